This is an optimization exercise on Yosys and OpenROAD, whose aim is small area, a short achievable clock period and few clock cycles per item, not a production implementation. RTL that was checked went through simulation tests only; none was proved equivalent to the original. The runs stand in the order in which they began. Some may have run side by side, so a run need not build on the results above it, and the first need not be the original design. The series may have gaps, and a smaller design here may also do less where the tests do not look. Only the layout flow was run in runs 2 to 9, 25 and 28; the RTL was not checked for function there.

## flow/design.v

```verilog
`timescale 1ns / 1ps
package zmrp_pkg;
  localparam int KEY_BITS = 64;
  localparam int KEY_W    = 64;
  localparam int PAGE_W   = 32;
  localparam int RCNT_W   = 32;
  localparam int PSUM_W   = 48;
  localparam int REASON_W = 3;
  localparam int DATA_W    = 64;
  localparam int ADDR_W    = 6;
  localparam int REG_IDX_W = 3;
  localparam int QUEUE_DEPTH = 2;
  localparam int QPTR_W      = $clog2(QUEUE_DEPTH);
  localparam int QCNT_W      = $clog2(QUEUE_DEPTH + 1);
  localparam logic [REASON_W-1:0] REASON_PRUNED       = 3'd0;
  localparam logic [REASON_W-1:0] REASON_NO_VERSION   = 3'd1;
  localparam logic [REASON_W-1:0] REASON_NO_SECURITY  = 3'd2;
  localparam logic [REASON_W-1:0] REASON_META_MISSING = 3'd3;
  localparam logic [REASON_W-1:0] REASON_STALE        = 3'd4;
  localparam logic [REASON_W-1:0] REASON_INCOMPATIBLE = 3'd5;
  localparam logic [REASON_W-1:0] REASON_NO_BOUNDS    = 3'd6;
  localparam logic [REASON_W-1:0] REASON_NO_PROOF     = 3'd7;
  localparam logic [REG_IDX_W-1:0] REG_LOWER_KEY    = 3'd0;
  localparam logic [REG_IDX_W-1:0] REG_UPPER_KEY    = 3'd1;
  localparam logic [REG_IDX_W-1:0] REG_LOWER_EN     = 3'd2;
  localparam logic [REG_IDX_W-1:0] REG_UPPER_EN     = 3'd3;
  localparam logic [REG_IDX_W-1:0] REG_LOWER_INCL   = 3'd4;
  localparam logic [REG_IDX_W-1:0] REG_UPPER_INCL   = 3'd5;
  localparam logic [REG_IDX_W-1:0] REG_VERSION_PLAN = 3'd6;
  localparam logic [REG_IDX_W-1:0] REG_SECURE_PLAN  = 3'd7;
  typedef struct packed {
    logic [KEY_W-1:0] lower_bound_key;
    logic [KEY_W-1:0] upper_bound_key;
    logic             lower_enable;
    logic             upper_enable;
    logic             lower_incl;
    logic             upper_incl;
    logic             version_recheck_planned;
    logic             security_recheck_planned;
  } cfg_t;
  typedef struct packed {
    logic                pruned;
    logic [REASON_W-1:0] reason_code;
    logic [PAGE_W-1:0]   page_span;
  } cls_t;
endpackage
`timescale 1ns / 1ps
import zmrp_pkg::*;
module zmrp_front (
  input  logic                        ranges_valid,
  output logic                        ranges_ready,
  input  logic [zmrp_pkg::KEY_W-1:0]  ranges_range_min_key,
  input  logic [zmrp_pkg::KEY_W-1:0]  ranges_range_max_key,
  input  logic                        ranges_min_known,
  input  logic                        ranges_max_known,
  input  logic                        ranges_min_incl,
  input  logic                        ranges_max_incl,
  input  logic                        ranges_type_conflict,
  input  logic                        ranges_meta_present,
  input  logic                        ranges_meta_current,
  input  logic                        ranges_pred_compatible,
  input  logic [zmrp_pkg::PAGE_W-1:0] ranges_page_span,
  input  zmrp_pkg::cfg_t              cfg,
  input  logic                        full,
  output logic                        push,
  output zmrp_pkg::cls_t              cls
);
  logic [KEY_BITS-1:0] kmin;
  logic [KEY_BITS-1:0] kmax;
  logic [KEY_BITS-1:0] lo;
  logic [KEY_BITS-1:0] hi;
  logic                below_lower;
  logic                above_upper;
  logic                excluded;
  assign kmin = ranges_range_min_key[KEY_BITS-1:0];
  assign kmax = ranges_range_max_key[KEY_BITS-1:0];
  assign lo   = cfg.lower_bound_key[KEY_BITS-1:0];
  assign hi   = cfg.upper_bound_key[KEY_BITS-1:0];
  assign below_lower = (kmax < lo) ||
                       ((kmax == lo) && (!ranges_max_incl || !cfg.lower_incl));
  assign above_upper = (kmin > hi) ||
                       ((kmin == hi) && (!ranges_min_incl || !cfg.upper_incl));
  assign excluded    = (cfg.lower_enable && below_lower) ||
                       (cfg.upper_enable && above_upper);
  always_comb begin
    cls.pruned    = 1'b0;
    cls.page_span = ranges_page_span;
    if (!cfg.version_recheck_planned) begin
      cls.reason_code = REASON_NO_VERSION;
    end else if (!cfg.security_recheck_planned) begin
      cls.reason_code = REASON_NO_SECURITY;
    end else if (!ranges_meta_present) begin
      cls.reason_code = REASON_META_MISSING;
    end else if (!ranges_meta_current) begin
      cls.reason_code = REASON_STALE;
    end else if (!ranges_pred_compatible) begin
      cls.reason_code = REASON_INCOMPATIBLE;
    end else if (!ranges_min_known || !ranges_max_known) begin
      cls.reason_code = REASON_NO_BOUNDS;
    end else if (!ranges_type_conflict && excluded) begin
      cls.pruned      = 1'b1;
      cls.reason_code = REASON_PRUNED;
    end else begin
      cls.reason_code = REASON_NO_PROOF;
    end
  end
  assign ranges_ready = !full;
  assign push         = ranges_valid && !full;
endmodule
`timescale 1ns / 1ps
import zmrp_pkg::*;
module zmrp_queue (
  input  logic            clk,
  input  logic            rst,
  input  logic            push,
  input  zmrp_pkg::cls_t  din,
  input  logic            pop,
  output zmrp_pkg::cls_t  dout,
  output logic            full,
  output logic            empty
);
  logic [REASON_W+PAGE_W:0] entries [0:QUEUE_DEPTH-1];
  logic [QPTR_W-1:0] wr_ptr;
  logic [QPTR_W-1:0] rd_ptr;
  logic [QCNT_W-1:0] count;
  assign full  = (count == QCNT_W'(QUEUE_DEPTH));
  assign empty = (count == '0);
  assign dout  = entries[rd_ptr];
  always_ff @(posedge clk) begin
    if (push) begin
      entries[wr_ptr] <= din;
    end
  end
  always_ff @(posedge clk) begin
    if (rst) begin
      wr_ptr <= '0;
      rd_ptr <= '0;
      count  <= '0;
    end else begin
      if (push) begin
        wr_ptr <= wr_ptr + 1'b1;
      end
      if (pop) begin
        rd_ptr <= rd_ptr + 1'b1;
      end
      unique case ({push, pop})
        2'b10:   count <= count + 1'b1;
        2'b01:   count <= count - 1'b1;
        default: count <= count;
      endcase
    end
  end
endmodule
`timescale 1ns / 1ps
import zmrp_pkg::*;
module zmrp_back (
  input  logic                          clk,
  input  logic                          rst,
  input  logic                          empty,
  input  zmrp_pkg::cls_t                head,
  output logic                          pop,
  output logic                          results_valid,
  input  logic                          results_ready,
  output logic                          results_pruned,
  output logic [zmrp_pkg::REASON_W-1:0] results_reason_code,
  output logic [zmrp_pkg::RCNT_W-1:0]   results_ranges_pruned_total,
  output logic [zmrp_pkg::RCNT_W-1:0]   results_ranges_scanned_total,
  output logic [zmrp_pkg::PSUM_W-1:0]   results_pages_pruned_total,
  output logic [zmrp_pkg::PSUM_W-1:0]   results_pages_scanned_total,
  output logic                          results_any_pruned_flag
);
  logic                out_valid;
  logic                pruned;
  logic [REASON_W-1:0] reason_code;
  logic [RCNT_W-1:0]   pruned_range_count;
  logic [RCNT_W-1:0]   scanned_range_count;
  logic [PSUM_W-1:0]   pruned_page_sum;
  logic [PSUM_W-1:0]   scanned_page_sum;
  logic                seen_prune;
  logic [RCNT_W-1:0]   rcnt;
  logic [PSUM_W-1:0]   psum;
  logic [RCNT_W-1:0]   range_count_next;
  logic [PSUM_W:0]     page_sum_wide;
  logic [PSUM_W-1:0]   page_sum_next;
  assign pop = !empty && (!out_valid || results_ready);
  always_comb begin
    rcnt = head.pruned ? pruned_range_count : scanned_range_count;
    psum = head.pruned ? pruned_page_sum : scanned_page_sum;
    range_count_next = (rcnt == '1) ? rcnt : rcnt + 1'b1;
    page_sum_wide    = {1'b0, psum} + {{(PSUM_W + 1 - PAGE_W){1'b0}}, head.page_span};
    page_sum_next    = page_sum_wide[PSUM_W] ? '1 : page_sum_wide[PSUM_W-1:0];
  end
  always_ff @(posedge clk) begin
    if (rst) begin
      out_valid           <= 1'b0;
      pruned_range_count  <= '0;
      scanned_range_count <= '0;
      pruned_page_sum     <= '0;
      scanned_page_sum    <= '0;
      seen_prune          <= 1'b0;
    end else begin
      if (pop) begin
        out_valid <= 1'b1;
        if (head.pruned) begin
          pruned_range_count <= range_count_next;
          pruned_page_sum    <= page_sum_next;
          seen_prune         <= 1'b1;
        end else begin
          scanned_range_count <= range_count_next;
          scanned_page_sum    <= page_sum_next;
        end
      end else if (results_ready) begin
        out_valid <= 1'b0;
      end
    end
  end
  always_ff @(posedge clk) begin
    if (pop) begin
      pruned      <= head.pruned;
      reason_code <= head.reason_code;
    end
  end
  assign results_valid                = out_valid;
  assign results_pruned               = pruned;
  assign results_reason_code          = reason_code;
  assign results_ranges_pruned_total  = pruned_range_count;
  assign results_ranges_scanned_total = scanned_range_count;
  assign results_pages_pruned_total   = pruned_page_sum;
  assign results_pages_scanned_total  = scanned_page_sum;
  assign results_any_pruned_flag      = seen_prune;
endmodule
`timescale 1ns / 1ps
import zmrp_pkg::*;
module zone_map_range_pruner (
  input  logic                          clk,
  input  logic                          rst,
  input  logic                          psel,
  input  logic                          penable,
  input  logic                          pwrite,
  input  logic [zmrp_pkg::ADDR_W-1:0]   paddr,
  input  logic [zmrp_pkg::DATA_W-1:0]   pwdata,
  output logic [zmrp_pkg::DATA_W-1:0]   prdata,
  output logic                          pready,
  input  logic                          ranges_valid,
  output logic                          ranges_ready,
  input  logic [zmrp_pkg::KEY_W-1:0]    ranges_range_min_key,
  input  logic [zmrp_pkg::KEY_W-1:0]    ranges_range_max_key,
  input  logic                          ranges_min_known,
  input  logic                          ranges_max_known,
  input  logic                          ranges_min_incl,
  input  logic                          ranges_max_incl,
  input  logic                          ranges_type_conflict,
  input  logic                          ranges_meta_present,
  input  logic                          ranges_meta_current,
  input  logic                          ranges_pred_compatible,
  input  logic [zmrp_pkg::PAGE_W-1:0]   ranges_page_span,
  output logic                          results_valid,
  input  logic                          results_ready,
  output logic                          results_pruned,
  output logic [zmrp_pkg::REASON_W-1:0] results_reason_code,
  output logic [zmrp_pkg::RCNT_W-1:0]   results_ranges_pruned_total,
  output logic [zmrp_pkg::RCNT_W-1:0]   results_ranges_scanned_total,
  output logic [zmrp_pkg::PSUM_W-1:0]   results_pages_pruned_total,
  output logic [zmrp_pkg::PSUM_W-1:0]   results_pages_scanned_total,
  output logic                          results_any_pruned_flag
);
  zmrp_pkg::cfg_t       cfg;
  logic                 cfg_wr;
  logic [REG_IDX_W-1:0] reg_idx;
  logic push;
  logic pop;
  logic full;
  logic empty;
  zmrp_pkg::cls_t cls;
  zmrp_pkg::cls_t head;
  assign pready  = 1'b1;
  assign cfg_wr  = psel && penable && pwrite;
  assign reg_idx = paddr[ADDR_W-1:3];
  always_ff @(posedge clk) begin
    if (rst) begin
      cfg <= '0;
    end else if (cfg_wr) begin
      case (reg_idx)
        REG_LOWER_KEY:    cfg.lower_bound_key          <= pwdata[KEY_W-1:0];
        REG_UPPER_KEY:    cfg.upper_bound_key          <= pwdata[KEY_W-1:0];
        REG_LOWER_EN:     cfg.lower_enable             <= pwdata[0];
        REG_UPPER_EN:     cfg.upper_enable             <= pwdata[0];
        REG_LOWER_INCL:   cfg.lower_incl               <= pwdata[0];
        REG_UPPER_INCL:   cfg.upper_incl               <= pwdata[0];
        REG_VERSION_PLAN: cfg.version_recheck_planned  <= pwdata[0];
        REG_SECURE_PLAN:  cfg.security_recheck_planned <= pwdata[0];
        default:          cfg                          <= cfg;
      endcase
    end
  end
  always_comb begin
    case (reg_idx)
      REG_LOWER_KEY:    prdata = DATA_W'(cfg.lower_bound_key);
      REG_UPPER_KEY:    prdata = DATA_W'(cfg.upper_bound_key);
      REG_LOWER_EN:     prdata = {{(DATA_W-1){1'b0}}, cfg.lower_enable};
      REG_UPPER_EN:     prdata = {{(DATA_W-1){1'b0}}, cfg.upper_enable};
      REG_LOWER_INCL:   prdata = {{(DATA_W-1){1'b0}}, cfg.lower_incl};
      REG_UPPER_INCL:   prdata = {{(DATA_W-1){1'b0}}, cfg.upper_incl};
      REG_VERSION_PLAN: prdata = {{(DATA_W-1){1'b0}}, cfg.version_recheck_planned};
      REG_SECURE_PLAN:  prdata = {{(DATA_W-1){1'b0}}, cfg.security_recheck_planned};
      default:          prdata = '0;
    endcase
  end
  zmrp_front u_front (
    .ranges_valid           (ranges_valid),
    .ranges_ready           (ranges_ready),
    .ranges_range_min_key   (ranges_range_min_key),
    .ranges_range_max_key   (ranges_range_max_key),
    .ranges_min_known       (ranges_min_known),
    .ranges_max_known       (ranges_max_known),
    .ranges_min_incl        (ranges_min_incl),
    .ranges_max_incl        (ranges_max_incl),
    .ranges_type_conflict   (ranges_type_conflict),
    .ranges_meta_present    (ranges_meta_present),
    .ranges_meta_current    (ranges_meta_current),
    .ranges_pred_compatible (ranges_pred_compatible),
    .ranges_page_span       (ranges_page_span),
    .cfg                    (cfg),
    .full                   (full),
    .push                   (push),
    .cls                    (cls)
  );
  zmrp_queue u_queue (
    .clk   (clk),
    .rst   (rst),
    .push  (push),
    .din   (cls),
    .pop   (pop),
    .dout  (head),
    .full  (full),
    .empty (empty)
  );
  zmrp_back u_back (
    .clk                          (clk),
    .rst                          (rst),
    .empty                        (empty),
    .head                         (head),
    .pop                          (pop),
    .results_valid                (results_valid),
    .results_ready                (results_ready),
    .results_pruned               (results_pruned),
    .results_reason_code          (results_reason_code),
    .results_ranges_pruned_total  (results_ranges_pruned_total),
    .results_ranges_scanned_total (results_ranges_scanned_total),
    .results_pages_pruned_total   (results_pages_pruned_total),
    .results_pages_scanned_total  (results_pages_scanned_total),
    .results_any_pruned_flag      (results_any_pruned_flag)
  );
endmodule
```

## flow/config.mk

```make
export PLATFORM = sky130hd
export DESIGN_NAME = zone_map_range_pruner
export DESIGN_NICKNAME = zone_map_range_pruner
export VERILOG_FILES = /design/flow/design.v
export SDC_FILE = /design/flow/constraint.sdc
export NUM_CORES = 4
export LEC_CHECK = 0
export CAP_MARGIN = 20
export CORE_MARGIN = 2
export CORE_UTILIZATION = 40
export SLEW_MARGIN = 20
```

## flow/run.sh

```bash
#!/bin/bash
# synth_recipe.tcl (not shown) runs the flow's synth.tcl, then flattens the netlist and writes it again
# the make line also repeats each setting of config.mk as NAME=value (left out here)
make -C /OpenROAD-flow-scripts/flow DESIGN_CONFIG=/design/flow/config.mk WORK_HOME=/design/flow/orfs CLKGATE_MAP_FILE= SYNTH_SCRIPT=/design/flow/synth_recipe.tcl finish
```

## flow/constraint.sdc

```tcl
create_clock -name core_clock -period 5.0 [get_ports {clk}]
set_input_delay 1.0000 -clock core_clock [delete_from_list [all_inputs] [get_ports {clk}]]
set_output_delay 1.0000 -clock core_clock [all_outputs]
set_load 0.01 [all_outputs]
```

==> results.json, run 1 <==
{
  "final-max-slew-violation-count": 0,
  "synth_edf_count": 76,
  "clock_skew_ns": 0.02232,
  "drc": 0,
  "hold-worst-slack_ns": 0.4691,
  "synth_ff_type": "dfxtp_1",
  "num_vias": 19660,
  "dieArea_um2": 54110,
  "required_ns": 5.52,
  "fin_crit_ns": 4.544,
  "worstHoldPathType": "flip-flop to flip-flop",
  "finalWirelength_um": 71800,
  "portBuffers": 472,
  "worst_slack_ns": 0.4564,
  "cap_violations": 0,
  "grt_pass1_vias": 19130,
  "setup_tns_ns": 0,
  "critPathKind": "flip-flop to flip-flop",
  "worst_slew_pin_slew_ns": 1.011,
  "dp_slack_ns": 0.5107,
  "n_fill_cell": 4856,
  "num_rows": 83,
  "period_share_pct": 90.87,
  "gp_congestion": 0.9106,
  "timing.fmax_mhz": 220.1,
  "hold_viol_final": 0,
  "cts_sinks": 377,
  "dr.first_iter.drc_count": 1258,
  "synth-seq-cells": 377,
  "clock_path_buffers": 3,
  "postSynthCellCount": 2505,
  "ant_nets": 0,
  "syn_nets": 2913,
  "async_reset_ff_share_pct": 0,
  "cts_root_buffer": "clkbuf_16",
  "post_cts_buffers": 0,
  "cp-end-kind": "flip-flop",
  "yosysSeqAreaShare_pct": 39.74,
  "startpoint_type": "flip-flop",
  "core_area_um2": 51510,
  "seqCellArea_um2": 8309,
  "drt-pass1-iter-count": 5,
  "numCtsBuffers": 45,
  "htree_levels": 2,
  "hpwl_um": 52200,
  "start_util_pct": 40.59,
  "fin_util_pct": 53.78,
  "grt_start_max_net_pins": 143,
  "overflow": 0,
  "nNetsFinal": 3319,
  "arrival_ns": 5.07,
  "yosys_warnings": 4,
  "insertion_delay_ns": 0.58,
  "clk_pin_slew_ns": 0.06,
  "final_common_cell": "clkdlybuf4s50_1",
  "area_growth_pct": 32.50,
  "rsz0062_at_grt": "no",
  "drive_above_1_share_pct": 5.571,
  "hold_start": "cfg[111]$_SDFFE_PP0P_",
  "die_y_um": 232.6,
  "grt_pass1_wl_um": 108800,
  "critPathMaxFanout": 61,
  "hold_buffers": 0,
  "outcome": "complete, no violations",
  "io_pins": 477,
  "syn_area_per_cell_um2": 8.346,
  "cts_tree": "built",
  "die_w_um": 232.6,
  "viasPerCell": 5.417,
  "grt_use_total_pct": 25.64,
  "cts_resized": 0,
  "finalSetupViolations": 0,
  "antenna_found_initial": 16,
  "synth_cell_type_count": 77,
  "post_drt_wl_per_cell_um": 19.79,
  "syn_area_um2": 20910,
  "multi_input_area_um2": 11550,
  "mostFrequentLayoutCells": "clkdlybuf4s50_1, nand2_1, dfxtp_1",
  "slew_headroom_pct": 32.58
}
cells in the mapped netlist (all sizes together) (58+ instances only):
master / count / share of area [%]
a211oi: 65 / 2.4
a21oi: 244 / 5.8
a22o: 64 / 2.7
clkbuf: 106 / 1.9
dfxtp: 301 / 29
edfxtp: 76 / 11
ha: 162 / 9.7
inv: 143 / 2.6
nand2: 451 / 8.1
nand3: 62 / 1.6
nor2: 229 / 4.1
o21ai: 61 / 1.5
xnor2: 58 / 2.4
state kept, by name (all words and copies together), names as in the netlist, named ones only:
name                        count
u_back.scanned_page_sum        48
u_back.reason_code              3
u_back.pruned_range_count      32
u_queue.count                   2
u_back.seen_prune               1
u_back.scanned_range_count     32
u_back.out_valid                1
u_back.pruned                   1
u_queue.rd_ptr                  1
u_queue.entries                72
cfg                           134
u_queue.wr_ptr                  1
u_back.pruned_page_sum         48
final cells by class:
| class | instances | share of cell area (%) |
|---|---|---|
| flip-flops and latches | 377 | 30.00 |
| well taps | 680 | 3.071 |
| clock buffers | 70 | 4.846 |
| multi-input cells | 1847 | 41.71 |
| repair buffers | 497 | 18.02 |
| diodes | 5 | 0.04517 |
| inverters | 143 | 1.938 |
| clock inverters | 10 | 0.3749 |
per-layer routing:
metal  wire length, um  up-vias  share of wire (%)  global-route usage [%]
met2             34110      661                 47                   43.83
met1             29610     9214                 41                   30.96
li1                  -     9623                  -                       -
met3              5655      138                7.9                   7.010
met4              2299       22                3.2                   8.658
met5               135        -               0.19                       0
path summary, 6_finish.rpt:
check / end / slack, ns / cells past startpoint
worst max-delay path: u_back.scanned_page_sum[23]$_SDFFE_PP0P_ / 0.46 / 16
worst min-delay path: cfg[111]$_SDFFE_PP0P_ / 0.47 / 2
worst max register to register: u_back.scanned_page_sum[23]$_SDFFE_PP0P_ / 0.46 / 16
worst min register to register: cfg[111]$_SDFFE_PP0P_ / 0.47 / 2
logic make-up after synthesis:
| kind of cell | Yosys count | share of synthesized area [%] |
|---|---|---|
| buffers and inverters | 281 | 5.261 |
| xor gates and xnor gates | 83 | 3.477 |
| and+or+nand+nor | 928 | 19.40 |
| other | 1 | 0.01794 |
| DFF | 377 | 39.74 |
| AOI/OAI and AO/OA | 614 | 19.25 |
| muxes | 58 | 3.070 |
| adders and majority gates | 163 | 9.791 |
metrics by stage:
step / std cells / area (um2)
final: 3629 / 27700
after global placement: 3544 / 26240
after CTS: 3624 / 27690
after floorplan: 2505 / 20910
after detailed placement: 3544 / 26240
after global routing: 3629 / 27700
critical path: stages (launching register included):
cell and delay (ns):
dfxtp_2 0.38, mux2i_4 0.31, buf_12 0.33, nand2_1 0.09, nand2_1 0.08, ha_1 0.23
fa_1 0.26, nand3_1 0.09, a31oi_1 0.35, o31ai_1 0.20, a21oi_1 0.38, o211ai_1 0.15
buf_4 0.18, a211o_1 0.40, o21ai_0 0.70, o22ai_1 0.20, nor2_1 0.12
Testbench counts, summed over its fixed seeds: cycles 16,064, items 16,000.
Power of run 1 is not shown: the default activity estimate is doubtful for this run.
==> run 2, diff against run 1 <==
--- a/flow/design.v
+++ b/flow/design.v
@@ -48,63 +48,50 @@
 import zmrp_pkg::*;
 module zmrp_front (
-  input  logic                        ranges_valid,
-  output logic                        ranges_ready,
-  input  logic [zmrp_pkg::KEY_W-1:0]  ranges_range_min_key,
-  input  logic [zmrp_pkg::KEY_W-1:0]  ranges_range_max_key,
-  input  logic                        ranges_min_known,
-  input  logic                        ranges_max_known,
-  input  logic                        ranges_min_incl,
-  input  logic                        ranges_max_incl,
-  input  logic                        ranges_type_conflict,
-  input  logic                        ranges_meta_present,
-  input  logic                        ranges_meta_current,
-  input  logic                        ranges_pred_compatible,
-  input  logic [zmrp_pkg::PAGE_W-1:0] ranges_page_span,
-  input  zmrp_pkg::cfg_t              cfg,
-  input  logic                        full,
-  output logic                        push,
-  output zmrp_pkg::cls_t              cls
+  input  logic [zmrp_pkg::KEY_W-1:0]    ranges_range_min_key,
+  input  logic [zmrp_pkg::KEY_W-1:0]    ranges_range_max_key,
+  input  logic                          ranges_min_known,
+  input  logic                          ranges_max_known,
+  input  logic                          ranges_min_incl,
+  input  logic                          ranges_max_incl,
+  input  logic                          ranges_type_conflict,
+  input  logic                          ranges_meta_present,
+  input  logic                          ranges_meta_current,
+  input  logic                          ranges_pred_compatible,
+  input  zmrp_pkg::cfg_t                cfg,
+  output logic                          pruned,
+  output logic [zmrp_pkg::REASON_W-1:0] reason_code
 );
-  logic [KEY_BITS-1:0] kmin;
-  logic [KEY_BITS-1:0] kmax;
-  logic [KEY_BITS-1:0] lo;
-  logic [KEY_BITS-1:0] hi;
-  logic                below_lower;
-  logic                above_upper;
-  logic                excluded;
-  assign kmin = ranges_range_min_key[KEY_BITS-1:0];
-  assign kmax = ranges_range_max_key[KEY_BITS-1:0];
-  assign lo   = cfg.lower_bound_key[KEY_BITS-1:0];
-  assign hi   = cfg.upper_bound_key[KEY_BITS-1:0];
-  assign below_lower = (kmax < lo) ||
-                       ((kmax == lo) && (!ranges_max_incl || !cfg.lower_incl));
-  assign above_upper = (kmin > hi) ||
-                       ((kmin == hi) && (!ranges_min_incl || !cfg.upper_incl));
+  logic below_lower;
+  logic above_upper;
+  logic excluded;
+  assign below_lower = (ranges_range_max_key < cfg.lower_bound_key) ||
+                       ((ranges_range_max_key == cfg.lower_bound_key) &&
+                        (!ranges_max_incl || !cfg.lower_incl));
+  assign above_upper = (ranges_range_min_key > cfg.upper_bound_key) ||
+                       ((ranges_range_min_key == cfg.upper_bound_key) &&
+                        (!ranges_min_incl || !cfg.upper_incl));
   assign excluded    = (cfg.lower_enable && below_lower) ||
                        (cfg.upper_enable && above_upper);
   always_comb begin
-    cls.pruned    = 1'b0;
-    cls.page_span = ranges_page_span;
+    pruned = 1'b0;
     if (!cfg.version_recheck_planned) begin
-      cls.reason_code = REASON_NO_VERSION;
+      reason_code = REASON_NO_VERSION;
     end else if (!cfg.security_recheck_planned) begin
-      cls.reason_code = REASON_NO_SECURITY;
+      reason_code = REASON_NO_SECURITY;
     end else if (!ranges_meta_present) begin
-      cls.reason_code = REASON_META_MISSING;
+      reason_code = REASON_META_MISSING;
     end else if (!ranges_meta_current) begin
-      cls.reason_code = REASON_STALE;
+      reason_code = REASON_STALE;
     end else if (!ranges_pred_compatible) begin
-      cls.reason_code = REASON_INCOMPATIBLE;
+      reason_code = REASON_INCOMPATIBLE;
     end else if (!ranges_min_known || !ranges_max_known) begin
-      cls.reason_code = REASON_NO_BOUNDS;
+      reason_code = REASON_NO_BOUNDS;
     end else if (!ranges_type_conflict && excluded) begin
-      cls.pruned      = 1'b1;
-      cls.reason_code = REASON_PRUNED;
+      pruned      = 1'b1;
+      reason_code = REASON_PRUNED;
     end else begin
-      cls.reason_code = REASON_NO_PROOF;
+      reason_code = REASON_NO_PROOF;
     end
   end
-  assign ranges_ready = !full;
-  assign push         = ranges_valid && !full;
 endmodule
 `timescale 1ns / 1ps
@@ -113,40 +100,26 @@
   input  logic            clk,
   input  logic            rst,
-  input  logic            push,
+  input  logic            in_valid,
+  output logic            in_ready,
   input  zmrp_pkg::cls_t  din,
-  input  logic            pop,
-  output zmrp_pkg::cls_t  dout,
-  output logic            full,
-  output logic            empty
+  output logic            out_valid,
+  input  logic            out_ready,
+  output zmrp_pkg::cls_t  dout
 );
-  logic [REASON_W+PAGE_W:0] entries [0:QUEUE_DEPTH-1];
-  logic [QPTR_W-1:0] wr_ptr;
-  logic [QPTR_W-1:0] rd_ptr;
-  logic [QCNT_W-1:0] count;
-  assign full  = (count == QCNT_W'(QUEUE_DEPTH));
-  assign empty = (count == '0);
-  assign dout  = entries[rd_ptr];
+  logic           valid;
+  zmrp_pkg::cls_t data;
+  assign in_ready  = !valid || out_ready;
+  assign out_valid = valid;
+  assign dout      = data;
   always_ff @(posedge clk) begin
-    if (push) begin
-      entries[wr_ptr] <= din;
+    if (rst) begin
+      valid <= 1'b0;
+    end else if (in_ready) begin
+      valid <= in_valid;
     end
   end
   always_ff @(posedge clk) begin
-    if (rst) begin
-      wr_ptr <= '0;
-      rd_ptr <= '0;
-      count  <= '0;
-    end else begin
-      if (push) begin
-        wr_ptr <= wr_ptr + 1'b1;
-      end
-      if (pop) begin
-        rd_ptr <= rd_ptr + 1'b1;
-      end
-      unique case ({push, pop})
-        2'b10:   count <= count + 1'b1;
-        2'b01:   count <= count - 1'b1;
-        default: count <= count;
-      endcase
+    if (in_ready) begin
+      data <= din;
     end
   end
@@ -157,7 +130,7 @@
   input  logic                          clk,
   input  logic                          rst,
-  input  logic                          empty,
+  input  logic                          in_valid,
+  output logic                          in_ready,
   input  zmrp_pkg::cls_t                head,
-  output logic                          pop,
   output logic                          results_valid,
   input  logic                          results_ready,
@@ -178,4 +151,5 @@
   logic [PSUM_W-1:0]   scanned_page_sum;
   logic                seen_prune;
+  logic                pop;
   logic [RCNT_W-1:0]   rcnt;
   logic [PSUM_W-1:0]   psum;
@@ -183,5 +157,6 @@
   logic [PSUM_W:0]     page_sum_wide;
   logic [PSUM_W-1:0]   page_sum_next;
-  assign pop = !empty && (!out_valid || results_ready);
+  assign in_ready = !out_valid || results_ready;
+  assign pop      = in_valid && in_ready;
   always_comb begin
     rcnt = head.pruned ? pruned_range_count : scanned_range_count;
@@ -200,6 +175,8 @@
       seen_prune          <= 1'b0;
     end else begin
+      if (in_ready) begin
+        out_valid <= in_valid;
+      end
       if (pop) begin
-        out_valid <= 1'b1;
         if (head.pruned) begin
           pruned_range_count <= range_count_next;
@@ -210,6 +187,4 @@
           scanned_page_sum    <= page_sum_next;
         end
-      end else if (results_ready) begin
-        out_valid <= 1'b0;
       end
     end
@@ -268,10 +243,11 @@
   logic                 cfg_wr;
   logic [REG_IDX_W-1:0] reg_idx;
-  logic push;
-  logic pop;
-  logic full;
-  logic empty;
-  zmrp_pkg::cls_t cls;
-  zmrp_pkg::cls_t head;
+  logic [REG_IDX_W-1:0] rd_idx;
+  logic                 cls_pruned;
+  logic [REASON_W-1:0]  cls_reason;
+  zmrp_pkg::cls_t       cls;
+  zmrp_pkg::cls_t       head;
+  logic                 head_valid;
+  logic                 head_ready;
   assign pready  = 1'b1;
   assign cfg_wr  = psel && penable && pwrite;
@@ -294,6 +270,9 @@
     end
   end
+  always_ff @(posedge clk) begin
+    rd_idx <= reg_idx;
+  end
   always_comb begin
-    case (reg_idx)
+    case (rd_idx)
       REG_LOWER_KEY:    prdata = DATA_W'(cfg.lower_bound_key);
       REG_UPPER_KEY:    prdata = DATA_W'(cfg.upper_bound_key);
@@ -308,6 +287,4 @@
   end
   zmrp_front u_front (
-    .ranges_valid           (ranges_valid),
-    .ranges_ready           (ranges_ready),
     .ranges_range_min_key   (ranges_range_min_key),
     .ranges_range_max_key   (ranges_range_max_key),
@@ -320,26 +297,27 @@
     .ranges_meta_current    (ranges_meta_current),
     .ranges_pred_compatible (ranges_pred_compatible),
-    .ranges_page_span       (ranges_page_span),
     .cfg                    (cfg),
-    .full                   (full),
-    .push                   (push),
-    .cls                    (cls)
+    .pruned                 (cls_pruned),
+    .reason_code            (cls_reason)
   );
+  assign cls.pruned      = cls_pruned;
+  assign cls.reason_code = cls_reason;
+  assign cls.page_span   = ranges_page_span;
   zmrp_queue u_queue (
-    .clk   (clk),
-    .rst   (rst),
-    .push  (push),
-    .din   (cls),
-    .pop   (pop),
-    .dout  (head),
-    .full  (full),
-    .empty (empty)
+    .clk       (clk),
+    .rst       (rst),
+    .in_valid  (ranges_valid),
+    .in_ready  (ranges_ready),
+    .din       (cls),
+    .out_valid (head_valid),
+    .out_ready (head_ready),
+    .dout      (head)
   );
   zmrp_back u_back (
     .clk                          (clk),
     .rst                          (rst),
-    .empty                        (empty),
+    .in_valid                     (head_valid),
+    .in_ready                     (head_ready),
     .head                         (head),
-    .pop                          (pop),
     .results_valid                (results_valid),
     .results_ready                (results_ready),
==> run 2 against run 1 <==
Against the previous run: still clean on timing, DRC and antenna; sequential share of layout area fell by 2.2 points; core utilization rose by 0.57 points; routed wire length fell by 1.4%; worst hold slack got worse by 0.022 ns; non-clock buffer count fell by 8; final area fell by 6.3%; register-to-register slack improved by 0.41 ns; global-route usage rose by 1.6 points; sequential cell count fell by 37; via count fell by 4.0%; first-iteration DRC count rose by 4.4%; largest cell class unchanged; highest routed layer unchanged.
==> results.json, run 2 <==
{
  "synth_ff_type": "dfxtp_1",
  "area_growth_pct": 33.96,
  "num_rows": 80,
  "top_register": "cfg",
  "r2r_end": "u_back.scanned_page_sum[36]$_SDFFE_PP0P_",
  "r2r_setup_slack_ns": 0.87,
  "instances_no_fill": 3400,
  "syn_area_um2": 19370,
  "syn_nets": 2745,
  "synth_top_cell_area_share_pct": 31.01,
  "drive_above_1_share_pct": 5.367,
  "yosysSeqAreaShare_pct": 37.21,
  "hold_buffers": 0,
  "grt_pass1_vias": 18500,
  "insertion_delay_ns": 0.57,
  "finalWirelength_um": 70790,
  "cp-end-kind": "flip-flop",
  "rsz0062_at_grt": "no",
  "yosys_warnings": 4,
  "grt_start_max_net_pins": 101,
  "finalSetupViolations": 0,
  "post_cts_buffers": 0,
  "numCtsBuffers": 41,
  "yosys-top-cells-count": "nand2_1, dfxtp_1, a21oi_1",
  "cap_violations": 0,
  "hold_viol_final": 0,
  "critPathMaxFanout": 60,
  "timing.fmax_mhz": 241.9,
  "postSynthCellCount": 2338,
  "cts_resized": 0,
  "final-max-slew-violation-count": 0,
  "antenna_found_initial": 20,
  "largest_register_ffs": 134,
  "hpwl_um": 51910,
  "clk_pin_slew_ns": 0.06,
  "worstHoldPathType": "flip-flop to flip-flop",
  "async_reset_ff_share_pct": 0,
  "drc": 0,
  "setup_tns_ns": 0,
  "design_area_um2": 25950,
  "drt-pass1-iter-count": 5,
  "die_y_um": 224.1,
  "worst_slew_pin_slew_ns": 1.073,
  "post_drt_wl_per_cell_um": 20.82,
  "crit_end": "u_back.scanned_page_sum[36]$_SDFFE_PP0P_",
  "post_dp_cell_area_um2": 24520,
  "die_w_um": 224.1,
  "portBuffers": 472,
  "place_inst": 3317,
  "clock_path_buffers": 3,
  "reg_top3": "cfg: 134 flops, u_back.pruned_page_sum: 48 flops, u_back.scanned_page_sum: 48 flops",
  "required_ns": 5.45,
  "synth-seq-cells": 340,
  "viasPerCell": 5.549,
  "cts_sinks": 340,
  "critPathKind": "flip-flop to flip-flop",
  "syn_area_per_cell_um2": 8.285,
  "period_share_pct": 82.67,
  "cts_tree": "built",
  "nNetsFinal": 3152,
  "yosys.area.top_type": "dfxtp_1",
  "dieArea_um2": 50200,
  "worstSetupStartpoint": "u_queue.data[35]$_SDFFCE_PP0P_",
  "synth_edf_count": 40,
  "dr.first_iter.drc_count": 1313,
  "grt_pass1_wl_um": 107500,
  "core_area_um2": 47750,
  "outcome": "complete, no violations",
  "yosys-top-cells-area": "dfxtp_1, ha_1, a21oi_1",
  "num_vias": 18870,
  "arrival_ns": 4.59,
  "clock_skew_ns": 0.02202,
  "start_util_pct": 40.57,
  "ant_nets": 0,
  "slew_headroom_pct": 28.46,
  "grt_use_total_pct": 27.27,
  "synth.most_common_cell": "nand2_1",
  "fin_crit_ns": 4.134,
  "r2r_start": "u_queue.data[35]$_SDFFCE_PP0P_",
  "io_pins": 477,
  "overflow": 0,
  "startpoint_type": "flip-flop",
  "gp_congestion": 0.9195,
  "final_common_cell": "clkdlybuf4s50_1",
  "ff2ff_path_depth": 11,
  "htree_levels": 2,
  "cts_root_buffer": "clkbuf_16",
  "mostFrequentLayoutCells": "clkdlybuf4s50_1, nand2_1, dfxtp_1",
  "synth_cell_type_count": 79
}
-- run 2: cell count changes in the layout (fill, tap and decap cells not counted), moves of 8 or more --
cell      delta
nand2_1     -99
nor2_1      -78
o21ai_0     +40
edfxtp_1    -36
a21oi_1     +34
nand3b_1    +20
a211oi_1    -19
inv_1       +19
nand4_1     -17
nand3_1     +13
o22ai_1     -13
xnor2_1     -13
mux2i_1      +8
-- run 2: through the flow --
| stage | setup slack (ns) | utilization [%] | hold WS (ns) |
|---|---|---|---|
| final | 0.8665 | 54.34 | 0.4474 |
| after global routing | 0.6005 | 54.32 | 0.4681 |
| after CTS | 0.9698 | 54.30 | 0.4539 |
| after detailed placement | 0.7453 | 51.36 | 0.4272 |
| after global placement | 0.8171 | 51.36 | 0.4375 |
| after floorplan | 0.4850 | - | 0.4003 |
-- run 2: worst min-delay path by stage --
| stage | from | to | slack [ns] | cells after the start |
|---|---|---|---|---|
| after floorplan | u_queue.data[32]$_SDFFCE_PN1P_ | u_back.reason_code[0]$_DFFE_PP_ | 0.40 | 0 |
| final | u_queue.data[32]$_SDFFCE_PN1P_ | u_back.reason_code[0]$_DFFE_PP_ | 0.45 | 0 |
| after CTS | u_queue.data[32]$_SDFFCE_PN1P_ | u_back.reason_code[0]$_DFFE_PP_ | 0.45 | 0 |
| after detailed placement | u_queue.data[32]$_SDFFCE_PN1P_ | u_back.reason_code[0]$_DFFE_PP_ | 0.43 | 0 |
| after global placement | u_queue.data[32]$_SDFFCE_PN1P_ | u_back.reason_code[0]$_DFFE_PP_ | 0.44 | 0 |
| after global routing | u_queue.data[32]$_SDFFCE_PN1P_ | u_back.reason_code[0]$_DFFE_PP_ | 0.47 | 0 |
-- run 2: cells by family after synthesis --
logic type | Yosys count | share of synthesized area, %
other cells | 1 | 0.01936
fa+ha+maj | 162 | 10.50
buf+inv | 286 | 5.910
mux | 66 | 3.785
xor+xnor | 68 | 3.075
simple gates | 757 | 18.02
flops | 340 | 37.21
compound gates | 658 | 21.48
-- run 2: worst max-delay path: stages (launching register included) --
cell and delay [ns]:
edfxtp_1 0.37, buf_12 0.31, mux2_2 0.38, ha_1 0.44
nand2_1 0.11, o21ai_0 0.34, a211oi_1 0.11, o31ai_1 0.56
o21ai_1 0.42, a211oi_1 0.56, nand2_1 0.10, a32o_1 0.28
-- run 2: metal layers --
layer	GRT usage [%]	vias up	part of all wire [%]
li1	-	9128	-
met5	0	-	0.21
met4	9.355	24	3.2
met3	8.316	139	8.7
met1	33.05	8934	41
met2	45.80	643	47
-- run 2: cell type report --
type | count | area [um2]
antenna | 9 | 22.52
clock buffer | 64 | 1297
clock inverter | 10 | 105.1
fill | 4455 | 21800
inverter | 161 | 604.3
multi-input combinational | 1712 | 11060
sequential | 340 | 7207
tap | 615 | 769.5
timing repair buffer | 489 | 4881
Power of run 2 is not shown: the default activity estimate is doubtful for this run.
==> run 3, diff against run 2 <==
--- a/flow/design.v
+++ b/flow/design.v
@@ -62,13 +62,26 @@
   output logic [zmrp_pkg::REASON_W-1:0] reason_code
 );
+  function automatic logic lt_or_tie(input logic [KEY_W-1:0] a,
+                                     input logic [KEY_W-1:0] b,
+                                     input logic             tie);
+    logic [KEY_W-1:0] g;
+    logic [KEY_W-1:0] p;
+    g = b & ~a;
+    p = b | ~a;
+    for (int s = 1; s < KEY_W; s = s * 2) begin
+      for (int i = 0; i < KEY_W; i = i + 2 * s) begin
+        g[i+2*s-1] = g[i+2*s-1] | (p[i+2*s-1] & g[i+s-1]);
+        p[i+2*s-1] = p[i+2*s-1] & p[i+s-1];
+      end
+    end
+    lt_or_tie = g[KEY_W-1] | (p[KEY_W-1] & tie);
+  endfunction
   logic below_lower;
   logic above_upper;
   logic excluded;
-  assign below_lower = (ranges_range_max_key < cfg.lower_bound_key) ||
-                       ((ranges_range_max_key == cfg.lower_bound_key) &&
-                        (!ranges_max_incl || !cfg.lower_incl));
-  assign above_upper = (ranges_range_min_key > cfg.upper_bound_key) ||
-                       ((ranges_range_min_key == cfg.upper_bound_key) &&
-                        (!ranges_min_incl || !cfg.upper_incl));
+  assign below_lower = lt_or_tie(ranges_range_max_key, cfg.lower_bound_key,
+                                 !ranges_max_incl || !cfg.lower_incl);
+  assign above_upper = lt_or_tie(cfg.upper_bound_key, ranges_range_min_key,
+                                 !ranges_min_incl || !cfg.upper_incl);
   assign excluded    = (cfg.lower_enable && below_lower) ||
                        (cfg.upper_enable && above_upper);
@@ -96,33 +109,4 @@
 endmodule
 `timescale 1ns / 1ps
-import zmrp_pkg::*;
-module zmrp_queue (
-  input  logic            clk,
-  input  logic            rst,
-  input  logic            in_valid,
-  output logic            in_ready,
-  input  zmrp_pkg::cls_t  din,
-  output logic            out_valid,
-  input  logic            out_ready,
-  output zmrp_pkg::cls_t  dout
-);
-  logic           valid;
-  zmrp_pkg::cls_t data;
-  assign in_ready  = !valid || out_ready;
-  assign out_valid = valid;
-  assign dout      = data;
-  always_ff @(posedge clk) begin
-    if (rst) begin
-      valid <= 1'b0;
-    end else if (in_ready) begin
-      valid <= in_valid;
-    end
-  end
-  always_ff @(posedge clk) begin
-    if (in_ready) begin
-      data <= din;
-    end
-  end
-endmodule
 `timescale 1ns / 1ps
 import zmrp_pkg::*;
@@ -130,7 +114,9 @@
   input  logic                          clk,
   input  logic                          rst,
-  input  logic                          in_valid,
-  output logic                          in_ready,
-  input  zmrp_pkg::cls_t                head,
+  input  logic                          ranges_valid,
+  output logic                          ranges_ready,
+  input  logic                          cls_pruned,
+  input  logic [zmrp_pkg::REASON_W-1:0] cls_reason,
+  input  logic [zmrp_pkg::PAGE_W-1:0]   page_span,
   output logic                          results_valid,
   input  logic                          results_ready,
@@ -151,18 +137,24 @@
   logic [PSUM_W-1:0]   scanned_page_sum;
   logic                seen_prune;
-  logic                pop;
-  logic [RCNT_W-1:0]   rcnt;
-  logic [PSUM_W-1:0]   psum;
-  logic [RCNT_W-1:0]   range_count_next;
-  logic [PSUM_W:0]     page_sum_wide;
-  logic [PSUM_W-1:0]   page_sum_next;
-  assign in_ready = !out_valid || results_ready;
-  assign pop      = in_valid && in_ready;
+  logic                accept;
+  logic [RCNT_W-1:0]   pruned_count_next;
+  logic [RCNT_W-1:0]   scanned_count_next;
+  logic [PSUM_W:0]     pruned_sum_wide;
+  logic [PSUM_W:0]     scanned_sum_wide;
+  logic [PSUM_W-1:0]   pruned_sum_next;
+  logic [PSUM_W-1:0]   scanned_sum_next;
+  assign ranges_ready = !out_valid || results_ready;
+  assign accept       = ranges_valid && ranges_ready;
   always_comb begin
-    rcnt = head.pruned ? pruned_range_count : scanned_range_count;
-    psum = head.pruned ? pruned_page_sum : scanned_page_sum;
-    range_count_next = (rcnt == '1) ? rcnt : rcnt + 1'b1;
-    page_sum_wide    = {1'b0, psum} + {{(PSUM_W + 1 - PAGE_W){1'b0}}, head.page_span};
-    page_sum_next    = page_sum_wide[PSUM_W] ? '1 : page_sum_wide[PSUM_W-1:0];
+    pruned_count_next  = (pruned_range_count == '1) ? pruned_range_count
+                                                    : pruned_range_count + 1'b1;
+    scanned_count_next = (scanned_range_count == '1) ? scanned_range_count
+                                                     : scanned_range_count + 1'b1;
+    pruned_sum_wide    = {1'b0, pruned_page_sum} +
+                         {{(PSUM_W + 1 - PAGE_W){1'b0}}, page_span};
+    scanned_sum_wide   = {1'b0, scanned_page_sum} +
+                         {{(PSUM_W + 1 - PAGE_W){1'b0}}, page_span};
+    pruned_sum_next    = pruned_sum_wide[PSUM_W] ? '1 : pruned_sum_wide[PSUM_W-1:0];
+    scanned_sum_next   = scanned_sum_wide[PSUM_W] ? '1 : scanned_sum_wide[PSUM_W-1:0];
   end
   always_ff @(posedge clk) begin
@@ -175,15 +167,15 @@
       seen_prune          <= 1'b0;
     end else begin
-      if (in_ready) begin
-        out_valid <= in_valid;
+      if (ranges_ready) begin
+        out_valid <= ranges_valid;
       end
-      if (pop) begin
-        if (head.pruned) begin
-          pruned_range_count <= range_count_next;
-          pruned_page_sum    <= page_sum_next;
+      if (accept) begin
+        if (cls_pruned) begin
+          pruned_range_count <= pruned_count_next;
+          pruned_page_sum    <= pruned_sum_next;
           seen_prune         <= 1'b1;
         end else begin
-          scanned_range_count <= range_count_next;
-          scanned_page_sum    <= page_sum_next;
+          scanned_range_count <= scanned_count_next;
+          scanned_page_sum    <= scanned_sum_next;
         end
       end
@@ -191,7 +183,7 @@
   end
   always_ff @(posedge clk) begin
-    if (pop) begin
-      pruned      <= head.pruned;
-      reason_code <= head.reason_code;
+    if (accept) begin
+      pruned      <= cls_pruned;
+      reason_code <= cls_reason;
     end
   end
@@ -246,8 +238,4 @@
   logic                 cls_pruned;
   logic [REASON_W-1:0]  cls_reason;
-  zmrp_pkg::cls_t       cls;
-  zmrp_pkg::cls_t       head;
-  logic                 head_valid;
-  logic                 head_ready;
   assign pready  = 1'b1;
   assign cfg_wr  = psel && penable && pwrite;
@@ -301,23 +289,12 @@
     .reason_code            (cls_reason)
   );
-  assign cls.pruned      = cls_pruned;
-  assign cls.reason_code = cls_reason;
-  assign cls.page_span   = ranges_page_span;
-  zmrp_queue u_queue (
-    .clk       (clk),
-    .rst       (rst),
-    .in_valid  (ranges_valid),
-    .in_ready  (ranges_ready),
-    .din       (cls),
-    .out_valid (head_valid),
-    .out_ready (head_ready),
-    .dout      (head)
-  );
   zmrp_back u_back (
     .clk                          (clk),
     .rst                          (rst),
-    .in_valid                     (head_valid),
-    .in_ready                     (head_ready),
-    .head                         (head),
+    .ranges_valid                 (ranges_valid),
+    .ranges_ready                 (ranges_ready),
+    .cls_pruned                   (cls_pruned),
+    .cls_reason                   (cls_reason),
+    .page_span                    (ranges_page_span),
     .results_valid                (results_valid),
     .results_ready                (results_ready),
==> run 3 against run 2 <==
Against the previous run: still clean on timing, DRC and antenna; critical path type is now input port to flip-flop; clock skew fell by 0.00076 ns; sequential share of layout area fell by 3.4 points; synthesized cell count fell by 1.2%; non-clock buffer count rose by 60; sequential cell count fell by 37; first-iteration DRC count rose by 28%.
==> results.json, run 3 <==
{
  "hold_viol_final": 0,
  "max_stage_delay_ns": 0.68,
  "synth.most_common_cell": "nand2_1",
  "clk_pin_slew_ns": 0.06,
  "cap_violations": 0,
  "critPathKind": "input port to flip-flop",
  "path_buf_inv": 4,
  "final_common_cell": "clkdlybuf4s50_1",
  "nNetsFinal": 3097,
  "drt-pass1-iter-count": 6,
  "synth_cell_type_count": 83,
  "drive_above_1_share_pct": 6.610,
  "postSynthCellCount": 2311,
  "setup_tns_ns": 0,
  "post_drt_wl_per_cell_um": 20.26,
  "die_w_um": 215.8,
  "viasPerCell": 5.606,
  "yosys-top-cells-count": "nand2_1, dfxtp_1, a21oi_1",
  "hold_buffers": 0,
  "area_growth_pct": 39.91,
  "num_rows": 77,
  "worst_slack_ns": 0.2018,
  "dp_slack_ns": -0.3937,
  "num_vias": 19140,
  "place_inst": 3336,
  "startpoint_type": "input port",
  "worstHoldPathType": "flip-flop to flip-flop",
  "cts_resized": 0,
  "grt_pass1_wl_um": 104800,
  "yosysSeqAreaShare_pct": 34.03,
  "dieArea_um2": 46560,
  "synth_edf_count": 4,
  "path_cells": "clkdlybuf4s50_1 -> nor2b_1 -> a2111oi_0 -> buf_4 -> nand4_1 -> or4_1 -> a31oi_1 -> a2111oi_0 -> a2111o_1 -> buf_4 -> a21oi_4 -> buf_12 -> nand3_1 -> or3_1 -> a21oi_1",
  "gp_congestion": 0.9320,
  "largest_register_ffs": 134,
  "required_ns": 5.47,
  "clock_path_buffers": 3,
  "outcome": "complete, no violations",
  "grt_pass1_vias": 18090,
  "synth_top_cell_area_share_pct": 33.36,
  "rsz0062_at_grt": "no",
  "die_y_um": 215.8,
  "overflow": 0,
  "antenna_found_initial": 9,
  "cts_sinks": 303,
  "insertion_delay_ns": 0.56,
  "fin_crit_ns": 4.798,
  "critPathTopFamily": "compound AO/OA/AOI/OAI gates",
  "core_area_um2": 44220,
  "async_reset_ff_share_pct": 0,
  "grt_start_max_net_pins": 164,
  "yosys_warnings": 3,
  "syn_area_per_cell_um2": 7.763,
  "cts_root_buffer": "clkbuf_16",
  "io_pins": 477,
  "hpwl_um": 50330,
  "top_register": "cfg",
  "syn_area_um2": 17940,
  "period_share_pct": 95.96,
  "arrival_ns": 5.27,
  "yosys.area.top_type": "dfxtp_1",
  "synth-seq-cells": 303,
  "instances_no_fill": 3415,
  "slew_headroom_pct": 39.91,
  "start_util_pct": 40.57,
  "mostFrequentLayoutCells": "clkdlybuf4s50_1, nand2_1, dfxtp_1",
  "yosys-top-cells-area": "dfxtp_1, nand2_1, a21oi_1",
  "portBuffers": 472,
  "synth_ff_type": "dfxtp_1",
  "timing.fmax_mhz": 208.4,
  "numCtsBuffers": 38,
  "fin_util_pct": 56.76,
  "final-max-slew-violation-count": 0,
  "post_cts_buffers": 0,
  "cts_tree": "built",
  "clock_skew_ns": 0.02125,
  "critPathMaxFanout": 17,
  "htree_levels": 2,
  "dr.first_iter.drc_count": 1685,
  "ant_nets": 0,
  "finalWirelength_um": 69190,
  "finalSetupViolations": 0,
  "worst_slew_pin_slew_ns": 0.9014,
  "reg_top3": "cfg: 134 flops, u_back.pruned_page_sum: 48 flops, u_back.scanned_page_sum: 48 flops",
  "syn_nets": 2624,
  "cp-end-kind": "flip-flop",
  "critPathSlowestCell": "a2111oi_0",
  "grt_use_total_pct": 28.41,
  "drc": 0
}
## run 3: cell count changes in the layout (fill, tap and decap cells not counted), moves of 35 or more
cell	before	now
inv_1	161	126
edfxtp_1	40	4
buf_4	15	68
nor2b_1	8	60
ha_1	161	66
nand2b_1	11	55
a21oi_1	278	216
## run 3: final cells by class
class                           count  area (um2)
Fill cell                        4100       19120
Multi-Input combinational cell   1763       10930
Sequential cell                   303        6106
Clock inverter                     12       210.2
Timing Repair Buffer              549        5419
Clock buffer                       58        1190
Antenna cell                        9       22.52
Tap cell                          592       740.7
Inverter                          129       484.2
## run 3: routing by layer
layer	GRT usage (%)	wire length (um)
met1	35.97	29230
met2	45.99	31740
met3	8.414	6021
met4	9.816	2174
met5	0	26
## run 3: cells by family after synthesis
family / synth area share (%)
muxes: 1.248
DFF: 34.03
AOI/OAI and AO/OA: 25.08
adders and majority gates: 5.328
buffers and inverters: 5.363
xor gates and xnor gates: 4.833
other: 0.02090
and+or+nand+nor: 24.10
## run 3: worst paths after layout
| check | startpoint | to | slack, ns | depth (start not counted) |
|---|---|---|---|---|
| setup / recovery | ranges_range_max_key[6] | u_back.pruned_page_sum[41]$_SDFFE_PP0P_ | 0.20 | 15 |
| hold / removal | cfg[79]$_SDFFE_PP0P_ | cfg[79]$_SDFFE_PP0P_ | 0.47 | 2 |
| setup reg to reg | cfg[76]$_SDFFE_PP0P_ | u_back.pruned_page_sum[41]$_SDFFE_PP0P_ | 0.78 | 14 |
| hold reg to reg | cfg[79]$_SDFFE_PP0P_ | cfg[79]$_SDFFE_PP0P_ | 0.47 | 2 |
## run 3: stage by stage
stage          hold WS (ns)  instance area [um2]
2_1_floorplan        0.4490                17940
3_3_place_gp         0.4527                23670
3_5_place_dp         0.4663                23670
4_1_cts              0.4741                25070
5_1_grt              0.4983                25100
6_report             0.4732                25100
## run 3: worst min-delay path: cells and delay by family, from the launching register on
family          cells  cell delay, ns
flops               1            0.32
simple gates        1            0.05
compound gates      1            0.05
Power of run 3 is not shown: the default activity estimate is doubtful for this run.
==> run 4, diff against run 3 <==
==> flow/flow/run.sh (new file) <==
#!/bin/bash
# Standard ORFS layout, with the port buffers made of the smallest plain
# buffer instead of the delay buffer buffer_ports picks by itself.
set -euo pipefail
bash standard.sh "BUFFER_PORTS_ARGS=-buffer_cell sky130_fd_sc_hd__buf_1" finish > standard_flow.log 2>&1
==> flow/standard.sh (new file) <==
#!/bin/bash
# synth_recipe.tcl (not shown) runs the flow's synth.tcl, then flattens the netlist and writes it again
# the make line also repeats each setting of config.mk as NAME=value (left out here)
make -C /OpenROAD-flow-scripts/flow DESIGN_CONFIG=/design/flow/config.mk WORK_HOME=/design/flow/orfs CLKGATE_MAP_FILE= SYNTH_SCRIPT=/design/flow/synth_recipe.tcl "${@:-finish}"
removed: flow/run.sh
==> run 4 against run 3 <==
Against the previous run: still clean; synthesized cell count did not move; sequential share of layout area rose by 3.8 points; non-clock buffer count fell by 32; register-to-register slack barely moved; clock skew rose by 0.0011 ns; critical path depth did not move; core utilization fell by 7.6 points; via count rose by 0.25%; final area fell by 13%; highest routed layer unchanged.
==> results.json, run 4 <==
{
  "crit_end": "u_back.scanned_range_count[14]$_SDFFE_PP0P_",
  "finalWirelength_um": 64000,
  "required_ns": 5.45,
  "synth_ff_type": "dfxtp_1",
  "cap_violations": 0,
  "hpwl_um": 47490,
  "path_buf_inv": 4,
  "grt_pass1_wl_um": 98900,
  "insertion_delay_ns": 0.56,
  "synth_top_cell_area_share_pct": 33.36,
  "cpMostUsedCell": "buf_4",
  "worst_slew_pin_slew_ns": 1.060,
  "finalSetupViolations": 0,
  "mostFrequentLayoutCells": "buf_1, nand2_1, dfxtp_1",
  "outcome": "complete, no violations",
  "syn_nets": 2624,
  "nNetsFinal": 3065,
  "synth-seq-cells": 303,
  "cts_root_buffer": "clkbuf_16",
  "viasPerCell": 5.679,
  "antenna_found_initial": 5,
  "clock_path_buffers": 3,
  "wl_met2_um": 29420,
  "startpoint_type": "input port",
  "grt_pass1_vias": 17980,
  "largest_register_ffs": 134,
  "htree_levels": 2,
  "yosys-top-cells-count": "nand2_1, dfxtp_1, a21oi_1",
  "reg_top3": "cfg: 134 flops, u_back.pruned_page_sum: 48 flops, u_back.scanned_page_sum: 48 flops",
  "num_vias": 19190,
  "ant_nets": 0,
  "critPathTopFamily": "compound AO/OA/AOI/OAI gates",
  "cts_resized": 0,
  "period_share_pct": 88.56,
  "critPathKind": "input port to flip-flop",
  "ff2ff_path_depth": 14,
  "final_common_cell": "buf_1",
  "yosysSeqAreaShare_pct": 34.03,
  "clock_skew_ns": 0.02231,
  "hold_buffers": 0,
  "slew_headroom_pct": 29.14,
  "final-max-slew-violation-count": 0,
  "dieArea_um2": 46560,
  "drt-pass1-iter-count": 6,
  "cts_sinks": 303,
  "hold_viol_final": 0,
  "top_register": "cfg",
  "worst_slack_ns": 0.5718,
  "worstHoldPathType": "flip-flop to flip-flop",
  "grt_start_max_net_pins": 188,
  "worstSetupStartpoint": "ranges_range_max_key[6]",
  "dp_slack_ns": 0.04762,
  "dr.first_iter.drc_count": 1448,
  "core_area_um2": 44220,
  "r2r_end": "u_back.scanned_range_count[14]$_SDFFE_PP0P_",
  "drt-met1-wl_um": 26900,
  "cp_num_cells": 15,
  "synth.most_common_cell": "nand2_1",
  "setup_tns_ns": 0,
  "post_cts_buffers": 0,
  "max_stage_delay_ns": 0.57,
  "r2r_start": "cfg[76]$_SDFFE_PP0P_",
  "post_drt_wl_per_cell_um": 18.94,
  "io_pins": 477,
  "highest_layer": "met5",
  "yosys_warnings": 3,
  "start_util_pct": 40.57,
  "overflow": 0,
  "synth_cell_type_count": 83,
  "path_cells": "buf_1 -> nor2b_1 -> a2111oi_0 -> buf_4 -> nand4_1 -> or4_1 -> a31oi_1 -> a2111oi_0 -> a2111o_1 -> a21o_1 -> buf_4 -> nand2_2 -> buf_4 -> o311ai_0 -> o41ai_1",
  "die_w_um": 215.8,
  "num_rows": 77,
  "synth_edf_count": 4,
  "cts_tree": "built",
  "critPathMaxFanout": 17,
  "gp_congestion": 0.9431,
  "n_fill_cell": 4430,
  "yosys.area.top_type": "dfxtp_1",
  "area_growth_pct": 21.10,
  "portBuffers": 472,
  "drc": 0,
  "cp-end-kind": "flip-flop",
  "rsz0062_at_grt": "no",
  "timing.fmax_mhz": 225.8,
  "syn_area_per_cell_um2": 7.763,
  "async_reset_ff_share_pct": 0,
  "grt_use_total_pct": 26.28,
  "fin_crit_ns": 4.428,
  "numCtsBuffers": 38,
  "die_y_um": 215.8,
  "arrival_ns": 4.88,
  "syn_area_um2": 17940,
  "r2r_setup_slack_ns": 0.78,
  "met3WireLength_um": 5281,
  "yosys-top-cells-area": "dfxtp_1, nand2_1, a21oi_1",
  "critPathSlowestCell": "or4_1",
  "clk_pin_slew_ns": 0.06,
  "drive_above_1_share_pct": 5.540,
  "postSynthCellCount": 2311
}
run 4: final cells by class:
type	count	area, um2	share of cell area, %
flip-flops and latches	303	6106	28.10
multi-input cells	1763	10930	50.30
inverters	129	484.2	2.229
diodes	7	17.52	0.08063
repair buffers	517	2188	10.07
clock inverters	13	115.1	0.5298
clock buffers	55	1146	5.275
well taps	592	740.7	3.409
run 4: per-layer routing:
layer,vias to the layer above,GRT usage [%]
met5,-,0
li1,9271,-
met1,9079,33.10
met3,121,6.075
met4,4,11.13
met2,715,43.09
run 4: how the worst min path moves through the flow:
stage | startpoint | endpoint | slack [ns] | cells past startpoint
after global placement | u_back.seen_prune$_SDFFE_PP0P_ | u_back.seen_prune$_SDFFE_PP0P_ | 0.45 | 2
after floorplan | cfg[100]$_SDFFE_PP0P_ | cfg[100]$_SDFFE_PP0P_ | 0.45 | 2
final | cfg[90]$_SDFFE_PP0P_ | cfg[90]$_SDFFE_PP0P_ | 0.47 | 2
after global routing | cfg[92]$_SDFFE_PP0P_ | cfg[92]$_SDFFE_PP0P_ | 0.49 | 2
after detailed placement | cfg[90]$_SDFFE_PP0P_ | cfg[90]$_SDFFE_PP0P_ | 0.46 | 2
after CTS | cfg[90]$_SDFFE_PP0P_ | cfg[90]$_SDFFE_PP0P_ | 0.47 | 2
run 4: through the flow:
stage | utilization (%) | area [um2] | hold WS (ns) | instances
floorplan | - | 17940 | 0.4490 | 2311
global placement | 46.23 | 20440 | 0.4494 | 3304
detailed placement | 46.24 | 20450 | 0.4627 | 3304
CTS | 49.09 | 21710 | 0.4702 | 3372
global route | 49.10 | 21710 | 0.4946 | 3374
finish | 49.13 | 21730 | 0.4705 | 3379
run 4: cells by family after synthesis:
logic type | synth area share [%]
flip-flops | 34.03
AO/OA/AOI/OAI | 25.08
adder cells (fa/ha/maj) | 5.328
XOR/XNOR | 4.833
multiplexers | 1.248
buffers and inverters | 5.363
AND/OR/NAND/NOR | 24.10
other | 0.02090
run 4: worst min-delay path: cells and delay by family, from the launching register on:
| family | cells | cell delay [ns] |
|---|---|---|
| DFF | 1 | 0.32 |
| and+or+nand+nor | 1 | 0.05 |
| AOI/OAI and AO/OA | 1 | 0.05 |
Power of run 4 is not shown: the default activity estimate is doubtful for this run.
==> run 5, diff against run 4 <==
--- a/flow/config.mk
+++ b/flow/config.mk
@@ -9,3 +9,4 @@
 export CORE_MARGIN = 2
 export CORE_UTILIZATION = 40
+export SETUP_SLACK_MARGIN = 2.0
 export SLEW_MARGIN = 20
==> run 5 against run 4 <==
Against the previous run: register-to-register slack improved by 0.67 ns; global-route usage increased by 2.2 points; critical path type unchanged; critical endpoint is now u_back.scanned_range_count[21]$_SDFFE_PP0P_; routed wire length rose by 11%; sequential cell count stayed put; core utilization grew 7.9 points; synthesized area did not move; clock skew rose by 0.0063 ns; still clean; via count grew 5.6%.
==> results.json, run 5 <==
{
  "clock_path_buffers": 3,
  "period_share_pct": 72.78,
  "rsz0062_at_grt": "yes",
  "core_area_um2": 44220,
  "n_fill_cell": 3988,
  "worst_slew_pin_slew_ns": 1.313,
  "synth.most_common_cell": "nand2_1",
  "outcome": "complete, no violations",
  "yosys.area.top_type": "dfxtp_1",
  "hold_buffers": 0,
  "numCtsBuffers": 37,
  "dr.first_iter.drc_count": 1723,
  "grt_start_max_net_pins": 87,
  "die_y_um": 215.8,
  "syn_nets": 2624,
  "synth-seq-cells": 303,
  "synth_ff_type": "dfxtp_1",
  "mostFrequentLayoutCells": "buf_1, nand2_1, dfxtp_1",
  "worst_slack_ns": 1.361,
  "required_ns": 5.45,
  "cts_sinks": 303,
  "startpoint_type": "input port",
  "finalSetupViolations": 0,
  "grt_use_total_pct": 28.47,
  "hold_viol_final": 0,
  "insertion_delay_ns": 0.56,
  "finalWirelength_um": 71260,
  "postSynthCellCount": 2311,
  "cts_tree": "built",
  "area_growth_pct": 40.68,
  "reg_top3": "cfg: 134 flops, u_back.pruned_page_sum: 48 flops, u_back.scanned_page_sum: 48 flops",
  "cp-end-kind": "flip-flop",
  "yosysSeqAreaShare_pct": 34.03,
  "seqCellArea_um2": 6112,
  "timing.fmax_mhz": 274.8,
  "htree_levels": 2,
  "dp_slack_ns": 0.2864,
  "ant_nets": 0,
  "cap_violations": 0,
  "synth_top_cell_area_share_pct": 33.36,
  "final-max-slew-violation-count": 0,
  "clk_pin_slew_ns": 0.06,
  "num_vias": 20270,
  "yosys-top-cells-count": "nand2_1, dfxtp_1, a21oi_1",
  "grt_pass1_vias": 19060,
  "arrival_ns": 4.09,
  "overflow": 0,
  "cts_root_buffer": "clkbuf_16",
  "slew_headroom_pct": 12.24,
  "dieArea_um2": 46560,
  "top_register": "cfg",
  "viasPerCell": 5.834,
  "fin_crit_ns": 3.639,
  "syn_area_um2": 17940,
  "synth_edf_count": 4,
  "worstHoldPathType": "flip-flop to flip-flop",
  "multi_input_area_um2": 12660,
  "setup_tns_ns": 0,
  "yosys-top-cells-area": "dfxtp_1, nand2_1, a21oi_1",
  "start_util_pct": 40.57,
  "largest_register_ffs": 134,
  "syn_area_per_cell_um2": 7.763,
  "synth_cell_type_count": 83,
  "portBuffers": 472,
  "yosys_warnings": 3,
  "io_pins": 477,
  "nNetsFinal": 3167,
  "hpwl_um": 47340,
  "die_w_um": 215.8,
  "clock_skew_ns": 0.02859,
  "gp_congestion": 0.9346,
  "grt_pass1_wl_um": 106000,
  "final_common_cell": "buf_1",
  "drt-pass1-iter-count": 8,
  "critPathKind": "input port to flip-flop",
  "async_reset_ff_share_pct": 0,
  "drive_above_1_share_pct": 17.47,
  "drc": 0,
  "post_drt_wl_per_cell_um": 20.51,
  "critPathMaxFanout": 8,
  "antenna_found_initial": 3,
  "num_rows": 77
}
run 5: worst max-delay path: stages:
cell	delay (ns)
buf_6	0.09
a222oi_1	0.37
o21ai_1	0.16
or4_4	0.55
a31oi_4	0.21
a2111oi_4	0.09
a2111o_1	0.50
a21o_4	0.29
buf_6	0.12
buf_6	0.12
nand2_8	0.10
buf_12	0.14
nor3_2	0.05
mux2_4	0.29
run 5: logic make-up (layout without fill, tap and decap cells):
kind of cell / after synthesis / in the layout / share of synthesized area [%]
other: 1 / 4 / 0.02090
AND/OR/NAND/NOR: 892 / 895 / 24.10
buffers and inverters: 245 / 811 / 5.363
adder cells (fa/ha/maj): 77 / 77 / 5.328
flip-flops: 303 / 303 / 34.03
multiplexers: 20 / 20 / 1.248
AO/OA/AOI/OAI: 674 / 674 / 25.08
XOR/XNOR: 99 / 99 / 4.833
run 5: final cells by class:
cell class                      instances  area share [%]
Antenna cell                            3         0.02974
Timing Repair Buffer                  616           15.86
Timing Repair inverter                  1         0.03470
Clock inverter                          9          0.3867
Tap cell                              592           2.935
Clock buffer                           56           4.427
Sequential cell                       303           24.22
Multi-Input combinational cell       1766           50.16
Inverter                              129           1.948
run 5: per-stage QoR:
| step | instance area [um2] | hold slack (ns) | utilization, % | std cells |
|---|---|---|---|---|
| after floorplan | 18340 | 0.4490 | - | 2311 |
| after global placement | 20520 | 0.4544 | 46.41 | 3285 |
| after detailed placement | 20520 | 0.4626 | 46.41 | 3285 |
| after CTS | 23890 | 0.4735 | 54.02 | 3435 |
| after global routing | 25240 | 0.4944 | 57.07 | 3474 |
| final | 25240 | 0.4771 | 57.07 | 3475 |
run 5: final timing paths:
path	startpoint	slack (ns)	end	cells past startpoint
hold reg to reg	cfg[78]$_SDFFE_PP0P_	0.48	cfg[78]$_SDFFE_PP0P_	2
setup / recovery	ranges_range_max_key[19]	1.36	u_back.scanned_range_count[21]$_SDFFE_PP0P_	14
setup reg to reg	cfg[2]$_SDFFE_PP0P_	1.45	u_back.scanned_range_count[29]$_SDFFE_PP0P_	15
hold / removal	cfg[78]$_SDFFE_PP0P_	0.48	cfg[78]$_SDFFE_PP0P_	2
run 5: metal layers:
metal	global-route usage [%]	up-vias	wire length, um
li1	-	9495	-
met5	0	-	14
met1	35.11	9763	28920
met4	12.05	2	2639
met2	47.93	864	33770
met3	6.089	149	5917
run 5: repair_timing:
action,4_1_cts,5_1_grt
setup buffers,55,35
resized for setup,254,195
pin swaps,73,83
endpoints found under the setup margin,229,198
cloned,30,1
hold endpoints to repair,0,0
Power of run 5 is not shown: the default activity estimate is doubtful for this run.
==> run 6, diff against run 5 <==
--- a/flow/config.mk
+++ b/flow/config.mk
@@ -9,4 +9,4 @@
 export CORE_MARGIN = 2
 export CORE_UTILIZATION = 40
-export SETUP_SLACK_MARGIN = 2.0
+export SETUP_SLACK_MARGIN = 1.2
 export SLEW_MARGIN = 20
==> run 6 against run 5 <==
Against the previous run: first-iteration DRC count shrank 13%; sequential share of layout area grew 3.3 points; clock skew shrank 0.0049 ns; via count shrank 5.1%; register-to-register slack lost 0.13 ns; routed wire length shrank 8.4%; critical path type unchanged; fmax shrank 5.0%; sequential cell count is the same; critical path depth grew 1; core utilization shrank 6.9 points; clock-buffer cell count shrank 1.
==> results.json, run 6 <==
{
  "dp_slack_ns": 0.2004,
  "synth_edf_count": 4,
  "setup_tns_ns": 0,
  "arrival_ns": 4.28,
  "critPathKind": "input port to flip-flop",
  "nNetsFinal": 3080,
  "timing.fmax_mhz": 261.2,
  "antenna_found_initial": 2,
  "syn_area_um2": 17940,
  "gp_congestion": 0.9538,
  "synth_fa_ha_area_share_pct": 5.328,
  "met1_usage_pct": 31.86,
  "synth.area.mux_share_pct": 1.248,
  "required_ns": 5.45,
  "met3_usage_pct": 6.131,
  "worstHoldPathType": "flip-flop to flip-flop",
  "final_common_cell": "buf_1",
  "worst_slack_ns": 1.171,
  "syn_area_per_cell_um2": 7.763,
  "viasPerCell": 5.666,
  "cp-end-kind": "flip-flop",
  "top_register": "cfg",
  "critPathMaxFanout": 21,
  "cap_violations": 0,
  "r2r_start": "cfg[85]$_SDFFE_PP0P_",
  "numCtsBuffers": 38,
  "core_area_um2": 44220,
  "worstSetupStartpoint": "ranges_range_max_key[5]",
  "yosys.area.top_type": "dfxtp_1",
  "rsz0062_at_grt": "yes",
  "grt_start_max_net_pins": 195,
  "grt_use_total_pct": 26.28,
  "worst_slew_pin_slew_ns": 1.103,
  "synth_comb_area_leader": "compound AO/OA/AOI/OAI gates",
  "yosys_warnings": 3,
  "top_usage_layer": "met2",
  "postSynthCellCount": 2311,
  "place_inst": 3298,
  "yosys-top-cells-area": "dfxtp_1, nand2_1, a21oi_1",
  "clock_skew_ns": 0.02372,
  "fin_crit_ns": 3.829,
  "portBuffers": 472,
  "hold_buffers": 0,
  "num_vias": 19240,
  "area_growth_pct": 23.73,
  "synth_ff_type": "dfxtp_1",
  "hold_start": "u_back.seen_prune$_SDFFE_PP0P_",
  "yosys-top-cells-count": "nand2_1, dfxtp_1, a21oi_1",
  "post_drt_wl_per_cell_um": 19.21,
  "start_util_pct": 40.57,
  "synth.most_common_cell": "nand2_1",
  "startpoint_type": "input port",
  "hold_viol_final": 0,
  "drt-pass1-iter-count": 5,
  "synth-compound-area-share_pct": 25.08,
  "synth_top_cell_area_share_pct": 33.36,
  "instances_no_fill": 3396,
  "drc": 0,
  "htree_levels": 2,
  "clk_pin_slew_ns": 0.06,
  "slew_headroom_pct": 25.92,
  "async_reset_ff_share_pct": 0,
  "largest_register_ffs": 134,
  "dieArea_um2": 46560,
  "die_w_um": 215.8,
  "grt_use_met2_pct": 44.51,
  "clock_path_buffers": 3,
  "outcome": "complete, no violations",
  "grt_pass1_wl_um": 98850,
  "synth-seq-cells": 303,
  "dr.first_iter.drc_count": 1492,
  "die_y_um": 215.8,
  "final-max-slew-violation-count": 0,
  "cts_sinks": 303,
  "cts_tree": "built",
  "reg_top3": "cfg: 134 flops, u_back.pruned_page_sum: 48 flops, u_back.scanned_page_sum: 48 flops",
  "hpwl_um": 47070,
  "finalSetupViolations": 0,
  "overflow": 0,
  "finalWirelength_um": 65240,
  "synth_cell_type_count": 83,
  "period_share_pct": 76.57,
  "mostFrequentLayoutCells": "buf_1, nand2_1, dfxtp_1",
  "synth-simple-area-share_pct": 24.10,
  "ant_nets": 0,
  "io_pins": 477,
  "drive_above_1_share_pct": 7.299,
  "insertion_delay_ns": 0.57,
  "yosysSeqAreaShare_pct": 34.03,
  "cts_root_buffer": "clkbuf_16",
  "grt_pass1_vias": 18200,
  "syn_nets": 2624,
  "synthXorXnorAreaFrac_pct": 4.833,
  "num_rows": 77
}
==> run 6: worst paths after layout <==
kind	endpoint	depth (start not counted)	slack (ns)
worst max-delay path	u_back.scanned_page_sum[1]$_SDFFE_PP0P_	15	1.17
worst min-delay path	u_back.seen_prune$_SDFFE_PP0P_	2	0.47
worst max register to register	u_back.scanned_page_sum[1]$_SDFFE_PP0P_	14	1.32
worst min register to register	u_back.seen_prune$_SDFFE_PP0P_	2	0.47
==> run 6: cell families (layout without fill, tap and decap cells) <==
family	after synthesis	in the layout
simple gates	892	893
fa+ha+maj	77	77
other cells	1	10
compound gates	674	674
xor+xnor	99	99
buf+inv	245	728
mux	20	20
flops	303	303
==> run 6: per-layer routing <==
| layer | wire, um | vias up |
|---|---|---|
| li1 | - | 9291 |
| met5 | 13 | - |
| met3 | 5218 | 145 |
| met1 | 26830 | 9123 |
| met4 | 2424 | 2 |
| met2 | 30750 | 682 |
==> run 6: cell type report <==
class | instances | area, um2
diodes | 9 | 22.52
clock buffers | 55 | 1065
clock inverters | 13 | 108.9
fillers | 4406 | 22020
inverters | 129 | 486.7
multi-input cells | 1764 | 11240
flip-flops and latches | 303 | 6106
well taps | 592 | 740.7
repair buffers | 531 | 2430
==> run 6: per-stage QoR <==
stage	util, %	cell area [um2]	hold slack [ns]
2_1_floorplan	-	17950	0.4490
3_3_place_gp	46.07	20370	0.4527
3_5_place_dp	46.09	20380	0.4618
4_1_cts	49.17	21740	0.4756
5_1_grt	50.15	22180	0.4853
6_report	50.20	22200	0.4743
==> run 6: repair_timing <==
| action | in CTS | in global routing |
|---|---|---|
| gates resized for setup | 25 | 55 |
| cloned | 0 | 5 |
| setup buffers | 8 | 8 |
| setup endpoints to repair | 158 | 138 |
| pin swaps | 9 | 18 |
==> run 6: critical path, stage by stage <==
cell	delay [ns]
buf_1	0.08
nor2b_2	0.17
a2111oi_4	0.37
nand4_1	0.19
or4_4	0.53
a31oi_4	0.20
a2111oi_4	0.06
a2111o_1	0.46
a21o_1	0.29
inv_4	0.12
buf_12	0.14
nor2_4	0.04
buf_12	0.15
clkbuf_16	0.19
a311oi_1	0.24
Power of run 6 is not shown: the default activity estimate is doubtful for this run.
==> run 7, diff against run 6 <==
--- a/flow/design.v
+++ b/flow/design.v
@@ -109,4 +109,33 @@
 endmodule
 `timescale 1ns / 1ps
+import zmrp_pkg::*;
+module zmrp_queue (
+  input  logic            clk,
+  input  logic            rst,
+  input  logic            in_valid,
+  output logic            in_ready,
+  input  zmrp_pkg::cls_t  din,
+  output logic            out_valid,
+  input  logic            out_ready,
+  output zmrp_pkg::cls_t  dout
+);
+  logic           valid;
+  zmrp_pkg::cls_t data;
+  assign in_ready  = !valid || out_ready;
+  assign out_valid = valid;
+  assign dout      = data;
+  always_ff @(posedge clk) begin
+    if (rst) begin
+      valid <= 1'b0;
+    end else if (in_ready) begin
+      valid <= in_valid;
+    end
+  end
+  always_ff @(posedge clk) begin
+    if (in_ready) begin
+      data <= din;
+    end
+  end
+endmodule
 `timescale 1ns / 1ps
 import zmrp_pkg::*;
@@ -114,9 +143,7 @@
   input  logic                          clk,
   input  logic                          rst,
-  input  logic                          ranges_valid,
-  output logic                          ranges_ready,
-  input  logic                          cls_pruned,
-  input  logic [zmrp_pkg::REASON_W-1:0] cls_reason,
-  input  logic [zmrp_pkg::PAGE_W-1:0]   page_span,
+  input  logic                          in_valid,
+  output logic                          in_ready,
+  input  zmrp_pkg::cls_t                head,
   output logic                          results_valid,
   input  logic                          results_ready,
@@ -137,5 +164,9 @@
   logic [PSUM_W-1:0]   scanned_page_sum;
   logic                seen_prune;
-  logic                accept;
+  logic                pop;
+  logic                to_pruned;
+  logic                to_scanned;
+  logic [PAGE_W-1:0]   pruned_add;
+  logic [PAGE_W-1:0]   scanned_add;
   logic [RCNT_W-1:0]   pruned_count_next;
   logic [RCNT_W-1:0]   scanned_count_next;
@@ -144,15 +175,19 @@
   logic [PSUM_W-1:0]   pruned_sum_next;
   logic [PSUM_W-1:0]   scanned_sum_next;
-  assign ranges_ready = !out_valid || results_ready;
-  assign accept       = ranges_valid && ranges_ready;
+  assign in_ready = !out_valid || results_ready;
+  assign pop      = in_valid && in_ready;
+  assign to_pruned   = in_valid && head.pruned;
+  assign to_scanned  = in_valid && !head.pruned;
+  assign pruned_add  = to_pruned ? head.page_span : '0;
+  assign scanned_add = to_scanned ? head.page_span : '0;
   always_comb begin
     pruned_count_next  = (pruned_range_count == '1) ? pruned_range_count
-                                                    : pruned_range_count + 1'b1;
+                                                    : pruned_range_count + to_pruned;
     scanned_count_next = (scanned_range_count == '1) ? scanned_range_count
-                                                     : scanned_range_count + 1'b1;
+                                                     : scanned_range_count + to_scanned;
     pruned_sum_wide    = {1'b0, pruned_page_sum} +
-                         {{(PSUM_W + 1 - PAGE_W){1'b0}}, page_span};
+                         {{(PSUM_W + 1 - PAGE_W){1'b0}}, pruned_add};
     scanned_sum_wide   = {1'b0, scanned_page_sum} +
-                         {{(PSUM_W + 1 - PAGE_W){1'b0}}, page_span};
+                         {{(PSUM_W + 1 - PAGE_W){1'b0}}, scanned_add};
     pruned_sum_next    = pruned_sum_wide[PSUM_W] ? '1 : pruned_sum_wide[PSUM_W-1:0];
     scanned_sum_next   = scanned_sum_wide[PSUM_W] ? '1 : scanned_sum_wide[PSUM_W-1:0];
@@ -166,24 +201,17 @@
       scanned_page_sum    <= '0;
       seen_prune          <= 1'b0;
-    end else begin
-      if (ranges_ready) begin
-        out_valid <= ranges_valid;
-      end
-      if (accept) begin
-        if (cls_pruned) begin
-          pruned_range_count <= pruned_count_next;
-          pruned_page_sum    <= pruned_sum_next;
-          seen_prune         <= 1'b1;
-        end else begin
-          scanned_range_count <= scanned_count_next;
-          scanned_page_sum    <= scanned_sum_next;
-        end
-      end
+    end else if (in_ready) begin
+      out_valid           <= in_valid;
+      pruned_range_count  <= pruned_count_next;
+      scanned_range_count <= scanned_count_next;
+      pruned_page_sum     <= pruned_sum_next;
+      scanned_page_sum    <= scanned_sum_next;
+      seen_prune          <= seen_prune || to_pruned;
     end
   end
   always_ff @(posedge clk) begin
-    if (accept) begin
-      pruned      <= cls_pruned;
-      reason_code <= cls_reason;
+    if (pop) begin
+      pruned      <= head.pruned;
+      reason_code <= head.reason_code;
     end
   end
@@ -235,7 +263,11 @@
   logic                 cfg_wr;
   logic [REG_IDX_W-1:0] reg_idx;
-  logic [REG_IDX_W-1:0] rd_idx;
+  logic [7:0]           rd_sel;
   logic                 cls_pruned;
   logic [REASON_W-1:0]  cls_reason;
+  zmrp_pkg::cls_t       cls;
+  zmrp_pkg::cls_t       head;
+  logic                 head_valid;
+  logic                 head_ready;
   assign pready  = 1'b1;
   assign cfg_wr  = psel && penable && pwrite;
@@ -259,18 +291,16 @@
   end
   always_ff @(posedge clk) begin
-    rd_idx <= reg_idx;
+    rd_sel <= 8'b1 << reg_idx;
   end
   always_comb begin
-    case (rd_idx)
-      REG_LOWER_KEY:    prdata = DATA_W'(cfg.lower_bound_key);
-      REG_UPPER_KEY:    prdata = DATA_W'(cfg.upper_bound_key);
-      REG_LOWER_EN:     prdata = {{(DATA_W-1){1'b0}}, cfg.lower_enable};
-      REG_UPPER_EN:     prdata = {{(DATA_W-1){1'b0}}, cfg.upper_enable};
-      REG_LOWER_INCL:   prdata = {{(DATA_W-1){1'b0}}, cfg.lower_incl};
-      REG_UPPER_INCL:   prdata = {{(DATA_W-1){1'b0}}, cfg.upper_incl};
-      REG_VERSION_PLAN: prdata = {{(DATA_W-1){1'b0}}, cfg.version_recheck_planned};
-      REG_SECURE_PLAN:  prdata = {{(DATA_W-1){1'b0}}, cfg.security_recheck_planned};
-      default:          prdata = '0;
-    endcase
+    prdata    = ({DATA_W{rd_sel[REG_LOWER_KEY]}} & DATA_W'(cfg.lower_bound_key)) |
+                ({DATA_W{rd_sel[REG_UPPER_KEY]}} & DATA_W'(cfg.upper_bound_key));
+    prdata[0] = prdata[0] |
+                (rd_sel[REG_LOWER_EN]     && cfg.lower_enable) |
+                (rd_sel[REG_UPPER_EN]     && cfg.upper_enable) |
+                (rd_sel[REG_LOWER_INCL]   && cfg.lower_incl) |
+                (rd_sel[REG_UPPER_INCL]   && cfg.upper_incl) |
+                (rd_sel[REG_VERSION_PLAN] && cfg.version_recheck_planned) |
+                (rd_sel[REG_SECURE_PLAN]  && cfg.security_recheck_planned);
   end
   zmrp_front u_front (
@@ -289,12 +319,23 @@
     .reason_code            (cls_reason)
   );
+  assign cls.pruned      = cls_pruned;
+  assign cls.reason_code = cls_reason;
+  assign cls.page_span   = ranges_page_span;
+  zmrp_queue u_queue (
+    .clk       (clk),
+    .rst       (rst),
+    .in_valid  (ranges_valid),
+    .in_ready  (ranges_ready),
+    .din       (cls),
+    .out_valid (head_valid),
+    .out_ready (head_ready),
+    .dout      (head)
+  );
   zmrp_back u_back (
     .clk                          (clk),
     .rst                          (rst),
-    .ranges_valid                 (ranges_valid),
-    .ranges_ready                 (ranges_ready),
-    .cls_pruned                   (cls_pruned),
-    .cls_reason                   (cls_reason),
-    .page_span                    (ranges_page_span),
+    .in_valid                     (head_valid),
+    .in_ready                     (head_ready),
+    .head                         (head),
     .results_valid                (results_valid),
     .results_ready                (results_ready),
==> flow/flow/run.sh (replaced) <==
#!/bin/bash
# Layout flow: the standard synthesis, then the combinational logic is
# mapped again by ABC for delay (the registers stay as the standard synthesis
# made them, with the same names and cells), then the standard ORFS layout
# with the port buffers made of plain buf_1 cells.
set -euo pipefail
WORK=$(pwd)
R=$WORK/orfs/results/sky130hd/zone_map_range_pruner/base
PORTBUF="BUFFER_PORTS_ARGS=-buffer_cell sky130_fd_sc_hd__buf_1"
DELAY_PS=$(cat flow/abc_delay_ps)

# 1. standard synthesis, up to the Yosys netlist
bash standard.sh "$PORTBUF" "$R/1_2_yosys.v" > standard_synth.log 2>&1
cp "$R/1_2_yosys.v" "$R/1_2_yosys_standard.v"

# 2. map the combinational logic again, registers kept as they are
LIB=$FLOW_HOME/platforms/sky130hd/lib/sky130_fd_sc_hd__tt_025C_1v80.lib
SEQ=$(grep -oE 'cell \("?sky130_fd_sc_hd__(df|edf|sdf|dl|sdl|ebuf|einv|lpflow|conb)[a-z0-9_]*' "$LIB" \
      | sed 's/cell ("\{0,1\}//' | sort -u | tr '\n' ' ')
DONT=$(grep -oE 'sky130_fd_sc_hd__[a-z0-9_]+' "$FLOW_HOME/platforms/sky130hd/config.mk" \
       | sort -u | sed 's/^/-dont_use /' | tr '\n' ' ')
cat > resynth.ys <<EOS
read_liberty -ignore_miss_func $LIB
blackbox $SEQ
read_verilog $R/1_2_yosys_standard.v
hierarchy -top $FLOW_TOP
flatten
opt_clean
abc -liberty $LIB $DONT -script +strash;dch,-f;map,-D,$DELAY_PS;topo;buffer,-p;upsize,-D,$DELAY_PS;dnsize,-D,$DELAY_PS
opt_clean -purge
hilomap -singleton -hicell sky130_fd_sc_hd__conb_1 HI -locell sky130_fd_sc_hd__conb_1 LO
splitnets
opt_clean -purge
insbuf -buf sky130_fd_sc_hd__buf_4 A X
select $FLOW_TOP
write_verilog -noattr -noexpr -nohex -nodec -selected $R/1_2_yosys.v
select -clear
stat -liberty $LIB
EOS
yosys -s resynth.ys > resynth.log 2>&1
touch "$R/1_2_yosys.v"

# 3. the standard layout from the new netlist
bash standard.sh "$PORTBUF" finish > standard_layout.log 2>&1
==> flow/flow/abc_delay_ps (new file) <==
2000
--- a/flow/config.mk
+++ b/flow/config.mk
@@ -9,4 +9,3 @@
 export CORE_MARGIN = 2
 export CORE_UTILIZATION = 40
-export SETUP_SLACK_MARGIN = 1.2
 export SLEW_MARGIN = 20
==> run 7 against run 6 <==
Against the previous run: sequential share of layout area is 5.5 points higher; synthesized area is 9.2% higher; fmax is 1.3% lower; critical path type is now flip-flop to flip-flop; worst hold slack worse by 0.058 ns; critical path depth is 8 higher.
==> results.json, run 7 <==
{
  "outcome": "complete, no violations",
  "die_w_um": 225.3,
  "gp_congestion": 0.9379,
  "final_common_cell": "buf_1",
  "post_cts_buffers": 0,
  "whs_endpoint": "u_back.reason_code[1]$_DFFE_PP_",
  "place_inst": 3638,
  "mostFrequentLayoutCells": "buf_1, inv_1, nor2_1",
  "seqCellArea_um2": 7307,
  "r2r_setup_slack_ns": 1.12,
  "final-max-slew-violation-count": 0,
  "critPathMaxFanout": 35,
  "drt-pass1-iter-count": 5,
  "hpwl_um": 49630,
  "cap_violations": 0,
  "cts_tree": "built",
  "hold_depth": 0,
  "timing.fmax_mhz": 257.7,
  "setup_tns_ns": 0,
  "antenna_found_initial": 16,
  "top_register": "cfg",
  "drive_above_1_share_pct": 4.557,
  "multi_input_area_um2": 9044,
  "insertion_delay_ns": 0.57,
  "clock_path_buffers": 3,
  "startpoint_type": "flip-flop",
  "num_vias": 19920,
  "dp_slack_ns": 1.144,
  "syn_nets": 3015,
  "fin_crit_ns": 3.880,
  "finalSetupViolations": 0,
  "numCtsBuffers": 43,
  "die_y_um": 225.3,
  "start_util_pct": 40.28,
  "finalWirelength_um": 66130,
  "hold_viol_final": 0,
  "arrival_ns": 4.28,
  "postSynthCellCount": 2770,
  "htree_levels": 2,
  "syn_area_per_cell_um2": 7.074,
  "worst_slack_ns": 1.120,
  "ant_nets": 0,
  "hold_start": "u_queue.data[33]$_SDFFCE_PN0P_",
  "clock_skew_ns": 0.01776,
  "r2r_start": "u_queue.data[35]$_SDFFCE_PP0P_",
  "portBuffers": 472,
  "grt_use_total_pct": 25.16,
  "viasPerCell": 5.349,
  "io_pins": 477,
  "area_growth_pct": 13.14,
  "yosys_warnings": 4,
  "worst_slew_pin_slew_ns": 1.081,
  "grt_start_max_net_pins": 82,
  "ff2ff_path_depth": 23,
  "core_area_um2": 48650,
  "reg_top3": "cfg: 134 flops, u_back.pruned_page_sum: 48 flops, u_back.scanned_page_sum: 48 flops",
  "hold_buffers": 0,
  "cts_root_buffer": "clkbuf_16",
  "r2r_end": "u_back.pruned_page_sum[36]$_SDFFE_PP0N_",
  "largest_register_ffs": 134,
  "instances_no_fill": 3724,
  "num_rows": 81,
  "cp-end-kind": "flip-flop",
  "dieArea_um2": 50770,
  "post_drt_wl_per_cell_um": 17.76,
  "overflow": 0,
  "critPathKind": "flip-flop to flip-flop",
  "grt_pass1_wl_um": 100900,
  "clk_pin_slew_ns": 0.05,
  "dr.first_iter.drc_count": 1278,
  "slew_headroom_pct": 27.94,
  "rsz0062_at_grt": "no",
  "grt_pass1_vias": 18780,
  "n_fill_cell": 5008,
  "nNetsFinal": 3306,
  "syn_area_um2": 19600,
  "worstHoldPathType": "flip-flop to flip-flop",
  "required_ns": 5.40,
  "period_share_pct": 77.60,
  "cts_resized": 0,
  "cts_sinks": 345,
  "drc": 0
}
run 7: cell count changes in the layout (fill, tap and decap cells not counted), moves of 35 or more:
cell and delta:
a21oi_1 +46, edfxtp_1 +36, nor2b_1 -59, nor2_1 +229, and3_1 -35, o22ai_1 +75
nand2_1 -77, o21ai_0 +174, a22o_1 -61, inv_1 +306, ha_1 -65, nand2b_1 -54
a21o_1 -35
run 7: how the worst max path moves through the flow:
stage,startpoint,to,slack [ns],depth (start not counted)
finish,u_queue.data[35]$_SDFFCE_PP0P_,u_back.pruned_page_sum[36]$_SDFFE_PP0N_,1.12,23
floorplan,results_ready,ranges_ready,1.76,3
global route,u_queue.data[35]$_SDFFCE_PP0P_,u_back.pruned_page_sum[36]$_SDFFE_PP0N_,0.74,23
CTS,u_queue.data[35]$_SDFFCE_PP0P_,u_back.pruned_page_sum[36]$_SDFFE_PP0N_,1.15,23
global placement,u_queue.data[35]$_SDFFCE_PP0P_,u_back.pruned_page_sum[36]$_SDFFE_PP0N_,1.17,23
detailed placement,u_queue.data[35]$_SDFFCE_PP0P_,u_back.pruned_page_sum[36]$_SDFFE_PP0N_,1.14,23
run 7: final cells by class:
type,count,area share (%)
Multi-Input combinational cell,1739,40.79
Sequential cell,345,32.96
Timing Repair Buffer,488,8.550
Inverter,444,7.591
Clock buffer,58,5.621
Tap cell,622,3.510
Clock inverter,20,0.8861
Antenna cell,8,0.09030
run 7: routing by layer:
| layer | vias to the layer above | share of wire (%) | track usage [%] |
|---|---|---|---|
| met1 | 9196 | 40 | 30.02 |
| met3 | 159 | 9.0 | 7.080 |
| met4 | 16 | 4.0 | 11.13 |
| met5 | - | 0.17 | 0 |
| met2 | 720 | 47 | 42.12 |
| li1 | 9828 | - | - |
run 7: through the flow:
stage	instance area, um2	util [%]	hold slack (ns)
2_1_floorplan	19600	-	0.4003
3_3_place_gp	20710	42.57	0.4015
3_5_place_dp	20710	42.57	0.4052
4_1_cts	22150	45.53	0.4185
5_1_grt	22170	45.56	0.4260
6_report	22170	45.57	0.4167
run 7: critical path: stages, from the launching register on:
cell and delay (ns):
edfxtp_1 0.56, nand2_8 0.34, clkinv_2 0.34, nand2_1 0.17, nor2_1 0.08, nand2_1 0.08, nand2_1 0.05, nand3_1 0.08
nand2_1 0.09, nand2_1 0.09, nand2_2 0.07, nand3_1 0.08, nand2_1 0.06, nand4_1 0.09, nand3_2 0.12, nor2_1 0.21
nand2_1 0.13, nand3_1 0.14, o21ai_2 0.14, o21a_4 0.17, nand2_1 0.28, o21ai_0 0.14, a21oi_1 0.14, nor2_1 0.05
Power of run 7 is not shown: the default activity estimate is doubtful for this run.
==> run 8, diff against run 7 <==
==> flow/flow/run.sh (replaced) <==
#!/bin/bash
# Standard ORFS layout, with the port buffers made of the smallest plain
# buffer instead of the delay buffer buffer_ports picks by itself.
set -euo pipefail
bash standard.sh "BUFFER_PORTS_ARGS=-buffer_cell sky130_fd_sc_hd__buf_1" finish > standard_flow.log 2>&1
removed: flow/flow/abc_delay_ps
==> run 8 against run 7 <==
Against the previous run: die area down 2.1%; worst setup slack got worse by 0.52 ns; register-to-register slack got worse by 0.52 ns; sequential share of layout area shrank 1.2 points; largest cell class unchanged.
==> results.json, run 8 <==
{
  "hpwl_um": 48050,
  "synth_edf_count": 40,
  "path_cells": "nor2b_2 -> buf_4 -> and2_1 -> ha_1 -> a211oi_1 -> o31ai_1 -> a21oi_1 -> a211oi_2 -> a21oi_1 -> o21ai_2 -> a31o_2 -> a41oi_1 -> a311oi_1",
  "nNetsFinal": 3127,
  "yosys-top-cells-count": "nand2_1, dfxtp_1, a21oi_1",
  "synthXorXnorAreaFrac_pct": 5.297,
  "dieArea_um2": 49720,
  "max_stage_delay_ns": 0.59,
  "yosys-top-cells-area": "dfxtp_1, a21oi_1, nand2_1",
  "synth_ff_type": "dfxtp_1",
  "drt-pass1-iter-count": 5,
  "timing.fmax_mhz": 227.5,
  "synth.area.mux_share_pct": 0.2609,
  "critPathTopFamily": "compound AO/OA/AOI/OAI gates",
  "finalSetupViolations": 0,
  "critPathKind": "flip-flop to flip-flop",
  "gp_congestion": 0.9418,
  "drc": 0,
  "yosysSeqAreaShare_pct": 38.10,
  "post_drt_wl_per_cell_um": 19.03,
  "synth_comb_area_leader": "compound AO/OA/AOI/OAI gates",
  "arrival_ns": 4.87,
  "portBuffers": 472,
  "worstHoldPathType": "flip-flop to flip-flop",
  "core_area_um2": 47550,
  "worst_slew_pin_slew_ns": 1.068,
  "slew_headroom_pct": 28.80,
  "met3_usage_pct": 4.939,
  "ant_nets": 0,
  "overflow": 0,
  "io_pins": 477,
  "clock_skew_ns": 0.01435,
  "clk_pin_slew_ns": 0.06,
  "syn_area_um2": 19180,
  "grt_use_total_pct": 25.52,
  "grt_pass1_wl_um": 101700,
  "clock_path_buffers": 3,
  "finalWirelength_um": 65990,
  "critPathSlowestCell": "nor2b_2",
  "synth_fa_ha_area_share_pct": 5.010,
  "critPathMaxFanout": 20,
  "die_y_um": 223.0,
  "reg_top3": "cfg: 134 flops, u_back.pruned_page_sum: 48 flops, u_back.scanned_page_sum: 48 flops",
  "seqCellArea_um2": 7315,
  "grt_use_met2_pct": 40.87,
  "cp-end-kind": "flip-flop",
  "met1_usage_pct": 33.86,
  "post_cts_buffers": 0,
  "hold_buffers": 0,
  "largest_register_ffs": 134,
  "die_w_um": 223.0,
  "top_usage_layer": "met2",
  "cpMostUsedCell": "a21oi_1",
  "synth-compound-area-share_pct": 25.02,
  "syn_nets": 2708,
  "postSynthCellCount": 2393,
  "htree_levels": 2,
  "numCtsBuffers": 44,
  "num_vias": 19410,
  "syn_area_per_cell_um2": 8.015,
  "multi_input_area_um2": 10920,
  "grt_start_max_net_pins": 141,
  "async_reset_ff_share_pct": 0,
  "cts_resized": 0,
  "synth_top_cell_area_share_pct": 31.83,
  "start_util_pct": 40.34,
  "cts_sinks": 345,
  "rsz0062_at_grt": "no",
  "cts_tree": "built",
  "synth-seq-cells": 345,
  "mostFrequentLayoutCells": "buf_1, nand2_1, dfxtp_1",
  "area_growth_pct": 20.10,
  "drive_above_1_share_pct": 4.389,
  "place_inst": 3381,
  "cts_root_buffer": "clkbuf_16",
  "grt_pass1_vias": 18710,
  "yosys.area.top_type": "dfxtp_1",
  "antenna_found_initial": 3,
  "outcome": "complete, no violations",
  "n_fill_cell": 4770,
  "synth.most_common_cell": "nand2_1",
  "final_common_cell": "buf_1",
  "cap_violations": 0,
  "viasPerCell": 5.599,
  "num_rows": 80,
  "startpoint_type": "flip-flop",
  "synth_cell_type_count": 88,
  "synth-simple-area-share_pct": 21.13,
  "dr.first_iter.drc_count": 1396,
  "instances_no_fill": 3467,
  "hold_viol_final": 0,
  "insertion_delay_ns": 0.56,
  "fin_crit_ns": 4.396,
  "path_buf_inv": 1,
  "required_ns": 5.47,
  "top_register": "cfg",
  "final-max-slew-violation-count": 0,
  "period_share_pct": 87.92,
  "yosys_warnings": 4,
  "setup_tns_ns": 0
}
run 8: path summary, 6_finish.rpt:
kind / start / to / slack [ns] / depth (start not counted)
setup / recovery: u_queue.data[35]$_SDFFCE_PP0P_ / u_back.scanned_page_sum[45]$_SDFFE_PP0N_ / 0.60 / 13
hold / removal: u_queue.data[33]$_SDFFCE_PN0P_ / u_back.reason_code[1]$_DFFE_PP_ / 0.42 / 0
setup reg to reg: u_queue.data[35]$_SDFFCE_PP0P_ / u_back.scanned_page_sum[45]$_SDFFE_PP0N_ / 0.60 / 13
hold reg to reg: u_queue.data[33]$_SDFFCE_PN0P_ / u_back.reason_code[1]$_DFFE_PP_ / 0.42 / 0
run 8: worst reg2reg max path, stage by stage, from the launching register on:
cell      delay (ns)
edfxtp_1        0.56
nor2b_2         0.60
buf_4           0.32
and2_1          0.15
ha_1            0.18
a211oi_1        0.09
o31ai_1         0.49
a21oi_1         0.24
a211oi_2        0.36
a21oi_1         0.24
o21ai_2         0.34
a31o_2          0.33
a41oi_1         0.14
a311oi_1        0.26
run 8: layout make-up:
type	count	share of cell area [%]
flip-flops and latches	345	31.75
multi-input cells	1789	47.41
diodes	4	0.04345
repair buffers	489	8.370
clock buffers	62	5.518
well taps	615	3.340
clock inverters	20	1.238
inverters	143	2.330
run 8: cell families (layout without fill, tap and decap cells):
group | after synthesis | after routing
compound gates | 746 | 746
xor+xnor | 116 | 116
fa+ha+maj | 77 | 77
buf+inv | 259 | 714
flops | 345 | 345
mux | 5 | 5
other cells | 1 | 5
simple gates | 844 | 844
run 8: routing by layer:
metal | part of all wire (%) | vias to the layer above
li1 | - | 9400
met1 | 44 | 9192
met2 | 46 | 681
met3 | 7.1 | 136
met4 | 3.6 | 4
met5 | 0.038 | -
run 8: through the flow:
step | util, % | cell area, um2 | hold WS (ns) | worst slack, ns
2_1_floorplan | - | 19180 | 0.4003 | 1.576
3_3_place_gp | 45.16 | 21470 | 0.4078 | 0.7625
3_5_place_dp | 45.16 | 21470 | 0.4111 | 0.6394
4_1_cts | 48.43 | 23030 | 0.4204 | 0.6113
5_1_grt | 48.43 | 23030 | 0.4294 | 0.1942
6_report | 48.45 | 23040 | 0.4175 | 0.6042
Power of run 8 is not shown: the default activity estimate is doubtful for this run.
==> run 9, diff against run 8 <==
==> flow/design.v: back to that of run 3 <==
==> flow/flow/run.sh (replaced) <==
#!/bin/bash
# Layout flow: the standard synthesis, then the combinational logic is
# mapped again by ABC for delay (the registers stay as the standard synthesis
# made them, with the same names and cells), then the standard ORFS layout
# with the port buffers made of plain buf_1 cells.
set -euo pipefail
WORK=$(pwd)
R=$WORK/orfs/results/sky130hd/zone_map_range_pruner/base
PORTBUF="BUFFER_PORTS_ARGS=-buffer_cell sky130_fd_sc_hd__buf_1"
DELAY_PS=$(cat flow/abc_delay_ps)

# 1. standard synthesis, up to the Yosys netlist
bash standard.sh "$PORTBUF" "$R/1_2_yosys.v" > standard_synth.log 2>&1
cp "$R/1_2_yosys.v" "$R/1_2_yosys_standard.v"

# 2. map the combinational logic again, registers kept as they are
LIB=$FLOW_HOME/platforms/sky130hd/lib/sky130_fd_sc_hd__tt_025C_1v80.lib
SEQ=$(grep -oE 'cell \("?sky130_fd_sc_hd__(df|edf|sdf|dl|sdl|ebuf|einv|lpflow|conb)[a-z0-9_]*' "$LIB" \
      | sed 's/cell ("\{0,1\}//' | sort -u | tr '\n' ' ')
DONT=$(grep -oE 'sky130_fd_sc_hd__[a-z0-9_]+' "$FLOW_HOME/platforms/sky130hd/config.mk" \
       | sort -u | sed 's/^/-dont_use /' | tr '\n' ' ')
cat > resynth.ys <<EOS
read_liberty -ignore_miss_func $LIB
blackbox $SEQ
read_verilog $R/1_2_yosys_standard.v
hierarchy -top $FLOW_TOP
flatten
opt_clean
abc -liberty $LIB $DONT -script +strash;dch,-f;map,-D,$DELAY_PS;topo;buffer,-p;upsize,-D,$DELAY_PS;dnsize,-D,$DELAY_PS
opt_clean -purge
hilomap -singleton -hicell sky130_fd_sc_hd__conb_1 HI -locell sky130_fd_sc_hd__conb_1 LO
splitnets
opt_clean -purge
insbuf -buf sky130_fd_sc_hd__buf_4 A X
select $FLOW_TOP
write_verilog -noattr -noexpr -nohex -nodec -selected $R/1_2_yosys.v
select -clear
stat -liberty $LIB
EOS
yosys -s resynth.ys > resynth.log 2>&1
touch "$R/1_2_yosys.v"

# 3. the standard layout from the new netlist
bash standard.sh "$PORTBUF" finish > standard_layout.log 2>&1
==> flow/flow/abc_delay_ps (new file) <==
1500
==> run 9 against run 8 <==
Against the previous run: final area is 6.3% lower; register-to-register slack better by 0.64 ns; core utilization is 3.2 points lower; routed wire length is 5.2% higher; synthesized cell count is 19% higher; die area is 0.35% higher; still clean on timing, DRC and antenna; non-clock buffer count is 1 higher; critical path depth is 1 higher; sequential cell count is 42 lower; first-iteration DRC count is 17% higher.
==> results.json, run 9 <==
{
  "worst_slack_ns": 1.083,
  "dr.first_iter.drc_count": 1631,
  "start_util_pct": 40.40,
  "whs_endpoint": "cfg[130]$_SDFFE_PP0P_",
  "syn_area_per_cell_um2": 6.785,
  "critPathKind": "input port to flip-flop",
  "numCtsBuffers": 38,
  "post_cts_buffers": 0,
  "final_common_cell": "buf_1",
  "grt_pass1_wl_um": 104200,
  "cp-end-kind": "flip-flop",
  "antenna_found_initial": 23,
  "viasPerCell": 5.487,
  "rsz0062_at_grt": "no",
  "fin_util_pct": 45.28,
  "ant_nets": 0,
  "clock_skew_ns": 0.01435,
  "num_rows": 80,
  "core_area_um2": 47650,
  "worst_slew_pin_slew_ns": 0.9612,
  "yosys_warnings": 3,
  "fin_crit_ns": 3.917,
  "clk_pin_slew_ns": 0.06,
  "syn_nets": 3082,
  "mostFrequentLayoutCells": "buf_1, inv_1, nand2_1",
  "grt_pass1_vias": 18710,
  "cap_violations": 0,
  "syn_area_um2": 19250,
  "finalSetupViolations": 0,
  "overflow": 0,
  "io_pins": 477,
  "cts_resized": 0,
  "slew_headroom_pct": 35.92,
  "critPathMaxFanout": 38,
  "period_share_pct": 78.34,
  "top_register": "cfg",
  "postSynthCellCount": 2837,
  "post_dp_cell_area_um2": 20290,
  "design_area_um2": 21570,
  "grt_use_total_pct": 26.39,
  "drive_above_1_share_pct": 5.409,
  "r2r_setup_slack_ns": 1.24,
  "startpoint_type": "input port",
  "ff2ff_path_depth": 14,
  "drc": 0,
  "timing.fmax_mhz": 255.3,
  "cts_sinks": 303,
  "grt_start_max_net_pins": 102,
  "die_y_um": 223.4,
  "reg_top3": "cfg: 134 flops, u_back.pruned_page_sum: 48 flops, u_back.scanned_page_sum: 48 flops",
  "r2r_start": "cfg[48]$_SDFFE_PP0P_",
  "worstHoldPathType": "flip-flop to flip-flop",
  "num_vias": 20720,
  "die_w_um": 223.4,
  "cts_tree": "built",
  "clock_path_buffers": 3,
  "arrival_ns": 4.35,
  "nNetsFinal": 3359,
  "area_growth_pct": 12.08,
  "required_ns": 5.43,
  "insertion_delay_ns": 0.55,
  "htree_levels": 2,
  "finalWirelength_um": 69400,
  "dieArea_um2": 49890,
  "dp_slack_ns": 0.5444,
  "hold_buffers": 0,
  "largest_register_ffs": 134,
  "setup_tns_ns": 0,
  "post_drt_wl_per_cell_um": 18.37,
  "hold_start": "cfg[130]$_SDFFE_PP0P_",
  "gp_congestion": 0.9466,
  "r2r_end": "u_back.pruned_page_sum[41]$_SDFFE_PP0P_",
  "final-max-slew-violation-count": 0,
  "hold_depth": 2,
  "outcome": "complete, no violations",
  "portBuffers": 472,
  "drt-pass1-iter-count": 5,
  "cts_root_buffer": "clkbuf_16",
  "hpwl_um": 52700,
  "hold_viol_final": 0
}
run 9: cell types whose count changed in the layout (fill, tap and decap cells not counted), moves of 45 or more:
cell,before,now
a22o_1,68,1
nor2_1,129,245
ha_1,68,0
nand2b_1,45,0
nand3_1,48,143
o21ai_0,117,283
o22ai_1,22,80
inv_1,141,383
and3_1,58,9
run 9: how the worst max path moves through the flow:
stage / from / slack [ns] / end / depth (start not counted)
5_1_grt: ranges_range_max_key[56] / 0.76 / u_back.scanned_page_sum[13]$_SDFFE_PP0P_ / 17
6_report: ranges_range_min_key[46] / 1.08 / u_back.pruned_page_sum[41]$_SDFFE_PP0P_ / 14
4_1_cts: ranges_range_max_key[63] / 1.12 / u_back.scanned_page_sum[13]$_SDFFE_PP0P_ / 17
3_3_place_gp: ranges_range_max_key[56] / 0.55 / u_back.scanned_page_sum[13]$_SDFFE_PP0P_ / 17
3_5_place_dp: ranges_range_max_key[63] / 0.54 / u_back.scanned_page_sum[13]$_SDFFE_PP0P_ / 17
2_1_floorplan: ranges_page_span[14] / 2.07 / u_back.pruned_page_sum[41]$_SDFFE_PP0P_ / 11
run 9: metal layers:
layer	wire length, um	GRT usage [%]
met5	73	0
met1	29090	32.41
met3	5433	7.349
met4	2393	10.82
met2	32410	43.57
run 9: final cells by class:
| class | instances | area, um2 |
|---|---|---|
| Antenna cell | 19 | 47.55 |
| Clock buffer | 61 | 1201 |
| Clock inverter | 8 | 40.04 |
| Fill cell | 5051 | 26070 |
| Inverter | 405 | 1529 |
| Multi-Input combinational cell | 1876 | 9948 |
| Sequential cell | 303 | 6106 |
| Tap cell | 615 | 769.5 |
| Timing Repair Buffer | 490 | 1933 |
run 9: critical path, cell delays in order:
cell and delay [ns]:
buf_1 0.13, o22ai_1 0.11, a21oi_1 0.11, o21ai_0 0.13, nor3_2 0.19, o2111ai_1 0.26
nor2_1 0.37, o211ai_1 0.26, nand4_1 0.23, nand4_2 0.27, nand2_2 0.20, buf_4 0.43
nand3_1 0.26, o311a_1 0.39
run 9: stage by stage:
step	hold slack (ns)	std cells
detailed placement	0.4642	3689
global placement	0.4543	3689
CTS	0.4727	3758
floorplan	0.4381	2837
global route	0.4951	3769
finish	0.4717	3777
Power of run 9 is not shown: the default activity estimate is doubtful for this run.
==> run 10, diff against run 9 <==
--- a/flow/design.v
+++ b/flow/design.v
@@ -109,4 +109,33 @@
 endmodule
 `timescale 1ns / 1ps
+import zmrp_pkg::*;
+module zmrp_queue (
+  input  logic            clk,
+  input  logic            rst,
+  input  logic            in_valid,
+  output logic            in_ready,
+  input  zmrp_pkg::cls_t  din,
+  output logic            out_valid,
+  input  logic            out_ready,
+  output zmrp_pkg::cls_t  dout
+);
+  logic           valid;
+  zmrp_pkg::cls_t data;
+  assign in_ready  = !valid || out_ready;
+  assign out_valid = valid;
+  assign dout      = data;
+  always_ff @(posedge clk) begin
+    if (rst) begin
+      valid <= 1'b0;
+    end else if (in_ready) begin
+      valid <= in_valid;
+    end
+  end
+  always_ff @(posedge clk) begin
+    if (in_ready) begin
+      data <= din;
+    end
+  end
+endmodule
 `timescale 1ns / 1ps
 import zmrp_pkg::*;
@@ -114,9 +143,7 @@
   input  logic                          clk,
   input  logic                          rst,
-  input  logic                          ranges_valid,
-  output logic                          ranges_ready,
-  input  logic                          cls_pruned,
-  input  logic [zmrp_pkg::REASON_W-1:0] cls_reason,
-  input  logic [zmrp_pkg::PAGE_W-1:0]   page_span,
+  input  logic                          in_valid,
+  output logic                          in_ready,
+  input  zmrp_pkg::cls_t                head,
   output logic                          results_valid,
   input  logic                          results_ready,
@@ -137,5 +164,7 @@
   logic [PSUM_W-1:0]   scanned_page_sum;
   logic                seen_prune;
-  logic                accept;
+  logic                pop;
+  logic                to_pruned;
+  logic                to_scanned;
   logic [RCNT_W-1:0]   pruned_count_next;
   logic [RCNT_W-1:0]   scanned_count_next;
@@ -144,6 +173,8 @@
   logic [PSUM_W-1:0]   pruned_sum_next;
   logic [PSUM_W-1:0]   scanned_sum_next;
-  assign ranges_ready = !out_valid || results_ready;
-  assign accept       = ranges_valid && ranges_ready;
+  assign in_ready = !out_valid || results_ready;
+  assign pop      = in_valid && in_ready;
+  assign to_pruned  = pop && head.pruned;
+  assign to_scanned = pop && !head.pruned;
   always_comb begin
     pruned_count_next  = (pruned_range_count == '1) ? pruned_range_count
@@ -152,7 +183,7 @@
                                                      : scanned_range_count + 1'b1;
     pruned_sum_wide    = {1'b0, pruned_page_sum} +
-                         {{(PSUM_W + 1 - PAGE_W){1'b0}}, page_span};
+                         {{(PSUM_W + 1 - PAGE_W){1'b0}}, head.page_span};
     scanned_sum_wide   = {1'b0, scanned_page_sum} +
-                         {{(PSUM_W + 1 - PAGE_W){1'b0}}, page_span};
+                         {{(PSUM_W + 1 - PAGE_W){1'b0}}, head.page_span};
     pruned_sum_next    = pruned_sum_wide[PSUM_W] ? '1 : pruned_sum_wide[PSUM_W-1:0];
     scanned_sum_next   = scanned_sum_wide[PSUM_W] ? '1 : scanned_sum_wide[PSUM_W-1:0];
@@ -167,23 +198,22 @@
       seen_prune          <= 1'b0;
     end else begin
-      if (ranges_ready) begin
-        out_valid <= ranges_valid;
+      if (in_ready) begin
+        out_valid <= in_valid;
+      end
+      if (to_pruned) begin
+        pruned_range_count <= pruned_count_next;
+        pruned_page_sum    <= pruned_sum_next;
+        seen_prune         <= 1'b1;
       end
-      if (accept) begin
-        if (cls_pruned) begin
-          pruned_range_count <= pruned_count_next;
-          pruned_page_sum    <= pruned_sum_next;
-          seen_prune         <= 1'b1;
-        end else begin
-          scanned_range_count <= scanned_count_next;
-          scanned_page_sum    <= scanned_sum_next;
-        end
+      if (to_scanned) begin
+        scanned_range_count <= scanned_count_next;
+        scanned_page_sum    <= scanned_sum_next;
       end
     end
   end
   always_ff @(posedge clk) begin
-    if (accept) begin
-      pruned      <= cls_pruned;
-      reason_code <= cls_reason;
+    if (pop) begin
+      pruned      <= head.pruned;
+      reason_code <= head.reason_code;
     end
   end
@@ -235,7 +265,11 @@
   logic                 cfg_wr;
   logic [REG_IDX_W-1:0] reg_idx;
-  logic [REG_IDX_W-1:0] rd_idx;
+  logic [7:0]           rd_sel;
   logic                 cls_pruned;
   logic [REASON_W-1:0]  cls_reason;
+  zmrp_pkg::cls_t       cls;
+  zmrp_pkg::cls_t       head;
+  logic                 head_valid;
+  logic                 head_ready;
   assign pready  = 1'b1;
   assign cfg_wr  = psel && penable && pwrite;
@@ -259,18 +293,16 @@
   end
   always_ff @(posedge clk) begin
-    rd_idx <= reg_idx;
+    rd_sel <= 8'b1 << reg_idx;
   end
   always_comb begin
-    case (rd_idx)
-      REG_LOWER_KEY:    prdata = DATA_W'(cfg.lower_bound_key);
-      REG_UPPER_KEY:    prdata = DATA_W'(cfg.upper_bound_key);
-      REG_LOWER_EN:     prdata = {{(DATA_W-1){1'b0}}, cfg.lower_enable};
-      REG_UPPER_EN:     prdata = {{(DATA_W-1){1'b0}}, cfg.upper_enable};
-      REG_LOWER_INCL:   prdata = {{(DATA_W-1){1'b0}}, cfg.lower_incl};
-      REG_UPPER_INCL:   prdata = {{(DATA_W-1){1'b0}}, cfg.upper_incl};
-      REG_VERSION_PLAN: prdata = {{(DATA_W-1){1'b0}}, cfg.version_recheck_planned};
-      REG_SECURE_PLAN:  prdata = {{(DATA_W-1){1'b0}}, cfg.security_recheck_planned};
-      default:          prdata = '0;
-    endcase
+    prdata    = ({DATA_W{rd_sel[REG_LOWER_KEY]}} & DATA_W'(cfg.lower_bound_key)) |
+                ({DATA_W{rd_sel[REG_UPPER_KEY]}} & DATA_W'(cfg.upper_bound_key));
+    prdata[0] = prdata[0] |
+                (rd_sel[REG_LOWER_EN]     && cfg.lower_enable) |
+                (rd_sel[REG_UPPER_EN]     && cfg.upper_enable) |
+                (rd_sel[REG_LOWER_INCL]   && cfg.lower_incl) |
+                (rd_sel[REG_UPPER_INCL]   && cfg.upper_incl) |
+                (rd_sel[REG_VERSION_PLAN] && cfg.version_recheck_planned) |
+                (rd_sel[REG_SECURE_PLAN]  && cfg.security_recheck_planned);
   end
   zmrp_front u_front (
@@ -289,12 +321,23 @@
     .reason_code            (cls_reason)
   );
+  assign cls.pruned      = cls_pruned;
+  assign cls.reason_code = cls_reason;
+  assign cls.page_span   = ranges_page_span;
+  zmrp_queue u_queue (
+    .clk       (clk),
+    .rst       (rst),
+    .in_valid  (ranges_valid),
+    .in_ready  (ranges_ready),
+    .din       (cls),
+    .out_valid (head_valid),
+    .out_ready (head_ready),
+    .dout      (head)
+  );
   zmrp_back u_back (
     .clk                          (clk),
     .rst                          (rst),
-    .ranges_valid                 (ranges_valid),
-    .ranges_ready                 (ranges_ready),
-    .cls_pruned                   (cls_pruned),
-    .cls_reason                   (cls_reason),
-    .page_span                    (ranges_page_span),
+    .in_valid                     (head_valid),
+    .in_ready                     (head_ready),
+    .head                         (head),
     .results_valid                (results_valid),
     .results_ready                (results_ready),
--- a/flow/config.mk
+++ b/flow/config.mk
@@ -9,3 +9,4 @@
 export CORE_MARGIN = 2
 export CORE_UTILIZATION = 40
+export SETUP_SLACK_MARGIN = 1.5
 export SLEW_MARGIN = 20
==> run 10 against run 9 <==
Against the previous run: synthesized cell count decreased by 1.5%; cell count increased by 0.24%; global-route usage decreased by 1.3 points; critical path type is now flip-flop to primary output; critical endpoint is now prdata[29]; largest cell class unchanged.
==> results.json, run 10 <==
{
  "area_growth_pct": 13.12,
  "die_w_um": 225.9,
  "arrival_ns": 2.41,
  "cts_tree": "built",
  "die_y_um": 225.9,
  "drt-met1-wl_um": 26880,
  "met3WireLength_um": 5241,
  "fin_crit_ns": 3.415,
  "r2r_start": "u_queue.data[12]$_DFFE_PP_",
  "overflow": 0,
  "setup_tns_ns": 0,
  "clk_pin_slew_ns": 0.06,
  "design_area_um2": 22280,
  "yosys_warnings": 4,
  "wl_met2_um": 31940,
  "critPathKind": "flip-flop to primary output",
  "reg_top3": "cfg: 134 flops, u_back.pruned_page_sum: 48 flops, u_back.scanned_page_sum: 48 flops",
  "viasPerCell": 5.352,
  "startpoint_type": "flip-flop",
  "worst_slew_pin_slew_ns": 1.083,
  "insertion_delay_ns": 0.57,
  "portBuffers": 472,
  "finalWirelength_um": 67060,
  "syn_area_um2": 19700,
  "drc": 0,
  "instances_no_fill": 3786,
  "core_area_um2": 48750,
  "num_vias": 20260,
  "numCtsBuffers": 41,
  "cts_sinks": 345,
  "required_ns": 4.00,
  "ant_nets": 0,
  "postSynthCellCount": 2795,
  "final-max-slew-violation-count": 0,
  "finalSetupViolations": 0,
  "slew_headroom_pct": 27.67,
  "clock_path_buffers": 3,
  "htree_levels": 2,
  "outcome": "complete, no violations",
  "antenna_found_initial": 14,
  "worstHoldPathType": "flip-flop to flip-flop",
  "grt_pass1_vias": 18970,
  "post_drt_wl_per_cell_um": 17.71,
  "dieArea_um2": 51030,
  "cp-end-kind": "primary output",
  "cap_violations": 0,
  "nNetsFinal": 3327,
  "drt-pass1-iter-count": 5,
  "hold_start": "u_queue.data[33]$_SDFFCE_PN0P_",
  "timing.fmax_mhz": 292.9,
  "io_pins": 477,
  "post_dp_cell_area_um2": 20870,
  "grt_use_total_pct": 25.07,
  "clock_skew_ns": 0.01521,
  "worstSetupStartpoint": "rd_sel[1]$_SDFF_PP0_",
  "dr.first_iter.drc_count": 1409,
  "final_common_cell": "buf_1",
  "syn_nets": 3040,
  "highest_layer": "met5",
  "hpwl_um": 50370,
  "mostFrequentLayoutCells": "buf_1, inv_1, nand2_1",
  "gp_congestion": 0.9282,
  "cts_root_buffer": "clkbuf_16",
  "num_rows": 81,
  "grt_start_max_net_pins": 100,
  "rsz0062_at_grt": "no",
  "start_util_pct": 40.40,
  "largest_register_ffs": 134,
  "hold_viol_final": 0,
  "critPathMaxFanout": 49,
  "period_share_pct": 68.29,
  "syn_area_per_cell_um2": 7.047,
  "grt_pass1_wl_um": 101300,
  "place_inst": 3700,
  "drive_above_1_share_pct": 4.690,
  "top_register": "cfg",
  "hold-worst-slack_ns": 0.4393
}
run 10: worst paths after layout:
| check | end | slack [ns] | cells after the start |
|---|---|---|---|
| setup reg to reg | u_back.pruned_page_sum[35]$_SDFFE_PP0P_ | 1.67 | 12 |
| setup / recovery | prdata[29] | 1.59 | 4 |
| hold reg to reg | u_back.reason_code[1]$_DFFE_PP_ | 0.44 | 0 |
| hold / removal | u_back.reason_code[1]$_DFFE_PP_ | 0.44 | 0 |
run 10: area by class of cell:
type	count	area, um2
well taps	664	830.8
fillers	5099	26470
diodes	9	22.52
multi-input cells	1817	9407
flip-flops and latches	345	7307
inverters	391	1475
clock inverters	11	113.9
clock buffers	63	1221
repair buffers	486	1903
run 10: routing by layer:
metal,up-vias,GRT usage [%]
met5,-,0
met4,10,10.79
met3,161,6.401
met2,680,43.35
met1,9385,29.26
li1,10030,-
run 10: worst max-delay path, stage by stage (launching register included):
cell and delay [ns]:
dfxtp_1 0.32, inv_2 0.77, buf_4 0.37, o22ai_1 0.13, buf_1 0.22
run 10: repair_timing:
action | 4_1_cts | 5_1_grt
endpoints found under the hold margin | 0 | 0
setup buffers | 0 | 2
setup endpoints to repair | 0 | 15
resized for setup | 0 | 3
hold buffers | 0 | 0
run 10: stage by stage:
| stage | utilization [%] | setup slack (ns) |
|---|---|---|
| 6_report | 45.70 | 1.585 |
| 3_5_place_dp | 42.81 | 1.032 |
| 5_1_grt | 45.68 | 1.517 |
| 3_3_place_gp | 42.81 | 1.093 |
| 2_1_floorplan | - | 2.063 |
| 4_1_cts | 45.55 | 1.572 |
Testbench counts for the RTL of run 10, summed over its fixed seeds: cycles 16,064, items 16,000.
Power of run 10 is not shown: the default activity estimate is doubtful for this run.
==> run 11, diff against run 10 <==
--- a/flow/config.mk
+++ b/flow/config.mk
@@ -9,4 +9,3 @@
 export CORE_MARGIN = 2
 export CORE_UTILIZATION = 40
-export SETUP_SLACK_MARGIN = 1.5
 export SLEW_MARGIN = 20
==> run 11 against run 10 <==
Against the previous run: cell count shrank 0.13%; non-clock buffer count shrank 2; highest routed layer unchanged; critical path depth grew 4; clock skew is essentially flat; final area shrank 0.27%; die area is the same; routed wire length shrank 0.74%; critical path type is now flip-flop to flip-flop; worst setup slack lost 0.035 ns; sequential share of layout area grew 0.089 points; still clean on timing, DRC and antenna; sequential cell count is the same; fmax shrank 1.0%.
==> results.json, run 11 <==
{
  "start_util_pct": 40.40,
  "highest_layer": "met5",
  "arrival_ns": 3.91,
  "finalWirelength_um": 66560,
  "n_fill_cell": 5104,
  "syn_nets": 3040,
  "yosys_warnings": 4,
  "clock_skew_ns": 0.01497,
  "overflow": 0,
  "grt_start_max_net_pins": 100,
  "critPathMaxFanout": 11,
  "grt_pass1_wl_um": 101300,
  "hold_viol_final": 0,
  "die_y_um": 225.9,
  "drt-pass1-iter-count": 6,
  "startpoint_type": "flip-flop",
  "rsz0062_at_grt": "no",
  "cts_tree": "built",
  "finalSetupViolations": 0,
  "antenna_found_initial": 14,
  "hpwl_um": 50370,
  "path_cells": "xor2_1 -> nand4_1 -> a311o_1 -> a21oi_1 -> nand4_1 -> a31oi_1 -> a21oi_1 -> a311oi_1",
  "critPathSlowestCell": "a31oi_1",
  "whs_endpoint": "u_back.reason_code[1]$_DFFE_PP_",
  "post_drt_wl_per_cell_um": 17.60,
  "num_vias": 20190,
  "gp_congestion": 0.9282,
  "postSynthCellCount": 2795,
  "cts_root_buffer": "clkbuf_16",
  "cts_resized": 0,
  "grt_use_total_pct": 25.07,
  "final_common_cell": "buf_1",
  "cts_sinks": 345,
  "insertion_delay_ns": 0.57,
  "post_dp_cell_area_um2": 20870,
  "fin_util_pct": 45.58,
  "cp-end-kind": "flip-flop",
  "clock_path_buffers": 3,
  "outcome": "complete, no violations",
  "worstHoldPathType": "flip-flop to flip-flop",
  "cap_violations": 0,
  "setup_tns_ns": 0,
  "post_cts_buffers": 0,
  "largest_register_ffs": 134,
  "nNetsFinal": 3324,
  "ant_nets": 0,
  "numCtsBuffers": 41,
  "fin_crit_ns": 3.449,
  "design_area_um2": 22220,
  "syn_area_um2": 19700,
  "wl_met2_um": 31820,
  "critPathTopFamily": "compound AO/OA/AOI/OAI gates",
  "hold_start": "u_queue.data[33]$_SDFFCE_PN0P_",
  "area_growth_pct": 12.82,
  "r2r_end": "u_back.pruned_page_sum[46]$_SDFFE_PP0P_",
  "period_share_pct": 68.99,
  "timing.fmax_mhz": 289.9,
  "path_buf_inv": 0,
  "drive_above_1_share_pct": 4.502,
  "top_register": "cfg",
  "final-max-slew-violation-count": 0,
  "dr.first_iter.drc_count": 1422,
  "core_area_um2": 48750,
  "die_w_um": 225.9,
  "io_pins": 477,
  "num_rows": 81,
  "worst_slew_pin_slew_ns": 1.091,
  "reg_top3": "cfg: 134 flops, u_back.pruned_page_sum: 48 flops, u_back.scanned_page_sum: 48 flops",
  "met3WireLength_um": 5138,
  "dieArea_um2": 51030,
  "ff2ff_path_depth": 8,
  "cp_num_cells": 8,
  "slew_headroom_pct": 27.16,
  "portBuffers": 472,
  "syn_area_per_cell_um2": 7.047,
  "clk_pin_slew_ns": 0.06,
  "r2r_setup_slack_ns": 1.55,
  "drt-met1-wl_um": 26870,
  "hold_depth": 0,
  "mostFrequentLayoutCells": "buf_1, inv_1, nand2_1",
  "max_stage_delay_ns": 0.72,
  "required_ns": 5.46,
  "hold_buffers": 0,
  "drc": 0,
  "htree_levels": 2,
  "r2r_start": "u_queue.data[11]$_DFFE_PP_",
  "grt_pass1_vias": 18970,
  "critPathKind": "flip-flop to flip-flop",
  "viasPerCell": 5.339
}
==> run 11: worst max path at each step <==
stage	start	endpoint	slack, ns
after floorplan	results_ready	ranges_ready	2.06
after global placement	ranges_range_max_key[45]	u_queue.data[32]$_SDFFCE_PN1P_	1.09
after detailed placement	ranges_range_max_key[45]	u_queue.data[32]$_SDFFCE_PN1P_	1.03
after CTS	rd_sel[1]$_SDFF_PP0_	prdata[29]	1.57
after global routing	u_queue.data[11]$_DFFE_PP_	u_back.pruned_page_sum[46]$_SDFFE_PP0P_	1.20
final	u_queue.data[11]$_DFFE_PP_	u_back.pruned_page_sum[46]$_SDFFE_PP0P_	1.55
==> run 11: area by class of cell <==
type	count	area (um2)	area share [%]
Clock buffer	63	1221	5.496
Multi-Input combinational cell	1816	9379	42.21
Clock inverter	11	113.9	0.5124
Tap cell	664	830.8	3.739
Antenna cell	7	17.52	0.07883
Inverter	391	1475	6.639
Sequential cell	345	7307	32.88
Timing Repair Buffer	484	1876	8.441
==> run 11: worst reg2reg max path: stages (launching register included) <==
cell,delay (ns)
edfxtp_1,0.48
xor2_1,0.49
nand4_1,0.21
a311o_1,0.46
a21oi_1,0.40
nand4_1,0.22
a31oi_1,0.72
a21oi_1,0.14
a311oi_1,0.24
==> run 11: metrics by stage <==
stage | hold slack, ns | cells | setup slack (ns)
floorplan | 0.4003 | 2795 | 2.063
global placement | 0.4405 | 3700 | 1.093
detailed placement | 0.4343 | 3700 | 1.032
CTS | 0.4436 | 3774 | 1.572
global route | 0.4630 | 3779 | 1.199
finish | 0.4382 | 3781 | 1.551
==> run 11: per-layer routing <==
metal / vias up / global-route usage, %
met2: 658 / 43.35
met5: - / 0
met1: 9357 / 29.26
met4: 10 / 10.79
met3: 159 / 6.401
li1: 10000 / -
Power of run 11 is not shown: the default activity estimate is doubtful for this run.
==> run 12, diff against run 11 <==
--- a/flow/design.v
+++ b/flow/design.v
@@ -169,6 +169,4 @@
   logic [RCNT_W-1:0]   pruned_count_next;
   logic [RCNT_W-1:0]   scanned_count_next;
-  logic [PSUM_W:0]     pruned_sum_wide;
-  logic [PSUM_W:0]     scanned_sum_wide;
   logic [PSUM_W-1:0]   pruned_sum_next;
   logic [PSUM_W-1:0]   scanned_sum_next;
@@ -177,4 +175,33 @@
   assign to_pruned  = pop && head.pruned;
   assign to_scanned = pop && !head.pruned;
+  function automatic logic [PSUM_W-1:0] add_sat(input logic [PSUM_W-1:0] q,
+                                                input logic [PAGE_W-1:0] a);
+    logic [PAGE_W-1:0]      g;
+    logic [PAGE_W-1:0]      p;
+    logic [PAGE_W-1:0]      x;
+    logic [PSUM_W:PAGE_W]   run;
+    logic [PSUM_W-1:0]      sum;
+    x = q[PAGE_W-1:0] ^ a;
+    g = q[PAGE_W-1:0] & a;
+    p = q[PAGE_W-1:0] | a;
+    for (int s = 1; s < PAGE_W; s = s * 2) begin
+      for (int i = 0; i < PAGE_W; i = i + 1) begin
+        if ((i & s) != 0) begin
+          g[i] = g[i] | (p[i] & g[(i & ~(s - 1)) - 1]);
+          p[i] = p[i] & p[(i & ~(s - 1)) - 1];
+        end
+      end
+    end
+    sum[0] = x[0];
+    for (int i = 1; i < PAGE_W; i = i + 1) begin
+      sum[i] = x[i] ^ g[i-1];
+    end
+    run[PAGE_W] = 1'b1;
+    for (int i = PAGE_W; i < PSUM_W; i = i + 1) begin
+      run[i+1] = run[i] & q[i];
+      sum[i]   = q[i] ^ (g[PAGE_W-1] & run[i]);
+    end
+    add_sat = sum | {PSUM_W{g[PAGE_W-1] & run[PSUM_W]}};
+  endfunction
   always_comb begin
     pruned_count_next  = (pruned_range_count == '1) ? pruned_range_count
@@ -182,10 +209,6 @@
     scanned_count_next = (scanned_range_count == '1) ? scanned_range_count
                                                      : scanned_range_count + 1'b1;
-    pruned_sum_wide    = {1'b0, pruned_page_sum} +
-                         {{(PSUM_W + 1 - PAGE_W){1'b0}}, head.page_span};
-    scanned_sum_wide   = {1'b0, scanned_page_sum} +
-                         {{(PSUM_W + 1 - PAGE_W){1'b0}}, head.page_span};
-    pruned_sum_next    = pruned_sum_wide[PSUM_W] ? '1 : pruned_sum_wide[PSUM_W-1:0];
-    scanned_sum_next   = scanned_sum_wide[PSUM_W] ? '1 : scanned_sum_wide[PSUM_W-1:0];
+    pruned_sum_next    = add_sat(pruned_page_sum, head.page_span);
+    scanned_sum_next   = add_sat(scanned_page_sum, head.page_span);
   end
   always_ff @(posedge clk) begin
==> run 12 against run 11 <==
Against the previous run: non-clock buffer count unchanged; largest cell class unchanged; critical path type is now flip-flop to primary output; clock-buffer cell count decreased by 4; routed wire length decreased by 7.2%.
==> results.json, run 12 <==
{
  "outcome": "complete, no violations",
  "timing.fmax_mhz": 293.7,
  "num_vias": 19240,
  "syn_area_per_cell_um2": 7.272,
  "drc": 0,
  "mostFrequentLayoutCells": "buf_1, inv_1, dfxtp_1",
  "num_rows": 80,
  "overflow": 0,
  "hpwl_um": 46070,
  "final-max-slew-violation-count": 0,
  "cts_sinks": 345,
  "nNetsFinal": 3179,
  "drive_above_1_share_pct": 6.777,
  "syn_area_um2": 19260,
  "critPathMaxFanout": 47,
  "core_area_um2": 47650,
  "hold_viol_final": 0,
  "required_ns": 4.00,
  "antenna_found_initial": 8,
  "yosys_warnings": 4,
  "final_common_cell": "buf_1",
  "hold_buffers": 0,
  "finalWirelength_um": 61740,
  "largest_register_ffs": 134,
  "htree_levels": 2,
  "dr.first_iter.drc_count": 1292,
  "place_inst": 3504,
  "critPathKind": "flip-flop to primary output",
  "worstHoldPathType": "flip-flop to flip-flop",
  "slew_headroom_pct": 31.17,
  "gp_congestion": 0.9057,
  "r2r_setup_slack_ns": 2.00,
  "arrival_ns": 2.40,
  "cap_violations": 0,
  "reg_top3": "cfg: 134 flops, u_back.pruned_page_sum: 48 flops, u_back.scanned_page_sum: 48 flops",
  "cp-end-kind": "primary output",
  "post_drt_wl_per_cell_um": 17.22,
  "n_fill_cell": 4907,
  "portBuffers": 472,
  "dieArea_um2": 49910,
  "postSynthCellCount": 2648,
  "viasPerCell": 5.366,
  "area_growth_pct": 13.19,
  "numCtsBuffers": 43,
  "finalSetupViolations": 0,
  "worst_slew_pin_slew_ns": 1.032,
  "fin_crit_ns": 3.404,
  "grt_pass1_wl_um": 94870,
  "startpoint_type": "flip-flop",
  "cts_resized": 0,
  "grt_use_total_pct": 23.79,
  "cts_tree": "built",
  "post_cts_buffers": 0,
  "setup_tns_ns": 0,
  "design_area_um2": 21800,
  "die_w_um": 223.4,
  "insertion_delay_ns": 0.56,
  "syn_nets": 2893,
  "instances_no_fill": 3586,
  "grt_start_max_net_pins": 128,
  "clk_pin_slew_ns": 0.06,
  "period_share_pct": 68.09,
  "die_y_um": 223.4,
  "io_pins": 477,
  "post_dp_cell_area_um2": 20360,
  "cts_root_buffer": "clkbuf_16",
  "ant_nets": 0,
  "start_util_pct": 40.41,
  "top_register": "cfg",
  "grt_pass1_vias": 17860,
  "clock_path_buffers": 3,
  "drt-pass1-iter-count": 6,
  "clock_skew_ns": 0.01309,
  "rsz0062_at_grt": "no"
}
[run 12: cell types whose count changed in the layout (fill, tap and decap cells not counted), moves of 11 or more]
cell	change
a21oi_1	-18
a31oi_1	+15
inv_1	-60
inv_2	+37
nand2_1	-45
nand3_1	-41
nor2_1	-46
o21ai_0	-27
o21ai_1	+16
o221ai_1	-11
or2_2	-11
xor2_1	+19
[run 12: layer usage]
| metal | share of wire, % | vias up | GRT usage (%) |
|---|---|---|---|
| met5 | 0.065 | - | 0 |
| met4 | 3.5 | 6 | 9.849 |
| met3 | 8.5 | 122 | 6.032 |
| met2 | 46 | 643 | 38.99 |
| met1 | 42 | 8929 | 29.78 |
| li1 | - | 9541 | - |
[run 12: critical path: stages (launching register included)]
cell	delay [ns]
dfxtp_1	0.31
inv_2	0.74
buf_4	0.41
o22ai_1	0.14
buf_1	0.24
[run 12: worst paths after layout]
check,startpoint,end,depth (start not counted)
setup reg to reg,u_queue.data[0]$_DFFE_PP_,u_back.pruned_page_sum[15]$_SDFFE_PP0P_,14
hold reg to reg,u_queue.data[34]$_SDFFCE_PN0P_,u_back.reason_code[2]$_DFFE_PP_,0
setup / recovery,rd_sel[0]$_SDFF_PP0_,prdata[59],4
hold / removal,u_queue.data[34]$_SDFFCE_PN0P_,u_back.reason_code[2]$_DFFE_PP_,0
[run 12: cell type report]
type | instances | area, um2 | area share (%)
clock buffers | 59 | 1259 | 5.775
repair buffers | 484 | 1878 | 8.617
multi-input cells | 1690 | 9009 | 41.33
flip-flops and latches | 345 | 7307 | 33.52
diodes | 5 | 12.51 | 0.05741
well taps | 615 | 769.5 | 3.530
clock inverters | 18 | 165.2 | 0.7577
inverters | 370 | 1396 | 6.406
[run 12: stage by stage]
step | hold slack [ns] | utilization (%) | setup slack, ns
5_1_grt | 0.5019 | 45.75 | 1.451
3_3_place_gp | 0.4552 | 42.73 | 1.466
6_report | 0.4635 | 45.75 | 1.596
3_5_place_dp | 0.4751 | 42.73 | 1.239
4_1_cts | 0.4852 | 45.72 | 1.521
2_1_floorplan | 0.4003 | - | 2.078
Testbench counts for the RTL of run 12, summed over its fixed seeds: cycles 16,064, items 16,000.
Power of run 12 is not shown: the default activity estimate is doubtful for this run.
==> run 13, diff against run 12 <==
--- a/flow/design.v
+++ b/flow/design.v
@@ -109,33 +109,4 @@
 endmodule
 `timescale 1ns / 1ps
-import zmrp_pkg::*;
-module zmrp_queue (
-  input  logic            clk,
-  input  logic            rst,
-  input  logic            in_valid,
-  output logic            in_ready,
-  input  zmrp_pkg::cls_t  din,
-  output logic            out_valid,
-  input  logic            out_ready,
-  output zmrp_pkg::cls_t  dout
-);
-  logic           valid;
-  zmrp_pkg::cls_t data;
-  assign in_ready  = !valid || out_ready;
-  assign out_valid = valid;
-  assign dout      = data;
-  always_ff @(posedge clk) begin
-    if (rst) begin
-      valid <= 1'b0;
-    end else if (in_ready) begin
-      valid <= in_valid;
-    end
-  end
-  always_ff @(posedge clk) begin
-    if (in_ready) begin
-      data <= din;
-    end
-  end
-endmodule
 `timescale 1ns / 1ps
 import zmrp_pkg::*;
@@ -143,7 +114,9 @@
   input  logic                          clk,
   input  logic                          rst,
-  input  logic                          in_valid,
-  output logic                          in_ready,
-  input  zmrp_pkg::cls_t                head,
+  input  logic                          ranges_valid,
+  output logic                          ranges_ready,
+  input  logic                          cls_pruned,
+  input  logic [zmrp_pkg::REASON_W-1:0] cls_reason,
+  input  logic [zmrp_pkg::PAGE_W-1:0]   page_span,
   output logic                          results_valid,
   input  logic                          results_ready,
@@ -164,44 +137,13 @@
   logic [PSUM_W-1:0]   scanned_page_sum;
   logic                seen_prune;
-  logic                pop;
-  logic                to_pruned;
-  logic                to_scanned;
+  logic                accept;
   logic [RCNT_W-1:0]   pruned_count_next;
   logic [RCNT_W-1:0]   scanned_count_next;
+  logic [PSUM_W:0]     pruned_sum_wide;
+  logic [PSUM_W:0]     scanned_sum_wide;
   logic [PSUM_W-1:0]   pruned_sum_next;
   logic [PSUM_W-1:0]   scanned_sum_next;
-  assign in_ready = !out_valid || results_ready;
-  assign pop      = in_valid && in_ready;
-  assign to_pruned  = pop && head.pruned;
-  assign to_scanned = pop && !head.pruned;
-  function automatic logic [PSUM_W-1:0] add_sat(input logic [PSUM_W-1:0] q,
-                                                input logic [PAGE_W-1:0] a);
-    logic [PAGE_W-1:0]      g;
-    logic [PAGE_W-1:0]      p;
-    logic [PAGE_W-1:0]      x;
-    logic [PSUM_W:PAGE_W]   run;
-    logic [PSUM_W-1:0]      sum;
-    x = q[PAGE_W-1:0] ^ a;
-    g = q[PAGE_W-1:0] & a;
-    p = q[PAGE_W-1:0] | a;
-    for (int s = 1; s < PAGE_W; s = s * 2) begin
-      for (int i = 0; i < PAGE_W; i = i + 1) begin
-        if ((i & s) != 0) begin
-          g[i] = g[i] | (p[i] & g[(i & ~(s - 1)) - 1]);
-          p[i] = p[i] & p[(i & ~(s - 1)) - 1];
-        end
-      end
-    end
-    sum[0] = x[0];
-    for (int i = 1; i < PAGE_W; i = i + 1) begin
-      sum[i] = x[i] ^ g[i-1];
-    end
-    run[PAGE_W] = 1'b1;
-    for (int i = PAGE_W; i < PSUM_W; i = i + 1) begin
-      run[i+1] = run[i] & q[i];
-      sum[i]   = q[i] ^ (g[PAGE_W-1] & run[i]);
-    end
-    add_sat = sum | {PSUM_W{g[PAGE_W-1] & run[PSUM_W]}};
-  endfunction
+  assign ranges_ready = !out_valid || results_ready;
+  assign accept       = ranges_valid && ranges_ready;
   always_comb begin
     pruned_count_next  = (pruned_range_count == '1) ? pruned_range_count
@@ -209,6 +151,10 @@
     scanned_count_next = (scanned_range_count == '1) ? scanned_range_count
                                                      : scanned_range_count + 1'b1;
-    pruned_sum_next    = add_sat(pruned_page_sum, head.page_span);
-    scanned_sum_next   = add_sat(scanned_page_sum, head.page_span);
+    pruned_sum_wide    = {1'b0, pruned_page_sum} +
+                         {{(PSUM_W + 1 - PAGE_W){1'b0}}, page_span};
+    scanned_sum_wide   = {1'b0, scanned_page_sum} +
+                         {{(PSUM_W + 1 - PAGE_W){1'b0}}, page_span};
+    pruned_sum_next    = pruned_sum_wide[PSUM_W] ? '1 : pruned_sum_wide[PSUM_W-1:0];
+    scanned_sum_next   = scanned_sum_wide[PSUM_W] ? '1 : scanned_sum_wide[PSUM_W-1:0];
   end
   always_ff @(posedge clk) begin
@@ -221,22 +167,23 @@
       seen_prune          <= 1'b0;
     end else begin
-      if (in_ready) begin
-        out_valid <= in_valid;
-      end
-      if (to_pruned) begin
-        pruned_range_count <= pruned_count_next;
-        pruned_page_sum    <= pruned_sum_next;
-        seen_prune         <= 1'b1;
+      if (ranges_ready) begin
+        out_valid <= ranges_valid;
       end
-      if (to_scanned) begin
-        scanned_range_count <= scanned_count_next;
-        scanned_page_sum    <= scanned_sum_next;
+      if (accept) begin
+        if (cls_pruned) begin
+          pruned_range_count <= pruned_count_next;
+          pruned_page_sum    <= pruned_sum_next;
+          seen_prune         <= 1'b1;
+        end else begin
+          scanned_range_count <= scanned_count_next;
+          scanned_page_sum    <= scanned_sum_next;
+        end
       end
     end
   end
   always_ff @(posedge clk) begin
-    if (pop) begin
-      pruned      <= head.pruned;
-      reason_code <= head.reason_code;
+    if (accept) begin
+      pruned      <= cls_pruned;
+      reason_code <= cls_reason;
     end
   end
@@ -291,8 +238,4 @@
   logic                 cls_pruned;
   logic [REASON_W-1:0]  cls_reason;
-  zmrp_pkg::cls_t       cls;
-  zmrp_pkg::cls_t       head;
-  logic                 head_valid;
-  logic                 head_ready;
   assign pready  = 1'b1;
   assign cfg_wr  = psel && penable && pwrite;
@@ -344,23 +287,12 @@
     .reason_code            (cls_reason)
   );
-  assign cls.pruned      = cls_pruned;
-  assign cls.reason_code = cls_reason;
-  assign cls.page_span   = ranges_page_span;
-  zmrp_queue u_queue (
-    .clk       (clk),
-    .rst       (rst),
-    .in_valid  (ranges_valid),
-    .in_ready  (ranges_ready),
-    .din       (cls),
-    .out_valid (head_valid),
-    .out_ready (head_ready),
-    .dout      (head)
-  );
   zmrp_back u_back (
     .clk                          (clk),
     .rst                          (rst),
-    .in_valid                     (head_valid),
-    .in_ready                     (head_ready),
-    .head                         (head),
+    .ranges_valid                 (ranges_valid),
+    .ranges_ready                 (ranges_ready),
+    .cls_pruned                   (cls_pruned),
+    .cls_reason                   (cls_reason),
+    .page_span                    (ranges_page_span),
     .results_valid                (results_valid),
     .results_ready                (results_ready),
--- a/flow/config.mk
+++ b/flow/config.mk
@@ -9,3 +9,4 @@
 export CORE_MARGIN = 2
 export CORE_UTILIZATION = 40
+export SETUP_SLACK_MARGIN = 1.5
 export SLEW_MARGIN = 20
==> run 13 against run 12 <==
Against the previous run: clock skew up 0.0032 ns; synthesized area down 0.68%; cell count up 3.9%; worst hold slack hardly changed; non-clock buffer count up 14; sequential cell count shrank 37; register-to-register slack lost 0.17 ns; via count rose by 6.5%; clock-buffer cell count decreased by 3; sequential share of layout area fell by 4.9 points; final area decreased by 0.41%; largest cell class unchanged; highest routed layer unchanged.
==> results.json, run 13 <==
{
  "outcome": "complete, no violations",
  "nNetsFinal": 3322,
  "finalWirelength_um": 68580,
  "drive_above_1_share_pct": 7.352,
  "numCtsBuffers": 39,
  "yosys_warnings": 3,
  "clk_pin_slew_ns": 0.06,
  "insertion_delay_ns": 0.55,
  "die_y_um": 222.7,
  "clock_skew_ns": 0.01625,
  "syn_area_per_cell_um2": 6.867,
  "period_share_pct": 68.31,
  "portBuffers": 472,
  "hold_viol_final": 0,
  "htree_levels": 2,
  "syn_nets": 3030,
  "setup_tns_ns": 0,
  "finalSetupViolations": 0,
  "hpwl_um": 51970,
  "start_util_pct": 40.31,
  "reg_top3": "cfg: 134 flops, u_back.pruned_page_sum: 48 flops, u_back.scanned_page_sum: 48 flops",
  "gp_congestion": 0.9375,
  "viasPerCell": 5.498,
  "cts_tree": "built",
  "cts_sinks": 308,
  "timing.fmax_mhz": 292.8,
  "startpoint_type": "input port",
  "largest_register_ffs": 134,
  "worstHoldPathType": "flip-flop to flip-flop",
  "grt_start_max_net_pins": 114,
  "rsz0062_at_grt": "yes",
  "arrival_ns": 3.87,
  "final-max-slew-violation-count": 0,
  "grt_pass1_wl_um": 105300,
  "worst_slew_pin_slew_ns": 1.125,
  "dieArea_um2": 49580,
  "clock_path_buffers": 3,
  "postSynthCellCount": 2785,
  "critPathMaxFanout": 10,
  "required_ns": 5.45,
  "top_register": "cfg",
  "grt_use_total_pct": 26.46,
  "drc": 0,
  "post_drt_wl_per_cell_um": 18.40,
  "cp-end-kind": "flip-flop",
  "syn_area_um2": 19130,
  "antenna_found_initial": 11,
  "drt-pass1-iter-count": 6,
  "io_pins": 477,
  "dr.first_iter.drc_count": 1294,
  "fin_crit_ns": 3.416,
  "slew_headroom_pct": 24.92,
  "mostFrequentLayoutCells": "buf_1, inv_1, dfxtp_1",
  "critPathKind": "input port to flip-flop",
  "ant_nets": 0,
  "area_growth_pct": 13.49,
  "cts_root_buffer": "clkbuf_16",
  "grt_pass1_vias": 19100,
  "cap_violations": 0,
  "core_area_um2": 47450,
  "overflow": 0,
  "num_vias": 20490,
  "num_rows": 80,
  "final_common_cell": "buf_1",
  "hold_buffers": 0,
  "die_w_um": 222.7
}
==> run 13: cell count changes in the layout (fill, tap and decap cells not counted), moves of 23 or more <==
| cell | change |
|---|---|
| o21ai_0 | -23 |
| nand4_1 | +23 |
| inv_1 | +56 |
| a31oi_1 | -26 |
| nand3_1 | +36 |
| edfxtp_1 | -36 |
==> run 13: final timing paths <==
kind                                                             startpoint  slack, ns  depth (start not counted)                                     endpoint
worst max register to register                        cfg[125]$_SDFFE_PP0P_       1.83                         11   u_back.pruned_range_count[11]$_SDFFE_PP0P_
worst max-delay path                               ranges_range_max_key[55]       1.58                         13   u_back.pruned_range_count[11]$_SDFFE_PP0P_
worst min register to register  u_back.scanned_range_count[15]$_SDFFE_PP0P_       0.46                          2  u_back.scanned_range_count[15]$_SDFFE_PP0P_
worst min-delay path            u_back.scanned_range_count[15]$_SDFFE_PP0P_       0.46                          2  u_back.scanned_range_count[15]$_SDFFE_PP0P_
==> run 13: area by class of cell <==
type / count / area (um2)
Fill cell: 5047 / 25740
Multi-Input combinational cell: 1799 / 9847
Sequential cell: 308 / 6206
Timing Repair Buffer: 498 / 2031
Inverter: 431 / 1629
Clock buffer: 56 / 1100
Tap cell: 615 / 769.5
Clock inverter: 9 / 98.84
Antenna cell: 10 / 25.02
==> run 13: critical path: stages <==
cell and delay, ns:
buf_1 0.10, inv_1 0.09, nor2_1 0.08, nor4_4 0.41
and3_4 0.27, nand4_1 0.26, a31oi_4 0.32, o211ai_2 0.14
nand4_4 0.24, nand3_1 0.21, clkinv_1 0.35, nand3_1 0.16
a211oi_1 0.23
==> run 13: layer usage <==
layer	routed length (um)	vias to the layer above	track usage [%]
met4	2637	2	9.937
met1	28180	9601	31.92
met2	32140	724	44.85
met3	5603	148	7.220
li1	-	10010	-
met5	10	-	0
==> run 13: repair_timing <==
item / in CTS / in global routing
endpoints found under the setup margin: 63 / 152
gates resized for setup: 5 / 25
pin swaps: 1 / 7
endpoints found under the hold margin: 0 / 0
setup buffers: 1 / 8
==> run 13: per-stage QoR <==
step           cells  cell area (um2)  util, %  hold slack, ns  setup slack, ns
6_report        3726            21710    45.75          0.4634            1.584
5_1_grt         3725            21700    45.74          0.4900            1.492
4_1_cts         3708            21490    45.30          0.4639            1.462
3_5_place_dp    3642            20260    42.69          0.4560           0.5694
3_3_place_gp    3642            20260    42.69          0.4494           0.6349
2_1_floorplan   2785            19130        -          0.4350            2.037
Testbench counts for the RTL of run 13, summed over its fixed seeds: cycles 16,032, items 16,000.
Power of run 13 is not shown: the default activity estimate is doubtful for this run.
==> run 14, diff against run 13 <==
==> flow/design.v: back to that of run 12 <==
--- a/flow/flow/run.sh
+++ b/flow/flow/run.sh
@@ -42,3 +42,6 @@
 
 # 3. the standard layout from the new netlist
-bash standard.sh "$PORTBUF" finish > standard_layout.log 2>&1
+EXTRA=()
+if [[ -f flow/pre_resize.tcl ]]; then EXTRA+=("PRE_RESIZE_TCL=$WORK/flow/pre_resize.tcl"); fi
+if [[ -f flow/make_vars ]]; then while read -r v; do [[ -n "$v" ]] && EXTRA+=("$v"); done < flow/make_vars; fi
+bash standard.sh "$PORTBUF" "${EXTRA[@]}" finish > standard_layout.log 2>&1
==> flow/flow/pre_resize.tcl (new file) <==
set_max_fanout 8 [current_design]
--- a/flow/config.mk
+++ b/flow/config.mk
@@ -9,4 +9,3 @@
 export CORE_MARGIN = 2
 export CORE_UTILIZATION = 40
-export SETUP_SLACK_MARGIN = 1.5
 export SLEW_MARGIN = 20
==> run 14 against run 13 <==
Against the previous run: still clean; sequential cell count increased by 37; critical path depth decreased by 3; worst hold slack improved by 0.0089 ns; fmax decreased by 27%; via count decreased by 2.6%; synthesized cell count decreased by 4.9%; synthesized area increased by 0.68%.
==> results.json, run 14 <==
{
  "outcome": "complete, no violations",
  "htree_levels": 2,
  "drt-pass1-iter-count": 6,
  "syn_area_um2": 19260,
  "ant_nets": 0,
  "hold_start": "u_queue.data[32]$_SDFFCE_PN1P_",
  "cts_tree": "built",
  "top_register": "cfg",
  "max_stage_delay_ns": 0.73,
  "numCtsBuffers": 42,
  "hold_depth": 0,
  "gp_congestion": 0.9057,
  "mostFrequentLayoutCells": "buf_1, inv_1, dfxtp_1",
  "clock_path_buffers": 3,
  "nNetsFinal": 3321,
  "fin_util_pct": 48.59,
  "grt_pass1_wl_um": 101800,
  "reg_top3": "cfg: 134 flops, u_back.pruned_page_sum: 48 flops, u_back.scanned_page_sum: 48 flops",
  "die_w_um": 223.4,
  "worst_slew_pin_slew_ns": 0.7951,
  "postSynthCellCount": 2648,
  "wl_met2_um": 31020,
  "ff2ff_path_depth": 12,
  "cts_sinks": 345,
  "finalWirelength_um": 66170,
  "period_share_pct": 94.02,
  "viasPerCell": 5.358,
  "timing.fmax_mhz": 212.7,
  "startpoint_type": "input port",
  "r2r_setup_slack_ns": 0.49,
  "highest_layer": "met5",
  "hpwl_um": 53460,
  "cp-end-kind": "flip-flop",
  "num_vias": 19950,
  "cap_violations": 0,
  "post_drt_wl_per_cell_um": 17.77,
  "critPathKind": "input port to flip-flop",
  "worstSetupStartpoint": "rst",
  "final-max-slew-violation-count": 0,
  "core_area_um2": 47650,
  "final_common_cell": "buf_1",
  "syn_area_per_cell_um2": 7.272,
  "critPathSlowestCell": "clkdlybuf4s50_1",
  "clock_skew_ns": 0.02438,
  "yosys_warnings": 4,
  "place_inst": 3660,
  "fin_crit_ns": 4.701,
  "r2r_start": "u_back.out_valid$_SDFFE_PP0N_",
  "largest_register_ffs": 134,
  "area_growth_pct": 20.23,
  "required_ns": 5.50,
  "drt-met1-wl_um": 27470,
  "insertion_delay_ns": 0.57,
  "grt_use_total_pct": 25.59,
  "io_pins": 477,
  "clk_pin_slew_ns": 0.06,
  "drive_above_1_share_pct": 6.375,
  "instances_no_fill": 3724,
  "finalSetupViolations": 0,
  "whs_endpoint": "u_back.reason_code[0]$_DFFE_PP_",
  "overflow": 0,
  "num_rows": 80,
  "cts_root_buffer": "clkbuf_16",
  "arrival_ns": 5.20,
  "cpMostUsedCell": "clkdlybuf4s50_1",
  "portBuffers": 472,
  "path_cells": "clkbuf_4 -> inv_6 -> buf_12 -> clkdlybuf4s50_1 -> clkdlybuf4s50_1 -> clkdlybuf4s50_1 -> clkdlybuf4s50_1 -> clkdlybuf4s50_1 -> o21ai_0 -> a21oi_1",
  "r2r_end": "u_back.scanned_page_sum[3]$_SDFFE_PP0P_",
  "grt_start_max_net_pins": 17,
  "setup_tns_ns": 0,
  "dieArea_um2": 49910,
  "antenna_found_initial": 3,
  "met3WireLength_um": 5603,
  "syn_nets": 2893,
  "die_y_um": 223.4,
  "critPathMaxFanout": 8,
  "drc": 0,
  "hold_viol_final": 0,
  "worstHoldPathType": "flip-flop to flip-flop",
  "start_util_pct": 40.41,
  "grt_pass1_vias": 19000,
  "slew_headroom_pct": 46.83,
  "rsz0062_at_grt": "no",
  "dr.first_iter.drc_count": 1285
}
## run 14: routing by layer
metal,global-route usage [%],vias to the layer above
li1,-,9819
met2,43.16,765
met5,0,-
met4,9.054,2
met3,5.900,138
met1,32.00,9229
## run 14: cell type report
class,count,area [um2]
Fill cell,4748,24490
Multi-Input combinational cell,1690,9009
Antenna cell,3,7.507
Inverter,370,1396
Tap cell,615,769.5
Clock buffer,59,1196
Timing Repair Buffer,627,3307
Clock inverter,15,158.9
Sequential cell,345,7307
## run 14: critical path: cells and delay by family
kind	cells	cell delay, ns
compound gates	2	0.28
buf+inv	8	3.90
## run 14: repair_timing
item,in CTS,in global routing
gates resized for setup,4,1
setup endpoints to repair,142,10
hold buffers,0,0
setup buffers,0,0
## run 14: how the worst max path moves through the flow
stage,endpoint,depth (start not counted)
2_1_floorplan,ranges_ready,2
3_3_place_gp,u_queue.data[33]$_SDFFCE_PN0P_,15
3_5_place_dp,cfg[52]$_SDFFE_PP0P_,15
4_1_cts,prdata[49],7
5_1_grt,cfg[88]$_SDFFE_PP0P_,12
6_report,u_back.scanned_page_sum[40]$_SDFFE_PP0P_,10
## run 14: metrics by stage
stage                     worst slack, ns  instance area, um2  hold slack [ns]
final                              0.2989               23150           0.4724
after global routing              0.07528               23150           0.5017
after CTS                         0.04422               23160           0.4832
after detailed placement           -1.995               21920           0.4759
after global placement              1.466               20360           0.4552
after floorplan                     2.078               19260           0.4003
Testbench counts for the RTL of run 14, summed over its fixed seeds: cycles 16,064, items 16,000.
Power of run 14 is not shown: the default activity estimate is doubtful for this run.
==> run 15, diff against run 14 <==
==> flow/flow/pre_resize.tcl (replaced) <==
set_max_fanout 12 [current_design]
--- a/flow/config.mk
+++ b/flow/config.mk
@@ -9,3 +9,4 @@
 export CORE_MARGIN = 2
 export CORE_UTILIZATION = 40
+export SETUP_SLACK_MARGIN = 2.0
 export SLEW_MARGIN = 20
==> run 15 against run 14 <==
Against the previous run: still clean; critical path depth fell by 1; non-clock buffer count fell by 31; sequential cell count did not move; final area is 0.70% lower; critical endpoint is now u_back.scanned_page_sum[22]$_SDFFE_PP0P_; largest cell class unchanged.
==> results.json, run 15 <==
{
  "outcome": "complete, no violations",
  "gp_congestion": 0.9057,
  "met3_usage_pct": 6.006,
  "ant_nets": 0,
  "insertion_delay_ns": 0.56,
  "fin_crit_ns": 2.935,
  "die_y_um": 223.4,
  "r2r_start": "u_queue.data[1]$_DFFE_PP_",
  "grt_use_met2_pct": 42.56,
  "die_w_um": 223.4,
  "viasPerCell": 5.391,
  "max_stage_delay_ns": 0.65,
  "worst_slew_pin_slew_ns": 0.7744,
  "io_pins": 477,
  "top_register": "cfg",
  "top_usage_layer": "met2",
  "dr.first_iter.drc_count": 1298,
  "nNetsFinal": 3290,
  "r2r_setup_slack_ns": 2.12,
  "numCtsBuffers": 42,
  "worst_slack_ns": 2.065,
  "required_ns": 5.42,
  "antenna_found_initial": 8,
  "instances_no_fill": 3695,
  "rsz0062_at_grt": "yes",
  "cts_root_buffer": "clkbuf_16",
  "hold_viol_final": 0,
  "critPathKind": "input port to flip-flop",
  "met1_usage_pct": 30.96,
  "grt_pass1_wl_um": 100100,
  "post_drt_wl_per_cell_um": 17.73,
  "clk_pin_slew_ns": 0.06,
  "dieArea_um2": 49910,
  "final_common_cell": "buf_1",
  "design_area_um2": 22990,
  "ff2ff_path_depth": 17,
  "overflow": 0,
  "hpwl_um": 51560,
  "clock_skew_ns": 0.01813,
  "startpoint_type": "input port",
  "critPathSlowestCell": "clkdlybuf4s50_1",
  "cp-end-kind": "flip-flop",
  "clock_path_buffers": 3,
  "final-max-slew-violation-count": 0,
  "mostFrequentLayoutCells": "buf_1, inv_1, dfxtp_1",
  "finalSetupViolations": 0,
  "syn_area_um2": 19260,
  "place_inst": 3597,
  "core_area_um2": 47650,
  "finalWirelength_um": 65500,
  "syn_nets": 2893,
  "cpMostUsedCell": "clkbuf_4",
  "r2r_end": "u_back.scanned_page_sum[4]$_SDFFE_PP0P_",
  "num_vias": 19920,
  "grt_pass1_vias": 18580,
  "drive_above_1_share_pct": 10.63,
  "grt_start_max_net_pins": 13,
  "cap_violations": 0,
  "largest_register_ffs": 134,
  "htree_levels": 2,
  "drt-pass1-iter-count": 6,
  "portBuffers": 472,
  "arrival_ns": 3.36,
  "period_share_pct": 58.70,
  "yosys_warnings": 4,
  "worstSetupStartpoint": "rst",
  "critPathMaxFanout": 12,
  "hold-worst-slack_ns": 0.4667,
  "num_rows": 80,
  "area_growth_pct": 19.38,
  "post_dp_cell_area_um2": 21290,
  "drc": 0,
  "reg_top3": "cfg: 134 flops, u_back.pruned_page_sum: 48 flops, u_back.scanned_page_sum: 48 flops",
  "slew_headroom_pct": 47.89,
  "dp_slack_ns": -2.060,
  "grt_use_total_pct": 25.12,
  "syn_area_per_cell_um2": 7.272,
  "cts_sinks": 345,
  "crit_end": "u_back.scanned_page_sum[22]$_SDFFE_PP0P_",
  "start_util_pct": 40.41,
  "path_cells": "clkbuf_4 -> buf_2 -> inv_6 -> clkdlybuf4s15_2 -> buf_12 -> clkbuf_4 -> clkdlybuf4s50_1 -> nand3_1 -> o2111ai_1",
  "worstHoldPathType": "flip-flop to flip-flop",
  "timing.fmax_mhz": 340.7,
  "cts_tree": "built",
  "postSynthCellCount": 2648
}
-- run 15: layout make-up --
class,count,area (um2)
Antenna cell,4,10.01
Timing Repair Buffer,596,2895
Clock inverter,12,82.58
Clock buffer,63,1284
Tap cell,615,769.5
Fill cell,4829,24660
Multi-Input combinational cell,1690,9238
Sequential cell,345,7311
Inverter,370,1399
-- run 15: worst min path at each step --
stage,from,to,slack (ns),cells past startpoint
3_3_place_gp,cfg[123]$_SDFFE_PP0P_,cfg[123]$_SDFFE_PP0P_,0.46,2
6_report,u_queue.data[33]$_SDFFCE_PN0P_,u_back.reason_code[1]$_DFFE_PP_,0.47,0
5_1_grt,cfg[44]$_SDFFE_PP0P_,cfg[44]$_SDFFE_PP0P_,0.50,2
3_5_place_dp,cfg[122]$_SDFFE_PP0P_,cfg[122]$_SDFFE_PP0P_,0.47,2
2_1_floorplan,u_queue.data[32]$_SDFFCE_PN1P_,u_back.reason_code[0]$_DFFE_PP_,0.40,0
4_1_cts,u_queue.data[34]$_SDFFCE_PN0P_,u_back.reason_code[2]$_DFFE_PP_,0.48,0
-- run 15: timing repair --
action / in CTS / in global routing
resized for setup: 289 / 83
setup endpoints to repair: 365 / 181
hold buffers: 0 / 0
pin swaps: 2 / 8
setup buffers: 7 / 12
-- run 15: through the flow --
step	util (%)	setup TNS [ns]
2_1_floorplan	-	0
3_3_place_gp	42.73	0
3_5_place_dp	44.68	-113.67
4_1_cts	47.71	0
5_1_grt	48.25	0
6_report	48.25	0
-- run 15: critical path, delay by kind of cell --
family	cells	cell delay, ns
buf+inv	7	1.98
simple gates	1	0.23
compound gates	1	0.13
-- run 15: routing by layer --
layer  vias to the layer above  part of all wire, %
met1                      9331                   41
li1                       9730                    -
met5                         -                0.055
met2                       724                   47
met3                       129                  8.2
met4                         6                  3.3
Power of run 15 is not shown: the default activity estimate is doubtful for this run.
==> run 16, diff against run 15 <==
--- a/flow/config.mk
+++ b/flow/config.mk
@@ -9,4 +9,4 @@
 export CORE_MARGIN = 2
 export CORE_UTILIZATION = 40
-export SETUP_SLACK_MARGIN = 2.0
+export SETUP_SLACK_MARGIN = 2.6
 export SLEW_MARGIN = 20
==> run 16 against run 15 <==
Against the previous run: largest cell class unchanged; final area grew 13%; clock-buffer cell count down 4; still clean on timing, DRC and antenna; critical path type is now flip-flop to primary output; sequential share of layout area decreased by 3.7 points; register-to-register slack better by 0.12 ns; core utilization rose by 6.4 points; first-iteration DRC count is 2.5% lower.
==> results.json, run 16 <==
{
  "fin_crit_ns": 2.772,
  "grt_start_max_net_pins": 14,
  "dr.first_iter.drc_count": 1266,
  "cap_violations": 0,
  "drc": 0,
  "area_growth_pct": 35.21,
  "syn_area_um2": 19260,
  "overflow": 0,
  "start_util_pct": 40.41,
  "portBuffers": 472,
  "outcome": "complete, no violations",
  "max_stage_delay_ns": 0.33,
  "worstSetupStartpoint": "rd_sel[0]$_SDFF_PP0_",
  "slew_headroom_pct": 43.82,
  "worst_slew_pin_slew_ns": 0.8427,
  "viasPerCell": 5.462,
  "num_vias": 20670,
  "mostFrequentLayoutCells": "buf_1, inv_1, dfxtp_1",
  "ff2ff_path_depth": 16,
  "dieArea_um2": 49910,
  "required_ns": 4.00,
  "critPathSlowestCell": "dfxtp_2",
  "syn_area_per_cell_um2": 7.272,
  "dp_slack_ns": -0.5362,
  "worstHoldPathType": "flip-flop to flip-flop",
  "cts_root_buffer": "clkbuf_16",
  "hold_buffers": 0,
  "cts_tree": "built",
  "timing.fmax_mhz": 360.8,
  "htree_levels": 2,
  "drive_above_1_share_pct": 21.28,
  "drt-pass1-iter-count": 5,
  "cts_sinks": 345,
  "grt_use_total_pct": 26.03,
  "die_w_um": 223.4,
  "yosys_warnings": 4,
  "clock_path_buffers": 3,
  "critPathMaxFanout": 6,
  "final_common_cell": "buf_1",
  "reg_top3": "cfg: 134 flops, u_back.pruned_page_sum: 48 flops, u_back.scanned_page_sum: 48 flops",
  "top_register": "cfg",
  "hold_viol_final": 0,
  "finalWirelength_um": 70030,
  "grt_pass1_vias": 19410,
  "hpwl_um": 51320,
  "cp-end-kind": "primary output",
  "antenna_found_initial": 8,
  "insertion_delay_ns": 0.58,
  "syn_nets": 2893,
  "rsz0062_at_grt": "yes",
  "die_y_um": 223.4,
  "io_pins": 477,
  "clock_skew_ns": 0.01618,
  "hold_start": "u_back.scanned_range_count[9]$_SDFFE_PP0P_",
  "clk_pin_slew_ns": 0.06,
  "gp_congestion": 0.9486,
  "postSynthCellCount": 2648,
  "post_drt_wl_per_cell_um": 18.50,
  "r2r_setup_slack_ns": 2.24,
  "finalSetupViolations": 0,
  "num_rows": 80,
  "path_cells": "inv_2 -> buf_8 -> buf_12 -> buf_12 -> buf_8 -> o22ai_2 -> buf_2",
  "critPathKind": "flip-flop to primary output",
  "ant_nets": 0,
  "period_share_pct": 55.43,
  "r2r_start": "u_queue.data[1]$_DFFE_PP_",
  "core_area_um2": 47650,
  "grt_pass1_wl_um": 104000,
  "nNetsFinal": 3380,
  "arrival_ns": 1.77,
  "worst_slack_ns": 2.228,
  "final-max-slew-violation-count": 0,
  "largest_register_ffs": 134,
  "critPathTopFamily": "buffers and inverters",
  "path_buf_inv": 6,
  "hold_depth": 1,
  "numCtsBuffers": 42,
  "cp_num_cells": 7,
  "startpoint_type": "flip-flop"
}
## run 16: area by class of cell
cell class	instances	area, um2
multi-input cells	1691	10780
repair buffers	685	4295
diodes	2	5.005
clock inverters	18	173.9
inverters	370	1404
flip-flops and latches	345	7322
fillers	4471	21610
well taps	615	769.5
clock buffers	59	1291
## run 16: path summary, 6_finish.rpt
| check | end |
|---|---|
| setup / recovery | prdata[63] |
| setup reg to reg | u_back.scanned_page_sum[29]$_SDFFE_PP0P_ |
| hold reg to reg | u_back.scanned_range_count[9]$_SDFFE_PP0P_ |
| hold / removal | u_back.scanned_range_count[9]$_SDFFE_PP0P_ |
## run 16: per-stage QoR
stage	hold slack, ns	cell area (um2)	utilization [%]	TNS, ns	cells
after floorplan	0.4003	19330	-	0	2648
after global placement	0.4468	20430	42.87	0	3504
after detailed placement	0.4607	21330	44.76	-4.986	3594
after CTS	0.4735	24210	50.81	0	3733
after global routing	0.5065	26030	54.64	0	3783
final	0.4722	26040	54.65	0	3785
## run 16: metal layers
layer	global-route usage [%]	vias to the layer above	part of all wire (%)
met5	0	-	0.083
met4	9.183	10	3.4
met3	6.822	180	8.7
met2	45.00	801	48
met1	31.15	9731	39
li1	-	9952	-
## run 16: what timing repair did
| action | in CTS | in global routing |
|---|---|---|
| gates resized for setup | 455 | 371 |
| setup buffers | 56 | 46 |
| setup endpoints to repair | 375 | 366 |
| pin swaps | 38 | 84 |
| cloned | 6 | 4 |
## run 16: worst reg2reg max path, stage by stage (launching register included)
cell and delay [ns]:
edfxtp_1 0.44, buf_6 0.16, nor2_4 0.10, a21oi_4 0.05
a21oi_2 0.15, nor2_2 0.06, nor2_2 0.13, nor2_2 0.07
o21a_2 0.24, nand3_4 0.09, nand3_4 0.13, buf_4 0.17
buf_4 0.14, a41oi_4 0.21, o221ai_1 0.19, nand4_1 0.14
o2111ai_1 0.12
Power of run 16 is not shown: the default activity estimate is doubtful for this run.
==> run 17, diff against run 16 <==
--- a/flow/config.mk
+++ b/flow/config.mk
@@ -9,4 +9,4 @@
 export CORE_MARGIN = 2
 export CORE_UTILIZATION = 40
-export SETUP_SLACK_MARGIN = 2.6
+export SETUP_SLACK_MARGIN = 3.0
 export SLEW_MARGIN = 20
==> run 17 against run 16 <==
Against the previous run: clock-buffer cell count unchanged; critical path depth unchanged; worst setup slack got worse by 0.0093 ns; first-iteration DRC count increased by 15%; final area increased by 12%; register-to-register slack about the same; cell count increased by 2.3%; synthesized area unchanged; highest routed layer unchanged.
==> results.json, run 17 <==
{
  "postSynthCellCount": 2648,
  "syn_area_um2": 19260,
  "clk_pin_slew_ns": 0.06,
  "portBuffers": 472,
  "num_rows": 80,
  "die_w_um": 223.4,
  "clock_path_buffers": 3,
  "drt-pass1-iter-count": 5,
  "slew_headroom_pct": 40.51,
  "grt_use_total_pct": 26.43,
  "core_area_um2": 47650,
  "drc": 0,
  "syn_area_per_cell_um2": 7.272,
  "cap_violations": 0,
  "gp_congestion": 0.9522,
  "cts_tree": "built",
  "drive_above_1_share_pct": 37.41,
  "worst_slack_ns": 2.219,
  "insertion_delay_ns": 0.58,
  "hold_buffers": 0,
  "rsz0062_at_grt": "yes",
  "fin_crit_ns": 2.781,
  "io_pins": 477,
  "largest_register_ffs": 134,
  "reg_top3": "cfg: 134 flops, u_back.pruned_page_sum: 48 flops, u_back.scanned_page_sum: 48 flops",
  "startpoint_type": "flip-flop",
  "cp-end-kind": "primary output",
  "viasPerCell": 5.514,
  "cts_sinks": 345,
  "htree_levels": 2,
  "wl_met2_um": 36700,
  "num_vias": 21360,
  "final-max-slew-violation-count": 0,
  "nNetsFinal": 3476,
  "critPathKind": "flip-flop to primary output",
  "finalSetupViolations": 0,
  "cts_root_buffer": "clkbuf_16",
  "clock_skew_ns": 0.02091,
  "outcome": "complete, no violations",
  "dieArea_um2": 49910,
  "grt_start_max_net_pins": 13,
  "numCtsBuffers": 42,
  "hold_viol_final": 0,
  "post_drt_wl_per_cell_um": 19.27,
  "critPathMaxFanout": 5,
  "antenna_found_initial": 4,
  "mostFrequentLayoutCells": "inv_1, nand2_1, buf_1",
  "syn_nets": 2893,
  "worstHoldPathType": "flip-flop to flip-flop",
  "ant_nets": 0,
  "arrival_ns": 1.78,
  "place_inst": 3597,
  "grt_pass1_vias": 19540,
  "overflow": 0,
  "area_growth_pct": 51.48,
  "final_common_cell": "inv_1",
  "instances_no_fill": 3873,
  "required_ns": 4.00,
  "met3WireLength_um": 5886,
  "finalWirelength_um": 74630,
  "yosys_warnings": 4,
  "grt_pass1_wl_um": 105300,
  "fin_util_pct": 61.22,
  "dp_slack_ns": -1.538,
  "hpwl_um": 52070,
  "worst_slew_pin_slew_ns": 0.8924,
  "period_share_pct": 55.62,
  "highest_layer": "met5",
  "timing.fmax_mhz": 359.6,
  "start_util_pct": 40.41,
  "die_y_um": 223.4,
  "drt-met1-wl_um": 29150,
  "top_register": "cfg",
  "dr.first_iter.drc_count": 1451
}
## run 17: area by class of cell
cell class,instances,area [um2]
clock buffers,59,1199
multi-input cells,1691,11480
diodes,2,5.005
flip-flops and latches,345,7739
clock inverters,10,96.34
inverters,370,1448
fillers,3999,18480
well taps,615,769.5
repair buffers,781,6429
## run 17: critical path: stages, from the launching register on
cell and delay, ns:
dfxtp_2 0.35, inv_4 0.04, buf_8 0.11, buf_6 0.11, buf_12 0.14, buf_12 0.14, o22ai_4 0.15, buf_2 0.15
## run 17: through the flow
step | hold WS (ns) | instance area [um2] | TNS, ns
after global routing | 0.4801 | 29170 | 0
final | 0.4636 | 29170 | 0
after global placement | 0.4469 | 21110 | 0
after detailed placement | 0.4650 | 22040 | -122.27
after floorplan | 0.4003 | 20220 | 0
after CTS | 0.4713 | 24670 | 0
## run 17: worst paths after layout
path | startpoint | to | slack (ns) | depth (start not counted)
min | u_queue.data[33]$_SDFFCE_PN0P_ | u_back.reason_code[1]$_DFFE_PP_ | 0.46 | 0
max reg2reg | u_queue.data[1]$_DFFE_PP_ | u_back.pruned_page_sum[22]$_SDFFE_PP0P_ | 2.25 | 19
min reg2reg | u_queue.data[33]$_SDFFCE_PN0P_ | u_back.reason_code[1]$_DFFE_PP_ | 0.46 | 0
max | rd_sel[1]$_SDFF_PP0_ | prdata[61] | 2.22 | 7
## run 17: repair_timing
item	in CTS	in global routing
cloned	5	5
endpoints found under the hold margin	0	0
endpoints found under the setup margin	564	515
setup buffers	73	122
pin swaps	54	115
gates resized for setup	617	1243
## run 17: layer usage
layer	global-route usage, %	up-vias
met2	46.05	883
li1	-	10180
met4	9.806	6
met3	6.440	207
met1	31.44	10080
met5	0	-
Power of run 17 is not shown: the default activity estimate is doubtful for this run.
==> run 18, diff against run 17 <==
--- a/flow/config.mk
+++ b/flow/config.mk
@@ -9,4 +9,5 @@
 export CORE_MARGIN = 2
 export CORE_UTILIZATION = 40
-export SETUP_SLACK_MARGIN = 3.0
+export CTS_BUF_LIST = sky130_fd_sc_hd__clkbuf_4 sky130_fd_sc_hd__clkbuf_8
+export SETUP_SLACK_MARGIN = 2.0
 export SLEW_MARGIN = 20
==> run 18 against run 17 <==
Against the previous run: fmax shrank 5.4%; final area decreased by 21%; worst hold slack got worse by 0.0053 ns; non-clock buffer count shrank 187; via count down 6.5%; core utilization fell by 13 points; sequential share of layout area up 5.3 points.
==> results.json, run 18 <==
{
  "final-max-slew-violation-count": 0,
  "clock_path_buffers": 3,
  "hold_buffers": 0,
  "dr.first_iter.drc_count": 1392,
  "hpwl_um": 51560,
  "critPathKind": "input port to flip-flop",
  "grt_pass1_wl_um": 100700,
  "rsz0062_at_grt": "yes",
  "portBuffers": 472,
  "ff2ff_path_depth": 17,
  "r2r_setup_slack_ns": 2.13,
  "grt_start_max_net_pins": 13,
  "hold-worst-slack_ns": 0.4583,
  "fin_crit_ns": 2.939,
  "final_common_cell": "buf_1",
  "finalWirelength_um": 65870,
  "reg_top3": "cfg: 134 flops, u_back.pruned_page_sum: 48 flops, u_back.scanned_page_sum: 48 flops",
  "path_cells": "clkbuf_4 -> buf_2 -> inv_6 -> clkdlybuf4s15_2 -> buf_12 -> buf_2 -> clkdlybuf4s50_1 -> o21ai_0 -> a41oi_1",
  "top_register": "cfg",
  "crit_end": "u_back.pruned_page_sum[15]$_SDFFE_PP0P_",
  "io_pins": 477,
  "post_drt_wl_per_cell_um": 17.64,
  "mostFrequentLayoutCells": "buf_1, inv_1, dfxtp_1",
  "antenna_found_initial": 7,
  "critPathSlowestCell": "clkdlybuf4s50_1",
  "finalSetupViolations": 0,
  "yosys_warnings": 4,
  "largest_register_ffs": 134,
  "timing.fmax_mhz": 340.2,
  "start_util_pct": 40.41,
  "clk_pin_slew_ns": 0.06,
  "syn_area_um2": 19260,
  "cts_tree": "built",
  "cap_violations": 0,
  "syn_area_per_cell_um2": 7.272,
  "cpMostUsedCell": "buf_2",
  "area_growth_pct": 19.38,
  "critPathMaxFanout": 12,
  "required_ns": 5.55,
  "die_w_um": 223.4,
  "ant_nets": 0,
  "r2r_end": "u_back.scanned_page_sum[3]$_SDFFE_PP0P_",
  "die_y_um": 223.4,
  "grt_pass1_vias": 18790,
  "startpoint_type": "input port",
  "core_area_um2": 47650,
  "drt-pass1-iter-count": 5,
  "arrival_ns": 3.49,
  "numCtsBuffers": 66,
  "worstSetupStartpoint": "rst",
  "cts_sinks": 345,
  "hold_viol_final": 0,
  "drc": 0,
  "n_fill_cell": 4815,
  "num_vias": 19970,
  "period_share_pct": 58.78,
  "worst_slew_pin_slew_ns": 0.7732,
  "insertion_delay_ns": 0.63,
  "clock_skew_ns": 0.02290,
  "cp-end-kind": "flip-flop",
  "worstHoldPathType": "flip-flop to flip-flop",
  "max_stage_delay_ns": 0.81,
  "outcome": "complete, no violations",
  "overflow": 0,
  "cts_root_buffer": "clkbuf_8",
  "postSynthCellCount": 2648,
  "viasPerCell": 5.348,
  "grt_use_total_pct": 25.36,
  "num_rows": 80,
  "critPathTopFamily": "buffers and inverters",
  "htree_levels": 3,
  "drive_above_1_share_pct": 12.10,
  "gp_congestion": 0.9057,
  "dieArea_um2": 49910,
  "syn_nets": 2893,
  "r2r_start": "u_queue.data[1]$_DFFE_PP_",
  "cp_num_cells": 9,
  "slew_headroom_pct": 47.98,
  "path_buf_inv": 7,
  "nNetsFinal": 3312
}
==> run 18: changes by cell type in the layout (fill, tap and decap cells not counted), moves of 78 or more <==
cell	before	now
buf_1	232	444
buf_6	219	10
dfxtp_1	140	302
buf_4	179	37
o21ai_0	154	263
dfxtp_4	90	0
a21oi_1	164	244
clkbuf_8	2	82
o21ai_1	104	26
==> run 18: how the worst min path moves through the flow <==
stage,cells after the start,endpoint,startpoint
after floorplan,0,u_back.reason_code[0]$_DFFE_PP_,u_queue.data[32]$_SDFFCE_PN1P_
after detailed placement,2,cfg[122]$_SDFFE_PP0P_,cfg[122]$_SDFFE_PP0P_
after global placement,2,cfg[123]$_SDFFE_PP0P_,cfg[123]$_SDFFE_PP0P_
after CTS,1,u_queue.data[9]$_DFFE_PP_,ranges_page_span[9]
final,0,u_back.reason_code[2]$_DFFE_PP_,u_queue.data[34]$_SDFFCE_PN0P_
after global routing,1,u_queue.data[4]$_DFFE_PP_,ranges_page_span[4]
==> run 18: final cells by class <==
class	instances	area, um2	area share, %
Clock buffer	102	1279	5.563
Multi-Input combinational cell	1690	9231	40.16
Timing Repair Buffer	594	2922	12.71
Antenna cell	4	10.01	0.04354
Inverter	370	1399	6.085
Tap cell	615	769.5	3.347
Clock inverter	14	66.31	0.2885
Sequential cell	345	7311	31.80
==> run 18: stage by stage <==
stage	util [%]	worst slack [ns]	area, um2	TNS [ns]	instances
after global placement	42.73	1.466	20360	0	3504
after floorplan	-	2.078	19260	0	2648
after global routing	48.25	1.953	22990	0	3734
after detailed placement	44.68	-2.060	21290	-113.67	3597
after CTS	47.81	1.998	22780	0	3718
final	48.25	2.061	22990	0	3734
==> run 18: worst reg2reg max path: cells and delay by family (launching register included) <==
kind,cells,cell delay [ns]
AOI/OAI and AO/OA,5,0.93
buffers and inverters,4,0.65
and+or+nand+nor,8,0.79
DFF,1,0.42
==> run 18: per-layer routing <==
layer / wire length, um / track usage [%] / up-vias
met5: 19 / 0 / -
met4: 2088 / 9.204 / 4
met3: 5376 / 6.756 / 139
met2: 31200 / 42.74 / 700
met1: 27190 / 31.08 / 9337
li1: - / - / 9790
==> run 18: timing repair <==
item,in CTS,in global routing
endpoints found under the setup margin,355,214
pin swaps,1,6
setup buffers,5,12
gates resized for setup,303,72
Power of run 18 is not shown: the default activity estimate is doubtful for this run.
==> run 19, diff against run 18 <==
--- a/flow/config.mk
+++ b/flow/config.mk
@@ -8,6 +8,5 @@
 export CAP_MARGIN = 20
 export CORE_MARGIN = 2
-export CORE_UTILIZATION = 40
-export CTS_BUF_LIST = sky130_fd_sc_hd__clkbuf_4 sky130_fd_sc_hd__clkbuf_8
+export CORE_UTILIZATION = 60
 export SETUP_SLACK_MARGIN = 2.0
 export SLEW_MARGIN = 20
==> run 19 against run 18 <==
Against the previous run: first-iteration DRC count fell by 7.5%; fmax shrank 0.76%; core utilization up 24 points; worst hold slack got worse by 0.041 ns; die area decreased by 33%; synthesized area unchanged; non-clock buffer count stayed put; cell count down 6.7%; routed wire length decreased by 5.8%; largest cell class unchanged.
==> results.json, run 19 <==
{
  "num_vias": 20050,
  "period_share_pct": 59.23,
  "overflow": 0,
  "clk_pin_slew_ns": 0.06,
  "antenna_found_initial": 9,
  "timing.fmax_mhz": 337.7,
  "instances_no_fill": 3484,
  "cp-end-kind": "primary output",
  "io_pins": 477,
  "fin_crit_ns": 2.961,
  "worstHoldPathType": "flip-flop to flip-flop",
  "outcome": "complete, no violations",
  "required_ns": 4.00,
  "reg_top3": "cfg: 134 flops, u_back.pruned_page_sum: 48 flops, u_back.scanned_page_sum: 48 flops",
  "cts_sinks": 345,
  "syn_area_per_cell_um2": 7.272,
  "num_rows": 65,
  "cap_violations": 0,
  "grt_start_max_net_pins": 15,
  "hold_buffers": 0,
  "rsz0062_at_grt": "yes",
  "start_util_pct": 61.02,
  "path_buf_inv": 6,
  "hold_viol_final": 0,
  "critPathMaxFanout": 12,
  "multi_input_area_um2": 9191,
  "area_growth_pct": 17.62,
  "gp_congestion": 0.9901,
  "grt_pass1_wl_um": 95920,
  "place_inst": 3382,
  "yosys_warnings": 4,
  "path_cells": "inv_2 -> buf_4 -> buf_6 -> buf_4 -> buf_6 -> o22ai_1 -> clkbuf_2",
  "postSynthCellCount": 2648,
  "dr.first_iter.drc_count": 1288,
  "max_stage_delay_ns": 0.35,
  "hpwl_um": 47900,
  "die_w_um": 183.1,
  "slew_headroom_pct": 48.91,
  "seqCellArea_um2": 7308,
  "top_register": "cfg",
  "viasPerCell": 5.755,
  "clock_skew_ns": 0.01542,
  "finalWirelength_um": 62030,
  "cts_tree": "built",
  "drive_above_1_share_pct": 9.476,
  "nNetsFinal": 3286,
  "worst_slew_pin_slew_ns": 0.7593,
  "critPathSlowestCell": "dfxtp_1",
  "die_y_um": 183.1,
  "post_drt_wl_per_cell_um": 17.80,
  "finalSetupViolations": 0,
  "startpoint_type": "flip-flop",
  "final_common_cell": "buf_1",
  "final-max-slew-violation-count": 0,
  "numCtsBuffers": 40,
  "insertion_delay_ns": 0.53,
  "clock_path_buffers": 3,
  "mostFrequentLayoutCells": "buf_1, inv_1, dfxtp_1",
  "portBuffers": 472,
  "critPathKind": "flip-flop to primary output",
  "critPathTopFamily": "buffers and inverters",
  "dieArea_um2": 33540,
  "syn_nets": 2893,
  "cts_root_buffer": "clkbuf_16",
  "syn_area_um2": 19260,
  "core_area_um2": 31560,
  "htree_levels": 2,
  "grt_pass1_vias": 18720,
  "drc": 0,
  "ant_nets": 0,
  "grt_use_total_pct": 35.58,
  "drt-pass1-iter-count": 6,
  "largest_register_ffs": 134,
  "arrival_ns": 1.96,
  "n_fill_cell": 2711
}
-- run 19: routing by layer --
layer / up-vias / routed length, um / track usage [%]
li1: 9769 / - / -
met1: 9157 / 23990 / 42.58
met2: 899 / 28570 / 59.02
met3: 218 / 5476 / 7.546
met4: 6 / 3950 / 21.15
met5: - / 36 / 0
-- run 19: worst paths after layout --
kind,start,to,slack (ns),cells past startpoint
min reg2reg,u_queue.data[34]$_SDFFCE_PN0P_,u_back.reason_code[2]$_DFFE_PP_,0.42,0
min,u_queue.data[34]$_SDFFCE_PN0P_,u_back.reason_code[2]$_DFFE_PP_,0.42,0
max,rd_sel[0]$_SDFF_PP0_,prdata[54],2.04,7
max reg2reg,u_queue.data[1]$_DFFE_PP_,u_back.scanned_page_sum[19]$_SDFFE_PP0P_,2.08,17
-- run 19: per-stage QoR --
stage / utilization (%) / hold slack [ns] / cell area (um2) / TNS, ns / setup slack [ns]
after floorplan: - / 0.4003 / 19260 / 0 / 2.078
after global placement: 63.65 / 0.4034 / 20090 / 0 / 1.439
after detailed placement: 66.51 / 0.4054 / 20990 / -12.54 / -0.9461
after CTS: 71.08 / 0.4192 / 22430 / 0 / 1.975
after global routing: 71.72 / 0.4220 / 22630 / 0 / 1.929
final: 71.77 / 0.4176 / 22650 / 0 / 2.039
-- run 19: area by class of cell --
class                   instances  area share (%)
clock buffers                  58           5.259
multi-input cells            1690           40.58
diodes                         11          0.1215
repair buffers                594           12.79
inverters                     370           6.165
clock inverters                14          0.5856
well taps                     402           2.221
flip-flops and latches        345           32.27
-- run 19: worst register-to-register path, delay by kind of cell, from the launching register on --
family / cells / cell delay, ns
DFF: 1 / 0.43
buffers and inverters: 4 / 0.59
AOI/OAI and AO/OA: 5 / 0.97
and+or+nand+nor: 8 / 0.85
-- run 19: timing repair --
| item | in CTS | in global routing |
|---|---|---|
| endpoints found under the setup margin | 320 | 201 |
| setup buffers | 6 | 13 |
| pin swaps | 3 | 10 |
| resized for setup | 183 | 63 |
Power of run 19 is not shown: the default activity estimate is doubtful for this run.
==> run 20, diff against run 19 <==
==> flow/design.v: back to that of run 13 <==
--- a/flow/config.mk
+++ b/flow/config.mk
@@ -8,5 +8,5 @@
 export CAP_MARGIN = 20
 export CORE_MARGIN = 2
-export CORE_UTILIZATION = 60
+export CORE_UTILIZATION = 40
 export SETUP_SLACK_MARGIN = 2.0
 export SLEW_MARGIN = 20
==> run 20 against run 19 <==
Against the previous run: worst setup slack lost 0.38 ns; register-to-register slack lost 0.28 ns; sequential cell count shrank 37; fmax shrank 11%; critical endpoint is now u_back.scanned_page_sum[25]$_SDFFE_PP0P_; non-clock buffer count grew 75; still clean on timing, DRC and antenna; synthesized area shrank 0.68%; global-route usage shrank 6.8 points.
==> results.json, run 20 <==
{
  "outcome": "complete, no violations",
  "cap_violations": 0,
  "r2r_start": "cfg[125]$_SDFFE_PP0P_",
  "clock_skew_ns": 0.01809,
  "area_growth_pct": 33.36,
  "cp-end-kind": "flip-flop",
  "grt_pass1_wl_um": 113500,
  "yosys_warnings": 3,
  "hpwl_um": 57440,
  "numCtsBuffers": 39,
  "cts_sinks": 308,
  "fin_crit_ns": 3.339,
  "dr.first_iter.drc_count": 1362,
  "drive_above_1_share_pct": 20.29,
  "arrival_ns": 3.78,
  "cts_root_buffer": "clkbuf_16",
  "insertion_delay_ns": 0.56,
  "final_common_cell": "buf_1",
  "final-max-slew-violation-count": 0,
  "required_ns": 5.44,
  "hold_viol_final": 0,
  "post_dp_cell_area_um2": 21130,
  "finalSetupViolations": 0,
  "core_area_um2": 47450,
  "worstSetupStartpoint": "ranges_range_max_key[54]",
  "nNetsFinal": 3494,
  "r2r_end": "u_back.scanned_page_sum[25]$_SDFFE_PP0P_",
  "ant_nets": 0,
  "cpMostUsedCell": "buf_12",
  "top_register": "cfg",
  "postSynthCellCount": 2785,
  "portBuffers": 472,
  "antenna_found_initial": 11,
  "grt_start_max_net_pins": 13,
  "viasPerCell": 5.579,
  "dieArea_um2": 49580,
  "dp_slack_ns": -2.037,
  "critPathKind": "input port to flip-flop",
  "slew_headroom_pct": 49.66,
  "timing.fmax_mhz": 299.5,
  "die_y_um": 222.7,
  "worstHoldPathType": "flip-flop to flip-flop",
  "critPathMaxFanout": 6,
  "rsz0062_at_grt": "yes",
  "startpoint_type": "input port",
  "largest_register_ffs": 134,
  "cts_tree": "built",
  "syn_nets": 3030,
  "clk_pin_slew_ns": 0.06,
  "mostFrequentLayoutCells": "buf_1, inv_1, dfxtp_1",
  "period_share_pct": 66.78,
  "worst_slew_pin_slew_ns": 0.7551,
  "die_w_um": 222.7,
  "path_cells": "buf_4 -> o2bb2ai_4 -> nor4_4 -> and3_4 -> nand4_1 -> a31oi_4 -> o211ai_2 -> nand4_4 -> buf_12 -> buf_8 -> a21oi_4 -> buf_6 -> buf_12 -> buf_12 -> buf_12 -> o221a_4",
  "grt_use_total_pct": 28.78,
  "syn_area_per_cell_um2": 6.867,
  "ff2ff_path_depth": 15,
  "r2r_setup_slack_ns": 1.80,
  "gp_congestion": 0.9375,
  "syn_area_um2": 19130,
  "hold_buffers": 0,
  "crit_end": "u_back.scanned_page_sum[25]$_SDFFE_PP0P_",
  "post_drt_wl_per_cell_um": 19.72,
  "drt-pass1-iter-count": 5,
  "critPathSlowestCell": "nor4_4",
  "num_vias": 21770,
  "design_area_um2": 25510,
  "start_util_pct": 40.31,
  "finalWirelength_um": 76940,
  "num_rows": 80,
  "htree_levels": 2,
  "overflow": 0,
  "clock_path_buffers": 3,
  "max_stage_delay_ns": 0.35,
  "reg_top3": "cfg: 134 flops, u_back.pruned_page_sum: 48 flops, u_back.scanned_page_sum: 48 flops",
  "io_pins": 477,
  "drc": 0,
  "grt_pass1_vias": 20490,
  "worst_slack_ns": 1.661
}
[run 20: final cells by class]
class                   instances  area [um2]
diodes                         10       25.02
clock buffers                  58        1127
clock inverters                11       165.2
fillers                      4599       21940
inverters                     431        1639
multi-input cells            1800       11460
flip-flops and latches        308        6206
well taps                     615       769.5
repair buffers                669        4109
[run 20: worst min path at each step]
| stage | start | cells after the start | endpoint |
|---|---|---|---|
| 2_1_floorplan | u_back.scanned_range_count[13]$_SDFFE_PP0P_ | 2 | u_back.scanned_range_count[13]$_SDFFE_PP0P_ |
| 3_3_place_gp | u_back.scanned_range_count[1]$_SDFFE_PP0P_ | 2 | u_back.scanned_range_count[1]$_SDFFE_PP0P_ |
| 3_5_place_dp | u_back.scanned_range_count[1]$_SDFFE_PP0P_ | 2 | u_back.scanned_range_count[1]$_SDFFE_PP0P_ |
| 4_1_cts | u_back.scanned_range_count[1]$_SDFFE_PP0P_ | 2 | u_back.scanned_range_count[1]$_SDFFE_PP0P_ |
| 5_1_grt | u_back.scanned_range_count[1]$_SDFFE_PP0P_ | 2 | u_back.scanned_range_count[1]$_SDFFE_PP0P_ |
| 6_report | u_back.scanned_range_count[1]$_SDFFE_PP0P_ | 2 | u_back.scanned_range_count[1]$_SDFFE_PP0P_ |
[run 20: routing by layer]
metal  up-vias  track usage (%)  part of all wire, %
met1     10270            34.29                   39
met4         6            12.45                  5.0
met3       240            7.088                  8.1
li1      10390                -                    -
met2       858            49.13                   47
met5         -                0                0.048
[run 20: what timing repair did]
item                       CTS  global route
setup endpoints to repair  354           284
pin swaps                   46            97
resized for setup          532           336
setup buffers               44            39
gates cloned                 6             5
[run 20: worst max-delay path: cells and delay by family]
kind	cells	cell delay, ns
AND/OR/NAND/NOR	4	0.98
AO/OA/AOI/OAI	5	0.90
buffers and inverters	7	0.87
[run 20: per-stage QoR]
| step | utilization, % | hold WS (ns) | setup TNS (ns) | cells |
|---|---|---|---|---|
| global route | 53.75 | 0.4917 | 0 | 3900 |
| finish | 53.76 | 0.4612 | 0 | 3902 |
| detailed placement | 44.53 | 0.4563 | -141.30 | 3729 |
| floorplan | - | 0.4350 | 0 | 2785 |
| global placement | 42.69 | 0.4494 | 0 | 3642 |
| CTS | 50.11 | 0.4641 | 0 | 3848 |
Testbench counts for the RTL of run 20, summed over its fixed seeds: cycles 16,032, items 16,000.
Power of run 20 is not shown: the default activity estimate is doubtful for this run.
==> run 21, diff against run 20 <==
--- a/flow/design.v
+++ b/flow/design.v
@@ -40,6 +40,8 @@
   } cfg_t;
   typedef struct packed {
-    logic                pruned;
-    logic [REASON_W-1:0] reason_code;
+    logic                below;           
+    logic                above;           
+    logic [REASON_W-1:0] meta_code;       
+    logic                type_conflict;
     logic [PAGE_W-1:0]   page_span;
   } cls_t;
@@ -54,11 +56,11 @@
   input  logic                          ranges_min_incl,
   input  logic                          ranges_max_incl,
-  input  logic                          ranges_type_conflict,
   input  logic                          ranges_meta_present,
   input  logic                          ranges_meta_current,
   input  logic                          ranges_pred_compatible,
   input  zmrp_pkg::cfg_t                cfg,
-  output logic                          pruned,
-  output logic [zmrp_pkg::REASON_W-1:0] reason_code
+  output logic                          below,
+  output logic                          above,
+  output logic [zmrp_pkg::REASON_W-1:0] meta_code
 );
   function automatic logic lt_or_tie(input logic [KEY_W-1:0] a,
@@ -77,36 +79,52 @@
     lt_or_tie = g[KEY_W-1] | (p[KEY_W-1] & tie);
   endfunction
-  logic below_lower;
-  logic above_upper;
-  logic excluded;
-  assign below_lower = lt_or_tie(ranges_range_max_key, cfg.lower_bound_key,
-                                 !ranges_max_incl || !cfg.lower_incl);
-  assign above_upper = lt_or_tie(cfg.upper_bound_key, ranges_range_min_key,
-                                 !ranges_min_incl || !cfg.upper_incl);
-  assign excluded    = (cfg.lower_enable && below_lower) ||
-                       (cfg.upper_enable && above_upper);
+  assign below = lt_or_tie(ranges_range_max_key, cfg.lower_bound_key,
+                           !ranges_max_incl || !cfg.lower_incl);
+  assign above = lt_or_tie(cfg.upper_bound_key, ranges_range_min_key,
+                           !ranges_min_incl || !cfg.upper_incl);
   always_comb begin
-    pruned = 1'b0;
-    if (!cfg.version_recheck_planned) begin
-      reason_code = REASON_NO_VERSION;
-    end else if (!cfg.security_recheck_planned) begin
-      reason_code = REASON_NO_SECURITY;
-    end else if (!ranges_meta_present) begin
-      reason_code = REASON_META_MISSING;
+    if (!ranges_meta_present) begin
+      meta_code = REASON_META_MISSING;
     end else if (!ranges_meta_current) begin
-      reason_code = REASON_STALE;
+      meta_code = REASON_STALE;
     end else if (!ranges_pred_compatible) begin
-      reason_code = REASON_INCOMPATIBLE;
+      meta_code = REASON_INCOMPATIBLE;
     end else if (!ranges_min_known || !ranges_max_known) begin
-      reason_code = REASON_NO_BOUNDS;
-    end else if (!ranges_type_conflict && excluded) begin
-      pruned      = 1'b1;
-      reason_code = REASON_PRUNED;
+      meta_code = REASON_NO_BOUNDS;
     end else begin
-      reason_code = REASON_NO_PROOF;
+      meta_code = REASON_NO_PROOF;
     end
   end
 endmodule
 `timescale 1ns / 1ps
+import zmrp_pkg::*;
+module zmrp_queue (
+  input  logic            clk,
+  input  logic            rst,
+  input  logic            in_valid,
+  output logic            in_ready,
+  input  zmrp_pkg::cls_t  din,
+  output logic            out_valid,
+  input  logic            out_ready,
+  output zmrp_pkg::cls_t  dout
+);
+  logic           valid;
+  zmrp_pkg::cls_t data;
+  assign in_ready  = !valid || out_ready;
+  assign out_valid = valid;
+  assign dout      = data;
+  always_ff @(posedge clk) begin
+    if (rst) begin
+      valid <= 1'b0;
+    end else if (in_ready) begin
+      valid <= in_valid;
+    end
+  end
+  always_ff @(posedge clk) begin
+    if (in_ready) begin
+      data <= din;
+    end
+  end
+endmodule
 `timescale 1ns / 1ps
 import zmrp_pkg::*;
@@ -114,9 +132,8 @@
   input  logic                          clk,
   input  logic                          rst,
-  input  logic                          ranges_valid,
-  output logic                          ranges_ready,
-  input  logic                          cls_pruned,
-  input  logic [zmrp_pkg::REASON_W-1:0] cls_reason,
-  input  logic [zmrp_pkg::PAGE_W-1:0]   page_span,
+  input  logic                          in_valid,
+  output logic                          in_ready,
+  input  zmrp_pkg::cls_t                head,
+  input  zmrp_pkg::cfg_t                cfg,
   output logic                          results_valid,
   input  logic                          results_ready,
@@ -137,13 +154,62 @@
   logic [PSUM_W-1:0]   scanned_page_sum;
   logic                seen_prune;
-  logic                accept;
+  logic                pop;
+  logic                to_pruned;
+  logic                to_scanned;
   logic [RCNT_W-1:0]   pruned_count_next;
   logic [RCNT_W-1:0]   scanned_count_next;
-  logic [PSUM_W:0]     pruned_sum_wide;
-  logic [PSUM_W:0]     scanned_sum_wide;
   logic [PSUM_W-1:0]   pruned_sum_next;
   logic [PSUM_W-1:0]   scanned_sum_next;
-  assign ranges_ready = !out_valid || results_ready;
-  assign accept       = ranges_valid && ranges_ready;
+  logic                head_pruned;
+  logic [REASON_W-1:0] head_reason;
+  always_comb begin
+    head_pruned = 1'b0;
+    if (!cfg.version_recheck_planned) begin
+      head_reason = REASON_NO_VERSION;
+    end else if (!cfg.security_recheck_planned) begin
+      head_reason = REASON_NO_SECURITY;
+    end else if (head.meta_code != REASON_NO_PROOF) begin
+      head_reason = head.meta_code;
+    end else if (!head.type_conflict &&
+                 ((cfg.lower_enable && head.below) || (cfg.upper_enable && head.above))) begin
+      head_pruned = 1'b1;
+      head_reason = REASON_PRUNED;
+    end else begin
+      head_reason = REASON_NO_PROOF;
+    end
+  end
+  assign in_ready = !out_valid || results_ready;
+  assign pop      = in_valid && in_ready;
+  assign to_pruned  = pop && head_pruned;
+  assign to_scanned = pop && !head_pruned;
+  function automatic logic [PSUM_W-1:0] add_sat(input logic [PSUM_W-1:0] q,
+                                                input logic [PAGE_W-1:0] a);
+    logic [PAGE_W-1:0]      g;
+    logic [PAGE_W-1:0]      p;
+    logic [PAGE_W-1:0]      x;
+    logic [PSUM_W:PAGE_W]   run;
+    logic [PSUM_W-1:0]      sum;
+    x = q[PAGE_W-1:0] ^ a;
+    g = q[PAGE_W-1:0] & a;
+    p = q[PAGE_W-1:0] | a;
+    for (int s = 1; s < PAGE_W; s = s * 2) begin
+      for (int i = 0; i < PAGE_W; i = i + 1) begin
+        if ((i & s) != 0) begin
+          g[i] = g[i] | (p[i] & g[(i & ~(s - 1)) - 1]);
+          p[i] = p[i] & p[(i & ~(s - 1)) - 1];
+        end
+      end
+    end
+    sum[0] = x[0];
+    for (int i = 1; i < PAGE_W; i = i + 1) begin
+      sum[i] = x[i] ^ g[i-1];
+    end
+    run[PAGE_W] = 1'b1;
+    for (int i = PAGE_W; i < PSUM_W; i = i + 1) begin
+      run[i+1] = run[i] & q[i];
+      sum[i]   = q[i] ^ (g[PAGE_W-1] & run[i]);
+    end
+    add_sat = sum | {PSUM_W{g[PAGE_W-1] & run[PSUM_W]}};
+  endfunction
   always_comb begin
     pruned_count_next  = (pruned_range_count == '1) ? pruned_range_count
@@ -151,10 +217,6 @@
     scanned_count_next = (scanned_range_count == '1) ? scanned_range_count
                                                      : scanned_range_count + 1'b1;
-    pruned_sum_wide    = {1'b0, pruned_page_sum} +
-                         {{(PSUM_W + 1 - PAGE_W){1'b0}}, page_span};
-    scanned_sum_wide   = {1'b0, scanned_page_sum} +
-                         {{(PSUM_W + 1 - PAGE_W){1'b0}}, page_span};
-    pruned_sum_next    = pruned_sum_wide[PSUM_W] ? '1 : pruned_sum_wide[PSUM_W-1:0];
-    scanned_sum_next   = scanned_sum_wide[PSUM_W] ? '1 : scanned_sum_wide[PSUM_W-1:0];
+    pruned_sum_next    = add_sat(pruned_page_sum, head.page_span);
+    scanned_sum_next   = add_sat(scanned_page_sum, head.page_span);
   end
   always_ff @(posedge clk) begin
@@ -167,23 +229,22 @@
       seen_prune          <= 1'b0;
     end else begin
-      if (ranges_ready) begin
-        out_valid <= ranges_valid;
+      if (in_ready) begin
+        out_valid <= in_valid;
       end
-      if (accept) begin
-        if (cls_pruned) begin
-          pruned_range_count <= pruned_count_next;
-          pruned_page_sum    <= pruned_sum_next;
-          seen_prune         <= 1'b1;
-        end else begin
-          scanned_range_count <= scanned_count_next;
-          scanned_page_sum    <= scanned_sum_next;
-        end
+      if (to_pruned) begin
+        pruned_range_count <= pruned_count_next;
+        pruned_page_sum    <= pruned_sum_next;
+        seen_prune         <= 1'b1;
+      end
+      if (to_scanned) begin
+        scanned_range_count <= scanned_count_next;
+        scanned_page_sum    <= scanned_sum_next;
       end
     end
   end
   always_ff @(posedge clk) begin
-    if (accept) begin
-      pruned      <= cls_pruned;
-      reason_code <= cls_reason;
+    if (pop) begin
+      pruned      <= head_pruned;
+      reason_code <= head_reason;
     end
   end
@@ -236,6 +297,8 @@
   logic [REG_IDX_W-1:0] reg_idx;
   logic [7:0]           rd_sel;
-  logic                 cls_pruned;
-  logic [REASON_W-1:0]  cls_reason;
+  zmrp_pkg::cls_t       cls;
+  zmrp_pkg::cls_t       head;
+  logic                 head_valid;
+  logic                 head_ready;
   assign pready  = 1'b1;
   assign cfg_wr  = psel && penable && pwrite;
@@ -279,20 +342,31 @@
     .ranges_min_incl        (ranges_min_incl),
     .ranges_max_incl        (ranges_max_incl),
-    .ranges_type_conflict   (ranges_type_conflict),
     .ranges_meta_present    (ranges_meta_present),
     .ranges_meta_current    (ranges_meta_current),
     .ranges_pred_compatible (ranges_pred_compatible),
     .cfg                    (cfg),
-    .pruned                 (cls_pruned),
-    .reason_code            (cls_reason)
+    .below                  (cls.below),
+    .above                  (cls.above),
+    .meta_code              (cls.meta_code)
+  );
+  assign cls.type_conflict = ranges_type_conflict;
+  assign cls.page_span   = ranges_page_span;
+  zmrp_queue u_queue (
+    .clk       (clk),
+    .rst       (rst),
+    .in_valid  (ranges_valid),
+    .in_ready  (ranges_ready),
+    .din       (cls),
+    .out_valid (head_valid),
+    .out_ready (head_ready),
+    .dout      (head)
   );
   zmrp_back u_back (
     .clk                          (clk),
     .rst                          (rst),
-    .ranges_valid                 (ranges_valid),
-    .ranges_ready                 (ranges_ready),
-    .cls_pruned                   (cls_pruned),
-    .cls_reason                   (cls_reason),
-    .page_span                    (ranges_page_span),
+    .in_valid                     (head_valid),
+    .in_ready                     (head_ready),
+    .head                         (head),
+    .cfg                          (cfg),
     .results_valid                (results_valid),
     .results_ready                (results_ready),
==> run 21 against run 20 <==
Against the previous run: synthesized area up 1.8%; synthesized cell count down 4.4%; global-route usage fell by 2.7 points; first-iteration DRC count decreased by 4.0%; worst setup slack better by 0.37 ns; clock-buffer cell count rose by 13; cell count shrank 5.0%; register-to-register slack improved by 0.29 ns; via count decreased by 7.3%; final area decreased by 8.7%; worst hold slack improved by 0.022 ns; critical endpoint is now prdata[28].
==> results.json, run 21 <==
{
  "htree_levels": 2,
  "portBuffers": 472,
  "largest_register_ffs": 134,
  "seqCellArea_um2": 7370,
  "critPathKind": "flip-flop to primary output",
  "io_pins": 477,
  "mostFrequentLayoutCells": "buf_1, inv_1, nand2_1, dfxtp_1, nor2_1",
  "hold_buffers": 0,
  "syn_area_per_cell_um2": 7.311,
  "critPathMaxFanout": 12,
  "area_growth_pct": 19.59,
  "cts_root_buffer": "clkbuf_16",
  "overflow": 0,
  "final-max-slew-violation-count": 0,
  "slew_headroom_pct": 43.33,
  "nNetsFinal": 3301,
  "cts_tree": "built",
  "grt_pass1_wl_um": 103300,
  "cp-end-kind": "primary output",
  "clock_path_buffers": 3,
  "die_y_um": 224.6,
  "worst_slew_pin_slew_ns": 0.8501,
  "ant_nets": 0,
  "period_share_pct": 59.45,
  "max_stage_delay_ns": 0.34,
  "numCtsBuffers": 42,
  "drc": 0,
  "viasPerCell": 5.444,
  "insertion_delay_ns": 0.56,
  "grt_use_total_pct": 26.05,
  "yosys_warnings": 4,
  "finalWirelength_um": 68480,
  "cts_sinks": 347,
  "n_fill_cell": 4814,
  "finalSetupViolations": 0,
  "gp_congestion": 0.9159,
  "drive_above_1_share_pct": 9.786,
  "hold-worst-slack_ns": 0.4837,
  "drt-pass1-iter-count": 8,
  "outcome": "complete, no violations",
  "startpoint_type": "flip-flop",
  "post_drt_wl_per_cell_um": 18.47,
  "num_vias": 20190,
  "top_register": "cfg",
  "path_cells": "inv_2 -> buf_8 -> buf_12 -> buf_4 -> buf_8 -> buf_12 -> o22ai_4 -> buf_6",
  "cap_violations": 0,
  "dr.first_iter.drc_count": 1307,
  "hold_viol_final": 0,
  "grt_pass1_vias": 18900,
  "antenna_found_initial": 8,
  "multi_input_area_um2": 9425,
  "core_area_um2": 47850,
  "postSynthCellCount": 2662,
  "grt_start_max_net_pins": 13,
  "num_rows": 80,
  "arrival_ns": 1.97,
  "worstHoldPathType": "flip-flop to flip-flop",
  "die_w_um": 224.6,
  "clk_pin_slew_ns": 0.06,
  "syn_area_um2": 19460,
  "reg_top3": "cfg: 134 flops, u_back.pruned_page_sum: 48 flops, u_back.scanned_page_sum: 48 flops",
  "clock_skew_ns": 0.01473,
  "final_common_cell": "buf_1",
  "fin_crit_ns": 2.973,
  "hpwl_um": 53850,
  "dieArea_um2": 50440,
  "required_ns": 4.00,
  "timing.fmax_mhz": 336.4,
  "critPathSlowestCell": "dfxtp_2",
  "syn_nets": 2907,
  "start_util_pct": 40.68,
  "rsz0062_at_grt": "yes"
}
==> run 21: worst max-delay path: cells and delay by family (launching register included) <==
family,cells,cell delay [ns]
buffers and inverters,7,0.90
DFF,1,0.34
AOI/OAI and AO/OA,1,0.15
==> run 21: per-stage QoR <==
step / setup WS (ns) / util, % / area (um2) / setup TNS (ns) / std cells
after floorplan: 2.035 / - / 19460 / 0 / 2662
after global placement: 1.420 / 42.99 / 20570 / 0 / 3516
after detailed placement: -1.579 / 44.96 / 21510 / -99.95 / 3610
after CTS: 1.954 / 48.16 / 23040 / 0 / 3690
after global routing: 1.869 / 48.63 / 23270 / 0 / 3706
final: 2.027 / 48.65 / 23270 / 0 / 3708
==> run 21: path summary, 6_finish.rpt <==
path	start	endpoint	slack [ns]	cells after the start
max	rd_sel[1]$_SDFF_PP0_	prdata[28]	2.03	8
max reg2reg	u_back.pruned_page_sum[32]$_SDFFE_PP0P_	u_back.pruned_page_sum[30]$_SDFFE_PP0P_	2.09	14
min	u_back.pruned_range_count[12]$_SDFFE_PP0P_	u_back.pruned_range_count[12]$_SDFFE_PP0P_	0.48	2
min reg2reg	u_back.pruned_range_count[12]$_SDFFE_PP0P_	u_back.pruned_range_count[12]$_SDFFE_PP0P_	0.48	2
==> run 21: area by class of cell <==
class / instances / area share, %
multi-input combinational: 1707 / 40.50
sequential: 347 / 31.66
timing repair buffer: 594 / 12.70
inverter: 364 / 5.892
clock buffer: 71 / 5.688
tap: 615 / 3.306
clock inverter: 3 / 0.1774
antenna: 7 / 0.07526
==> run 21: timing repair <==
action | in CTS | in global routing
setup endpoints to repair | 370 | 145
pin swaps | 2 | 6
gates resized for setup | 309 | 80
hold endpoints to repair | 0 | 0
setup buffers | 6 | 11
==> run 21: layer usage <==
metal / GRT usage [%] / wire length, um / vias up
li1: - / - / 9842
met1: 29.90 / 27060 / 9418
met2: 44.55 / 32470 / 770
met3: 6.780 / 5644 / 153
met4: 13.67 / 3280 / 4
met5: 0 / 23 / -
Testbench counts for the RTL of run 21, summed over its fixed seeds: cycles 16,064, items 16,000.
Power of run 21 is not shown: the default activity estimate is doubtful for this run.
==> run 22, diff against run 21 <==
--- a/flow/config.mk
+++ b/flow/config.mk
@@ -9,4 +9,4 @@
 export CORE_MARGIN = 2
 export CORE_UTILIZATION = 40
-export SETUP_SLACK_MARGIN = 2.0
+export SETUP_SLACK_MARGIN = 2.4
 export SLEW_MARGIN = 20
==> run 22 against run 21 <==
Against the previous run: still clean; clock-buffer cell count is 10 lower; clock skew is 0.015 ns higher; global-route usage is 1.2 points higher; largest cell class unchanged.
==> results.json, run 22 <==
{
  "grt_pass1_vias": 19420,
  "drc": 0,
  "final-max-slew-violation-count": 0,
  "finalSetupViolations": 0,
  "postSynthCellCount": 2662,
  "num_rows": 80,
  "finalWirelength_um": 73260,
  "cap_violations": 0,
  "place_inst": 3607,
  "final_common_cell": "buf_1",
  "grt_pass1_wl_um": 107500,
  "fin_crit_ns": 2.878,
  "period_share_pct": 57.55,
  "ant_nets": 0,
  "portBuffers": 472,
  "fin_util_pct": 54.51,
  "critPathSlowestCell": "dfxtp_2",
  "largest_register_ffs": 134,
  "numCtsBuffers": 42,
  "drive_above_1_share_pct": 19.83,
  "cpMostUsedCell": "buf_12",
  "drt-pass1-iter-count": 7,
  "gp_congestion": 0.9166,
  "antenna_found_initial": 14,
  "reg_top3": "cfg: 134 flops, u_back.pruned_page_sum: 48 flops, u_back.scanned_page_sum: 48 flops",
  "post_drt_wl_per_cell_um": 19.26,
  "dr.first_iter.drc_count": 1514,
  "grt_start_max_net_pins": 13,
  "grt_use_met2_pct": 45.65,
  "clock_path_buffers": 3,
  "top_usage_layer": "met2",
  "n_fill_cell": 4488,
  "worstHoldPathType": "flip-flop to flip-flop",
  "die_y_um": 224.6,
  "hold_depth": 2,
  "cts_sinks": 347,
  "clock_skew_ns": 0.03015,
  "insertion_delay_ns": 0.58,
  "ff2ff_path_depth": 20,
  "met1_usage_pct": 32.00,
  "start_util_pct": 40.68,
  "top_register": "cfg",
  "io_pins": 477,
  "worst_slew_pin_slew_ns": 0.9527,
  "cts_tree": "built",
  "num_vias": 21050,
  "critPathMaxFanout": 7,
  "overflow": 0,
  "clk_pin_slew_ns": 0.06,
  "required_ns": 4.00,
  "hold_viol_final": 0,
  "slew_headroom_pct": 35.81,
  "viasPerCell": 5.535,
  "die_w_um": 224.6,
  "met3_usage_pct": 7.877,
  "outcome": "complete, no violations",
  "mostFrequentLayoutCells": "buf_1, inv_1, dfxtp_1",
  "nNetsFinal": 3391,
  "core_area_um2": 47850,
  "setup_tns_ns": 0,
  "yosys_warnings": 4,
  "syn_area_um2": 19460,
  "arrival_ns": 1.88,
  "syn_area_per_cell_um2": 7.311,
  "post_dp_cell_area_um2": 21510,
  "path_cells": "inv_2 -> buf_6 -> buf_4 -> buf_12 -> buf_12 -> o22ai_4 -> buf_2",
  "cts_root_buffer": "clkbuf_16",
  "hpwl_um": 54580,
  "timing.fmax_mhz": 347.5,
  "rsz0062_at_grt": "yes",
  "instances_no_fill": 3803,
  "grt_use_total_pct": 27.21,
  "area_growth_pct": 34.01,
  "hold_buffers": 0,
  "htree_levels": 2,
  "dieArea_um2": 50440,
  "max_stage_delay_ns": 0.34,
  "startpoint_type": "flip-flop",
  "cp-end-kind": "primary output",
  "design_area_um2": 26080,
  "syn_nets": 2907,
  "critPathKind": "flip-flop to primary output"
}
## run 22: cell type report
class | count | area, um2 | area share, %
antenna | 11 | 27.53 | 0.1055
sequential | 347 | 7376 | 28.28
inverter | 364 | 1378 | 5.282
multi-input combinational | 1708 | 10880 | 41.73
clock buffer | 61 | 1202 | 4.610
tap | 615 | 769.5 | 2.950
timing repair buffer | 683 | 4263 | 16.34
clock inverter | 14 | 182.7 | 0.7004
## run 22: final timing paths
| check | startpoint | to | slack [ns] |
|---|---|---|---|
| max | rd_sel[0]$_SDFF_PP0_ | prdata[46] | 2.12 |
| min | u_back.pruned_page_sum[37]$_SDFFE_PP0P_ | u_back.pruned_page_sum[37]$_SDFFE_PP0P_ | 0.48 |
| max reg2reg | u_queue.data[0]$_DFFE_PP_ | u_back.pruned_page_sum[24]$_SDFFE_PP0P_ | 2.20 |
| min reg2reg | u_back.pruned_page_sum[37]$_SDFFE_PP0P_ | u_back.pruned_page_sum[37]$_SDFFE_PP0P_ | 0.48 |
## run 22: per-stage QoR
| step | hold WS (ns) | setup slack, ns |
|---|---|---|
| global route | 0.5039 | 2.049 |
| finish | 0.4818 | 2.122 |
| floorplan | 0.4426 | 2.402 |
| CTS | 0.4835 | 2.098 |
| detailed placement | 0.4741 | -2.743 |
| global placement | 0.4672 | 1.315 |
## run 22: routing by layer
layer | vias to the layer above | wire (um)
met2 | 866 | 35030
met3 | 204 | 6550
li1 | 10040 | -
met4 | 6 | 3527
met5 | - | 38
met1 | 9930 | 28120
## run 22: repair_timing
action,in CTS,in global routing
pin swaps,56,94
resized for setup,540,381
setup endpoints to repair,387,290
gates cloned,6,3
setup buffers,51,50
## run 22: critical path, delay by kind of cell, from the launching register on
family	cells	cell delay, ns
AOI/OAI and AO/OA	1	0.19
buffers and inverters	6	0.77
DFF	1	0.34
Power of run 22 is not shown: the default activity estimate is doubtful for this run.
==> run 23, diff against run 22 <==
--- a/flow/flow/run.sh
+++ b/flow/flow/run.sh
@@ -18,6 +18,9 @@
 SEQ=$(grep -oE 'cell \("?sky130_fd_sc_hd__(df|edf|sdf|dl|sdl|ebuf|einv|lpflow|conb)[a-z0-9_]*' "$LIB" \
       | sed 's/cell ("\{0,1\}//' | sort -u | tr '\n' ' ')
-DONT=$(grep -oE 'sky130_fd_sc_hd__[a-z0-9_]+' "$FLOW_HOME/platforms/sky130hd/config.mk" \
-       | sort -u | sed 's/^/-dont_use /' | tr '\n' ' ')
+DONT=$(sed -n '/^export DONT_USE_CELLS/,/^#/p' "$FLOW_HOME/platforms/sky130hd/config.mk" \
+       | grep -oE 'sky130_fd_sc_hd__[a-z0-9_]+' | sort -u | sed 's/^/-dont_use /' | tr '\n' ' ')
+if [[ -f flow/extra_dont_use ]]; then
+  DONT="$DONT $(sed 's/^/-dont_use /' flow/extra_dont_use | tr '\n' ' ')"
+fi
 cat > resynth.ys <<EOS
 read_liberty -ignore_miss_func $LIB
@@ -44,4 +47,9 @@
 EXTRA=()
 if [[ -f flow/pre_resize.tcl ]]; then EXTRA+=("PRE_RESIZE_TCL=$WORK/flow/pre_resize.tcl"); fi
+if [[ -f flow/extra_dont_use ]]; then
+  PLAT_DONT=$(sed -n '/^export DONT_USE_CELLS/,/^#/p' "$FLOW_HOME/platforms/sky130hd/config.mk" \
+              | grep -oE 'sky130_fd_sc_hd__[a-z0-9_]+' | tr '\n' ' ')
+  EXTRA+=("DONT_USE_CELLS=$PLAT_DONT $(tr '\n' ' ' < flow/extra_dont_use)")
+fi
 if [[ -f flow/make_vars ]]; then while read -r v; do [[ -n "$v" ]] && EXTRA+=("$v"); done < flow/make_vars; fi
 bash standard.sh "$PORTBUF" "${EXTRA[@]}" finish > standard_layout.log 2>&1
==> flow/flow/extra_dont_use (new file) <==
sky130_fd_sc_hd__clkdlybuf4s15_1
sky130_fd_sc_hd__clkdlybuf4s15_2
sky130_fd_sc_hd__clkdlybuf4s18_1
sky130_fd_sc_hd__clkdlybuf4s18_2
sky130_fd_sc_hd__clkdlybuf4s25_1
sky130_fd_sc_hd__clkdlybuf4s25_2
sky130_fd_sc_hd__clkdlybuf4s50_1
sky130_fd_sc_hd__clkdlybuf4s50_2
sky130_fd_sc_hd__dlygate4sd1_1
sky130_fd_sc_hd__dlygate4sd2_1
sky130_fd_sc_hd__dlygate4sd3_1
sky130_fd_sc_hd__dlymetal6s2s_1
sky130_fd_sc_hd__dlymetal6s4s_1
sky130_fd_sc_hd__dlymetal6s6s_1
--- a/flow/config.mk
+++ b/flow/config.mk
@@ -9,4 +9,4 @@
 export CORE_MARGIN = 2
 export CORE_UTILIZATION = 40
-export SETUP_SLACK_MARGIN = 2.4
+export SETUP_SLACK_MARGIN = 2.0
 export SLEW_MARGIN = 20
==> run 23 against run 22 <==
Against the previous run: still clean; first-iteration DRC count is 12% lower; fmax decreased by 1.8%; sequential cell count unchanged; worst setup slack worse by 0.053 ns; critical path type unchanged; largest cell class unchanged; highest routed layer unchanged.
==> results.json, run 23 <==
{
  "hold_start": "u_back.seen_prune$_SDFFE_PP0P_",
  "syn_area_per_cell_um2": 7.310,
  "final_common_cell": "buf_1",
  "num_rows": 80,
  "required_ns": 4.00,
  "finalWirelength_um": 67230,
  "critPathMaxFanout": 12,
  "ant_nets": 0,
  "worst_slew_pin_slew_ns": 1.051,
  "r2r_start": "u_queue.data[0]$_DFFE_PP_",
  "path_buf_inv": 5,
  "die_y_um": 224.6,
  "post_dp_cell_area_um2": 20870,
  "critPathSlowestCell": "dfxtp_1",
  "insertion_delay_ns": 0.57,
  "postSynthCellCount": 2662,
  "finalSetupViolations": 0,
  "rsz0062_at_grt": "yes",
  "numCtsBuffers": 41,
  "hold_buffers": 0,
  "io_pins": 477,
  "grt_pass1_vias": 18820,
  "start_util_pct": 40.67,
  "cts_sinks": 347,
  "critPathKind": "flip-flop to primary output",
  "clock_path_buffers": 3,
  "worstHoldPathType": "flip-flop to flip-flop",
  "design_area_um2": 22460,
  "path_cells": "inv_2 -> buf_6 -> buf_4 -> clkbuf_4 -> o22ai_1 -> clkbuf_2",
  "period_share_pct": 58.62,
  "grt_pass1_wl_um": 101100,
  "viasPerCell": 5.442,
  "overflow": 0,
  "syn_nets": 2907,
  "cp-end-kind": "primary output",
  "hpwl_um": 52840,
  "syn_area_um2": 19460,
  "htree_levels": 2,
  "grt_use_total_pct": 25.54,
  "post_drt_wl_per_cell_um": 18.22,
  "critPathTopFamily": "buffers and inverters",
  "outcome": "complete, no violations",
  "hold_viol_final": 0,
  "max_stage_delay_ns": 0.32,
  "cts_tree": "built",
  "portBuffers": 472,
  "reg_top3": "cfg: 134 flops, u_back.pruned_page_sum: 48 flops, u_back.scanned_page_sum: 48 flops",
  "dieArea_um2": 50430,
  "yosys_warnings": 4,
  "fin_crit_ns": 2.931,
  "final-max-slew-violation-count": 0,
  "startpoint_type": "flip-flop",
  "setup_tns_ns": 0,
  "antenna_found_initial": 6,
  "gp_congestion": 0.9112,
  "slew_headroom_pct": 29.92,
  "worst_slack_ns": 2.069,
  "num_vias": 20080,
  "worstSetupStartpoint": "rd_sel[1]$_SDFF_PP0_",
  "die_w_um": 224.6,
  "top_register": "cfg",
  "nNetsFinal": 3286,
  "dr.first_iter.drc_count": 1328,
  "area_growth_pct": 15.44,
  "grt_start_max_net_pins": 13,
  "drive_above_1_share_pct": 7.527,
  "drt-pass1-iter-count": 6,
  "clk_pin_slew_ns": 0.06,
  "cts_root_buffer": "clkbuf_16",
  "timing.fmax_mhz": 341.2,
  "arrival_ns": 1.93,
  "mostFrequentLayoutCells": "buf_1, inv_1, dfxtp_1",
  "clock_skew_ns": 0.02833,
  "largest_register_ffs": 134,
  "cap_violations": 0,
  "drc": 0,
  "core_area_um2": 47850,
  "dp_slack_ns": 0.5448
}
run 23: changes by cell type in the layout (fill, tap and decap cells not counted), moves of 27 or more:
cell / delta
buf_1: +120
buf_4: -86
o22ai_1: +55
buf_6: -41
o22ai_4: -30
nor2_1: +27
run 23: layer usage:
| metal | up-vias | global-route usage (%) | wire length, um |
|---|---|---|---|
| li1 | 9801 | - | - |
| met1 | 9368 | 29.92 | 26810 |
| met2 | 747 | 43.61 | 31640 |
| met3 | 159 | 6.323 | 5497 |
| met4 | 2 | 12.48 | 3267 |
| met5 | - | 0 | 14 |
run 23: area by class of cell:
cell class / instances / area, um2
Antenna cell: 5 / 12.51
Tap cell: 615 / 769.5
Sequential cell: 347 / 7368
Inverter: 364 / 1371
Clock inverter: 8 / 93.84
Fill cell: 4943 / 25380
Timing Repair Buffer: 580 / 2356
Clock buffer: 63 / 1209
Multi-Input combinational cell: 1707 / 9284
run 23: worst paths after layout:
kind / end / slack, ns / cells past startpoint
hold reg to reg: u_back.seen_prune$_SDFFE_PP0P_ / 0.47 / 2
setup reg to reg: u_back.scanned_page_sum[45]$_SDFFE_PP0P_ / 2.12 / 17
hold / removal: u_back.seen_prune$_SDFFE_PP0P_ / 0.47 / 2
setup / recovery: prdata[20] / 2.07 / 6
run 23: repair_timing:
action	in CTS	in global routing
setup endpoints to repair	249	164
gates resized for setup	41	46
pin swaps	1	5
setup buffers	2	8
gates cloned	0	0
run 23: per-stage QoR:
| stage | util (%) | instances | hold slack, ns |
|---|---|---|---|
| floorplan | - | 2662 | 0.4426 |
| global placement | 42.97 | 3519 | 0.4543 |
| detailed placement | 43.62 | 3603 | 0.4597 |
| CTS | 46.52 | 3676 | 0.4728 |
| global route | 46.95 | 3689 | 0.5085 |
| finish | 46.95 | 3689 | 0.4713 |
run 23: worst reg2reg max path, cell delays in order, from the launching register on:
cell      delay, ns
edfxtp_1       0.46
nand2_2        0.13
a21oi_2        0.19
nand2_1        0.07
nand2_1        0.10
nand2_1        0.07
nand2_2        0.11
a21oi_4        0.08
nand3_2        0.12
a21oi_4        0.09
o21ai_4        0.28
nand3_4        0.13
a31oi_4        0.14
clkbuf_4       0.21
clkbuf_4       0.22
nand3_1        0.11
nor2_1         0.15
a21oi_1        0.08
Power of run 23 is not shown: the default activity estimate is doubtful for this run.
==> run 24, diff against run 23 <==
--- a/flow/config.mk
+++ b/flow/config.mk
@@ -9,4 +9,4 @@
 export CORE_MARGIN = 2
 export CORE_UTILIZATION = 40
-export SETUP_SLACK_MARGIN = 2.0
+export SETUP_SLACK_MARGIN = 2.3
 export SLEW_MARGIN = 20
==> run 24 against run 23 <==
Against the previous run: die area stayed put; highest routed layer is now met4; largest cell class unchanged; still clean; worst setup slack better by 0.15 ns; cell count is 3.7% higher.
==> results.json, run 24 <==
{
  "gp_congestion": 0.9134,
  "fin_crit_ns": 2.783,
  "num_rows": 80,
  "viasPerCell": 5.473,
  "numCtsBuffers": 42,
  "setup_tns_ns": 0,
  "period_share_pct": 55.67,
  "die_y_um": 224.6,
  "rsz0062_at_grt": "yes",
  "outcome": "complete, no violations",
  "drive_above_1_share_pct": 16.81,
  "grt_pass1_wl_um": 106500,
  "area_growth_pct": 30.48,
  "die_w_um": 224.6,
  "met3WireLength_um": 5554,
  "num_vias": 20940,
  "finalWirelength_um": 71630,
  "instances_no_fill": 3825,
  "final-max-slew-violation-count": 0,
  "critPathMaxFanout": 6,
  "timing.fmax_mhz": 359.3,
  "insertion_delay_ns": 0.58,
  "clock_path_buffers": 3,
  "required_ns": 4.00,
  "drt-pass1-iter-count": 7,
  "worst_slew_pin_slew_ns": 0.9209,
  "clk_pin_slew_ns": 0.06,
  "antenna_found_initial": 9,
  "drc": 0,
  "hold-worst-slack_ns": 0.4796,
  "highest_layer": "met4",
  "r2r_start": "u_queue.data[9]$_DFFE_PP_",
  "postSynthCellCount": 2662,
  "hold_viol_final": 0,
  "largest_register_ffs": 134,
  "dr.first_iter.drc_count": 1545,
  "mostFrequentLayoutCells": "buf_1, inv_1, dfxtp_1",
  "place_inst": 3609,
  "htree_levels": 2,
  "cts_tree": "built",
  "grt_pass1_vias": 19560,
  "wl_met2_um": 34170,
  "cts_sinks": 347,
  "hpwl_um": 53810,
  "dieArea_um2": 50430,
  "yosys_warnings": 4,
  "slew_headroom_pct": 37.02,
  "syn_area_um2": 19460,
  "critPathKind": "flip-flop to primary output",
  "worstHoldPathType": "flip-flop to flip-flop",
  "syn_nets": 2907,
  "cap_violations": 0,
  "cp-end-kind": "primary output",
  "drt-met1-wl_um": 27900,
  "start_util_pct": 40.67,
  "worstSetupStartpoint": "rd_sel[0]$_SDFF_PP0_",
  "finalSetupViolations": 0,
  "final_common_cell": "buf_1",
  "grt_use_total_pct": 26.76,
  "core_area_um2": 47850,
  "nNetsFinal": 3414,
  "io_pins": 477,
  "syn_area_per_cell_um2": 7.310,
  "grt_start_max_net_pins": 14,
  "startpoint_type": "flip-flop",
  "hold_start": "u_back.pruned_range_count[12]$_SDFFE_PP0P_",
  "ant_nets": 0,
  "top_register": "cfg",
  "arrival_ns": 1.78,
  "post_drt_wl_per_cell_um": 18.73,
  "clock_skew_ns": 0.02735,
  "overflow": 0,
  "portBuffers": 472,
  "cts_root_buffer": "clkbuf_16",
  "reg_top3": "cfg: 134 flops, u_back.pruned_page_sum: 48 flops, u_back.scanned_page_sum: 48 flops"
}
-- run 24: cell type report --
| type | instances | area [um2] |
|---|---|---|
| Antenna cell | 9 | 22.52 |
| Clock buffer | 63 | 1242 |
| Clock inverter | 13 | 170.2 |
| Fill cell | 4542 | 22460 |
| Inverter | 364 | 1374 |
| Multi-Input combinational cell | 1708 | 10530 |
| Sequential cell | 347 | 7380 |
| Tap cell | 615 | 769.5 |
| Timing Repair Buffer | 706 | 3906 |
-- run 24: repair_timing --
| action | 4_1_cts | 5_1_grt |
|---|---|---|
| hold buffers | 0 | 0 |
| setup buffers | 36 | 83 |
| cloned | 7 | 5 |
| resized for setup | 306 | 315 |
| endpoints found under the setup margin | 354 | 241 |
| pin swaps | 41 | 100 |
-- run 24: path summary, 6_finish.rpt --
path                                                              endpoint  slack, ns  cells after the start
worst max register to register    u_back.scanned_page_sum[16]$_SDFFE_PP0P_       2.26                     15
worst min register to register  u_back.pruned_range_count[12]$_SDFFE_PP0P_       0.48                      2
worst min-delay path            u_back.pruned_range_count[12]$_SDFFE_PP0P_       0.48                      2
worst max-delay path                                            prdata[16]       2.22                      7
-- run 24: metal layers --
layer  vias up  GRT usage, %
li1      10080             -
met1      9828         31.10
met2       840         45.79
met3       190         6.179
met4         0         14.25
met5         -             0
-- run 24: through the flow --
| step | setup slack (ns) | utilization, % | cell area (um2) |
|---|---|---|---|
| 3_3_place_gp | 1.249 | 42.97 | 20560 |
| 4_1_cts | 2.175 | 49.64 | 23750 |
| 5_1_grt | 2.148 | 53.06 | 25390 |
| 2_1_floorplan | 2.302 | - | 19470 |
| 3_5_place_dp | 0.2698 | 43.69 | 20900 |
| 6_report | 2.217 | 53.07 | 25390 |
-- run 24: worst max-delay path, stage by stage (launching register included) --
cell     delay [ns]
dfxtp_2        0.33
inv_2          0.04
buf_12         0.13
buf_12         0.12
buf_12         0.13
buf_16         0.14
o22ai_4        0.18
buf_6          0.13
Power of run 24 is not shown: the default activity estimate is doubtful for this run.
==> run 25, diff against run 24 <==
--- a/flow/design.v
+++ b/flow/design.v
@@ -296,5 +296,4 @@
   logic                 cfg_wr;
   logic [REG_IDX_W-1:0] reg_idx;
-  logic [7:0]           rd_sel;
   zmrp_pkg::cls_t       cls;
   zmrp_pkg::cls_t       head;
@@ -322,16 +321,14 @@
   end
   always_ff @(posedge clk) begin
-    rd_sel <= 8'b1 << reg_idx;
-  end
-  always_comb begin
-    prdata    = ({DATA_W{rd_sel[REG_LOWER_KEY]}} & DATA_W'(cfg.lower_bound_key)) |
-                ({DATA_W{rd_sel[REG_UPPER_KEY]}} & DATA_W'(cfg.upper_bound_key));
-    prdata[0] = prdata[0] |
-                (rd_sel[REG_LOWER_EN]     && cfg.lower_enable) |
-                (rd_sel[REG_UPPER_EN]     && cfg.upper_enable) |
-                (rd_sel[REG_LOWER_INCL]   && cfg.lower_incl) |
-                (rd_sel[REG_UPPER_INCL]   && cfg.upper_incl) |
-                (rd_sel[REG_VERSION_PLAN] && cfg.version_recheck_planned) |
-                (rd_sel[REG_SECURE_PLAN]  && cfg.security_recheck_planned);
+    case (reg_idx)
+      REG_LOWER_KEY:    prdata <= DATA_W'(cfg.lower_bound_key);
+      REG_UPPER_KEY:    prdata <= DATA_W'(cfg.upper_bound_key);
+      REG_LOWER_EN:     prdata <= {{(DATA_W-1){1'b0}}, cfg.lower_enable};
+      REG_UPPER_EN:     prdata <= {{(DATA_W-1){1'b0}}, cfg.upper_enable};
+      REG_LOWER_INCL:   prdata <= {{(DATA_W-1){1'b0}}, cfg.lower_incl};
+      REG_UPPER_INCL:   prdata <= {{(DATA_W-1){1'b0}}, cfg.upper_incl};
+      REG_VERSION_PLAN: prdata <= {{(DATA_W-1){1'b0}}, cfg.version_recheck_planned};
+      default:          prdata <= {{(DATA_W-1){1'b0}}, cfg.security_recheck_planned};
+    endcase
   end
   zmrp_front u_front (
--- a/flow/config.mk
+++ b/flow/config.mk
@@ -9,4 +9,4 @@
 export CORE_MARGIN = 2
 export CORE_UTILIZATION = 40
-export SETUP_SLACK_MARGIN = 2.3
+export SETUP_SLACK_MARGIN = 2.4
 export SLEW_MARGIN = 20
==> run 25 against run 24 <==
Against the previous run: via count up 1.2%; critical path type is now flip-flop to flip-flop; routed wire length up 0.74%; synthesized cell count is 2.7% higher; still clean on timing, DRC and antenna.
==> results.json, run 25 <==
{
  "htree_levels": 2,
  "required_ns": 5.49,
  "rsz0062_at_grt": "yes",
  "antenna_found_initial": 11,
  "mostFrequentLayoutCells": "buf_1, inv_1, dfxtp_1",
  "finalWirelength_um": 72160,
  "num_vias": 21180,
  "syn_nets": 2978,
  "start_util_pct": 40.36,
  "die_w_um": 231.1,
  "viasPerCell": 5.364,
  "grt_use_total_pct": 25.51,
  "ff2ff_path_depth": 18,
  "critPathMaxFanout": 4,
  "area_growth_pct": 24.38,
  "grt_start_max_net_pins": 15,
  "io_pins": 477,
  "cts_tree": "built",
  "arrival_ns": 3.15,
  "timing.fmax_mhz": 375.5,
  "n_fill_cell": 5086,
  "slew_headroom_pct": 32.18,
  "num_rows": 83,
  "syn_area_um2": 20620,
  "critPathSlowestCell": "edfxtp_1",
  "drt-pass1-iter-count": 6,
  "path_cells": "buf_2 -> nand2_2 -> a21oi_2 -> nand2_1 -> nand2_2 -> a21oi_4 -> nor3_4 -> nand3_2 -> a41oi_2 -> o21ai_4 -> nand4_2 -> nand4_4 -> buf_6 -> buf_8 -> buf_6 -> nand2_2 -> o211ai_1 -> a31oi_1",
  "fin_crit_ns": 2.663,
  "portBuffers": 472,
  "clk_pin_slew_ns": 0.06,
  "worstHoldPathType": "flip-flop to flip-flop",
  "grt_pass1_vias": 19930,
  "max_stage_delay_ns": 0.34,
  "startpoint_type": "flip-flop",
  "syn_area_per_cell_um2": 7.546,
  "path_buf_inv": 4,
  "outcome": "complete, no violations",
  "critPathTopFamily": "compound AO/OA/AOI/OAI gates",
  "period_share_pct": 53.27,
  "nNetsFinal": 3475,
  "overflow": 0,
  "dieArea_um2": 53390,
  "hold-worst-slack_ns": 0.4627,
  "hold_depth": 1,
  "drive_above_1_share_pct": 13.05,
  "grt_pass1_wl_um": 107900,
  "reg_top3": "cfg: 134 flops, prdata: 64 flops",
  "gp_congestion": 0.9204,
  "ant_nets": 0,
  "critPathKind": "flip-flop to flip-flop",
  "drc": 0,
  "postSynthCellCount": 2733,
  "top_register": "cfg",
  "numCtsBuffers": 47,
  "cp-end-kind": "flip-flop",
  "worst_slew_pin_slew_ns": 1.017,
  "cts_sinks": 403,
  "final-max-slew-violation-count": 0,
  "core_area_um2": 51090,
  "hold_viol_final": 0,
  "worst_slack_ns": 2.337,
  "cts_root_buffer": "clkbuf_16",
  "dp_slack_ns": -0.01978,
  "dr.first_iter.drc_count": 1240,
  "yosys_warnings": 4,
  "die_y_um": 231.1,
  "cpMostUsedCell": "nand2_2",
  "clock_skew_ns": 0.02751,
  "finalSetupViolations": 0,
  "final_common_cell": "buf_1",
  "cap_violations": 0,
  "largest_register_ffs": 134,
  "hpwl_um": 54480,
  "clock_path_buffers": 3,
  "post_drt_wl_per_cell_um": 18.27,
  "insertion_delay_ns": 0.60,
  "cp_num_cells": 18
}
run 25: per-stage QoR:
step           instance area (um2)  instances   TNS, ns  utilization, %
2_1_floorplan                20630       2733         0               -
3_3_place_gp                 21790       3652         0           42.65
3_5_place_dp                 22130       3742  -0.06718           43.31
4_1_cts                      24600       3882         0           48.15
5_1_grt                      25640       3945         0           50.18
6_report                     25650       3949         0           50.20
run 25: layout make-up:
cell class                 count  area, um2  share of cell area [%]
antenna                        5      12.51                 0.04878
clock buffer                  64       1364                   5.317
clock inverter                19      251.5                  0.9805
inverter                     406       1538                   5.995
multi-input combinational   1677       9953                   38.80
sequential                   403       8507                   33.17
tap                          680      850.8                   3.317
timing repair buffer         695       3173                   12.37
run 25: final timing paths:
kind / from / to / slack (ns)
worst max register to register: u_queue.data[0]$_DFFE_PP_ / u_back.scanned_page_sum[41]$_SDFFE_PP0P_ / 2.34
worst min register to register: u_back.scanned_page_sum[34]$_SDFFE_PP0P_ / u_back.scanned_page_sum[34]$_SDFFE_PP0P_ / 0.46
worst min-delay path: u_back.scanned_page_sum[34]$_SDFFE_PP0P_ / u_back.scanned_page_sum[34]$_SDFFE_PP0P_ / 0.46
worst max-delay path: u_queue.data[0]$_DFFE_PP_ / u_back.scanned_page_sum[41]$_SDFFE_PP0P_ / 2.34
run 25: timing repair:
item	4_1_cts	5_1_grt
hold endpoints to repair	0	0
resized for setup	184	210
setup endpoints to repair	280	219
pin swaps	37	81
hold buffers	0	0
setup buffers	57	59
gates cloned	0	3
run 25: layer usage:
metal  global-route usage, %  part of all wire [%]  up-vias
met2                   43.67                    47      778
met1                   29.57                    39     9903
li1                        -                     -    10310
met4                   10.52                   4.2       18
met3                   7.776                   9.1      175
met5                       0                  0.19        -
run 25: worst reg2reg max path, cell delays in order, from the launching register on:
cell and delay (ns):
edfxtp_1 0.34, buf_2 0.13, nand2_2 0.06, a21oi_2 0.16, nand2_1 0.08, nand2_2 0.09, a21oi_4 0.07, nor3_4 0.18
nand3_2 0.11, a41oi_2 0.22, o21ai_4 0.10, nand4_2 0.10, nand4_4 0.12, buf_6 0.18, buf_8 0.13, buf_6 0.12
nand2_2 0.04, o211ai_1 0.10, a31oi_1 0.23
Power of run 25 is not shown: the default activity estimate is doubtful for this run.
==> run 26, diff against run 25 <==
--- a/flow/design.v
+++ b/flow/design.v
@@ -296,4 +296,5 @@
   logic                 cfg_wr;
   logic [REG_IDX_W-1:0] reg_idx;
+  logic [7:0]           rd_sel;
   zmrp_pkg::cls_t       cls;
   zmrp_pkg::cls_t       head;
@@ -321,14 +322,16 @@
   end
   always_ff @(posedge clk) begin
-    case (reg_idx)
-      REG_LOWER_KEY:    prdata <= DATA_W'(cfg.lower_bound_key);
-      REG_UPPER_KEY:    prdata <= DATA_W'(cfg.upper_bound_key);
-      REG_LOWER_EN:     prdata <= {{(DATA_W-1){1'b0}}, cfg.lower_enable};
-      REG_UPPER_EN:     prdata <= {{(DATA_W-1){1'b0}}, cfg.upper_enable};
-      REG_LOWER_INCL:   prdata <= {{(DATA_W-1){1'b0}}, cfg.lower_incl};
-      REG_UPPER_INCL:   prdata <= {{(DATA_W-1){1'b0}}, cfg.upper_incl};
-      REG_VERSION_PLAN: prdata <= {{(DATA_W-1){1'b0}}, cfg.version_recheck_planned};
-      default:          prdata <= {{(DATA_W-1){1'b0}}, cfg.security_recheck_planned};
-    endcase
+    rd_sel <= 8'b1 << reg_idx;
+  end
+  always_comb begin
+    prdata    = ({DATA_W{rd_sel[REG_LOWER_KEY]}} & DATA_W'(cfg.lower_bound_key)) |
+                ({DATA_W{rd_sel[REG_UPPER_KEY]}} & DATA_W'(cfg.upper_bound_key));
+    prdata[0] = prdata[0] |
+                (rd_sel[REG_LOWER_EN]     && cfg.lower_enable) |
+                (rd_sel[REG_UPPER_EN]     && cfg.upper_enable) |
+                (rd_sel[REG_LOWER_INCL]   && cfg.lower_incl) |
+                (rd_sel[REG_UPPER_INCL]   && cfg.upper_incl) |
+                (rd_sel[REG_VERSION_PLAN] && cfg.version_recheck_planned) |
+                (rd_sel[REG_SECURE_PLAN]  && cfg.security_recheck_planned);
   end
   zmrp_front u_front (
--- a/flow/flow/run.sh
+++ b/flow/flow/run.sh
@@ -9,4 +9,6 @@
 PORTBUF="BUFFER_PORTS_ARGS=-buffer_cell sky130_fd_sc_hd__buf_1"
 DELAY_PS=$(cat flow/abc_delay_ps)
+ABC_SCRIPT="+strash;dch,-f;map,-D,$DELAY_PS;topo;buffer,-p;upsize,-D,$DELAY_PS;dnsize,-D,$DELAY_PS"
+if [[ -f flow/abc_script ]]; then ABC_SCRIPT=$(sed "s/DELAY_PS/$DELAY_PS/g" flow/abc_script); fi
 
 # 1. standard synthesis, up to the Yosys netlist
@@ -30,5 +32,5 @@
 flatten
 opt_clean
-abc -liberty $LIB $DONT -script +strash;dch,-f;map,-D,$DELAY_PS;topo;buffer,-p;upsize,-D,$DELAY_PS;dnsize,-D,$DELAY_PS
+abc -liberty $LIB $DONT -script $ABC_SCRIPT
 opt_clean -purge
 hilomap -singleton -hicell sky130_fd_sc_hd__conb_1 HI -locell sky130_fd_sc_hd__conb_1 LO
==> flow/flow/abc_delay_ps (replaced) <==
2000
--- a/flow/config.mk
+++ b/flow/config.mk
@@ -9,4 +9,4 @@
 export CORE_MARGIN = 2
 export CORE_UTILIZATION = 40
-export SETUP_SLACK_MARGIN = 2.4
+export SETUP_SLACK_MARGIN = 2.0
 export SLEW_MARGIN = 20
==> run 26 against run 25 <==
Against the previous run: first-iteration DRC count is 15% lower; fmax is 12% lower; clock skew is 0.0097 ns lower; worst setup slack worse by 0.37 ns; synthesized area is 10% lower; critical path depth is 7 higher; synthesized cell count is 6.9% lower; non-clock buffer count is 32 lower; highest routed layer unchanged.
==> results.json, run 26 <==
{
  "outcome": "complete, no violations",
  "grt_use_total_pct": 25.91,
  "grt_start_max_net_pins": 13,
  "hpwl_um": 50500,
  "dr.first_iter.drc_count": 1058,
  "cts_root_buffer": "clkbuf_16",
  "worstHoldPathType": "flip-flop to flip-flop",
  "fin_crit_ns": 3.029,
  "start_util_pct": 40.72,
  "rsz0062_at_grt": "yes",
  "top_register": "cfg",
  "timing.fmax_mhz": 330.1,
  "period_share_pct": 60.59,
  "worst_slew_pin_slew_ns": 1.055,
  "insertion_delay_ns": 0.58,
  "crit_end": "u_back.pruned_page_sum[2]$_SDFFE_PP0P_",
  "r2r_end": "u_back.pruned_page_sum[2]$_SDFFE_PP0P_",
  "final-max-slew-violation-count": 0,
  "num_vias": 19320,
  "drive_above_1_share_pct": 12.28,
  "cp-end-kind": "flip-flop",
  "numCtsBuffers": 43,
  "clock_skew_ns": 0.01784,
  "cap_violations": 0,
  "worstSetupStartpoint": "u_queue.data[1]$_DFFE_PP_",
  "postSynthCellCount": 2544,
  "final_common_cell": "buf_1",
  "portBuffers": 472,
  "hold_viol_final": 0,
  "io_pins": 477,
  "die_y_um": 219.4,
  "overflow": 0,
  "mostFrequentLayoutCells": "buf_1, inv_1, nor2_1",
  "viasPerCell": 5.270,
  "finalWirelength_um": 65600,
  "finalSetupViolations": 0,
  "clk_pin_slew_ns": 0.06,
  "grt_pass1_vias": 18180,
  "nNetsFinal": 3264,
  "arrival_ns": 3.48,
  "yosys_warnings": 4,
  "clock_path_buffers": 3,
  "slew_headroom_pct": 29.65,
  "antenna_found_initial": 14,
  "drc": 0,
  "dieArea_um2": 48140,
  "r2r_setup_slack_ns": 1.97,
  "reg_top3": "cfg: 134 flops, u_back.pruned_page_sum: 48 flops, u_back.scanned_page_sum: 48 flops",
  "r2r_start": "u_queue.data[1]$_DFFE_PP_",
  "syn_area_um2": 18560,
  "num_rows": 78,
  "cts_sinks": 347,
  "n_fill_cell": 4536,
  "critPathMaxFanout": 7,
  "grt_pass1_wl_um": 97930,
  "gp_congestion": 0.9651,
  "required_ns": 5.45,
  "core_area_um2": 45580,
  "syn_area_per_cell_um2": 7.296,
  "post_drt_wl_per_cell_um": 17.89,
  "largest_register_ffs": 134,
  "cts_tree": "built",
  "seqCellArea_um2": 7371,
  "startpoint_type": "flip-flop",
  "critPathKind": "flip-flop to flip-flop",
  "htree_levels": 2,
  "ff2ff_path_depth": 25,
  "ant_nets": 0,
  "setup_tns_ns": 0,
  "multi_input_area_um2": 8972,
  "die_w_um": 219.4,
  "area_growth_pct": 24.41,
  "drt-pass1-iter-count": 5,
  "syn_nets": 2789
}
==> run 26: cell types whose count changed in the layout (fill, tap and decap cells not counted), sizes merged, moves of 34 or more <==
cell    delta
nor3      -38
nor2      +91
a221oi    +37
nand2     -47
buf       -34
dfxtp     -56
nand3     -35
nand4     -90
==> run 26: how the worst min path moves through the flow <==
stage                                                       start                                      end  slack (ns)  cells after the start
after floorplan           u_back.pruned_page_sum[41]$_SDFFE_PP0P_  u_back.pruned_page_sum[41]$_SDFFE_PP0P_        0.43                      1
after CTS                 u_back.pruned_page_sum[41]$_SDFFE_PP0P_  u_back.pruned_page_sum[41]$_SDFFE_PP0P_        0.46                      1
final                     u_back.pruned_page_sum[41]$_SDFFE_PP0P_  u_back.pruned_page_sum[41]$_SDFFE_PP0P_        0.46                      1
after global placement    u_back.pruned_page_sum[41]$_SDFFE_PP0P_  u_back.pruned_page_sum[41]$_SDFFE_PP0P_        0.44                      1
after detailed placement  u_back.pruned_page_sum[41]$_SDFFE_PP0P_  u_back.pruned_page_sum[41]$_SDFFE_PP0P_        0.45                      1
after global routing      u_back.pruned_page_sum[41]$_SDFFE_PP0P_  u_back.pruned_page_sum[41]$_SDFFE_PP0P_        0.48                      1
==> run 26: critical path, cell delays in order (launching register included) <==
cell	delay [ns]
edfxtp_1	0.41
buf_2	0.16
nor2_4	0.12
a21oi_2	0.04
nand2_1	0.07
nand2_2	0.07
nand2_2	0.06
nand2_2	0.05
nand2_2	0.09
nand2_4	0.07
nand2_4	0.07
o21bai_4	0.07
a21oi_4	0.17
nor2_1	0.07
nand2_1	0.09
nand2_2	0.08
nand2_2	0.08
nand2_4	0.07
a211oi_4	0.27
buf_6	0.14
nor2_4	0.03
buf_8	0.14
buf_6	0.11
nand3_4	0.06
nand3b_4	0.22
o21ai_1	0.09
==> run 26: stage by stage <==
| step | area [um2] | std cells | setup WS [ns] | util (%) | hold slack, ns |
|---|---|---|---|---|---|
| after floorplan | 18560 | 2544 | 2.100 | - | 0.4258 |
| after global placement | 19690 | 3397 | 1.333 | 43.21 | 0.4385 |
| after detailed placement | 20010 | 3480 | 0.2784 | 43.89 | 0.4506 |
| after CTS | 22220 | 3611 | 1.933 | 48.76 | 0.4577 |
| after global routing | 23080 | 3663 | 1.763 | 50.64 | 0.4803 |
| final | 23090 | 3667 | 1.971 | 50.66 | 0.4617 |
==> run 26: cell type report <==
| class | instances | share of cell area [%] |
|---|---|---|
| clock inverter | 16 | 0.6773 |
| multi-input combinational | 1558 | 38.86 |
| sequential | 347 | 31.92 |
| antenna | 13 | 0.1409 |
| clock buffer | 64 | 5.852 |
| tap | 600 | 3.251 |
| timing repair buffer | 663 | 12.66 |
| inverter | 406 | 6.643 |
==> run 26: layer usage <==
| layer | up-vias | routed length, um | GRT usage, % |
|---|---|---|---|
| met5 | - | 58 | 0 |
| met4 | 8 | 2055 | 10.43 |
| met3 | 124 | 4779 | 6.570 |
| met2 | 630 | 32640 | 45.39 |
| met1 | 9113 | 26060 | 30.03 |
| li1 | 9449 | - | - |
==> run 26: what timing repair did <==
action | CTS | global route
resized for setup | 135 | 186
pin swaps | 26 | 74
cloned | 1 | 0
hold buffers | 0 | 0
setup buffers | 50 | 43
endpoints found under the setup margin | 283 | 167
Testbench counts for the RTL of run 26, summed over its fixed seeds: cycles 16,064, items 16,000.
Power of run 26 is not shown: the default activity estimate is doubtful for this run.
==> run 27, diff against run 26 <==
--- a/flow/flow/run.sh
+++ b/flow/flow/run.sh
@@ -9,6 +9,4 @@
 PORTBUF="BUFFER_PORTS_ARGS=-buffer_cell sky130_fd_sc_hd__buf_1"
 DELAY_PS=$(cat flow/abc_delay_ps)
-ABC_SCRIPT="+strash;dch,-f;map,-D,$DELAY_PS;topo;buffer,-p;upsize,-D,$DELAY_PS;dnsize,-D,$DELAY_PS"
-if [[ -f flow/abc_script ]]; then ABC_SCRIPT=$(sed "s/DELAY_PS/$DELAY_PS/g" flow/abc_script); fi
 
 # 1. standard synthesis, up to the Yosys netlist
@@ -32,5 +30,5 @@
 flatten
 opt_clean
-abc -liberty $LIB $DONT -script $ABC_SCRIPT
+abc -liberty $LIB $DONT -script +strash;dch,-f;map,-D,$DELAY_PS;topo;buffer,-p;upsize,-D,$DELAY_PS;dnsize,-D,$DELAY_PS
 opt_clean -purge
 hilomap -singleton -hicell sky130_fd_sc_hd__conb_1 HI -locell sky130_fd_sc_hd__conb_1 LO
==> flow/flow/abc_delay_ps (replaced) <==
1500
--- a/flow/config.mk
+++ b/flow/config.mk
@@ -9,4 +9,4 @@
 export CORE_MARGIN = 2
 export CORE_UTILIZATION = 40
-export SETUP_SLACK_MARGIN = 2.0
+export SETUP_SLACK_MARGIN = 1.7
 export SLEW_MARGIN = 20
==> run 27 against run 26 <==
Against the previous run: register-to-register slack got worse by 0.03 ns; routed wire length rose by 1.9%; worst setup slack got worse by 0.18 ns; non-clock buffer count fell by 92.
==> results.json, run 27 <==
{
  "gp_congestion": 0.9112,
  "timing.fmax_mhz": 311.6,
  "largest_register_ffs": 134,
  "viasPerCell": 5.451,
  "dieArea_um2": 50430,
  "drive_above_1_share_pct": 6.405,
  "final_common_cell": "buf_1",
  "yosys_warnings": 4,
  "required_ns": 4.00,
  "outcome": "complete, no violations",
  "startpoint_type": "flip-flop",
  "antenna_found_initial": 6,
  "final-max-slew-violation-count": 0,
  "setup_tns_ns": 0,
  "insertion_delay_ns": 0.57,
  "period_share_pct": 64.20,
  "hold_buffers": 0,
  "overflow": 0,
  "arrival_ns": 2.21,
  "postSynthCellCount": 2662,
  "numCtsBuffers": 41,
  "syn_area_per_cell_um2": 7.310,
  "critPathKind": "flip-flop to primary output",
  "io_pins": 477,
  "critPathMaxFanout": 12,
  "top_register": "cfg",
  "slew_headroom_pct": 29.50,
  "n_fill_cell": 4944,
  "grt_pass1_vias": 18810,
  "mostFrequentLayoutCells": "buf_1, inv_1, dfxtp_1",
  "core_area_um2": 47850,
  "area_growth_pct": 14.38,
  "portBuffers": 472,
  "cts_sinks": 347,
  "grt_use_total_pct": 25.50,
  "htree_levels": 2,
  "die_w_um": 224.6,
  "reg_top3": "cfg: 134 flops, u_back.pruned_page_sum: 48 flops, u_back.scanned_page_sum: 48 flops",
  "critPathSlowestCell": "buf_1",
  "num_rows": 80,
  "max_stage_delay_ns": 0.58,
  "fin_crit_ns": 3.210,
  "path_cells": "inv_2 -> buf_1 -> o22ai_1 -> buf_1",
  "hold_viol_final": 0,
  "cts_tree": "built",
  "worst_slew_pin_slew_ns": 1.057,
  "clock_path_buffers": 3,
  "post_drt_wl_per_cell_um": 18.17,
  "nNetsFinal": 3277,
  "drc": 0,
  "grt_start_max_net_pins": 13,
  "worstHoldPathType": "flip-flop to flip-flop",
  "num_vias": 20060,
  "hpwl_um": 52840,
  "start_util_pct": 40.67,
  "clk_pin_slew_ns": 0.06,
  "cap_violations": 0,
  "grt_pass1_wl_um": 100900,
  "ant_nets": 0,
  "finalSetupViolations": 0,
  "rsz0062_at_grt": "no",
  "clock_skew_ns": 0.02765,
  "cp-end-kind": "primary output",
  "syn_area_um2": 19460,
  "die_y_um": 224.6,
  "cts_root_buffer": "clkbuf_16",
  "drt-pass1-iter-count": 5,
  "finalWirelength_um": 66880,
  "syn_nets": 2907,
  "dr.first_iter.drc_count": 1424,
  "cpMostUsedCell": "buf_1"
}
[run 27: cell count changes in the layout (fill, tap and decap cells not counted), moves of 25 or more]
cell | before | now
o21ai_0 | 217 | 242
a21oi_1 | 197 | 222
inv_1 | 396 | 355
nand2_1 | 203 | 303
nand3_1 | 38 | 100
a221oi_2 | 30 | 0
nand4_1 | 17 | 83
buf_2 | 72 | 15
nor2_1 | 353 | 285
[run 27: per-layer routing]
layer / GRT usage (%) / wire [um] / vias to the layer above
li1: - / - / 9783
met1: 29.92 / 26770 / 9328
met2: 43.47 / 31580 / 797
met3: 6.323 / 5380 / 148
met4: 12.48 / 3132 / 2
met5: 0 / 14 / -
[run 27: stage by stage]
step | std cells | setup slack (ns) | utilization, % | area (um2) | hold slack, ns
after detailed placement | 3603 | 0.5448 | 43.62 | 20870 | 0.4597
after global placement | 3519 | 1.278 | 42.97 | 20560 | 0.4543
after CTS | 3674 | 1.703 | 46.40 | 22200 | 0.4728
final | 3680 | 1.790 | 46.52 | 22260 | 0.4682
after global routing | 3680 | 1.711 | 46.52 | 22260 | 0.5153
after floorplan | 2662 | 2.035 | - | 19460 | 0.4426
[run 27: final timing paths]
path | start | endpoint | slack, ns | cells past startpoint
worst max-delay path | rd_sel[1]$_SDFF_PP0_ | prdata[58] | 1.79 | 4
worst min register to register | u_back.seen_prune$_SDFFE_PP0P_ | u_back.seen_prune$_SDFFE_PP0P_ | 0.47 | 2
worst min-delay path | u_back.seen_prune$_SDFFE_PP0P_ | u_back.seen_prune$_SDFFE_PP0P_ | 0.47 | 2
worst max register to register | u_queue.data[0]$_DFFE_PP_ | u_back.pruned_page_sum[18]$_SDFFE_PP0P_ | 1.94 | 17
[run 27: area by class of cell]
type	instances	area, um2	share of cell area [%]
flip-flops and latches	347	7367	33.10
well taps	615	769.5	3.457
multi-input cells	1707	9184	41.26
diodes	5	12.51	0.05622
clock inverters	8	93.84	0.4216
inverters	364	1371	6.161
repair buffers	571	2250	10.11
clock buffers	63	1209	5.431
[run 27: critical path: cells and delay by family (launching register included)]
kind            cells  cell delay, ns
buf+inv             3            0.95
compound gates      1            0.36
flops               1            0.32
[run 27: what timing repair did]
item                                    in CTS  in global routing
endpoints found under the setup margin     171                109
pin swaps                                    0                  1
setup buffers                                0                  1
gates resized for setup                     19                 15
Power of run 27 is not shown: the default activity estimate is doubtful for this run.
==> run 28, diff against run 27 <==
--- a/flow/design.v
+++ b/flow/design.v
@@ -296,5 +296,4 @@
   logic                 cfg_wr;
   logic [REG_IDX_W-1:0] reg_idx;
-  logic [7:0]           rd_sel;
   zmrp_pkg::cls_t       cls;
   zmrp_pkg::cls_t       head;
@@ -322,16 +321,14 @@
   end
   always_ff @(posedge clk) begin
-    rd_sel <= 8'b1 << reg_idx;
-  end
-  always_comb begin
-    prdata    = ({DATA_W{rd_sel[REG_LOWER_KEY]}} & DATA_W'(cfg.lower_bound_key)) |
-                ({DATA_W{rd_sel[REG_UPPER_KEY]}} & DATA_W'(cfg.upper_bound_key));
-    prdata[0] = prdata[0] |
-                (rd_sel[REG_LOWER_EN]     && cfg.lower_enable) |
-                (rd_sel[REG_UPPER_EN]     && cfg.upper_enable) |
-                (rd_sel[REG_LOWER_INCL]   && cfg.lower_incl) |
-                (rd_sel[REG_UPPER_INCL]   && cfg.upper_incl) |
-                (rd_sel[REG_VERSION_PLAN] && cfg.version_recheck_planned) |
-                (rd_sel[REG_SECURE_PLAN]  && cfg.security_recheck_planned);
+    case (reg_idx)
+      REG_LOWER_KEY:    prdata <= DATA_W'(cfg.lower_bound_key);
+      REG_UPPER_KEY:    prdata <= DATA_W'(cfg.upper_bound_key);
+      REG_LOWER_EN:     prdata <= {{(DATA_W-1){1'b0}}, cfg.lower_enable};
+      REG_UPPER_EN:     prdata <= {{(DATA_W-1){1'b0}}, cfg.upper_enable};
+      REG_LOWER_INCL:   prdata <= {{(DATA_W-1){1'b0}}, cfg.lower_incl};
+      REG_UPPER_INCL:   prdata <= {{(DATA_W-1){1'b0}}, cfg.upper_incl};
+      REG_VERSION_PLAN: prdata <= {{(DATA_W-1){1'b0}}, cfg.version_recheck_planned};
+      default:          prdata <= {{(DATA_W-1){1'b0}}, cfg.security_recheck_planned};
+    endcase
   end
   zmrp_front u_front (
--- a/flow/config.mk
+++ b/flow/config.mk
@@ -9,4 +9,4 @@
 export CORE_MARGIN = 2
 export CORE_UTILIZATION = 40
-export SETUP_SLACK_MARGIN = 1.7
+export SETUP_SLACK_MARGIN = 2.0
 export SLEW_MARGIN = 20
==> run 28 against run 27 <==
Against the previous run: critical path depth is 9 higher; synthesized area rose by 6.0%; synthesized cell count rose by 2.7%; via count up 2.4%; non-clock buffer count is 34 higher; critical path type is now input port to flip-flop; sequential share of layout area up 1.9 points; highest routed layer unchanged; core utilization up 0.90 points; critical endpoint is now u_queue.data[36]$_DFFE_PP_; cell count increased by 5.0%; clock skew shrank 0.0082 ns; clock-buffer cell count increased by 6; still clean.
==> results.json, run 28 <==
{
  "grt_start_max_net_pins": 14,
  "grt_pass1_vias": 19330,
  "numCtsBuffers": 47,
  "antenna_found_initial": 9,
  "drt-pass1-iter-count": 5,
  "dieArea_um2": 53390,
  "cts_root_buffer": "clkbuf_16",
  "timing.fmax_mhz": 343.9,
  "arrival_ns": 3.20,
  "n_fill_cell": 5238,
  "start_util_pct": 40.36,
  "ant_nets": 0,
  "area_growth_pct": 17.49,
  "period_share_pct": 58.15,
  "worst_slew_pin_slew_ns": 0.9626,
  "die_y_um": 231.1,
  "cap_violations": 0,
  "mostFrequentLayoutCells": "buf_1, inv_1, dfxtp_1",
  "cts_sinks": 403,
  "multi_input_area_um2": 9310,
  "post_drt_wl_per_cell_um": 17.68,
  "setup_tns_ns": 0,
  "startpoint_type": "input port",
  "nNetsFinal": 3385,
  "yosys_warnings": 4,
  "hold_viol_final": 0,
  "drive_above_1_share_pct": 7.738,
  "clk_pin_slew_ns": 0.06,
  "outcome": "complete, no violations",
  "num_rows": 83,
  "final_common_cell": "buf_1",
  "hpwl_um": 53450,
  "seqCellArea_um2": 8489,
  "clock_path_buffers": 3,
  "finalSetupViolations": 0,
  "required_ns": 5.30,
  "design_area_um2": 24230,
  "top_register": "cfg",
  "cts_tree": "built",
  "slew_headroom_pct": 34.17,
  "hold_depth": 2,
  "dr.first_iter.drc_count": 1376,
  "portBuffers": 472,
  "num_vias": 20540,
  "hold_buffers": 0,
  "core_area_um2": 51090,
  "ff2ff_path_depth": 13,
  "syn_nets": 2978,
  "rsz0062_at_grt": "yes",
  "reg_top3": "cfg: 134 flops, prdata: 64 flops",
  "final-max-slew-violation-count": 0,
  "largest_register_ffs": 134,
  "drc": 0,
  "io_pins": 477,
  "syn_area_per_cell_um2": 7.546,
  "clock_skew_ns": 0.01948,
  "viasPerCell": 5.318,
  "insertion_delay_ns": 0.58,
  "die_w_um": 231.1,
  "gp_congestion": 0.9134,
  "fin_crit_ns": 2.908,
  "grt_pass1_wl_um": 103800,
  "post_dp_cell_area_um2": 22150,
  "finalWirelength_um": 68300,
  "critPathMaxFanout": 2,
  "syn_area_um2": 20620,
  "fin_util_pct": 47.42,
  "postSynthCellCount": 2733,
  "overflow": 0,
  "worstHoldPathType": "flip-flop to flip-flop",
  "cp-end-kind": "flip-flop",
  "critPathKind": "input port to flip-flop",
  "grt_use_total_pct": 24.41,
  "htree_levels": 2
}
[run 28: timing repair]
item | CTS | global route
pin swaps | 4 | 10
resized for setup | 58 | 58
setup buffers | 6 | 17
endpoints found under the setup margin | 239 | 155
[run 28: metal layers]
metal / global-route usage, % / part of all wire [%] / vias up
li1: - / - / 10110
met1: 29.58 / 41 / 9544
met2: 41.54 / 47 / 749
met3: 6.791 / 9.0 / 127
met4: 8.286 / 3.1 / 10
met5: 0 / 0.094 / -
[run 28: per-stage QoR]
stage	setup WS [ns]	hold slack, ns	cells
final	2.092	0.4740	3863
after global routing	1.890	0.4908	3860
after CTS	1.992	0.4712	3842
after detailed placement	0.04877	0.4539	3748
after global placement	1.503	0.4399	3654
after floorplan	2.368	0.4258	2733
[run 28: worst paths after layout]
kind	start	to	slack [ns]
worst max register to register	cfg[6]$_SDFFE_PP0P_	u_queue.data[36]$_DFFE_PP_	2.11
worst max-delay path	ranges_range_min_key[0]	u_queue.data[36]$_DFFE_PP_	2.09
worst min register to register	u_back.seen_prune$_SDFFE_PP0P_	u_back.seen_prune$_SDFFE_PP0P_	0.47
worst min-delay path	u_back.seen_prune$_SDFFE_PP0P_	u_back.seen_prune$_SDFFE_PP0P_	0.47
[run 28: cell type report]
class | count | area share, %
inverter | 406 | 6.321
clock buffer | 69 | 5.737
tap | 680 | 3.511
sequential | 403 | 35.04
antenna | 4 | 0.04131
multi-input combinational | 1677 | 38.42
timing repair buffer | 605 | 10.13
clock inverter | 19 | 0.7952
[run 28: critical path: stages]
cell and delay, ns:
buf_1 0.08, nor2_1 0.10, a21oi_1 0.05, a221oi_1 0.46, o21ai_0 0.15, a22oi_1 0.16
nor2_1 0.06, o21ai_0 0.15, o2111ai_1 0.12, o211ai_1 0.11, o211ai_1 0.25, o2111ai_1 0.34
nand4_1 0.19
Power of run 28 is not shown: the default activity estimate is doubtful for this run.
==> run 29, diff against run 28 <==
--- a/flow/design.v
+++ b/flow/design.v
@@ -296,4 +296,5 @@
   logic                 cfg_wr;
   logic [REG_IDX_W-1:0] reg_idx;
+  logic [7:0]           rd_sel;
   zmrp_pkg::cls_t       cls;
   zmrp_pkg::cls_t       head;
@@ -321,14 +322,16 @@
   end
   always_ff @(posedge clk) begin
-    case (reg_idx)
-      REG_LOWER_KEY:    prdata <= DATA_W'(cfg.lower_bound_key);
-      REG_UPPER_KEY:    prdata <= DATA_W'(cfg.upper_bound_key);
-      REG_LOWER_EN:     prdata <= {{(DATA_W-1){1'b0}}, cfg.lower_enable};
-      REG_UPPER_EN:     prdata <= {{(DATA_W-1){1'b0}}, cfg.upper_enable};
-      REG_LOWER_INCL:   prdata <= {{(DATA_W-1){1'b0}}, cfg.lower_incl};
-      REG_UPPER_INCL:   prdata <= {{(DATA_W-1){1'b0}}, cfg.upper_incl};
-      REG_VERSION_PLAN: prdata <= {{(DATA_W-1){1'b0}}, cfg.version_recheck_planned};
-      default:          prdata <= {{(DATA_W-1){1'b0}}, cfg.security_recheck_planned};
-    endcase
+    rd_sel <= 8'b1 << reg_idx;
+  end
+  always_comb begin
+    prdata    = ({DATA_W{rd_sel[REG_LOWER_KEY]}} & DATA_W'(cfg.lower_bound_key)) |
+                ({DATA_W{rd_sel[REG_UPPER_KEY]}} & DATA_W'(cfg.upper_bound_key));
+    prdata[0] = prdata[0] |
+                (rd_sel[REG_LOWER_EN]     && cfg.lower_enable) |
+                (rd_sel[REG_UPPER_EN]     && cfg.upper_enable) |
+                (rd_sel[REG_LOWER_INCL]   && cfg.lower_incl) |
+                (rd_sel[REG_UPPER_INCL]   && cfg.upper_incl) |
+                (rd_sel[REG_VERSION_PLAN] && cfg.version_recheck_planned) |
+                (rd_sel[REG_SECURE_PLAN]  && cfg.security_recheck_planned);
   end
   zmrp_front u_front (
--- a/flow/flow/run.sh
+++ b/flow/flow/run.sh
@@ -9,4 +9,6 @@
 PORTBUF="BUFFER_PORTS_ARGS=-buffer_cell sky130_fd_sc_hd__buf_1"
 DELAY_PS=$(cat flow/abc_delay_ps)
+ABC_SCRIPT="+strash;dch,-f;map,-D,$DELAY_PS;topo;buffer,-p;upsize,-D,$DELAY_PS;dnsize,-D,$DELAY_PS"
+if [[ -f flow/abc_script ]]; then ABC_SCRIPT=$(sed "s/DELAY_PS/$DELAY_PS/g" flow/abc_script); fi
 
 # 1. standard synthesis, up to the Yosys netlist
@@ -30,5 +32,5 @@
 flatten
 opt_clean
-abc -liberty $LIB $DONT -script +strash;dch,-f;map,-D,$DELAY_PS;topo;buffer,-p;upsize,-D,$DELAY_PS;dnsize,-D,$DELAY_PS
+abc -liberty $LIB $DONT -script $ABC_SCRIPT
 opt_clean -purge
 hilomap -singleton -hicell sky130_fd_sc_hd__conb_1 HI -locell sky130_fd_sc_hd__conb_1 LO
==> flow/flow/abc_delay_ps (replaced) <==
1200
==> run 29 against run 28 <==
Against the previous run: highest routed layer unchanged; still clean; core utilization is 0.66 points lower; worst hold slack worse by 0.0029 ns; sequential share of layout area is 3.6 points lower; global-route usage is 1.9 points higher; routed wire length is 5.1% higher.
==> results.json, run 29 <==
{
  "grt_pass1_vias": 19930,
  "slew_headroom_pct": 40.43,
  "dr.first_iter.drc_count": 1503,
  "r2r_start": "u_queue.data[0]$_DFFE_PP_",
  "required_ns": 4.00,
  "numCtsBuffers": 43,
  "die_y_um": 229.2,
  "insertion_delay_ns": 0.58,
  "drt-pass1-iter-count": 5,
  "nNetsFinal": 3418,
  "viasPerCell": 5.485,
  "arrival_ns": 1.94,
  "grt_use_total_pct": 26.33,
  "yosys_warnings": 4,
  "start_util_pct": 40.52,
  "syn_area_per_cell_um2": 7.275,
  "die_w_um": 229.2,
  "clk_pin_slew_ns": 0.06,
  "drive_above_1_share_pct": 7.486,
  "worstSetupStartpoint": "rd_sel[0]$_SDFF_PP0_",
  "largest_register_ffs": 134,
  "ff2ff_path_depth": 13,
  "cts_tree": "built",
  "area_growth_pct": 15.39,
  "critPathKind": "flip-flop to primary output",
  "htree_levels": 2,
  "worstHoldPathType": "flip-flop to flip-flop",
  "syn_nets": 3034,
  "overflow": 0,
  "top_register": "cfg",
  "timing.fmax_mhz": 340.2,
  "grt_start_max_net_pins": 13,
  "n_fill_cell": 5260,
  "outcome": "complete, no violations",
  "mostFrequentLayoutCells": "buf_1, inv_1, dfxtp_1",
  "cap_violations": 0,
  "r2r_end": "u_back.pruned_page_sum[15]$_SDFFE_PP0P_",
  "finalWirelength_um": 71800,
  "postSynthCellCount": 2789,
  "cp-end-kind": "primary output",
  "cts_root_buffer": "clkbuf_16",
  "dieArea_um2": 52540,
  "hold_buffers": 0,
  "syn_area_um2": 20290,
  "multi_input_area_um2": 9975,
  "drc": 0,
  "reg_top3": "cfg: 134 flops, u_back.pruned_page_sum: 48 flops, u_back.scanned_page_sum: 48 flops",
  "io_pins": 477,
  "clock_path_buffers": 3,
  "finalSetupViolations": 0,
  "grt_pass1_wl_um": 110400,
  "seqCellArea_um2": 7367,
  "hold_viol_final": 0,
  "setup_tns_ns": 0,
  "num_rows": 82,
  "post_drt_wl_per_cell_um": 18.45,
  "num_vias": 21340,
  "portBuffers": 472,
  "final_common_cell": "buf_1",
  "fin_crit_ns": 2.939,
  "antenna_found_initial": 18,
  "worst_slew_pin_slew_ns": 0.8936,
  "gp_congestion": 0.9851,
  "hpwl_um": 56860,
  "ant_nets": 0,
  "rsz0062_at_grt": "yes",
  "core_area_um2": 50070,
  "final-max-slew-violation-count": 0,
  "critPathMaxFanout": 12,
  "crit_end": "prdata[48]",
  "period_share_pct": 58.79,
  "clock_skew_ns": 0.03255,
  "cts_sinks": 347,
  "r2r_setup_slack_ns": 2.20,
  "startpoint_type": "flip-flop"
}
## run 29: worst min path at each step
stage                                          startpoint                                    endpoint  depth (start not counted)
6_report                   u_back.seen_prune$_SDFFE_PP0P_              u_back.seen_prune$_SDFFE_PP0P_                          2
5_1_grt                    u_back.seen_prune$_SDFFE_PP0P_              u_back.seen_prune$_SDFFE_PP0P_                          2
3_5_place_dp               u_back.seen_prune$_SDFFE_PP0P_              u_back.seen_prune$_SDFFE_PP0P_                          2
4_1_cts                    u_back.seen_prune$_SDFFE_PP0P_              u_back.seen_prune$_SDFFE_PP0P_                          2
3_3_place_gp   u_back.scanned_range_count[1]$_SDFFE_PP0P_  u_back.scanned_range_count[1]$_SDFFE_PP0P_                          1
2_1_floorplan  u_back.scanned_range_count[1]$_SDFFE_PP0P_  u_back.scanned_range_count[1]$_SDFFE_PP0P_                          1
## run 29: area by class of cell
type | count | share of cell area (%)
well taps | 672 | 3.591
inverters | 390 | 6.290
repair buffers | 582 | 9.866
diodes | 13 | 0.1390
clock inverters | 19 | 0.7055
flip-flops and latches | 347 | 31.47
multi-input cells | 1809 | 42.61
clock buffers | 59 | 5.334
## run 29: stage by stage
step | instances | util (%) | hold WS, ns | cell area [um2] | setup slack (ns)
6_report | 3891 | 46.76 | 0.4711 | 23410 | 2.061
2_1_floorplan | 2789 | - | 0.4437 | 20290 | 2.048
3_5_place_dp | 3793 | 43.53 | 0.4639 | 21800 | 0.5245
4_1_cts | 3871 | 46.53 | 0.4775 | 23300 | 2.014
3_3_place_gp | 3706 | 42.88 | 0.4585 | 21470 | 1.327
5_1_grt | 3890 | 46.75 | 0.5042 | 23410 | 1.983
## run 29: repair_timing
action	in CTS	in global routing
pin swaps	0	1
resized for setup	41	24
setup buffers	0	7
endpoints found under the setup margin	278	133
## run 29: metal layers
metal	GRT usage (%)	up-vias	part of all wire, %
met3	6.412	162	8.1
li1	-	10390	-
met1	32.93	9997	41
met5	0	-	0.11
met4	11.51	12	4.2
met2	43.08	780	46
## run 29: worst max-delay path: stages (launching register included)
cell	delay [ns]
dfxtp_1	0.32
inv_2	0.12
buf_2	0.24
buf_2	0.34
o22ai_1	0.18
clkbuf_2	0.18
Testbench counts for the RTL of run 29, summed over its fixed seeds: cycles 16,064, items 16,000.
Power of run 29 is not shown: the default activity estimate is doubtful for this run.
==> run 30, diff against run 29 <==
--- a/flow/flow/run.sh
+++ b/flow/flow/run.sh
@@ -9,6 +9,4 @@
 PORTBUF="BUFFER_PORTS_ARGS=-buffer_cell sky130_fd_sc_hd__buf_1"
 DELAY_PS=$(cat flow/abc_delay_ps)
-ABC_SCRIPT="+strash;dch,-f;map,-D,$DELAY_PS;topo;buffer,-p;upsize,-D,$DELAY_PS;dnsize,-D,$DELAY_PS"
-if [[ -f flow/abc_script ]]; then ABC_SCRIPT=$(sed "s/DELAY_PS/$DELAY_PS/g" flow/abc_script); fi
 
 # 1. standard synthesis, up to the Yosys netlist
@@ -32,5 +30,5 @@
 flatten
 opt_clean
-abc -liberty $LIB $DONT -script $ABC_SCRIPT
+abc -liberty $LIB $DONT -script +strash;dch,-f;map,-D,$DELAY_PS;topo;buffer,-p;upsize,-D,$DELAY_PS;dnsize,-D,$DELAY_PS
 opt_clean -purge
 hilomap -singleton -hicell sky130_fd_sc_hd__conb_1 HI -locell sky130_fd_sc_hd__conb_1 LO
==> flow/flow/abc_delay_ps (replaced) <==
1500
==> flow/flow/pre_resize.tcl (replaced) <==
set_max_fanout 20 [current_design]
==> run 30 against run 29 <==
Against the previous run: synthesized area down 4.1%; die area down 4.0%; sequential cell count stayed put; via count shrank 7.6%; critical path type unchanged; critical endpoint is now prdata[20]; highest routed layer unchanged.
==> results.json, run 30 <==
{
  "die_w_um": 224.6,
  "grt_use_total_pct": 25.16,
  "nNetsFinal": 3248,
  "cp-end-kind": "primary output",
  "area_growth_pct": 14.92,
  "finalSetupViolations": 0,
  "start_util_pct": 40.67,
  "die_y_um": 224.6,
  "hold_buffers": 0,
  "hold_depth": 2,
  "startpoint_type": "flip-flop",
  "ff2ff_path_depth": 17,
  "whs_endpoint": "u_back.seen_prune$_SDFFE_PP0P_",
  "path_buf_inv": 4,
  "viasPerCell": 5.394,
  "io_pins": 477,
  "grt_pass1_wl_um": 99590,
  "mostFrequentLayoutCells": "buf_1, inv_1, dfxtp_1",
  "n_fill_cell": 4986,
  "yosys_warnings": 4,
  "arrival_ns": 1.88,
  "setup_tns_ns": 0,
  "dieArea_um2": 50430,
  "overflow": 0,
  "drt-pass1-iter-count": 6,
  "worstHoldPathType": "flip-flop to flip-flop",
  "critPathTopFamily": "buffers and inverters",
  "final_common_cell": "buf_1",
  "num_rows": 80,
  "worst_slew_pin_slew_ns": 1.112,
  "final-max-slew-violation-count": 0,
  "path_cells": "inv_2 -> buf_6 -> buf_2 -> o22ai_1 -> buf_1",
  "timing.fmax_mhz": 346.8,
  "hpwl_um": 50960,
  "r2r_start": "u_queue.data[1]$_DFFE_PP_",
  "required_ns": 4.00,
  "rsz0062_at_grt": "yes",
  "r2r_end": "u_back.scanned_page_sum[18]$_SDFFE_PP0P_",
  "max_stage_delay_ns": 0.32,
  "r2r_setup_slack_ns": 2.16,
  "reg_top3": "cfg: 134 flops, u_back.pruned_page_sum: 48 flops, u_back.scanned_page_sum: 48 flops",
  "period_share_pct": 57.67,
  "numCtsBuffers": 42,
  "post_drt_wl_per_cell_um": 18.03,
  "grt_start_max_net_pins": 21,
  "top_register": "cfg",
  "critPathSlowestCell": "dfxtp_1",
  "portBuffers": 472,
  "hold_viol_final": 0,
  "drive_above_1_share_pct": 7.096,
  "syn_nets": 2907,
  "dr.first_iter.drc_count": 1293,
  "core_area_um2": 47850,
  "num_vias": 19710,
  "cts_root_buffer": "clkbuf_16",
  "critPathKind": "flip-flop to primary output",
  "slew_headroom_pct": 25.88,
  "clock_path_buffers": 3,
  "syn_area_um2": 19460,
  "syn_area_per_cell_um2": 7.310,
  "cts_sinks": 347,
  "outcome": "complete, no violations",
  "clock_skew_ns": 0.01328,
  "cap_violations": 0,
  "clk_pin_slew_ns": 0.06,
  "finalWirelength_um": 65890,
  "drc": 0,
  "fin_crit_ns": 2.884,
  "insertion_delay_ns": 0.57,
  "postSynthCellCount": 2662,
  "grt_pass1_vias": 18510,
  "antenna_found_initial": 9,
  "largest_register_ffs": 134,
  "htree_levels": 2,
  "gp_congestion": 0.9112,
  "hold_start": "u_back.seen_prune$_SDFFE_PP0P_",
  "critPathMaxFanout": 20,
  "ant_nets": 0,
  "cts_tree": "built"
}
==> run 30: changes by cell type in the layout (fill, tap and decap cells not counted), sizes merged, moves of 19 or more <==
cell	previous run	this run
nand4	114	85
o221a	17	37
buf	564	536
inv	390	363
nor2	263	299
nor3	81	62
nand3	167	109
==> run 30: metal layers <==
layer  up-vias  part of all wire, %  track usage (%)
met3       151                  8.8            6.715
met2       774                   46            42.13
met1      9041                   39            29.38
li1       9741                    -                -
met4         2                  5.3            13.52
met5         -                0.020                0
==> run 30: final cells by class <==
cell class	instances	area (um2)	area share, %
antenna	9	22.52	0.1007
multi-input combinational	1707	9239	41.32
tap	615	769.5	3.441
inverter	364	1375	6.149
sequential	347	7367	32.95
clock buffer	65	1303	5.825
clock inverter	6	80.08	0.3581
timing repair buffer	541	2206	9.865
==> run 30: worst max-delay path by stage <==
stage                               from                                  endpoint  cells past startpoint
2_1_floorplan              results_ready                              ranges_ready                      2
3_3_place_gp               results_ready  u_back.scanned_page_sum[31]$_SDFFE_PP0P_                      9
3_5_place_dp                    paddr[4]                      cfg[46]$_SDFFE_PP0P_                     12
4_1_cts             rd_sel[0]$_SDFF_PP0_                                prdata[58]                      4
5_1_grt        u_queue.data[0]$_DFFE_PP_   u_back.pruned_page_sum[21]$_SDFFE_PP0P_                     16
6_report            rd_sel[1]$_SDFF_PP0_                                prdata[20]                      5
==> run 30: metrics by stage <==
stage	instance area, um2	utilization [%]	instances	setup WS [ns]	hold WS [ns]
after floorplan	19460	-	2662	2.035	0.4426
after global placement	20560	42.97	3519	1.278	0.4543
after detailed placement	20710	43.29	3559	0.1959	0.4643
after CTS	22170	46.34	3634	1.951	0.4784
after global routing	22360	46.74	3654	1.970	0.5027
final	22360	46.74	3654	2.116	0.4798
==> run 30: repair_timing <==
action,4_1_cts,5_1_grt
resized for setup,29,25
pin swaps,2,1
endpoints found under the setup margin,234,142
setup buffers,4,11
==> run 30: worst min-delay path: stages, from the launching register on <==
cell     delay, ns
dfxtp_1       0.33
nor2_1        0.05
nor2_1        0.07
Power of run 30 is not shown: the default activity estimate is doubtful for this run.
==> run 31, diff against run 30 <==
removed: flow/flow/pre_resize.tcl
==> run 31 against run 30 <==
Against the previous run: still clean on timing, DRC and antenna; die area unchanged; sequential cell count did not move; core utilization down 0.49 points; clock skew up 0.0032 ns; synthesized area unchanged; worst setup slack lost 0.026 ns; routed wire length decreased by 2.2%; largest cell class unchanged; highest routed layer is now met4.
==> results.json, run 31 <==
{
  "finalSetupViolations": 0,
  "critPathKind": "flip-flop to primary output",
  "reg_top3": "cfg: 134 flops, u_back.pruned_page_sum: 48 flops, u_back.scanned_page_sum: 48 flops",
  "place_inst": 3519,
  "io_pins": 477,
  "drive_above_1_share_pct": 6.544,
  "hpwl_um": 47730,
  "mostFrequentLayoutCells": "buf_1, inv_1, dfxtp_1",
  "ant_nets": 0,
  "num_rows": 80,
  "start_util_pct": 40.67,
  "portBuffers": 472,
  "yosys_warnings": 4,
  "insertion_delay_ns": 0.57,
  "clock_skew_ns": 0.01646,
  "final_common_cell": "buf_1",
  "grt_use_total_pct": 24.20,
  "outcome": "complete, no violations",
  "htree_levels": 2,
  "num_vias": 19580,
  "die_y_um": 224.6,
  "syn_area_um2": 19460,
  "drc": 0,
  "overflow": 0,
  "numCtsBuffers": 42,
  "cts_tree": "built",
  "drt-pass1-iter-count": 5,
  "instances_no_fill": 3614,
  "nNetsFinal": 3208,
  "max_stage_delay_ns": 0.35,
  "slew_headroom_pct": 25.39,
  "clock_path_buffers": 3,
  "hold_buffers": 0,
  "dr.first_iter.drc_count": 1248,
  "cap_violations": 0,
  "timing.fmax_mhz": 343.6,
  "largest_register_ffs": 134,
  "fin_crit_ns": 2.910,
  "antenna_found_initial": 4,
  "die_w_um": 224.6,
  "cts_sinks": 347,
  "hold_viol_final": 0,
  "clk_pin_slew_ns": 0.06,
  "final-max-slew-violation-count": 0,
  "cp-end-kind": "primary output",
  "period_share_pct": 58.20,
  "grt_pass1_vias": 18250,
  "critPathMaxFanout": 45,
  "worst_slew_pin_slew_ns": 1.119,
  "top_register": "cfg",
  "gp_congestion": 0.9112,
  "required_ns": 4.00,
  "grt_start_max_net_pins": 99,
  "path_cells": "inv_6 -> buf_4 -> o22ai_1 -> buf_1",
  "rsz0062_at_grt": "yes",
  "syn_area_per_cell_um2": 7.310,
  "cts_root_buffer": "clkbuf_16",
  "dieArea_um2": 50430,
  "syn_nets": 2907,
  "arrival_ns": 1.91,
  "core_area_um2": 47850,
  "grt_pass1_wl_um": 97060,
  "postSynthCellCount": 2662,
  "post_drt_wl_per_cell_um": 17.84,
  "area_growth_pct": 13.72,
  "viasPerCell": 5.417,
  "critPathSlowestCell": "dfxtp_1",
  "worstHoldPathType": "flip-flop to flip-flop",
  "startpoint_type": "flip-flop",
  "setup_tns_ns": 0,
  "finalWirelength_um": 64460
}
## run 31: worst max-delay path: cells and delay by family, from the launching register on
kind / cells / cell delay, ns
buffers and inverters: 3 / 0.83
AO/OA/AOI/OAI: 1 / 0.15
flip-flops: 1 / 0.35
## run 31: worst paths after layout
kind	start	to	slack [ns]	depth (start not counted)
setup / recovery	rd_sel[0]$_SDFF_PP0_	prdata[14]	2.09	4
hold / removal	u_back.seen_prune$_SDFFE_PP0P_	u_back.seen_prune$_SDFFE_PP0P_	0.48	2
setup reg to reg	u_queue.data[0]$_DFFE_PP_	u_back.scanned_page_sum[14]$_SDFFE_PP0P_	2.12	16
hold reg to reg	u_back.seen_prune$_SDFFE_PP0P_	u_back.seen_prune$_SDFFE_PP0P_	0.48	2
## run 31: area by class of cell
type                       instances  area (um2)
sequential                       347        7367
timing repair buffer             499        1966
clock inverter                    12       91.34
inverter                         364        1390
multi-input combinational       1709        9246
clock buffer                      64        1287
tap                              615       769.5
fill                            4894       25720
antenna                            4       10.01
## run 31: what timing repair did
| item | CTS | global route |
|---|---|---|
| gates resized for setup | 8 | 12 |
| pin swaps | 2 | 3 |
| cloned | 0 | 2 |
| endpoints found under the setup margin | 74 | 69 |
| setup buffers | 3 | 10 |
## run 31: metal layers
layer	share of wire [%]	vias up	wire length, um	track usage [%]
met5	0	-	0	0
met4	4.1	0	2620	10.13
met3	8.7	127	5635	5.905
met2	47	754	30300	41.67
met1	40	9041	25900	28.77
li1	-	9654	-	-
## run 31: stage by stage
| step | hold WS, ns | cell area, um2 | setup slack, ns | utilization (%) |
|---|---|---|---|---|
| 2_1_floorplan | 0.4426 | 19460 | 2.035 | - |
| 3_3_place_gp | 0.4543 | 20560 | 1.278 | 42.97 |
| 3_5_place_dp | 0.4621 | 20560 | 1.232 | 42.97 |
| 4_1_cts | 0.4759 | 21980 | 2.002 | 45.95 |
| 5_1_grt | 0.5002 | 22130 | 1.957 | 46.25 |
| 6_report | 0.4782 | 22130 | 2.090 | 46.25 |
Power of run 31 is not shown: the default activity estimate is doubtful for this run.
==> run 32, diff against run 31 <==
--- a/flow/config.mk
+++ b/flow/config.mk
@@ -9,4 +9,5 @@
 export CORE_MARGIN = 2
 export CORE_UTILIZATION = 40
+export CTS_BUF_LIST = sky130_fd_sc_hd__clkbuf_8
 export SETUP_SLACK_MARGIN = 2.0
 export SLEW_MARGIN = 20
==> run 32 against run 31 <==
Against the previous run: die area stayed put; cell count is 1.4% higher; via count is 0.81% higher; still clean on timing, DRC and antenna; clock skew is 0.011 ns higher; critical path depth is 12 higher; final area is 0.21% higher; sequential share of layout area is 0.070 points lower; synthesized area stayed put; critical path type is now flip-flop to flip-flop; core utilization is 0.097 points higher.
==> results.json, run 32 <==
{
  "outcome": "complete, no violations",
  "core_area_um2": 47850,
  "dr.first_iter.drc_count": 1274,
  "top_register": "cfg",
  "r2r_start": "u_queue.data[0]$_DFFE_PP_",
  "grt_pass1_vias": 18630,
  "antenna_found_initial": 4,
  "dieArea_um2": 50430,
  "final_common_cell": "buf_1",
  "nNetsFinal": 3239,
  "drt-pass1-iter-count": 5,
  "cap_violations": 0,
  "die_w_um": 224.6,
  "cts_tree": "built",
  "rsz0062_at_grt": "yes",
  "timing.fmax_mhz": 347.6,
  "portBuffers": 472,
  "htree_levels": 3,
  "clock_path_buffers": 3,
  "syn_area_um2": 19460,
  "final-max-slew-violation-count": 0,
  "start_util_pct": 40.67,
  "post_drt_wl_per_cell_um": 17.69,
  "syn_nets": 2907,
  "n_fill_cell": 4918,
  "viasPerCell": 5.383,
  "io_pins": 477,
  "critPathKind": "flip-flop to flip-flop",
  "largest_register_ffs": 134,
  "ant_nets": 0,
  "drive_above_1_share_pct": 7.452,
  "yosys_warnings": 4,
  "mostFrequentLayoutCells": "buf_1, inv_1, dfxtp_1",
  "syn_area_per_cell_um2": 7.310,
  "area_growth_pct": 13.95,
  "num_rows": 80,
  "r2r_setup_slack_ns": 2.12,
  "overflow": 0,
  "hold_viol_final": 0,
  "crit_end": "u_back.scanned_page_sum[27]$_SDFFE_PP0P_",
  "period_share_pct": 57.55,
  "fin_crit_ns": 2.877,
  "die_y_um": 224.6,
  "worstHoldPathType": "flip-flop to flip-flop",
  "postSynthCellCount": 2662,
  "clk_pin_slew_ns": 0.06,
  "insertion_delay_ns": 0.64,
  "critPathMaxFanout": 26,
  "setup_tns_ns": 0,
  "grt_use_total_pct": 24.52,
  "required_ns": 5.52,
  "cts_root_buffer": "clkbuf_8",
  "gp_congestion": 0.9112,
  "drc": 0,
  "startpoint_type": "flip-flop",
  "cts_sinks": 347,
  "finalWirelength_um": 64860,
  "grt_start_max_net_pins": 99,
  "arrival_ns": 3.39,
  "grt_pass1_wl_um": 97920,
  "reg_top3": "cfg: 134 flops, u_back.pruned_page_sum: 48 flops, u_back.scanned_page_sum: 48 flops",
  "cp-end-kind": "flip-flop",
  "clock_skew_ns": 0.02729,
  "hpwl_um": 47730,
  "worst_slew_pin_slew_ns": 1.130,
  "worstSetupStartpoint": "u_queue.data[0]$_DFFE_PP_",
  "finalSetupViolations": 0,
  "ff2ff_path_depth": 16,
  "r2r_end": "u_back.scanned_page_sum[27]$_SDFFE_PP0P_",
  "numCtsBuffers": 69,
  "slew_headroom_pct": 24.65,
  "hold_buffers": 0,
  "num_vias": 19740
}
## run 32: how the worst min path moves through the flow
stage	startpoint	to	slack, ns	cells past startpoint
6_report	u_back.seen_prune$_SDFFE_PP0P_	u_back.seen_prune$_SDFFE_PP0P_	0.48	2
5_1_grt	ranges_page_span[9]	u_queue.data[9]$_DFFE_PP_	0.48	1
4_1_cts	ranges_page_span[9]	u_queue.data[9]$_DFFE_PP_	0.47	1
3_5_place_dp	u_back.seen_prune$_SDFFE_PP0P_	u_back.seen_prune$_SDFFE_PP0P_	0.46	2
3_3_place_gp	u_back.seen_prune$_SDFFE_PP0P_	u_back.seen_prune$_SDFFE_PP0P_	0.45	2
2_1_floorplan	u_back.scanned_page_sum[43]$_SDFFE_PP0P_	u_back.scanned_page_sum[43]$_SDFFE_PP0P_	0.44	2
## run 32: repair_timing
item,4_1_cts,5_1_grt
resized for setup,12,15
setup buffers,4,13
endpoints found under the setup margin,92,67
endpoints found under the hold margin,0,0
pin swaps,2,3
cloned,0,2
## run 32: routing by layer
metal / GRT usage [%] / part of all wire (%)
met3: 6.780 / 8.3
met1: 28.60 / 40
met2: 41.63 / 47
met5: 0 / 0
met4: 11.71 / 4.5
## run 32: critical path: stages, from the launching register on
cell and delay [ns]:
edfxtp_1 0.48, buf_1 0.15, nand2_2 0.11, a21oi_2 0.08, nand2_1 0.06, nand2_1 0.08, nand2_1 0.08, nand2_2 0.07
a21oi_2 0.24, nand3_2 0.15, a21oi_4 0.22, o21ai_4 0.13, nand3_4 0.10, nand3_2 0.11, nand2_2 0.13, nand2_4 0.23
o221a_2 0.33
## run 32: cell type report
class | instances | area [um2] | share of cell area, %
timing repair buffer | 503 | 2008 | 9.057
sequential | 347 | 7367 | 33.22
clock buffer | 83 | 1142 | 5.152
tap | 615 | 769.5 | 3.470
multi-input combinational | 1709 | 9265 | 41.78
clock inverter | 40 | 222.7 | 1.004
inverter | 364 | 1386 | 6.252
antenna | 5 | 12.51 | 0.05643
## run 32: metrics by stage
| step | hold slack, ns | std cells | cell area, um2 | util (%) | worst slack (ns) |
|---|---|---|---|---|---|
| final | 0.4768 | 3666 | 22170 | 46.34 | 2.123 |
| after detailed placement | 0.4621 | 3519 | 20560 | 42.97 | 1.232 |
| after global routing | 0.4823 | 3665 | 22170 | 46.34 | 1.963 |
| after floorplan | 0.4426 | 2662 | 19460 | - | 2.035 |
| after CTS | 0.4669 | 3646 | 22000 | 45.97 | 2.003 |
| after global placement | 0.4543 | 3519 | 20560 | 42.97 | 1.278 |
Power of run 32 is not shown: the default activity estimate is doubtful for this run.
==> run 33, diff against run 32 <==
--- a/flow/config.mk
+++ b/flow/config.mk
@@ -9,5 +9,6 @@
 export CORE_MARGIN = 2
 export CORE_UTILIZATION = 40
-export CTS_BUF_LIST = sky130_fd_sc_hd__clkbuf_8
+export CTS_CLUSTER_DIAMETER = 100
+export CTS_CLUSTER_SIZE = 30
 export SETUP_SLACK_MARGIN = 2.0
 export SLEW_MARGIN = 20
==> run 33 against run 32 <==
Against the previous run: cell count fell by 2.5%; via count fell by 1.7%; fmax fell by 2.1%; non-clock buffer count fell by 2; worst setup slack got worse by 0.061 ns.
==> results.json, run 33 <==
{
  "drive_above_1_share_pct": 5.488,
  "ant_nets": 0,
  "num_rows": 80,
  "cp-end-kind": "primary output",
  "yosys_warnings": 4,
  "clock_skew_ns": 0.04117,
  "io_pins": 477,
  "area_growth_pct": 9.986,
  "overflow": 0,
  "hold-worst-slack_ns": 0.4910,
  "viasPerCell": 5.428,
  "mostFrequentLayoutCells": "buf_1, inv_1, dfxtp_1",
  "grt_use_total_pct": 23.80,
  "post_drt_wl_per_cell_um": 17.83,
  "required_ns": 4.00,
  "ff2ff_path_depth": 16,
  "insertion_delay_ns": 0.57,
  "drc": 0,
  "htree_levels": 1,
  "core_area_um2": 47850,
  "grt_pass1_vias": 18010,
  "worst_slew_pin_slew_ns": 1.111,
  "dieArea_um2": 50430,
  "hold_start": "u_back.seen_prune$_SDFFE_PP0P_",
  "drt-pass1-iter-count": 5,
  "arrival_ns": 1.94,
  "finalSetupViolations": 0,
  "startpoint_type": "flip-flop",
  "cts_sinks": 347,
  "hpwl_um": 47730,
  "critPathMaxFanout": 45,
  "syn_area_per_cell_um2": 7.310,
  "whs_endpoint": "u_back.seen_prune$_SDFFE_PP0P_",
  "clock_path_buffers": 3,
  "clk_pin_slew_ns": 0.12,
  "cap_violations": 0,
  "setup_tns_ns": 0,
  "critPathKind": "flip-flop to primary output",
  "portBuffers": 472,
  "num_vias": 19400,
  "dr.first_iter.drc_count": 1208,
  "worstHoldPathType": "flip-flop to flip-flop",
  "r2r_setup_slack_ns": 2.13,
  "slew_headroom_pct": 25.91,
  "timing.fmax_mhz": 340.3,
  "finalWirelength_um": 63700,
  "die_y_um": 224.6,
  "r2r_start": "u_queue.data[0]$_DFFE_PP_",
  "hold_viol_final": 0,
  "grt_pass1_wl_um": 96120,
  "cts_tree": "built",
  "final-max-slew-violation-count": 0,
  "design_area_um2": 21400,
  "final_common_cell": "buf_1",
  "antenna_found_initial": 5,
  "cts_root_buffer": "clkbuf_16",
  "rsz0062_at_grt": "yes",
  "postSynthCellCount": 2662,
  "grt_start_max_net_pins": 99,
  "reg_top3": "cfg: 134 flops, u_back.pruned_page_sum: 48 flops, u_back.scanned_page_sum: 48 flops",
  "numCtsBuffers": 18,
  "largest_register_ffs": 134,
  "fin_crit_ns": 2.938,
  "outcome": "complete, no violations",
  "period_share_pct": 58.77,
  "nNetsFinal": 3185,
  "gp_congestion": 0.9112,
  "syn_area_um2": 19460,
  "r2r_end": "u_back.scanned_page_sum[14]$_SDFFE_PP0P_",
  "hold_buffers": 0,
  "syn_nets": 2907,
  "start_util_pct": 40.67,
  "hold_depth": 2,
  "top_register": "cfg",
  "post_dp_cell_area_um2": 20560,
  "fin_util_pct": 44.73,
  "die_w_um": 224.6
}
run 33: area by class of cell:
| cell class | instances | area, um2 |
|---|---|---|
| Inverter | 364 | 1390 |
| Clock inverter | 10 | 128.9 |
| Tap cell | 615 | 769.5 |
| Antenna cell | 6 | 15.01 |
| Multi-Input combinational cell | 1708 | 9264 |
| Timing Repair Buffer | 501 | 1981 |
| Clock buffer | 22 | 486.7 |
| Sequential cell | 347 | 7367 |
| Fill cell | 4950 | 26440 |
run 33: layer usage:
metal,up-vias,GRT usage [%],wire (um)
met5,-,0,0
met1,9027,28.87,26090
li1,9579,-,-
met2,688,41.63,30480
met3,102,4.977,4916
met4,0,8.460,2215
run 33: repair_timing:
item	CTS	global route
cloned	0	1
pin swaps	2	2
endpoints found under the setup margin	91	70
resized for setup	8	17
setup buffers	4	11
run 33: worst max path at each step:
stage                              start                                       end  slack (ns)  cells after the start
2_1_floorplan              results_ready                              ranges_ready        2.04                      2
3_3_place_gp               results_ready  u_back.scanned_page_sum[31]$_SDFFE_PP0P_        1.28                      9
3_5_place_dp               results_ready  u_back.scanned_page_sum[22]$_SDFFE_PP0P_        1.23                      9
4_1_cts        u_queue.data[0]$_DFFE_PP_   u_back.pruned_page_sum[30]$_SDFFE_PP0P_        2.01                     16
5_1_grt        u_queue.data[0]$_DFFE_PP_  u_back.scanned_page_sum[18]$_SDFFE_PP0P_        1.96                     16
6_report            rd_sel[0]$_SDFF_PP0_                                prdata[12]        2.06                      4
run 33: worst max-delay path, cell delays in order (launching register included):
cell,delay [ns]
dfxtp_1,0.37
inv_6,0.31
buf_4,0.35
o22ai_1,0.15
buf_1,0.17
run 33: through the flow:
| step | std cells | setup slack [ns] |
|---|---|---|
| 6_report | 3573 | 2.062 |
| 5_1_grt | 3572 | 1.958 |
| 4_1_cts | 3555 | 2.014 |
| 3_5_place_dp | 3519 | 1.232 |
| 3_3_place_gp | 3519 | 1.278 |
| 2_1_floorplan | 2662 | 2.035 |
Power of run 33 is not shown: the default activity estimate is doubtful for this run.
==> run 34, diff against run 33 <==
--- a/flow/config.mk
+++ b/flow/config.mk
@@ -10,5 +10,5 @@
 export CORE_UTILIZATION = 40
 export CTS_CLUSTER_DIAMETER = 100
-export CTS_CLUSTER_SIZE = 30
+export CTS_CLUSTER_SIZE = 24
 export SETUP_SLACK_MARGIN = 2.0
 export SLEW_MARGIN = 20
==> run 34 against run 33 <==
Against the previous run: still clean; sequential cell count stayed put; first-iteration DRC count is 9.4% higher; synthesized area stayed put; synthesized cell count stayed put.
==> results.json, run 34 <==
{
  "finalSetupViolations": 0,
  "drt-pass1-iter-count": 5,
  "clk_pin_slew_ns": 0.10,
  "grt_pass1_vias": 18050,
  "critPathMaxFanout": 45,
  "htree_levels": 1,
  "cp-end-kind": "primary output",
  "slew_headroom_pct": 25.99,
  "viasPerCell": 5.410,
  "postSynthCellCount": 2662,
  "drive_above_1_share_pct": 5.254,
  "mostFrequentLayoutCells": "buf_1, inv_1, dfxtp_1",
  "critPathKind": "flip-flop to primary output",
  "post_dp_cell_area_um2": 20560,
  "overflow": 0,
  "final_common_cell": "buf_1",
  "reg_top3": "cfg: 134 flops, u_back.pruned_page_sum: 48 flops, u_back.scanned_page_sum: 48 flops",
  "drc": 0,
  "design_area_um2": 21410,
  "period_share_pct": 58.19,
  "outcome": "complete, no violations",
  "required_ns": 4.00,
  "syn_area_um2": 19460,
  "top_register": "cfg",
  "hold_buffers": 0,
  "fin_crit_ns": 2.910,
  "num_rows": 80,
  "numCtsBuffers": 20,
  "start_util_pct": 40.67,
  "grt_pass1_wl_um": 96230,
  "insertion_delay_ns": 0.56,
  "cts_root_buffer": "clkbuf_16",
  "hold-worst-slack_ns": 0.4878,
  "die_y_um": 224.6,
  "grt_start_max_net_pins": 99,
  "setup_tns_ns": 0,
  "timing.fmax_mhz": 343.7,
  "core_area_um2": 47850,
  "syn_nets": 2907,
  "n_fill_cell": 4956,
  "num_vias": 19320,
  "largest_register_ffs": 134,
  "antenna_found_initial": 5,
  "ant_nets": 0,
  "cts_tree": "built",
  "area_growth_pct": 10.04,
  "grt_use_total_pct": 23.83,
  "portBuffers": 472,
  "final-max-slew-violation-count": 0,
  "hpwl_um": 47730,
  "startpoint_type": "flip-flop",
  "r2r_setup_slack_ns": 2.10,
  "cts_sinks": 347,
  "yosys_warnings": 4,
  "post_drt_wl_per_cell_um": 17.82,
  "rsz0062_at_grt": "yes",
  "hold_viol_final": 0,
  "nNetsFinal": 3185,
  "die_w_um": 224.6,
  "worstHoldPathType": "flip-flop to flip-flop",
  "dieArea_um2": 50430,
  "gp_congestion": 0.9112,
  "dr.first_iter.drc_count": 1321,
  "io_pins": 477,
  "worst_slew_pin_slew_ns": 1.110,
  "finalWirelength_um": 63620,
  "cap_violations": 0,
  "clock_path_buffers": 3,
  "clock_skew_ns": 0.02694,
  "syn_area_per_cell_um2": 7.310,
  "arrival_ns": 1.91
}
==> run 34: cell count changes in the layout (fill, tap and decap cells not counted), moves of 2 or more <==
| cell | previous run | this run |
|---|---|---|
| clkinv_8 | 2 | 0 |
| buf_2 | 8 | 6 |
| buf_1 | 478 | 481 |
| clkbuf_2 | 3 | 1 |
| inv_8 | 2 | 0 |
| clkbuf_16 | 19 | 22 |
==> run 34: through the flow <==
step | cells | util (%) | setup slack [ns]
final | 3571 | 44.75 | 2.090
after CTS | 3555 | 44.46 | 2.011
after global placement | 3519 | 42.97 | 1.278
after detailed placement | 3519 | 42.97 | 1.232
after global routing | 3570 | 44.75 | 1.954
after floorplan | 2662 | - | 2.035
==> run 34: per-layer routing <==
metal / track usage, % / vias up / part of all wire [%]
met4: 9.699 / 0 / 4.1
met5: 0 / - / 0
met3: 4.912 / 109 / 7.5
met1: 28.80 / 8955 / 41
met2: 41.28 / 682 / 48
li1: - / 9573 / -
==> run 34: final timing paths <==
path                                   from                                  endpoint  cells after the start
max                    rd_sel[0]$_SDFF_PP0_                                prdata[14]                      4
min reg2reg  u_back.seen_prune$_SDFFE_PP0P_            u_back.seen_prune$_SDFFE_PP0P_                      2
min          u_back.seen_prune$_SDFFE_PP0P_            u_back.seen_prune$_SDFFE_PP0P_                      2
max reg2reg       u_queue.data[0]$_DFFE_PP_  u_back.scanned_page_sum[14]$_SDFFE_PP0P_                     16
==> run 34: area by class of cell <==
type,instances,area [um2],share of cell area (%)
timing repair buffer,499,1973,9.215
multi-input combinational,1708,9240,43.15
sequential,347,7367,34.41
inverter,364,1390,6.492
clock inverter,7,95.09,0.4441
tap,615,769.5,3.594
antenna,6,15.01,0.07012
clock buffer,25,561.8,2.624
==> run 34: timing repair <==
action | CTS | global route
gates resized for setup | 8 | 11
cloned | 0 | 1
setup endpoints to repair | 84 | 71
pin swaps | 2 | 1
setup buffers | 4 | 9
==> run 34: worst max-delay path, stage by stage, from the launching register on <==
cell and delay (ns):
dfxtp_1 0.36, inv_6 0.31, buf_4 0.34, o22ai_1 0.15, buf_1 0.17
Power of run 34 is not shown: the default activity estimate is doubtful for this run.
==> run 35, diff against run 34 <==
--- a/flow/config.mk
+++ b/flow/config.mk
@@ -11,4 +11,4 @@
 export CTS_CLUSTER_DIAMETER = 100
 export CTS_CLUSTER_SIZE = 24
-export SETUP_SLACK_MARGIN = 2.0
+export SETUP_SLACK_MARGIN = 2.4
 export SLEW_MARGIN = 20
==> run 35 against run 34 <==
Against the previous run: synthesized cell count unchanged; clock skew up 0.0053 ns; critical path depth unchanged; via count up 5.2%; sequential share of layout area down 3.8 points; critical endpoint is now prdata[25].
==> results.json, run 35 <==
{
  "outcome": "complete, no violations",
  "timing.fmax_mhz": 367.7,
  "dr.first_iter.drc_count": 1327,
  "whs_endpoint": "u_back.seen_prune$_SDFFE_PP0P_",
  "slew_headroom_pct": 19.51,
  "drive_above_1_share_pct": 15.82,
  "r2r_end": "u_back.scanned_page_sum[20]$_SDFFE_PP0P_",
  "hold_depth": 2,
  "r2r_start": "u_queue.data[9]$_DFFE_PP_",
  "rsz0062_at_grt": "yes",
  "grt_pass1_vias": 18250,
  "htree_levels": 1,
  "clock_path_buffers": 3,
  "hold_viol_final": 0,
  "drc": 0,
  "insertion_delay_ns": 0.56,
  "max_stage_delay_ns": 0.49,
  "final_common_cell": "buf_1",
  "clock_skew_ns": 0.03219,
  "critPathTopFamily": "flip-flops",
  "num_rows": 80,
  "worst_slew_pin_slew_ns": 1.177,
  "ant_nets": 0,
  "finalWirelength_um": 70280,
  "startpoint_type": "flip-flop",
  "postSynthCellCount": 2662,
  "nNetsFinal": 3301,
  "syn_area_um2": 19460,
  "hold_start": "u_back.seen_prune$_SDFFE_PP0P_",
  "antenna_found_initial": 13,
  "critPathMaxFanout": 6,
  "cpMostUsedCell": "buf_1",
  "path_buf_inv": 3,
  "syn_nets": 2907,
  "syn_area_per_cell_um2": 7.310,
  "gp_congestion": 0.8943,
  "largest_register_ffs": 134,
  "reg_top3": "cfg: 134 flops, u_back.pruned_page_sum: 48 flops, u_back.scanned_page_sum: 48 flops",
  "start_util_pct": 40.67,
  "grt_use_total_pct": 25.18,
  "mostFrequentLayoutCells": "buf_1, inv_1, dfxtp_1",
  "drt-pass1-iter-count": 7,
  "setup_tns_ns": 0,
  "area_growth_pct": 23.94,
  "worstHoldPathType": "flip-flop to flip-flop",
  "portBuffers": 472,
  "cts_tree": "built",
  "core_area_um2": 47850,
  "dieArea_um2": 50430,
  "fin_crit_ns": 2.720,
  "period_share_pct": 54.40,
  "die_y_um": 224.6,
  "critPathSlowestCell": "dfxtp_4",
  "viasPerCell": 5.509,
  "ff2ff_path_depth": 11,
  "critPathKind": "flip-flop to primary output",
  "post_drt_wl_per_cell_um": 19.05,
  "cts_root_buffer": "clkbuf_16",
  "grt_start_max_net_pins": 114,
  "grt_pass1_wl_um": 100800,
  "hpwl_um": 48770,
  "top_register": "cfg",
  "path_cells": "clkinv_16 -> buf_1 -> o22ai_1 -> buf_1",
  "clk_pin_slew_ns": 0.10,
  "num_vias": 20330,
  "die_w_um": 224.6,
  "final-max-slew-violation-count": 0,
  "numCtsBuffers": 19,
  "yosys_warnings": 4,
  "cts_sinks": 347,
  "cp-end-kind": "primary output",
  "io_pins": 477,
  "overflow": 0,
  "finalSetupViolations": 0,
  "arrival_ns": 1.72,
  "r2r_setup_slack_ns": 2.36,
  "cap_violations": 0,
  "required_ns": 4.00
}
## run 35: cell types whose count changed in the layout (fill, tap and decap cells not counted), moves of 19 or more
| cell | delta |
|---|---|
| nand3_1 | -20 |
| o221a_2 | -19 |
| buf_2 | +61 |
| nand2_1 | -23 |
| o21ai_0 | -26 |
| o22ai_2 | +27 |
| nor2_1 | -32 |
| o22ai_4 | +25 |
| buf_6 | +39 |
| o22ai_1 | -52 |
| o221a_4 | +19 |
| nor2_2 | +20 |
| buf_1 | -23 |
## run 35: worst register-to-register path: stages, from the launching register on
cell and delay (ns):
edfxtp_1 0.46, buf_1 0.16, nor2_1 0.30, nor3_2 0.10
a221o_1 0.37, a21oi_4 0.21, o21ai_4 0.10, nand3_4 0.10
nand3_4 0.13, nand2_8 0.22, nand2_8 0.12, o221a_1 0.27
## run 35: area by class of cell
class	instances	area, um2
fill	4728	23730
multi-input combinational	1715	10870
sequential	347	7386
timing repair buffer	601	2944
inverter	364	1419
tap	615	769.5
clock buffer	25	540.5
timing repair inverter	8	128.9
clock inverter	5	36.28
antenna	10	25.02
## run 35: per-layer routing
metal | routed length, um | GRT usage, % | vias up
li1 | - | - | 9851
met1 | 27980 | 30.29 | 9575
met2 | 33770 | 43.29 | 752
met3 | 5580 | 6.283 | 145
met4 | 2927 | 9.528 | 4
met5 | 28 | 0 | -
## run 35: worst max-delay path by stage
| stage | startpoint | to | slack, ns | depth (start not counted) |
|---|---|---|---|---|
| 2_1_floorplan | ranges_range_max_key[2] | u_queue.data[37]$_DFFE_PP_ | 2.40 | 11 |
| 3_3_place_gp | results_ready | u_back.scanned_page_sum[44]$_SDFFE_PP0P_ | 1.63 | 11 |
| 3_5_place_dp | results_ready | u_back.scanned_page_sum[44]$_SDFFE_PP0P_ | 1.62 | 11 |
| 4_1_cts | rd_sel[1]$_SDFF_PP0_ | prdata[10] | 2.31 | 4 |
| 5_1_grt | u_queue.data[1]$_DFFE_PP_ | u_back.pruned_page_sum[21]$_SDFFE_PP0P_ | 2.21 | 19 |
| 6_report | rd_sel[1]$_SDFF_PP0_ | prdata[25] | 2.28 | 4 |
## run 35: timing repair
item | CTS | global route
pin swaps | 26 | 122
resized for setup | 149 | 381
cloned | 7 | 13
setup buffers | 39 | 75
hold buffers | 0 | 0
endpoints found under the setup margin | 176 | 237
## run 35: per-stage QoR
stage	cell area, um2	setup WS [ns]	cells	hold WS (ns)	util, %
finish	24120	2.280	3690	0.4791	50.41
global route	24110	2.214	3689	0.5282	50.40
CTS	22050	2.309	3592	0.4849	46.09
detailed placement	20580	1.619	3516	0.4617	43.02
global placement	20580	1.628	3516	0.4531	43.02
floorplan	19490	2.402	2662	0.4426	-
Power of run 35 is not shown: the default activity estimate is doubtful for this run.
==> run 36, diff against run 35 <==
--- a/flow/config.mk
+++ b/flow/config.mk
@@ -11,4 +11,4 @@
 export CTS_CLUSTER_DIAMETER = 100
 export CTS_CLUSTER_SIZE = 24
-export SETUP_SLACK_MARGIN = 2.4
+export SETUP_SLACK_MARGIN = 2.2
 export SLEW_MARGIN = 20
==> run 36 against run 35 <==
Against the previous run: core utilization fell by 4.8 points; fmax fell by 0.60%; final area fell by 9.5%; synthesized cell count did not move; critical path depth did not move; clock skew fell by 0.0091 ns; first-iteration DRC count rose by 7.1%; sequential share of layout area rose by 3.2 points; worst setup slack got worse by 0.016 ns; die area did not move; critical path type unchanged; largest cell class unchanged.
==> results.json, run 36 <==
{
  "critPathSlowestCell": "dfxtp_2",
  "syn_area_um2": 19460,
  "outcome": "complete, no violations",
  "finalWirelength_um": 64170,
  "cts_sinks": 347,
  "cts_root_buffer": "clkbuf_16",
  "cts_tree": "built",
  "largest_register_ffs": 134,
  "syn_nets": 2907,
  "grt_start_max_net_pins": 130,
  "ff2ff_path_depth": 16,
  "critPathKind": "flip-flop to primary output",
  "htree_levels": 1,
  "postSynthCellCount": 2662,
  "path_buf_inv": 3,
  "mostFrequentLayoutCells": "buf_1, inv_1, dfxtp_1",
  "area_growth_pct": 12.14,
  "post_drt_wl_per_cell_um": 17.77,
  "gp_congestion": 0.9474,
  "insertion_delay_ns": 0.54,
  "die_w_um": 224.6,
  "final-max-slew-violation-count": 0,
  "hold_viol_final": 0,
  "io_pins": 477,
  "rsz0062_at_grt": "no",
  "yosys_warnings": 4,
  "worstHoldPathType": "flip-flop to flip-flop",
  "drt-pass1-iter-count": 7,
  "viasPerCell": 5.444,
  "grt_pass1_vias": 18280,
  "drc": 0,
  "cp-end-kind": "primary output",
  "hold_depth": 1,
  "critPathMaxFanout": 53,
  "dr.first_iter.drc_count": 1421,
  "antenna_found_initial": 6,
  "num_rows": 80,
  "die_y_um": 224.6,
  "clock_skew_ns": 0.02306,
  "required_ns": 4.00,
  "worst_slew_pin_slew_ns": 1.055,
  "ant_nets": 0,
  "clock_path_buffers": 3,
  "final_common_cell": "buf_1",
  "cp_num_cells": 4,
  "syn_area_per_cell_um2": 7.310,
  "grt_use_total_pct": 23.99,
  "top_register": "cfg",
  "core_area_um2": 47850,
  "arrival_ns": 1.74,
  "slew_headroom_pct": 27.86,
  "path_cells": "bufinv_16 -> buf_6 -> o22ai_1 -> buf_1",
  "grt_pass1_wl_um": 97310,
  "overflow": 0,
  "max_stage_delay_ns": 0.36,
  "period_share_pct": 54.73,
  "setup_tns_ns": 0,
  "hpwl_um": 47780,
  "clk_pin_slew_ns": 0.10,
  "n_fill_cell": 4988,
  "portBuffers": 472,
  "drive_above_1_share_pct": 7.195,
  "finalSetupViolations": 0,
  "startpoint_type": "flip-flop",
  "fin_crit_ns": 2.736,
  "nNetsFinal": 3223,
  "timing.fmax_mhz": 365.5,
  "cap_violations": 0,
  "reg_top3": "cfg: 134 flops, u_back.pruned_page_sum: 48 flops, u_back.scanned_page_sum: 48 flops",
  "num_vias": 19660,
  "dieArea_um2": 50430,
  "numCtsBuffers": 19,
  "critPathTopFamily": "buffers and inverters",
  "start_util_pct": 40.67
}
## run 36: timing repair
action / in CTS / in global routing
gates resized for setup: 23 / 72
pin swaps: 6 / 25
setup buffers: 17 / 36
hold buffers: 0 / 0
endpoints found under the setup margin: 171 / 119
cloned: 1 / 3
## run 36: worst register-to-register path, cell delays in order, from the launching register on
cell	delay (ns)
edfxtp_1	0.51
buf_2	0.19
nand2_4	0.08
a21oi_4	0.06
nand2_1	0.06
nand2_1	0.07
nand2_1	0.09
nand2_2	0.08
a21oi_4	0.21
nand3_4	0.12
a21oi_4	0.23
o21ai_4	0.13
nand3_4	0.11
nand3_4	0.12
nand2_8	0.17
nand2_8	0.11
o221a_2	0.26
## run 36: layer usage
| metal | share of wire, % | track usage [%] | vias to the layer above |
|---|---|---|---|
| met2 | 48 | 41.51 | 708 |
| met5 | 0 | 0 | - |
| met3 | 7.1 | 4.546 | 119 |
| met1 | 41 | 29.26 | 9173 |
| met4 | 3.9 | 9.848 | 0 |
| li1 | - | - | 9657 |
## run 36: path summary, 6_finish.rpt
check | from | slack, ns | to
max | rd_sel[1]$_SDFF_PP0_ | 2.26 | prdata[14]
min | u_back.scanned_page_sum[32]$_SDFFE_PP0P_ | 0.49 | u_back.scanned_page_sum[32]$_SDFFE_PP0P_
max reg2reg | u_queue.data[0]$_DFFE_PP_ | 2.29 | u_back.scanned_page_sum[27]$_SDFFE_PP0P_
min reg2reg | u_back.scanned_page_sum[32]$_SDFFE_PP0P_ | 0.49 | u_back.scanned_page_sum[32]$_SDFFE_PP0P_
## run 36: cell type report
type	instances	area (um2)	share of cell area, %
antenna	8	20.02	0.09174
clock buffer	26	511.7	2.345
inverter	364	1411	6.468
sequential	347	7372	33.78
multi-input combinational	1710	9495	43.51
clock inverter	5	43.79	0.2007
tap	615	769.5	3.526
timing repair buffer	536	2197	10.07
## run 36: metrics by stage
stage | setup slack [ns] | utilization (%) | area [um2] | instances | hold slack (ns)
CTS | 2.193 | 44.52 | 21300 | 3564 | 0.4911
finish | 2.264 | 45.61 | 21820 | 3611 | 0.4890
global placement | 1.163 | 42.96 | 20550 | 3515 | 0.4649
global route | 2.146 | 45.60 | 21820 | 3609 | 0.5147
detailed placement | 1.045 | 42.96 | 20550 | 3515 | 0.4687
floorplan | 2.293 | - | 19460 | 2662 | 0.4426
Power of run 36 is not shown: the default activity estimate is doubtful for this run.
==> run 37, diff against run 36 <==
--- a/flow/config.mk
+++ b/flow/config.mk
@@ -10,5 +10,5 @@
 export CORE_UTILIZATION = 40
 export CTS_CLUSTER_DIAMETER = 100
-export CTS_CLUSTER_SIZE = 24
+export CTS_CLUSTER_SIZE = 20
 export SETUP_SLACK_MARGIN = 2.2
 export SLEW_MARGIN = 20
==> run 37 against run 36 <==
Against the previous run: largest cell class unchanged; final area grew 0.46%; worst setup slack lost 0.0011 ns; routed wire length grew 0.61%; clock skew shrank 0.0025 ns; critical path type is now flip-flop to flip-flop; non-clock buffer count shrank 6; highest routed layer unchanged.
==> results.json, run 37 <==
{
  "rsz0062_at_grt": "yes",
  "dr.first_iter.drc_count": 1266,
  "drc": 0,
  "io_pins": 477,
  "setup_tns_ns": 0,
  "cts_sinks": 347,
  "final-max-slew-violation-count": 0,
  "critPathMaxFanout": 13,
  "drt-pass1-iter-count": 7,
  "hold_buffers": 0,
  "post_drt_wl_per_cell_um": 17.89,
  "grt_use_total_pct": 24.08,
  "mostFrequentLayoutCells": "buf_1, inv_1, dfxtp_1",
  "clock_skew_ns": 0.02060,
  "clk_pin_slew_ns": 0.09,
  "dieArea_um2": 50430,
  "portBuffers": 472,
  "syn_area_um2": 19460,
  "core_area_um2": 47850,
  "grt_pass1_vias": 18260,
  "grt_pass1_wl_um": 97570,
  "ant_nets": 0,
  "n_fill_cell": 4978,
  "cap_violations": 0,
  "num_vias": 19730,
  "finalWirelength_um": 64560,
  "post_dp_cell_area_um2": 20550,
  "worstHoldPathType": "flip-flop to flip-flop",
  "drive_above_1_share_pct": 7.162,
  "grt_start_max_net_pins": 130,
  "final_common_cell": "buf_1",
  "slew_headroom_pct": 25.60,
  "worst_slew_pin_slew_ns": 1.088,
  "postSynthCellCount": 2662,
  "gp_congestion": 0.9474,
  "finalSetupViolations": 0,
  "cp-end-kind": "flip-flop",
  "htree_levels": 1,
  "outcome": "complete, no violations",
  "area_growth_pct": 12.66,
  "reg_top3": "cfg: 134 flops, u_back.pruned_page_sum: 48 flops, u_back.scanned_page_sum: 48 flops",
  "multi_input_area_um2": 9478,
  "startpoint_type": "flip-flop",
  "overflow": 0,
  "hpwl_um": 47780,
  "die_w_um": 224.6,
  "fin_crit_ns": 2.737,
  "ff2ff_path_depth": 16,
  "syn_area_per_cell_um2": 7.310,
  "seqCellArea_um2": 7375,
  "antenna_found_initial": 5,
  "yosys_warnings": 4,
  "largest_register_ffs": 134,
  "numCtsBuffers": 23,
  "syn_nets": 2907,
  "cts_tree": "built",
  "design_area_um2": 21920,
  "period_share_pct": 54.75,
  "critPathKind": "flip-flop to flip-flop",
  "num_rows": 80,
  "timing.fmax_mhz": 365.3,
  "required_ns": 5.46,
  "clock_path_buffers": 3,
  "nNetsFinal": 3222,
  "cts_root_buffer": "clkbuf_16",
  "arrival_ns": 3.20,
  "hold-worst-slack_ns": 0.4870,
  "top_register": "cfg",
  "die_y_um": 224.6,
  "insertion_delay_ns": 0.56,
  "hold_depth": 2,
  "start_util_pct": 40.67,
  "viasPerCell": 5.466,
  "hold_viol_final": 0
}
==> run 37: stage by stage <==
step | cells | util, % | setup WS [ns]
floorplan | 2662 | - | 2.293
global placement | 3515 | 42.96 | 1.163
detailed placement | 3515 | 42.96 | 1.045
CTS | 3569 | 44.81 | 2.182
global route | 3608 | 45.81 | 2.115
finish | 3609 | 45.82 | 2.263
==> run 37: metal layers <==
layer  track usage [%]  vias up  part of all wire, %  wire (um)
met5                 0        -                    0          0
met4             9.186        0                  3.8       2449
met3             4.690      108                  6.9       4478
met2             41.89      697                   48      31120
met1             29.35     9260                   41      26520
li1                  -     9661                    -          -
==> run 37: area by class of cell <==
| type | count | share of cell area, % |
|---|---|---|
| diodes | 6 | 0.06849 |
| clock buffers | 31 | 2.905 |
| clock inverters | 5 | 0.2682 |
| inverters | 364 | 6.438 |
| multi-input cells | 1710 | 43.23 |
| flip-flops and latches | 347 | 33.64 |
| well taps | 615 | 3.510 |
| repair buffers | 530 | 9.897 |
| repair inverters | 1 | 0.03995 |
==> run 37: critical path, stage by stage (launching register included) <==
cell and delay, ns:
edfxtp_1 0.50, buf_2 0.18, nand2_2 0.10, a21oi_4 0.07, nand2_1 0.06, nand2_1 0.07, nand2_1 0.08, nand2_2 0.08
a21oi_4 0.21, nand3_4 0.12, a21oi_4 0.22, o21ai_4 0.13, nand3_4 0.11, nand3_4 0.13, nand2_8 0.17, nand2_8 0.13
o221a_2 0.27
==> run 37: worst paths after layout <==
path	start	to	slack, ns
min	u_back.seen_prune$_SDFFE_PP0P_	u_back.seen_prune$_SDFFE_PP0P_	0.49
max	u_queue.data[0]$_DFFE_PP_	u_back.scanned_page_sum[14]$_SDFFE_PP0P_	2.26
min reg2reg	u_back.seen_prune$_SDFFE_PP0P_	u_back.seen_prune$_SDFFE_PP0P_	0.49
max reg2reg	u_queue.data[0]$_DFFE_PP_	u_back.scanned_page_sum[14]$_SDFFE_PP0P_	2.26
==> run 37: repair_timing <==
action / 4_1_cts / 5_1_grt
gates resized for setup: 25 / 75
setup endpoints to repair: 169 / 115
pin swaps: 6 / 17
setup buffers: 17 / 30
gates cloned: 1 / 4
hold endpoints to repair: 0 / 0
Power of run 37 is not shown: the default activity estimate is doubtful for this run.

port drivers added, routing unchanged:
In the flow no input, the clock included, has a driving cell. The finished layouts below were timed again as built, in two steps. Step 1 sets driving cells, clkbuf_16 on the clock port and buf_2 on the other inputs (assumed; they add their load-dependent delay and slew). Step 2 times the ports against the registers' clock, not the clock port: input delays grow and output delays shrink by t, the midpoint of the rising clock arrivals with the driver on. a / b / c = no drivers / after step 1 / after step 2; a / b = the first two.
| run | shift t [ns] | setup WS [ns] | cell pins on the clock port's net |
|---|---|---|---|
| run 1 | 0.632 | 0.456 / 0.456 / 0.456 | 1 |
| run 2 | 0.619 | 0.866 / 0.866 / 0.732 | 1 |
| run 3 | 0.609 | 0.202 / 0.231 / -0.378 | 1 |
| run 4 | 0.608 | 0.572 / 0.608 / 0.000 | 1 |
| run 5 | 0.609 | 1.361 / 1.380 / 0.772 | 1 |
| run 6 | 0.613 | 1.171 / 1.204 / 0.592 | 1 |
| run 7 | 0.616 | 1.120 / 1.120 / 1.096 | 1 |
| run 8 | 0.621 | 0.604 / 0.604 / 0.604 | 1 |
| run 9 | 0.601 | 1.083 / 1.106 / 0.505 | 1 |
| run 10 | 0.620 | 1.585 / 1.527 / 1.056 | 1 |
| run 11 | 0.619 | 1.551 / 1.516 / 1.019 | 1 |
| run 12 | 0.613 | 1.596 / 1.537 / 1.210 | 1 |
| run 13 | 0.603 | 1.584 / 1.536 / 1.018 | 1 |
| run 14 | 0.619 | 0.299 / 0.243 / -0.283 | 1 |
| run 15 | 0.608 | 2.065 / 2.011 / 1.485 | 1 |
| run 16 | 0.629 | 2.228 / 2.167 / 1.633 | 1 |
| run 17 | 0.627 | 2.219 / 2.163 / 1.628 | 1 |
| run 18 | 0.672 | 2.061 / 2.015 / 1.419 | 1 |
| run 19 | 0.579 | 2.039 / 1.979 / 1.509 | 1 |
| run 20 | 0.614 | 1.661 / 1.693 / 1.079 | 1 |
| run 21 | 0.617 | 2.027 / 1.968 / 1.462 | 1 |
| run 22 | 0.622 | 2.122 / 2.065 / 1.581 | 1 |
| run 23 | 0.614 | 2.069 / 2.010 / 1.559 | 1 |
| run 24 | 0.617 | 2.217 / 2.165 / 1.681 | 1 |
| run 25 | 0.649 | 2.337 / 2.337 / 1.762 | 1 |
| run 26 | 0.626 | 1.971 / 1.971 / 1.483 | 1 |
| run 27 | 0.613 | 1.790 / 1.731 / 1.354 | 1 |
| run 28 | 0.632 | 2.092 / 2.106 / 1.495 | 1 |
| run 29 | 0.619 | 2.061 / 2.001 / 1.511 | 1 |
| run 30 | 0.618 | 2.116 / 2.060 / 1.562 | 1 |
| run 31 | 0.615 | 2.090 / 2.036 / 1.655 | 1 |
| run 32 | 0.685 | 2.123 / 2.083 / 1.617 | 1 |
| run 33 | 0.603 | 2.062 / 2.007 / 1.625 | 1 |
| run 34 | 0.605 | 2.090 / 2.033 / 1.651 | 1 |
| run 35 | 0.597 | 2.280 / 2.226 / 1.882 | 1 |
| run 36 | 0.581 | 2.264 / 2.210 / 1.814 | 1 |
| run 37 | 0.601 | 2.263 / 2.212 / 1.743 | 1 |
Met with ideal ports but missed after step 2: setup timing in run 3 and run 14. The setup slack of run 18, which loses most, moves by -0.046 ns with the drivers and by -0.642 ns with both steps.
